This is an optimization exercise on Yosys and OpenROAD, whose aim is small area, a short achievable clock period and few clock cycles per item, not a production implementation.
Where RTL was checked, it was by simulation tests only, not by an equivalence proof against the original.
Order is by start time. A run may have started before the one above it ended, and the first run may already hold edits.
The series may have gaps, and a smaller design here may also do less where the tests do not look.
For runs 6 to 11, 16, 17, 22, 24 to 27, 36 and 37, only the layout was checked, not whether the RTL still works.
Power is estimated from default activity; no workload was simulated.

**run.sh**
```bash
#!/bin/bash
# synth_recipe.tcl (not shown) runs the flow's synth.tcl, then flattens the netlist and writes it again
# the make line also repeats each setting of config.mk as NAME=value (left out here)
make -C /OpenROAD-flow-scripts/flow DESIGN_CONFIG=/design/flow/config.mk WORK_HOME=/design/flow/orfs CLKGATE_MAP_FILE= SYNTH_SCRIPT=/design/flow/synth_recipe.tcl finish
```
**config.mk**
```make
export PLATFORM = sky130hd
export DESIGN_NAME = lookup_cache_top
export DESIGN_NICKNAME = lookup_cache_top
export VERILOG_FILES = /design/flow/design.v
export SDC_FILE = /design/flow/constraint.sdc
export NUM_CORES = 4
export LEC_CHECK = 0
export CAP_MARGIN = 20
export CORE_MARGIN = 2
export CORE_UTILIZATION = 40
export SLEW_MARGIN = 20
```
**constraint.sdc**
```tcl
create_clock -name core_clock -period 7.5 [get_ports {clk}]
set_input_delay 1.5000 -clock core_clock [delete_from_list [all_inputs] [get_ports {clk}]]
set_output_delay 1.5000 -clock core_clock [all_outputs]
set_load 0.01 [all_outputs]
```
**design.v**
```verilog
`default_nettype none
package lkp_pkg;
    typedef logic [3-1:0] mshr_idx_t;
    typedef struct packed {
        logic [3-1:0] order_id;
        logic                    so;
        logic [5-1:0]   reg_entry;
        logic [4-1:0]   rob_entry;
    } lkp_meta_t;
    typedef struct packed {
        logic [20-1:0] key;
        lkp_meta_t              meta;
    } lkp_req_t;
    typedef struct packed {
        logic [20-1:0] result;
        lkp_meta_t              meta;
    } lkp_rsp_t;
    typedef struct packed {
        logic [20-1:0] key;
        mshr_idx_t              idx;
    } c2a_req_t;
    typedef enum logic [1:0] {
        S_IDLE,
        S_SEARCH,
        S_RESOLVE
    } slot_state_e;
endpackage
`default_nettype wire
`timescale 1ns/100ps
`default_nettype none
module sync_fifo #(
    parameter int WIDTH      = 8,
    parameter int DEPTH_LOG2 = 2
) (
    input  wire              clk,
    input  wire              rst,
    input  wire              wr_en_i,
    input  wire  [WIDTH-1:0] wr_data_i,
    input  wire              rd_en_i,
    output logic [WIDTH-1:0] rd_data_o,
    output logic             full_o,
    output logic             empty_o
);
    logic [WIDTH-1:0]    mem [2**DEPTH_LOG2];
    logic [DEPTH_LOG2:0] wr_ptr_q;
    logic [DEPTH_LOG2:0] rd_ptr_q;
    logic                do_wr;
    logic                do_rd;
    assign empty_o = (wr_ptr_q == rd_ptr_q);
    assign full_o  = (wr_ptr_q[DEPTH_LOG2] != rd_ptr_q[DEPTH_LOG2]) &&
                     (wr_ptr_q[DEPTH_LOG2-1:0] == rd_ptr_q[DEPTH_LOG2-1:0]);
    assign do_wr     = wr_en_i && !full_o;
    assign do_rd     = rd_en_i && !empty_o;
    assign rd_data_o = mem[rd_ptr_q[DEPTH_LOG2-1:0]];
    always_ff @(posedge clk or posedge rst) begin
        if (rst) begin
            wr_ptr_q <= '0;
            rd_ptr_q <= '0;
        end else begin
            if (do_wr) begin
                wr_ptr_q <= wr_ptr_q + 1'b1;
            end
            if (do_rd) begin
                rd_ptr_q <= rd_ptr_q + 1'b1;
            end
        end
    end
    always_ff @(posedge clk) begin
        if (do_wr) begin
            mem[wr_ptr_q[DEPTH_LOG2-1:0]] <= wr_data_i;
        end
    end
endmodule
`default_nettype wire
`timescale 1ns/100ps
`default_nettype none
module tag_table (
    input  wire                    clk,
    input  wire                    rst,
    input  wire                    search_i,
    input  wire  [20-1:0] search_key_i,
    output logic                   hit_o,
    output logic [20-1:0] result_o,
    input  wire                    insert_i,
    input  wire  [20-1:0] insert_key_i,
    input  wire  [20-1:0] insert_result_i,
    output logic                   insert_done_o
);
    logic [16-1:0] vld_q;
    logic [20-1:0]  key_q  [16];
    logic [20-1:0]  rslt_q [16];
    logic [4-1:0]   victim_q;
    logic                    srch_hit;
    logic [20-1:0]  srch_rslt;
    logic                    ins_hit;
    logic [4-1:0]   ins_idx;
    always_comb begin
        srch_hit  = 1'b0;
        srch_rslt = '0;
        ins_hit   = 1'b0;
        ins_idx   = victim_q;
        for (int i = 0; i < 16; i++) begin
            if (vld_q[i] && key_q[i] == search_key_i) begin
                srch_hit  = 1'b1;
                srch_rslt = rslt_q[i];
            end
            if (vld_q[i] && key_q[i] == insert_key_i) begin
                ins_hit = 1'b1;
                ins_idx = i;
            end
        end
    end
    always_ff @(posedge clk or posedge rst) begin
        if (rst) begin
            vld_q         <= '0;
            victim_q      <= '0;
            hit_o         <= 1'b0;
            insert_done_o <= 1'b0;
        end else begin
            insert_done_o <= insert_i;
            if (search_i) begin
                hit_o <= srch_hit;
            end
            if (insert_i) begin
                vld_q[ins_idx] <= 1'b1;
                if (!ins_hit) begin
                    victim_q <= victim_q + 1'b1;
                end
            end
        end
    end
    always_ff @(posedge clk) begin
        if (search_i) begin
            result_o <= srch_rslt;
        end
        if (insert_i) begin
            key_q[ins_idx]  <= insert_key_i;
            rslt_q[ins_idx] <= insert_result_i;
        end
    end
endmodule
`default_nettype wire
`timescale 1ns/100ps
`default_nettype none
module mshr_file (
    input  wire                     clk,
    input  wire                     rst,
    input  wire  [20-1:0]  lookup_key_i,
    output logic                    pending_o,
    output logic                    free_o,
    output lkp_pkg::mshr_idx_t      free_idx_o,
    input  wire                     alloc_i,
    input  wire  lkp_pkg::lkp_req_t alloc_req_i,
    input  wire                     rsp_vld_i,
    input  wire  lkp_pkg::mshr_idx_t rsp_idx_i,
    input  wire  [20-1:0]  rsp_rslt_i,
    output logic                    insert_o,
    output logic [20-1:0]  insert_key_o,
    output logic [20-1:0]  insert_result_o,
    input  wire                     insert_done_i,
    output logic                    send_valid_o,
    output lkp_pkg::lkp_rsp_t       send_rsp_o,
    input  wire                     send_accept_i
);
    logic [8-1:0] vld_q;
    logic [8-1:0] rdy_q;
    logic [8-1:0] ins_q;
    logic [8-1:0] sent_q;
    logic [20-1:0]   key_q  [8];
    logic [(3 + 1 + 5 + 4)-1:0] meta_q [8];
    logic [20-1:0]   rslt_q [8];
    logic                     ins_busy_q;
    lkp_pkg::mshr_idx_t                ins_idx_q;
    logic [8-1:0] match_w;
    logic [8-1:0] done_w;
    logic [8-1:0] ready_w;
    lkp_pkg::mshr_idx_t                pick_idx;
    function automatic [3-1:0] first_set(input logic [8-1:0] vec);
        logic [3-1:0] idx;
        idx = '0;
        for (int i = 8 - 1; i >= 0; i--) begin
            if (vec[i]) begin
                idx = i;
            end
        end
        first_set = idx;
    endfunction
    always_comb begin
        for (int i = 0; i < 8; i++) begin
            match_w[i] = vld_q[i] && (key_q[i] == lookup_key_i);
        end
    end
    assign pending_o  = |match_w;
    assign free_o     = |(~vld_q);
    assign free_idx_o = first_set(~vld_q);
    assign done_w   = vld_q & ins_q & sent_q;
    assign ready_w  = vld_q & rdy_q & ~done_w;
    assign pick_idx = first_set(ready_w);
    assign insert_o        = (|ready_w) && !ins_q[pick_idx] && !ins_busy_q;
    assign insert_key_o    = key_q[pick_idx];
    assign insert_result_o = rslt_q[pick_idx];
    assign send_valid_o      = (|ready_w) && !sent_q[pick_idx];
    assign send_rsp_o.result = rslt_q[pick_idx];
    assign send_rsp_o.meta   = meta_q[pick_idx];
    always_ff @(posedge clk or posedge rst) begin
        if (rst) begin
            vld_q      <= '0;
            rdy_q      <= '0;
            ins_q      <= '0;
            sent_q     <= '0;
            ins_busy_q <= 1'b0;
            ins_idx_q  <= '0;
        end else begin
            vld_q  <= vld_q & ~done_w;
            rdy_q  <= rdy_q & ~done_w;
            ins_q  <= ins_q & ~done_w;
            sent_q <= sent_q & ~done_w;
            if (alloc_i) begin
                vld_q[free_idx_o] <= 1'b1;
            end
            if (rsp_vld_i) begin
                rdy_q[rsp_idx_i] <= 1'b1;
            end
            if (insert_o) begin
                ins_busy_q <= 1'b1;
                ins_idx_q  <= pick_idx;
            end
            if (insert_done_i) begin
                ins_busy_q       <= 1'b0;
                ins_q[ins_idx_q] <= 1'b1;
            end
            if (send_accept_i) begin
                sent_q[pick_idx] <= 1'b1;
            end
        end
    end
    always_ff @(posedge clk) begin
        if (alloc_i) begin
            key_q[free_idx_o]  <= alloc_req_i.key;
            meta_q[free_idx_o] <= alloc_req_i.meta;
        end
        if (rsp_vld_i) begin
            rslt_q[rsp_idx_i] <= rsp_rslt_i;
        end
    end
endmodule
`default_nettype wire
`timescale 1ns/100ps
`default_nettype none
module lookup_ctrl (
    input  wire                      clk,
    input  wire                      rst,
    input  wire                      req_valid_i,
    input  wire  lkp_pkg::lkp_req_t  req_i,
    output logic                     req_ready_o,
    output logic                     search_o,
    output logic [20-1:0]   search_key_o,
    input  wire                      hit_i,
    input  wire  [20-1:0]   result_i,
    input  wire                      pending_i,
    input  wire                      free_i,
    input  wire  lkp_pkg::mshr_idx_t free_idx_i,
    output logic                     alloc_o,
    output lkp_pkg::lkp_req_t        alloc_req_o,
    output logic                     c2a_push_o,
    output lkp_pkg::c2a_req_t        c2a_data_o,
    input  wire                      c2a_full_i,
    input  wire                      send_valid_i,
    input  wire  lkp_pkg::lkp_rsp_t  send_rsp_i,
    output logic                     send_accept_o,
    output logic                     out_push_o,
    output lkp_pkg::lkp_rsp_t        out_data_o,
    input  wire                      out_full_i
);
    lkp_pkg::slot_state_e state_q;
    lkp_pkg::slot_state_e state_d;
    lkp_pkg::lkp_req_t    slot_q;
    logic        hit_wr;
    assign req_ready_o  = (state_q == lkp_pkg::S_IDLE);
    assign search_o     = (state_q == lkp_pkg::S_SEARCH);
    assign search_key_o = slot_q.key;
    always_comb begin
        state_d = state_q;
        hit_wr  = 1'b0;
        alloc_o = 1'b0;
        case (state_q)
            lkp_pkg::S_IDLE: begin
                if (req_valid_i) begin
                    state_d = lkp_pkg::S_SEARCH;
                end
            end
            lkp_pkg::S_SEARCH: begin
                state_d = lkp_pkg::S_RESOLVE;
            end
            lkp_pkg::S_RESOLVE: begin
                if (hit_i) begin
                    if (!out_full_i) begin
                        hit_wr  = 1'b1;
                        state_d = lkp_pkg::S_IDLE;
                    end
                end else if (pending_i) begin
                    state_d = lkp_pkg::S_SEARCH;
                end else if (free_i && !c2a_full_i) begin
                    alloc_o = 1'b1;
                    state_d = lkp_pkg::S_IDLE;
                end
            end
            default: begin
                state_d = lkp_pkg::S_IDLE;
            end
        endcase
    end
    always_ff @(posedge clk or posedge rst) begin
        if (rst) begin
            state_q <= lkp_pkg::S_IDLE;
        end else begin
            state_q <= state_d;
        end
    end
    always_ff @(posedge clk) begin
        if (req_valid_i && req_ready_o) begin
            slot_q <= req_i;
        end
    end
    assign alloc_req_o    = slot_q;
    assign c2a_push_o     = alloc_o;
    assign c2a_data_o.key = slot_q.key;
    assign c2a_data_o.idx = free_idx_i;
    assign send_accept_o = send_valid_i && !out_full_i && !hit_wr;
    assign out_push_o    = hit_wr || send_accept_o;
    always_comb begin
        if (hit_wr) begin
            out_data_o.result = result_i;
            out_data_o.meta   = slot_q.meta;
        end else begin
            out_data_o = send_rsp_i;
        end
    end
endmodule
`default_nettype wire
`timescale 1ns/100ps
`default_nettype none
module lookup_cache_top (
    input  wire                      clk,
    input  wire                      rst,
    input  wire                      req_valid_i,
    input  wire  [20+(3 + 1 + 5 + 4)-1:0] req_i,
    output logic                     req_ready_o,
    output logic                     rsp_valid_o,
    output logic [20+(3 + 1 + 5 + 4)-1:0] rsp_o,
    input  wire                      rsp_ready_i,
    output logic                     c2a_vld_o,
    output logic [20-1:0]   c2a_info_o,
    output logic [10-1:0] c2a_req_id_o,
    input  wire                      a2c_rdy_i,
    input  wire                      a2c_rsp_vld_i,
    input  wire  [10-1:0] a2c_rsp_id_i,
    input  wire  [20-1:0]   a2c_rslt_i
);
    logic                   search;
    logic [20-1:0] search_key;
    logic                   tag_hit;
    logic [20-1:0] tag_result;
    logic                   insert;
    logic [20-1:0] insert_key;
    logic [20-1:0] insert_result;
    logic                   insert_done;
    logic                   pending;
    logic                   free;
    lkp_pkg::mshr_idx_t              free_idx;
    logic                   alloc;
    lkp_pkg::lkp_req_t               alloc_req;
    logic                   send_valid;
    lkp_pkg::lkp_rsp_t               send_rsp;
    logic                   send_accept;
    logic                   c2a_push;
    lkp_pkg::c2a_req_t               c2a_data;
    logic                   c2a_full;
    lkp_pkg::c2a_req_t               c2a_head;
    logic                   c2a_empty;
    logic                   out_push;
    lkp_pkg::lkp_rsp_t               out_data;
    logic                   out_full;
    logic                   out_empty;
    lkp_pkg::lkp_req_t      req_s;
    assign req_s = req_i;
    lookup_ctrl u_lookup_ctrl (
        .clk           (clk),
        .rst           (rst),
        .req_valid_i   (req_valid_i),
        .req_i         (req_s),
        .req_ready_o   (req_ready_o),
        .search_o      (search),
        .search_key_o  (search_key),
        .hit_i         (tag_hit),
        .result_i      (tag_result),
        .pending_i     (pending),
        .free_i        (free),
        .free_idx_i    (free_idx),
        .alloc_o       (alloc),
        .alloc_req_o   (alloc_req),
        .c2a_push_o    (c2a_push),
        .c2a_data_o    (c2a_data),
        .c2a_full_i    (c2a_full),
        .send_valid_i  (send_valid),
        .send_rsp_i    (send_rsp),
        .send_accept_o (send_accept),
        .out_push_o    (out_push),
        .out_data_o    (out_data),
        .out_full_i    (out_full)
    );
    tag_table u_tag_table (
        .clk             (clk),
        .rst             (rst),
        .search_i        (search),
        .search_key_i    (search_key),
        .hit_o           (tag_hit),
        .result_o        (tag_result),
        .insert_i        (insert),
        .insert_key_i    (insert_key),
        .insert_result_i (insert_result),
        .insert_done_o   (insert_done)
    );
    mshr_file u_mshr_file (
        .clk             (clk),
        .rst             (rst),
        .lookup_key_i    (search_key),
        .pending_o       (pending),
        .free_o          (free),
        .free_idx_o      (free_idx),
        .alloc_i         (alloc),
        .alloc_req_i     (alloc_req),
        .rsp_vld_i       (a2c_rsp_vld_i),
        .rsp_idx_i       (a2c_rsp_id_i[3-1:0]),
        .rsp_rslt_i      (a2c_rslt_i),
        .insert_o        (insert),
        .insert_key_o    (insert_key),
        .insert_result_o (insert_result),
        .insert_done_i   (insert_done),
        .send_valid_o    (send_valid),
        .send_rsp_o      (send_rsp),
        .send_accept_i   (send_accept)
    );
    sync_fifo #(
        .WIDTH      (20 + 3),
        .DEPTH_LOG2 (2)
    ) c2a_fifo (
        .clk       (clk),
        .rst       (rst),
        .wr_en_i   (c2a_push),
        .wr_data_i (c2a_data),
        .rd_en_i   (a2c_rdy_i),
        .rd_data_o (c2a_head),
        .full_o    (c2a_full),
        .empty_o   (c2a_empty)
    );
    sync_fifo #(
        .WIDTH      (20 + (3 + 1 + 5 + 4)),
        .DEPTH_LOG2 (2)
    ) out_fifo (
        .clk       (clk),
        .rst       (rst),
        .wr_en_i   (out_push),
        .wr_data_i (out_data),
        .rd_en_i   (rsp_ready_i),
        .rd_data_o (rsp_o),
        .full_o    (out_full),
        .empty_o   (out_empty)
    );
    assign c2a_vld_o    = !c2a_empty;
    assign c2a_info_o   = c2a_head.key;
    assign c2a_req_id_o = {{(10 - 3){1'b0}}, c2a_head.idx};
    assign rsp_valid_o  = !out_empty;
endmodule
`default_nettype wire
```
==> results of run 1 <==
kinds of logic (layout without fill, tap and decap cells):
| group | Yosys count | in the layout | synth area share (%) |
|---|---|---|---|
| compound gates | 794 | 795 | 8.341 |
| mux | 181 | 181 | 3.853 |
| simple gates | 1679 | 1679 | 12.01 |
| xor+xnor | 886 | 886 | 11.32 |
| other cells | 1 | 12 | 0.005473 |
| fa+ha+maj | 29 | 29 | 0.5295 |
| buf+inv | 405 | 834 | 2.544 |
| flops | 1413 | 1413 | 61.40 |
sequential cells by signal (all words and copies together), names as in the netlist:
| register | cells |
|---|---|
| u_lookup_ctrl.slot_q | 33 |
| u_mshr_file.rdy_q | 8 |
| c2a_fifo.mem | 92 |
| u_tag_table.victim_q | 4 |
| u_tag_table.hit_o | 1 |
| u_mshr_file.meta_q | 104 |
| u_lookup_ctrl.state_q | 2 |
| c2a_fifo.wr_ptr_q | 3 |
| u_tag_table.insert_done_o | 1 |
| u_mshr_file.vld_q | 8 |
| out_fifo.mem | 132 |
| u_mshr_file.ins_busy_q | 1 |
| u_mshr_file.sent_q | 8 |
| u_tag_table.result_o | 20 |
| u_tag_table.vld_q | 16 |
| u_mshr_file.ins_idx_q | 3 |
| c2a_fifo.rd_ptr_q | 3 |
| u_mshr_file.rslt_q | 160 |
| u_tag_table.key_q | 320 |
| u_tag_table.rslt_q | 320 |
| out_fifo.rd_ptr_q | 3 |
| u_mshr_file.ins_q | 8 |
| out_fifo.wr_ptr_q | 3 |
| u_mshr_file.key_q | 160 |
layout make-up:
cell class	instances	area share, %
diodes	5	0.01569
clock buffers	181	4.984
clock inverters	97	1.170
inverters	72	0.3467
multi-input cells	3577	31.57
flip-flops and latches	1413	52.75
well taps	2218	3.480
repair buffers	484	5.681
worst max-delay path, delay by kind of cell (launching register included):
kind            cells  cell delay (ps)
compound gates      8             2580
buf+inv             7             1630
simple gates        6             1410
flops               1              480
mux                 1              260
fa+ha+maj           1              260
xor+xnor            1              160
cells in the mapped netlist (46+ instances only):
cell type and count:
edfxtp_1 1341, nand2_1 629, xnor2_1 626, nand3_1 338, xor2_1 260, clkbuf_1 201
o21ai_0 192, nor2_1 147, nand4_1 127, nor4_1 126, a21oi_1 105, mux2i_1 85
a31oi_1 72, dfrtp_1 72, inv_1 68, o211ai_1 60, buf_2 58, mux4_2 58
nor3_1 57, and3_1 46
how the worst max path moves through the flow:
stage,start,to,slack [ps]
after global placement,u_mshr_file.ins_q[6],u_tag_table.key_q[1][9],580
after CTS,u_mshr_file.ins_q[6],u_tag_table.key_q[1][7],420
final,u_mshr_file.ins_q[6],u_tag_table.key_q[8][5],340
after global routing,u_mshr_file.ins_q[6],u_tag_table.key_q[8][5],120
after detailed placement,u_mshr_file.ins_q[6],u_tag_table.key_q[1][9],470
after floorplan,u_mshr_file.vld_q[6],u_tag_table.key_q[11][0],100
metal layers:
metal / track usage, % / vias to the layer above / wire (um)
li1: - / 20850 / -
met1: 36.06 / 24280 / 94270
met2: 42.05 / 2847 / 108700
met3: 5.625 / 683 / 23630
met4: 13.82 / 8 / 13700
met5: 0 / - / 58
metrics by stage:
step	area [um^2]	utilization (%)
3_3_place_gp	74690	43.97
6_report	79750	46.96
2_1_floorplan	68560	-
4_1_cts	79650	46.90
3_5_place_dp	74740	44.01
5_1_grt	79740	46.95
==> out/metrics.yaml, run 1 <==
grt_max_degree: 85
grt_pass1_wl_mm: 341.1
clock.fmax_ghz: 0.1397
crit_path_start_kind: "flop"
rsz0062_at_grt: "no"
netlist_instances: 5388
syn_area_um2: 68520
core_area_um2: 169800
cp_max_fo: 20
antenna_left: 0
clockBufferDepth: 3
min_path_cells: 1
slew-limit-headroom_pct: 8.539
dr.first_iter.drc_count: 6196
drc: 0
h-tree-depth: 4
holdCritPathClass: "reg -> reg"
area_growth_pct: 16.39
avgRoutedWirePerCell_um: 29.87
whs_ps: 489.2
yosysTopAreaCellShare_pct: 58.77
synth_area_leaders: "edfxtp_1 (59%), xnor2_1 (8.0%), nand2_1 (3.4%)"
seq_area_frac_synth_pct: 61.40
critPathArrivalTime_ps: 7650
r2r_cells: 24
viasPerCell: 6.047
cp-end-kind: "flop"
clock_latency_ps: 820
avgSynthCellArea_um2: 12.72
worstPathRequired_ps: 7990
maxCapViolCount: 0
numCtsBuffers: 153
reg2reg_to: "u_tag_table.key_q[8][5]"
synthArstFlopShare_pct: 5.096
dieArea_um2: 174600
grt_pass1_vias: 46790
setup-violations-final: 0
tightest_slew_ps: 1359
grt_overflow: 0
hold_buffers: 0
hpwl_mm: 161.5
multi_input_area_um2: 25180
cts.clk_slew.worst_paths_ps: 60
synth_cell_types: 113
clk_root_buffer_cell: "clkbuf_16"
synth_edf_count: 1341
drt-total-wl_mm: 240.4
synthFlopType: "edfxtp_1"
start_util_pct: 40.34
worstSetupPathType: "reg -> reg"
slowest_stage: "a22oi_2"
die_h_um: 417.9
ys_seq_elements: 1413
fillers: 14810
critPathMostFrequentCell: "buf_4"
fin_ws_ps: 342.4
rows: 151
dp_cells: 7760
maxSlewViolCount: 0
final_nets: 5799
fin_tns_setup_ps: 0
cts.sinks: 1413
grtUsageTotal_pct: 27.12
layout_common_cells: "edfxtp_1 (1341), nand2_1 (629), xnor2_1 (626)"
portBuffers: 120
finalHoldViolations: 0
path_cells: "a21boi_4 -> a221oi_4 -> o211a_1 -> buf_4 -> mux2i_1 -> a22oi_2 -> buf_4 -> xnor2_1 -> a21oi_1 -> a211oi_1 -> nand2_1 -> nor4b_1 -> buf_4 -> o21bai_1 -> a21oi_1 -> buf_4 -> nor3_1 -> or3_1 -> inv_1 -> ha_1 -> nand2_1 -> buf_4 -> nor3_4 -> buf_12"
cts_tree: "done"
synth_top_cell_by_area: "edfxtp_1"
io_pins: 135
clock-skew-final_ps: 30.96
r2r_slack_ps: 340
cts_setup_buffers: 0
post-place-ws_ps: 474.5
die_w_um: 417.9
fin_crit_ps: 7158
final_cells: 8047
outcome: "timing/DRC/antenna clean"
layout_commonest_cell: "edfxtp_1"
grt_antenna_before_repair: 15
dr.pass1.iters: 5
hold_end: "out_fifo.rd_ptr_q[2]"
rr_startpoint: "u_mshr_file.ins_q[6]"
cts-resized-gates: 0
regArea_um2: 42070
drive_above_1_share_pct: 14.23
gp_congestion: 1.018
vias: 48660
timing.final.crit_share_pct: 95.43
slowest_delay_ps: 800
ys_warn_count: 5
hold_start: "out_fifo.rd_ptr_q[2]"
Testbench counts, summed over its fixed seeds: cycles 24,300, items 8,000.
Power of run 1 is not shown: the default activity estimate is doubtful for this run.
==> run 2: changes to the inputs <==
==> design.v (replaced) <==
`default_nettype none
package lkp_pkg;
    typedef logic [3-1:0] mshr_idx_t;
    typedef struct packed {
        logic [3-1:0] order_id;
        logic                    so;
        logic [5-1:0]   reg_entry;
        logic [4-1:0]   rob_entry;
    } lkp_meta_t;
    typedef struct packed {
        logic [20-1:0] key;
        lkp_meta_t              meta;
    } lkp_req_t;
    typedef struct packed {
        logic [20-1:0] result;
        lkp_meta_t              meta;
    } lkp_rsp_t;
    typedef struct packed {
        logic [20-1:0] key;
        mshr_idx_t              idx;
    } c2a_req_t;
    typedef enum logic [1:0] {
        S_IDLE,
        S_SEARCH,
        S_RESOLVE
    } slot_state_e;
endpackage
`default_nettype wire
`timescale 1ns/100ps
`default_nettype none
module lookup_cache_top (
    input  wire                      clk,
    input  wire                      rst,
    input  wire                      req_valid_i,
    input  wire  [20+(3 + 1 + 5 + 4)-1:0] req_i,
    output logic                     req_ready_o,
    output logic                     rsp_valid_o,
    output logic [20+(3 + 1 + 5 + 4)-1:0] rsp_o,
    input  wire                      rsp_ready_i,
    output logic                     c2a_vld_o,
    output logic [20-1:0]   c2a_info_o,
    output logic [10-1:0] c2a_req_id_o,
    input  wire                      a2c_rdy_i,
    input  wire                      a2c_rsp_vld_i,
    input  wire  [10-1:0] a2c_rsp_id_i,
    input  wire  [20-1:0]   a2c_rslt_i
);
    localparam int KW = 20;
    localparam int RW = 20;
    localparam int MW = (3 + 1 + 5 + 4);
    localparam int NE = 16;
    localparam int EW = 4;
    localparam int NS = 8;
    localparam int SW = 3;
    logic          rv_q, sv_q;
    logic [KW-1:0] rkey_q, skey_q;
    logic [MW-1:0] rmeta_q, smeta_q;
    logic [NE-1:0] tv_q;             
    logic [NE-1:0] cv_q;             
    logic [KW-1:0] key_q  [NE];
    logic [RW-1:0] rslt_q [NE];
    logic [EW-1:0] ptr_q;            
    logic [NS-1:0] busy_q;
    logic [EW-1:0] ent_q  [NS];
    logic [MW-1:0] meta_q [NS];
    logic          av_q;
    logic [SW-1:0] aid_q;
    logic [RW-1:0] ard_q;
    logic          cvld_q;
    logic [KW-1:0] ckey_q;
    logic [SW-1:0] cid_q;
    logic          ov_q;
    logic [RW-1:0] ores_q;
    logic [MW-1:0] ometa_q;
    logic [NE-1:0] match;
    logic [EW-1:0] match_idx;
    logic          hit_v, hit_p;
    always_comb begin
        match_idx = '0;
        for (int e = 0; e < NE; e++) begin
            match[e] = tv_q[e] && (key_q[e] == rkey_q);
            if (match[e]) match_idx = match_idx | EW'(e);
        end
    end
    assign hit_v = |(match & cv_q);
    assign hit_p = |(match & ~cv_q);
    logic [NS-1:0] srdy;
    always_comb begin
        for (int s = 0; s < NS; s++) begin
            srdy[s] = busy_q[s] && cv_q[ent_q[s]];
        end
    end
    logic [SW-1:0] rsel, fsel;
    logic          any_rdy, any_free;
    always_comb begin
        rsel = '0;
        fsel = '0;
        for (int s = NS - 1; s >= 0; s--) begin
            if (srdy[s])    rsel = SW'(s);
            if (!busy_q[s]) fsel = SW'(s);
        end
    end
    assign any_rdy  = |srdy;
    assign any_free = |(~busy_q);
    logic lk_ptr;
    always_comb begin
        lk_ptr = 1'b0;
        for (int s = 0; s < NS; s++) begin
            if (busy_q[s] && ent_q[s] == ptr_q) lk_ptr = 1'b1;
        end
    end
    logic o_free, c_free;
    assign o_free = !ov_q || rsp_ready_i;
    assign c_free = !cvld_q || a2c_rdy_i;
    logic s_fire;        
    logic h_fire;        
    logic m_fire;        
    logic a_fire;        
    logic skip;          
    logic r_go;
    assign s_fire = any_rdy && o_free;
    assign h_fire = rv_q && hit_v && o_free && !any_rdy;
    assign m_fire = rv_q && hit_p && any_free;
    assign a_fire = rv_q && !hit_v && !hit_p && any_free && c_free && !lk_ptr;
    assign skip   = rv_q && !hit_v && !hit_p && lk_ptr;
    assign r_go   = h_fire || m_fire || a_fire;
    logic r_free;
    assign r_free = !rv_q || r_go;
    assign req_ready_o = !sv_q;
    logic [EW-1:0] a_ent;
    assign a_ent = ent_q[aid_q];
    always_ff @(posedge clk or posedge rst) begin
        if (rst) begin
            rv_q   <= 1'b0;
            sv_q   <= 1'b0;
            tv_q   <= '0;
            cv_q   <= '0;
            ptr_q  <= '0;
            busy_q <= '0;
            av_q   <= 1'b0;
            cvld_q <= 1'b0;
            ov_q   <= 1'b0;
        end else begin
            if (r_free) begin
                rv_q <= sv_q || req_valid_i;
                sv_q <= 1'b0;
            end else if (req_valid_i && !sv_q) begin
                sv_q <= 1'b1;
            end
            av_q <= a2c_rsp_vld_i;
            if (av_q) begin
                cv_q[a_ent] <= 1'b1;
            end
            if (a_fire) begin
                tv_q[ptr_q] <= 1'b1;
                cv_q[ptr_q] <= 1'b0;
            end
            if (a_fire || skip) begin
                ptr_q <= ptr_q + 1'b1;
            end
            if (s_fire) begin
                busy_q[rsel] <= 1'b0;
            end
            if (m_fire || a_fire) begin
                busy_q[fsel] <= 1'b1;
            end
            if (a_fire) begin
                cvld_q <= 1'b1;
            end else if (a2c_rdy_i) begin
                cvld_q <= 1'b0;
            end
            if (s_fire || h_fire) begin
                ov_q <= 1'b1;
            end else if (rsp_ready_i) begin
                ov_q <= 1'b0;
            end
        end
    end
    logic [NE-1:0] osel;
    logic [RW-1:0] omux;
    always_comb begin
        omux = '0;
        for (int e = 0; e < NE; e++) begin
            osel[e] = any_rdy ? (ent_q[rsel] == EW'(e)) : match[e];
            if (osel[e]) omux = omux | rslt_q[e];
        end
    end
    always_ff @(posedge clk) begin
        if (r_free) begin
            rkey_q  <= sv_q ? skey_q  : req_i[KW+MW-1:MW];
            rmeta_q <= sv_q ? smeta_q : req_i[MW-1:0];
        end
        if (!sv_q) begin
            skey_q  <= req_i[KW+MW-1:MW];
            smeta_q <= req_i[MW-1:0];
        end
        ard_q <= a2c_rslt_i;
        aid_q <= a2c_rsp_id_i[SW-1:0];
        if (av_q) begin
            rslt_q[a_ent] <= ard_q;
        end
        if (a_fire) begin
            key_q[ptr_q] <= rkey_q;
        end
        if (m_fire || a_fire) begin
            ent_q[fsel]  <= a_fire ? ptr_q : match_idx;
            meta_q[fsel] <= rmeta_q;
        end
        if (a_fire) begin
            ckey_q <= rkey_q;
            cid_q  <= fsel;
        end
        if (s_fire || h_fire) begin
            ores_q  <= omux;
            ometa_q <= s_fire ? meta_q[rsel] : rmeta_q;
        end
    end
    assign rsp_valid_o  = ov_q;
    assign rsp_o        = {ores_q, ometa_q};
    assign c2a_vld_o    = cvld_q;
    assign c2a_info_o   = ckey_q;
    assign c2a_req_id_o = {{(10 - SW){1'b0}}, cid_q};
endmodule
`default_nettype wire
==> out/metrics.yaml, run 2 <==
outcome: "timing/DRC/antenna clean"
synth_cell_types: 85
tightest_slew_ps: 1106
wl_met2_mm: 53.15
wl_met3_mm: 8.614
regArea_um2: 28320
clock-skew-final_ps: 42.77
hpwl_mm: 65.96
grt_pass1_vias: 25320
drt-total-wl_mm: 111.9
fin_tns_setup_ps: 0
cp_max_fo: 23
clock.fmax_ghz: 0.1592
fillers: 8819
clk_root_buffer_cell: "clkbuf_16"
hold_start: "tv_q[10]"
vias: 24780
synth_top_cell_by_area: "edfxtp_1"
r2r_cells: 14
critPathMostFrequentCell: "nor2_1"
dr.pass1.iters: 9
path_cells: "mux4_2 -> nor2_1 -> o41ai_2 -> nor2_1 -> a21oi_4 -> inv_2 -> a211oi_1 -> nor3_1 -> nor4_4 -> buf_4 -> a31o_2 -> a22oi_1 -> and3_1 -> nand3_1"
netlist_top_cells_count: "edfxtp_1 (865), xnor2_1 (198), xor2_1 (163)"
layout_common_cells: "edfxtp_1 (865), xnor2_1 (198), xor2_1 (163)"
avgSynthCellArea_um2: 15.05
worstPathRequired_ps: 8060
drive_above_1_share_pct: 13.54
holdCritPathClass: "reg -> reg"
dr.first_iter.drc_count: 2846
crit_family: "compound AO/OA/AOI/OAI gates"
grtUsageTotal_pct: 20.80
multi_input_area_um2: 12100
post-place-ws_ps: 1262
synth_edf_count: 865
numCtsBuffers: 99
antenna_left: 0
cts_tree: "done"
h-tree-depth: 3
die_w_um: 325.1
path_buf_inv: 2
synth_most_common_cell: "edfxtp_1"
area_growth_pct: 15.17
wl_met1_mm: 46.81
core_area_um2: 102000
drc: 0
timing.final.crit_share_pct: 83.76
cp-end-kind: "flop"
avgRoutedWirePerCell_um: 25.84
ys_seq_elements: 970
grt_pass1_wl_mm: 164.4
min_path_cells: 1
yosysTopAreaCellShare_pct: 62.97
crit_start: "ent_q[3][0]"
cts-resized-gates: 0
synth_area_leaders: "edfxtp_1 (63%), xnor2_1 (4.2%), xor2_1 (3.5%)"
fin_crit_ps: 6282
hold_buffers: 0
slowest_stage: "a21oi_4"
ys_warn_count: 1
cts.sinks: 970
cts.clk_slew.worst_paths_ps: 70
fin_ws_ps: 1218
crit_path_start_kind: "flop"
start_util_pct: 40.43
setup-violations-final: 0
synthArstFlopShare_pct: 5.052
layout_commonest_cell: "edfxtp_1"
rr_startpoint: "ent_q[3][0]"
synthFlopType: "edfxtp_1"
dieArea_um2: 105700
reg2reg_to: "ores_q[18]"
finalHoldViolations: 0
grt_overflow: 0
grt_antenna_before_repair: 0
critPathArrivalTime_ps: 6840
gp_congestion: 0.8719
die_h_um: 325.1
slowest_delay_ps: 760
final_nets: 2968
cts_setup_buffers: 0
largestRegisters: "key_q x320, rslt_q x320, meta_q x104"
worstSetupPathType: "reg -> reg"
maxCapViolCount: 0
rows: 117
io_pins: 135
grt_max_degree: 50
rsz0062_at_grt: "no"
syn_area_um2: 41250
slew-limit-headroom_pct: 26.30
portBuffers: 120
r2r_slack_ps: 1220
seq_area_frac_synth_pct: 68.66
maxSlewViolCount: 0
hold_end: "tv_q[10]"
viasPerCell: 5.721
netlist_instances: 2740
clock_latency_ps: 690
highest_layer: "met4"
clockBufferDepth: 3
## run 2: per-layer routing
layer / track usage (%) / up-vias
met1: 27.96 / 12640
met5: 0 / -
li1: - / 10820
met3: 3.872 / 232
met4: 7.709 / 0
met2: 33.67 / 1083
## run 2: worst max-delay path by stage
stage               cells after the start           to
floorplan                              14  key_q[1][0]
global placement                       14   ores_q[18]
detailed placement                     14   ores_q[18]
CTS                                    14   ores_q[18]
global route                           14   ores_q[18]
finish                                 14   ores_q[18]
## run 2: worst reg2reg max path: cells and delay by family (launching register included)
family	cells	cell delay [ps]
DFF	1	630
muxes	1	450
and+or+nand+nor	6	1350
buffers and inverters	2	920
AOI/OAI and AO/OA	5	2800
## run 2: final cells by class
| type | count | area share [%] |
|---|---|---|
| inverter | 53 | 0.4188 |
| antenna | 1 | 0.005267 |
| timing repair buffer | 215 | 4.109 |
| multi-input combinational | 1543 | 25.47 |
| clock inverter | 45 | 0.9429 |
| sequential | 970 | 59.62 |
| tap | 1368 | 3.603 |
| clock buffer | 136 | 5.834 |
## run 2: cell families (layout without fill, tap and decap cells)
logic type,Yosys count,in the layout,share of synthesized area (%)
compound gates,537,537,9.898
xor+xnor,361,361,7.665
fa+ha+maj,17,17,0.5156
buf+inv,233,449,2.630
flops,970,970,68.66
mux,159,159,4.871
other cells,1,8,0.009091
simple gates,462,462,5.751
## run 2: metrics by stage
stage          area, um^2  hold slack, ps  utilization, %  instances
2_1_floorplan       41270           427.4               -       2746
3_5_place_dp        44290           444.4           43.40       4149
3_3_place_gp        44280           441.2           43.40       4149
6_report            47510           458.3           46.56       4331
5_1_grt             47500           478.8           46.56       4330
4_1_cts             47500           457.9           46.56       4330
Testbench counts for the RTL of run 2, summed over its fixed seeds: cycles 8,237, items 8,000.
Power of run 2 is not shown: the default activity estimate is doubtful for this run.
==> run 3: changes to the inputs <==
--- a/config.mk
+++ b/config.mk
@@ -10,2 +10,3 @@
 export CORE_UTILIZATION = 40
+export SETUP_SLACK_MARGIN = 4.0
 export SLEW_MARGIN = 20
==> out/metrics.yaml, run 3 <==
outcome: "timing/DRC/antenna clean"
seq_area_frac_synth_pct: 68.66
synth_area_leaders: "edfxtp_1 (63%), xnor2_1 (4.2%), xor2_1 (3.5%)"
drt-total-wl_mm: 136.5
layout_commonest_cell: "edfxtp_1"
synthArstFlopShare_pct: 5.052
area_growth_pct: 35.85
maxSlewViolCount: 0
final_nets: 3454
grt_pass1_wl_mm: 192.7
clock_latency_ps: 730
core_area_um2: 102000
viasPerCell: 5.872
numCtsBuffers: 101
worstPathRequired_ps: 7930
synth_edf_count: 865
critPathArrivalTime_ps: 4920
worstSetupPathType: "reg -> reg"
timing.final.crit_share_pct: 59.87
cts.clk_slew.worst_paths_ps: 60
hpwl_mm: 67.52
ys_seq_elements: 970
yosysTopAreaCellShare_pct: 62.97
synth_most_common_cell: "edfxtp_1"
setup-violations-final: 0
grt_pass1_vias: 27890
drive_above_1_share_pct: 31.85
r2r_slack_ps: 3010
die_w_um: 325.1
cts.sinks: 970
portBuffers: 120
syn_area_um2: 41250
clock.fmax_ghz: 0.2227
clock-skew-final_ps: 76.81
grt_overflow: 0
netlist_top_cells_count: "edfxtp_1 (865), xnor2_1 (198), xor2_1 (163)"
cp-end-kind: "flop"
grtUsageTotal_pct: 24.79
io_pins: 135
dr.first_iter.drc_count: 3372
grt_antenna_before_repair: 0
clk_root_buffer_cell: "clkbuf_16"
dr.pass1.iters: 6
netlist_instances: 2740
slew-limit-headroom_pct: 21.96
dieArea_um2: 105700
clockBufferDepth: 3
rsz0062_at_grt: "yes"
antenna_left: 0
finalHoldViolations: 0
maxCapViolCount: 0
holdCritPathClass: "reg -> reg"
largestRegisters: "key_q x320, rslt_q x320, meta_q x104"
synth_cell_types: 85
fin_crit_ps: 4490
cts_tree: "done"
h-tree-depth: 3
avgRoutedWirePerCell_um: 28.31
tightest_slew_ps: 1171
gp_congestion: 0.8862
avgSynthCellArea_um2: 15.05
synth_top_cell_by_area: "edfxtp_1"
dp_cells: 4130
synthFlopType: "edfxtp_1"
final_cells: 4822
vias: 28320
die_h_um: 325.1
crit_path_start_kind: "flop"
start_util_pct: 40.43
ys_warn_count: 1
layout_common_cells: "edfxtp_1 (865), buf_4 (245), xnor2_1 (195)"
drc: 0
n_antenna_cell: 0
grt_max_degree: 50
cp_max_fo: 20
rows: 117
fin_tns_setup_ps: 0
==> run 3: cell counts after synthesis <==
No cell type changed its count.
==> run 3: stage by stage <==
stage | util (%) | hold WS [ps] | instance area, um^2 | worst slack (ps)
detailed placement | 43.70 | 449.0 | 44590 | 1120
global placement | 43.70 | 439.5 | 44590 | 1240
finish | 54.92 | 469.0 | 56040 | 3010
global route | 54.92 | 493.9 | 56040 | 2981
floorplan | - | 427.4 | 41880 | 3674
CTS | 53.13 | 462.1 | 54210 | 3169
==> run 3: final cells by class <==
| type | instances | area (um^2) |
|---|---|---|
| clock inverter | 60 | 730.7 |
| multi-input combinational | 1581 | 14170 |
| inverter | 53 | 220.2 |
| sequential | 970 | 28340 |
| timing repair inverter | 2 | 13.76 |
| tap | 1368 | 1712 |
| timing repair buffer | 659 | 8122 |
| fill | 7831 | 46000 |
| clock buffer | 129 | 2723 |
==> run 3: what timing repair did <==
item,CTS,global route
resized for setup,396,155
hold buffers,0,0
endpoints found under the setup margin,954,954
pin swaps,140,109
setup buffers,328,93
endpoints found under the hold margin,0,0
cloned,69,13
==> run 3: final timing paths <==
kind / startpoint / to / depth (start not counted)
max: ent_q[4][0] / ores_q[8] / 16
min: tv_q[5] / tv_q[5] / 1
max reg2reg: ent_q[4][0] / ores_q[8] / 16
min reg2reg: tv_q[5] / tv_q[5] / 1
max in group asynchronous: rst / cv_q[13] / 3
min in group asynchronous: rst / ov_q / 3
==> run 3: logic make-up after synthesis <==
| group | count (synthesis) | synth area share (%) |
|---|---|---|
| flops | 970 | 68.66 |
| compound gates | 537 | 9.898 |
| buf+inv | 233 | 2.630 |
| mux | 159 | 4.871 |
| fa+ha+maj | 17 | 0.5156 |
| other cells | 1 | 0.009091 |
| simple gates | 462 | 5.751 |
| xor+xnor | 361 | 7.665 |
==> run 3: critical path, cell delays in order (launching register included) <==
cell and delay, ps:
edfxtp_1 510, mux4_2 550, nor2_2 100, nor4bb_2 60
a41o_4 300, a211o_4 300, a21oi_4 240, clkinv_8 130
a211oi_4 300, o311ai_4 140, buf_12 180, buf_16 170
a32o_2 310, buf_12 180, a22o_1 250, a211oi_2 320
nand3_1 140
==> run 3: metal layers <==
metal | up-vias | track usage [%] | wire, um
met1 | 14280 | 33.10 | 53290
met4 | 0 | 9.934 | 6175
met2 | 1728 | 39.16 | 62600
met3 | 422 | 5.720 | 14460
met5 | - | 0 | 0
li1 | 11890 | - | -
Power of run 3 is not shown: the default activity estimate is doubtful for this run.
==> run 4: changes to the inputs <==
--- a/design.v
+++ b/design.v
@@ -2,3 +2,3 @@
 package lkp_pkg;
-    typedef logic [3-1:0] mshr_idx_t;
+    typedef logic [2-1:0] mshr_idx_t;
     typedef struct packed {
@@ -52,8 +52,10 @@
     localparam int EW = 4;
-    localparam int NS = 8;
-    localparam int SW = 3;
-    logic          rv_q, sv_q;
-    logic [KW-1:0] rkey_q, skey_q;
-    logic [MW-1:0] rmeta_q, smeta_q;
-    logic [NE-1:0] tv_q;             
+    localparam int NS = 4;
+    localparam int SW = 2;
+    logic          sv_q, rv_q, tv_q;
+    logic [KW-1:0] skey_q, rkey_q, tkey_q;
+    logic [MW-1:0] smeta_q, rmeta_q, tmeta_q;
+    logic [NE-1:0] tm_q;             
+    logic          thv_q, thp_q;     
+    logic [NE-1:0] kv_q;             
     logic [NE-1:0] cv_q;             
@@ -63,4 +65,8 @@
     logic [NS-1:0] busy_q;
+    logic [NS-1:0] rdy_q;            
     logic [EW-1:0] ent_q  [NS];
     logic [MW-1:0] meta_q [NS];
+    logic          qv_q;
+    logic [SW-1:0] qslot_q;
+    logic [NE-1:0] qent_q;
     logic          av_q;
@@ -74,27 +80,8 @@
     logic [MW-1:0] ometa_q;
-    logic [NE-1:0] match;
-    logic [EW-1:0] match_idx;
-    logic          hit_v, hit_p;
-    always_comb begin
-        match_idx = '0;
-        for (int e = 0; e < NE; e++) begin
-            match[e] = tv_q[e] && (key_q[e] == rkey_q);
-            if (match[e]) match_idx = match_idx | EW'(e);
-        end
-    end
-    assign hit_v = |(match & cv_q);
-    assign hit_p = |(match & ~cv_q);
-    logic [NS-1:0] srdy;
-    always_comb begin
-        for (int s = 0; s < NS; s++) begin
-            srdy[s] = busy_q[s] && cv_q[ent_q[s]];
-        end
-    end
-    logic [SW-1:0] rsel, fsel;
-    logic          any_rdy, any_free;
-    always_comb begin
-        rsel = '0;
+    logic [NS-1:0] free_vec;
+    logic [SW-1:0] fsel;
+    logic          any_free;
+    always_comb begin
         fsel = '0;
         for (int s = NS - 1; s >= 0; s--) begin
-            if (srdy[s])    rsel = SW'(s);
             if (!busy_q[s]) fsel = SW'(s);
@@ -102,4 +89,4 @@
     end
-    assign any_rdy  = |srdy;
-    assign any_free = |(~busy_q);
+    assign free_vec = ~busy_q;
+    assign any_free = |free_vec;
     logic lk_ptr;
@@ -111,27 +98,67 @@
     end
-    logic o_free, c_free;
+    logic o_free, c_free, t_miss;
     assign o_free = !ov_q || rsp_ready_i;
     assign c_free = !cvld_q || a2c_rdy_i;
+    assign t_miss = !thv_q && !thp_q;
     logic s_fire;        
     logic h_fire;        
-    logic m_fire;        
+    logic p_fire;        
     logic a_fire;        
     logic skip;          
-    logic r_go;
-    assign s_fire = any_rdy && o_free;
-    assign h_fire = rv_q && hit_v && o_free && !any_rdy;
-    assign m_fire = rv_q && hit_p && any_free;
-    assign a_fire = rv_q && !hit_v && !hit_p && any_free && c_free && !lk_ptr;
-    assign skip   = rv_q && !hit_v && !hit_p && lk_ptr;
-    assign r_go   = h_fire || m_fire || a_fire;
-    logic r_free;
-    assign r_free = !rv_q || r_go;
+    logic t_free, r_free;
+    assign s_fire = qv_q && o_free;
+    assign h_fire = tv_q && thv_q && !qv_q && o_free;
+    assign p_fire = tv_q && !t_miss && !h_fire && any_free;
+    assign a_fire = tv_q && t_miss && any_free && c_free && !lk_ptr;
+    assign skip   = tv_q && t_miss && lk_ptr;
+    assign t_free = !tv_q || h_fire || p_fire || a_fire;
+    assign r_free = !rv_q || t_free;
     assign req_ready_o = !sv_q;
     logic [EW-1:0] a_ent;
+    logic [NE-1:0] a_dec;
     assign a_ent = ent_q[aid_q];
+    always_comb begin
+        for (int e = 0; e < NE; e++) begin
+            a_dec[e] = av_q && (a_ent == EW'(e));
+        end
+    end
+    logic [EW-1:0] tm_idx;
+    always_comb begin
+        tm_idx = '0;
+        for (int e = 0; e < NE; e++) begin
+            if (tm_q[e]) tm_idx = tm_idx | EW'(e);
+        end
+    end
+    logic          fwd_on, fwd_eq;
+    logic [NE-1:0] m1, m1_v;
+    assign fwd_on = tv_q && t_miss;
+    assign fwd_eq = (tkey_q == rkey_q);
+    always_comb begin
+        for (int e = 0; e < NE; e++) begin
+            if (fwd_on && ptr_q == EW'(e)) begin
+                m1[e]   = fwd_eq;
+                m1_v[e] = 1'b0;
+            end else begin
+                m1[e]   = kv_q[e] && (key_q[e] == rkey_q);
+                m1_v[e] = m1[e] && cv_q[e];
+            end
+        end
+    end
+    logic [NS-1:0] cand;
+    logic [SW-1:0] pick;
+    always_comb begin
+        pick = '0;
+        for (int s = 0; s < NS; s++) begin
+            cand[s] = busy_q[s] && rdy_q[s] && !(qv_q && qslot_q == SW'(s));
+        end
+        for (int s = NS - 1; s >= 0; s--) begin
+            if (cand[s]) pick = SW'(s);
+        end
+    end
     always_ff @(posedge clk or posedge rst) begin
         if (rst) begin
+            sv_q   <= 1'b0;
             rv_q   <= 1'b0;
-            sv_q   <= 1'b0;
-            tv_q   <= '0;
+            tv_q   <= 1'b0;
+            kv_q   <= '0;
             cv_q   <= '0;
@@ -139,2 +166,4 @@
             busy_q <= '0;
+            rdy_q  <= '0;
+            qv_q   <= 1'b0;
             av_q   <= 1'b0;
@@ -149,8 +178,9 @@
             end
+            if (t_free) begin
+                tv_q <= rv_q;
+            end
             av_q <= a2c_rsp_vld_i;
-            if (av_q) begin
-                cv_q[a_ent] <= 1'b1;
-            end
+            cv_q <= cv_q | a_dec;
             if (a_fire) begin
-                tv_q[ptr_q] <= 1'b1;
+                kv_q[ptr_q] <= 1'b1;
                 cv_q[ptr_q] <= 1'b0;
@@ -160,7 +190,14 @@
             end
+            for (int s = 0; s < NS; s++) begin
+                if (av_q && busy_q[s] && ent_q[s] == a_ent) rdy_q[s] <= 1'b1;
+            end
             if (s_fire) begin
-                busy_q[rsel] <= 1'b0;
-            end
-            if (m_fire || a_fire) begin
+                busy_q[qslot_q] <= 1'b0;
+            end
+            if (p_fire || a_fire) begin
                 busy_q[fsel] <= 1'b1;
+                rdy_q[fsel]  <= p_fire && |(tm_q & (cv_q | a_dec));
+            end
+            if (!qv_q || s_fire) begin
+                qv_q <= |cand;
             end
@@ -182,4 +219,4 @@
         omux = '0;
-        for (int e = 0; e < NE; e++) begin
-            osel[e] = any_rdy ? (ent_q[rsel] == EW'(e)) : match[e];
+        osel = qv_q ? qent_q : tm_q;
+        for (int e = 0; e < NE; e++) begin
             if (osel[e]) omux = omux | rslt_q[e];
@@ -188,2 +225,6 @@
     always_ff @(posedge clk) begin
+        if (!sv_q) begin
+            skey_q  <= req_i[KW+MW-1:MW];
+            smeta_q <= req_i[MW-1:0];
+        end
         if (r_free) begin
@@ -192,5 +233,8 @@
         end
-        if (!sv_q) begin
-            skey_q  <= req_i[KW+MW-1:MW];
-            smeta_q <= req_i[MW-1:0];
+        if (t_free) begin
+            tkey_q  <= rkey_q;
+            tmeta_q <= rmeta_q;
+            tm_q    <= m1;
+            thv_q   <= |m1_v;
+            thp_q   <= |(m1 & ~m1_v);
         end
@@ -198,19 +242,28 @@
         aid_q <= a2c_rsp_id_i[SW-1:0];
-        if (av_q) begin
-            rslt_q[a_ent] <= ard_q;
+        for (int e = 0; e < NE; e++) begin
+            if (a_dec[e]) rslt_q[e] <= ard_q;
         end
         if (a_fire) begin
-            key_q[ptr_q] <= rkey_q;
-        end
-        if (m_fire || a_fire) begin
-            ent_q[fsel]  <= a_fire ? ptr_q : match_idx;
-            meta_q[fsel] <= rmeta_q;
+            key_q[ptr_q] <= tkey_q;
+        end
+        if (p_fire || a_fire) begin
+            ent_q[fsel]  <= a_fire ? ptr_q : tm_idx;
+            meta_q[fsel] <= tmeta_q;
+        end
+        if (!qv_q || s_fire) begin
+            qslot_q <= pick;
+            for (int e = 0; e < NE; e++) begin
+                qent_q[e] <= (ent_q[pick] == EW'(e));
+            end
         end
         if (a_fire) begin
-            ckey_q <= rkey_q;
+            ckey_q <= tkey_q;
             cid_q  <= fsel;
         end
-        if (s_fire || h_fire) begin
+        if (s_fire) begin
             ores_q  <= omux;
-            ometa_q <= s_fire ? meta_q[rsel] : rmeta_q;
+            ometa_q <= meta_q[qslot_q];
+        end else if (h_fire) begin
+            ores_q  <= omux;
+            ometa_q <= tmeta_q;
         end
==> out/metrics.yaml, run 4 <==
die_h_um: 311.7
synth_most_common_cell: "edfxtp_1"
h-tree-depth: 3
synth_edf_count: 865
crit_path_start_kind: "input port"
whs_ps: 415.7
n_antenna_cell: 0
layout_common_cells: "edfxtp_1 (865), xnor2_1 (275), clkdlybuf4s50_1 (118)"
dr.first_iter.drc_count: 2001
clock_latency_ps: 700
final_area_um2: 44360
avgSynthCellArea_um2: 16.95
rows: 112
hold_buffers: 0
clock.fmax_ghz: 0.2959
numCtsBuffers: 101
grt_pass1_vias: 20840
syn_area_um2: 37870
finalHoldViolations: 0
grtUsageTotal_pct: 20.29
grt_max_degree: 52
clockBufferDepth: 3
worstPathRequired_ps: 8020
fin_tns_setup_ps: 0
seq_area_frac_synth_pct: 74.98
path_buf_inv: 3
drt-total-wl_mm: 99.52
tightest_slew_ps: 1171
cp_max_fo: 19
dp_cells: 3566
layout_commonest_cell: "edfxtp_1"
die_w_um: 311.7
setup-violations-final: 0
largestRegisters: "key_q x320, rslt_q x320, meta_q x52"
io_pins: 135
synth_top_cell_by_area: "edfxtp_1"
slowest_stage: "clkdlybuf4s50_1"
peakVddDrop_mv: 0.2930
ys_warn_count: 2
maxSlewViolCount: 0
cts_tree: "done"
gp_congestion: 0.8763
final_cells: 3758
path_cells: "clkdlybuf4s50_1 -> inv_1 -> a21oi_1 -> nand4_1 -> buf_4 -> or2_2 -> nor3_4 -> a21boi_0"
viasPerCell: 5.544
outcome: "timing/DRC/antenna clean"
hpwl_mm: 54.63
powerDensity_nw_per_um2: 449.9
cts.sinks: 973
synthArstFlopShare_pct: 5.242
slew-limit-headroom_pct: 21.97
avgRoutedWirePerCell_um: 26.48
slowest_delay_ps: 580
fin_crit_ps: 3380
synth_area_leaders: "edfxtp_1 (69%), xnor2_1 (6.4%), dfrtp_1 (3.4%)"
start_util_pct: 40.45
synth_cell_types: 67
cts.clk_slew.worst_paths_ps: 60
dpl_cell_area_um2: 40780
netlist_instances: 2234
critPathArrivalTime_ps: 3900
worstSetupPathType: "in -> reg"
netlist_top_cells_count: "edfxtp_1 (865), xnor2_1 (275), xor2_1 (103)"
dieArea_um2: 97140
area_growth_pct: 17.16
drive_above_1_share_pct: 14.74
final_core_util_pct: 47.39
clk_root_buffer_cell: "clkbuf_16"
portBuffers: 118
grt_antenna_before_repair: 2
synthFlopType: "edfxtp_1"
vias: 20830
yosysTopAreaCellShare_pct: 68.60
crit_family: "simple AND/OR/NAND/NOR gates"
dr.pass1.iters: 7
clock-skew-final_ps: 48.30
p_leak_uw: 0.01451
grt_overflow: 0
cp-end-kind: "flop"
fillers: 7975
rsz0062_at_grt: "yes"
final_nets: 2499
drc: 0
maxCapViolCount: 0
grt_pass1_wl_mm: 143.7
core_area_um2: 93610
antenna_left: 0
holdCritPathClass: "reg -> reg"
ys_seq_elements: 973
timing.final.crit_share_pct: 45.06
==> run 4: cell count changes after synthesis, moves of 60 or more <==
cell     before  now
a22oi_1      99    2
a21oi_1     101   16
mux2i_1      95   11
nand2_1     121   43
xnor2_1     198  275
xor2_1      163  103
==> run 4: metrics by stage <==
step	setup slack (ps)	total power (uW)
detailed placement	2421	14820
global placement	2389	14690
finish	4120	19960
CTS	4017	20050
floorplan	4011	12050
global route	3989	20800
==> run 4: timing repair <==
action,4_1_cts,5_1_grt
setup buffers,0,1
pin swaps,0,1
cloned,0,0
endpoints found under the setup margin,177,108
resized for setup,12,12
==> run 4: worst paths after layout <==
| path | depth (start not counted) | slack, ps | start | to |
|---|---|---|---|---|
| setup / recovery | 8 | 4120 | a2c_rdy_i | cv_q[12] |
| hold / removal | 0 | 420 | rmeta_q[10] | tmeta_q[10] |
| hold reg to reg | 0 | 420 | rmeta_q[10] | tmeta_q[10] |
| min in group asynchronous | 3 | 1310 | rst | sv_q |
| max in group asynchronous | 3 | 5670 | rst | av_q |
| setup reg to reg | 7 | 4120 | ptr_q[0] | thv_q |
==> run 4: worst register-to-register path, delay by kind of cell, from the launching register on <==
family	cells	cell delay, ps
simple gates	4	1750
flops	1	590
fa+ha+maj	1	400
buf+inv	1	210
compound gates	1	130
==> run 4: cell type report <==
type                            instances  area [um^2]  share of cell area [%]
Clock buffer                          125         2721                   6.134
Clock inverter                         66        793.3                   1.788
Inverter                               24        93.84                  0.2115
Multi-Input combinational cell       1128         9069                   20.44
Sequential cell                       973        28390                   64.00
Tap cell                             1254         1569                   3.537
Timing Repair Buffer                  188         1723                   3.884
==> run 4: report_power, final <==
part           leakage (uW)  internal (uW)  total, uW  switching, uW
Clock               0.00169           3050       5180           2130
Sequential          0.00900           7640       8340            699
Combinational       0.00383           2250       6440           4190
==> run 4: metal layers <==
| layer | wire (um) | vias up | track usage (%) |
|---|---|---|---|
| met1 | 41630 | 10810 | 27.33 |
| met5 | 13 | - | 0 |
| met4 | 2391 | 2 | 5.813 |
| met3 | 6518 | 173 | 3.261 |
| met2 | 48960 | 853 | 34.05 |
| li1 | - | 8994 | - |
==> run 4: cell families after synthesis <==
| group | synth area share (%) |
|---|---|
| mux | 3.294 |
| other cells | 0.009904 |
| buf+inv | 1.675 |
| fa+ha+maj | 0.4626 |
| xor+xnor | 8.743 |
| flops | 74.98 |
| compound gates | 5.677 |
| simple gates | 5.155 |
Testbench counts for the RTL of run 4, summed over its fixed seeds: cycles 8,451, items 8,000.
==> run 5: changes to the inputs <==
--- a/config.mk
+++ b/config.mk
@@ -10,3 +10,3 @@
 export CORE_UTILIZATION = 40
-export SETUP_SLACK_MARGIN = 4.0
+export SETUP_SLACK_MARGIN = 4.6
 export SLEW_MARGIN = 20
==> out/metrics.yaml, run 5 <==
p_leak_uw: 0.01494
cts.sinks: 973
die_w_um: 311.7
slew-limit-headroom_pct: 31.40
viasPerCell: 5.513
gp_congestion: 0.8628
cp-end-kind: "flop"
die_h_um: 311.7
avgSynthCellArea_um2: 16.95
peakVddDrop_mv: 0.2315
synthFlopType: "edfxtp_1"
synth_area_leaders: "edfxtp_1 (69%), xnor2_1 (6.4%), dfrtp_1 (3.4%)"
seq_area_frac_synth_pct: 74.98
maxSlewViolCount: 0
clockBufferDepth: 3
drt-total-wl_mm: 102.5
core_area_um2: 93610
h-tree-depth: 3
grt_antenna_before_repair: 2
synth_cell_types: 67
netlist_top_cells_count: "edfxtp_1 (865), xnor2_1 (275), xor2_1 (103)"
hold_buffers: 0
setup-violations-final: 0
clock_latency_ps: 690
tightest_slew_ps: 1027
dr.pass1.iters: 6
cts_tree: "done"
clock.fmax_ghz: 0.3345
final_nets: 2565
layout_commonest_cell: "edfxtp_1"
portBuffers: 118
fin_tns_setup_ps: 0
powerDensity_nw_per_um2: 453.4
fin_crit_ps: 2989
yosysTopAreaCellShare_pct: 68.60
rows: 112
grt_pass1_wl_mm: 147.2
io_pins: 135
clock-skew-final_ps: 58.67
layout_common_cells: "edfxtp_1 (865), xnor2_1 (275), clkbuf_16 (105)"
timing.final.crit_share_pct: 39.86
wl_met2_mm: 51.29
synthArstFlopShare_pct: 5.242
final_core_util_pct: 48.29
netlist_instances: 2234
vias: 21060
worstSetupPathType: "reg -> reg"
grt_pass1_vias: 21290
wl_met1_mm: 41.51
rsz0062_at_grt: "yes"
n_antenna_cell: 0
holdCritPathClass: "reg -> reg"
wl_met3_mm: 7.189
grtUsageTotal_pct: 20.85
cp_max_fo: 20
hpwl_mm: 54.89
drc: 0
start_util_pct: 40.45
maxCapViolCount: 0
avgRoutedWirePerCell_um: 26.83
synth_edf_count: 865
ys_warn_count: 2
dieArea_um2: 97140
highest_layer: "met5"
finalHoldViolations: 0
worstPathRequired_ps: 7880
clk_root_buffer_cell: "clkbuf_16"
synth_most_common_cell: "edfxtp_1"
outcome: "timing/DRC/antenna clean"
area_growth_pct: 19.39
synth_top_cell_by_area: "edfxtp_1"
grt_overflow: 0
dr.first_iter.drc_count: 2014
largestRegisters: "key_q x320, rslt_q x320, meta_q x52"
fillers: 7964
critPathArrivalTime_ps: 3370
antenna_left: 0
grt_max_degree: 52
ys_seq_elements: 973
syn_area_um2: 37870
drive_above_1_share_pct: 18.04
cts.clk_slew.worst_paths_ps: 60
numCtsBuffers: 104
crit_path_start_kind: "flop"
-- run 5: cell types whose count changed in the layout (fill, tap and decap cells not counted), moves of 8 or more --
cell,previous run,this run
buf_12,1,16
buf_4,68,90
buf_6,1,12
clkbuf_1,17,25
clkdlybuf4s15_1,0,19
clkdlybuf4s50_1,118,58
dlygate4sd2_1,0,36
nor2_1,55,45
nor2_4,4,22
-- run 5: area by class of cell --
cell class / count / area [um^2] / share of cell area (%)
clock inverter: 51 / 514.2 / 1.137
tap: 1254 / 1569 / 3.471
clock buffer: 140 / 2859 / 6.324
timing repair buffer: 241 / 2337 / 5.170
multi-input combinational: 1137 / 9417 / 20.83
inverter: 24 / 101.3 / 0.2242
sequential: 973 / 28400 / 62.83
timing repair inverter: 1 / 7.507 / 0.01661
-- run 5: power breakdown --
part	internal [uW]	leakage, uW	switching [uW]
Clock	2920	0.00164	2120
Combinational	2620	0.00430	4550
Sequential	7630	0.00899	655
Total	13200	0.0149	7330
-- run 5: worst paths after layout --
kind | startpoint | to | slack [ps] | depth (start not counted)
worst max register to register | ptr_q[2] | thv_q | 4510 | 6
worst min-delay path | rmeta_q[11] | tmeta_q[11] | 410 | 0
worst max-delay path | ptr_q[2] | thv_q | 4510 | 6
min in group asynchronous | rst | sv_q | 1330 | 3
worst min register to register | rmeta_q[11] | tmeta_q[11] | 410 | 0
max in group asynchronous | rst | ptr_q[0] | 5620 | 3
-- run 5: per-stage QoR --
step | setup slack, ps | total power [uW] | std cells | area (um^2) | hold WS [ps]
floorplan | 4232 | 12170 | 2241 | 38110 | 400.3
global placement | 2902 | 14750 | 3553 | 40830 | 408.6
detailed placement | 2855 | 14920 | 3554 | 40860 | 404.5
CTS | 4598 | 20500 | 3802 | 44980 | 413.3
global route | 4478 | 21320 | 3821 | 45210 | 429.5
finish | 4511 | 20500 | 3821 | 45210 | 412.0
-- run 5: repair_timing --
action,CTS,global route
setup buffers,50,15
setup endpoints to repair,601,251
endpoints found under the hold margin,0,0
resized for setup,142,29
gates cloned,7,4
pin swaps,13,8
-- run 5: routing by layer --
metal | GRT usage (%) | vias up
li1 | - | 9138
met1 | 27.21 | 10840
met2 | 35.90 | 893
met3 | 3.467 | 189
met4 | 5.977 | 2
met5 | 0 | -
-- run 5: critical path, cell delays in order (launching register included) --
cell and delay [ps]:
dfrtp_2 680, nor2b_1 410, nand3_1 300, nand4_1 300
o22ai_1 140, a221o_1 280, or4_1 590
-- run 5: cell families after synthesis --
logic type      after synthesis  share of synthesized area (%)
fa+ha+maj                    14                         0.4626
other cells                   1                       0.009904
flops                       973                          74.98
mux                          95                          3.294
compound gates              272                          5.677
buf+inv                     140                          1.675
simple gates                361                          5.155
xor+xnor                    378                          8.743
==> run 6: changes to the inputs <==
--- a/design.v
+++ b/design.v
@@ -54,5 +54,5 @@
     localparam int SW = 2;
-    logic          sv_q, rv_q, tv_q;
-    logic [KW-1:0] skey_q, rkey_q, tkey_q;
-    logic [MW-1:0] smeta_q, rmeta_q, tmeta_q;
+    logic          sv_q, tv_q, ready_q;
+    logic [KW-1:0] skey_q, tkey_q;
+    logic [MW-1:0] smeta_q, tmeta_q;
     logic [NE-1:0] tm_q;             
@@ -107,3 +107,3 @@
     logic skip;          
-    logic t_free, r_free;
+    logic t_free;
     assign s_fire = qv_q && o_free;
@@ -114,4 +114,3 @@
     assign t_free = !tv_q || h_fire || p_fire || a_fire;
-    assign r_free = !rv_q || t_free;
-    assign req_ready_o = !sv_q;
+    assign req_ready_o = ready_q;
     logic [EW-1:0] a_ent;
@@ -131,2 +130,8 @@
     end
+    logic          in_v;
+    logic [KW-1:0] in_key;
+    logic [MW-1:0] in_meta;
+    assign in_v    = sv_q || req_valid_i;
+    assign in_key  = sv_q ? skey_q  : req_i[KW+MW-1:MW];
+    assign in_meta = sv_q ? smeta_q : req_i[MW-1:0];
     logic          fwd_on, fwd_eq;
@@ -134,3 +139,3 @@
     assign fwd_on = tv_q && t_miss;
-    assign fwd_eq = (tkey_q == rkey_q);
+    assign fwd_eq = (tkey_q == in_key);
     always_comb begin
@@ -141,3 +146,3 @@
             end else begin
-                m1[e]   = kv_q[e] && (key_q[e] == rkey_q);
+                m1[e]   = kv_q[e] && (key_q[e] == in_key);
                 m1_v[e] = m1[e] && cv_q[e];
@@ -160,3 +165,3 @@
             sv_q   <= 1'b0;
-            rv_q   <= 1'b0;
+            ready_q <= 1'b1;
             tv_q   <= 1'b0;
@@ -172,10 +177,9 @@
         end else begin
-            if (r_free) begin
-                rv_q <= sv_q || req_valid_i;
-                sv_q <= 1'b0;
+            if (t_free) begin
+                tv_q    <= in_v;
+                sv_q    <= 1'b0;
+                ready_q <= 1'b1;
             end else if (req_valid_i && !sv_q) begin
-                sv_q <= 1'b1;
-            end
-            if (t_free) begin
-                tv_q <= rv_q;
+                sv_q    <= 1'b1;
+                ready_q <= 1'b0;
             end
@@ -229,9 +233,5 @@
         end
-        if (r_free) begin
-            rkey_q  <= sv_q ? skey_q  : req_i[KW+MW-1:MW];
-            rmeta_q <= sv_q ? smeta_q : req_i[MW-1:0];
-        end
         if (t_free) begin
-            tkey_q  <= rkey_q;
-            tmeta_q <= rmeta_q;
+            tkey_q  <= in_key;
+            tmeta_q <= in_meta;
             tm_q    <= m1;
==> flow/run.sh (new file) <==
#!/bin/bash
# The standard layout, with plain buffers (buf_2) on the ports in place
# of the delay buffers buffer_ports picks by default. Everything else is the
# standard flow. The tool output goes to standard_flow.log here.
set -euo pipefail
export BUFFER_PORTS_ARGS="-buffer_cell sky130_fd_sc_hd__buf_2"
bash standard.sh > standard_flow.log 2>&1
==> standard.sh (new file) <==
#!/bin/bash
# synth_recipe.tcl (not shown) runs the flow's synth.tcl, then flattens the netlist and writes it again
# the make line also repeats each setting of config.mk as NAME=value (left out here)
make -C /OpenROAD-flow-scripts/flow DESIGN_CONFIG=/design/flow/config.mk WORK_HOME=/design/flow/orfs CLKGATE_MAP_FILE= SYNTH_SCRIPT=/design/flow/synth_recipe.tcl "${@:-finish}"
--- a/config.mk
+++ b/config.mk
@@ -10,3 +10,3 @@
 export CORE_UTILIZATION = 40
-export SETUP_SLACK_MARGIN = 4.6
+export SETUP_SLACK_MARGIN = 4.5
 export SLEW_MARGIN = 20
removed: run.sh
==> out/metrics.yaml, run 6 <==
outcome: "timing/DRC/antenna clean"
core_area_um2: 91800
numCtsBuffers: 98
fin_tns_setup_ps: 0
syn_area_um2: 37110
ys_warn_count: 2
area_growth_pct: 21.80
critPathCapture: "thp_q"
netlist_top_cells_count: "edfxtp_1 (832), xnor2_1 (243), xor2_1 (136)"
netlist_instances: 2212
drt-total-wl_mm: 102.9
peakVddDrop_mv: 0.2787
portBuffers: 118
cp-end-kind: "flop"
r2r_slack_ps: 4340
cts.sinks: 940
synthArstFlopShare_pct: 5.426
worstPathRequired_ps: 8010
clock_latency_ps: 690
worstSetupPathType: "in -> reg"
reg2reg_to: "thp_q"
dieArea_um2: 95230
synth_cell_types: 67
clockBufferDepth: 3
maxCapViolCount: 0
drive_above_1_share_pct: 26.84
die_w_um: 308.6
maxSlewViolCount: 0
setup-violations-final: 0
dr.first_iter.drc_count: 1978
powerDensity_nw_per_um2: 420.3
holdCritPathClass: "reg -> reg"
crit_path_start_kind: "input port"
die_h_um: 308.6
crit_start: "req_i[21]"
r2r_cells: 11
slew-limit-headroom_pct: 30.97
gp_congestion: 0.8797
synth_area_leaders: "edfxtp_1 (67%), xnor2_1 (5.7%), dfrtp_1 (3.4%)"
synth_top_cell_by_area: "edfxtp_1"
finalHoldViolations: 0
rr_startpoint: "sv_q"
yosysTopAreaCellShare_pct: 67.32
whs_ps: 465.5
final_nets: 2647
timing.final.crit_share_pct: 42.60
grt_pass1_wl_mm: 147.3
cts_tree: "done"
cts.clk_slew.worst_paths_ps: 60
critPathArrivalTime_ps: 3700
largestRegisters: "key_q x320, rslt_q x320, meta_q x52"
synth_edf_count: 832
p_leak_uw: 0.01544
seq_area_frac_synth_pct: 73.84
layout_commonest_cell: "edfxtp_1"
clock-skew-final_ps: 29.30
start_util_pct: 40.42
rsz0062_at_grt: "yes"
synthFlopType: "edfxtp_1"
antenna_left: 0
grt_overflow: 0
grt_pass1_vias: 21590
ys_seq_elements: 940
rows: 111
hpwl_mm: 55.02
grt_max_degree: 52
io_pins: 135
layout_common_cells: "edfxtp_1 (832), xnor2_1 (238), buf_4 (181)"
n_antenna_cell: 0
fin_crit_ps: 3195
clk_root_buffer_cell: "clkbuf_16"
avgRoutedWirePerCell_um: 26.44
grtUsageTotal_pct: 21.38
dr.pass1.iters: 7
vias: 21440
cp_max_fo: 18
drc: 0
clock.fmax_ghz: 0.3130
viasPerCell: 5.508
synth_most_common_cell: "edfxtp_1"
h-tree-depth: 3
tightest_slew_ps: 1033
grt_antenna_before_repair: 0
avgSynthCellArea_um2: 16.78
==> run 6: critical path: stages <==
cell and delay (ps):
buf_2 110, mux2i_4 160, buf_12 250, xnor2_1 100, nor4_1 300, nand4_1 370, nor3_4 430, a22oi_2 140
o2111ai_2 110, a2111o_1 230
==> run 6: cell families after synthesis <==
kind of cell               Yosys count  synth area share (%)
xor gates and xnor gates           379                 8.945
buffers and inverters              159                 2.320
adders and majority gates           14                0.4720
and+or+nand+nor                    358                 5.199
muxes                               87                 3.297
AOI/OAI and AO/OA                  274                 5.917
other                                1               0.01010
DFF                                940                 73.84
==> run 6: how the worst min path moves through the flow <==
stage,slack [ps],start,depth (start not counted),endpoint
2_1_floorplan,430,kv_q[11],1,kv_q[11]
3_3_place_gp,440,kv_q[7],1,kv_q[7]
3_5_place_dp,460,kv_q[3],1,kv_q[3]
4_1_cts,470,kv_q[3],1,kv_q[3]
5_1_grt,490,smeta_q[2],1,smeta_q[2]
6_report,470,kv_q[3],1,kv_q[3]
==> run 6: power breakdown <==
| part | switching [uW] | total, uW | internal (uW) |
|---|---|---|---|
| clock network | 2060 | 4880 | 2820 |
| registers | 670 | 7950 | 7280 |
| logic | 3900 | 6170 | 2270 |
| total | 6630 | 19000 | 12400 |
==> run 6: layout make-up <==
class	count	area [um^2]
multi-input cells	1121	9817
flip-flops and latches	940	27420
fillers	7572	46600
clock inverters	47	544.3
well taps	1243	1555
clock buffers	138	2713
inverters	46	176.4
repair buffers	357	2979
==> run 6: stage by stage <==
step                utilization [%]  power (uW)  std cells  cell area, um^2  setup slack, ps
floorplan                         -       11220       2219            37520             4147
global placement              43.17       13340       3533            39630             2714
detailed placement            43.17       13450       3533            39630             2641
CTS                           48.05       18720       3798            44110             4367
global route                  49.24       19750       3892            45200             4320
finish                        49.24       19000       3892            45200             4305
==> run 6: metal layers <==
layer / vias to the layer above / wire, um / track usage (%) / share of wire (%)
li1: 9253 / - / - / -
met1: 11070 / 41660 / 28.23 / 40
met2: 913 / 50550 / 36.01 / 49
met3: 204 / 7208 / 3.364 / 7.0
met4: 0 / 3493 / 7.328 / 3.4
met5: - / 0 / 0 / 0
==> run 6: repair_timing <==
action,CTS,global route
hold endpoints to repair,0,0
setup endpoints to repair,354,129
pin swaps,24,30
gates resized for setup,107,65
hold buffers,0,0
setup buffers,79,92
gates cloned,1,2
==> run 7: changes to the inputs <==
==> run.sh (new file) <==
#!/bin/bash
# synth_recipe.tcl (not shown) runs the flow's synth.tcl, then flattens the netlist and writes it again
# the make line also repeats each setting of config.mk as NAME=value (left out here)
make -C /OpenROAD-flow-scripts/flow DESIGN_CONFIG=/design/flow/config.mk WORK_HOME=/design/flow/orfs CLKGATE_MAP_FILE= SYNTH_SCRIPT=/design/flow/synth_recipe.tcl finish
--- a/config.mk
+++ b/config.mk
@@ -7,2 +7,3 @@
 export LEC_CHECK = 0
+export ABC_CLOCK_PERIOD_IN_PS = 2800
 export CAP_MARGIN = 20
@@ -10,3 +11,3 @@
 export CORE_UTILIZATION = 40
-export SETUP_SLACK_MARGIN = 4.5
+export SETUP_SLACK_MARGIN = 4.6
 export SLEW_MARGIN = 20
removed: flow/run.sh
removed: standard.sh
==> out/metrics.yaml, run 7 <==
outcome: "timing/DRC/antenna clean"
grt_max_degree: 52
clockBufferDepth: 3
die_h_um: 308.6
synth_top_cell_by_area: "edfxtp_1"
syn_area_um2: 37110
layout_common_cells: "edfxtp_1 (832), xnor2_1 (219), buf_4 (199)"
p_comb_share_pct: 36.3
slew-limit-headroom_pct: 29.73
cp_max_fo: 5
final_area_um2: 47530
worstPathRequired_ps: 8020
critPathArrivalTime_ps: 3700
antenna_left: 0
fin_tns_setup_ps: 0
grt_pass1_vias: 21990
drc: 0
cp-end-kind: "flop"
grtUsageTotal_pct: 22.26
viasPerCell: 5.556
numCtsBuffers: 98
synth_area_leaders: "edfxtp_1 (67%), xnor2_1 (5.7%), dfrtp_1 (3.4%)"
rows: 111
n_antenna_cell: 0
dieArea_um2: 95230
clock_latency_ps: 700
area_growth_pct: 28.07
tightest_slew_ps: 1054
yosysTopAreaCellShare_pct: 67.32
timing.final.crit_share_pct: 42.36
avgSynthCellArea_um2: 16.78
cts.sinks: 940
gp_congestion: 0.8714
crit_path_start_kind: "input port"
sequentialPowerShare_pct: 39.9
powerDensity_nw_per_um2: 419.1
start_util_pct: 40.42
synth_edf_count: 832
ys_warn_count: 2
worstSetupPathType: "in -> reg"
dpl_cell_area_um2: 40240
clock.fmax_ghz: 0.3147
avgRoutedWirePerCell_um: 26.99
synthArstFlopShare_pct: 5.426
clk_root_buffer_cell: "clkbuf_16"
cts_tree: "done"
largestRegisters: "key_q x320, rslt_q x320, meta_q x52"
ys_seq_elements: 940
p_clk_share_pct: 23.8
hold_buffers: 0
h-tree-depth: 3
grt_overflow: 0
fin_crit_ps: 3177
maxSlewViolCount: 0
holdCritPathClass: "reg -> reg"
finalHoldViolations: 0
p_sw_uw: 7032
drive_above_1_share_pct: 27.58
drt-total-wl_mm: 107.8
seq_area_frac_synth_pct: 73.84
portBuffers: 118
core_area_um2: 91800
synthFlopType: "edfxtp_1"
netlist_top_cells_count: "edfxtp_1 (832), xnor2_1 (243), xor2_1 (136)"
netSwitchingFraction_pct: 35.30
synth_cell_types: 67
p_leak_uw: 0.01635
hpwl_mm: 55.27
grt_pass1_wl_mm: 152.8
rsz0062_at_grt: "yes"
die_w_um: 308.6
layout_commonest_cell: "edfxtp_1"
netlist_instances: 2212
internal_power_uw: 12890
maxCapViolCount: 0
final_nets: 2754
io_pins: 135
dr.pass1.iters: 6
synth_most_common_cell: "edfxtp_1"
setup-violations-final: 0
vias: 22200
grt_antenna_before_repair: 1
clock-skew-final_ps: 26.45
cts.clk_slew.worst_paths_ps: 60
dr.first_iter.drc_count: 2593
peakVddDrop_mv: 0.4640
-- run 7: cell counts after synthesis --
Identical to the previous run, type by type.
-- run 7: area by class of cell --
cell class	count	area [um^2]
Sequential cell	940	27410
Multi-Input combinational cell	1139	10430
Fill cell	7296	44270
Clock buffer	134	2689
Inverter	46	176.4
Tap cell	1243	1555
Clock inverter	47	452.9
Timing Repair Buffer	446	4817
-- run 7: power by group through the flow --
| stage | Combinational [uW] | Clock, uW | Sequential, uW |
|---|---|---|---|
| 2_1_floorplan | 3320 | 0 | 7930 |
| 3_3_place_gp | 5500 | 0 | 8020 |
| 3_5_place_dp | 5580 | 0 | 8060 |
| 4_1_cts | 6790 | 4820 | 7920 |
| 5_1_grt | 7590 | 5020 | 8030 |
| 6_report | 7230 | 4750 | 7940 |
-- run 7: repair_timing --
item	in CTS	in global routing
pin swaps	80	68
setup endpoints to repair	525	405
gates cloned	18	11
setup buffers	190	64
gates resized for setup	332	108
-- run 7: critical path, stage by stage --
cell	delay, ps
clkbuf_2	100
mux2i_4	160
buf_12	140
buf_12	110
buf_12	110
xnor2_1	70
nor4_1	320
nand4_1	250
nor4_4	310
buf_4	190
a222oi_1	90
and4_1	210
nand4_1	120
-- run 7: final timing paths --
check                      endpoint  slack [ps]  cells after the start      start
setup / recovery              thv_q        4320                     13  req_i[22]
hold / removal              kv_q[5]         470                      1    kv_q[5]
setup reg to reg              thp_q        4330                     14       sv_q
hold reg to reg             kv_q[5]         470                      1    kv_q[5]
max in group asynchronous  ptr_q[2]        5590                      3        rst
min in group asynchronous  kv_q[10]        1350                      3        rst
-- run 7: kinds of logic after synthesis --
kind of cell / count (synthesis) / synth area share [%]
AOI/OAI and AO/OA: 274 / 5.917
xor gates and xnor gates: 379 / 8.945
adders and majority gates: 14 / 0.4720
buffers and inverters: 159 / 2.320
DFF: 940 / 73.84
muxes: 87 / 3.297
other: 1 / 0.01010
and+or+nand+nor: 358 / 5.199
-- run 7: layer usage --
layer | share of wire, % | track usage [%] | vias to the layer above
met5 | 0 | 0 | -
met4 | 2.7 | 7.192 | 0
met3 | 7.2 | 3.426 | 190
met2 | 50 | 38.16 | 1021
met1 | 40 | 29.04 | 11490
li1 | - | - | 9492
-- run 7: per-stage QoR --
stage | hold WS (ps) | utilization [%] | std cells | setup WS, ps | total power [uW]
floorplan | 427.4 | - | 2219 | 4147 | 11250
global placement | 441.8 | 43.83 | 3531 | 2395 | 13520
detailed placement | 447.7 | 43.83 | 3531 | 2333 | 13640
CTS | 466.2 | 50.61 | 3920 | 4325 | 19530
global route | 477.9 | 51.77 | 3995 | 4264 | 20640
finish | 465.6 | 51.77 | 3995 | 4323 | 19920
==> run 8: changes to the inputs <==
--- a/design.v
+++ b/design.v
@@ -54,5 +54,5 @@
     localparam int SW = 2;
-    logic          sv_q, tv_q, ready_q;
-    logic [KW-1:0] skey_q, tkey_q;
-    logic [MW-1:0] smeta_q, tmeta_q;
+    logic          sv_q, rv_q, tv_q, ready_q;
+    logic [KW-1:0] skey_q, rkey_q, tkey_q;
+    logic [MW-1:0] smeta_q, rmeta_q, tmeta_q;
     logic [NE-1:0] tm_q;             
@@ -64,2 +64,3 @@
     logic [EW-1:0] ptr_q;            
+    logic [NE-1:0] ptr_oh_q;         
     logic [NS-1:0] busy_q;
@@ -107,3 +108,3 @@
     logic skip;          
-    logic t_free;
+    logic t_free, r_free;
     assign s_fire = qv_q && o_free;
@@ -114,2 +115,3 @@
     assign t_free = !tv_q || h_fire || p_fire || a_fire;
+    assign r_free = !rv_q || t_free;
     assign req_ready_o = ready_q;
@@ -130,8 +132,2 @@
     end
-    logic          in_v;
-    logic [KW-1:0] in_key;
-    logic [MW-1:0] in_meta;
-    assign in_v    = sv_q || req_valid_i;
-    assign in_key  = sv_q ? skey_q  : req_i[KW+MW-1:MW];
-    assign in_meta = sv_q ? smeta_q : req_i[MW-1:0];
     logic          fwd_on, fwd_eq;
@@ -139,6 +135,6 @@
     assign fwd_on = tv_q && t_miss;
-    assign fwd_eq = (tkey_q == in_key);
-    always_comb begin
-        for (int e = 0; e < NE; e++) begin
-            if (fwd_on && ptr_q == EW'(e)) begin
+    assign fwd_eq = (tkey_q == rkey_q);
+    always_comb begin
+        for (int e = 0; e < NE; e++) begin
+            if (fwd_on && ptr_oh_q[e]) begin
                 m1[e]   = fwd_eq;
@@ -146,3 +142,3 @@
             end else begin
-                m1[e]   = kv_q[e] && (key_q[e] == in_key);
+                m1[e]   = kv_q[e] && (key_q[e] == rkey_q);
                 m1_v[e] = m1[e] && cv_q[e];
@@ -166,2 +162,3 @@
             ready_q <= 1'b1;
+            rv_q   <= 1'b0;
             tv_q   <= 1'b0;
@@ -170,2 +167,3 @@
             ptr_q  <= '0;
+            ptr_oh_q <= NE'(1);
             busy_q <= '0;
@@ -177,4 +175,4 @@
         end else begin
-            if (t_free) begin
-                tv_q    <= in_v;
+            if (r_free) begin
+                rv_q    <= sv_q || req_valid_i;
                 sv_q    <= 1'b0;
@@ -185,2 +183,5 @@
             end
+            if (t_free) begin
+                tv_q <= rv_q;
+            end
             av_q <= a2c_rsp_vld_i;
@@ -188,7 +189,8 @@
             if (a_fire) begin
-                kv_q[ptr_q] <= 1'b1;
-                cv_q[ptr_q] <= 1'b0;
+                kv_q <= kv_q | ptr_oh_q;
+                cv_q <= (cv_q | a_dec) & ~ptr_oh_q;
             end
             if (a_fire || skip) begin
-                ptr_q <= ptr_q + 1'b1;
+                ptr_q    <= ptr_q + 1'b1;
+                ptr_oh_q <= {ptr_oh_q[NE-2:0], ptr_oh_q[NE-1]};
             end
@@ -233,5 +235,9 @@
         end
+        if (r_free) begin
+            rkey_q  <= sv_q ? skey_q  : req_i[KW+MW-1:MW];
+            rmeta_q <= sv_q ? smeta_q : req_i[MW-1:0];
+        end
         if (t_free) begin
-            tkey_q  <= in_key;
-            tmeta_q <= in_meta;
+            tkey_q  <= rkey_q;
+            tmeta_q <= rmeta_q;
             tm_q    <= m1;
@@ -245,4 +251,4 @@
         end
-        if (a_fire) begin
-            key_q[ptr_q] <= tkey_q;
+        for (int e = 0; e < NE; e++) begin
+            if (a_fire && ptr_oh_q[e]) key_q[e] <= tkey_q;
         end
--- a/config.mk
+++ b/config.mk
@@ -7,3 +7,2 @@
 export LEC_CHECK = 0
-export ABC_CLOCK_PERIOD_IN_PS = 2800
 export CAP_MARGIN = 20
==> out/metrics.yaml, run 8 <==
vias: 20890
ys_warn_count: 3
clk_root_buffer_cell: "clkbuf_16"
grt_pass1_wl_mm: 145.4
largestRegisters: "key_q x320, rslt_q x320, meta_q x52"
drc: 0
synth_edf_count: 865
start_util_pct: 40.35
outcome: "timing/DRC/antenna clean"
rsz0062_at_grt: "yes"
avgSynthCellArea_um2: 17.20
syn_area_um2: 38340
clock-skew-final_ps: 46.87
ys_seq_elements: 990
dieArea_um2: 98350
drt-total-wl_mm: 100.0
netlist_top_cells_count: "edfxtp_1 (865), xor2_1 (301), a221oi_1 (84), a22o_1 (84), mux2_2 (84)"
die_w_um: 313.6
tightest_slew_ps: 1016
numCtsBuffers: 101
io_pins: 135
path_cells: "buf_4 -> xor2_1 -> nor4_1 -> nand4_1 -> a2111oi_4 -> buf_4 -> o2111ai_1 -> o31ai_1 -> nand4b_1"
cts_tree: "done"
cts.clk_slew.worst_paths_ps: 60
h-tree-depth: 3
seq_area_frac_synth_pct: 75.17
p_leak_uw: 0.01516
core_area_um2: 95010
viasPerCell: 5.522
cts.sinks: 990
gp_congestion: 0.8712
grt_antenna_before_repair: 0
final_nets: 2502
netlist_instances: 2229
grtUsageTotal_pct: 20.26
grt_overflow: 0
antenna_left: 0
synth_most_common_cell: "edfxtp_1"
clockBufferDepth: 3
synthArstFlopShare_pct: 6.869
critPathMostFrequentCell: "buf_4"
r2r_cells: 9
dp_cells: 3579
n_antenna_cell: 0
r2r_slack_ps: 4560
clock_latency_ps: 680
min_path_cells: 0
grt_max_degree: 69
worstSetupPathType: "reg -> reg"
critPathArrivalTime_ps: 3330
synth_top_cell_by_area: "edfxtp_1"
timing.final.crit_share_pct: 39.24
cp-end-kind: "flop"
reg2reg_to: "thp_q"
rr_startpoint: "rkey_q[7]"
hold_buffers: 0
layout_commonest_cell: "edfxtp_1"
area_growth_pct: 16.95
clock.fmax_ghz: 0.3398
crit_path_start_kind: "flop"
maxSlewViolCount: 0
maxCapViolCount: 0
synth_area_leaders: "edfxtp_1 (68%), xor2_1 (6.9%), dfrtp_1 (4.3%)"
portBuffers: 118
crit_start: "rkey_q[7]"
avgRoutedWirePerCell_um: 26.44
fin_crit_ps: 2943
hold_start: "rmeta_q[12]"
synth_cell_types: 69
slowest_stage: "edfxtp_1"
setup-violations-final: 0
cp_max_fo: 18
fin_tns_setup_ps: 0
die_h_um: 313.6
hold_end: "tmeta_q[12]"
drive_above_1_share_pct: 17.00
powerDensity_nw_per_um2: 445.1
holdCritPathClass: "reg -> reg"
layout_common_cells: "edfxtp_1 (865), xor2_1 (301), clkbuf_16 (106)"
hpwl_mm: 54.49
dr.first_iter.drc_count: 2003
yosysTopAreaCellShare_pct: 67.75
worstPathRequired_ps: 7890
slowest_delay_ps: 370
synthFlopType: "edfxtp_1"
dr.pass1.iters: 5
finalHoldViolations: 0
final_cells: 3783
grt_pass1_vias: 21360
peakVddDrop_mv: 0.3268
rows: 113
slew-limit-headroom_pct: 32.27
## run 8: changes by cell type after synthesis, sizes merged, moves of 13 or more
cell | before | now
or2 | 8 | 23
ha | 14 | 1
dfrtp | 50 | 66
edfxtp | 832 | 865
nand3 | 23 | 5
mux2i | 24 | 8
inv | 46 | 20
xor2 | 136 | 301
mux2 | 42 | 84
xnor2 | 243 | 74
a21oi | 20 | 4
## run 8: metrics by stage
step / setup slack, ps / utilization, % / hold WS (ps) / power [uW] / cell area (um^2)
final: 4557 / 47.20 / 425.1 / 19960 / 44840
after global placement: 2984 / 43.36 / 405.8 / 14720 / 41190
after global routing: 4486 / 47.20 / 427.4 / 20780 / 44840
after detailed placement: 2900 / 43.36 / 405.6 / 14900 / 41190
after floorplan: 3721 / - / 400.3 / 12310 / 38470
after CTS: 4603 / 47.04 / 424.4 / 19980 / 44690
## run 8: worst max-delay path by stage
stage | to | slack [ps] | depth (start not counted)
6_report | thp_q | 4560 | 9
5_1_grt | thp_q | 4490 | 9
4_1_cts | rsp_o[31] | 4600 | 1
3_5_place_dp | key_q[2][1] | 2900 | 6
3_3_place_gp | key_q[6][2] | 2980 | 6
2_1_floorplan | rkey_q[0] | 3720 | 6
## run 8: cell families after synthesis
group           Yosys count  synth area share, %
flops                   990                75.17
xor+xnor                375                8.566
simple gates            353                5.029
compound gates          269                5.789
buf+inv                 131                1.720
mux                     109                3.684
fa+ha+maj                 1              0.03263
other cells               1             0.009781
## run 8: layout make-up
cell class	count	area [um^2]
Fill cell	8064	50170
Clock inverter	48	447.9
Clock buffer	141	2853
Tap cell	1265	1583
Timing Repair Buffer	202	1898
Inverter	20	95.09
Sequential cell	990	28820
Multi-Input combinational cell	1117	9140
## run 8: what timing repair did
action / CTS / global route
endpoints found under the setup margin: 609 / 98
setup buffers: 5 / 6
gates cloned: 3 / 1
gates resized for setup: 129 / 24
pin swaps: 4 / 4
## run 8: per-layer routing
metal | wire, um | GRT usage [%] | vias up | part of all wire [%]
met2 | 49390 | 34.24 | 766 | 49
met3 | 6639 | 3.648 | 178 | 6.6
li1 | - | - | 9040 | -
met4 | 2493 | 6.090 | 0 | 2.5
met5 | 0 | 0 | - | 0
met1 | 41480 | 26.73 | 10910 | 41
## run 8: critical path, delay by kind of cell, from the launching register on
| family | cells | cell delay [ps] |
|---|---|---|
| XOR/XNOR | 1 | 220 |
| buffers and inverters | 2 | 510 |
| AND/OR/NAND/NOR | 3 | 800 |
| flip-flops | 1 | 370 |
| AO/OA/AOI/OAI | 3 | 760 |
## run 8: power breakdown
part,internal (uW),switching [uW]
registers,7870,764
clock network,2870,2080
logic,2230,4140
==> run 9: changes to the inputs <==
==> flow/run.sh (new file) <==
#!/bin/bash
# The standard layout, with plain buffers (buf_2) on the ports in place
# of the delay buffers buffer_ports picks by default. Everything else is the
# standard flow. The tool output goes to standard_flow.log here.
set -euo pipefail
export BUFFER_PORTS_ARGS="-buffer_cell sky130_fd_sc_hd__buf_2"
bash standard.sh > standard_flow.log 2>&1
==> standard.sh (new file) <==
#!/bin/bash
# synth_recipe.tcl (not shown) runs the flow's synth.tcl, then flattens the netlist and writes it again
# the make line also repeats each setting of config.mk as NAME=value (left out here)
make -C /OpenROAD-flow-scripts/flow DESIGN_CONFIG=/design/flow/config.mk WORK_HOME=/design/flow/orfs CLKGATE_MAP_FILE= SYNTH_SCRIPT=/design/flow/synth_recipe.tcl "${@:-finish}"
removed: run.sh
==> out/metrics.yaml, run 9 <==
core_area_um2: 95010
avgRoutedWirePerCell_um: 26.35
clk_root_buffer_cell: "clkbuf_16"
clock_latency_ps: 680
critPathArrivalTime_ps: 3290
synth_area_leaders: "edfxtp_1 (68%), xor2_1 (6.9%), dfrtp_1 (4.3%)"
largestRegisters: "key_q x320, rslt_q x320, meta_q x52"
min_path_cells: 0
worstSetupPathType: "reg -> reg"
io_pins: 135
slowest_stage: "nor4_1"
cts.sinks: 990
peakVddDrop_mv: 0.2784
holdCritPathClass: "reg -> reg"
rsz0062_at_grt: "no"
tightest_slew_ps: 967.0
clock.fmax_ghz: 0.3458
p_sw_uw: 7027
grtUsageTotal_pct: 20.16
rows: 113
synth_top_cell_by_area: "edfxtp_1"
grt_pass1_vias: 21240
die_w_um: 313.6
crit_path_start_kind: "flop"
hpwl_mm: 53.64
path_cells: "buf_6 -> xor2_1 -> nor4_1 -> nand4_1 -> a2111oi_1 -> buf_4 -> o2111ai_1 -> o31ai_1 -> nand4b_1"
slowest_delay_ps: 430
powerDensity_nw_per_um2: 449.7
layout_commonest_cell: "edfxtp_1"
p_comb_share_pct: 31.5
r2r_cells: 9
final_core_util_pct: 46.96
wl_met2_mm: 49.37
start_util_pct: 40.35
synthArstFlopShare_pct: 6.869
maxCapViolCount: 0
dr.first_iter.drc_count: 2492
synthFlopType: "edfxtp_1"
netSwitchingFraction_pct: 35.02
numCtsBuffers: 101
sequentialPowerShare_pct: 42.8
seq_area_frac_synth_pct: 75.17
yosysTopAreaCellShare_pct: 67.75
netlist_top_cells_count: "edfxtp_1 (865), xor2_1 (301), a221oi_1 (84), a22o_1 (84), mux2_2 (84)"
p_clk_share_pct: 25.7
drt-total-wl_mm: 99.99
internal_power_uw: 13040
outcome: "timing/DRC/antenna clean"
ys_seq_elements: 990
p_leak_uw: 0.01519
drive_above_1_share_pct: 22.46
layout_common_cells: "edfxtp_1 (865), xor2_1 (301), buf_2 (118)"
h-tree-depth: 3
worstPathRequired_ps: 7900
clock-skew-final_ps: 41.25
cp_max_fo: 18
wl_met3_mm: 6.277
slew-limit-headroom_pct: 35.53
dr.pass1.iters: 7
die_h_um: 313.6
portBuffers: 118
grt_max_degree: 69
cts_tree: "done"
antenna_left: 0
ys_warn_count: 3
synth_edf_count: 865
timing.final.crit_share_pct: 38.55
vias: 21030
fin_tns_setup_ps: 0
area_growth_pct: 16.37
synth_most_common_cell: "edfxtp_1"
synth_cell_types: 69
drc: 0
syn_area_um2: 38340
cp-end-kind: "flop"
final_nets: 2510
gp_congestion: 0.8549
finalHoldViolations: 0
clockBufferDepth: 3
grt_antenna_before_repair: 0
avgSynthCellArea_um2: 17.20
dieArea_um2: 98350
cts.clk_slew.worst_paths_ps: 60
maxSlewViolCount: 0
highest_layer: "met4"
setup-violations-final: 0
fin_crit_ps: 2892
netlist_instances: 2229
wl_met1_mm: 41.94
grt_overflow: 0
viasPerCell: 5.542
hold_buffers: 0
grt_pass1_wl_mm: 145.0
==> run 9: cell count changes in the layout (fill, tap and decap cells not counted), moves of 6 or more <==
cell,previous run,this run
buf_4,63,57
dlygate4sd2_1,46,0
nor4_2,1,7
buf_2,2,118
nor4_1,67,61
buf_6,14,21
clkbuf_8,9,19
clkdlybuf4s50_1,59,0
clkdlybuf4s15_1,7,0
clkbuf_1,27,33
clkinv_1,17,7
==> run 9: metrics by stage <==
| step | area [um^2] | std cells | hold slack [ps] | power [uW] | worst slack [ps] |
|---|---|---|---|---|---|
| after CTS | 44320 | 3781 | 420.1 | 20020 | 4591 |
| after floorplan | 38470 | 2236 | 400.3 | 12310 | 3721 |
| after detailed placement | 40590 | 3577 | 405.7 | 14700 | 3366 |
| final | 44620 | 3795 | 414.8 | 20070 | 4608 |
| after global placement | 40590 | 3577 | 406.3 | 14560 | 3425 |
| after global routing | 44620 | 3794 | 434.6 | 20900 | 4546 |
==> run 9: per-layer routing <==
metal / vias to the layer above / global-route usage (%)
li1: 9058 / -
met1: 10980 / 27.51
met2: 826 / 33.84
met3: 164 / 2.843
met4: 0 / 5.622
met5: - / 0
==> run 9: cell type report <==
cell class              count  area [um^2]
inverters                  20        95.09
clock inverters            43        586.8
flip-flops and latches    990        28830
diodes                      1        2.502
multi-input cells        1121         9236
fillers                  8046        50390
clock buffers             149         2858
well taps                1265         1583
repair buffers            206         1430
==> run 9: worst max-delay path: cells and delay by family (launching register included) <==
| kind | cells | cell delay (ps) |
|---|---|---|
| AO/OA/AOI/OAI | 3 | 710 |
| XOR/XNOR | 1 | 180 |
| buffers and inverters | 2 | 450 |
| flip-flops | 1 | 370 |
| AND/OR/NAND/NOR | 3 | 890 |
==> run 9: cell families after synthesis <==
group | after synthesis | synth area share (%)
other cells | 1 | 0.009781
compound gates | 269 | 5.789
mux | 109 | 3.684
simple gates | 353 | 5.029
xor+xnor | 375 | 8.566
flops | 990 | 75.17
fa+ha+maj | 1 | 0.03263
buf+inv | 131 | 1.720
==> run 9: worst paths after layout <==
path	slack, ps	end	startpoint
max	4610	thp_q	rkey_q[1]
min	410	tmeta_q[9]	rmeta_q[9]
max reg2reg	4610	thp_q	rkey_q[1]
min reg2reg	410	tmeta_q[9]	rmeta_q[9]
max in group asynchronous	5690	qv_q	rst
min in group asynchronous	1100	cvld_q	rst
==> run 9: what timing repair did <==
item / CTS / global route
gates resized for setup: 62 / 46
endpoints found under the setup margin: 552 / 381
setup buffers: 6 / 13
cloned: 6 / 0
pin swaps: 12 / 14
==> run 9: power groups by stage <==
stage	sequential (uW)	clock, uW	combinational, uW
6_report	8600	5150	6320
3_3_place_gp	8620	0	5940
2_1_floorplan	8600	0	3700
4_1_cts	8590	5220	6210
3_5_place_dp	8690	0	6010
5_1_grt	8720	5450	6730
==> run 10: changes to the inputs <==
--- a/config.mk
+++ b/config.mk
@@ -10,2 +10,5 @@
 export CORE_UTILIZATION = 40
+export CTS_BUF_LIST = sky130_fd_sc_hd__clkbuf_8
+export CTS_CLUSTER_DIAMETER = 50
+export CTS_CLUSTER_SIZE = 10
 export SETUP_SLACK_MARGIN = 4.6
==> out/metrics.yaml, run 10 <==
critPathArrivalTime_ps: 3500
hpwl_mm: 53.64
dr.pass1.iters: 7
synth_area_leaders: "edfxtp_1 (68%), xor2_1 (6.9%), dfrtp_1 (4.3%)"
cp_max_fo: 18
clockBufferDepth: 3
fin_crit_ps: 2981
viasPerCell: 5.490
crit_path_start_kind: "flop"
avgSynthCellArea_um2: 17.20
layout_common_cells: "edfxtp_1 (865), xor2_1 (301), clkbuf_8 (122)"
io_pins: 135
grt_pass1_wl_mm: 144.5
synth_edf_count: 865
clk_root_buffer_cell: "clkbuf_8"
fillers: 8223
netlist_instances: 2229
layout_commonest_cell: "edfxtp_1"
gp_congestion: 0.8549
maxCapViolCount: 0
worstSetupPathType: "reg -> reg"
slew-limit-headroom_pct: 35.30
whs_ps: 420.9
synth_most_common_cell: "edfxtp_1"
final_core_util_pct: 45.42
clock-skew-final_ps: 71.96
dpl_cell_area_um2: 40590
start_util_pct: 40.35
rows: 113
yosysTopAreaCellShare_pct: 67.75
largestRegisters: "key_q x320, rslt_q x320, meta_q x52"
rsz0062_at_grt: "yes"
cts.clk_slew.worst_paths_ps: 80
r2r_slack_ps: 4520
synth_top_cell_by_area: "edfxtp_1"
syn_area_um2: 38340
grtUsageTotal_pct: 20.05
ys_seq_elements: 990
p_total_uw: 18370
drive_above_1_share_pct: 20.82
grt_antenna_before_repair: 4
tightest_slew_ps: 969.1
powerDensity_nw_per_um2: 425.6
avgRoutedWirePerCell_um: 26.06
worstPathRequired_ps: 8020
clock_latency_ps: 800
grt_overflow: 0
p_leak_uw: 0.01480
area_growth_pct: 12.55
cts_tree: "done"
drt-total-wl_mm: 99.07
ys_warn_count: 3
drc: 0
synth_cell_types: 69
seq_area_frac_synth_pct: 75.17
fin_tns_setup_ps: 0
timing.final.crit_share_pct: 39.74
clock.fmax_ghz: 0.3355
cp-end-kind: "flop"
final_nets: 2513
dr.first_iter.drc_count: 2429
cts.sinks: 990
setup-violations-final: 0
die_w_um: 313.6
h-tree-depth: 3
core_area_um2: 95010
dieArea_um2: 98350
holdCritPathClass: "reg -> reg"
synthArstFlopShare_pct: 6.869
grt_pass1_vias: 21290
peakVddDrop_mv: 0.2679
netlist_top_cells_count: "edfxtp_1 (865), xor2_1 (301), a221oi_1 (84), a22o_1 (84), mux2_2 (84)"
final_area_um2: 43150
maxSlewViolCount: 0
numCtsBuffers: 114
finalHoldViolations: 0
vias: 20870
outcome: "timing/DRC/antenna clean"
antenna_left: 0
synthFlopType: "edfxtp_1"
die_h_um: 313.6
grt_max_degree: 69
portBuffers: 118
run 10: metal layers:
layer  up-vias  share of wire [%]  track usage [%]
met4         0                2.4            5.687
met3       154                6.1            2.903
met5         -                  0                0
li1       9040                  -                -
met2       782                 50            33.87
met1     10900                 42            27.06
run 10: worst paths after layout:
kind | from | end | cells after the start
worst max register to register | rkey_q[16] | thp_q | 8
worst min-delay path | rmeta_q[9] | tmeta_q[9] | 0
worst max-delay path | rkey_q[16] | thp_q | 8
worst min register to register | rmeta_q[9] | tmeta_q[9] | 0
max in group asynchronous | rst | ptr_q[3] | 3
min in group asynchronous | rst | cvld_q | 3
run 10: final cells by class:
class / instances / area, um^2 / area share, %
tap: 1265 / 1583 / 3.668
antenna: 6 / 15.01 / 0.03479
clock buffer: 119 / 1638 / 3.795
clock inverter: 85 / 479.2 / 1.110
sequential: 990 / 28830 / 66.80
timing repair buffer: 200 / 1364 / 3.160
multi-input combinational: 1117 / 9155 / 21.21
inverter: 20 / 95.09 / 0.2204
run 10: critical path, stage by stage (launching register included):
cell and delay, ps:
edfxtp_1 370, buf_4 280, xor2_1 220, nor4_1 370, nand4_1 350, o41ai_1 530
o2111ai_1 180, o31ai_1 250, nand4b_1 180
run 10: cell families after synthesis:
family | Yosys count | synth area share [%]
adder cells (fa/ha/maj) | 1 | 0.03263
multiplexers | 109 | 3.684
flip-flops | 990 | 75.17
AO/OA/AOI/OAI | 269 | 5.789
other | 1 | 0.009781
XOR/XNOR | 375 | 8.566
AND/OR/NAND/NOR | 353 | 5.029
buffers and inverters | 131 | 1.720
run 10: where the power goes:
group	switching [uW]	total, uW	internal, uW
Combinational	4140	6260	2110
Sequential	719	8580	7860
Clock	1920	3530	1610
Total	6780	18400	11600
run 10: through the flow:
stage                     std cells  setup slack (ps)
after global placement         3577              3425
after CTS                      3789              4504
after global routing           3799              4442
final                          3802              4519
after floorplan                2236              3721
after detailed placement       3577              3366
run 10: timing repair:
item,in CTS,in global routing
hold endpoints to repair,0,0
resized for setup,54,35
endpoints found under the setup margin,561,408
cloned,2,0
hold buffers,0,0
setup buffers,6,7
pin swaps,14,5
==> run 11: changes to the inputs <==
--- a/config.mk
+++ b/config.mk
@@ -10,5 +10,5 @@
 export CORE_UTILIZATION = 40
-export CTS_BUF_LIST = sky130_fd_sc_hd__clkbuf_8
-export CTS_CLUSTER_DIAMETER = 50
-export CTS_CLUSTER_SIZE = 10
+export CTS_BUF_LIST = sky130_fd_sc_hd__clkbuf_16
+export CTS_CLUSTER_DIAMETER = 60
+export CTS_CLUSTER_SIZE = 22
 export SETUP_SLACK_MARGIN = 4.6
==> out/metrics.yaml, run 11 <==
seq_area_frac_synth_pct: 75.17
cts_tree: "done"
rsz0062_at_grt: "no"
numCtsBuffers: 78
timing.final.crit_share_pct: 38.73
powerDensity_nw_per_um2: 441.2
outcome: "timing/DRC/antenna clean"
layout_commonest_cell: "edfxtp_1"
clock_latency_ps: 660
synth_cell_types: 69
core_area_um2: 95010
antenna_left: 0
yosysTopAreaCellShare_pct: 67.75
cp-end-kind: "flop"
grt_max_degree: 69
crit_start: "rkey_q[16]"
cts.sinks: 990
drive_above_1_share_pct: 22.46
finalHoldViolations: 0
avgRoutedWirePerCell_um: 26.65
fin_crit_ps: 2905
dr.pass1.iters: 5
synth_most_common_cell: "edfxtp_1"
layout_common_cells: "edfxtp_1 (865), xor2_1 (301), buf_2 (118)"
drt-total-wl_mm: 99.94
gp_congestion: 0.8549
cp_max_fo: 18
cts.clk_slew.worst_paths_ps: 80
avgSynthCellArea_um2: 17.20
reg2reg_to: "thp_q"
critPathArrivalTime_ps: 3270
synth_top_cell_by_area: "edfxtp_1"
portBuffers: 118
dr.first_iter.drc_count: 2423
final_core_util_pct: 46.40
start_util_pct: 40.35
dieArea_um2: 98350
critPathCapture: "thp_q"
synth_area_leaders: "edfxtp_1 (68%), xor2_1 (6.9%), dfrtp_1 (4.3%)"
largestRegisters: "key_q x320, rslt_q x320, meta_q x52"
peakVddDrop_mv: 0.2597
slew-limit-headroom_pct: 35.03
syn_area_um2: 38340
maxCapViolCount: 0
grt_pass1_vias: 20910
synthArstFlopShare_pct: 6.869
netlist_instances: 2229
grt_antenna_before_repair: 0
r2r_slack_ps: 4600
clock.fmax_ghz: 0.3443
hpwl_mm: 53.64
holdCritPathClass: "reg -> reg"
synth_edf_count: 865
p_leak_uw: 0.01492
netlist_top_cells_count: "edfxtp_1 (865), xor2_1 (301), a221oi_1 (84), a22o_1 (84), mux2_2 (84)"
final_nets: 2493
io_pins: 135
die_h_um: 313.6
r2r_cells: 8
vias: 20970
h-tree-depth: 3
rr_startpoint: "rkey_q[16]"
clockBufferDepth: 3
synthFlopType: "edfxtp_1"
clk_root_buffer_cell: "clkbuf_16"
worstSetupPathType: "reg -> reg"
crit_path_start_kind: "flop"
drc: 0
ys_warn_count: 3
grtUsageTotal_pct: 20.07
grt_overflow: 0
rows: 113
maxSlewViolCount: 0
worstPathRequired_ps: 7870
ys_seq_elements: 990
setup-violations-final: 0
viasPerCell: 5.592
area_growth_pct: 14.99
die_w_um: 313.6
grt_pass1_wl_mm: 144.1
clock-skew-final_ps: 38.91
tightest_slew_ps: 972.2
fin_tns_setup_ps: 0
-- run 11: metrics by stage --
stage / hold slack [ps] / setup slack (ps) / instance area [um^2] / total power (uW) / instances
after floorplan: 400.3 / 3721 / 38470 / 12310 / 2236
after global placement: 406.3 / 3425 / 40590 / 14560 / 3577
after detailed placement: 405.7 / 3366 / 40590 / 14700 / 3577
after CTS: 419.9 / 4571 / 43620 / 19270 / 3728
after global routing: 430.6 / 4527 / 44090 / 20270 / 3749
final: 416.1 / 4595 / 44090 / 19450 / 3750
-- run 11: where the power goes --
part           leakage (uW)  switching, uW  internal [uW]
sequential          0.00921            732           7860
clock               0.00135           2190           2220
combinational       0.00436           4220           2240
-- run 11: layer usage --
metal  up-vias  share of wire (%)  track usage, %
li1       9005                  -               -
met1     11000                 41           27.17
met2       815                 50           33.93
met3       153                6.9           3.246
met4         0                2.2           4.915
met5         -                  0               0
-- run 11: how the worst min path moves through the flow --
stage	end	slack (ps)	from	depth (start not counted)
after floorplan	tmeta_q[0]	400	rmeta_q[0]	0
after detailed placement	tmeta_q[9]	410	rmeta_q[9]	0
after global routing	tmeta_q[1]	430	rmeta_q[1]	0
final	tmeta_q[9]	420	rmeta_q[9]	0
after global placement	tmeta_q[2]	410	rmeta_q[2]	0
after CTS	tmeta_q[1]	420	rmeta_q[1]	0
-- run 11: layout make-up --
type	instances	area [um^2]
Timing Repair Buffer	213	1563
Fill cell	8092	50920
Antenna cell	1	2.502
Sequential cell	990	28830
Multi-Input combinational cell	1120	9266
Tap cell	1265	1583
Inverter	20	95.09
Clock buffer	80	2002
Clock inverter	61	752.0
-- run 11: kinds of logic (layout without fill, tap and decap cells) --
logic type               after synthesis  count (layout)  share of synthesized area (%)
AND/OR/NAND/NOR                      353             358                          5.029
adder cells (fa/ha/maj)                1               1                        0.03263
other                                  1               9                       0.009781
buffers and inverters                131             374                          1.720
multiplexers                         109             109                          3.684
AO/OA/AOI/OAI                        269             269                          5.789
flip-flops                           990             990                          75.17
XOR/XNOR                             375             375                          8.566
-- run 11: repair_timing --
| action | CTS | global route |
|---|---|---|
| resized for setup | 64 | 58 |
| endpoints found under the setup margin | 551 | 357 |
| hold endpoints to repair | 0 | 0 |
| pin swaps | 14 | 21 |
| hold buffers | 0 | 0 |
| setup buffers | 5 | 21 |
| gates cloned | 5 | 0 |
-- run 11: critical path, cell delays in order, from the launching register on --
cell	delay [ps]
edfxtp_1	390
buf_6	230
xor2_1	200
nor4_1	350
nand4_1	370
o41ai_2	440
o2111ai_1	170
o31ai_1	280
nand4b_1	180
==> run 12: changes to the inputs <==
--- a/design.v
+++ b/design.v
@@ -58,3 +58,4 @@
     logic [NE-1:0] tm_q;             
-    logic          thv_q, thp_q;     
+    logic [3:0]    thv4_q, thp4_q;   
+    logic          thv, thp;
     logic [NE-1:0] kv_q;             
@@ -73,3 +74,3 @@
     logic          av_q;
-    logic [SW-1:0] aid_q;
+    logic [EW-1:0] aent_q;           
     logic [RW-1:0] ard_q;
@@ -102,3 +103,5 @@
     assign c_free = !cvld_q || a2c_rdy_i;
-    assign t_miss = !thv_q && !thp_q;
+    assign thv    = |thv4_q;
+    assign thp    = |thp4_q;
+    assign t_miss = !thv && !thp;
     logic s_fire;        
@@ -110,3 +113,3 @@
     assign s_fire = qv_q && o_free;
-    assign h_fire = tv_q && thv_q && !qv_q && o_free;
+    assign h_fire = tv_q && thv && !qv_q && o_free;
     assign p_fire = tv_q && !t_miss && !h_fire && any_free;
@@ -119,3 +122,3 @@
     logic [NE-1:0] a_dec;
-    assign a_ent = ent_q[aid_q];
+    assign a_ent = aent_q;
     always_comb begin
@@ -243,7 +246,9 @@
             tm_q    <= m1;
-            thv_q   <= |m1_v;
-            thp_q   <= |(m1 & ~m1_v);
+            for (int g = 0; g < 4; g++) begin
+                thv4_q[g] <= |m1_v[4*g +: 4];
+                thp4_q[g] <= |(m1[4*g +: 4] & ~m1_v[4*g +: 4]);
+            end
         end
         ard_q <= a2c_rslt_i;
-        aid_q <= a2c_rsp_id_i[SW-1:0];
+        aent_q <= ent_q[a2c_rsp_id_i[SW-1:0]];
         for (int e = 0; e < NE; e++) begin
@@ -254,4 +259,4 @@
         end
-        if (p_fire || a_fire) begin
-            ent_q[fsel]  <= a_fire ? ptr_q : tm_idx;
+        if (any_free) begin
+            ent_q[fsel]  <= t_miss ? ptr_q : tm_idx;
             meta_q[fsel] <= tmeta_q;
@@ -264,3 +269,3 @@
         end
-        if (a_fire) begin
+        if (c_free) begin
             ckey_q <= tkey_q;
@@ -268,8 +273,5 @@
         end
-        if (s_fire) begin
+        if (o_free) begin
             ores_q  <= omux;
-            ometa_q <= meta_q[qslot_q];
-        end else if (h_fire) begin
-            ores_q  <= omux;
-            ometa_q <= tmeta_q;
+            ometa_q <= qv_q ? meta_q[qslot_q] : tmeta_q;
         end
==> out/metrics.yaml, run 12 <==
portBuffers: 118
whs_ps: 429.4
dr.first_iter.drc_count: 2163
ys_seq_elements: 998
area_growth_pct: 12.89
crit_path_start_kind: "flop"
layout_commonest_cell: "edfxtp_1"
drc: 0
synthFlopType: "edfxtp_1"
post-place-ws_ps: 3457
hpwl_mm: 53.49
antenna_left: 0
vias: 20530
gp_congestion: 0.8262
clock-skew-final_ps: 33.10
fillers: 8211
grtUsageTotal_pct: 19.62
synth_cell_types: 66
start_util_pct: 40.52
timing.final.crit_share_pct: 38.33
die_w_um: 314.7
io_pins: 135
maxCapViolCount: 0
dp_cells: 3551
synth_most_common_cell: "edfxtp_1"
worstSetupPathType: "reg -> reg"
final_cells: 3698
p_total_uw: 18100
drive_above_1_share_pct: 20.76
worstPathRequired_ps: 7790
rsz0062_at_grt: "yes"
grt_overflow: 0
drt-total-wl_mm: 97.76
syn_area_um2: 38620
h-tree-depth: 3
final_nets: 2454
cts.clk_slew.worst_paths_ps: 80
synth_top_cell_by_area: "edfxtp_1"
cp-end-kind: "flop"
synth_edf_count: 871
grt_pass1_vias: 20560
fin_tns_setup_ps: 0
clock.fmax_ghz: 0.3479
numCtsBuffers: 73
tightest_slew_ps: 1124
clockBufferDepth: 3
outcome: "timing/DRC/antenna clean"
clock_latency_ps: 670
seq_area_frac_synth_pct: 75.20
cts_tree: "done"
synthArstFlopShare_pct: 6.814
maxSlewViolCount: 0
cts.sinks: 998
netlist_instances: 2219
peakVddDrop_mv: 0.2700
fin_ws_ps: 4626
largestRegisters: "key_q x320, rslt_q x320, meta_q x52"
critPathArrivalTime_ps: 3170
layout_common_cells: "edfxtp_1 (871), xnor2_1 (268), buf_2 (118)"
ys_warn_count: 3
viasPerCell: 5.551
powerDensity_nw_per_um2: 415.2
yosysTopAreaCellShare_pct: 67.73
clk_root_buffer_cell: "clkbuf_16"
core_area_um2: 95290
netlist_top_cells_count: "edfxtp_1 (871), xnor2_1 (268), xor2_1 (104)"
grt_pass1_wl_mm: 141.2
dieArea_um2: 99040
finalHoldViolations: 0
avgSynthCellArea_um2: 17.40
avgRoutedWirePerCell_um: 26.44
dr.pass1.iters: 8
rows: 113
grt_antenna_before_repair: 0
cp_max_fo: 22
p_leak_uw: 0.01442
synth_area_leaders: "edfxtp_1 (68%), xnor2_1 (6.1%), dfrtp_1 (4.3%)"
fin_crit_ps: 2874
holdCritPathClass: "reg -> reg"
slew-limit-headroom_pct: 25.09
setup-violations-final: 0
n_antenna_cell: 0
die_h_um: 314.7
grt_max_degree: 69
-- run 12: cell types whose count changed in the layout (fill, tap and decap cells not counted), sizes merged, moves of 18 or more --
| cell | before | now |
|---|---|---|
| nand4 | 63 | 97 |
| a21o | 21 | 3 |
| nor2 | 74 | 54 |
| xnor2 | 74 | 268 |
| buf | 212 | 188 |
| nor4 | 70 | 46 |
| xor2 | 301 | 104 |
-- run 12: worst max-delay path, stage by stage (launching register included) --
cell     delay (ps)
dfrtp_1         510
xnor2_1         180
nand3_1         110
nor3_1           70
nor4_4          600
and4_4          390
buf_12          140
and2_2          480
-- run 12: cell type report --
| cell class | count | area (um^2) | share of cell area [%] |
|---|---|---|---|
| clock inverter | 59 | 661.9 | 1.518 |
| multi-input combinational | 1099 | 9246 | 21.21 |
| clock buffer | 73 | 1827 | 4.190 |
| tap | 1265 | 1583 | 3.631 |
| inverter | 16 | 72.57 | 0.1665 |
| timing repair buffer | 188 | 1156 | 2.652 |
| sequential | 998 | 29050 | 66.63 |
-- run 12: power by group --
part           switching, uW  internal, uW
clock network           2080          2030
logic                   3820          2050
registers                561          7560
-- run 12: metrics by stage --
step	cell area [um^2]	util (%)
after floorplan	38750	-
after global placement	40810	42.83
after detailed placement	40840	42.86
after CTS	43450	45.60
after global routing	43590	45.75
final	43590	45.75
-- run 12: repair_timing --
item | in CTS | in global routing
setup buffers | 7 | 6
endpoints found under the setup margin | 524 | 194
cloned | 1 | 1
gates resized for setup | 14 | 16
pin swaps | 3 | 1
hold buffers | 0 | 0
-- run 12: cell families (layout without fill, tap and decap cells) --
group	after synthesis	after routing	synth area share [%]
multiplexers	110	110	3.707
XOR/XNOR	372	372	8.437
buffers and inverters	131	336	1.675
flip-flops	998	998	75.20
other	1	8	0.009711
adder cells (fa/ha/maj)	9	9	0.2916
AO/OA/AOI/OAI	235	236	5.119
AND/OR/NAND/NOR	363	364	5.557
-- run 12: routing by layer --
layer	up-vias	share of wire, %	global-route usage (%)
li1	8924	-	-
met1	10800	41	26.01
met2	680	51	33.84
met3	120	6.0	3.236
met4	0	1.8	4.545
met5	-	0	0
-- run 12: worst paths after layout --
check / start / endpoint / slack (ps) / cells after the start
worst max-delay path: ptr_q[1] / key_q[12][2] / 4630 / 7
worst min-delay path: rmeta_q[4] / tmeta_q[4] / 430 / 0
worst max register to register: ptr_q[1] / key_q[12][2] / 4630 / 7
worst min register to register: rmeta_q[4] / tmeta_q[4] / 430 / 0
max in group asynchronous: rst / qv_q / 5640 / 3
min in group asynchronous: rst / cvld_q / 1120 / 3
Testbench counts for the RTL of run 12, summed over its fixed seeds: cycles 8,451, items 8,000.
==> run 13: changes to the inputs <==
--- a/design.v
+++ b/design.v
@@ -57,5 +57,4 @@
     logic [MW-1:0] smeta_q, rmeta_q, tmeta_q;
-    logic [NE-1:0] tm_q;             
+    logic [EW-1:0] tidx_q;           
     logic [3:0]    thv4_q, thp4_q;   
-    logic          thv, thp;
     logic [NE-1:0] kv_q;             
@@ -72,6 +71,3 @@
     logic [SW-1:0] qslot_q;
-    logic [NE-1:0] qent_q;
-    logic          av_q;
-    logic [EW-1:0] aent_q;           
-    logic [RW-1:0] ard_q;
+    logic [EW-1:0] qent_q;
     logic          cvld_q;
@@ -82,3 +78,10 @@
     logic [MW-1:0] ometa_q;
-    logic [NS-1:0] free_vec;
+    logic [EW-1:0] a_ent;
+    logic [NE-1:0] a_dec;
+    assign a_ent = ent_q[a2c_rsp_id_i[SW-1:0]];
+    always_comb begin
+        for (int e = 0; e < NE; e++) begin
+            a_dec[e] = a2c_rsp_vld_i && (a_ent == EW'(e));
+        end
+    end
     logic [SW-1:0] fsel;
@@ -91,4 +94,3 @@
     end
-    assign free_vec = ~busy_q;
-    assign any_free = |free_vec;
+    assign any_free = |(~busy_q);
     logic lk_ptr;
@@ -100,3 +102,3 @@
     end
-    logic o_free, c_free, t_miss;
+    logic o_free, c_free, thv, thp, t_miss;
     assign o_free = !ov_q || rsp_ready_i;
@@ -120,19 +122,5 @@
     assign req_ready_o = ready_q;
-    logic [EW-1:0] a_ent;
-    logic [NE-1:0] a_dec;
-    assign a_ent = aent_q;
-    always_comb begin
-        for (int e = 0; e < NE; e++) begin
-            a_dec[e] = av_q && (a_ent == EW'(e));
-        end
-    end
-    logic [EW-1:0] tm_idx;
-    always_comb begin
-        tm_idx = '0;
-        for (int e = 0; e < NE; e++) begin
-            if (tm_q[e]) tm_idx = tm_idx | EW'(e);
-        end
-    end
     logic          fwd_on, fwd_eq;
     logic [NE-1:0] m1, m1_v;
+    logic [EW-1:0] m1_idx;
     assign fwd_on = tv_q && t_miss;
@@ -140,2 +128,3 @@
     always_comb begin
+        m1_idx = '0;
         for (int e = 0; e < NE; e++) begin
@@ -148,2 +137,3 @@
             end
+            if (m1[e]) m1_idx = m1_idx | EW'(e);
         end
@@ -163,16 +153,15 @@
         if (rst) begin
-            sv_q   <= 1'b0;
-            ready_q <= 1'b1;
-            rv_q   <= 1'b0;
-            tv_q   <= 1'b0;
-            kv_q   <= '0;
-            cv_q   <= '0;
-            ptr_q  <= '0;
+            sv_q     <= 1'b0;
+            ready_q  <= 1'b1;
+            rv_q     <= 1'b0;
+            tv_q     <= 1'b0;
+            kv_q     <= '0;
+            cv_q     <= '0;
+            ptr_q    <= '0;
             ptr_oh_q <= NE'(1);
-            busy_q <= '0;
-            rdy_q  <= '0;
-            qv_q   <= 1'b0;
-            av_q   <= 1'b0;
-            cvld_q <= 1'b0;
-            ov_q   <= 1'b0;
+            busy_q   <= '0;
+            rdy_q    <= '0;
+            qv_q     <= 1'b0;
+            cvld_q   <= 1'b0;
+            ov_q     <= 1'b0;
         end else begin
@@ -189,3 +178,2 @@
             end
-            av_q <= a2c_rsp_vld_i;
             cv_q <= cv_q | a_dec;
@@ -200,3 +188,3 @@
             for (int s = 0; s < NS; s++) begin
-                if (av_q && busy_q[s] && ent_q[s] == a_ent) rdy_q[s] <= 1'b1;
+                if (a2c_rsp_vld_i && busy_q[s] && ent_q[s] == a_ent) rdy_q[s] <= 1'b1;
             end
@@ -207,3 +195,3 @@
                 busy_q[fsel] <= 1'b1;
-                rdy_q[fsel]  <= p_fire && |(tm_q & (cv_q | a_dec));
+                rdy_q[fsel]  <= p_fire && (cv_q[tidx_q] || a_dec[tidx_q]);
             end
@@ -224,3 +212,3 @@
     end
-    logic [NE-1:0] osel;
+    logic [EW-1:0] oent;
     logic [RW-1:0] omux;
@@ -228,5 +216,5 @@
         omux = '0;
-        osel = qv_q ? qent_q : tm_q;
-        for (int e = 0; e < NE; e++) begin
-            if (osel[e]) omux = omux | rslt_q[e];
+        oent = qv_q ? qent_q : tidx_q;
+        for (int e = 0; e < NE; e++) begin
+            if (oent == EW'(e)) omux = omux | rslt_q[e];
         end
@@ -245,3 +233,3 @@
             tmeta_q <= rmeta_q;
-            tm_q    <= m1;
+            tidx_q  <= m1_idx;
             for (int g = 0; g < 4; g++) begin
@@ -251,8 +239,4 @@
         end
-        ard_q <= a2c_rslt_i;
-        aent_q <= ent_q[a2c_rsp_id_i[SW-1:0]];
-        for (int e = 0; e < NE; e++) begin
-            if (a_dec[e]) rslt_q[e] <= ard_q;
-        end
-        for (int e = 0; e < NE; e++) begin
+        for (int e = 0; e < NE; e++) begin
+            if (a_dec[e]) rslt_q[e] <= a2c_rslt_i;
             if (a_fire && ptr_oh_q[e]) key_q[e] <= tkey_q;
@@ -260,3 +244,3 @@
         if (any_free) begin
-            ent_q[fsel]  <= t_miss ? ptr_q : tm_idx;
+            ent_q[fsel]  <= t_miss ? ptr_q : tidx_q;
             meta_q[fsel] <= tmeta_q;
@@ -265,5 +249,3 @@
             qslot_q <= pick;
-            for (int e = 0; e < NE; e++) begin
-                qent_q[e] <= (ent_q[pick] == EW'(e));
-            end
+            qent_q  <= ent_q[pick];
         end
==> flow/run.sh (replaced) <==
#!/bin/bash
# The standard layout, with plain buffers (buf_2) on the ports in place
# of the delay buffers buffer_ports picks by default, and clock tree
# synthesis without dummy loads. Everything else is the standard flow.
# The tool output goes to standard_flow.log here.
set -euo pipefail
export BUFFER_PORTS_ARGS="-buffer_cell sky130_fd_sc_hd__buf_2"
export CTS_ARGS="-sink_clustering_enable -repair_clock_nets -dont_use_dummy_load -sink_clustering_size 30 -sink_clustering_max_diameter 80 -buf_list sky130_fd_sc_hd__clkbuf_16"
bash standard.sh > standard_flow.log 2>&1
--- a/config.mk
+++ b/config.mk
@@ -11,4 +11,4 @@
 export CTS_BUF_LIST = sky130_fd_sc_hd__clkbuf_16
-export CTS_CLUSTER_DIAMETER = 60
-export CTS_CLUSTER_SIZE = 22
+export CTS_CLUSTER_DIAMETER = 80
+export CTS_CLUSTER_SIZE = 30
 export SETUP_SLACK_MARGIN = 4.6
==> out/metrics.yaml, run 13 <==
slowest_delay_ps: 980
drt-total-wl_mm: 97.21
dr.first_iter.drc_count: 2074
grt_antenna_before_repair: 1
netlist_instances: 2261
final_nets: 2534
synthFlopType: "edfxtp_1"
cp_max_fo: 12
p_total_uw: 16130
holdCritPathClass: "reg -> reg"
path_buf_inv: 2
maxCapViolCount: 0
clock-skew-final_ps: 103.7
ys_warn_count: 3
cts.clk_slew.worst_paths_ps: 110
die_h_um: 311.1
drive_above_1_share_pct: 19.80
post-place-ws_ps: 3183
multi_input_area_um2: 9807
clock.fmax_ghz: 0.3349
antenna_left: 0
slowest_stage: "o31ai_1"
slew-limit-headroom_pct: 17.28
worstPathRequired_ps: 7740
grt_max_degree: 68
synth_edf_count: 847
netlist_top_cells_count: "edfxtp_1 (847), xor2_1 (345), a22oi_1 (90)"
grt_overflow: 0
finalHoldViolations: 0
final_cells: 3708
fin_ws_ps: 4514
core_area_um2: 93470
fin_tns_setup_ps: 0
synth_area_leaders: "edfxtp_1 (67%), xor2_1 (8.0%), dfrtp_1 (4.3%)"
avgRoutedWirePerCell_um: 26.22
powerDensity_nw_per_um2: 382.7
vias: 20700
synth_top_cell_by_area: "edfxtp_1"
fillers: 8114
layout_commonest_cell: "edfxtp_1"
dp_cells: 3585
portBuffers: 118
largestRegisters: "key_q x320, rslt_q x320, meta_q x52"
dr.pass1.iters: 7
drc: 0
avgSynthCellArea_um2: 16.69
gp_congestion: 0.8539
io_pins: 135
yosysTopAreaCellShare_pct: 67.41
maxSlewViolCount: 0
dieArea_um2: 96810
syn_area_um2: 37730
synthArstFlopShare_pct: 7.060
seq_area_frac_synth_pct: 73.71
numCtsBuffers: 43
rsz0062_at_grt: "yes"
cts_tree: "done"
hpwl_mm: 54.13
crit_path_start_kind: "input port"
worstSetupPathType: "in -> reg"
synth_most_common_cell: "edfxtp_1"
clock_latency_ps: 630
synth_cell_types: 66
timing.final.crit_share_pct: 39.81
fin_crit_ps: 2986
peakVddDrop_mv: 0.2879
ys_seq_elements: 949
cts.sinks: 949
start_util_pct: 40.37
area_growth_pct: 11.72
viasPerCell: 5.581
crit_family: "compound AO/OA/AOI/OAI gates"
outcome: "timing/DRC/antenna clean"
layout_common_cells: "edfxtp_1 (847), xor2_1 (345), buf_4 (120)"
cp-end-kind: "flop"
setup-violations-final: 0
clk_root_buffer_cell: "clkbuf_16"
die_w_um: 311.1
grtUsageTotal_pct: 19.43
grt_pass1_vias: 20400
critPathArrivalTime_ps: 3230
p_leak_uw: 0.01463
n_antenna_cell: 0
regArea_um2: 27820
hold_buffers: 0
grt_pass1_wl_mm: 138.8
clockBufferDepth: 3
path_cells: "buf_2 -> nor2b_1 -> buf_4 -> o31ai_1 -> or2_4"
tightest_slew_ps: 1230
h-tree-depth: 2
rows: 112
-- run 13: changes by cell type after synthesis, sizes merged, moves of 35 or more --
cell and change:
xor2 +241, xnor2 -230, a22oi +83, a221oi -80, nand4 -76, a221o +40
a22o -40, nor4 +35
-- run 13: path summary, 6_finish.rpt --
path / from / endpoint / slack [ps] / cells past startpoint
worst min-delay path: rmeta_q[6] / tmeta_q[6] / 430 / 0
worst min register to register: rmeta_q[6] / tmeta_q[6] / 430 / 0
max in group asynchronous: rst / kv_q[9] / 5540 / 3
min in group asynchronous: rst / cv_q[13] / 1240 / 3
worst max-delay path: rsp_ready_i / tidx_q[2] / 4510 / 5
worst max register to register: rkey_q[10] / tidx_q[2] / 4640 / 7
-- run 13: per-stage QoR --
stage                     hold slack (ps)  util, %  cell area (um^2)
after detailed placement            404.5    42.91             40110
after floorplan                     400.3        -             38090
after CTS                           429.9    44.79             41860
final                               430.8    45.10             42160
after global routing                450.6    45.10             42160
after global placement              407.0    42.91             40110
-- run 13: area by class of cell --
| cell class | instances | area share (%) |
|---|---|---|
| Clock buffer | 43 | 2.553 |
| Inverter | 23 | 0.2374 |
| Multi-Input combinational cell | 1184 | 23.26 |
| Sequential cell | 949 | 65.99 |
| Tap cell | 1254 | 3.722 |
| Timing Repair Buffer | 255 | 4.238 |
-- run 13: report_power, final --
part | switching [uW] | leakage [uW] | internal [uW]
clock network | 1520 | 0.000530 | 1030
logic | 3820 | 0.00514 | 1950
registers | 536 | 0.00896 | 7270
total | 5880 | 0.0146 | 10200
-- run 13: cell families (layout without fill, tap and decap cells) --
family	count (synthesis)	count (layout)	synth area share [%]
AO/OA/AOI/OAI	282	282	5.949
XOR/XNOR	383	383	8.890
AND/OR/NAND/NOR	369	387	5.199
adder cells (fa/ha/maj)	9	9	0.2984
other	1	8	0.009938
flip-flops	949	949	73.71
buffers and inverters	153	321	1.930
multiplexers	115	115	4.009
-- run 13: per-layer routing --
layer	routed length, um	part of all wire [%]	GRT usage, %
met1	41530	43	26.61
met2	47570	49	32.73
met3	5339	5.5	2.333
met4	2769	2.8	5.501
met5	0	0	0
-- run 13: timing repair --
action,CTS,global route
endpoints found under the setup margin,725,403
pin swaps,21,10
gates cloned,12,6
gates resized for setup,38,21
setup buffers,45,17
Testbench counts for the RTL of run 13, summed over its fixed seeds: cycles 8,381, items 8,000.
==> run 14: changes to the inputs <==
==> design.v: back to that of run 12 <==
==> out/metrics.yaml, run 14 <==
outcome: "timing/DRC/antenna clean"
clock.fmax_ghz: 0.3550
io_pins: 135
cts.sinks: 998
min_path_cells: 0
dr.pass1.iters: 5
grt_max_degree: 69
synth_area_leaders: "edfxtp_1 (68%), xnor2_1 (6.1%), dfrtp_1 (4.3%)"
fin_ws_ps: 4683
crit_family: "simple AND/OR/NAND/NOR gates"
portBuffers: 118
vias: 20210
path_buf_inv: 1
cts_tree: "done"
final_cells: 3610
cts.clk_slew.worst_paths_ps: 110
critPathMostFrequentCell: "nand4_1"
slowest_stage: "nor4_1"
cp.depth: 7
drc: 0
clk_root_buffer_cell: "clkbuf_16"
tightest_slew_ps: 1083
avgSynthCellArea_um2: 17.40
setup-violations-final: 0
synth_edf_count: 871
synth_top_cell_by_area: "edfxtp_1"
timing.final.crit_share_pct: 37.55
dieArea_um2: 99040
slowest_delay_ps: 930
layout_commonest_cell: "edfxtp_1"
rsz0062_at_grt: "yes"
powerDensity_nw_per_um2: 393.4
clock_latency_ps: 650
grtUsageTotal_pct: 19.30
core_area_um2: 95290
die_h_um: 314.7
dpl_cell_area_um2: 40840
synthArstFlopShare_pct: 6.814
final_area_um2: 42160
busiest_layer: "met2"
dp_cells: 3551
worstSetupPathType: "reg -> reg"
grt_pass1_wl_mm: 139.3
dr.first_iter.drc_count: 2125
met1_usage_pct: 25.97
r2r_cells: 7
clockBufferDepth: 3
holdCritPathClass: "reg -> reg"
worstPathRequired_ps: 7850
netlist_top_cells_count: "edfxtp_1 (871), xnor2_1 (268), xor2_1 (104)"
fillers: 8328
maxSlewViolCount: 0
drt-total-wl_mm: 96.64
grt_pass1_vias: 20180
slew-limit-headroom_pct: 27.14
largestRegisters: "key_q x320, rslt_q x320, meta_q x52"
antenna_left: 0
final_nets: 2424
syn_area_um2: 38620
drive_above_1_share_pct: 18.09
crit_path_start_kind: "flop"
fin_tns_setup_ps: 0
use_met2_pct: 33.65
path_cells: "buf_4 -> xnor2_1 -> nand4_1 -> nor4_1 -> nand4_1 -> a22oi_1 -> nand2_1"
rows: 113
viasPerCell: 5.599
critPathArrivalTime_ps: 3170
finalHoldViolations: 0
seq_area_frac_synth_pct: 75.20
ys_warn_count: 3
clock-skew-final_ps: 101.4
netlist_instances: 2219
start_util_pct: 40.52
area_growth_pct: 9.186
layout_common_cells: "edfxtp_1 (871), xnor2_1 (268), buf_2 (118)"
post-place-ws_ps: 3457
grt_overflow: 0
hpwl_mm: 53.49
maxCapViolCount: 0
grt_antenna_before_repair: 0
fin_crit_ps: 2817
p_leak_uw: 0.01371
gp_congestion: 0.8262
hold_buffers: 0
ys_seq_elements: 998
synthFlopType: "edfxtp_1"
synth_most_common_cell: "edfxtp_1"
synth_cell_types: 66
numCtsBuffers: 43
met3_usage_pct: 2.625
cp_max_fo: 18
die_w_um: 314.7
yosysTopAreaCellShare_pct: 67.73
avgRoutedWirePerCell_um: 26.77
peakVddDrop_mv: 0.2181
p_total_uw: 16590
cp-end-kind: "flop"
h-tree-depth: 2
==> run 14: cell families (layout without fill, tap and decap cells) <==
logic type | count (synthesis) | count (layout) | synth area share [%]
DFF | 998 | 998 | 75.20
xor gates and xnor gates | 372 | 372 | 8.437
and+or+nand+nor | 363 | 364 | 5.557
AOI/OAI and AO/OA | 235 | 236 | 5.119
buffers and inverters | 131 | 247 | 1.675
muxes | 110 | 110 | 3.707
adders and majority gates | 9 | 9 | 0.2916
other | 1 | 9 | 0.009711
==> run 14: final cells by class <==
cell class	instances	area (um^2)	share of cell area [%]
Multi-Input combinational cell	1099	9246	21.93
Tap cell	1265	1583	3.754
Sequential cell	998	29050	68.89
Inverter	16	75.07	0.1781
Clock buffer	43	1076	2.552
Timing Repair Buffer	188	1135	2.692
Antenna cell	1	2.502	0.005935
==> run 14: power breakdown <==
part	internal (uW)	total, uW	switching (uW)
clock network	1030	2630	1600
registers	7550	8110	561
logic	2040	5840	3810
total	10600	16600	5970
==> run 14: timing repair <==
| item | in CTS | in global routing |
|---|---|---|
| pin swaps | 3 | 1 |
| gates resized for setup | 15 | 13 |
| endpoints found under the setup margin | 527 | 141 |
| cloned | 2 | 0 |
| setup buffers | 8 | 5 |
==> run 14: worst register-to-register path, cell delays in order, from the launching register on <==
cell,delay [ps]
edfxtp_1,340
buf_4,410
xnor2_1,210
nand4_1,120
nor4_1,930
nand4_1,220
a22oi_1,230
nand2_1,70
==> run 14: metrics by stage <==
step                      util [%]  hold slack (ps)
final                        44.25            400.2
after CTS                    44.14            406.4
after global placement       42.83            411.5
after floorplan                  -            400.3
after global routing         44.24            410.6
after detailed placement     42.86            412.0
==> run 14: routing by layer <==
layer / vias up / wire length (um)
li1: 8767 / -
met1: 10620 / 39760
met2: 720 / 49310
met3: 102 / 5959
met4: 0 / 1608
met5: - / 0
==> run 14: final timing paths <==
kind,to,from,slack [ps]
max in group asynchronous,qv_q,rst,5600
worst max register to register,thp4_q[1],rkey_q[10],4680
worst min register to register,tmeta_q[8],rmeta_q[8],400
worst max-delay path,thp4_q[1],rkey_q[10],4680
worst min-delay path,tmeta_q[8],rmeta_q[8],400
min in group asynchronous,cvld_q,rst,1160
Testbench counts for the RTL of run 14, summed over its fixed seeds: cycles 8,451, items 8,000.
==> run 15: changes to the inputs <==
==> design.v: back to that of run 13 <==
--- a/flow/run.sh
+++ b/flow/run.sh
@@ -7,3 +7,3 @@
 export BUFFER_PORTS_ARGS="-buffer_cell sky130_fd_sc_hd__buf_2"
-export CTS_ARGS="-sink_clustering_enable -repair_clock_nets -dont_use_dummy_load -sink_clustering_size 30 -sink_clustering_max_diameter 80 -buf_list sky130_fd_sc_hd__clkbuf_16"
+export CTS_ARGS="-sink_clustering_enable -repair_clock_nets -dont_use_dummy_load -sink_clustering_size 26 -sink_clustering_max_diameter 70 -buf_list sky130_fd_sc_hd__clkbuf_16"
 bash standard.sh > standard_flow.log 2>&1
--- a/config.mk
+++ b/config.mk
@@ -9,6 +9,3 @@
 export CORE_MARGIN = 2
-export CORE_UTILIZATION = 40
-export CTS_BUF_LIST = sky130_fd_sc_hd__clkbuf_16
-export CTS_CLUSTER_DIAMETER = 80
-export CTS_CLUSTER_SIZE = 30
+export CORE_UTILIZATION = 55
 export SETUP_SLACK_MARGIN = 4.6
==> out/metrics.yaml, run 15 <==
gp_congestion: 0.8733
portBuffers: 118
seq_area_frac_synth_pct: 73.71
cts.clk_slew.worst_paths_ps: 90
clk_root_buffer_cell: "clkbuf_16"
layout_commonest_cell: "edfxtp_1"
synth_edf_count: 847
p_leak_uw: 0.01463
synthFlopType: "edfxtp_1"
finalHoldViolations: 0
timing.final.crit_share_pct: 38.37
muxShareOfSynthArea_pct: 4.009
grt_antenna_before_repair: 1
fin_ws_ps: 4622
netSwitchingFraction_pct: 36.34
slowest_delay_ps: 540
largestRegisters: "key_q x320, rslt_q x320, meta_q x52"
p_clk_share_pct: 16.5
powerDensity_nw_per_um2: 389.3
maxSlewViolCount: 0
die_w_um: 265.9
clock.fmax_ghz: 0.3475
netlist_top_cells_count: "edfxtp_1 (847), xor2_1 (345), a22oi_1 (90)"
synth_most_common_cell: "edfxtp_1"
post-place-ws_ps: 3233
synth_top_cell_by_area: "edfxtp_1"
critPathMostFrequentCell: "nand2_1"
path_cells: "buf_8 -> mux4_2 -> buf_4 -> xnor2_1 -> nand2_1 -> o41ai_4 -> nand2_1 -> o32ai_2"
final_nets: 2523
numCtsBuffers: 48
multi_input_area_um2: 9788
holdCritPathClass: "reg -> reg"
synth_area_leaders: "edfxtp_1 (67%), xor2_1 (8.0%), dfrtp_1 (4.3%)"
cp-end-kind: "flop"
worstSetupPathType: "in -> reg"
crit_family: "compound AO/OA/AOI/OAI gates"
grt_overflow: 0
tightest_slew_ps: 1084
clockBufferDepth: 3
ys_warn_count: 3
cp_max_fo: 9
drc: 0
area_growth_pct: 10.66
path_buf_inv: 2
drt-total-wl_mm: 96.87
clock_latency_ps: 650
synthSimpleGateAreaFrac_pct: 5.199
clock-skew-final_ps: 66.42
regArea_um2: 27820
grt_max_degree: 68
viasPerCell: 6.133
cts_tree: "done"
synth-xor-area-share_pct: 8.890
h-tree-depth: 2
layout_common_cells: "edfxtp_1 (847), xor2_1 (345), buf_2 (117)"
synth_cell_types: 66
ys_seq_elements: 949
dr.first_iter.drc_count: 1919
rows: 96
critPathArrivalTime_ps: 3390
fillers: 5105
p_comb_share_pct: 35.7
dieArea_um2: 70720
netlist_instances: 2261
hpwl_mm: 52.51
die_h_um: 265.9
start_util_pct: 55.31
maxCapViolCount: 0
slew-limit-headroom_pct: 27.74
vias: 20400
setup-violations-final: 0
synthAdderAreaFrac_pct: 0.2984
grtUsageTotal_pct: 26.80
avgSynthCellArea_um2: 16.69
antenna_left: 0
drive_above_1_share_pct: 19.57
rsz0062_at_grt: "yes"
slowest_stage: "mux4_2"
dr.pass1.iters: 5
cts.sinks: 949
worstPathRequired_ps: 8010
fin_tns_setup_ps: 0
hold_buffers: 0
avgRoutedWirePerCell_um: 29.12
synth_comb_area_leader: "XOR/XNOR gates"
internal_power_uw: 10350
synthArstFlopShare_pct: 7.060
p_sw_uw: 5908
io_pins: 135
grt_pass1_vias: 20110
outcome: "timing/DRC/antenna clean"
crit_path_start_kind: "input port"
syn_area_um2: 37730
grt_pass1_wl_mm: 136.4
synth_compound_gate_area_share_pct: 5.949
sequentialPowerShare_pct: 47.8
core_area_um2: 68230
peakVddDrop_mv: 0.3537
fin_crit_ps: 2878
yosysTopAreaCellShare_pct: 67.41
## run 15: cell types whose count changed after synthesis, moves of 29 or more
cell / delta
nor4_1: +36
a221o_1: +40
a22o_1: -40
xnor2_1: -230
nand2_1: +29
a22oi_1: +83
nand4_1: -76
a221oi_1: -80
xor2_1: +241
## run 15: worst register-to-register path: stages, from the launching register on
cell,delay [ps]
edfxtp_1,530
nor3b_1,200
a31oi_1,310
nor2_1,260
buf_4,290
a22oi_1,210
nand2_1,70
or4_1,630
## run 15: per-layer routing
metal / global-route usage, % / routed length [um]
met1: 34.72 / 38440
met2: 48.13 / 50410
met3: 3.105 / 5495
met4: 7.121 / 2528
met5: 0 / 0
## run 15: path summary, 6_finish.rpt
kind                                  from         end  slack (ps)  cells past startpoint
max in group asynchronous              rst        qv_q        5590                      3
max reg2reg                      tidx_q[2]   ores_q[9]        4710                      7
min in group asynchronous              rst     kv_q[7]        1220                      3
min reg2reg                     rmeta_q[7]  tmeta_q[7]         410                      0
max                        a2c_rsp_id_i[0]    rdy_q[1]        4620                      8
min                             rmeta_q[7]  tmeta_q[7]         410                      0
## run 15: cell type report
type	instances	area share, %
tap	882	2.643
multi-input combinational	1182	23.44
timing repair buffer	241	4.174
sequential	949	66.62
inverter	23	0.2397
clock buffer	48	2.877
antenna	1	0.005993
## run 15: cell families after synthesis
logic type,Yosys count
mux,115
fa+ha+maj,9
buf+inv,153
flops,949
xor+xnor,383
simple gates,369
compound gates,282
other cells,1
## run 15: power by group through the flow
stage / combinational, uW / sequential (uW) / clock, uW
5_1_grt: 6130 / 7870 / 2910
6_report: 5800 / 7760 / 2690
3_3_place_gp: 5320 / 7860 / 0
2_1_floorplan: 3250 / 7880 / 0
3_5_place_dp: 5400 / 7900 / 0
4_1_cts: 5580 / 7770 / 2740
## run 15: per-stage QoR
step	utilization, %	power [uW]	hold WS (ps)	instance area, um^2	cells
6_report	61.20	16260	412.7	41760	3326
5_1_grt	61.20	16910	431.6	41760	3326
4_1_cts	60.36	16100	418.2	41180	3286
3_5_place_dp	58.08	13300	404.5	39620	3210
3_3_place_gp	58.08	13180	402.4	39620	3210
2_1_floorplan	-	11130	400.3	38090	2268
## run 15: repair_timing
item | CTS | global route
pin swaps | 15 | 19
setup buffers | 22 | 26
endpoints found under the setup margin | 741 | 440
cloned | 6 | 11
resized for setup | 21 | 35
Testbench counts for the RTL of run 15, summed over its fixed seeds: cycles 8,381, items 8,000.
==> run 16: changes to the inputs <==
--- a/design.v
+++ b/design.v
@@ -78,8 +78,22 @@
     logic [MW-1:0] ometa_q;
-    logic [EW-1:0] a_ent;
+    logic [NS-1:0] a_sel;
     logic [NE-1:0] a_dec;
-    assign a_ent = ent_q[a2c_rsp_id_i[SW-1:0]];
-    always_comb begin
-        for (int e = 0; e < NE; e++) begin
-            a_dec[e] = a2c_rsp_vld_i && (a_ent == EW'(e));
+    logic [NE-1:0] ent_dec [NS];
+    logic [NS-1:0] a_wake;
+    always_comb begin
+        for (int s = 0; s < NS; s++) begin
+            a_sel[s] = a2c_rsp_vld_i && (a2c_rsp_id_i[SW-1:0] == SW'(s));
+            for (int e = 0; e < NE; e++) begin
+                ent_dec[s][e] = (ent_q[s] == EW'(e));
+            end
+        end
+        a_dec = '0;
+        for (int s = 0; s < NS; s++) begin
+            if (a_sel[s]) a_dec = a_dec | ent_dec[s];
+        end
+        for (int s = 0; s < NS; s++) begin
+            a_wake[s] = 1'b0;
+            for (int j = 0; j < NS; j++) begin
+                if (a_sel[j] && ent_q[j] == ent_q[s]) a_wake[s] = 1'b1;
+            end
         end
@@ -119,3 +133,8 @@
     assign skip   = tv_q && t_miss && lk_ptr;
-    assign t_free = !tv_q || h_fire || p_fire || a_fire;
+    logic t_hit_wait, t_miss_go;
+    assign t_hit_wait = tv_q && thv && !qv_q;
+    assign t_miss_go  = tv_q && t_miss && any_free && !lk_ptr;
+    assign t_free = !tv_q || (t_hit_wait && !ov_q) || (tv_q && !t_miss && any_free)
+                 || (t_miss_go && !cvld_q)
+                 || (t_hit_wait && rsp_ready_i) || (t_miss_go && a2c_rdy_i);
     assign r_free = !rv_q || t_free;
@@ -154,3 +173,3 @@
             sv_q     <= 1'b0;
-            ready_q  <= 1'b1;
+            ready_q  <= 1'b0;
             rv_q     <= 1'b0;
@@ -168,6 +187,6 @@
             if (r_free) begin
-                rv_q    <= sv_q || req_valid_i;
+                rv_q    <= sv_q || (req_valid_i && ready_q);
                 sv_q    <= 1'b0;
                 ready_q <= 1'b1;
-            end else if (req_valid_i && !sv_q) begin
+            end else if (req_valid_i && ready_q) begin
                 sv_q    <= 1'b1;
@@ -188,3 +207,3 @@
             for (int s = 0; s < NS; s++) begin
-                if (a2c_rsp_vld_i && busy_q[s] && ent_q[s] == a_ent) rdy_q[s] <= 1'b1;
+                if (busy_q[s] && a_wake[s]) rdy_q[s] <= 1'b1;
             end
==> out/metrics.yaml, run 16 <==
outcome: "timing/DRC/antenna clean"
fillers: 5172
grt_antenna_before_repair: 3
antenna_left: 0
dieArea_um2: 71640
die_w_um: 267.7
clock.fmax_ghz: 0.3392
core_area_um2: 68710
cp-end-kind: "flop"
yosysTopAreaCellShare_pct: 66.52
cts_tree: "done"
start_util_pct: 55.65
netSwitchingFraction_pct: 35.82
grt_pass1_vias: 21040
clk_root_buffer_cell: "clkbuf_16"
grt_pass1_wl_mm: 147.1
avgRoutedWirePerCell_um: 29.93
synth_cell_types: 81
area_growth_pct: 11.85
layout_commonest_cell: "edfxtp_1"
portBuffers: 118
fin_tns_setup_ps: 0
netlist_top_cells_count: "edfxtp_1 (847), xor2_1 (261), xnor2_1 (122)"
finalHoldViolations: 0
final_nets: 2624
rows: 96
maxSlewViolCount: 0
ys_warn_count: 4
min_path_cells: 0
tightest_slew_ps: 1047
netlist_instances: 2320
worstSetupPathType: "in -> reg"
cts.clk_slew.worst_paths_ps: 90
grtUsageTotal_pct: 28.93
clockBufferDepth: 3
hpwl_mm: 52.93
grt_max_degree: 68
cp_max_fo: 7
p_total_uw: 16160
critPathArrivalTime_ps: 3490
synthArstFlopShare_pct: 7.060
dr.first_iter.drc_count: 2238
dr.pass1.iters: 6
final_core_util_pct: 62.24
r2r_cells: 8
p_clk_share_pct: 16.4
crit_path_start_kind: "input port"
drive_above_1_share_pct: 23.02
p_leak_uw: 0.01459
rsz0062_at_grt: "yes"
cts.sinks: 949
ys_seq_elements: 949
largestRegisters: "key_q x320, rslt_q x320, meta_q x52"
vias: 21860
p_sw_uw: 5790
powerDensity_nw_per_um2: 378.0
clock_latency_ps: 630
clock-skew-final_ps: 64.40
final_cells: 3479
layout_common_cells: "edfxtp_1 (847), xor2_1 (261), buf_4 (136)"
h-tree-depth: 2
slew-limit-headroom_pct: 30.21
peakVddDrop_mv: 0.3212
numCtsBuffers: 47
timing.final.crit_share_pct: 39.31
synth_edf_count: 847
synth_top_cell_by_area: "edfxtp_1"
syn_area_um2: 38230
seq_area_frac_synth_pct: 72.75
drc: 0
viasPerCell: 6.284
synth_area_leaders: "edfxtp_1 (67%), xor2_1 (6.0%), dfrtp_1 (4.3%)"
gp_congestion: 0.8335
synth_most_common_cell: "edfxtp_1"
synthFlopType: "edfxtp_1"
drt-total-wl_mm: 104.1
setup-violations-final: 0
final_area_um2: 42760
hold_buffers: 0
internal_power_uw: 10370
dpl_cell_area_um2: 39920
sequentialPowerShare_pct: 47.6
grt_overflow: 0
dp_cells: 3306
p_comb_share_pct: 36.0
die_h_um: 267.7
holdCritPathClass: "reg -> reg"
maxCapViolCount: 0
worstPathRequired_ps: 8040
fin_crit_ps: 2948
avgSynthCellArea_um2: 16.48
io_pins: 135
## run 16: changes by cell type after synthesis, sizes merged, moves of 20 or more
cell    previous run  this run
a22oi             90         5
xnor2             38       122
xor2             345       261
a221oi             0        81
a22o              40        83
nand4             21        63
a221o             40         3
nand2             72        43
o22ai              0        24
or4               21         1
## run 16: per-stage QoR
stage,hold slack (ps),worst slack (ps)
after floorplan,400.3,4091
after global placement,403.8,3102
after detailed placement,404.5,3045
after CTS,417.5,4428
after global routing,427.3,4509
final,409.3,4552
## run 16: layout make-up
cell class	count	area, um^2	share of cell area (%)
diodes	2	5.005	0.01170
clock buffers	47	1176	2.750
inverters	30	116.4	0.2721
multi-input cells	1247	10590	24.76
flip-flops and latches	949	27810	65.04
well taps	931	1165	2.724
repair buffers	273	1897	4.436
## run 16: per-layer routing
| layer | GRT usage (%) | share of wire [%] |
|---|---|---|
| met1 | 38.35 | 40 |
| met2 | 49.69 | 50 |
| met3 | 3.742 | 6.7 |
| met4 | 9.603 | 3.6 |
| met5 | 0 | 0.012 |
## run 16: what timing repair did
action                     CTS  global route
setup endpoints to repair  455           418
gates resized for setup    109            48
gates cloned                30             5
setup buffers               42            47
pin swaps                   38            17
## run 16: kinds of logic (layout without fill, tap and decap cells)
kind of cell             count (synthesis)  after routing  synth area share [%]
flip-flops                             949            949                 72.75
AND/OR/NAND/NOR                        426            453                 6.319
XOR/XNOR                               383            383                 8.774
AO/OA/AOI/OAI                          289            297                 6.166
buffers and inverters                  166            350                 2.392
multiplexers                            99             99                 3.364
adder cells (fa/ha/maj)                  7              7                0.2291
other                                    1             10              0.009808
## run 16: critical path, cell delays in order
cell      delay [ps]
buf_12           110
buf_6            130
and4b_1          480
nand3_2          280
nand3_4          200
mux2i_1           90
o311a_1          280
nand4b_1         110
buf_6            130
a32o_1           170
## run 16: worst paths after layout
check                      slack (ps)    endpoint            start
max reg2reg                      4660   thp4_q[2]       rkey_q[10]
max in group asynchronous        5670    ptr_q[0]              rst
min in group asynchronous        1180     ready_q              rst
max                              4550    rdy_q[3]  a2c_rsp_id_i[0]
min reg2reg                       410  tmeta_q[1]       rmeta_q[1]
min                               410  tmeta_q[1]       rmeta_q[1]
## run 16: power groups by stage
stage	Clock (uW)	Combinational (uW)	Sequential (uW)
global placement	0	4990	7940
floorplan	0	3330	7780
global route	2870	6160	7780
finish	2660	5820	7690
CTS	2710	5530	7750
detailed placement	0	5070	7980
==> run 17: changes to the inputs <==
--- a/flow/run.sh
+++ b/flow/run.sh
@@ -7,3 +7,3 @@
 export BUFFER_PORTS_ARGS="-buffer_cell sky130_fd_sc_hd__buf_2"
-export CTS_ARGS="-sink_clustering_enable -repair_clock_nets -dont_use_dummy_load -sink_clustering_size 26 -sink_clustering_max_diameter 70 -buf_list sky130_fd_sc_hd__clkbuf_16"
+export CTS_ARGS="-sink_clustering_enable -repair_clock_nets -dont_use_dummy_load -sink_clustering_size 30 -sink_clustering_max_diameter 80 -buf_list sky130_fd_sc_hd__clkbuf_16"
 bash standard.sh > standard_flow.log 2>&1
--- a/config.mk
+++ b/config.mk
@@ -9,3 +9,6 @@
 export CORE_MARGIN = 2
-export CORE_UTILIZATION = 55
+export CORE_UTILIZATION = 40
+export CTS_BUF_LIST = sky130_fd_sc_hd__clkbuf_16
+export CTS_CLUSTER_DIAMETER = 80
+export CTS_CLUSTER_SIZE = 30
 export SETUP_SLACK_MARGIN = 4.6
==> out/metrics.yaml, run 17 <==
vias: 22190
regArea_um2: 27810
area_growth_pct: 13.54
muxShareOfSynthArea_pct: 3.364
clock_latency_ps: 650
grtUsageTotal_pct: 21.36
maxSlewViolCount: 0
netlist_top_cells_count: "edfxtp_1 (847), xor2_1 (261), xnor2_1 (122)"
ys_warn_count: 4
multi_input_area_um2: 10480
synth_edf_count: 847
holdCritPathClass: "reg -> reg"
antenna_left: 0
die_h_um: 313.2
portBuffers: 118
maxCapViolCount: 0
p_total_uw: 16420
numCtsBuffers: 44
final_core_util_pct: 45.76
fin_crit_ps: 2992
grt_overflow: 0
whs_ps: 419.6
die_w_um: 313.2
seq_area_frac_synth_pct: 72.75
synth_most_common_cell: "edfxtp_1"
clock.fmax_ghz: 0.3342
cp-end-kind: "flop"
viasPerCell: 5.782
grt_pass1_vias: 21440
largestRegisters: "key_q x320, rslt_q x320, meta_q x52"
finalHoldViolations: 0
powerDensity_nw_per_um2: 378.3
netlist_instances: 2320
synth_area_leaders: "edfxtp_1 (67%), xor2_1 (6.0%), dfrtp_1 (4.3%)"
yosysTopAreaCellShare_pct: 66.52
setup-violations-final: 0
avgRoutedWirePerCell_um: 28.27
h-tree-depth: 2
clk_root_buffer_cell: "clkbuf_16"
cp_max_fo: 6
dp_cells: 3639
synth_top_cell_by_area: "edfxtp_1"
dr.pass1.iters: 6
synth_comb_area_leader: "XOR/XNOR gates"
layout_commonest_cell: "edfxtp_1"
clock-skew-final_ps: 112.3
peakVddDrop_mv: 0.2931
drive_above_1_share_pct: 22.94
drt-total-wl_mm: 108.5
ys_seq_elements: 949
rows: 113
synthAdderAreaFrac_pct: 0.2291
tightest_slew_ps: 1001
dieArea_um2: 98070
final_nets: 2650
slew-limit-headroom_pct: 33.26
p_leak_uw: 0.01480
dr.first_iter.drc_count: 2950
synthFlopType: "edfxtp_1"
worstSetupPathType: "in -> reg"
hpwl_mm: 55.44
worstPathRequired_ps: 8060
crit_path_start_kind: "input port"
fillers: 8095
critPathArrivalTime_ps: 3550
grt_max_degree: 68
gp_congestion: 0.8086
cts_tree: "done"
final_cells: 3838
syn_area_um2: 38230
synthSimpleGateAreaFrac_pct: 6.319
avgSynthCellArea_um2: 16.48
core_area_um2: 94870
timing.final.crit_share_pct: 39.90
synthArstFlopShare_pct: 7.060
synth_compound_gate_area_share_pct: 6.166
clockBufferDepth: 3
layout_common_cells: "edfxtp_1 (847), xor2_1 (261), buf_4 (154)"
rsz0062_at_grt: "yes"
drc: 0
grt_antenna_before_repair: 5
start_util_pct: 40.30
synth_cell_types: 81
fin_tns_setup_ps: 0
outcome: "timing/DRC/antenna clean"
grt_pass1_wl_mm: 152.3
cts.sinks: 949
synth-xor-area-share_pct: 8.774
hold_buffers: 0
cts.clk_slew.worst_paths_ps: 120
io_pins: 135
==> run 17: final timing paths <==
path	startpoint	endpoint	slack, ps	cells past startpoint
min reg2reg	rmeta_q[3]	tmeta_q[3]	420	0
max in group asynchronous	rst	kv_q[13]	5830	3
min	rmeta_q[3]	tmeta_q[3]	420	0
min in group asynchronous	rst	sv_q	1030	3
max	a2c_rsp_vld_i	rdy_q[2]	4510	10
max reg2reg	rkey_q[8]	thp4_q[2]	4580	9
==> run 17: critical path: stages <==
cell	delay [ps]
clkbuf_16	110
buf_4	140
nor4bb_1	410
nand3_1	360
nand3_4	180
mux2i_1	100
o311a_1	310
nand4b_1	110
buf_6	140
a32o_1	170
==> run 17: per-layer routing <==
layer,vias up,GRT usage [%],wire length [um],share of wire [%]
li1,9440,-,-,-
met2,1105,34.37,50940,47
met1,11450,30.35,45760,42
met5,-,0,13,0.012
met4,2,5.839,2953,2.7
met3,194,3.196,8833,8.1
==> run 17: cells by family (layout without fill, tap and decap cells) <==
kind of cell / after synthesis / count (layout)
buf+inv: 166 / 379
fa+ha+maj: 7 / 7
simple gates: 426 / 450
mux: 99 / 99
flops: 949 / 949
other cells: 1 / 9
xor+xnor: 383 / 383
compound gates: 289 / 297
==> run 17: metrics by stage <==
stage	area, um^2	worst slack [ps]
after global routing	43410	4513
after floorplan	38460	4091
after CTS	42410	4500
after detailed placement	40290	2999
after global placement	40290	3069
final	43410	4508
==> run 17: layout make-up <==
class	instances	share of cell area, %
Sequential cell	949	64.07
Timing Repair Buffer	305	5.332
Clock buffer	44	2.536
Multi-Input combinational cell	1244	24.14
Antenna cell	1	0.005765
Inverter	30	0.2681
Tap cell	1265	3.646
==> run 17: timing repair <==
item	4_1_cts	5_1_grt
endpoints found under the setup margin	525	397
setup buffers	43	76
resized for setup	109	66
cloned	28	7
pin swaps	39	37
==> run 17: power by group <==
group	internal, uW	leakage (uW)	total (uW)	switching, uW
clock	1050	0.000542	2600	1540
sequential	7190	0.00895	7770	581
combinational	2250	0.00531	6060	3810
==> run 18: changes to the inputs <==
--- a/design.v
+++ b/design.v
@@ -78,22 +78,8 @@
     logic [MW-1:0] ometa_q;
-    logic [NS-1:0] a_sel;
+    logic [EW-1:0] a_ent;
     logic [NE-1:0] a_dec;
-    logic [NE-1:0] ent_dec [NS];
-    logic [NS-1:0] a_wake;
-    always_comb begin
-        for (int s = 0; s < NS; s++) begin
-            a_sel[s] = a2c_rsp_vld_i && (a2c_rsp_id_i[SW-1:0] == SW'(s));
-            for (int e = 0; e < NE; e++) begin
-                ent_dec[s][e] = (ent_q[s] == EW'(e));
-            end
-        end
-        a_dec = '0;
-        for (int s = 0; s < NS; s++) begin
-            if (a_sel[s]) a_dec = a_dec | ent_dec[s];
-        end
-        for (int s = 0; s < NS; s++) begin
-            a_wake[s] = 1'b0;
-            for (int j = 0; j < NS; j++) begin
-                if (a_sel[j] && ent_q[j] == ent_q[s]) a_wake[s] = 1'b1;
-            end
+    assign a_ent = ent_q[a2c_rsp_id_i[SW-1:0]];
+    always_comb begin
+        for (int e = 0; e < NE; e++) begin
+            a_dec[e] = a2c_rsp_vld_i && (a_ent == EW'(e));
         end
@@ -133,8 +119,3 @@
     assign skip   = tv_q && t_miss && lk_ptr;
-    logic t_hit_wait, t_miss_go;
-    assign t_hit_wait = tv_q && thv && !qv_q;
-    assign t_miss_go  = tv_q && t_miss && any_free && !lk_ptr;
-    assign t_free = !tv_q || (t_hit_wait && !ov_q) || (tv_q && !t_miss && any_free)
-                 || (t_miss_go && !cvld_q)
-                 || (t_hit_wait && rsp_ready_i) || (t_miss_go && a2c_rdy_i);
+    assign t_free = !tv_q || h_fire || p_fire || a_fire;
     assign r_free = !rv_q || t_free;
@@ -173,3 +154,3 @@
             sv_q     <= 1'b0;
-            ready_q  <= 1'b0;
+            ready_q  <= 1'b1;
             rv_q     <= 1'b0;
@@ -187,6 +168,6 @@
             if (r_free) begin
-                rv_q    <= sv_q || (req_valid_i && ready_q);
+                rv_q    <= sv_q || req_valid_i;
                 sv_q    <= 1'b0;
                 ready_q <= 1'b1;
-            end else if (req_valid_i && ready_q) begin
+            end else if (req_valid_i && !sv_q) begin
                 sv_q    <= 1'b1;
@@ -207,3 +188,3 @@
             for (int s = 0; s < NS; s++) begin
-                if (busy_q[s] && a_wake[s]) rdy_q[s] <= 1'b1;
+                if (a2c_rsp_vld_i && busy_q[s] && ent_q[s] == a_ent) rdy_q[s] <= 1'b1;
             end
--- a/flow/run.sh
+++ b/flow/run.sh
@@ -7,3 +7,3 @@
 export BUFFER_PORTS_ARGS="-buffer_cell sky130_fd_sc_hd__buf_2"
-export CTS_ARGS="-sink_clustering_enable -repair_clock_nets -dont_use_dummy_load -sink_clustering_size 30 -sink_clustering_max_diameter 80 -buf_list sky130_fd_sc_hd__clkbuf_16"
+export CTS_ARGS="-sink_clustering_enable -repair_clock_nets -dont_use_dummy_load -sink_clustering_size 26 -sink_clustering_max_diameter 70 -buf_list sky130_fd_sc_hd__clkbuf_16"
 bash standard.sh > standard_flow.log 2>&1
--- a/config.mk
+++ b/config.mk
@@ -9,7 +9,4 @@
 export CORE_MARGIN = 2
-export CORE_UTILIZATION = 40
-export CTS_BUF_LIST = sky130_fd_sc_hd__clkbuf_16
-export CTS_CLUSTER_DIAMETER = 80
-export CTS_CLUSTER_SIZE = 30
-export SETUP_SLACK_MARGIN = 4.6
+export CORE_UTILIZATION = 55
+export SETUP_SLACK_MARGIN = 4.3
 export SLEW_MARGIN = 20
==> out/metrics.yaml, run 18 <==
rr_startpoint: "tidx_q[1]"
gp_congestion: 0.8739
slew-limit-headroom_pct: 22.31
vias: 20280
layout_common_cells: "edfxtp_1 (847), xor2_1 (345), buf_2 (118)"
layout_commonest_cell: "edfxtp_1"
hold_end: "tmeta_q[12]"
r2r_cells: 6
worstPathRequired_ps: 7780
die_h_um: 265.9
ys_warn_count: 3
rsz0062_at_grt: "yes"
finalHoldViolations: 0
dr.first_iter.drc_count: 1648
yosysTopAreaCellShare_pct: 67.41
critPathArrivalTime_ps: 3560
slowest_delay_ps: 650
syn_area_um2: 37730
synth_edf_count: 847
path_cells: "buf_2 -> mux4_2 -> nand2b_1 -> nor2_2 -> buf_4"
synth-xor-area-share_pct: 8.890
ys_seq_elements: 949
cts.clk_slew.worst_paths_ps: 90
synthAdderAreaFrac_pct: 0.2984
fin_crit_ps: 3277
synth_top_cell_by_area: "edfxtp_1"
crit_family: "simple AND/OR/NAND/NOR gates"
multi_input_area_um2: 9628
cp-end-kind: "flop"
maxSlewViolCount: 0
clockBufferDepth: 3
p_leak_uw: 0.01449
peakVddDrop_mv: 0.3212
synthArstFlopShare_pct: 7.060
dieArea_um2: 70720
grt_antenna_before_repair: 2
fillers: 5111
crit_path_start_kind: "input port"
timing.final.crit_share_pct: 43.70
synth_most_common_cell: "edfxtp_1"
setup-violations-final: 0
tightest_slew_ps: 1158
core_area_um2: 68230
netlist_instances: 2261
worstSetupPathType: "in -> reg"
reg2reg_to: "ores_q[12]"
slowest_stage: "mux4_2"
numCtsBuffers: 49
die_w_um: 265.9
regArea_um2: 27820
rows: 96
synthFlopType: "edfxtp_1"
portBuffers: 118
cp_max_fo: 21
avgRoutedWirePerCell_um: 28.57
synth_cell_types: 66
outcome: "timing/DRC/antenna clean"
antenna_left: 0
avgSynthCellArea_um2: 16.69
crit_start: "a2c_rsp_id_i[0]"
drc: 0
clk_root_buffer_cell: "clkbuf_16"
grt_overflow: 0
cts_tree: "done"
grt_pass1_wl_mm: 135.2
final_nets: 2501
drt-total-wl_mm: 94.41
synth_area_leaders: "edfxtp_1 (67%), xor2_1 (8.0%), dfrtp_1 (4.3%)"
seq_area_frac_synth_pct: 73.71
muxShareOfSynthArea_pct: 4.009
viasPerCell: 6.135
min_path_cells: 0
clock.fmax_ghz: 0.3051
dr.pass1.iters: 5
largestRegisters: "key_q x320, rslt_q x320, meta_q x52"
holdCritPathClass: "reg -> reg"
h-tree-depth: 2
drive_above_1_share_pct: 18.50
p_total_uw: 16030
synthSimpleGateAreaFrac_pct: 5.199
io_pins: 135
final_cells: 3305
start_util_pct: 55.31
whs_ps: 394.6
area_growth_pct: 9.769
grt_pass1_vias: 20090
dp_cells: 3207
netlist_top_cells_count: "edfxtp_1 (847), xor2_1 (345), a22oi_1 (90)"
grt_max_degree: 68
path_buf_inv: 2
maxCapViolCount: 0
grtUsageTotal_pct: 26.47
cts.sinks: 949
hold_start: "rmeta_q[12]"
synth_comb_area_leader: "XOR/XNOR gates"
fin_tns_setup_ps: 0
synth_compound_gate_area_share_pct: 5.949
final_core_util_pct: 60.71
clock-skew-final_ps: 63.07
clock_latency_ps: 640
powerDensity_nw_per_um2: 387.0
hpwl_mm: 52.62
r2r_slack_ps: 4460
==> run 18: cell types whose count changed after synthesis, moves of 21 or more <==
| cell | delta |
|---|---|
| a221o_1 | +37 |
| a221oi_1 | -81 |
| a22o_1 | -43 |
| a22oi_1 | +85 |
| buf_2 | +22 |
| nand2_1 | +30 |
| nand4_1 | -41 |
| o22ai_1 | -24 |
| or4_1 | +21 |
| xnor2_1 | -84 |
| xor2_1 | +84 |
==> run 18: repair_timing <==
action,in CTS,in global routing
setup buffers,7,28
resized for setup,11,15
cloned,5,6
hold buffers,0,0
pin swaps,7,14
setup endpoints to repair,256,313
==> run 18: worst register-to-register path: stages, from the launching register on <==
cell      delay [ps]
edfxtp_1         630
nor3_1           100
a21oi_1          450
nor2_1           390
buf_4            330
a221o_1          380
or4_1            490
==> run 18: per-stage QoR <==
stage               setup WS [ps]  instance area [um^2]
finish                       4223                 41420
global route                 4178                 41420
CTS                          4053                 40980
detailed placement           3268                 39570
global placement             3355                 39570
floorplan                    3947                 38020
==> run 18: power by group <==
part	switching [uW]	internal, uW
Clock	1540	1160
Combinational	3700	1840
Sequential	508	7270
==> run 18: cell type report <==
cell class | instances | share of cell area, %
multi-input cells | 1177 | 23.25
clock buffers | 49 | 2.960
inverters | 23 | 0.2326
diodes | 2 | 0.01208
well taps | 882 | 2.664
flip-flops and latches | 949 | 67.16
repair buffers | 223 | 3.728
==> run 18: worst max-delay path by stage <==
| stage | end | slack (ps) | cells after the start |
|---|---|---|---|
| 3_3_place_gp | rslt_q[6][16] | 3350 | 5 |
| 5_1_grt | rslt_q[3][13] | 4180 | 5 |
| 4_1_cts | rslt_q[0][11] | 4050 | 4 |
| 2_1_floorplan | rslt_q[12][0] | 3950 | 6 |
| 3_5_place_dp | rslt_q[6][16] | 3270 | 5 |
| 6_report | rslt_q[3][13] | 4220 | 5 |
==> run 18: cell families after synthesis <==
kind of cell / after synthesis
simple gates: 369
fa+ha+maj: 9
xor+xnor: 383
other cells: 1
compound gates: 282
buf+inv: 153
flops: 949
mux: 115
==> run 18: metal layers <==
layer / up-vias / part of all wire (%) / track usage (%)
met3: 172 / 4.9 / 3.410
met1: 10550 / 41 / 34.28
met2: 625 / 51 / 46.81
li1: 8933 / - / -
met4: 0 / 3.3 / 8.078
met5: - / 0 / 0
Testbench counts for the RTL of run 18, summed over its fixed seeds: cycles 8,381, items 8,000.
==> run 19: changes to the inputs <==
--- a/config.mk
+++ b/config.mk
@@ -10,3 +10,3 @@
 export CORE_UTILIZATION = 55
-export SETUP_SLACK_MARGIN = 4.3
+export SETUP_SLACK_MARGIN = 4.9
 export SLEW_MARGIN = 20
==> out/metrics.yaml, run 19 <==
post-place-ws_ps: 3307
numCtsBuffers: 49
h-tree-depth: 2
setup-violations-final: 0
grt_pass1_vias: 20760
path_buf_inv: 1
path_cells: "buf_6"
synth_most_common_cell: "edfxtp_1"
start_util_pct: 55.31
regArea_um2: 27820
slowest_stage: "dfstp_2"
worstPathRequired_ps: 6000
p_sw_uw: 6211
clock.fmax_ghz: 0.3636
core_area_um2: 68230
p_comb_share_pct: 39.6
peakVddDrop_mv: 0.3123
dieArea_um2: 70720
p_leak_uw: 0.01562
holdCritPathClass: "reg -> reg"
cts_tree: "done"
ys_warn_count: 3
avgRoutedWirePerCell_um: 29.11
io_pins: 135
dp_cells: 3207
portBuffers: 118
slew-limit-headroom_pct: 29.04
drc: 0
final_area_um2: 43940
area_growth_pct: 16.45
slowest_delay_ps: 550
internal_power_uw: 11140
fin_ws_ps: 4750
crit_path_start_kind: "flop"
avgSynthCellArea_um2: 16.69
crit_family: "flip-flops"
die_w_um: 265.9
rows: 96
clk_root_buffer_cell: "clkbuf_16"
fin_crit_ps: 2750
rsz0062_at_grt: "yes"
seq_area_frac_synth_pct: 73.71
synth_cell_types: 66
worstSetupPathType: "reg -> out"
layout_common_cells: "edfxtp_1 (847), xor2_1 (344), buf_4 (154)"
antenna_left: 0
critPathArrivalTime_ps: 1250
grt_overflow: 0
largestRegisters: "key_q x320, rslt_q x320, meta_q x52"
synthFlopType: "edfxtp_1"
ys_seq_elements: 949
netlist_top_cells_count: "edfxtp_1 (847), xor2_1 (345), a22oi_1 (90)"
cp_max_fo: 2
grt_max_degree: 68
vias: 21440
dr.pass1.iters: 6
finalHoldViolations: 0
synth_edf_count: 847
final_cells: 3472
gp_congestion: 0.8627
clockBufferDepth: 3
powerDensity_nw_per_um2: 394.8
fillers: 4764
dpl_cell_area_um2: 39610
cts.sinks: 949
hold_buffers: 0
p_clk_share_pct: 15.7
grtUsageTotal_pct: 27.84
cts.clk_slew.worst_paths_ps: 90
tightest_slew_ps: 1064
fin_tns_setup_ps: 0
final_nets: 2668
dr.first_iter.drc_count: 2243
cp-end-kind: "primary output"
hpwl_mm: 52.50
clock_latency_ps: 640
grt_antenna_before_repair: 4
multi_input_area_um2: 10260
layout_commonest_cell: "edfxtp_1"
synthArstFlopShare_pct: 7.060
netlist_instances: 2261
p_total_uw: 17350
maxCapViolCount: 0
outcome: "timing/DRC/antenna clean"
maxSlewViolCount: 0
die_h_um: 265.9
netSwitchingFraction_pct: 35.80
syn_area_um2: 37730
synth_area_leaders: "edfxtp_1 (67%), xor2_1 (8.0%), dfrtp_1 (4.3%)"
sequentialPowerShare_pct: 44.7
drive_above_1_share_pct: 26.16
viasPerCell: 6.175
grt_pass1_wl_mm: 141.5
clock-skew-final_ps: 64.20
yosysTopAreaCellShare_pct: 67.41
synth_top_cell_by_area: "edfxtp_1"
timing.final.crit_share_pct: 36.67
drt-total-wl_mm: 101.1
-- run 19: final timing paths --
| path | startpoint | to | slack, ps | cells after the start |
|---|---|---|---|---|
| worst min-delay path | rmeta_q[3] | tmeta_q[3] | 430 | 0 |
| worst min register to register | rmeta_q[3] | tmeta_q[3] | 430 | 0 |
| worst max register to register | thp4_q[1] | tidx_q[0] | 4880 | 7 |
| max in group asynchronous | rst | qv_q | 5600 | 3 |
| min in group asynchronous | rst | kv_q[4] | 1190 | 3 |
| worst max-delay path | ready_q | req_ready_o | 4750 | 1 |
-- run 19: timing repair --
| action | in CTS | in global routing |
|---|---|---|
| setup endpoints to repair | 924 | 709 |
| pin swaps | 31 | 30 |
| setup buffers | 92 | 83 |
| hold endpoints to repair | 0 | 0 |
| resized for setup | 112 | 149 |
| cloned | 28 | 10 |
-- run 19: kinds of logic (layout without fill, tap and decap cells) --
group,count (synthesis),count (layout),share of synthesized area [%]
DFF,949,949,73.71
xor gates and xnor gates,383,383,8.890
and+or+nand+nor,369,397,5.199
AOI/OAI and AO/OA,282,282,5.949
buffers and inverters,153,445,1.930
muxes,115,115,4.009
adders and majority gates,9,9,0.2984
other,1,10,0.009938
-- run 19: layer usage --
layer | share of wire [%] | wire, um | global-route usage, %
met1 | 40 | 40170 | 37.09
met2 | 51 | 51380 | 48.39
met3 | 6.1 | 6189 | 3.253
met4 | 3.3 | 3312 | 8.427
met5 | 0.024 | 24 | 0
-- run 19: final cells by class --
class	instances	share of cell area (%)
antenna	2	0.01139
clock buffer	49	2.791
inverter	23	0.2591
multi-input combinational	1194	23.36
sequential	949	63.32
tap	882	2.512
timing repair buffer	373	7.751
-- run 19: power groups by stage --
| stage | combinational [uW] | clock (uW) | sequential [uW] |
|---|---|---|---|
| finish | 6870 | 2720 | 7760 |
| global route | 7240 | 2930 | 7860 |
| CTS | 6160 | 2760 | 7760 |
| detailed placement | 5350 | 0 | 7900 |
| global placement | 5270 | 0 | 7860 |
| floorplan | 3280 | 0 | 7880 |
-- run 19: metrics by stage --
step | hold WS, ps | utilization (%)
2_1_floorplan | 400.3 | -
3_3_place_gp | 403.6 | 58.06
3_5_place_dp | 404.5 | 58.06
4_1_cts | 426.6 | 62.22
5_1_grt | 436.1 | 64.40
6_report | 425.2 | 64.40
==> run 20: changes to the inputs <==
--- a/design.v
+++ b/design.v
@@ -80,2 +80,5 @@
     logic [NE-1:0] a_dec;
+    logic [NS-1:0] a_sel;
+    logic [NS-1:0] a_wake;           
+    logic          a_tidx;           
     assign a_ent = ent_q[a2c_rsp_id_i[SW-1:0]];
@@ -84,2 +87,13 @@
             a_dec[e] = a2c_rsp_vld_i && (a_ent == EW'(e));
+        end
+        for (int j = 0; j < NS; j++) begin
+            a_sel[j] = a2c_rsp_vld_i && (a2c_rsp_id_i[SW-1:0] == SW'(j));
+        end
+        a_tidx = 1'b0;
+        for (int s = 0; s < NS; s++) begin
+            a_wake[s] = 1'b0;
+            for (int j = 0; j < NS; j++) begin
+                if (a_sel[j] && ent_q[j] == ent_q[s]) a_wake[s] = 1'b1;
+            end
+            if (a_sel[s] && ent_q[s] == tidx_q) a_tidx = 1'b1;
         end
@@ -119,3 +133,8 @@
     assign skip   = tv_q && t_miss && lk_ptr;
-    assign t_free = !tv_q || h_fire || p_fire || a_fire;
+    logic t_hit_wait, t_miss_go;
+    assign t_hit_wait = tv_q && thv && !qv_q;
+    assign t_miss_go  = tv_q && t_miss && any_free && !lk_ptr;
+    assign t_free = !tv_q || (t_hit_wait && !ov_q) || (tv_q && !t_miss && any_free)
+                 || (t_miss_go && !cvld_q)
+                 || (t_hit_wait && rsp_ready_i) || (t_miss_go && a2c_rdy_i);
     assign r_free = !rv_q || t_free;
@@ -188,3 +207,3 @@
             for (int s = 0; s < NS; s++) begin
-                if (a2c_rsp_vld_i && busy_q[s] && ent_q[s] == a_ent) rdy_q[s] <= 1'b1;
+                if (busy_q[s] && a_wake[s]) rdy_q[s] <= 1'b1;
             end
@@ -195,3 +214,3 @@
                 busy_q[fsel] <= 1'b1;
-                rdy_q[fsel]  <= p_fire && (cv_q[tidx_q] || a_dec[tidx_q]);
+                rdy_q[fsel]  <= p_fire && (cv_q[tidx_q] || a_tidx);
             end
--- a/config.mk
+++ b/config.mk
@@ -10,3 +10,3 @@
 export CORE_UTILIZATION = 55
-export SETUP_SLACK_MARGIN = 4.9
+export SETUP_SLACK_MARGIN = 4.6
 export SLEW_MARGIN = 20
==> out/metrics.yaml, run 20 <==
fin_crit_ps: 3071
dr.first_iter.drc_count: 2164
layout_commonest_cell: "edfxtp_1"
synth_most_common_cell: "edfxtp_1"
powerDensity_nw_per_um2: 408.8
slowest_stage: "nand3_1"
viasPerCell: 6.154
rsz0062_at_grt: "yes"
maxSlewViolCount: 0
fillers: 5101
cts.sinks: 949
grt_antenna_before_repair: 2
path_cells: "clkbuf_4 -> mux4_2 -> nand3_1 -> nor2_4 -> buf_12"
syn_area_um2: 38020
peakVddDrop_mv: 0.3255
synthArstFlopShare_pct: 7.060
io_pins: 135
synth_area_leaders: "edfxtp_1 (67%), xor2_1 (7.8%), dfrtp_1 (4.3%)"
grt_overflow: 0
tightest_slew_ps: 1120
holdCritPathClass: "reg -> reg"
netlist_top_cells_count: "edfxtp_1 (847), xor2_1 (338), a22oi_1 (89)"
cp-end-kind: "flop"
synth-xor-area-share_pct: 9.191
grt_pass1_wl_mm: 138.6
drc: 0
path_buf_inv: 2
synthSimpleGateAreaFrac_pct: 5.426
hpwl_mm: 52.54
setup-violations-final: 0
crit_path_start_kind: "input port"
p_leak_uw: 0.01474
cts_tree: "done"
gp_congestion: 0.8433
clock.fmax_ghz: 0.3256
worstSetupPathType: "in -> reg"
start_util_pct: 55.54
area_growth_pct: 11.34
yosysTopAreaCellShare_pct: 66.89
portBuffers: 118
h-tree-depth: 2
ys_seq_elements: 949
avgSynthCellArea_um2: 16.53
synth_cell_types: 69
synth_comb_area_leader: "XOR/XNOR gates"
synthFlopType: "edfxtp_1"
antenna_left: 0
crit_family: "simple AND/OR/NAND/NOR gates"
slew-limit-headroom_pct: 25.24
finalHoldViolations: 0
dieArea_um2: 71250
synthAdderAreaFrac_pct: 0.2962
synth_top_cell_by_area: "edfxtp_1"
die_w_um: 266.9
clock-skew-final_ps: 78.83
final_nets: 2587
grt_pass1_vias: 20440
drive_above_1_share_pct: 20.58
grt_max_degree: 68
critPathArrivalTime_ps: 3360
grtUsageTotal_pct: 27.06
dr.pass1.iters: 5
muxShareOfSynthArea_pct: 3.646
clockBufferDepth: 3
cts.clk_slew.worst_paths_ps: 80
outcome: "timing/DRC/antenna clean"
slowest_delay_ps: 680
numCtsBuffers: 48
die_h_um: 266.9
fin_tns_setup_ps: 0
layout_common_cells: "edfxtp_1 (847), xor2_1 (338), buf_2 (117)"
clk_root_buffer_cell: "clkbuf_16"
avgRoutedWirePerCell_um: 29.16
p_total_uw: 17310
synth_edf_count: 847
synth_compound_gate_area_share_pct: 5.884
seq_area_frac_synth_pct: 73.15
largestRegisters: "key_q x320, rslt_q x320, meta_q x52"
clock_latency_ps: 650
cp_max_fo: 15
maxCapViolCount: 0
rows: 96
worstPathRequired_ps: 7790
core_area_um2: 68470
netlist_instances: 2300
vias: 20870
timing.final.crit_share_pct: 40.95
hold_buffers: 0
drt-total-wl_mm: 98.88
ys_warn_count: 3
## run 20: cell count changes after synthesis, moves of 7 or more
cell and change:
buf_6 +15, clkbuf_1 -9, inv_1 +10, mux2_4 -9, mux2i_1 -7, nand4_1 +10
nor2_1 +13, nor2b_1 +7, nor4_1 -9, o211ai_1 -7, xnor2_1 +23, xor2_1 -7
## run 20: through the flow
stage / util (%) / hold slack [ps] / cells / area (um^2) / setup WS, ps
floorplan: - / 400.3 / 2307 / 38380 / 4155
global placement: 57.99 / 402.7 / 3229 / 39700 / 3193
detailed placement: 58.01 / 404.5 / 3229 / 39710 / 3173
CTS: 60.58 / 403.6 / 3327 / 41480 / 4215
global route: 61.83 / 411.4 / 3391 / 42340 / 4413
finish: 61.83 / 405.3 / 3391 / 42340 / 4429
## run 20: worst reg2reg max path, stage by stage (launching register included)
cell and delay [ps]:
edfxtp_1 330, buf_4 440, xor2_1 160, nor4_1 310, nand4_1 190, a211oi_1 900, nor3_1 200, nand4_1 210
## run 20: path summary, 6_finish.rpt
kind	slack, ps	to	from	cells after the start
worst max-delay path	4430	rslt_q[13][1]	a2c_rsp_id_i[0]	5
worst min-delay path	410	tmeta_q[0]	rmeta_q[0]	0
worst max register to register	4610	tidx_q[3]	rkey_q[17]	7
worst min register to register	410	tmeta_q[0]	rmeta_q[0]	0
max in group asynchronous	5590	qv_q	rst	3
min in group asynchronous	1200	ptr_oh_q[5]	rst	3
## run 20: cell type report
class / count / area (um^2) / area share (%)
inverter: 33 / 127.6 / 0.3015
multi-input combinational: 1224 / 10190 / 24.07
tap: 882 / 1104 / 2.607
sequential: 949 / 27820 / 65.71
clock buffer: 48 / 1201 / 2.837
timing repair buffer: 253 / 1889 / 4.463
antenna: 2 / 5.005 / 0.01182
## run 20: repair_timing
item / in CTS / in global routing
setup buffers: 29 / 46
hold endpoints to repair: 0 / 0
gates cloned: 21 / 15
gates resized for setup: 35 / 42
endpoints found under the setup margin: 770 / 654
pin swaps: 21 / 24
## run 20: power breakdown
group / switching [uW] / total (uW) / internal [uW]
sequential: 737 / 8270 / 7530
combinational: 4170 / 6350 / 2180
clock: 1550 / 2690 / 1140
## run 20: layer usage
metal / GRT usage, % / vias to the layer above / routed length [um]
li1: - / 9152 / -
met1: 36.17 / 10850 / 40190
met2: 47.45 / 729 / 50300
met3: 2.805 / 137 / 5806
met4: 7.394 / 0 / 2579
met5: 0 / - / 0
## run 20: cell families after synthesis
| group | Yosys count |
|---|---|
| xor gates and xnor gates | 399 |
| DFF | 949 |
| AOI/OAI and AO/OA | 278 |
| other | 1 |
| buffers and inverters | 170 |
| and+or+nand+nor | 390 |
| adders and majority gates | 9 |
| muxes | 104 |
Testbench counts for the RTL of run 20, summed over its fixed seeds: cycles 8,381, items 8,000.
==> run 21: changes to the inputs <==
--- a/config.mk
+++ b/config.mk
@@ -10,3 +10,3 @@
 export CORE_UTILIZATION = 55
-export SETUP_SLACK_MARGIN = 4.6
+export SETUP_SLACK_MARGIN = 4.8
 export SLEW_MARGIN = 20
==> out/metrics.yaml, run 21 <==
rows: 96
yosysTopAreaCellShare_pct: 66.89
layout_common_cells: "edfxtp_1 (847), xor2_1 (338), buf_4 (121)"
ys_warn_count: 3
p_leak_uw: 0.01504
synth_cell_types: 69
holdCritPathClass: "reg -> reg"
synth_most_common_cell: "edfxtp_1"
crit_family: "flip-flops"
timing.final.crit_share_pct: 36.97
h-tree-depth: 2
area_growth_pct: 12.88
p_total_uw: 17710
dr.pass1.iters: 5
largestRegisters: "key_q x320, rslt_q x320, meta_q x52"
rsz0062_at_grt: "yes"
grt_pass1_wl_mm: 145.0
p_comb_share_pct: 38.1
io_pins: 135
grt_max_degree: 68
busiest_layer: "met2"
use_met2_pct: 50.34
synthArstFlopShare_pct: 7.060
clockBufferDepth: 3
finalHoldViolations: 0
die_w_um: 266.9
viasPerCell: 6.168
path_buf_inv: 1
clock_latency_ps: 650
cts.clk_slew.worst_paths_ps: 100
drt-total-wl_mm: 101.2
slowest_stage: "dfstp_2"
hpwl_mm: 52.68
met1_usage_pct: 37.37
critPathArrivalTime_ps: 1270
peakVddDrop_mv: 0.2891
internal_power_uw: 11080
netlist_top_cells_count: "edfxtp_1 (847), xor2_1 (338), a22oi_1 (89)"
cts_tree: "done"
cp-end-kind: "primary output"
clk_root_buffer_cell: "clkbuf_16"
setup-violations-final: 0
antenna_left: 0
numCtsBuffers: 48
synth_area_leaders: "edfxtp_1 (67%), xor2_1 (7.8%), dfrtp_1 (4.3%)"
worstSetupPathType: "reg -> out"
powerDensity_nw_per_um2: 412.5
synth_top_cell_by_area: "edfxtp_1"
vias: 21150
clock-skew-final_ps: 53.14
cp_max_fo: 2
slew-limit-headroom_pct: 27.83
p_sw_uw: 6623
maxSlewViolCount: 0
grt_pass1_vias: 21170
layout_commonest_cell: "edfxtp_1"
avgSynthCellArea_um2: 16.53
avgRoutedWirePerCell_um: 29.51
grtUsageTotal_pct: 28.55
netlist_instances: 2300
gp_congestion: 0.8469
path_cells: "buf_6"
core_area_um2: 68470
slowest_delay_ps: 550
drc: 0
netSwitchingFraction_pct: 37.41
met3_usage_pct: 3.312
tightest_slew_ps: 1083
outcome: "timing/DRC/antenna clean"
synthFlopType: "edfxtp_1"
final_area_um2: 42920
syn_area_um2: 38020
cts.sinks: 949
crit_path_start_kind: "flop"
drive_above_1_share_pct: 22.19
clock.fmax_ghz: 0.3607
die_h_um: 266.9
portBuffers: 118
hold_buffers: 0
grt_antenna_before_repair: 1
p_clk_share_pct: 15.2
synth_edf_count: 847
worstPathRequired_ps: 6000
grt_overflow: 0
maxCapViolCount: 0
fin_crit_ps: 2772
dieArea_um2: 71250
start_util_pct: 55.54
seq_area_frac_synth_pct: 73.15
dr.first_iter.drc_count: 2103
dpl_cell_area_um2: 39720
sequentialPowerShare_pct: 46.7
final_nets: 2626
ys_seq_elements: 949
fin_tns_setup_ps: 0
-- run 21: changes by cell type in the layout (fill, tap and decap cells not counted), sizes merged --
cell / change
buf: +35
bufbuf: +1
clkbuf: +3
clkinv: -1
clkinvlp: +1
diode: -1
-- run 21: metal layers --
layer	up-vias	part of all wire, %
li1	9227	-
met1	11080	41
met2	676	51
met3	164	5.2
met4	0	2.9
met5	-	0
-- run 21: kinds of logic after synthesis --
logic type | synth area share [%]
other | 0.009863
AOI/OAI and AO/OA | 5.884
and+or+nand+nor | 5.426
buffers and inverters | 2.396
DFF | 73.15
adders and majority gates | 0.2962
muxes | 3.646
xor gates and xnor gates | 9.191
-- run 21: through the flow --
stage               hold WS [ps]  worst slack, ps  utilization, %  cells
finish                     396.2             4728           62.69   3429
global route               406.5             4691           62.69   3429
CTS                        399.5             4570           61.98   3398
global placement           401.3             3480           58.02   3235
floorplan                  400.3             4155               -   2307
detailed placement         404.5             3418           58.02   3235
-- run 21: area by class of cell --
| cell class | count | area, um^2 |
|---|---|---|
| antenna | 1 | 2.502 |
| clock buffer | 48 | 1201 |
| fill | 4956 | 25540 |
| inverter | 33 | 131.4 |
| multi-input combinational | 1224 | 10260 |
| sequential | 949 | 27820 |
| tap | 882 | 1104 |
| timing repair buffer | 292 | 2402 |
-- run 21: power groups by stage --
stage	Clock, uW	Combinational, uW	Sequential (uW)
finish	2700	6740	8270
global route	2930	7160	8370
CTS	2740	6430	8260
detailed placement	0	5670	8410
global placement	0	5570	8360
floorplan	0	3750	8200
-- run 21: worst paths after layout --
check,startpoint,cells past startpoint,endpoint,slack (ps)
min in group asynchronous,rst,3,sv_q,1190
hold reg to reg,rmeta_q[0],0,tmeta_q[0],400
max in group asynchronous,rst,3,cvld_q,5610
setup reg to reg,rkey_q[13],8,thp4_q[0],4870
setup / recovery,ready_q,1,req_ready_o,4730
hold / removal,rmeta_q[0],0,tmeta_q[0],400
-- run 21: repair_timing --
item,CTS,global route
pin swaps,42,14
setup buffers,78,28
gates resized for setup,94,39
cloned,37,2
setup endpoints to repair,839,674
==> run 22: changes to the inputs <==
--- a/design.v
+++ b/design.v
@@ -52,3 +52,3 @@
     localparam int EW = 4;
-    localparam int NS = 4;
+    localparam int NS = 3;
     localparam int SW = 2;
==> out/metrics.yaml, run 22 <==
outcome: "timing/DRC/antenna clean"
post-place-ws_ps: 3063
wl_met3_mm: 5.937
viasPerCell: 6.143
synth_top_cell_by_area: "edfxtp_1"
fin_crit_ps: 2762
avgRoutedWirePerCell_um: 29.24
cts.sinks: 934
n_antenna_cell: 0
hold_end: "tmeta_q[0]"
synth_cell_types: 67
crit_family: "flip-flops"
powerDensity_nw_per_um2: 400.0
hold_start: "rmeta_q[0]"
netlist_instances: 2221
slew-limit-headroom_pct: 32.62
hold_buffers: 0
grt_overflow: 0
vias: 20610
fillers: 4783
grt_pass1_wl_mm: 141.0
synthArstFlopShare_pct: 6.959
wl_met2_mm: 49.01
layout_common_cells: "edfxtp_1 (834), xor2_1 (311), buf_2 (115)"
seq_area_frac_synth_pct: 73.96
drt-total-wl_mm: 98.09
fin_ws_ps: 4738
wl_met1_mm: 39.73
portBuffers: 118
maxCapViolCount: 0
r2r_cells: 7
die_h_um: 263.4
worstPathRequired_ps: 6000
layout_commonest_cell: "edfxtp_1"
finalHoldViolations: 0
h-tree-depth: 2
gp_congestion: 0.8849
grt_max_degree: 66
drive_above_1_share_pct: 22.85
final_nets: 2558
largestRegisters: "key_q x320, rslt_q x320, meta_q x39"
clk_root_buffer_cell: "clkbuf_16"
slowest_delay_ps: 540
p_leak_uw: 0.01459
die_w_um: 263.4
syn_area_um2: 37010
clockBufferDepth: 3
ys_seq_elements: 934
min_path_cells: 0
dieArea_um2: 69380
clock.fmax_ghz: 0.3620
start_util_pct: 55.31
whs_ps: 420.7
holdCritPathClass: "reg -> reg"
dr.pass1.iters: 5
path_buf_inv: 1
synthFlopType: "edfxtp_1"
synth_area_leaders: "edfxtp_1 (68%), xor2_1 (7.4%), dfrtp_1 (4.3%)"
p_comb_share_pct: 36.5
dr.first_iter.drc_count: 2189
internal_power_uw: 10810
p_sw_uw: 6144
rsz0062_at_grt: "yes"
ys_warn_count: 3
p_total_uw: 16950
clock-skew-final_ps: 64.70
peakVddDrop_mv: 0.3128
netlist_top_cells_count: "edfxtp_1 (834), xor2_1 (311), a221o_1 (81), a22o_1 (81), nor2_1 (81)"
grt_pass1_vias: 20380
grtUsageTotal_pct: 28.24
fin_tns_setup_ps: 0
tightest_slew_ps: 1010
clock_latency_ps: 650
rr_startpoint: "rkey_q[10]"
synth_most_common_cell: "edfxtp_1"
avgSynthCellArea_um2: 16.66
grt_antenna_before_repair: 2
core_area_um2: 66920
area_growth_pct: 14.51
reg2reg_to: "thp4_q[0]"
timing.final.crit_share_pct: 36.83
yosysTopAreaCellShare_pct: 67.67
multi_input_area_um2: 9823
path_cells: "buf_6"
rows: 95
hpwl_mm: 51.59
slowest_stage: "dfstp_2"
crit_path_start_kind: "flop"
critPathArrivalTime_ps: 1260
synth_edf_count: 834
final_cells: 3354
r2r_slack_ps: 4760
cp-end-kind: "primary output"
cts_tree: "done"
antenna_left: 0
regArea_um2: 27380
drc: 0
cts.clk_slew.worst_paths_ps: 90
numCtsBuffers: 49
worstSetupPathType: "reg -> out"
setup-violations-final: 0
highest_layer: "met5"
sequentialPowerShare_pct: 47.6
dp_cells: 3155
io_pins: 135
p_clk_share_pct: 15.9
maxSlewViolCount: 0
netSwitchingFraction_pct: 36.24
cp_max_fo: 2
==> run 22: changes by cell type in the layout (fill, tap and decap cells not counted), moves of 14 or more <==
cell and change:
o21ai_0 +19, nor2_4 +17, buf_6 +16, buf_4 -20, buf_12 +14, and2_4 -21
xor2_1 -27, a221o_1 +40, nand2_1 -19, a22oi_1 -83, a22o_1 +38
==> run 22: routing by layer <==
metal / global-route usage, % / vias up
met3: 3.152 / 155
met1: 38.13 / 10670
met5: 0 / -
li1: - / 8969
met4: 8.849 / 2
met2: 48.48 / 806
==> run 22: power groups by stage <==
| stage | logic (uW) | registers, uW | clock network [uW] |
|---|---|---|---|
| after global routing | 6570 | 8170 | 2920 |
| after CTS | 6040 | 8080 | 2740 |
| after floorplan | 3390 | 8120 | 0 |
| after global placement | 5340 | 8150 | 0 |
| final | 6190 | 8060 | 2700 |
| after detailed placement | 5420 | 8200 | 0 |
==> run 22: how the worst max path moves through the flow <==
stage	startpoint	end	slack (ps)	depth (start not counted)
floorplan	a2c_rdy_i	rkey_q[0]	3280	4
global placement	a2c_rdy_i	key_q[3][12]	3160	6
detailed placement	a2c_rdy_i	key_q[3][12]	3060	6
CTS	ready_q	req_ready_o	4700	1
global route	ready_q	req_ready_o	4680	1
finish	ready_q	req_ready_o	4740	1
==> run 22: final cells by class <==
class / count / share of cell area [%]
clock buffers: 49 / 2.893
well taps: 873 / 2.577
flip-flops and latches: 934 / 64.59
inverters: 32 / 0.3011
multi-input cells: 1164 / 23.18
repair buffers: 302 / 6.456
==> run 22: repair_timing <==
action                                  CTS  global route
gates resized for setup                 104            25
gates cloned                             31             1
endpoints found under the hold margin     0             0
endpoints found under the setup margin  812           211
pin swaps                                47             9
setup buffers                            98            20
==> run 22: logic make-up (layout without fill, tap and decap cells) <==
group / count (synthesis) / in the layout / synth area share [%]
DFF: 934 / 934 / 73.96
xor gates and xnor gates: 379 / 379 / 8.969
and+or+nand+nor: 363 / 391 / 5.152
AOI/OAI and AO/OA: 283 / 283 / 6.494
buffers and inverters: 158 / 383 / 2.069
muxes: 97 / 97 / 3.144
adders and majority gates: 6 / 6 / 0.2028
other: 1 / 8 / 0.01013
==> run 22: stage by stage <==
stage,utilization [%],cell area (um^2)
after floorplan,-,37420
after global placement,58.12,38890
after detailed placement,58.12,38890
after CTS,62.76,42000
after global routing,63.33,42380
final,63.33,42380
==> run 23: changes to the inputs <==
--- a/design.v
+++ b/design.v
@@ -52,3 +52,3 @@
     localparam int EW = 4;
-    localparam int NS = 3;
+    localparam int NS = 4;
     localparam int SW = 2;
--- a/config.mk
+++ b/config.mk
@@ -9,3 +9,3 @@
 export CORE_MARGIN = 2
-export CORE_UTILIZATION = 55
+export CORE_UTILIZATION = 65
 export SETUP_SLACK_MARGIN = 4.8
==> out/metrics.yaml, run 23 <==
synthArstFlopShare_pct: 7.060
p_total_uw: 17450
antenna_left: 0
dr.first_iter.drc_count: 2432
clk_root_buffer_cell: "clkbuf_16"
io_pins: 135
grt_antenna_before_repair: 0
hold_end: "tmeta_q[4]"
reg2reg_to: "thp4_q[1]"
syn_area_um2: 38020
cts.sinks: 949
final_area_um2: 42700
viasPerCell: 6.577
die_h_um: 245.9
largestRegisters: "key_q x320, rslt_q x320, meta_q x52"
timing.final.crit_share_pct: 36.85
maxSlewViolCount: 0
area_growth_pct: 12.30
fin_crit_ps: 2764
drive_above_1_share_pct: 22.26
core_area_um2: 57810
dr.pass1.iters: 5
p_leak_uw: 0.01503
rows: 88
synth_top_cell_by_area: "edfxtp_1"
finalHoldViolations: 0
clock.fmax_ghz: 0.3618
min_path_cells: 0
seq_area_frac_synth_pct: 73.15
tightest_slew_ps: 1146
clock-skew-final_ps: 64.25
grt_pass1_vias: 21370
setup-violations-final: 0
grt_max_degree: 68
cp-end-kind: "flop"
clock_latency_ps: 640
numCtsBuffers: 45
grt_overflow: 0
grt_pass1_wl_mm: 140.0
r2r_slack_ps: 4800
vias: 21840
r2r_cells: 7
start_util_pct: 65.78
synth_cell_types: 69
worstSetupPathType: "in -> reg"
yosysTopAreaCellShare_pct: 66.89
ys_warn_count: 3
final_nets: 2636
cp_max_fo: 5
dpl_cell_area_um2: 39540
portBuffers: 118
clockBufferDepth: 3
peakVddDrop_mv: 0.3148
netlist_top_cells_count: "edfxtp_1 (847), xor2_1 (338), a22oi_1 (89)"
hold_buffers: 0
drc: 0
regArea_um2: 27820
busiest_layer: "met2"
layout_common_cells: "edfxtp_1 (847), xor2_1 (338), buf_4 (132)"
avgSynthCellArea_um2: 16.53
fillers: 3440
rsz0062_at_grt: "yes"
synth_edf_count: 847
slew-limit-headroom_pct: 23.62
met1_usage_pct: 42.17
multi_input_area_um2: 10270
critPathArrivalTime_ps: 3080
hpwl_mm: 50.80
grtUsageTotal_pct: 32.25
maxCapViolCount: 0
gp_congestion: 0.8656
synth_most_common_cell: "edfxtp_1"
powerDensity_nw_per_um2: 408.6
outcome: "timing/DRC/antenna clean"
holdCritPathClass: "reg -> reg"
h-tree-depth: 2
fin_tns_setup_ps: 0
rr_startpoint: "rkey_q[2]"
synthFlopType: "edfxtp_1"
n_antenna_cell: 0
crit_path_start_kind: "input port"
cts.clk_slew.worst_paths_ps: 100
use_met2_pct: 55.61
synth_area_leaders: "edfxtp_1 (67%), xor2_1 (7.8%), dfrtp_1 (4.3%)"
met3_usage_pct: 3.962
die_w_um: 245.9
drt-total-wl_mm: 98.43
hold_start: "rmeta_q[4]"
ys_seq_elements: 949
avgRoutedWirePerCell_um: 29.64
netlist_instances: 2300
layout_commonest_cell: "edfxtp_1"
worstPathRequired_ps: 7810
cts_tree: "done"
dieArea_um2: 60450
-- run 23: cell count changes after synthesis, moves of 13 or more --
cell,before,now
nand2_1,52,70
xor2_1,311,338
a22oi_1,6,89
edfxtp_1,834,847
a221o_1,81,41
o21ai_0,25,7
a22o_1,81,43
-- run 23: cells by family (layout without fill, tap and decap cells) --
| group | count (synthesis) | count (layout) | share of synthesized area, % |
|---|---|---|---|
| AO/OA/AOI/OAI | 278 | 278 | 5.884 |
| multiplexers | 104 | 104 | 3.646 |
| buffers and inverters | 170 | 376 | 2.396 |
| other | 1 | 8 | 0.009863 |
| AND/OR/NAND/NOR | 390 | 433 | 5.426 |
| flip-flops | 949 | 949 | 73.15 |
| adder cells (fa/ha/maj) | 9 | 9 | 0.2962 |
| XOR/XNOR | 399 | 399 | 9.191 |
-- run 23: layout make-up --
class | instances | area share [%]
clock buffer | 45 | 2.637
inverter | 33 | 0.3077
multi-input combinational | 1231 | 24.06
sequential | 949 | 65.14
tap | 765 | 2.242
timing repair buffer | 297 | 5.591
timing repair inverter | 1 | 0.01758
-- run 23: repair_timing --
action                                  CTS  global route
setup buffers                            86            33
resized for setup                        73            50
pin swaps                                39            16
gates cloned                             27            18
endpoints found under the setup margin  842           473
-- run 23: worst max-delay path, stage by stage --
cell and delay, ps:
buf_12 90, mux4_2 520, nand3b_1 230, buf_12 170, buf_8 130, nor2_4 240
buf_12 180
-- run 23: metrics by stage --
step / hold slack (ps) / utilization, % / cells / setup WS [ps]
3_5_place_dp: 404.5 / 68.40 / 3112 / 3491
5_1_grt: 442.6 / 73.87 / 3321 / 4700
2_1_floorplan: 400.3 / - / 2307 / 4155
4_1_cts: 427.9 / 72.80 / 3270 / 4707
3_3_place_gp: 400.5 / 68.39 / 3112 / 3546
6_report: 427.0 / 73.87 / 3321 / 4736
-- run 23: layer usage --
layer,vias up,wire length (um)
li1,9255,-
met1,11110,36100
met2,1194,49520
met3,283,8010
met4,0,4794
met5,-,0
-- run 23: how the worst max path moves through the flow --
stage                     from            to  slack [ps]  depth (start not counted)
2_1_floorplan  a2c_rsp_id_i[0]  rslt_q[4][0]        4150                          4
3_3_place_gp   a2c_rsp_id_i[0]  rslt_q[4][2]        3550                          4
3_5_place_dp   a2c_rsp_id_i[0]  rslt_q[4][2]        3490                          4
4_1_cts                ready_q   req_ready_o        4710                          1
5_1_grt                ready_q   req_ready_o        4700                          1
6_report       a2c_rsp_id_i[0]  rslt_q[5][7]        4740                          7
-- run 23: power breakdown --
group | total, uW | switching, uW | internal [uW]
combinational | 6580 | 4230 | 2360
sequential | 8280 | 745 | 7540
clock | 2580 | 1510 | 1070
Testbench counts for the RTL of run 23, summed over its fixed seeds: cycles 8,381, items 8,000.
==> run 24: changes to the inputs <==
--- a/design.v
+++ b/design.v
@@ -72,2 +72,5 @@
     logic [EW-1:0] qent_q;
+    logic          av_q;
+    logic [EW-1:0] aent_q;           
+    logic [RW-1:0] ard_q;
     logic          cvld_q;
@@ -78,23 +81,13 @@
     logic [MW-1:0] ometa_q;
-    logic [EW-1:0] a_ent;
     logic [NE-1:0] a_dec;
-    logic [NS-1:0] a_sel;
     logic [NS-1:0] a_wake;           
     logic          a_tidx;           
-    assign a_ent = ent_q[a2c_rsp_id_i[SW-1:0]];
-    always_comb begin
-        for (int e = 0; e < NE; e++) begin
-            a_dec[e] = a2c_rsp_vld_i && (a_ent == EW'(e));
-        end
-        for (int j = 0; j < NS; j++) begin
-            a_sel[j] = a2c_rsp_vld_i && (a2c_rsp_id_i[SW-1:0] == SW'(j));
-        end
-        a_tidx = 1'b0;
+    always_comb begin
+        for (int e = 0; e < NE; e++) begin
+            a_dec[e] = av_q && (aent_q == EW'(e));
+        end
         for (int s = 0; s < NS; s++) begin
-            a_wake[s] = 1'b0;
-            for (int j = 0; j < NS; j++) begin
-                if (a_sel[j] && ent_q[j] == ent_q[s]) a_wake[s] = 1'b1;
-            end
-            if (a_sel[s] && ent_q[s] == tidx_q) a_tidx = 1'b1;
-        end
+            a_wake[s] = av_q && (ent_q[s] == aent_q);
+        end
+        a_tidx = av_q && (aent_q == tidx_q);
     end
@@ -185,3 +178,5 @@
             ov_q     <= 1'b0;
+            av_q     <= 1'b0;
         end else begin
+            av_q <= a2c_rsp_vld_i;
             if (r_free) begin
@@ -258,4 +253,6 @@
         end
-        for (int e = 0; e < NE; e++) begin
-            if (a_dec[e]) rslt_q[e] <= a2c_rslt_i;
+        ard_q  <= a2c_rslt_i;
+        aent_q <= ent_q[a2c_rsp_id_i[SW-1:0]];
+        for (int e = 0; e < NE; e++) begin
+            if (a_dec[e]) rslt_q[e] <= ard_q;
             if (a_fire && ptr_oh_q[e]) key_q[e] <= tkey_q;
--- a/config.mk
+++ b/config.mk
@@ -9,3 +9,3 @@
 export CORE_MARGIN = 2
-export CORE_UTILIZATION = 65
+export CORE_UTILIZATION = 55
 export SETUP_SLACK_MARGIN = 4.8
==> out/metrics.yaml, run 24 <==
fin_tns_setup_ps: 0
p_leak_uw: 0.01548
numCtsBuffers: 50
vias: 21060
die_w_um: 267.8
viasPerCell: 5.978
grt_pass1_wl_mm: 140.5
sequentialPowerShare_pct: 44.3
crit_path_start_kind: "flop"
drc: 0
r2r_slack_ps: 4730
synth_most_common_cell: "edfxtp_1"
synth_cell_types: 71
largestRegisters: "key_q x320, rslt_q x320, meta_q x52"
dr.pass1.iters: 6
p_clk_share_pct: 14.8
dieArea_um2: 71720
worstSetupPathType: "reg -> reg"
setup-violations-final: 0
die_h_um: 267.8
fin_crit_ps: 2773
grtUsageTotal_pct: 27.15
whs_ps: 406.2
final_nets: 2670
p_sw_uw: 6934
drive_above_1_share_pct: 25.20
peakVddDrop_mv: 0.2780
clock_latency_ps: 640
netSwitchingFraction_pct: 37.00
core_area_um2: 68710
drt-total-wl_mm: 97.75
synth_top_cell_by_area: "edfxtp_1"
synth_area_leaders: "edfxtp_1 (66%), xor2_1 (7.8%), dfrtp_1 (4.3%)"
netlist_instances: 2260
p_comb_share_pct: 40.9
maxCapViolCount: 0
rsz0062_at_grt: "yes"
ys_seq_elements: 974
portBuffers: 118
holdCritPathClass: "reg -> reg"
grt_overflow: 0
cts_tree: "done"
r2r_cells: 9
reg2reg_to: "thp4_q[3]"
clock.fmax_ghz: 0.3607
dpl_cell_area_um2: 40320
n_antenna_cell: 0
area_growth_pct: 15.01
layout_common_cells: "edfxtp_1 (847), xor2_1 (338), buf_4 (211)"
path_cells: "buf_12 -> buf_4 -> buf_4 -> xor2_1 -> nor4_1 -> nand3_1 -> a211oi_2 -> mux2i_1 -> nand4_1"
synthFlopType: "edfxtp_1"
clk_root_buffer_cell: "clkbuf_16"
synth_comb_area_leader: "XOR/XNOR gates"
critPathMostFrequentCell: "buf_4"
dr.first_iter.drc_count: 1904
clockBufferDepth: 3
rows: 96
maxSlewViolCount: 0
gp_congestion: 0.8329
netlist_top_cells_count: "edfxtp_1 (847), xor2_1 (340), a22o_1 (83)"
internal_power_uw: 11810
muxShareOfSynthArea_pct: 3.517
final_area_um2: 44020
synth_compound_gate_area_share_pct: 6.119
outcome: "timing/DRC/antenna clean"
cp-end-kind: "flop"
cp_max_fo: 14
hold_buffers: 0
slowest_delay_ps: 530
avgRoutedWirePerCell_um: 27.75
grt_pass1_vias: 21060
fillers: 4944
finalHoldViolations: 0
start_util_pct: 55.71
ys_warn_count: 3
h-tree-depth: 2
synthAdderAreaFrac_pct: 0.2615
layout_commonest_cell: "edfxtp_1"
worstPathRequired_ps: 7870
powerDensity_nw_per_um2: 425.7
hpwl_mm: 53.52
avgSynthCellArea_um2: 16.94
rr_startpoint: "rkey_q[12]"
yosysTopAreaCellShare_pct: 66.45
grt_max_degree: 69
grt_antenna_before_repair: 0
critPathCapture: "thp4_q[3]"
tightest_slew_ps: 1076
cts.sinks: 974
slew-limit-headroom_pct: 28.24
crit_start: "rkey_q[12]"
clock-skew-final_ps: 70.37
critPathArrivalTime_ps: 3140
synth_edf_count: 847
synthArstFlopShare_pct: 6.982
seq_area_frac_synth_pct: 73.99
synthSimpleGateAreaFrac_pct: 5.331
syn_area_um2: 38280
cts.clk_slew.worst_paths_ps: 100
antenna_left: 0
slowest_stage: "a211oi_2"
synth-xor-area-share_pct: 8.604
io_pins: 135
timing.final.crit_share_pct: 36.97
run 24: cell types whose count changed after synthesis, moves of 13 or more:
| cell | previous run | this run |
|---|---|---|
| a21o_1 | 15 | 0 |
| a221o_1 | 41 | 81 |
| a22o_1 | 43 | 83 |
| a22oi_1 | 89 | 7 |
| dfxtp_1 | 35 | 59 |
| inv_1 | 33 | 47 |
| nand2_1 | 70 | 35 |
| nor3_1 | 35 | 50 |
| o21ai_0 | 7 | 20 |
| xnor2_1 | 61 | 36 |
run 24: how the worst min path moves through the flow:
stage	start	to	slack (ps)	cells after the start
after detailed placement	rmeta_q[10]	tmeta_q[10]	400	0
after CTS	rmeta_q[1]	tmeta_q[1]	410	0
after global routing	rmeta_q[1]	tmeta_q[1]	420	0
after floorplan	rmeta_q[0]	tmeta_q[0]	400	0
final	rmeta_q[1]	tmeta_q[1]	410	0
after global placement	rmeta_q[6]	tmeta_q[6]	400	0
run 24: layout make-up:
class                           instances  area (um^2)  share of cell area (%)
Clock buffer                           50         1251                   2.842
Sequential cell                       974        28330                   64.34
Multi-Input combinational cell       1144        10060                   22.86
Tap cell                              931         1165                   2.646
Timing Repair Buffer                  376         3032                   6.886
Inverter                               47        187.7                  0.4263
run 24: timing repair:
| action | in CTS | in global routing |
|---|---|---|
| resized for setup | 88 | 53 |
| pin swaps | 42 | 18 |
| setup endpoints to repair | 501 | 276 |
| setup buffers | 76 | 100 |
| cloned | 17 | 5 |
run 24: worst max-delay path: cells and delay by family, from the launching register on:
family          cells  cell delay (ps)
simple gates        3              670
compound gates      1              530
buf+inv             3              500
flops               1              430
mux                 1              250
xor+xnor            1              150
run 24: cells by family after synthesis:
logic type / count (synthesis)
simple gates: 371
other cells: 1
fa+ha+maj: 8
compound gates: 261
mux: 101
buf+inv: 168
flops: 974
xor+xnor: 376
run 24: routing by layer:
metal  global-route usage, %  up-vias  share of wire, %
li1                        -     9309                 -
met1                   36.39    10970                41
met2                   47.76      652                52
met3                   2.859      130               5.1
met4                   7.051        0               2.2
met5                       0        -                 0
run 24: stage by stage:
step	utilization, %	power [uW]	cells	setup WS (ps)
6_report	64.08	18740	3522	4728
5_1_grt	64.08	19550	3522	4669
4_1_cts	62.44	18140	3417	4712
3_5_place_dp	58.68	14490	3274	3446
3_3_place_gp	58.62	14320	3272	3337
2_1_floorplan	-	11760	2267	4128
run 24: power groups by stage:
stage               Sequential (uW)  Combinational [uW]  Clock, uW
floorplan                      8250                3510          0
global placement               8410                5910          0
detailed placement             8450                6040          0
CTS                            8280                7040       2830
global route                   8420                8110       3020
finish                         8300                7660       2780
==> run 25: changes to the inputs <==
--- a/design.v
+++ b/design.v
@@ -72,5 +72,2 @@
     logic [EW-1:0] qent_q;
-    logic          av_q;
-    logic [EW-1:0] aent_q;           
-    logic [RW-1:0] ard_q;
     logic          cvld_q;
@@ -81,13 +78,23 @@
     logic [MW-1:0] ometa_q;
+    logic [EW-1:0] a_ent;
     logic [NE-1:0] a_dec;
+    logic [NS-1:0] a_sel;
     logic [NS-1:0] a_wake;           
     logic          a_tidx;           
-    always_comb begin
-        for (int e = 0; e < NE; e++) begin
-            a_dec[e] = av_q && (aent_q == EW'(e));
-        end
+    assign a_ent = ent_q[a2c_rsp_id_i[SW-1:0]];
+    always_comb begin
+        for (int e = 0; e < NE; e++) begin
+            a_dec[e] = a2c_rsp_vld_i && (a_ent == EW'(e));
+        end
+        for (int j = 0; j < NS; j++) begin
+            a_sel[j] = a2c_rsp_vld_i && (a2c_rsp_id_i[SW-1:0] == SW'(j));
+        end
+        a_tidx = 1'b0;
         for (int s = 0; s < NS; s++) begin
-            a_wake[s] = av_q && (ent_q[s] == aent_q);
-        end
-        a_tidx = av_q && (aent_q == tidx_q);
+            a_wake[s] = 1'b0;
+            for (int j = 0; j < NS; j++) begin
+                if (a_sel[j] && ent_q[j] == ent_q[s]) a_wake[s] = 1'b1;
+            end
+            if (a_sel[s] && ent_q[s] == tidx_q) a_tidx = 1'b1;
+        end
     end
@@ -178,5 +185,3 @@
             ov_q     <= 1'b0;
-            av_q     <= 1'b0;
         end else begin
-            av_q <= a2c_rsp_vld_i;
             if (r_free) begin
@@ -193,4 +198,4 @@
             cv_q <= cv_q | a_dec;
-            if (a_fire) begin
-                kv_q <= kv_q | ptr_oh_q;
+            if (t_miss_go) begin
+                kv_q <= a_fire ? (kv_q | ptr_oh_q) : (kv_q & ~ptr_oh_q);
                 cv_q <= (cv_q | a_dec) & ~ptr_oh_q;
@@ -253,7 +258,5 @@
         end
-        ard_q  <= a2c_rslt_i;
-        aent_q <= ent_q[a2c_rsp_id_i[SW-1:0]];
-        for (int e = 0; e < NE; e++) begin
-            if (a_dec[e]) rslt_q[e] <= ard_q;
-            if (a_fire && ptr_oh_q[e]) key_q[e] <= tkey_q;
+        for (int e = 0; e < NE; e++) begin
+            if (a_dec[e]) rslt_q[e] <= a2c_rslt_i;
+            if (t_miss_go && ptr_oh_q[e]) key_q[e] <= tkey_q;
         end
==> out/metrics.yaml, run 25 <==
cp_max_fo: 5
setup-violations-final: 0
muxShareOfSynthArea_pct: 3.988
p_clk_share_pct: 16.5
tightest_slew_ps: 1007
synthFlopType: "edfxtp_1"
slew-limit-headroom_pct: 32.74
start_util_pct: 55.45
seq_area_frac_synth_pct: 73.27
crit_start: "a2c_rsp_id_i[0]"
path_cells: "buf_12 -> mux4_2 -> or3b_4 -> buf_6 -> buf_8 -> nor2_4 -> buf_12 -> buf_16"
die_h_um: 266.7
layout_common_cells: "edfxtp_1 (847), xor2_1 (274), buf_4 (141)"
worstSetupPathType: "in -> reg"
clock_latency_ps: 630
final_area_um2: 43660
dp_cells: 3223
drt-total-wl_mm: 98.62
synthAdderAreaFrac_pct: 0.2966
p_comb_share_pct: 35.9
grt_pass1_vias: 20780
p_total_uw: 16390
largestRegisters: "key_q x320, rslt_q x320, meta_q x52"
final_cells: 3462
synth_comb_area_leader: "XOR/XNOR gates"
syn_area_um2: 37960
fin_tns_setup_ps: 0
p_sw_uw: 5685
final_nets: 2657
rsz0062_at_grt: "yes"
clock-skew-final_ps: 56.78
critPathArrivalTime_ps: 3230
fin_crit_ps: 2870
clk_root_buffer_cell: "clkbuf_16"
yosysTopAreaCellShare_pct: 67.00
netlist_instances: 2288
reg2reg_to: "ptr_oh_q[15]"
avgSynthCellArea_um2: 16.59
grt_antenna_before_repair: 3
avgRoutedWirePerCell_um: 28.49
r2r_slack_ps: 4790
synth_compound_gate_area_share_pct: 5.662
synthArstFlopShare_pct: 7.060
synthSimpleGateAreaFrac_pct: 5.501
synth-xor-area-share_pct: 9.206
cts_tree: "done"
core_area_um2: 68470
portBuffers: 118
grt_pass1_wl_mm: 139.9
cts.clk_slew.worst_paths_ps: 100
maxSlewViolCount: 0
critPathCapture: "rslt_q[3][13]"
p_leak_uw: 0.01525
dr.pass1.iters: 6
gp_congestion: 0.8389
fin_ws_ps: 4630
io_pins: 135
drive_above_1_share_pct: 23.71
h-tree-depth: 2
numCtsBuffers: 49
layout_commonest_cell: "edfxtp_1"
grt_max_degree: 68
rr_startpoint: "busy_q[3]"
netlist_top_cells_count: "edfxtp_1 (847), xor2_1 (274), xnor2_1 (125)"
powerDensity_nw_per_um2: 375.4
die_w_um: 266.7
drc: 0
dr.first_iter.drc_count: 2068
dpl_cell_area_um2: 39720
slowest_delay_ps: 530
area_growth_pct: 15.00
clockBufferDepth: 3
hpwl_mm: 52.84
dieArea_um2: 71140
rows: 96
critPathMostFrequentCell: "buf_12"
synth_cell_types: 72
ys_seq_elements: 949
synth_area_leaders: "edfxtp_1 (67%), xor2_1 (6.3%), dfrtp_1 (4.3%)"
synth_edf_count: 847
post-place-ws_ps: 3324
multi_input_area_um2: 10290
synth_most_common_cell: "edfxtp_1"
crit_path_start_kind: "input port"
grtUsageTotal_pct: 27.28
ys_warn_count: 3
timing.final.crit_share_pct: 38.27
internal_power_uw: 10700
finalHoldViolations: 0
grt_overflow: 0
cp-end-kind: "flop"
synth_top_cell_by_area: "edfxtp_1"
maxCapViolCount: 0
netSwitchingFraction_pct: 34.69
holdCritPathClass: "reg -> reg"
antenna_left: 0
r2r_cells: 5
viasPerCell: 6.087
cts.sinks: 949
outcome: "timing/DRC/antenna clean"
peakVddDrop_mv: 0.2425
clock.fmax_ghz: 0.3484
slowest_stage: "mux4_2"
vias: 21070
worstPathRequired_ps: 7860
sequentialPowerShare_pct: 47.5
regArea_um2: 27820
fillers: 4924
==> run 25: changes by cell type after synthesis, moves of 14 or more <==
cell and change:
buf_2 +23, inv_1 -23, nand2_1 +43, mux2_1 +14, xor2_1 -66, dfxtp_1 -24
a22oi_1 +82, a22o_1 -40, and3_1 +14, a221o_1 -41, nor3_1 -31, xnor2_1 +89
==> run 25: power by group through the flow <==
| stage | Clock (uW) | Sequential (uW) | Combinational, uW |
|---|---|---|---|
| final | 2710 | 7790 | 5890 |
| after global routing | 2940 | 7880 | 6260 |
| after global placement | 0 | 7900 | 4760 |
| after floorplan | 0 | 7790 | 3130 |
| after CTS | 2760 | 7770 | 5460 |
| after detailed placement | 0 | 7930 | 4890 |
==> run 25: metal layers <==
layer	part of all wire, %	routed length, um	GRT usage, %	vias to the layer above
met4	2.7	2618	7.015	0
met3	5.3	5220	3.201	140
li1	-	-	-	9275
met1	40	39210	35.24	10960
met2	52	51570	49.11	696
met5	0	0	0	-
==> run 25: how the worst min path moves through the flow <==
stage,start,end,slack [ps],depth (start not counted)
after floorplan,rmeta_q[0],tmeta_q[0],400,0
after global placement,rmeta_q[9],tmeta_q[9],400,0
after detailed placement,rmeta_q[10],tmeta_q[10],400,0
after CTS,rmeta_q[10],tmeta_q[10],430,0
after global routing,rmeta_q[8],tmeta_q[8],440,0
final,rmeta_q[7],tmeta_q[7],430,0
==> run 25: logic make-up after synthesis <==
logic type,after synthesis
and+or+nand+nor,396
muxes,115
other,1
DFF,949
buffers and inverters,158
xor gates and xnor gates,399
AOI/OAI and AO/OA,261
adders and majority gates,9
==> run 25: through the flow <==
stage / hold slack (ps) / util (%)
3_3_place_gp: 403.1 / 57.97
6_report: 426.0 / 63.76
4_1_cts: 427.6 / 62.25
5_1_grt: 442.2 / 63.76
2_1_floorplan: 400.3 / -
3_5_place_dp: 404.5 / 58.01
==> run 25: worst max-delay path: cells and delay by family <==
kind	cells	cell delay, ps
multiplexers	1	530
AND/OR/NAND/NOR	2	560
buffers and inverters	5	630
==> run 25: layout make-up <==
| class | instances | share of cell area [%] |
|---|---|---|
| tap | 882 | 2.528 |
| inverter | 25 | 0.2321 |
| timing repair buffer | 340 | 7.111 |
| sequential | 949 | 63.71 |
| antenna | 3 | 0.01720 |
| multi-input combinational | 1213 | 23.57 |
| timing repair inverter | 1 | 0.01720 |
| clock buffer | 49 | 2.809 |
==> run 25: what timing repair did <==
action,4_1_cts,5_1_grt
hold buffers,0,0
resized for setup,125,74
setup endpoints to repair,803,311
gates cloned,21,11
pin swaps,42,35
setup buffers,87,68
==> run 26: changes to the inputs <==
--- a/design.v
+++ b/design.v
@@ -129,5 +129,5 @@
     assign s_fire = qv_q && o_free;
-    assign h_fire = tv_q && thv && !qv_q && o_free;
+    assign h_fire = tv_q && thv && !qv_q && o_free && any_free;
     assign p_fire = tv_q && !t_miss && !h_fire && any_free;
-    assign a_fire = tv_q && t_miss && any_free && c_free && !lk_ptr;
+    assign a_fire = tv_q && t_miss && any_free && !cvld_q && !lk_ptr;
     assign skip   = tv_q && t_miss && lk_ptr;
@@ -136,5 +136,4 @@
     assign t_miss_go  = tv_q && t_miss && any_free && !lk_ptr;
-    assign t_free = !tv_q || (t_hit_wait && !ov_q) || (tv_q && !t_miss && any_free)
-                 || (t_miss_go && !cvld_q)
-                 || (t_hit_wait && rsp_ready_i) || (t_miss_go && a2c_rdy_i);
+    assign t_free = !tv_q || (tv_q && !t_miss && any_free)
+                 || (t_miss_go && !cvld_q);
     assign r_free = !rv_q || t_free;
==> out/metrics.yaml, run 26 <==
dieArea_um2: 71450
syn_area_um2: 38130
peakVddDrop_mv: 0.2973
p_sw_uw: 5550
n_antenna_cell: 0
grt_pass1_vias: 21000
final_core_util_pct: 63.31
dp_cells: 3314
clock_latency_ps: 640
antenna_left: 0
rsz0062_at_grt: "yes"
fin_tns_setup_ps: 0
multi_input_area_um2: 10450
sequentialPowerShare_pct: 48.5
dpl_cell_area_um2: 39920
critPathArrivalTime_ps: 3060
path_cells: "or4_1 -> or2_2 -> nor2_1 -> buf_12 -> and3_2"
maxSlewViolCount: 0
clock-skew-final_ps: 68.89
cp_max_fo: 35
crit_family: "simple AND/OR/NAND/NOR gates"
netlist_instances: 2330
p_leak_uw: 0.01536
fillers: 4967
path_buf_inv: 1
die_w_um: 267.3
synth_cell_types: 63
avgSynthCellArea_um2: 16.37
grtUsageTotal_pct: 27.23
powerDensity_nw_per_um2: 364.0
die_h_um: 267.3
cts.sinks: 949
viasPerCell: 6.075
seq_area_frac_synth_pct: 72.94
yosysTopAreaCellShare_pct: 66.70
slowest_stage: "or4_1"
drc: 0
dr.pass1.iters: 5
vias: 21430
timing.final.crit_share_pct: 37.46
tightest_slew_ps: 1013
ys_warn_count: 3
setup-violations-final: 0
drive_above_1_share_pct: 23.00
final_cells: 3527
synth_edf_count: 847
worstPathRequired_ps: 7750
synthFlopType: "edfxtp_1"
gp_congestion: 0.8489
regArea_um2: 27820
synth_area_leaders: "edfxtp_1 (67%), xor2_1 (8.2%), dfrtp_1 (4.3%)"
area_growth_pct: 13.87
finalHoldViolations: 0
layout_commonest_cell: "edfxtp_1"
numCtsBuffers: 49
cts.clk_slew.worst_paths_ps: 80
core_area_um2: 68590
cp-end-kind: "flop"
clock.fmax_ghz: 0.3559
synth_most_common_cell: "edfxtp_1"
grt_pass1_wl_mm: 140.4
outcome: "timing/DRC/antenna clean"
min_path_cells: 0
clockBufferDepth: 3
r2r_slack_ps: 4690
final_nets: 2676
p_clk_share_pct: 17.3
avgRoutedWirePerCell_um: 28.71
drt-total-wl_mm: 101.3
portBuffers: 118
synthArstFlopShare_pct: 7.060
rows: 96
p_total_uw: 15800
grt_max_degree: 68
h-tree-depth: 2
layout_common_cells: "edfxtp_1 (847), xor2_1 (355), buf_4 (140)"
cts_tree: "done"
maxCapViolCount: 0
worstSetupPathType: "reg -> reg"
r2r_cells: 5
largestRegisters: "key_q x320, rslt_q x320, meta_q x52"
netlist_top_cells_count: "edfxtp_1 (847), xor2_1 (355), nor4_1 (87)"
fin_crit_ps: 2809
ys_seq_elements: 949
start_util_pct: 55.60
grt_overflow: 0
hpwl_mm: 53.41
holdCritPathClass: "reg -> reg"
clk_root_buffer_cell: "clkbuf_16"
io_pins: 135
slowest_delay_ps: 630
netSwitchingFraction_pct: 35.12
dr.first_iter.drc_count: 2142
final_area_um2: 43420
crit_path_start_kind: "flop"
cp.depth: 5
synth_top_cell_by_area: "edfxtp_1"
internal_power_uw: 10250
slew-limit-headroom_pct: 32.50
p_comb_share_pct: 34.2
grt_antenna_before_repair: 1
## run 26: cell families (layout without fill, tap and decap cells)
logic type | after synthesis | count (layout) | synth area share (%)
AOI/OAI and AO/OA | 242 | 242 | 5.115
xor gates and xnor gates | 399 | 399 | 9.164
adders and majority gates | 9 | 9 | 0.2953
buffers and inverters | 176 | 403 | 2.231
DFF | 949 | 949 | 72.94
muxes | 131 | 131 | 4.407
other | 1 | 8 | 0.009834
and+or+nand+nor | 423 | 455 | 5.837
## run 26: power by group through the flow
stage	Combinational (uW)	Sequential [uW]	Clock [uW]
2_1_floorplan	2970	7700	0
3_3_place_gp	4660	7780	0
3_5_place_dp	4740	7820	0
4_1_cts	5120	7680	2770
5_1_grt	5740	7750	2940
6_report	5410	7660	2730
## run 26: layout make-up
cell class                      count  share of cell area, %
Multi-Input combinational cell   1244                  24.06
Timing Repair Buffer              312                  5.974
Tap cell                          931                  2.683
Timing Repair inverter              1                0.01729
Sequential cell                   949                  64.07
Inverter                           41                 0.3717
Clock buffer                       49                  2.824
## run 26: worst paths after layout
path | start | to
worst max-delay path | thp4_q[1] | key_q[3][1]
worst min-delay path | rmeta_q[0] | tmeta_q[0]
worst max register to register | thp4_q[1] | key_q[3][1]
worst min register to register | rmeta_q[0] | tmeta_q[0]
max in group asynchronous | rst | qv_q
min in group asynchronous | rst | async pin
## run 26: worst reg2reg max path, stage by stage, from the launching register on
cell and delay (ps):
edfxtp_1 380, or4_1 630, or2_2 390, nor2_1 220
buf_12 250, and3_2 580
## run 26: through the flow
stage                     hold slack (ps)  setup WS [ps]
after floorplan                     400.3           4156
after global placement              404.0           3569
after detailed placement            404.5           3482
after CTS                           428.4           4587
after global routing                432.4           4686
final                               426.9           4691
## run 26: timing repair
| item | 4_1_cts | 5_1_grt |
|---|---|---|
| hold buffers | 0 | 0 |
| pin swaps | 37 | 25 |
| gates cloned | 18 | 18 |
| setup endpoints to repair | 786 | 439 |
| gates resized for setup | 70 | 70 |
| setup buffers | 86 | 42 |
## run 26: routing by layer
layer / track usage, % / vias up / wire length [um]
li1: - / 9356 / -
met1: 35.59 / 11150 / 40550
met2: 48.58 / 764 / 52030
met3: 2.887 / 152 / 5880
met4: 7.470 / 0 / 2793
met5: 0 / - / 0
==> run 27: changes to the inputs <==
--- a/design.v
+++ b/design.v
@@ -78,3 +78,2 @@
     logic [MW-1:0] ometa_q;
-    logic [EW-1:0] a_ent;
     logic [NE-1:0] a_dec;
@@ -83,9 +82,13 @@
     logic          a_tidx;           
-    assign a_ent = ent_q[a2c_rsp_id_i[SW-1:0]];
-    always_comb begin
-        for (int e = 0; e < NE; e++) begin
-            a_dec[e] = a2c_rsp_vld_i && (a_ent == EW'(e));
-        end
+    logic [NE-1:0] ent_dec [NS];
+    always_comb begin
         for (int j = 0; j < NS; j++) begin
             a_sel[j] = a2c_rsp_vld_i && (a2c_rsp_id_i[SW-1:0] == SW'(j));
+            for (int e = 0; e < NE; e++) begin
+                ent_dec[j][e] = (ent_q[j] == EW'(e));
+            end
+        end
+        a_dec = '0;
+        for (int j = 0; j < NS; j++) begin
+            if (a_sel[j]) a_dec = a_dec | ent_dec[j];
         end
==> out/metrics.yaml, run 27 <==
cts.clk_slew.worst_paths_ps: 100
synthFlopType: "edfxtp_1"
critPathArrivalTime_ps: 1300
antenna_left: 0
synth_area_leaders: "edfxtp_1 (66%), xor2_1 (6.3%), dfrtp_1 (4.2%)"
drt-total-wl_mm: 102.9
cp_max_fo: 1
fin_crit_ps: 2801
die_h_um: 268.6
dr.first_iter.drc_count: 1887
dieArea_um2: 72160
numCtsBuffers: 48
rsz0062_at_grt: "yes"
finalHoldViolations: 0
cts_tree: "done"
grt_antenna_before_repair: 1
clock.fmax_ghz: 0.3570
rows: 97
timing.final.crit_share_pct: 37.35
viasPerCell: 6.160
powerDensity_nw_per_um2: 373.2
die_w_um: 268.6
setup-violations-final: 0
drive_above_1_share_pct: 22.78
dr.pass1.iters: 5
clock-skew-final_ps: 81.31
avgRoutedWirePerCell_um: 28.53
portBuffers: 118
p_leak_uw: 0.01531
maxCapViolCount: 0
gp_congestion: 0.8577
seq_area_frac_synth_pct: 72.22
grtUsageTotal_pct: 28.40
drc: 0
worstSetupPathType: "reg -> out"
p_sw_uw: 5844
syn_area_um2: 38510
clock_latency_ps: 650
path_buf_inv: 1
yosysTopAreaCellShare_pct: 66.04
area_growth_pct: 14.49
io_pins: 135
p_clk_share_pct: 16.4
final_nets: 2743
p_comb_share_pct: 37.2
synth_cell_types: 69
slowest_delay_ps: 470
slew-limit-headroom_pct: 29.47
h-tree-depth: 2
worstPathRequired_ps: 6000
internal_power_uw: 10610
regArea_um2: 27820
ys_seq_elements: 949
synth_most_common_cell: "edfxtp_1"
slowest_stage: "edfxtp_1"
vias: 22210
core_area_um2: 69660
path_cells: "buf_2"
clockBufferDepth: 3
cp-end-kind: "primary output"
layout_commonest_cell: "edfxtp_1"
layout_common_cells: "edfxtp_1 (847), xor2_1 (277), buf_4 (170)"
netlist_instances: 2387
tightest_slew_ps: 1058
grt_pass1_vias: 21500
grt_max_degree: 68
final_cells: 3606
multi_input_area_um2: 10710
clk_root_buffer_cell: "clkbuf_16"
cts.sinks: 949
largestRegisters: "key_q x320, rslt_q x320, meta_q x52"
crit_path_start_kind: "flop"
start_util_pct: 55.29
netlist_top_cells_count: "edfxtp_1 (847), xor2_1 (277), xnor2_1 (122)"
grt_pass1_wl_mm: 146.8
synth_edf_count: 847
maxSlewViolCount: 0
grt_overflow: 0
sequentialPowerShare_pct: 46.4
ys_warn_count: 4
synth_top_cell_by_area: "edfxtp_1"
holdCritPathClass: "reg -> reg"
fin_tns_setup_ps: 0
peakVddDrop_mv: 0.2898
fillers: 5126
hpwl_mm: 55.03
avgSynthCellArea_um2: 16.14
dp_cells: 3382
synthArstFlopShare_pct: 7.060
netSwitchingFraction_pct: 35.51
outcome: "timing/DRC/antenna clean"
crit_family: "flip-flops"
## run 27: power by group through the flow
stage          Clock (uW)  Combinational [uW]  Sequential, uW
3_3_place_gp            0                5090            7850
4_1_cts              2740                5610            7680
5_1_grt              2910                6490            7720
2_1_floorplan           0                3230            7770
6_report             2700                6130            7640
3_5_place_dp            0                5150            7890
## run 27: path summary, 6_finish.rpt
path                            slack (ps)    endpoint  cells past startpoint        from
max in group asynchronous             5630        qv_q                      3         rst
worst min register to register         410  tmeta_q[1]                      0  rmeta_q[1]
min in group asynchronous             1170      cvld_q                      3         rst
worst max-delay path                  4700   rsp_o[20]                      1   ores_q[7]
worst min-delay path                   410  tmeta_q[1]                      0  rmeta_q[1]
worst max register to register        4850   tidx_q[1]                      7   thp4_q[0]
## run 27: per-stage QoR
step                      util [%]  power, uW  area [um^2]  worst slack [ps]  hold slack [ps]
after detailed placement     57.90      13040        40330              3569            404.5
after global placement       57.90      12930        40330              3566            404.7
after CTS                    61.83      16030        43070              4641            419.4
final                        63.30      16460        44090              4699            414.1
after global routing         63.30      17120        44090              4663            417.1
after floorplan                  -      11000        38780              4163            400.3
## run 27: layout make-up
class                   count  share of cell area (%)
diodes                      1                0.005675
clock buffers              48                   2.724
inverters                  42                  0.4256
multi-input cells        1274                   24.29
flip-flops and latches    949                   63.10
well taps                 940                   2.667
repair buffers            345                   6.668
repair inverters            7                  0.1192
## run 27: cell families (layout without fill, tap and decap cells)
group / Yosys count / after routing / synth area share (%)
AOI/OAI and AO/OA: 311 / 321 / 6.393
xor gates and xnor gates: 399 / 399 / 9.073
adders and majority gates: 7 / 7 / 0.2274
buffers and inverters: 184 / 442 / 2.323
DFF: 949 / 949 / 72.22
muxes: 108 / 108 / 3.684
other: 1 / 9 / 0.009737
and+or+nand+nor: 428 / 431 / 6.072
## run 27: routing by layer
layer  global-route usage, %  up-vias  part of all wire [%]
met5                       0        -                     0
met4                   10.72        0                   3.8
met3                   3.178      199                   5.6
met2                   49.04      824                    50
met1                   37.27    11510                    40
li1                        -     9684                     -
## run 27: timing repair
item,CTS,global route
cloned,18,3
resized for setup,100,76
setup buffers,70,84
pin swaps,21,11
endpoints found under the setup margin,806,656
hold buffers,0,0
==> run 28: changes to the inputs <==
--- a/design.v
+++ b/design.v
@@ -78,2 +78,3 @@
     logic [MW-1:0] ometa_q;
+    logic [EW-1:0] a_ent;
     logic [NE-1:0] a_dec;
@@ -82,13 +83,9 @@
     logic          a_tidx;           
-    logic [NE-1:0] ent_dec [NS];
-    always_comb begin
+    assign a_ent = ent_q[a2c_rsp_id_i[SW-1:0]];
+    always_comb begin
+        for (int e = 0; e < NE; e++) begin
+            a_dec[e] = a2c_rsp_vld_i && (a_ent == EW'(e));
+        end
         for (int j = 0; j < NS; j++) begin
             a_sel[j] = a2c_rsp_vld_i && (a2c_rsp_id_i[SW-1:0] == SW'(j));
-            for (int e = 0; e < NE; e++) begin
-                ent_dec[j][e] = (ent_q[j] == EW'(e));
-            end
-        end
-        a_dec = '0;
-        for (int j = 0; j < NS; j++) begin
-            if (a_sel[j]) a_dec = a_dec | ent_dec[j];
         end
@@ -132,5 +129,5 @@
     assign s_fire = qv_q && o_free;
-    assign h_fire = tv_q && thv && !qv_q && o_free && any_free;
+    assign h_fire = tv_q && thv && !qv_q && o_free;
     assign p_fire = tv_q && !t_miss && !h_fire && any_free;
-    assign a_fire = tv_q && t_miss && any_free && !cvld_q && !lk_ptr;
+    assign a_fire = tv_q && t_miss && any_free && c_free && !lk_ptr;
     assign skip   = tv_q && t_miss && lk_ptr;
@@ -139,4 +136,5 @@
     assign t_miss_go  = tv_q && t_miss && any_free && !lk_ptr;
-    assign t_free = !tv_q || (tv_q && !t_miss && any_free)
-                 || (t_miss_go && !cvld_q);
+    assign t_free = !tv_q || (t_hit_wait && !ov_q) || (tv_q && !t_miss && any_free)
+                 || (t_miss_go && !cvld_q)
+                 || (t_hit_wait && rsp_ready_i) || (t_miss_go && a2c_rdy_i);
     assign r_free = !rv_q || t_free;
@@ -200,4 +198,4 @@
             cv_q <= cv_q | a_dec;
-            if (t_miss_go) begin
-                kv_q <= a_fire ? (kv_q | ptr_oh_q) : (kv_q & ~ptr_oh_q);
+            if (a_fire) begin
+                kv_q <= kv_q | ptr_oh_q;
                 cv_q <= (cv_q | a_dec) & ~ptr_oh_q;
@@ -262,3 +260,3 @@
             if (a_dec[e]) rslt_q[e] <= a2c_rslt_i;
-            if (t_miss_go && ptr_oh_q[e]) key_q[e] <= tkey_q;
+            if (a_fire && ptr_oh_q[e]) key_q[e] <= tkey_q;
         end
--- a/config.mk
+++ b/config.mk
@@ -12 +12,2 @@
 export SLEW_MARGIN = 20
+export TNS_END_PERCENT = 10
==> out/metrics.yaml, run 28 <==
maxSlewViolCount: 0
hpwl_mm: 52.96
final_nets: 2549
r2r_slack_ps: 4610
largestRegisters: "key_q x320, rslt_q x320, meta_q x52"
clk_root_buffer_cell: "clkbuf_16"
synthAdderAreaFrac_pct: 0.2962
clock.fmax_ghz: 0.3456
netlist_instances: 2300
vias: 20520
timing.final.crit_share_pct: 38.58
cts.clk_slew.worst_paths_ps: 90
start_util_pct: 55.54
drt-total-wl_mm: 95.42
die_h_um: 266.9
clock-skew-final_ps: 61.00
fin_crit_ps: 2893
crit_family: "compound AO/OA/AOI/OAI gates"
cp-end-kind: "flop"
syn_area_um2: 38020
synth_area_leaders: "edfxtp_1 (67%), xor2_1 (7.8%), dfrtp_1 (4.3%)"
ys_warn_count: 3
ys_seq_elements: 949
holdCritPathClass: "reg -> reg"
synth_compound_gate_area_share_pct: 5.884
peakVddDrop_mv: 0.3104
rsz0062_at_grt: "yes"
viasPerCell: 6.121
fillers: 5059
clockBufferDepth: 3
drive_above_1_share_pct: 18.87
antenna_left: 0
cts.sinks: 949
maxCapViolCount: 0
die_w_um: 266.9
outcome: "timing/DRC/antenna clean"
dr.first_iter.drc_count: 2022
synth_comb_area_leader: "XOR/XNOR gates"
netSwitchingFraction_pct: 36.44
sequentialPowerShare_pct: 48.6
p_comb_share_pct: 35.4
slew-limit-headroom_pct: 27.38
clock_latency_ps: 630
worstSetupPathType: "reg -> reg"
path_buf_inv: 1
grt_antenna_before_repair: 2
finalHoldViolations: 0
tightest_slew_ps: 1087
multi_input_area_um2: 9937
synth_top_cell_by_area: "edfxtp_1"
portBuffers: 118
post-place-ws_ps: 3439
grt_overflow: 0
numCtsBuffers: 49
dr.pass1.iters: 5
layout_common_cells: "edfxtp_1 (847), xor2_1 (338), buf_2 (116)"
dieArea_um2: 71250
synth-xor-area-share_pct: 9.191
grt_max_degree: 68
grt_pass1_wl_mm: 134.8
regArea_um2: 27810
synthFlopType: "edfxtp_1"
p_leak_uw: 0.01461
path_cells: "buf_4 -> xor2_1 -> nor4_1 -> nand4_1 -> a211oi_4 -> o221ai_1 -> a2111o_1"
area_growth_pct: 10.53
avgSynthCellArea_um2: 16.53
crit_path_start_kind: "flop"
muxShareOfSynthArea_pct: 3.646
synth_most_common_cell: "edfxtp_1"
rows: 96
synth_cell_types: 69
seq_area_frac_synth_pct: 73.15
powerDensity_nw_per_um2: 404.3
internal_power_uw: 10800
cp_max_fo: 18
p_clk_share_pct: 16.0
cts_tree: "done"
gp_congestion: 0.8034
layout_commonest_cell: "edfxtp_1"
slowest_delay_ps: 460
setup-violations-final: 0
critPathArrivalTime_ps: 3230
h-tree-depth: 2
p_sw_uw: 6192
synth_edf_count: 847
grtUsageTotal_pct: 26.31
yosysTopAreaCellShare_pct: 66.89
synthSimpleGateAreaFrac_pct: 5.426
io_pins: 135
drc: 0
core_area_um2: 68470
worstPathRequired_ps: 7840
fin_tns_setup_ps: 0
slowest_stage: "a2111o_1"
grt_pass1_vias: 20200
avgRoutedWirePerCell_um: 28.47
netlist_top_cells_count: "edfxtp_1 (847), xor2_1 (338), a22oi_1 (89)"
synthArstFlopShare_pct: 7.060
hold_buffers: 0
fin_ws_ps: 4607
==> run 28: timing repair <==
item | CTS | global route
pin swaps | 5 | 23
setup buffers | 13 | 31
setup endpoints to repair | 802 | 771
gates resized for setup | 20 | 64
cloned | 8 | 11
==> run 28: layout make-up <==
type | instances | area share (%)
flip-flops and latches | 949 | 66.18
multi-input cells | 1207 | 23.64
repair buffers | 231 | 4.329
clock buffers | 49 | 2.918
well taps | 882 | 2.626
inverters | 33 | 0.2947
diodes | 1 | 0.005954
==> run 28: path summary, 6_finish.rpt <==
kind	start	end	depth (start not counted)
setup reg to reg	rkey_q[15]	thp4_q[0]	7
setup / recovery	rkey_q[15]	thp4_q[0]	7
hold reg to reg	rmeta_q[12]	tmeta_q[12]	0
min in group asynchronous	rst	sv_q	3
max in group asynchronous	rst	cv_q[10]	3
hold / removal	rmeta_q[12]	tmeta_q[12]	0
==> run 28: layer usage <==
metal  share of wire (%)  global-route usage [%]  wire [um]
met1                  41                   34.08      38660
met3                 4.8                   3.035       4591
met5                   0                       0          0
met2                  52                   46.71      49260
met4                 3.0                   8.047       2907
==> run 28: cell families (layout without fill, tap and decap cells) <==
kind of cell | after synthesis | after routing
XOR/XNOR | 399 | 399
other | 1 | 9
buffers and inverters | 170 | 313
adder cells (fa/ha/maj) | 9 | 9
AO/OA/AOI/OAI | 278 | 278
AND/OR/NAND/NOR | 390 | 409
flip-flops | 949 | 949
multiplexers | 104 | 104
==> run 28: stage by stage <==
step / hold slack, ps / cells / power, uW / util, % / instance area (um^2)
2_1_floorplan: 400.3 / 2307 / 11860 / - / 38310
3_3_place_gp: 403.2 / 3237 / 13890 / 57.96 / 39680
3_5_place_dp: 404.5 / 3237 / 14020 / 57.96 / 39680
4_1_cts: 401.0 / 3307 / 16860 / 60.23 / 41240
5_1_grt: 423.0 / 3352 / 17750 / 61.38 / 42030
6_report: 400.2 / 3352 / 16990 / 61.38 / 42030
==> run 28: power groups by stage <==
stage | clock network, uW | registers [uW] | logic [uW]
4_1_cts | 2770 | 8290 | 5800
2_1_floorplan | 0 | 8200 | 3660
3_3_place_gp | 0 | 8340 | 5540
5_1_grt | 2940 | 8370 | 6440
6_report | 2710 | 8260 | 6020
3_5_place_dp | 0 | 8390 | 5630
Testbench counts for the RTL of run 28, summed over its fixed seeds: cycles 8,381, items 8,000.
==> run 29: changes to the inputs <==
--- a/config.mk
+++ b/config.mk
@@ -10,4 +10,3 @@
 export CORE_UTILIZATION = 55
-export SETUP_SLACK_MARGIN = 4.8
+export SETUP_SLACK_MARGIN = 5.0
 export SLEW_MARGIN = 20
-export TNS_END_PERCENT = 10
==> out/metrics.yaml, run 29 <==
grt_pass1_vias: 22150
antenna_left: 0
avgSynthCellArea_um2: 16.53
clock_latency_ps: 650
holdCritPathClass: "reg -> reg"
critPathCapture: "rslt_q[0][0]"
dpl_cell_area_um2: 39780
io_pins: 135
die_h_um: 266.9
largestRegisters: "key_q x320, rslt_q x320, meta_q x52"
clk_root_buffer_cell: "clkbuf_16"
grt_overflow: 0
fillers: 4573
die_w_um: 266.9
vias: 22660
synth_top_cell_by_area: "edfxtp_1"
synth_area_leaders: "edfxtp_1 (67%), xor2_1 (7.8%), dfrtp_1 (4.3%)"
synthArstFlopShare_pct: 7.060
dr.pass1.iters: 6
timing.final.crit_share_pct: 37.13
drive_above_1_share_pct: 30.21
r2r_slack_ps: 4830
setup-violations-final: 0
synth_edf_count: 847
h-tree-depth: 2
viasPerCell: 6.269
hpwl_mm: 53.78
powerDensity_nw_per_um2: 425.9
final_core_util_pct: 67.45
grt_max_degree: 68
synthFlopType: "edfxtp_1"
synth_cell_types: 69
core_area_um2: 68470
grt_antenna_before_repair: 3
worstSetupPathType: "in -> reg"
maxSlewViolCount: 0
drt-total-wl_mm: 112.8
seq_area_frac_synth_pct: 73.15
gp_congestion: 0.8341
yosysTopAreaCellShare_pct: 66.89
cp-end-kind: "flop"
cts_tree: "done"
clockBufferDepth: 3
avgRoutedWirePerCell_um: 31.21
fin_crit_ps: 2785
netlist_instances: 2300
r2r_cells: 8
cts.sinks: 949
syn_area_um2: 38020
dieArea_um2: 71250
ys_warn_count: 3
synth_most_common_cell: "edfxtp_1"
crit_path_start_kind: "input port"
grtUsageTotal_pct: 30.99
grt_pass1_wl_mm: 156.0
numCtsBuffers: 48
tightest_slew_ps: 1012
final_area_um2: 46180
slew-limit-headroom_pct: 32.54
outcome: "timing/DRC/antenna clean"
ys_seq_elements: 949
area_growth_pct: 21.46
netlist_top_cells_count: "edfxtp_1 (847), xor2_1 (338), a22oi_1 (89)"
maxCapViolCount: 0
cp_max_fo: 8
cts.clk_slew.worst_paths_ps: 80
start_util_pct: 55.54
drc: 0
rsz0062_at_grt: "yes"
rr_startpoint: "qv_q"
worstPathRequired_ps: 7840
crit_start: "a2c_rsp_id_i[0]"
peakVddDrop_mv: 0.2613
clock.fmax_ghz: 0.3591
finalHoldViolations: 0
layout_commonest_cell: "edfxtp_1"
portBuffers: 118
fin_tns_setup_ps: 0
p_leak_uw: 0.01640
dr.first_iter.drc_count: 2431
reg2reg_to: "ores_q[1]"
final_nets: 2811
clock-skew-final_ps: 66.27
critPathArrivalTime_ps: 3120
layout_common_cells: "edfxtp_1 (847), xor2_1 (337), buf_4 (140)"
whs_ps: 411.3
rows: 96
## run 29: where the power goes
| part | leakage [uW] | switching, uW | internal [uW] |
|---|---|---|---|
| clock network | 0.000592 | 1560 | 1140 |
| registers | 0.00894 | 747 | 7530 |
| logic | 0.00687 | 5140 | 3550 |
| total | 0.0164 | 7450 | 12200 |
## run 29: area by class of cell
cell class	count	area [um^2]	share of cell area (%)
sequential	949	27820	60.25
multi-input combinational	1239	11000	23.82
timing repair buffer	461	4913	10.64
clock buffer	48	1201	2.601
tap	882	1104	2.390
inverter	33	131.4	0.2845
timing repair inverter	1	7.507	0.01626
antenna	1	2.502	0.005419
## run 29: worst max-delay path, stage by stage
cell and delay, ps:
buf_12 100, buf_6 90, mux4_2 510, buf_6 140
or2_4 270, buf_12 160, nor2_4 160, buf_12 170
## run 29: what timing repair did
action | CTS | global route
endpoints found under the setup margin | 943 | 708
gates cloned | 61 | 19
hold buffers | 0 | 0
setup buffers | 174 | 77
resized for setup | 288 | 143
pin swaps | 79 | 84
## run 29: through the flow
stage	total power, uW	cells	setup WS [ps]
2_1_floorplan	12010	2307	4155
3_3_place_gp	14020	3234	3493
3_5_place_dp	14140	3234	3426
4_1_cts	18720	3517	4737
5_1_grt	20360	3614	4721
6_report	19670	3614	4715
## run 29: cell families (layout without fill, tap and decap cells)
group                      Yosys count  after routing  share of synthesized area [%]
and+or+nand+nor                    390            441                          5.426
muxes                              104            104                          3.646
AOI/OAI and AO/OA                  278            278                          5.884
adders and majority gates            9              9                         0.2962
other                                1              9                       0.009863
buffers and inverters              170            543                          2.396
xor gates and xnor gates           399            399                          9.191
DFF                                949            949                          73.15
## run 29: how the worst min path moves through the flow
stage | to | cells after the start | start
after CTS | tmeta_q[0] | 0 | rmeta_q[0]
after global routing | tmeta_q[0] | 0 | rmeta_q[0]
after global placement | tmeta_q[4] | 0 | rmeta_q[4]
after floorplan | tmeta_q[0] | 0 | rmeta_q[0]
after detailed placement | tmeta_q[10] | 0 | rmeta_q[10]
final | tmeta_q[0] | 0 | rmeta_q[0]
## run 29: per-layer routing
metal | GRT usage (%) | share of wire [%]
met1 | 39.13 | 37
met2 | 53.65 | 51
met3 | 4.622 | 7.1
met4 | 13.07 | 4.7
met5 | 0 | 0.012
==> run 30: changes to the inputs <==
--- a/config.mk
+++ b/config.mk
@@ -10,3 +10,3 @@
 export CORE_UTILIZATION = 55
-export SETUP_SLACK_MARGIN = 5.0
+export SETUP_SLACK_MARGIN = 4.7
 export SLEW_MARGIN = 20
==> out/metrics.yaml, run 30 <==
netSwitchingFraction_pct: 36.72
syn_area_um2: 38020
path_buf_inv: 1
grt_max_degree: 68
portBuffers: 118
die_w_um: 266.9
synth_edf_count: 847
synth_top_cell_by_area: "edfxtp_1"
clockBufferDepth: 3
p_total_uw: 17280
grt_pass1_vias: 20670
final_core_util_pct: 61.88
dieArea_um2: 71250
crit_family: "compound AO/OA/AOI/OAI gates"
ys_seq_elements: 949
drc: 0
clock_latency_ps: 650
synth_cell_types: 69
dr.first_iter.drc_count: 1839
start_util_pct: 55.54
synth_area_leaders: "edfxtp_1 (67%), xor2_1 (7.8%), dfrtp_1 (4.3%)"
seq_area_frac_synth_pct: 73.15
setup-violations-final: 0
netlist_top_cells_count: "edfxtp_1 (847), xor2_1 (338), a22oi_1 (89)"
largestRegisters: "key_q x320, rslt_q x320, meta_q x52"
rsz0062_at_grt: "yes"
outcome: "timing/DRC/antenna clean"
hold_start: "rmeta_q[3]"
grt_overflow: 0
worstSetupPathType: "reg -> reg"
viasPerCell: 6.125
tightest_slew_ps: 1091
cts_tree: "done"
slowest_delay_ps: 840
h-tree-depth: 2
die_h_um: 266.9
avgRoutedWirePerCell_um: 28.52
layout_common_cells: "edfxtp_1 (847), xor2_1 (338), buf_4 (124)"
fin_crit_ps: 2827
worstPathRequired_ps: 7940
finalHoldViolations: 0
cts.sinks: 949
p_clk_share_pct: 15.7
final_nets: 2594
rr_startpoint: "rkey_q[4]"
powerDensity_nw_per_um2: 407.8
maxCapViolCount: 0
r2r_slack_ps: 4670
min_path_cells: 0
yosysTopAreaCellShare_pct: 66.89
netlist_instances: 2300
r2r_cells: 7
rows: 96
peakVddDrop_mv: 0.3152
io_pins: 135
drive_above_1_share_pct: 20.60
sequentialPowerShare_pct: 47.7
ys_warn_count: 3
cts.clk_slew.worst_paths_ps: 100
vias: 20810
slowest_stage: "a211oi_1"
drt-total-wl_mm: 96.88
clock.fmax_ghz: 0.3537
hpwl_mm: 52.56
synthArstFlopShare_pct: 7.060
synthFlopType: "edfxtp_1"
clk_root_buffer_cell: "clkbuf_16"
grtUsageTotal_pct: 27.30
dp_cells: 3236
reg2reg_to: "thp4_q[3]"
path_cells: "buf_4 -> xor2_1 -> nor4_1 -> nand4_1 -> a211oi_1 -> a222oi_1 -> o221ai_1"
slew-limit-headroom_pct: 27.30
p_comb_share_pct: 36.6
clock-skew-final_ps: 73.86
layout_commonest_cell: "edfxtp_1"
cp-end-kind: "flop"
grt_antenna_before_repair: 2
avgSynthCellArea_um2: 16.53
core_area_um2: 68470
grt_pass1_wl_mm: 139.2
area_growth_pct: 11.43
numCtsBuffers: 49
holdCritPathClass: "reg -> reg"
p_sw_uw: 6345
dr.pass1.iters: 7
gp_congestion: 0.8116
synth_most_common_cell: "edfxtp_1"
p_leak_uw: 0.01485
timing.final.crit_share_pct: 37.70
crit_path_start_kind: "flop"
critPathArrivalTime_ps: 3270
hold_end: "tmeta_q[3]"
hold_buffers: 0
fin_tns_setup_ps: 0
final_cells: 3397
internal_power_uw: 10940
antenna_left: 0
maxSlewViolCount: 0
cp_max_fo: 18
-- run 30: worst max-delay path by stage --
stage / startpoint / end / slack [ps] / cells after the start
2_1_floorplan: a2c_rsp_id_i[0] / rslt_q[4][0] / 4150 / 4
3_3_place_gp: a2c_rdy_i / tkey_q[4] / 3210 / 7
3_5_place_dp: a2c_rdy_i / tmeta_q[7] / 3220 / 7
4_1_cts: thp4_q[0] / key_q[5][13] / 4590 / 5
5_1_grt: rkey_q[5] / thp4_q[3] / 4600 / 7
6_report: rkey_q[4] / thp4_q[3] / 4670 / 7
-- run 30: logic make-up (layout without fill, tap and decap cells) --
| logic type | count (synthesis) | count (layout) | synth area share [%] |
|---|---|---|---|
| adders and majority gates | 9 | 9 | 0.2962 |
| buffers and inverters | 170 | 355 | 2.396 |
| and+or+nand+nor | 390 | 412 | 5.426 |
| other | 1 | 9 | 0.009863 |
| xor gates and xnor gates | 399 | 399 | 9.191 |
| muxes | 104 | 104 | 3.646 |
| AOI/OAI and AO/OA | 278 | 278 | 5.884 |
| DFF | 949 | 949 | 73.15 |
-- run 30: power by group through the flow --
stage | Clock, uW | Combinational (uW) | Sequential, uW
floorplan | 0 | 3750 | 8200
global placement | 0 | 5550 | 8370
detailed placement | 0 | 5660 | 8410
CTS | 2760 | 6230 | 8250
global route | 2920 | 6730 | 8360
finish | 2710 | 6320 | 8250
-- run 30: layout make-up --
class,instances,area [um^2]
flip-flops and latches,949,27820
repair buffers,273,2069
multi-input cells,1210,10020
inverters,33,127.6
well taps,882,1104
diodes,1,2.502
clock buffers,49,1226
fillers,5036,26100
-- run 30: worst register-to-register path: stages (launching register included) --
cell	delay (ps)
edfxtp_1	330
buf_4	430
xor2_1	140
nor4_1	340
nand4_1	190
a211oi_1	840
a222oi_1	190
o221ai_1	180
-- run 30: stage by stage --
| stage | setup slack [ps] | hold WS (ps) | instance area [um^2] |
|---|---|---|---|
| 2_1_floorplan | 4155 | 400.3 | 38390 |
| 5_1_grt | 4599 | 435.2 | 42370 |
| 3_3_place_gp | 3214 | 402.6 | 39730 |
| 4_1_cts | 4591 | 424.5 | 42140 |
| 3_5_place_dp | 3222 | 404.5 | 39730 |
| 6_report | 4673 | 424.4 | 42370 |
-- run 30: timing repair --
action	in CTS	in global routing
resized for setup	54	22
pin swaps	36	2
setup buffers	77	10
cloned	20	2
endpoints found under the setup margin	803	573
-- run 30: metal layers --
metal | routed length [um] | track usage [%] | up-vias
li1 | - | - | 9140
met1 | 39910 | 36.51 | 10850
met2 | 49050 | 47.42 | 646
met3 | 5010 | 2.805 | 175
met4 | 2919 | 8.427 | 0
met5 | 0 | 0 | -
==> run 31: changes to the inputs <==
--- a/config.mk
+++ b/config.mk
@@ -10,3 +10,4 @@
 export CORE_UTILIZATION = 55
-export SETUP_SLACK_MARGIN = 4.7
+export PLACE_DENSITY = 0.75
+export SETUP_SLACK_MARGIN = 4.8
 export SLEW_MARGIN = 20
==> out/metrics.yaml, run 31 <==
outcome: "timing/DRC/antenna clean"
wl_met1_mm: 36.51
syn_area_um2: 38020
final_nets: 2624
synthArstFlopShare_pct: 7.060
avgRoutedWirePerCell_um: 29.02
drt-total-wl_mm: 99.50
seq_area_frac_synth_pct: 73.15
viasPerCell: 6.420
path_buf_inv: 1
path_cells: "buf_2"
antenna_left: 0
h-tree-depth: 2
grt_pass1_wl_mm: 142.4
crit_family: "flip-flops"
dr.pass1.iters: 7
clk_root_buffer_cell: "clkbuf_16"
grt_max_degree: 68
area_growth_pct: 12.95
rsz0062_at_grt: "yes"
io_pins: 135
worstPathRequired_ps: 6000
final_core_util_pct: 62.72
fin_tns_setup_ps: 0
wl_met2_mm: 48.85
worstSetupPathType: "reg -> out"
start_util_pct: 55.54
ys_seq_elements: 949
layout_common_cells: "edfxtp_1 (847), xor2_1 (338), buf_4 (119)"
p_clk_share_pct: 14.9
netlist_instances: 2300
dieArea_um2: 71250
die_h_um: 266.9
crit_path_start_kind: "flop"
maxSlewViolCount: 0
p_sw_uw: 6609
fin_crit_ps: 2870
clock-skew-final_ps: 77.90
r2r_slack_ps: 4750
cts.clk_slew.worst_paths_ps: 90
slowest_delay_ps: 540
maxCapViolCount: 0
avgSynthCellArea_um2: 16.53
cp-end-kind: "primary output"
drc: 0
vias: 22010
synth_most_common_cell: "edfxtp_1"
core_area_um2: 68470
r2r_cells: 9
rows: 96
clockBufferDepth: 3
synth_edf_count: 847
peakVddDrop_mv: 0.3021
grt_antenna_before_repair: 3
die_w_um: 266.9
cts.sinks: 949
hold_buffers: 0
rr_startpoint: "tidx_q[0]"
hold_start: "rmeta_q[11]"
clock_latency_ps: 630
highest_layer: "met4"
slew-limit-headroom_pct: 35.76
setup-violations-final: 0
ys_warn_count: 3
sequentialPowerShare_pct: 47.3
hold_end: "tmeta_q[11]"
dr.first_iter.drc_count: 2846
layout_commonest_cell: "edfxtp_1"
reg2reg_to: "ores_q[13]"
p_comb_share_pct: 37.8
hpwl_mm: 51.67
min_path_cells: 0
netlist_top_cells_count: "edfxtp_1 (847), xor2_1 (338), a22oi_1 (89)"
grt_overflow: 0
grtUsageTotal_pct: 27.65
drive_above_1_share_pct: 22.29
numCtsBuffers: 46
critPathArrivalTime_ps: 1370
synth_area_leaders: "edfxtp_1 (67%), xor2_1 (7.8%), dfrtp_1 (4.3%)"
synthFlopType: "edfxtp_1"
internal_power_uw: 11020
cts_tree: "done"
cp_max_fo: 1
dpl_cell_area_um2: 39700
netSwitchingFraction_pct: 37.50
powerDensity_nw_per_um2: 410.4
grt_pass1_vias: 21670
wl_met3_mm: 9.767
yosysTopAreaCellShare_pct: 66.89
finalHoldViolations: 0
portBuffers: 118
tightest_slew_ps: 963.7
synth_cell_types: 69
gp_congestion: 0.8692
timing.final.crit_share_pct: 38.27
holdCritPathClass: "reg -> reg"
clock.fmax_ghz: 0.3484
p_total_uw: 17630
p_leak_uw: 0.01502
final_area_um2: 42940
largestRegisters: "key_q x320, rslt_q x320, meta_q x52"
synth_top_cell_by_area: "edfxtp_1"
slowest_stage: "edfxtp_1"
[run 31: power groups by stage]
stage	Clock [uW]	Combinational [uW]	Sequential, uW
floorplan	0	3750	8200
global placement	0	5330	8370
detailed placement	0	5460	8430
CTS	2650	6300	8290
global route	2820	6990	8430
finish	2630	6660	8340
[run 31: timing repair]
| action | 4_1_cts | 5_1_grt |
|---|---|---|
| cloned | 39 | 0 |
| endpoints found under the setup margin | 855 | 541 |
| resized for setup | 94 | 49 |
| pin swaps | 42 | 15 |
| setup buffers | 84 | 26 |
[run 31: kinds of logic (layout without fill, tap and decap cells)]
| kind of cell | Yosys count | count (layout) | synth area share [%] |
|---|---|---|---|
| compound gates | 278 | 278 | 5.884 |
| flops | 949 | 949 | 73.15 |
| mux | 104 | 104 | 3.646 |
| buf+inv | 170 | 371 | 2.396 |
| fa+ha+maj | 9 | 9 | 0.2962 |
| xor+xnor | 399 | 399 | 9.191 |
| other cells | 1 | 11 | 0.009863 |
| simple gates | 390 | 426 | 5.426 |
[run 31: how the worst max path moves through the flow]
stage,cells after the start,to,from
floorplan,4,rslt_q[4][0],a2c_rsp_id_i[0]
global placement,6,tkey_q[6],a2c_rdy_i
detailed placement,6,tkey_q[6],a2c_rdy_i
CTS,1,rsp_o[29],ores_q[16]
global route,1,rsp_o[29],ores_q[16]
finish,1,rsp_o[29],ores_q[16]
[run 31: metrics by stage]
| stage | setup WS, ps | std cells | hold slack [ps] |
|---|---|---|---|
| global placement | 3305 | 3231 | 406.5 |
| global route | 4613 | 3428 | 437.3 |
| finish | 4630 | 3429 | 421.6 |
| floorplan | 4155 | 2307 | 400.3 |
| CTS | 4616 | 3400 | 422.5 |
| detailed placement | 3296 | 3231 | 407.4 |
[run 31: area by class of cell]
class	instances	area, um^2
Inverter	33	131.4
Antenna cell	3	7.507
Timing Repair inverter	1	7.507
Multi-Input combinational cell	1224	10330
Sequential cell	949	27820
Tap cell	882	1104
Clock buffer	46	1151
Fill cell	4709	25520
Timing Repair Buffer	291	2394
[run 31: per-layer routing]
layer	vias to the layer above	global-route usage [%]
met5	-	0
met4	0	11.10
met3	276	4.714
met2	1339	46.72
met1	11170	35.81
li1	9224	-
==> run 32: changes to the inputs <==
--- a/design.v
+++ b/design.v
@@ -72,2 +72,5 @@
     logic [EW-1:0] qent_q;
+    logic          av_q;
+    logic [EW-1:0] aent_q;           
+    logic [RW-1:0] ard_q;
     logic          cvld_q;
@@ -78,23 +81,13 @@
     logic [MW-1:0] ometa_q;
-    logic [EW-1:0] a_ent;
     logic [NE-1:0] a_dec;
-    logic [NS-1:0] a_sel;
     logic [NS-1:0] a_wake;           
     logic          a_tidx;           
-    assign a_ent = ent_q[a2c_rsp_id_i[SW-1:0]];
-    always_comb begin
-        for (int e = 0; e < NE; e++) begin
-            a_dec[e] = a2c_rsp_vld_i && (a_ent == EW'(e));
-        end
-        for (int j = 0; j < NS; j++) begin
-            a_sel[j] = a2c_rsp_vld_i && (a2c_rsp_id_i[SW-1:0] == SW'(j));
-        end
-        a_tidx = 1'b0;
+    always_comb begin
+        for (int e = 0; e < NE; e++) begin
+            a_dec[e] = av_q && (aent_q == EW'(e));
+        end
         for (int s = 0; s < NS; s++) begin
-            a_wake[s] = 1'b0;
-            for (int j = 0; j < NS; j++) begin
-                if (a_sel[j] && ent_q[j] == ent_q[s]) a_wake[s] = 1'b1;
-            end
-            if (a_sel[s] && ent_q[s] == tidx_q) a_tidx = 1'b1;
-        end
+            a_wake[s] = av_q && (ent_q[s] == aent_q);
+        end
+        a_tidx = av_q && (aent_q == tidx_q);
     end
@@ -185,3 +178,5 @@
             ov_q     <= 1'b0;
+            av_q     <= 1'b0;
         end else begin
+            av_q <= a2c_rsp_vld_i;
             if (r_free) begin
@@ -198,4 +193,4 @@
             cv_q <= cv_q | a_dec;
-            if (a_fire) begin
-                kv_q <= kv_q | ptr_oh_q;
+            if (t_miss_go) begin
+                kv_q <= a_fire ? (kv_q | ptr_oh_q) : (kv_q & ~ptr_oh_q);
                 cv_q <= (cv_q | a_dec) & ~ptr_oh_q;
@@ -258,5 +253,7 @@
         end
-        for (int e = 0; e < NE; e++) begin
-            if (a_dec[e]) rslt_q[e] <= a2c_rslt_i;
-            if (a_fire && ptr_oh_q[e]) key_q[e] <= tkey_q;
+        ard_q  <= a2c_rslt_i;
+        aent_q <= ent_q[a2c_rsp_id_i[SW-1:0]];
+        for (int e = 0; e < NE; e++) begin
+            if (a_dec[e]) rslt_q[e] <= ard_q;
+            if (t_miss_go && ptr_oh_q[e]) key_q[e] <= tkey_q;
         end
--- a/config.mk
+++ b/config.mk
@@ -10,4 +10,3 @@
 export CORE_UTILIZATION = 55
-export PLACE_DENSITY = 0.75
-export SETUP_SLACK_MARGIN = 4.8
+export SETUP_SLACK_MARGIN = 4.6
 export SLEW_MARGIN = 20
==> out/metrics.yaml, run 32 <==
grt_pass1_wl_mm: 135.7
internal_power_uw: 11110
slowest_stage: "a211oi_1"
worstPathRequired_ps: 7850
grt_pass1_vias: 20250
slew-limit-headroom_pct: 26.34
area_growth_pct: 9.180
layout_commonest_cell: "edfxtp_1"
fin_tns_setup_ps: 0
rr_startpoint: "rkey_q[12]"
peakVddDrop_mv: 0.2662
grt_overflow: 0
p_sw_uw: 6144
hold_end: "tmeta_q[2]"
drc: 0
dr.first_iter.drc_count: 1781
drt-total-wl_mm: 93.70
netlist_top_cells_count: "edfxtp_1 (847), xor2_1 (342), a22oi_1 (88)"
path_buf_inv: 1
die_w_um: 267.4
rsz0062_at_grt: "yes"
netlist_instances: 2283
maxCapViolCount: 0
crit_path_start_kind: "flop"
dieArea_um2: 71480
cts.clk_slew.worst_paths_ps: 100
holdCritPathClass: "reg -> reg"
avgRoutedWirePerCell_um: 27.76
hold_buffers: 0
fin_crit_ps: 2857
p_total_uw: 17260
r2r_slack_ps: 4640
avgSynthCellArea_um2: 16.71
vias: 20200
outcome: "timing/DRC/antenna clean"
dr.pass1.iters: 5
rows: 96
synth_cell_types: 65
synth_most_common_cell: "edfxtp_1"
portBuffers: 118
powerDensity_nw_per_um2: 414.4
drive_above_1_share_pct: 18.46
antenna_left: 0
die_h_um: 267.4
clockBufferDepth: 3
core_area_um2: 68590
cp.depth: 7
seq_area_frac_synth_pct: 74.24
cp_max_fo: 18
synth_edf_count: 847
clock.fmax_ghz: 0.3500
critPathArrivalTime_ps: 3210
synthFlopType: "edfxtp_1"
final_cells: 3375
min_path_cells: 0
clock-skew-final_ps: 65.87
r2r_cells: 7
layout_common_cells: "edfxtp_1 (847), xor2_1 (342), buf_2 (118)"
whs_ps: 385.2
fillers: 5105
reg2reg_to: "thp4_q[1]"
timing.final.crit_share_pct: 38.09
crit_family: "compound AO/OA/AOI/OAI gates"
ys_seq_elements: 974
clk_root_buffer_cell: "clkbuf_16"
gp_congestion: 0.8720
critPathMostFrequentCell: "nand4_1"
cts.sinks: 974
start_util_pct: 55.62
grt_max_degree: 46
io_pins: 135
path_cells: "buf_4 -> xor2_1 -> nor4_1 -> nand4_1 -> a211oi_1 -> mux2i_1 -> nand4_1"
dp_cells: 3302
p_leak_uw: 0.01448
multi_input_area_um2: 9361
synthArstFlopShare_pct: 6.982
clock_latency_ps: 640
final_core_util_pct: 60.73
grt_antenna_before_repair: 2
finalHoldViolations: 0
syn_area_um2: 38150
hold_start: "rmeta_q[2]"
tightest_slew_ps: 1105
synth_top_cell_by_area: "edfxtp_1"
p_clk_share_pct: 15.9
largestRegisters: "key_q x320, rslt_q x320, meta_q x52"
yosysTopAreaCellShare_pct: 66.67
regArea_um2: 28320
ys_warn_count: 3
setup-violations-final: 0
hpwl_mm: 54.37
numCtsBuffers: 49
worstSetupPathType: "reg -> reg"
cts_tree: "done"
cp-end-kind: "flop"
grtUsageTotal_pct: 26.53
sequentialPowerShare_pct: 50.5
slowest_delay_ps: 720
final_nets: 2522
p_comb_share_pct: 33.6
netSwitchingFraction_pct: 35.60
viasPerCell: 5.986
h-tree-depth: 2
synth_area_leaders: "edfxtp_1 (67%), xor2_1 (7.9%), dfrtp_1 (4.3%)"
maxSlewViolCount: 0
run 32: cell count changes after synthesis, moves of 12 or more:
cell     previous run  this run
dfxtp_1            35        59
xnor2_1            61        28
mux2_2             66        78
and3_1              5        18
a21o_1             15         1
inv_1              33        48
buf_6              17         5
mux2i_1            17        30
run 32: metrics by stage:
step	area, um^2	worst slack, ps
floorplan	38220	4341
global placement	40070	3576
detailed placement	40070	3577
CTS	41600	4611
global route	41650	4563
finish	41650	4643
run 32: how the worst max path moves through the flow:
stage	start	endpoint	slack, ps
after floorplan	rsp_ready_i	thp4_q[0]	4340
after global placement	rsp_ready_i	tkey_q[15]	3580
after detailed placement	rsp_ready_i	tkey_q[15]	3580
after CTS	rkey_q[10]	thp4_q[2]	4610
after global routing	thv4_q[1]	flop	4560
final	rkey_q[12]	thp4_q[1]	4640
run 32: cell type report:
class	count	area share, %
inverter	48	0.4506
sequential	974	68.00
antenna	1	0.006008
multi-input combinational	1150	22.48
tap	931	2.797
clock buffer	49	2.944
timing repair inverter	3	0.05407
timing repair buffer	219	3.268
run 32: what timing repair did:
action	CTS	global route
setup buffers	16	4
cloned	3	0
pin swaps	2	0
resized for setup	49	4
endpoints found under the setup margin	477	18
run 32: cell families (layout without fill, tap and decap cells):
family,after synthesis,count (layout),synth area share (%)
buf+inv,166,319,2.030
mux,129,129,4.329
flops,974,974,74.24
other cells,1,9,0.009830
compound gates,246,246,5.245
fa+ha+maj,8,8,0.2624
simple gates,389,389,5.392
xor+xnor,370,370,8.495
run 32: layer usage:
layer	global-route usage (%)	wire length, um	vias to the layer above	part of all wire [%]
li1	-	-	8972	-
met1	34.37	38430	10550	41
met2	46.96	48140	534	51
met3	3.503	4424	151	4.7
met4	7.607	2692	2	2.9
met5	0	13	-	0.014
run 32: power groups by stage:
stage,clock network (uW),logic (uW),registers (uW)
CTS,2800,5840,8730
finish,2740,5790,8720
global route,2970,6210,8870
global placement,0,5530,8820
floorplan,0,3430,8760
detailed placement,0,5630,8880
run 32: worst register-to-register path, cell delays in order (launching register included):
cell and delay [ps]:
edfxtp_1 340, buf_4 430, xor2_1 160, nor4_1 320, nand4_1 220, a211oi_1 720, mux2i_1 280, nand4_1 140
Testbench counts for the RTL of run 32, summed over its fixed seeds: cycles 8,451, items 8,000.
==> run 33: changes to the inputs <==
--- a/config.mk
+++ b/config.mk
@@ -10,3 +10,3 @@
 export CORE_UTILIZATION = 55
-export SETUP_SLACK_MARGIN = 4.6
+export SETUP_SLACK_MARGIN = 4.8
 export SLEW_MARGIN = 20
==> out/metrics.yaml, run 33 <==
synth_cell_types: 65
crit_path_start_kind: "flop"
synth_top_cell_by_area: "edfxtp_1"
final_core_util_pct: 61.51
dr.first_iter.drc_count: 1780
netlist_instances: 2283
p_sw_uw: 6312
peakVddDrop_mv: 0.2612
layout_common_cells: "edfxtp_1 (847), xor2_1 (342), buf_2 (118)"
worstPathRequired_ps: 6000
avgSynthCellArea_um2: 16.71
p_comb_share_pct: 34.7
drt-total-wl_mm: 95.05
yosysTopAreaCellShare_pct: 66.67
cp-end-kind: "primary output"
cp_max_fo: 1
worstSetupPathType: "reg -> out"
vias: 20600
h-tree-depth: 2
cts_tree: "done"
antenna_left: 0
outcome: "timing/DRC/antenna clean"
grt_overflow: 0
path_cells: "buf_2"
slowest_stage: "edfxtp_1"
r2r_slack_ps: 4830
avgRoutedWirePerCell_um: 27.94
post-place-ws_ps: 3392
maxSlewViolCount: 0
finalHoldViolations: 0
internal_power_uw: 11310
n_antenna_cell: 0
synthArstFlopShare_pct: 6.982
tightest_slew_ps: 984.4
seq_area_frac_synth_pct: 74.24
drive_above_1_share_pct: 20.32
grt_pass1_vias: 20960
viasPerCell: 6.056
rows: 96
die_w_um: 267.4
clockBufferDepth: 3
cts.sinks: 974
synth_edf_count: 847
synth_most_common_cell: "edfxtp_1"
ys_seq_elements: 974
clock-skew-final_ps: 69.21
maxCapViolCount: 0
clock.fmax_ghz: 0.3619
fin_tns_setup_ps: 0
syn_area_um2: 38150
layout_commonest_cell: "edfxtp_1"
fin_crit_ps: 2763
portBuffers: 118
gp_congestion: 0.8990
crit_family: "flip-flops"
p_leak_uw: 0.01470
critPathArrivalTime_ps: 1260
setup-violations-final: 0
holdCritPathClass: "reg -> reg"
slew-limit-headroom_pct: 34.28
grtUsageTotal_pct: 26.81
powerDensity_nw_per_um2: 417.6
clk_root_buffer_cell: "clkbuf_16"
dieArea_um2: 71480
slowest_delay_ps: 450
netSwitchingFraction_pct: 35.83
netlist_top_cells_count: "edfxtp_1 (847), xor2_1 (342), a22oi_1 (88)"
synth_area_leaders: "edfxtp_1 (67%), xor2_1 (7.9%), dfrtp_1 (4.3%)"
hold_buffers: 0
core_area_um2: 68590
grt_antenna_before_repair: 0
ys_warn_count: 3
p_clk_share_pct: 15.7
timing.final.crit_share_pct: 36.84
largestRegisters: "key_q x320, rslt_q x320, meta_q x52"
fin_ws_ps: 4737
final_nets: 2550
rsz0062_at_grt: "yes"
dr.pass1.iters: 8
die_h_um: 267.4
path_buf_inv: 1
io_pins: 135
sequentialPowerShare_pct: 49.6
grt_pass1_wl_mm: 138.7
synthFlopType: "edfxtp_1"
grt_max_degree: 64
hpwl_mm: 54.32
cts.clk_slew.worst_paths_ps: 100
clock_latency_ps: 650
drc: 0
numCtsBuffers: 49
area_growth_pct: 10.58
start_util_pct: 55.62
## run 33: metrics by stage
| stage | instance area [um^2] | cells | power, uW | hold WS (ps) |
|---|---|---|---|---|
| after floorplan | 38230 | 2290 | 12210 | 400.3 |
| after global placement | 40070 | 3300 | 14360 | 401.2 |
| after detailed placement | 40100 | 3301 | 14530 | 407.5 |
| after CTS | 41910 | 3388 | 17580 | 418.0 |
| after global routing | 42190 | 3402 | 18420 | 423.8 |
| final | 42190 | 3402 | 17620 | 408.3 |
## run 33: layer usage
| metal | track usage (%) | wire length [um] | vias up |
|---|---|---|---|
| li1 | - | - | 9021 |
| met1 | 35.97 | 39520 | 10820 |
| met3 | 3.200 | 4871 | 148 |
| met4 | 6.985 | 2265 | 0 |
| met5 | 0 | 0 | - |
| met2 | 46.71 | 48400 | 618 |
## run 33: logic make-up after synthesis
family / count (synthesis) / share of synthesized area [%]
other: 1 / 0.009830
AOI/OAI and AO/OA: 246 / 5.245
DFF: 974 / 74.24
and+or+nand+nor: 389 / 5.392
buffers and inverters: 166 / 2.030
xor gates and xnor gates: 370 / 8.495
muxes: 129 / 4.329
adders and majority gates: 8 / 0.2624
## run 33: layout make-up
cell class	instances	area, um^2
clock buffers	49	1226
fillers	5068	26400
inverters	48	187.7
multi-input cells	1153	9590
flip-flops and latches	974	28320
well taps	931	1165
repair buffers	246	1685
repair inverters	1	7.507
## run 33: final timing paths
kind	cells after the start	from	endpoint
worst max-delay path	1	ores_q[5]	rsp_o[18]
worst min-delay path	0	rmeta_q[9]	tmeta_q[9]
worst max register to register	7	rkey_q[4]	thp4_q[3]
worst min register to register	0	rmeta_q[9]	tmeta_q[9]
max in group asynchronous	3	rst	ptr_q[0]
min in group asynchronous	2	rst	cvld_q
## run 33: what timing repair did
item / CTS / global route
setup buffers: 35 / 13
cloned: 3 / 1
endpoints found under the setup margin: 500 / 151
pin swaps: 9 / 12
resized for setup: 71 / 34
## run 33: power by group through the flow
| stage | Clock [uW] | Combinational [uW] | Sequential [uW] |
|---|---|---|---|
| floorplan | 0 | 3450 | 8760 |
| global placement | 0 | 5510 | 8840 |
| detailed placement | 0 | 5620 | 8910 |
| CTS | 2820 | 6020 | 8740 |
| global route | 2990 | 6540 | 8890 |
| finish | 2760 | 6110 | 8740 |
==> run 34: changes to the inputs <==
--- a/config.mk
+++ b/config.mk
@@ -9,4 +9,4 @@
 export CORE_MARGIN = 2
-export CORE_UTILIZATION = 55
-export SETUP_SLACK_MARGIN = 4.8
+export CORE_UTILIZATION = 50
+export SETUP_SLACK_MARGIN = 4.85
 export SLEW_MARGIN = 20
==> out/metrics.yaml, run 34 <==
cts.clk_slew.worst_paths_ps: 90
drc: 0
maxCapViolCount: 0
clockBufferDepth: 3
syn_area_um2: 38150
crit_family: "flip-flops"
portBuffers: 118
worstPathRequired_ps: 6000
die_h_um: 280.2
synth_edf_count: 847
cp_max_fo: 1
setup-violations-final: 0
synth_top_cell_by_area: "edfxtp_1"
ys_seq_elements: 974
cp-end-kind: "primary output"
maxSlewViolCount: 0
start_util_pct: 50.40
seq_area_frac_synth_pct: 74.24
grt_overflow: 0
critPathArrivalTime_ps: 1290
synthArstFlopShare_pct: 6.982
rsz0062_at_grt: "yes"
dpl_cell_area_um2: 40090
final_area_um2: 42580
n_antenna_cell: 0
reg2reg_to: "thp4_q[1]"
fin_crit_ps: 2794
slowest_stage: "edfxtp_1"
io_pins: 135
holdCritPathClass: "reg -> reg"
netlist_instances: 2283
path_cells: "buf_2"
fillers: 5813
tightest_slew_ps: 1025
outcome: "timing/DRC/antenna clean"
r2r_slack_ps: 4870
cts_tree: "done"
layout_common_cells: "edfxtp_1 (847), xor2_1 (342), buf_2 (117)"
peakVddDrop_mv: 0.3038
synth_cell_types: 65
cts.sinks: 974
finalHoldViolations: 0
die_w_um: 280.2
avgSynthCellArea_um2: 16.71
p_leak_uw: 0.01488
gp_congestion: 0.8610
drive_above_1_share_pct: 20.67
grt_pass1_vias: 20410
rows: 101
final_nets: 2571
viasPerCell: 6.014
grt_pass1_wl_mm: 138.1
synth_most_common_cell: "edfxtp_1"
yosysTopAreaCellShare_pct: 66.67
core_area_um2: 75700
vias: 20870
dr.pass1.iters: 5
dieArea_um2: 78520
dr.first_iter.drc_count: 1940
hold_start: "rmeta_q[11]"
clock-skew-final_ps: 85.40
numCtsBuffers: 51
r2r_cells: 8
grtUsageTotal_pct: 24.32
powerDensity_nw_per_um2: 422.2
antenna_left: 0
hold_end: "tmeta_q[11]"
clock.fmax_ghz: 0.3580
ys_warn_count: 3
clock_latency_ps: 660
fin_tns_setup_ps: 0
hpwl_mm: 53.59
clk_root_buffer_cell: "clkbuf_16"
path_buf_inv: 1
grt_antenna_before_repair: 0
grt_max_degree: 69
rr_startpoint: "rkey_q[1]"
min_path_cells: 0
h-tree-depth: 2
layout_commonest_cell: "edfxtp_1"
avgRoutedWirePerCell_um: 28.49
drt-total-wl_mm: 98.86
worstSetupPathType: "reg -> out"
netlist_top_cells_count: "edfxtp_1 (847), xor2_1 (342), a22oi_1 (88)"
slowest_delay_ps: 460
crit_path_start_kind: "flop"
slew-limit-headroom_pct: 31.67
largestRegisters: "key_q x320, rslt_q x320, meta_q x52"
synthFlopType: "edfxtp_1"
area_growth_pct: 11.62
synth_area_leaders: "edfxtp_1 (67%), xor2_1 (7.9%), dfrtp_1 (4.3%)"
timing.final.crit_share_pct: 37.25
run 34: cell counts after synthesis:
Identical to the previous run, type by type.
run 34: worst max-delay path by stage:
| stage | start | end | slack, ps | depth (start not counted) |
|---|---|---|---|---|
| 2_1_floorplan | rsp_ready_i | thp4_q[0] | 4340 | 5 |
| 3_3_place_gp | rsp_ready_i | tkey_q[12] | 3570 | 6 |
| 3_5_place_dp | thp4_q[1] | flop | 3540 | 6 |
| 4_1_cts | ores_q[17] | rsp_o[30] | 4670 | 1 |
| 5_1_grt | ores_q[16] | rsp_o[29] | 4660 | 1 |
| 6_report | ores_q[16] | rsp_o[29] | 4710 | 1 |
run 34: power breakdown:
group          total, uW  switching (uW)  internal [uW]
Sequential          8790             827           7960
Combinational       6380            4080           2300
Clock               2800            1600           1210
run 34: through the flow:
| step | hold slack [ps] | util (%) | total power (uW) | setup slack, ps | cells |
|---|---|---|---|---|---|
| floorplan | 400.3 | - | 12210 | 4341 | 2290 |
| global placement | 405.8 | 52.94 | 14340 | 3569 | 3345 |
| detailed placement | 404.5 | 52.97 | 14540 | 3542 | 3346 |
| CTS | 412.6 | 55.37 | 17590 | 4668 | 3422 |
| global route | 441.9 | 56.25 | 18750 | 4658 | 3470 |
| finish | 416.6 | 56.25 | 17980 | 4706 | 3470 |
run 34: what timing repair did:
| action | 4_1_cts | 5_1_grt |
|---|---|---|
| setup endpoints to repair | 542 | 170 |
| cloned | 3 | 13 |
| gates resized for setup | 86 | 57 |
| pin swaps | 5 | 29 |
| setup buffers | 22 | 35 |
| hold buffers | 0 | 0 |
run 34: cell type report:
cell class	count	area [um^2]	area share [%]
inverters	48	187.7	0.4408
repair buffers	254	1876	4.405
clock buffers	51	1276	2.997
flip-flops and latches	974	28320	66.52
well taps	978	1224	2.874
multi-input cells	1165	9693	22.76
run 34: logic make-up after synthesis:
logic type,Yosys count,share of synthesized area (%)
flops,974,74.24
simple gates,389,5.392
xor+xnor,370,8.495
compound gates,246,5.245
buf+inv,166,2.030
mux,129,4.329
fa+ha+maj,8,0.2624
other cells,1,0.009830
run 34: layer usage:
metal  GRT usage, %  share of wire, %  up-vias
met2          41.49                50      717
met3          2.631               5.8      146
met4          6.993               2.9        0
li1               -                 -     9090
met1          33.23                42    10920
met5              0                 0        -
==> run 35: changes to the inputs <==
--- a/config.mk
+++ b/config.mk
@@ -7,6 +7,7 @@
 export LEC_CHECK = 0
+export ABC_AREA = 1
 export CAP_MARGIN = 20
 export CORE_MARGIN = 2
-export CORE_UTILIZATION = 50
-export SETUP_SLACK_MARGIN = 4.85
+export CORE_UTILIZATION = 55
+export SETUP_SLACK_MARGIN = 4.8
 export SLEW_MARGIN = 20
==> out/metrics.yaml, run 35 <==
crit_path_start_kind: "flop"
path_buf_inv: 1
fillers: 5737
drt-total-wl_mm: 110.6
p_leak_uw: 0.01589
synth-xor-area-share_pct: 2.660
rows: 98
cts.clk_slew.worst_paths_ps: 90
cp_max_fo: 2
die_w_um: 273.2
internal_power_uw: 10230
powerDensity_nw_per_um2: 382.2
slew-limit-headroom_pct: 35.75
clock_latency_ps: 640
grt_antenna_before_repair: 1
setup-violations-final: 0
clock-skew-final_ps: 50.63
synth_cell_types: 53
hpwl_mm: 66.25
drc: 0
synth_compound_gate_area_share_pct: 4.654
layout_common_cells: "nand2_1 (853), edfxtp_1 (847), nor2_1 (407)"
synthSimpleGateAreaFrac_pct: 16.35
syn_area_um2: 39840
clockBufferDepth: 3
dr.pass1.iters: 7
ys_warn_count: 3
outcome: "timing/DRC/antenna clean"
grt_max_degree: 69
antenna_left: 0
tightest_slew_ps: 963.8
critPathArrivalTime_ps: 1240
worstSetupPathType: "reg -> out"
crit_family: "flip-flops"
fin_tns_setup_ps: 0
avgRoutedWirePerCell_um: 24.31
sequentialPowerShare_pct: 47.2
synthFlopType: "edfxtp_1"
finalHoldViolations: 0
drive_above_1_share_pct: 12.10
hold_buffers: 0
peakVddDrop_mv: 0.4055
ys_seq_elements: 974
synth_comb_area_leader: "simple AND/OR/NAND/NOR gates"
portBuffers: 118
seq_area_frac_synth_pct: 71.08
synth_most_common_cell: "nand2_1"
maxCapViolCount: 0
maxSlewViolCount: 0
vias: 26030
viasPerCell: 5.723
grt_overflow: 0
grt_pass1_vias: 24860
timing.final.crit_share_pct: 36.57
io_pins: 135
die_h_um: 273.2
clock.fmax_ghz: 0.3646
grtUsageTotal_pct: 29.81
p_comb_share_pct: 36.0
final_nets: 3675
rsz0062_at_grt: "yes"
clk_root_buffer_cell: "clkbuf_16"
p_total_uw: 16650
cts.sinks: 974
muxShareOfSynthArea_pct: 0.9327
path_cells: "buf_6"
worstPathRequired_ps: 6000
slowest_delay_ps: 540
grt_pass1_wl_mm: 161.0
cp-end-kind: "primary output"
p_clk_share_pct: 16.8
start_util_pct: 55.64
netSwitchingFraction_pct: 38.57
synth_edf_count: 847
slowest_stage: "dfstp_2"
p_sw_uw: 6422
cts_tree: "done"
h-tree-depth: 2
synth_top_cell_by_area: "edfxtp_1"
netlist_instances: 3419
holdCritPathClass: "reg -> reg"
numCtsBuffers: 51
synth_area_leaders: "edfxtp_1 (64%), nand2_1 (8.1%), nor2_1 (4.2%)"
synthArstFlopShare_pct: 6.982
gp_congestion: 0.9056
largestRegisters: "key_q x320, rslt_q x320, meta_q x52"
area_growth_pct: 9.352
core_area_um2: 71610
dieArea_um2: 74610
netlist_top_cells_count: "nand2_1 (855), edfxtp_1 (847), nor2_1 (444)"
fin_crit_ps: 2743
r2r_slack_ps: 4900
dr.first_iter.drc_count: 3065
layout_commonest_cell: "nand2_1"
yosysTopAreaCellShare_pct: 63.84
avgSynthCellArea_um2: 11.65
synthAdderAreaFrac_pct: 0.2512
[run 35: cell types whose count changed after synthesis, sizes merged, moves of 42 or more]
cell   delta
nand3    +69
a22oi    -88
xor2    -299
mux2     -45
xnor2    +50
inv     +181
a22o     -42
o21ai   +256
nand2   +788
nor2    +382
nor4     -83
nand4    +92
[run 35: cell type report]
type,count,area [um^2],area share [%]
repair buffers,233,1508,3.460
diodes,2,5.005,0.01149
clock buffers,51,1276,2.929
well taps,950,1189,2.728
inverters,231,903.4,2.073
multi-input cells,2106,10360,23.78
repair inverters,1,7.507,0.01723
flip-flops and latches,974,28320,65.00
[run 35: final timing paths]
| kind | start | end | cells after the start |
|---|---|---|---|
| setup / recovery | ready_q | req_ready_o | 1 |
| hold / removal | rmeta_q[4] | tmeta_q[4] | 0 |
| setup reg to reg | rkey_q[14] | thp4_q[1] | 14 |
| hold reg to reg | rmeta_q[4] | tmeta_q[4] | 0 |
| max in group asynchronous | rst | cv_q[10] | 3 |
| min in group asynchronous | rst | tv_q | 3 |
[run 35: logic make-up after synthesis]
| family | Yosys count |
|---|---|
| AOI/OAI and AO/OA | 347 |
| muxes | 33 |
| and+or+nand+nor | 1574 |
| buffers and inverters | 361 |
| DFF | 974 |
| other | 1 |
| xor gates and xnor gates | 121 |
| adders and majority gates | 8 |
[run 35: routing by layer]
layer	track usage, %	share of wire [%]	vias up
li1	-	-	11970
met1	39.89	40	12760
met2	51.09	49	1079
met3	4.121	8.0	216
met4	8.729	3.1	0
met5	0	0	-
[run 35: through the flow]
stage                     hold WS (ps)  setup slack (ps)  cell area [um^2]  util, %  instances
final                            424.6              4757             43570    60.84       4548
after global routing             433.6              4727             43560    60.84       4546
after CTS                        427.1              4726             43450    60.68       4537
after detailed placement         404.5              3513             41710    58.25       4451
after global placement           404.4              3530             41700    58.23       4450
after floorplan                  400.3              4707             39930        -       3426
[run 35: power groups by stage]
stage	Clock [uW]	Combinational, uW	Sequential [uW]
6_report	2800	6000	7850
3_5_place_dp	0	5630	8050
2_1_floorplan	0	3310	8000
3_3_place_gp	0	5540	8020
5_1_grt	3030	6480	7940
4_1_cts	2860	5930	7850
[run 35: repair_timing]
action	in CTS	in global routing
gates resized for setup	40	19
cloned	16	0
setup buffers	19	9
pin swaps	20	1
setup endpoints to repair	513	314
==> run 36: changes to the inputs <==
--- a/design.v
+++ b/design.v
@@ -72,5 +72,2 @@
     logic [EW-1:0] qent_q;
-    logic          av_q;
-    logic [EW-1:0] aent_q;           
-    logic [RW-1:0] ard_q;
     logic          cvld_q;
@@ -82,12 +79,25 @@
     logic [NE-1:0] a_dec;
+    logic [NS-1:0] a_sel;
     logic [NS-1:0] a_wake;           
     logic          a_tidx;           
-    always_comb begin
-        for (int e = 0; e < NE; e++) begin
-            a_dec[e] = av_q && (aent_q == EW'(e));
-        end
+    logic [NE-1:0] ent_dec [NS];
+    always_comb begin
+        for (int j = 0; j < NS; j++) begin
+            a_sel[j] = a2c_rsp_vld_i && (a2c_rsp_id_i[SW-1:0] == SW'(j));
+            for (int e = 0; e < NE; e++) begin
+                ent_dec[j][e] = (ent_q[j] == EW'(e));
+            end
+        end
+        a_dec = '0;
+        for (int j = 0; j < NS; j++) begin
+            if (a_sel[j]) a_dec = a_dec | ent_dec[j];
+        end
+        a_tidx = 1'b0;
         for (int s = 0; s < NS; s++) begin
-            a_wake[s] = av_q && (ent_q[s] == aent_q);
-        end
-        a_tidx = av_q && (aent_q == tidx_q);
+            a_wake[s] = 1'b0;
+            for (int j = 0; j < NS; j++) begin
+                if (a_sel[j] && ent_q[j] == ent_q[s]) a_wake[s] = 1'b1;
+            end
+            if (a_sel[s] && ent_q[s] == tidx_q) a_tidx = 1'b1;
+        end
     end
@@ -178,5 +188,3 @@
             ov_q     <= 1'b0;
-            av_q     <= 1'b0;
         end else begin
-            av_q <= a2c_rsp_vld_i;
             if (r_free) begin
@@ -253,6 +261,4 @@
         end
-        ard_q  <= a2c_rslt_i;
-        aent_q <= ent_q[a2c_rsp_id_i[SW-1:0]];
         for (int e = 0; e < NE; e++) begin
-            if (a_dec[e]) rslt_q[e] <= ard_q;
+            if (a_dec[e]) rslt_q[e] <= a2c_rslt_i;
             if (t_miss_go && ptr_oh_q[e]) key_q[e] <= tkey_q;
--- a/config.mk
+++ b/config.mk
@@ -7,3 +7,2 @@
 export LEC_CHECK = 0
-export ABC_AREA = 1
 export CAP_MARGIN = 20
==> out/metrics.yaml, run 36 <==
reg2reg_to: "rslt_q[9][7]"
netlist_instances: 2293
syn_area_um2: 38030
io_pins: 135
dr.first_iter.drc_count: 2200
grtUsageTotal_pct: 28.83
h-tree-depth: 2
viasPerCell: 6.229
clk_root_buffer_cell: "clkbuf_16"
maxSlewViolCount: 0
cts.clk_slew.worst_paths_ps: 90
netSwitchingFraction_pct: 35.31
drc: 0
ys_seq_elements: 949
synth_edf_count: 847
clock.fmax_ghz: 0.3444
avgSynthCellArea_um2: 16.59
cp_max_fo: 5
sequentialPowerShare_pct: 47.4
layout_commonest_cell: "edfxtp_1"
seq_area_frac_synth_pct: 73.13
n_antenna_cell: 0
p_clk_share_pct: 16.6
hold_buffers: 0
p_leak_uw: 0.01452
grt_max_degree: 68
p_sw_uw: 5668
holdCritPathClass: "reg -> reg"
critPathCapture: "rslt_q[9][7]"
die_w_um: 267.0
tightest_slew_ps: 1097
rsz0062_at_grt: "yes"
avgRoutedWirePerCell_um: 29.54
worstSetupPathType: "in -> reg"
r2r_cells: 4
clock_latency_ps: 630
synthFlopType: "edfxtp_1"
worstPathRequired_ps: 7750
rows: 96
finalHoldViolations: 0
portBuffers: 118
slew-limit-headroom_pct: 26.85
timing.final.crit_share_pct: 38.71
ys_warn_count: 4
dr.pass1.iters: 5
crit_start: "a2c_rsp_id_i[0]"
r2r_slack_ps: 4710
grt_antenna_before_repair: 1
dieArea_um2: 71270
area_growth_pct: 15.81
layout_common_cells: "edfxtp_1 (847), xnor2_1 (261), buf_4 (150)"
final_nets: 2657
crit_path_start_kind: "input port"
die_h_um: 267.0
vias: 21870
fin_crit_ps: 2904
internal_power_uw: 10380
synth_most_common_cell: "edfxtp_1"
p_comb_share_pct: 36.0
hpwl_mm: 52.80
fin_tns_setup_ps: 0
drive_above_1_share_pct: 25.47
yosysTopAreaCellShare_pct: 66.88
antenna_left: 0
numCtsBuffers: 47
grt_pass1_vias: 21140
synth_cell_types: 71
peakVddDrop_mv: 0.2511
clock-skew-final_ps: 66.62
gp_congestion: 0.8633
netlist_top_cells_count: "edfxtp_1 (847), xnor2_1 (261), xor2_1 (138)"
grt_overflow: 0
cts.sinks: 949
largestRegisters: "key_q x320, rslt_q x320, meta_q x52"
maxCapViolCount: 0
dpl_cell_area_um2: 40120
synthArstFlopShare_pct: 7.060
rr_startpoint: "ent_q[0][0]"
powerDensity_nw_per_um2: 364.4
cp-end-kind: "flop"
final_area_um2: 44050
synth_area_leaders: "edfxtp_1 (67%), xnor2_1 (6.0%), dfrtp_1 (4.3%)"
drt-total-wl_mm: 103.7
clockBufferDepth: 3
synth_top_cell_by_area: "edfxtp_1"
critPathArrivalTime_ps: 3150
outcome: "timing/DRC/antenna clean"
start_util_pct: 55.45
core_area_um2: 68590
cts_tree: "done"
grt_pass1_wl_mm: 146.3
setup-violations-final: 0
hold_start: "rmeta_q[2]"
[run 36: cell count changes in the layout (fill, tap and decap cells not counted), moves of 95 or more]
| cell | change |
|---|---|
| nand2_1 | -803 |
| nor2_1 | -380 |
| o21ai_0 | -231 |
| inv_1 | -187 |
| xnor2_1 | +183 |
| xor2_1 | +95 |
[run 36: worst max-delay path, stage by stage]
cell and delay, ps:
buf_12 110, buf_12 120, nand2_4 40, nor2_1 60
nand2_1 110, nor2_2 70, a32oi_2 600, o221ai_2 520
[run 36: power groups by stage]
stage | combinational [uW] | sequential (uW) | clock (uW)
2_1_floorplan | 3050 | 7740 | 0
3_3_place_gp | 4810 | 7860 | 0
3_5_place_dp | 4890 | 7890 | 0
4_1_cts | 5550 | 7650 | 2710
5_1_grt | 6110 | 7700 | 2870
6_report | 5780 | 7610 | 2660
[run 36: per-stage QoR]
stage	cells	power (uW)	setup WS, ps	util, %	hold WS (ps)
after detailed placement	3283	12780	3362	58.49	407.2
after CTS	3468	15920	4671	63.27	426.4
after floorplan	2300	10790	3697	-	400.3
after global routing	3510	16670	4643	64.22	433.6
final	3510	16050	4596	64.22	419.0
after global placement	3282	12670	3168	58.46	402.9
[run 36: worst min-delay path by stage]
stage / to / slack [ps] / cells past startpoint
finish: tmeta_q[2] / 420 / 0
floorplan: tmeta_q[0] / 400 / 0
detailed placement: tmeta_q[6] / 410 / 0
global placement: tmeta_q[9] / 400 / 0
CTS: tmeta_q[2] / 430 / 0
global route: tmeta_q[7] / 430 / 0
[run 36: cell type report]
cell class / instances / area [um^2]
multi-input cells: 1194 / 10680
well taps: 931 / 1165
inverters: 39 / 214.0
repair buffers: 334 / 2874
flip-flops and latches: 949 / 27820
clock buffers: 47 / 1176
fillers: 4923 / 24540
repair inverters: 16 / 120.1
[run 36: kinds of logic (layout without fill, tap and decap cells)]
family | count (synthesis) | after routing | synth area share (%)
AND/OR/NAND/NOR | 356 | 358 | 5.178
adder cells (fa/ha/maj) | 7 | 7 | 0.2303
multiplexers | 115 | 115 | 3.928
other | 1 | 8 | 0.009860
XOR/XNOR | 399 | 399 | 9.189
flip-flops | 949 | 949 | 73.13
AO/OA/AOI/OAI | 292 | 307 | 6.294
buffers and inverters | 174 | 436 | 2.036
[run 36: what timing repair did]
item | in CTS | in global routing
cloned | 35 | 4
pin swaps | 33 | 17
endpoints found under the setup margin | 827 | 721
setup buffers | 103 | 38
resized for setup | 131 | 59
[run 36: routing by layer]
metal	part of all wire (%)	track usage, %
met5	0	0
met1	40	38.28
met3	6.4	3.238
met4	3.6	9.505
met2	50	49.90
==> run 37: changes to the inputs <==
--- a/config.mk
+++ b/config.mk
@@ -10,3 +10,3 @@
 export CORE_UTILIZATION = 55
-export SETUP_SLACK_MARGIN = 4.8
+export SETUP_SLACK_MARGIN = 4.7
 export SLEW_MARGIN = 20
==> out/metrics.yaml, run 37 <==
outcome: "timing/DRC/antenna clean"
final_cells: 3463
dpl_cell_area_um2: 40150
clockBufferDepth: 3
worstPathRequired_ps: 7790
dp_cells: 3283
holdCritPathClass: "reg -> reg"
synth_most_common_cell: "edfxtp_1"
largestRegisters: "key_q x320, rslt_q x320, meta_q x52"
crit_path_start_kind: "input port"
grt_antenna_before_repair: 3
muxShareOfSynthArea_pct: 3.928
core_area_um2: 68590
crit_start: "a2c_rsp_id_i[1]"
fin_ws_ps: 4605
yosysTopAreaCellShare_pct: 66.88
cts.sinks: 949
portBuffers: 118
peakVddDrop_mv: 0.3208
gp_congestion: 0.8519
avgRoutedWirePerCell_um: 29.91
powerDensity_nw_per_um2: 368.3
ys_warn_count: 4
final_nets: 2609
synthAdderAreaFrac_pct: 0.2303
die_w_um: 267.0
start_util_pct: 55.45
layout_common_cells: "edfxtp_1 (847), xnor2_1 (261), xor2_1 (138)"
clock-skew-final_ps: 63.66
synth-xor-area-share_pct: 9.189
dr.first_iter.drc_count: 2173
hpwl_mm: 54.34
dr.pass1.iters: 5
drive_above_1_share_pct: 23.15
critPathArrivalTime_ps: 3190
maxSlewViolCount: 0
synth_compound_gate_area_share_pct: 6.294
ys_seq_elements: 949
viasPerCell: 6.256
grt_overflow: 0
rsz0062_at_grt: "yes"
tightest_slew_ps: 990.2
maxCapViolCount: 0
netlist_instances: 2293
slew-limit-headroom_pct: 33.90
cp_max_fo: 8
dieArea_um2: 71270
hold_start: "rmeta_q[6]"
hold_buffers: 0
layout_commonest_cell: "edfxtp_1"
io_pins: 135
final_area_um2: 43330
worstSetupPathType: "in -> reg"
vias: 21660
cts_tree: "done"
p_leak_uw: 0.01414
area_growth_pct: 13.94
finalHoldViolations: 0
die_h_um: 267.0
fin_tns_setup_ps: 0
cp-end-kind: "flop"
antenna_left: 0
synthArstFlopShare_pct: 7.060
post-place-ws_ps: 3435
seq_area_frac_synth_pct: 73.13
whs_ps: 410.2
synth_edf_count: 847
h-tree-depth: 2
synthSimpleGateAreaFrac_pct: 5.178
synthFlopType: "edfxtp_1"
rr_startpoint: "rkey_q[14]"
drc: 0
synth_area_leaders: "edfxtp_1 (67%), xnor2_1 (6.0%), dfrtp_1 (4.3%)"
cts.clk_slew.worst_paths_ps: 90
clock_latency_ps: 630
drt-total-wl_mm: 103.6
synth_comb_area_leader: "XOR/XNOR gates"
clock.fmax_ghz: 0.3454
synth_top_cell_by_area: "edfxtp_1"
avgSynthCellArea_um2: 16.59
netlist_top_cells_count: "edfxtp_1 (847), xnor2_1 (261), xor2_1 (138)"
rows: 96
grtUsageTotal_pct: 28.83
setup-violations-final: 0
grt_pass1_vias: 21510
timing.final.crit_share_pct: 38.60
clk_root_buffer_cell: "clkbuf_16"
r2r_slack_ps: 4840
syn_area_um2: 38030
grt_max_degree: 68
fin_crit_ps: 2895
synth_cell_types: 71
grt_pass1_wl_mm: 147.1
numCtsBuffers: 48
## run 37: cell counts after synthesis
Identical to the previous run, type by type.
## run 37: area by class of cell
| class | instances | area, um^2 |
|---|---|---|
| clock buffers | 48 | 1201 |
| well taps | 931 | 1165 |
| flip-flops and latches | 949 | 27820 |
| inverters | 39 | 210.2 |
| diodes | 1 | 2.502 |
| repair buffers | 282 | 2323 |
| multi-input cells | 1192 | 10460 |
| fillers | 4955 | 25250 |
| repair inverters | 21 | 150.1 |
## run 37: path summary, 6_finish.rpt
kind	end	depth (start not counted)
worst max-delay path	rslt_q[3][19]	9
worst min-delay path	tmeta_q[6]	0
worst max register to register	thp4_q[0]	8
worst min register to register	tmeta_q[6]	0
max in group asynchronous	qv_q	3
min in group asynchronous	sv_q	3
## run 37: power breakdown
group / total, uW / internal [uW] / switching (uW) / leakage [uW]
Sequential: 7600 / 7160 / 436 / 0.00888
Clock: 2690 / 1140 / 1540 / 0.000592
Combinational: 5680 / 2040 / 3640 / 0.00466
Total: 16000 / 10300 / 5620 / 0.0141
## run 37: cells by family (layout without fill, tap and decap cells)
group / Yosys count / in the layout
other: 1 / 9
multiplexers: 115 / 115
buffers and inverters: 174 / 390
AO/OA/AOI/OAI: 292 / 304
flip-flops: 949 / 949
adder cells (fa/ha/maj): 7 / 7
XOR/XNOR: 399 / 399
AND/OR/NAND/NOR: 356 / 359
## run 37: repair_timing
item | in CTS | in global routing
gates cloned | 26 | 13
resized for setup | 93 | 55
endpoints found under the setup margin | 808 | 577
setup buffers | 70 | 22
pin swaps | 23 | 10
## run 37: through the flow
stage                     utilization, %  power [uW]
final                              63.18       15960
after global routing               63.18       16610
after CTS                          62.38       15830
after detailed placement           58.54       12780
after global placement             58.40       12660
after floorplan                        -       10770
## run 37: routing by layer
layer | GRT usage (%) | wire, um
met4 | 8.397 | 3327
met1 | 39.45 | 41840
met2 | 48.50 | 51380
met3 | 4.050 | 7020
met5 | 0 | 12
## run 37: critical path, stage by stage
cell      delay, ps
buf_12          110
or3b_4          430
or3_4           360
o32a_1          170
o211ai_1         80
buf_4           170
buf_12          110
buf_12          100
buf_16          140

## afterwards: timing with drivers on the ports
No port has a modelled driver above. Below, the same layouts with a new extraction and two added sets of constraints. Step 1 sets driving cells, clkbuf_16 on the clock port and buf_2 on the other inputs (assumed; they add their load-dependent delay and slew). Step 2 adds t to the input delays and takes it off the output delays; t is the mean of the earliest and latest rising clock arrival at the registers after step 1. Input paths then give back, and output paths get back, about the clock's delay inside the block. a / b / c = no drivers / after step 1 / after step 2; a / b = the first two.
run	t (ns)	slack for setup (ns)	hold WS [ns]	worst slew at a driven data input, ns	pins driven straight from the clock port
run 1	0.883	0.342 / 0.342 / 0.342	0.489 / 0.489 / 0.489	0.18	1
run 2	0.736	1.218 / 1.218 / 1.218	0.458 / 0.458 / 0.458	0.06	1
run 3	0.756	3.010 / 3.010 / 3.010	0.469 / 0.469 / 0.469	0.05	1
run 4	0.740	4.120 / 4.123 / 3.400	0.416 / 0.416 / 0.416	0.07	1
run 5	0.724	4.511 / 4.511 / 3.906	0.412 / 0.412 / 0.412	0.07	1
run 6	0.734	4.305 / 4.338 / 3.615	0.465 / 0.465 / 0.465	0.06	1
run 7	0.742	4.323 / 4.330 / 3.610	0.466 / 0.466 / 0.466	0.06	1
run 8	0.726	4.557 / 4.557 / 3.924	0.425 / 0.425 / 0.425	0.06	1
run 9	0.726	4.608 / 4.608 / 4.057	0.415 / 0.415 / 0.415	0.06	1
run 10	0.827	4.519 / 4.519 / 3.968	0.421 / 0.421 / 0.421	0.06	1
run 11	0.700	4.595 / 4.595 / 4.150	0.416 / 0.416 / 0.416	0.06	1
run 12	0.710	4.626 / 4.602 / 4.114	0.429 / 0.429 / 0.429	0.05	1
run 13	0.647	4.514 / 4.557 / 3.910	0.431 / 0.431 / 0.431	0.09	1
run 14	0.662	4.683 / 4.638 / 4.089	0.400 / 0.400 / 0.400	0.05	1
run 15	0.678	4.622 / 4.607 / 3.929	0.413 / 0.413 / 0.413	0.09	1
run 16	0.667	4.552 / 4.553 / 3.886	0.409 / 0.409 / 0.409	0.11	1
run 17	0.664	4.507 / 4.440 / 3.776	0.420 / 0.420 / 0.420	0.14	1
run 18	0.668	4.223 / 4.228 / 3.560	0.395 / 0.395 / 0.395	0.11	1
run 19	0.669	4.750 / 4.689 / 4.054	0.425 / 0.425 / 0.425	0.10	1
run 20	0.681	4.429 / 4.437 / 3.756	0.405 / 0.405 / 0.405	0.11	1
run 21	0.679	4.728 / 4.666 / 4.071	0.396 / 0.396 / 0.396	0.11	1
run 22	0.676	4.738 / 4.675 / 4.074	0.421 / 0.421 / 0.421	0.08	1
run 23	0.673	4.736 / 4.671 / 4.008	0.427 / 0.427 / 0.427	0.12	1
run 24	0.673	4.727 / 4.671 / 4.189	0.406 / 0.406 / 0.406	0.06	1
run 25	0.669	4.630 / 4.588 / 3.918	0.426 / 0.426 / 0.426	0.11	1
run 26	0.673	4.691 / 4.671 / 4.062	0.427 / 0.427 / 0.427	0.11	1
run 27	0.675	4.699 / 4.635 / 4.056	0.414 / 0.414 / 0.414	0.13	1
run 28	0.673	4.607 / 4.607 / 3.938	0.400 / 0.400 / 0.400	0.11	1
run 29	0.683	4.715 / 4.629 / 3.946	0.411 / 0.411 / 0.411	0.15	1
run 30	0.670	4.673 / 4.666 / 4.053	0.424 / 0.424 / 0.424	0.12	1
run 31	0.661	4.630 / 4.568 / 4.055	0.422 / 0.422 / 0.422	0.15	1
run 32	0.673	4.643 / 4.643 / 4.296	0.385 / 0.385 / 0.385	0.12	1
run 33	0.676	4.737 / 4.671 / 4.235	0.408 / 0.408 / 0.408	0.06	1
run 34	0.670	4.706 / 4.646 / 4.313	0.417 / 0.417 / 0.417	0.05	1
run 35	0.688	4.757 / 4.687 / 4.238	0.425 / 0.425 / 0.425	0.05	1
run 36	0.664	4.596 / 4.600 / 3.936	0.419 / 0.419 / 0.419	0.09	1
run 37	0.666	4.605 / 4.612 / 3.946	0.410 / 0.410 / 0.410	0.11	1
After both steps setup and hold are still met in every run listed. For run 29, which loses most, drivers alone change the setup slack by -0.086 ns; drivers and shift together by -0.769 ns.
